What follows belongs to an exercise in optimizing a design on an open flow for small area, a short achievable clock period and few clock cycles per item; a production flow would make more cautious choices.
At most, simulation tests tie the RTL to the original design; equivalence was not proved.
Runs are listed by start time; runs that overlapped did not see each other's results, and the first one shown may already differ from the original design.
The series may have gaps, and a smaller design here may also do less where the tests do not look.
No functional check of the RTL was part of runs 3, 4, 6, 11, 12, 17 to 21, 25, 26, 30, 31 and 33.

## design/flow/config.mk

```make
export PLATFORM = sky130hd
export DESIGN_NAME = softmax_top
export DESIGN_NICKNAME = softmax_top
export VERILOG_FILES = /design/flow/design.v
export SDC_FILE = /design/flow/constraint.sdc
export NUM_CORES = 4
export LEC_CHECK = 0
export CAP_MARGIN = 20
export CORE_MARGIN = 2
export CORE_UTILIZATION = 40
export SLEW_MARGIN = 20
```

## design/flow/constraint.sdc

```tcl
create_clock -name core_clock -period 10.0 [get_ports {clk}]
set_input_delay 2.0000 -clock core_clock [delete_from_list [all_inputs] [get_ports {clk}]]
set_output_delay 2.0000 -clock core_clock [all_outputs]
set_load 0.01 [all_outputs]
```

## design/flow/design.v

```verilog
package softmax_pkg;
  typedef logic [15:0] stream_word_t;
  typedef logic signed [15:0] lane_t;
  typedef logic [16*32-1:0] vec_t;
  typedef logic [17:0] sum_t;
  typedef logic [8-1:0] prob_t;
  typedef enum logic [1:0] {
    MODE_BYPASS  = 2'd0,
    MODE_SOFTMAX = 2'd1
  } mode_t;
endpackage
`timescale 1ns/1ps
module softmax_in_collect (
  input  logic                      clk,
  input  logic                      rst_n,
  input  logic                      run,
  input  softmax_pkg::stream_word_t fifo_data,
  input  logic                      fifo_empty,
  output logic                      rd_en,
  output logic                      out_valid,
  input  logic                      out_ready,
  output softmax_pkg::vec_t         out_vec,
  output softmax_pkg::sum_t         out_scalar
);
  softmax_pkg::vec_t       data;
  softmax_pkg::lane_t      lo_lane;
  softmax_pkg::lane_t      hi_lane;
  logic [3:0] cnt;    
  logic       full;   
  assign lo_lane = {{8{fifo_data[7]}}, fifo_data[7:0]};
  assign hi_lane = {{8{fifo_data[15]}}, fifo_data[15:8]};
  assign rd_en = run && !full && !fifo_empty;
  always_ff @(posedge clk or negedge rst_n) begin
    if (!rst_n) begin
      cnt  <= '0;
      full <= 1'b0;
    end else if (rd_en) begin
      cnt <= cnt + 4'd1;
      if (cnt == 4'(16 - 1)) full <= 1'b1;
    end else if (out_valid && out_ready) begin
      full <= 1'b0;
    end
  end
  always_ff @(posedge clk) begin
    if (rd_en) begin
      data[32*cnt +: 16]      <= lo_lane;
      data[32*cnt + 16 +: 16] <= hi_lane;
    end
  end
  assign out_valid  = full;
  assign out_vec    = data;
  assign out_scalar = '0;
endmodule
`timescale 1ns/1ps
module softmax_max_find (
  input  logic clk,
  input  logic rst_n,
  input  logic                      in_valid,
  output logic                      in_ready,
  input  softmax_pkg::vec_t         in_vec,
  input  softmax_pkg::sum_t         in_scalar,
  output logic                      out_valid,
  input  logic                      out_ready,
  output softmax_pkg::vec_t         out_vec,
  output softmax_pkg::sum_t         out_scalar
);
  typedef enum logic [1:0] {
    ST_IDLE,
    ST_SCAN,
    ST_HOLD
  } state_t;
  state_t     state;
  softmax_pkg::vec_t       data;
  softmax_pkg::lane_t      max_val;   
  softmax_pkg::lane_t      cur;
  logic [4:0] idx;
  assign cur = data[16*idx +: 16];
  always_ff @(posedge clk or negedge rst_n) begin
    if (!rst_n) begin
      state <= ST_IDLE;
      idx   <= '0;
    end else begin
      case (state)
        ST_IDLE: if (in_valid) begin
          state <= ST_SCAN;
          idx   <= '0;
        end
        ST_SCAN: begin
          idx <= idx + 5'd1;
          if (idx == 5'(32 - 1)) state <= ST_HOLD;
        end
        ST_HOLD: if (out_ready) state <= ST_IDLE;
        default: state <= ST_IDLE;
      endcase
    end
  end
  always_ff @(posedge clk) begin
    if (in_valid && in_ready) begin
      data    <= in_vec;
      max_val <= in_vec[15:0];
    end else if (state == ST_SCAN && cur > max_val) begin
      max_val <= cur;
    end
  end
  assign in_ready   = (state == ST_IDLE);
  assign out_valid  = (state == ST_HOLD);
  assign out_vec    = data;
  assign out_scalar = {{2{max_val[15]}}, max_val};   
endmodule
`timescale 1ns/1ps
module softmax_exp_sum (
  input  logic clk,
  input  logic rst_n,
  input  logic                      in_valid,
  output logic                      in_ready,
  input  softmax_pkg::vec_t         in_vec,
  input  softmax_pkg::sum_t         in_scalar,
  output logic                      out_valid,
  input  logic                      out_ready,
  output softmax_pkg::vec_t         out_vec,
  output softmax_pkg::sum_t         out_scalar
);
  typedef enum logic [1:0] {
    ST_IDLE,
    ST_EXP,
    ST_HOLD
  } state_t;
  state_t     state;
  softmax_pkg::vec_t       data;
  softmax_pkg::lane_t      mx;
  softmax_pkg::lane_t      diff;
  softmax_pkg::lane_t      exp_val;
  softmax_pkg::sum_t       sum;
  logic [4:0] idx;
  function automatic logic signed [15:0] exp_lut(input logic signed [15:0] d);
    logic signed [15:0] e;
    if (d >= $signed(16'(16))) begin
      e = '0;
    end else begin
      case (d[3:0])
        4'd0:    e = 16'sd4096;
        4'd1:    e = 16'sd1507;
        4'd2:    e = 16'sd554;
        4'd3:    e = 16'sd204;
        4'd4:    e = 16'sd75;
        4'd5:    e = 16'sd28;
        4'd6:    e = 16'sd10;
        4'd7:    e = 16'sd4;
        4'd8:    e = 16'sd1;
        4'd9:    e = 16'sd1;
        default: e = '0;   
      endcase
    end
    exp_lut = e;
  endfunction
  assign diff    = mx - softmax_pkg::lane_t'(data[16*idx +: 16]);   
  assign exp_val = exp_lut(diff);
  always_ff @(posedge clk or negedge rst_n) begin
    if (!rst_n) begin
      state <= ST_IDLE;
      idx   <= '0;
    end else begin
      case (state)
        ST_IDLE: if (in_valid) begin
          state <= ST_EXP;
          idx   <= '0;
        end
        ST_EXP: begin
          idx <= idx + 5'd1;
          if (idx == 5'(32 - 1)) state <= ST_HOLD;
        end
        ST_HOLD: if (out_ready) state <= ST_IDLE;
        default: state <= ST_IDLE;
      endcase
    end
  end
  always_ff @(posedge clk) begin
    if (in_valid && in_ready) begin
      data <= in_vec;
      mx   <= in_scalar[15:0];
      sum  <= '0;
    end else if (state == ST_EXP) begin
      data[16*idx +: 16] <= exp_val;   
      sum       <= sum + {2'b00, exp_val};
    end
  end
  assign in_ready   = (state == ST_IDLE);
  assign out_valid  = (state == ST_HOLD);
  assign out_vec    = data;
  assign out_scalar = sum;
endmodule
`timescale 1ns/1ps
module softmax_normalize (
  input  logic clk,
  input  logic rst_n,
  input  logic                      in_valid,
  output logic                      in_ready,
  input  softmax_pkg::vec_t         in_vec,
  input  softmax_pkg::sum_t         in_scalar,
  output logic                      out_valid,
  input  logic                      out_ready,
  output softmax_pkg::vec_t         out_vec,
  output softmax_pkg::sum_t         out_scalar
);
  localparam int QBITS = 8 + 1;   
  typedef enum logic [1:0] {
    ST_IDLE,
    ST_DIV,
    ST_HOLD
  } state_t;
  state_t           state;
  softmax_pkg::vec_t             data;
  softmax_pkg::sum_t             den;       
  logic [4:0]       idx;
  logic [3:0]       bcnt;      
  logic [18:0]      rem;
  logic [18:0]      rem_cur;
  logic [18:0]      rem_sub;
  logic             q_bit;
  logic [QBITS-1:0] quo;
  logic [QBITS-1:0] quo_next;
  softmax_pkg::prob_t            prob;
  assign rem_cur  = (bcnt == 4'd0) ? {3'b000, data[16*idx +: 16]} : rem;
  assign q_bit    = (rem_cur >= {1'b0, den});
  assign rem_sub  = q_bit ? rem_cur - {1'b0, den} : rem_cur;
  assign quo_next = {quo[QBITS-2:0], q_bit};
  assign prob     = quo_next[QBITS-1] ? '1 : quo_next[QBITS-2:0];   
  always_ff @(posedge clk or negedge rst_n) begin
    if (!rst_n) begin
      state <= ST_IDLE;
      idx   <= '0;
      bcnt  <= '0;
    end else begin
      case (state)
        ST_IDLE: if (in_valid) begin
          state <= ST_DIV;
          idx   <= '0;
          bcnt  <= '0;
        end
        ST_DIV: begin
          if (bcnt == 4'(QBITS - 1)) begin
            bcnt <= '0;
            idx  <= idx + 5'd1;
            if (idx == 5'(32 - 1)) state <= ST_HOLD;
          end else begin
            bcnt <= bcnt + 4'd1;
          end
        end
        ST_HOLD: if (out_ready) state <= ST_IDLE;
        default: state <= ST_IDLE;
      endcase
    end
  end
  always_ff @(posedge clk) begin
    if (in_valid && in_ready) begin
      data <= in_vec;
      den  <= in_scalar;
    end else if (state == ST_DIV) begin
      rem <= {rem_sub[17:0], 1'b0};
      quo <= quo_next;
      if (bcnt == 4'(QBITS - 1)) data[16*idx +: 16] <= {8'd0, prob};
    end
  end
  assign in_ready   = (state == ST_IDLE);
  assign out_valid  = (state == ST_HOLD);
  assign out_vec    = data;
  assign out_scalar = den;
endmodule
`timescale 1ns/1ps
module softmax_out_serialize (
  input  logic                      clk,
  input  logic                      rst_n,
  input  logic                      run,
  input  logic                      in_valid,
  output logic                      in_ready,
  input  softmax_pkg::vec_t         in_vec,
  input  softmax_pkg::sum_t         in_scalar,
  input  logic                      tx_fifo_en,
  output softmax_pkg::stream_word_t tx_data,
  output logic                      tx_empty
);
  softmax_pkg::stream_word_t words [16];
  logic [4:0]   ptr;   
  logic         pop;
  assign in_ready = tx_empty;
  assign pop      = run && tx_fifo_en && !tx_empty;
  assign tx_data  = words[ptr[3:0]];
  always_ff @(posedge clk or negedge rst_n) begin
    if (!rst_n) begin
      ptr      <= '0;
      tx_empty <= 1'b1;
    end else if (in_valid && in_ready) begin
      ptr      <= '0;
      tx_empty <= 1'b0;
    end else if (pop) begin
      ptr <= ptr + 5'd1;
      if (ptr == 5'(16 - 1)) tx_empty <= 1'b1;   
    end
  end
  always_ff @(posedge clk) begin
    if (in_valid && in_ready) begin
      for (int i = 0; i < 16; i++) begin
        words[i] <= {in_vec[32*i + 16 +: 8], in_vec[32*i +: 8]};
      end
    end
  end
endmodule
`timescale 1ns/1ps
module softmax_top (
  input  logic                      clk,
  input  logic                      rst_n,
  input  softmax_pkg::stream_word_t fifo_data,
  input  logic                      fifo_empty,
  output logic                      rd_en,
  output softmax_pkg::stream_word_t tx_data,
  output logic                      tx_empty,
  input  logic                      tx_fifo_en,
  input  logic [1:0]                control
);
  softmax_pkg::mode_t        mode;
  logic         run;        
  logic         core_rd_en;
  softmax_pkg::stream_word_t core_tx_data;
  logic         core_tx_empty;
  logic  max_valid;
  logic  max_ready;
  softmax_pkg::vec_t  max_vec;
  softmax_pkg::sum_t  max_scalar;
  logic  exp_valid;
  logic  exp_ready;
  softmax_pkg::vec_t  exp_vec;
  softmax_pkg::sum_t  exp_scalar;
  logic  norm_valid;
  logic  norm_ready;
  softmax_pkg::vec_t  norm_vec;
  softmax_pkg::sum_t  norm_scalar;
  logic  prob_valid;
  logic  prob_ready;
  softmax_pkg::vec_t  prob_vec;
  softmax_pkg::sum_t  prob_scalar;
  assign mode = softmax_pkg::mode_t'(control);
  assign run  = (mode != softmax_pkg::MODE_BYPASS);
  softmax_in_collect u_collect (
    .clk        (clk),
    .rst_n      (rst_n),
    .run        (run),
    .fifo_data  (fifo_data),
    .fifo_empty (fifo_empty),
    .rd_en      (core_rd_en),
    .out_valid(max_valid), .out_ready(max_ready), .out_vec(max_vec), .out_scalar(max_scalar)
  );
  softmax_max_find u_max (.clk(clk), .rst_n(rst_n),
    .in_valid(max_valid), .in_ready(max_ready), .in_vec(max_vec), .in_scalar(max_scalar),
    .out_valid(exp_valid), .out_ready(exp_ready), .out_vec(exp_vec), .out_scalar(exp_scalar)
  );
  softmax_exp_sum u_exp (.clk(clk), .rst_n(rst_n),
    .in_valid(exp_valid), .in_ready(exp_ready), .in_vec(exp_vec), .in_scalar(exp_scalar),
    .out_valid(norm_valid), .out_ready(norm_ready), .out_vec(norm_vec), .out_scalar(norm_scalar)
  );
  softmax_normalize u_norm (.clk(clk), .rst_n(rst_n),
    .in_valid(norm_valid), .in_ready(norm_ready), .in_vec(norm_vec), .in_scalar(norm_scalar),
    .out_valid(prob_valid), .out_ready(prob_ready), .out_vec(prob_vec), .out_scalar(prob_scalar)
  );
  softmax_out_serialize u_ser (
    .clk        (clk),
    .rst_n      (rst_n),
    .run        (run),
    .in_valid(prob_valid), .in_ready(prob_ready), .in_vec(prob_vec), .in_scalar(prob_scalar),
    .tx_fifo_en (tx_fifo_en),
    .tx_data    (core_tx_data),
    .tx_empty   (core_tx_empty)
  );
  assign rd_en    = run ? core_rd_en    : tx_fifo_en;
  assign tx_data  = run ? core_tx_data  : fifo_data;
  assign tx_empty = run ? core_tx_empty : fifo_empty;
endmodule
```

## design/flow/run.sh

```bash
#!/bin/bash
# synth_recipe.tcl (not shown) runs the flow's synth.tcl, then flattens the netlist and writes it again
# the make line also repeats each setting of config.mk as NAME=value (left out here)
make -C /OpenROAD-flow-scripts/flow DESIGN_CONFIG=/design/flow/config.mk WORK_HOME=/design/flow/orfs CLKGATE_MAP_FILE= SYNTH_SCRIPT=/design/flow/synth_recipe.tcl finish
```

==> results of run 1 <==
-- layout make-up --
type / count / area [um2] / share of cell area [%]
Sequential cell: 2434 / 72800 / 57.6
Clock inverter: 117 / 1160 / 0.922
Timing Repair Buffer: 273 / 2370 / 1.88
Antenna cell: 18 / 45.0 / 0.0357
Inverter: 95 / 383 / 0.303
Tap cell: 3743 / 4680 / 3.71
Clock buffer: 349 / 7150 / 5.66
Multi-Input combinational cell: 5222 / 37700 / 29.9
-- layout by cell type (no fill, tap or decap), types with 25 or more instances in the layout --
cell             Yosys  routed
a211oi_1            32      31
a21o_1             271     271
a21oi_1            231     227
a221oi_1            31      31
a22o_1             271     271
a22oi_1            340     340
a32oi_1            168     168
and2_1              34      34
and3_1             128     128
buf_4                1     215
clkbuf_1           546      72
clkbuf_16            0     272
clkdlybuf4s50_1      0      37
clkinv_1             4      45
clkinv_2             0      27
dfrtp_1             35      25
edfxtp_1          2380    2380
ha_1                98      98
inv_1               88      84
mux2_2             138     138
mux2i_1            211     211
mux4_2             328     328
nand2_1           1188    1185
nand3_1            269     267
nand4_1             32      32
nor2_1             222     207
nor3_1              39      31
o21ai_0            514     506
o21ai_1            307     314
o221ai_1            66      66
o22ai_1             73      73
-- metal layers --
metal | vias up | GRT usage, % | routed length (um)
met5 | - | 0.450 | 364
met4 | 20 | 12.9 | 22400
met3 | 753 | 17.2 | 88500
met2 | 6985 | 40.2 | 179000
met1 | 41900 | 45.4 | 183000
li1 | 32800 | - | -
-- Yosys cell counts, types with 32 or more instances --
cell type,n
a21oi_1,231
mux2_2,138
nand3_1,269
a32oi_1,168
a21o_1,271
nor3_1,39
and3_1,128
a211oi_1,32
o21ai_1,307
nand2_1,1188
clkbuf_1,546
buf_1,59
dfrtp_1,35
nor2_1,222
edfxtp_1,2380
nand4_1,32
o21ai_0,514
mux4_2,328
o221ai_1,66
a22o_1,271
ha_1,98
a22oi_1,340
buf_2,65
inv_1,88
mux2i_1,211
o22ai_1,73
and2_1,34
-- how the worst max path moves through the flow --
stage	from	end	slack, ps
floorplan	control[1]	rd_en	-6160
global placement	u_exp.idx[0]$_DFFE_PN0P_	u_exp.sum[16]$_SDFFE_PP0P_	1860
detailed placement	u_exp.idx[0]$_DFFE_PN0P_	u_exp.sum[16]$_SDFFE_PP0P_	1830
finish	u_exp.idx[0]$_DFFE_PN0P_	u_exp.sum[16]$_SDFFE_PP0P_	1840
CTS	u_exp.idx[0]$_DFFE_PN0P_	u_exp.sum[16]$_SDFFE_PP0P_	1790
global route	u_exp.idx[0]$_DFFE_PN0P_	u_exp.sum[14]$_SDFFE_PP0P_	1160
-- flip-flops by register name, indices dropped and copies added, names as in the netlist, 5 cells and up --
signal	cells
u_norm.data	512
u_exp.data	512
u_ser.words	256
u_max.idx	5
u_exp.sum	18
u_exp.mx	16
u_max.data	512
u_ser.ptr	5
u_norm.den	18
u_norm.rem	18
u_max.max_val	16
u_norm.idx	5
u_norm.quo	8
u_exp.idx	5
u_collect.data	512
-- kinds of logic after synthesis --
group / count (synthesis) / synth area share, %
compound gates: 2394 / 14.2
simple gates: 2007 / 7.68
mux: 680 / 9.80
xor+xnor: 40 / 0.310
flops: 2434 / 64.3
buf+inv: 767 / 2.63
fa+ha+maj: 101 / 1.14
-- through the flow --
| stage | cells | utilization, % |
|---|---|---|
| 2_1_floorplan | 8423 | - |
| 3_3_place_gp | 11800 | 41.8 |
| 3_5_place_dp | 11800 | 41.8 |
| 4_1_cts | 12200 | 44.8 |
| 5_1_grt | 12200 | 44.8 |
| 6_report | 12300 | 44.8 |
==> flow_metrics.py, run 1 <==
metrics = {
    "worst_setup_path": {
        "timing.setup.critical_path_class": "reg2reg",
        "path_delay_family": "compound AO/OA/AOI/OAI gates",
        "critical-path-slowest-cell": "dfrtp_4",
        "timing.critical_path.from_type": "flip-flop",
        "cp.required_ps": 10750,
        "regToRegEndpoint": "u_exp.sum[16]$_SDFFE_PP0P_",
        "critPathMaxStageDelay_ps": 1120,
        "worst-path-stages": 27,
        "timing.critical_path.fanout_max": 53,
        "worst_setup_path_end_kind": "flip-flop",
        "crit_buf_inv": 4,
        "worstPathArrival_ps": 8900,
        "timing.reg2reg.worst_path_depth": 27,
        "worst-r2r-setup-slack_ps": 1840,
        "worstReg2RegStart": "u_exp.idx[0]$_DFFE_PN0P_",
    },
    "logic_synthesis": {
        "synth.yosys.seq_area_share_pct": 64.3,
        "synthesis.yosys.warnings": 6,
        "synth-main-ff-cell": "edfxtp_1",
        "async_reset_ff_share_pct": 1.48,
        "netlist-cell-type-count": 77,
        "synth.net_count": 8546,
        "synth_top_area_share_pct": 63.2,
        "post_synth_instance_area_um2": 113000,
        "synth.top_cells.by_area": "edfxtp_1 (63%), mux4_2 (6.5%), nand2_1 (3.9%)",
        "synth_largest_area_cell": "edfxtp_1",
        "yosys_reg_bits": 2434,
        "syn_area_per_cell_um2": 13.4,
        "syn_inst": 8423,
        "synth_enable_flop_cells": 2380,
    },
    "placement": {
        "port-buffer-count": 39,
        "gpl_wtd_cong": 1.01,
        "dpl.hpwl_mm": 338,
        "dp_worst_setup_slack_ps": 1830,
        "detailed_place.area_um2": 118000,
    },
    "clock_tree": {
        "clock_path_buffers": 4,
        "cts_sinks": 2434,
        "tritoncts": "built",
        "postCtsSetupRepairBufs": 0,
        "clockRootBuffer": "clkbuf_16",
        "h-tree-depth": 5,
        "tritoncts.num_buffers": 269,
        "cts_resized": 0,
        "post_cts_hold_buffer_count": 0,
        "clock_insertion_delay_worst_skew_ps": 880,
        "worst_setup_hold_path_clk_slew_ps": 60,
    },
    "min_path": {
        "worstHoldEndpoint": "u_max.data[355]$_DFFE_PP_",
        "min_path_type": "reg2reg",
        "min-delay-start": "u_collect.data[355]$_DFFE_PP_",
        "hold_path_depth": 0,
    },
    "routing": {
        "drt-vias-per-instance": 6.74,
        "wl_mm": 473,
        "drtPass1Iterations": 7,
        "wire_per_inst_um": 38.6,
        "dr_vias": 82500,
        "post_detailed_route_count_of_antenna_violating_nets": 0,
        "iteration_0_drc_markers": 15900,
        "drt_drc_violations_left": 0,
    },
    "global_route": {
        "gr-total-overflow": 0,
        "grt_pass1_vias": 73800,
        "initial_antenna_violation_count": 37,
        "globalRouteTotalUtil_pct": 32.1,
        "grt_pass1_wl_mm": 637,
        "grt_max_degree": 231,
    },
    "timing": {
        "final.period_utilization_pct": 81.6,
        "least_margin_pin_slew_ps": 1360,
        "final.setup_skew_ps": 74.6,
        "timing.final.ws_setup_ps": 1840,
        "slew-limit-headroom_pct": 9.28,
        "final_max_slew_viol_count": 0,
        "post_route_hold_slack_ps": 431,
        "finalSetupViolCount": 0,
        "unrepaired_setup_endpoints_after_global_routing": "false",
        "final_period_minus_worst_setup_slack_ps": 8160,
        "maximum_clock_frequency_mhz": 123,
        "finalHoldViolations": 0,
        "tns_ps": 0,
    },
    "floorplan": {
        "standard_cell_row_count": 195,
        "top_level_ports": 40,
        "dieHeight_um": 536,
        "die_area_um2": 287000,
        "die_w_um": 536,
        "coreArea_um2": 282000,
        "starting_density_of_the_core_pct": 40.1,
    },
    "cells_and_area": {
        "postLayoutCellArea_um2": 126000,
        "nets": 8418,
        "fillCellCount": 25100,
        "share_of_cells_above_drive_strength_1_pct": 13.5,
        "flow.area_growth_from_synthesis_pct": 11.6,
    },
    "job": {
        "cap_violations": 0,
    },
    "outcome": {
        "status": "timing/DRC/antenna clean",
    },
}
Testbench counts, summed over its fixed seeds: cycles 56,464, items 192.
Power of run 1 is not shown: the default activity estimate is doubtful for this run.
==> inputs of run 2 (changes only) <==
==> design/flow/design.v (replaced) <==
package softmax_pkg;
  typedef logic [15:0] stream_word_t;
  typedef logic signed [15:0] lane_t;
  typedef logic [16*32-1:0] vec_t;
  typedef logic [17:0] sum_t;
  typedef logic [8-1:0] prob_t;
  typedef enum logic [1:0] {
    MODE_BYPASS  = 2'd0,
    MODE_SOFTMAX = 2'd1
  } mode_t;
endpackage
`timescale 1ns/1ps
module softmax_top (
  input  logic        clk,
  input  logic        rst_n,
  input  logic [15:0] fifo_data,
  input  logic        fifo_empty,
  output logic        rd_en,
  output logic [15:0] tx_data,
  output logic        tx_empty,
  input  logic        tx_fifo_en,
  input  logic [1:0]  control
);
  localparam int LD = 22;   
  logic run;
  assign run = (control != 2'd0);
  logic [255:0] xl;         
  logic [3:0]   cnt;        
  logic [4:0]   rem;        
  logic signed [7:0] mrun;  
  logic signed [7:0] mcur;  
  logic         cons_ok;
  logic         cons;
  logic         take_in;
  logic         rd_core;
  assign rd_core = (rem == 5'd0) | cons_ok;
  assign take_in = run & rd_core & ~fifo_empty;
  assign cons    = cons_ok;
  logic signed [7:0] in_lo, in_hi, in_mx, in_mx3;
  assign in_lo  = fifo_data[7:0];
  assign in_hi  = fifo_data[15:8];
  assign in_mx  = (in_hi > in_lo) ? in_hi : in_lo;
  assign in_mx3 = (mrun > in_mx) ? mrun : in_mx;
  genvar gp;
  generate
    for (gp = 0; gp < 16; gp++) begin : g_xl
      logic en;
      assign en = take_in | (cons & (gp < rem));
      always_ff @(posedge clk) begin
        if (en) begin
          if (gp == 15) xl[16*gp +: 16] <= fifo_data;
          else          xl[16*gp +: 16] <= xl[16*(gp+1) +: 16];
        end
      end
    end
  endgenerate
  always_ff @(posedge clk or negedge rst_n) begin
    if (!rst_n) begin
      cnt <= '0;
      rem <= '0;
    end else if (take_in) begin
      cnt <= cnt + 4'd1;
      if (cnt == 4'd15) rem <= 5'd16;
      else if (cons)    rem <= rem - 5'd1;
    end else if (cons) begin
      rem <= rem - 5'd1;
    end
  end
  always_ff @(posedge clk) begin
    if (take_in) begin
      mrun <= (cnt == 4'd0) ? in_mx : in_mx3;
      if (cnt == 4'd15) mcur <= in_mx3;
    end
  end
  function automatic logic [12:0] exp_of(input logic [7:0] d);
    logic [12:0] e;
    if (d[7:4] != 4'd0) e = '0;
    else begin
      case (d[3:0])
        4'd0:    e = 13'd4096;
        4'd1:    e = 13'd1507;
        4'd2:    e = 13'd554;
        4'd3:    e = 13'd204;
        4'd4:    e = 13'd75;
        4'd5:    e = 13'd28;
        4'd6:    e = 13'd10;
        4'd7:    e = 13'd4;
        4'd8:    e = 13'd1;
        4'd9:    e = 13'd1;
        default: e = '0;
      endcase
    end
    exp_of = e;
  endfunction
  function automatic logic [2:0] cls_of(input logic [7:0] d);
    cls_of = (d < 8'd6) ? d[2:0] : 3'd6;
  endfunction
  logic [7:0] d_h0, d_h1, d_t0, d_t1;
  assign d_h0 = mcur - xl[7:0];
  assign d_h1 = mcur - xl[15:8];
  assign d_t0 = mcur - xl[16*8 +: 8];
  assign d_t1 = mcur - xl[16*8+8 +: 8];
  logic [5:0]  cls_pair;
  assign cls_pair = {cls_of(d_h1), cls_of(d_h0)};
  logic [17:0] acc;
  logic [17:0] acc_next;
  logic        sum_step;
  logic        sum_last;
  assign sum_step = cons & (rem >= 5'd9);
  assign sum_last = cons & (rem == 5'd9);
  assign acc_next = ((rem == 5'd16) ? 18'd0 : acc)
                  + {5'd0, exp_of(d_h0)} + {5'd0, exp_of(d_h1)}
                  + {5'd0, exp_of(d_t0)} + {5'd0, exp_of(d_t1)};
  always_ff @(posedge clk) begin
    if (sum_step) acc <= acc_next;
  end
  logic [17:0] sdiv;
  logic [3:0]  k;
  logic        dbusy, ddone;
  logic [16:0] ra, rb;
  logic [14:0] qa, qb;
  logic [14:0] qa_n, qb_n;
  logic        div_idle;
  logic        ptab_free;
  logic        xfer;
  assign div_idle = ~dbusy & ~ddone;
  logic [16:0] ta, tb;
  logic [17:0] t2a, t2b;
  logic        gea, geb;
  always_comb begin
    case (k)
      4'd0:    ta = 17'd2048;    
      4'd9:    ta = 17'd2216;    
      default: ta = ra;
    endcase
    case (k)
      4'd0:    tb = 17'd3014;    
      4'd7:    tb = 17'd3264;    
      4'd11:   tb = 17'd2400;    
      4'd14:   tb = 17'd3584;    
      default: tb = rb;
    endcase
    t2a = {ta, 1'b0};
    t2b = {tb, 1'b0};
    gea = (t2a >= sdiv);
    geb = (t2b >= sdiv);
  end
  assign qa_n = dbusy ? {qa[13:0], gea} : qa;
  assign qb_n = dbusy ? {qb[13:0], geb} : qb;
  always_ff @(posedge clk) begin
    if (sum_last) sdiv <= acc_next;
    if (dbusy) begin
      ra <= gea ? 17'(t2a - sdiv) : t2a[16:0];
      rb <= geb ? 17'(t2b - sdiv) : t2b[16:0];
      qa <= qa_n;
      qb <= qb_n;
    end
  end
  always_ff @(posedge clk or negedge rst_n) begin
    if (!rst_n) begin
      dbusy <= 1'b0;
      ddone <= 1'b0;
      k     <= '0;
    end else begin
      if (sum_last) begin
        dbusy <= 1'b1;
        k     <= '0;
      end else if (dbusy) begin
        k <= k + 4'd1;
        if (k == 4'd14) begin
          dbusy <= 1'b0;
          ddone <= ~xfer;
        end
      end else if (xfer) begin
        ddone <= 1'b0;
      end
    end
  end
  logic [7:0] p0;
  logic [6:0] p1;
  logic [5:0] p2;
  logic [3:0] p3;
  logic [2:0] p4;
  logic       p5;
  logic       pvalid;
  logic       pop;
  logic [3:0] ocnt;
  logic       av;
  assign pop       = run & tx_fifo_en & av & pvalid;
  assign ptab_free = ~pvalid | (pop & (ocnt == 4'd15));
  assign xfer      = (ddone | (dbusy & (k == 4'd14))) & ptab_free;
  always_ff @(posedge clk) begin
    if (xfer) begin
      p0 <= qa_n[14] ? 8'd255 : qa_n[13:6];
      p2 <= qa_n[5:0];
      p1 <= qb_n[14:8];
      p3 <= qb_n[7:4];
      p4 <= qb_n[3:1];
      p5 <= qb_n[0];
    end
  end
  always_ff @(posedge clk or negedge rst_n) begin
    if (!rst_n) begin
      pvalid <= 1'b0;
      ocnt   <= '0;
    end else begin
      if (pop) ocnt <= ocnt + 4'd1;
      if (xfer) pvalid <= 1'b1;
      else if (pop && ocnt == 4'd15) pvalid <= 1'b0;
    end
  end
  logic [6*LD-1:0] dl;
  logic [LD-1:0]   dv;
  logic            bv;
  logic            dl_sh;
  assign dl_sh   = ~dv[0] | ~bv;
  assign cons_ok = (rem != 5'd0) & dl_sh & ((rem != 5'd9) | div_idle);
  always_ff @(posedge clk) begin
    if (dl_sh) dl <= {cls_pair, dl[6*LD-1:6]};
  end
  always_ff @(posedge clk or negedge rst_n) begin
    if (!rst_n) dv <= '0;
    else if (dl_sh) dv <= {cons, dv[LD-1:1]};
  end
  logic [5:0] ad, bd;
  logic       take;
  assign take = dv[0] & ~bv;
  always_ff @(posedge clk or negedge rst_n) begin
    if (!rst_n) begin
      av <= 1'b0;
      bv <= 1'b0;
    end else begin
      if (pop) begin
        av <= take | bv;
        bv <= 1'b0;
      end else if (take) begin
        if (av) bv <= 1'b1;
        else    av <= 1'b1;
      end
    end
  end
  always_ff @(posedge clk) begin
    if (pop) begin
      ad <= bv ? bd : dl[5:0];
    end else if (take) begin
      if (av) bd <= dl[5:0];
      else    ad <= dl[5:0];
    end
  end
  function automatic logic [7:0] prob_of(input logic [2:0] c,
                                         input logic [7:0] q0, input logic [6:0] q1,
                                         input logic [5:0] q2, input logic [3:0] q3,
                                         input logic [2:0] q4, input logic q5);
    logic [7:0] r;
    case (c)
      3'd0:    r = q0;
      3'd1:    r = {1'b0, q1};
      3'd2:    r = {2'b0, q2};
      3'd3:    r = {4'b0, q3};
      3'd4:    r = {5'b0, q4};
      3'd5:    r = {7'b0, q5};
      default: r = 8'd0;
    endcase
    prob_of = r;
  endfunction
  logic [15:0] core_data;
  assign core_data = {prob_of(ad[5:3], p0, p1, p2, p3, p4, p5),
                      prob_of(ad[2:0], p0, p1, p2, p3, p4, p5)};
  assign rd_en    = run ? rd_core   : tx_fifo_en;
  assign tx_data  = run ? core_data : fifo_data;
  assign tx_empty = run ? ~(av & pvalid) : fifo_empty;
endmodule
==> run 2 against run 1 <==
Still clean on timing, DRC and antenna. Sequential share of layout area increased by 0.56 points. Synthesized cell count decreased by 78%. Register-to-register slack improved by 1700 ps. Sequential cell count decreased by 1845. Maximum frequency increased by 26%. Design area decreased by 76%. Global-route usage decreased by 17 points. Cell count decreased by 76%. Worst hold slack got worse by 17 ps. Count of clock-buffer cells in the layout decreased by 273. Clock skew decreased by 57 ps. Setup slack improved by 1700 ps. Highest routed layer is now met4.
==> flow_metrics.py, run 2 <==
metrics = {
    "outcome": {
        "status": "timing/DRC/antenna clean",
    },
    "logic_synthesis": {
        "synth-main-ff-cell": "edfxtp_1",
        "syn_area_per_cell_um2": 14.1,
        "syn_inst": 1890,
        "post-synth-top-count-cell": "edfxtp_1",
        "async_reset_ff_share_pct": 7.47,
        "synth_enable_flop_cells": 545,
        "synth.net_count": 2085,
        "yosys_reg_bits": 589,
        "netlist-cell-type-count": 80,
        "synthesis.yosys.warnings": 1,
        "synth_largest_area_cell": "edfxtp_1",
        "post_synth_instance_area_um2": 26600,
        "synth.yosys.seq_area_share_pct": 65.6,
        "synth.cells.most_frequent": "edfxtp_1 (545), inv_1 (144), nand2_1 (139)",
        "synth_top_area_share_pct": 61.5,
        "synth.top_cells.by_area": "edfxtp_1 (61%), ha_1 (6.3%), dfrtp_1 (4.1%)",
    },
    "clock_tree": {
        "clock_path_buffers": 3,
        "cts_sinks": 589,
        "post_cts_hold_buffer_count": 0,
        "tritoncts.num_buffers": 59,
        "h-tree-depth": 2,
        "clock_insertion_delay_worst_skew_ps": 620,
        "worst_setup_hold_path_clk_slew_ps": 60,
        "cts_resized": 0,
        "postCtsSetupRepairBufs": 0,
        "tritoncts": "built",
        "clockRootBuffer": "clkbuf_16",
    },
    "routing": {
        "drtPass1Iterations": 7,
        "dr_vias": 14800,
        "drt-vias-per-instance": 5.13,
        "wl_mm": 50.7,
        "drt_drc_violations_left": 0,
        "post_detailed_route_count_of_antenna_violating_nets": 0,
        "iteration_0_drc_markers": 1070,
        "wire_per_inst_um": 17.6,
    },
    "timing": {
        "timing.final.ws_setup_ps": 3520,
        "finalHoldViolations": 0,
        "tns_ps": 0,
        "unrepaired_setup_endpoints_after_global_routing": "false",
        "final_max_slew_viol_count": 0,
        "maximum_clock_frequency_mhz": 154,
        "post_route_hold_slack_ps": 413,
        "final.period_utilization_pct": 64.8,
        "least_margin_pin_slew_ps": 1050,
        "final.setup_skew_ps": 17.6,
        "slew-limit-headroom_pct": 30.2,
        "finalSetupViolCount": 0,
        "final_period_minus_worst_setup_slack_ps": 6480,
    },
    "worst_setup_path": {
        "worst_setup_path_end_kind": "flip-flop",
        "timing.critical_path.from_type": "flip-flop",
        "timing.setup.critical_path_class": "reg2reg",
        "worst-r2r-setup-slack_ps": 3520,
        "worstPathArrival_ps": 6840,
        "timing.critical_path.fanout_max": 10,
        "cp.required_ps": 10360,
    },
    "global_route": {
        "globalRouteTotalUtil_pct": 15.0,
        "grt_max_degree": 85,
        "gr-total-overflow": 0,
        "grt_pass1_vias": 14700,
        "grt_pass1_wl_mm": 80.8,
        "initial_antenna_violation_count": 1,
    },
    "cells_and_area": {
        "nets": 2160,
        "flow.area_growth_from_synthesis_pct": 12.8,
        "largest_reg_flops": 256,
        "antennaDiodeCount": 0,
        "fillCellCount": 5830,
        "fin_cells": 2879,
        "largest_registers": "xl x256, dl x132, dv x22",
        "mostFrequentLayoutCells": "edfxtp_1 (545), inv_1 (144), nand2_1 (138)",
        "multi_input_area_um2": 8440,
        "final_common_cell": "edfxtp_1",
        "registers.top_by_ff_count": "xl",
        "share_of_cells_above_drive_strength_1_pct": 10.6,
        "area.sequential_um2": 17500,
    },
    "floorplan": {
        "standard_cell_row_count": 94,
        "top_level_ports": 40,
        "starting_density_of_the_core_pct": 40.4,
        "die_area_um2": 68600,
        "dieHeight_um": 262,
        "coreArea_um2": 65900,
        "die_w_um": 262,
    },
    "placement": {
        "dpl.hpwl_mm": 36.1,
        "number_of_cells_in_the_design_after_placement": 2768,
        "dp_worst_setup_slack_ps": 3290,
        "gpl_wtd_cong": 0.833,
        "port-buffer-count": 39,
    },
    "job": {
        "cap_violations": 0,
    },
    "min_path": {
        "min_path_type": "reg2reg",
    },
}
-- run 2: changes by cell type after synthesis, sizes merged, moves of 245 or more --
cell / previous run / this run
a22oi: 340 / 13
clkbuf: 546 / 37
a22o: 271 / 5
nand3: 269 / 24
mux4: 328 / 2
o21ai: 821 / 104
nand2: 1188 / 139
a21o: 271 / 20
edfxtp: 2380 / 545
-- run 2: final cells by class --
class	count	share of cell area, %
Clock inverter	35	1.26
Clock buffer	76	5.23
Timing Repair Buffer	60	1.81
Inverter	145	1.83
Multi-Input combinational cell	1110	28.1
Sequential cell	589	58.2
Tap cell	864	3.60
-- run 2: through the flow --
step | instance area [um2] | util (%)
2_1_floorplan | 26600 | -
3_3_place_gp | 28100 | 42.6
3_5_place_dp | 28100 | 42.6
4_1_cts | 30000 | 45.6
5_1_grt | 30000 | 45.6
6_report | 30000 | 45.6
-- run 2: worst max-delay path, stage by stage (launching register included) --
cell and delay (ps):
edfxtp_1 580, ha_1 350, nor2b_1 120, o21ai_0 190, a21boi_0 220, nor3_1 240, mux2i_1 300, nand4_2 270
a211oi_1 350, fa_1 520, inv_1 110, fa_1 390, inv_1 90, fa_1 400, ha_1 240, fa_1 430
a211oi_1 260, o21bai_1 120, a21oi_1 290, o31ai_1 150, a21oi_1 280, nor4bb_1 90, a211o_1 250
-- run 2: final timing paths --
kind	cells past startpoint	from	to
worst max-delay path	22	mcur[1]$_DFFE_PP_	sdiv[15]$_DFFE_PP_
worst min-delay path	0	xl[127]$_DFFE_PP_	xl[111]$_DFFE_PP_
worst max register to register	22	mcur[1]$_DFFE_PP_	sdiv[15]$_DFFE_PP_
worst min register to register	0	xl[127]$_DFFE_PP_	xl[111]$_DFFE_PP_
max in group asynchronous	2	rst_n	dbusy$_DFF_PN0_
min in group asynchronous	2	rst_n	ocnt[3]$_DFFE_PN0P_
-- run 2: routing by layer --
metal  vias to the layer above  wire (um)  GRT usage, %
li1                       7145          -             -
met1                      7280      24100          21.1
met2                       262      23800          24.5
met3                        75       1830          2.25
met4                         0       1100          4.32
met5                         -          0             0
-- run 2: kinds of logic after synthesis --
kind of cell             synth area share [%]
XOR/XNOR                                 2.14
adder cells (fa/ha/maj)                  9.23
multiplexers                             4.06
AO/OA/AOI/OAI                            8.38
AND/OR/NAND/NOR                          7.79
buffers and inverters                    2.80
flip-flops                               65.6
Testbench counts for the RTL of run 2, summed over its fixed seeds: cycles 3,384, items 192.
Power of run 2 is not shown: the default activity estimate is doubtful for this run.
==> inputs of run 3 (changes only) <==
==> design/flow/design.v (replaced) <==
package softmax_pkg;
  typedef logic [15:0] stream_word_t;
  typedef logic signed [15:0] lane_t;
  typedef logic [16*32-1:0] vec_t;
  typedef logic [17:0] sum_t;
  typedef logic [8-1:0] prob_t;
  typedef enum logic [1:0] {
    MODE_BYPASS  = 2'd0,
    MODE_SOFTMAX = 2'd1
  } mode_t;
endpackage
`timescale 1ns/1ps
module softmax_top (
  input  logic        clk,
  input  logic        rst_n,
  input  logic [15:0] fifo_data,
  input  logic        fifo_empty,
  output logic        rd_en,
  output logic [15:0] tx_data,
  output logic        tx_empty,
  input  logic        tx_fifo_en,
  input  logic [1:0]  control
);
  localparam logic [3:0] LPOS = 4'd9;   
  logic run;
  assign run = (control != 2'd0);
  logic [255:0] rx;         
  logic [95:0]  rf0, rf1;   
  logic [3:0]   ph;
  logic [3:0]   wp;         
  logic [3:0]   cnt;        
  logic [3:0]   rp;         
  logic [4:0]   rem;        
  logic         cpar;       
  logic [3:0]   op;         
  logic [3:0]   lcnt;       
  logic         opar;       
  logic [5:0]   diff;       
  logic         empty;
  logic         in_ok, take, cons, cons_ok, load;
  logic [5:0]   cls_pair;
  assign empty = (cnt == 4'd0) & (rem == 5'd0) & (diff == 6'd0);
  assign in_ok = empty |
                 ((ph == wp) & (((5'(cnt) + rem) < 5'd16) | (cons_ok & (rp == wp))));
  assign take  = run & ~fifo_empty & in_ok;
  assign cons  = cons_ok;
  always_ff @(posedge clk) begin
    rx  <= {take ? fifo_data : rx[15:0], rx[255:16]};
    rf0 <= {(cons & ~cpar) ? cls_pair : rf0[5:0], rf0[95:6]};
    rf1 <= {(cons &  cpar) ? cls_pair : rf1[5:0], rf1[95:6]};
  end
  logic signed [7:0] mrun, mcur;
  logic signed [7:0] in_lo, in_hi;
  logic hi_gt_lo, r_gt_lo, r_gt_hi;
  logic signed [7:0] in_mx, in_mx3;
  assign in_lo    = fifo_data[7:0];
  assign in_hi    = fifo_data[15:8];
  assign hi_gt_lo = (in_hi > in_lo);
  assign r_gt_lo  = (mrun > in_lo);
  assign r_gt_hi  = (mrun > in_hi);
  assign in_mx    = hi_gt_lo ? in_hi : in_lo;
  assign in_mx3   = hi_gt_lo ? (r_gt_hi ? mrun : in_hi) : (r_gt_lo ? mrun : in_lo);
  always_ff @(posedge clk) begin
    if (take) begin
      mrun <= (cnt == 4'd0) ? in_mx : in_mx3;
      if (cnt == 4'd15) mcur <= in_mx3;
    end
  end
  logic [7:0] d_h0, d_h1, d_t0, d_t1;
  assign d_h0 = mcur - rx[7:0];
  assign d_h1 = mcur - rx[15:8];
  assign d_t0 = mcur - rx[16*8 +: 8];
  assign d_t1 = mcur - rx[16*8+8 +: 8];
  function automatic logic [2:0] cls_of(input logic [7:0] d);
    cls_of = (d < 8'd6) ? d[2:0] : 3'd6;
  endfunction
  function automatic logic [3:0] sat_of(input logic [7:0] d);
    sat_of = (d[7:4] != 4'd0) ? 4'd15 : d[3:0];
  endfunction
  function automatic logic [12:0] exp_of(input logic [3:0] d);
    exp_of = (d == 4'd0) ? 13'd4096 :
             (d == 4'd1) ? 13'd1507 :
             (d == 4'd2) ? 13'd554  :
             (d == 4'd3) ? 13'd204  :
             (d == 4'd4) ? 13'd75   :
             (d == 4'd5) ? 13'd28   :
             (d == 4'd6) ? 13'd10   :
             (d == 4'd7) ? 13'd4    :
             (d == 4'd8) ? 13'd1    :
             (d == 4'd9) ? 13'd1    : 13'd0;   
  endfunction
  assign cls_pair = {cls_of(d_h1), cls_of(d_h0)};
  logic [15:0] dq;
  logic        s1_valid, s1_first, s1_last;
  logic [17:0] acc, acc_next, sdiv;
  logic        spend;     
  logic        dbusy;
  logic [3:0]  k;
  always_ff @(posedge clk) begin
    dq <= {sat_of(d_t1), sat_of(d_t0), sat_of(d_h1), sat_of(d_h0)};
  end
  assign acc_next = (s1_first ? 18'd0 : acc)
                  + 18'(exp_of(dq[3:0]))  + 18'(exp_of(dq[7:4]))
                  + 18'(exp_of(dq[11:8])) + 18'(exp_of(dq[15:12]));
  logic start;
  assign start = ~dbusy & (spend | (s1_valid & s1_last));
  always_ff @(posedge clk) begin
    if (s1_valid) acc <= acc_next;
    if (start)    sdiv <= spend ? acc : acc_next;
  end
  assign cons_ok = (rem != 5'd0) & (ph == rp) & (diff != 6'd32) &
                   ((rem != 5'd16) | ~spend);
  always_ff @(posedge clk or negedge rst_n) begin
    if (!rst_n) begin
      wp       <= '0;
      cnt      <= '0;
      rp       <= '0;
      rem      <= '0;
      cpar     <= 1'b0;
      s1_valid <= 1'b0;
      s1_first <= 1'b0;
      s1_last  <= 1'b0;
      spend    <= 1'b0;
    end else begin
      if (take) begin
        wp  <= ph + 4'd1;
        cnt <= cnt + 4'd1;
      end
      if (take && cnt == 4'd15) begin
        rem <= 5'd16;
        rp  <= ph + 4'd1;
      end else if (cons) begin
        rem <= rem - 5'd1;
        rp  <= rp + 4'd1;
      end
      if (cons && rem == 5'd1) cpar <= ~cpar;
      s1_valid <= cons & (rem >= 5'd9);
      s1_first <= (rem == 5'd16);
      s1_last  <= (rem == 5'd9);
      if (start)                      spend <= 1'b0;
      else if (s1_valid && s1_last)   spend <= 1'b1;
    end
  end
  logic [16:0] ra, rb;
  logic [14:0] qa, qb;
  logic [14:0] qa_n, qb_n;
  logic [16:0] ta, tb;
  logic [17:0] t2a, t2b;
  logic [18:0] sba, sbb;    
  logic        gea, geb;
  logic        ptab_free, xfer;
  always_comb begin
    case (k)
      4'd0:    ta = 17'd2048;    
      4'd9:    ta = 17'd2216;    
      default: ta = ra;
    endcase
    case (k)
      4'd0:    tb = 17'd3014;    
      4'd7:    tb = 17'd3264;    
      4'd11:   tb = 17'd2400;    
      4'd14:   tb = 17'd3584;    
      default: tb = rb;
    endcase
    t2a = {ta, 1'b0};
    t2b = {tb, 1'b0};
    sba = {1'b0, t2a} - {1'b0, sdiv};
    sbb = {1'b0, t2b} - {1'b0, sdiv};
    gea = ~sba[18];
    geb = ~sbb[18];
  end
  assign qa_n = {qa[13:0], gea};
  assign qb_n = {qb[13:0], geb};
  always_ff @(posedge clk) begin
    ra <= gea ? sba[16:0] : t2a[16:0];
    rb <= geb ? sbb[16:0] : t2b[16:0];
    qa <= qa_n;
    qb <= qb_n;
  end
  assign xfer = dbusy & (k == 4'd14) & ptab_free;
  always_ff @(posedge clk or negedge rst_n) begin
    if (!rst_n) begin
      dbusy <= 1'b0;
      k     <= '0;
    end else begin
      if (start) begin
        dbusy <= 1'b1;
        k     <= '0;
      end else if (dbusy) begin
        if (k == 4'd14) begin
          k <= '0;                      
          if (ptab_free) dbusy <= 1'b0;
        end else begin
          k <= k + 4'd1;
        end
      end
    end
  end
  logic [7:0] p0;
  logic [6:0] p1;
  logic [5:0] p2;
  logic [3:0] p3;
  logic [2:0] p4;
  logic       p5;
  logic       pvalid;
  logic       pop;
  logic [3:0] ocnt;
  logic       av;
  logic [5:0] ad;
  assign pop       = run & tx_fifo_en & av & pvalid;
  assign ptab_free = ~pvalid | (pop & (ocnt == 4'd15));
  always_ff @(posedge clk) begin
    if (xfer) begin
      p0 <= qa_n[14] ? 8'd255 : qa_n[13:6];
      p2 <= qa_n[5:0];
      p1 <= qb_n[14:8];
      p3 <= qb_n[7:4];
      p4 <= qb_n[3:1];
      p5 <= qb_n[0];
    end
  end
  logic [5:0] lpos_pair;
  assign lpos_pair = opar ? rf1[6*LPOS +: 6] : rf0[6*LPOS +: 6];
  assign load = (~av | pop) & (diff != 6'd0) & ((ph + LPOS) == op);
  always_ff @(posedge clk) begin
    if (load) ad <= lpos_pair;
  end
  always_ff @(posedge clk or negedge rst_n) begin
    if (!rst_n) begin
      pvalid <= 1'b0;
      ocnt   <= '0;
      av     <= 1'b0;
      op     <= '0;
      lcnt   <= '0;
      opar   <= 1'b0;
      diff   <= '0;
    end else begin
      if (pop) ocnt <= ocnt + 4'd1;
      if (xfer) pvalid <= 1'b1;
      else if (pop && ocnt == 4'd15) pvalid <= 1'b0;
      av <= load | (av & ~pop);
      if (take && empty) op <= ph;
      else if (load)     op <= op + 4'd1;
      if (load) begin
        lcnt <= lcnt + 4'd1;
        if (lcnt == 4'd15) opar <= ~opar;
      end
      diff <= diff + 6'(cons) - 6'(load);
    end
  end
  always_ff @(posedge clk or negedge rst_n) begin
    if (!rst_n) ph <= '0;
    else        ph <= ph + 4'd1;
  end
  function automatic logic [7:0] prob_of(input logic [2:0] c,
                                         input logic [7:0] q0, input logic [6:0] q1,
                                         input logic [5:0] q2, input logic [3:0] q3,
                                         input logic [2:0] q4, input logic q5);
    logic [7:0] r;
    case (c)
      3'd0:    r = q0;
      3'd1:    r = {1'b0, q1};
      3'd2:    r = {2'b0, q2};
      3'd3:    r = {4'b0, q3};
      3'd4:    r = {5'b0, q4};
      3'd5:    r = {7'b0, q5};
      default: r = 8'd0;
    endcase
    prob_of = r;
  endfunction
  logic [15:0] core_data;
  assign core_data = {prob_of(ad[5:3], p0, p1, p2, p3, p4, p5),
                      prob_of(ad[2:0], p0, p1, p2, p3, p4, p5)};
  assign rd_en    = run ? in_ok : tx_fifo_en;
  assign tx_data  = run ? core_data : fifo_data;
  assign tx_empty = run ? ~(av & pvalid) : fifo_empty;
endmodule
--- a/design/flow/config.mk
+++ b/design/flow/config.mk
@@ -10,2 +10,3 @@
 export CORE_UTILIZATION = 40
+export SETUP_SLACK_MARGIN = 5.0
 export SLEW_MARGIN = 20
==> run 3 against run 2 <==
Highest routed layer unchanged. Worst hold slack worse by 100 ps. Global-route usage rose by 0.14 points. Non-clock buffer count up 13. Critical endpoint is now tx_data[11]. Sequential cell count rose by 76. Clock skew hardly changed. Via count decreased by 0.91%. Still clean on timing, DRC and antenna. Design area down 7.0%. Setup slack improved by 1500 ps. Die area shrank 8.7%. Utilization rose by 0.85 points. Maximum frequency up 30%. Area after synthesis fell by 8.9%.
==> flow_metrics.py, run 3 <==
metrics = {
    "floorplan": {
        "die_w_um": 250,
        "starting_density_of_the_core_pct": 40.4,
        "die_area_um2": 62700,
        "standard_cell_row_count": 90,
        "coreArea_um2": 60100,
        "top_level_ports": 40,
        "dieHeight_um": 250,
    },
    "placement": {
        "gpl_wtd_cong": 0.841,
        "dpl.hpwl_mm": 33.5,
        "port-buffer-count": 39,
    },
    "timing": {
        "tns_ps": 0,
        "final_max_slew_viol_count": 0,
        "finalHoldViolations": 0,
        "slew-limit-headroom_pct": 37.5,
        "least_margin_pin_slew_ps": 937,
        "final_period_minus_worst_setup_slack_ps": 5000,
        "post_route_hold_slack_ps": 311,
        "final.period_utilization_pct": 50.0,
        "final.setup_skew_ps": 17.6,
        "maximum_clock_frequency_mhz": 200,
        "unrepaired_setup_endpoints_after_global_routing": "true",
        "finalSetupViolCount": 0,
    },
    "clock_tree": {
        "h-tree-depth": 2,
        "clock_path_buffers": 3,
        "worst_setup_hold_path_clk_slew_ps": 70,
        "post_cts_hold_buffer_count": 0,
        "clock_insertion_delay_worst_skew_ps": 620,
        "cts_sinks": 665,
        "tritoncts": "built",
        "clockRootBuffer": "clkbuf_16",
        "tritoncts.num_buffers": 60,
    },
    "logic_synthesis": {
        "synth.cells.most_frequent": "dfxtp_1 (526), inv_1 (145), ha_1 (130)",
        "async_reset_ff_share_pct": 7.82,
        "synth.net_count": 2259,
        "synthesis.yosys.warnings": 1,
        "post-synth-top-count-cell": "dfxtp_1",
        "synth.top_cells.by_area": "dfxtp_1 (43%), edfxtp_1 (11%), ha_1 (6.7%)",
        "synth_top_area_share_pct": 43.4,
        "syn_inst": 2067,
        "post_synth_instance_area_um2": 24300,
        "yosys_reg_bits": 665,
        "synth_largest_area_cell": "dfxtp_1",
        "netlist-cell-type-count": 76,
        "synth.yosys.seq_area_share_pct": 59.5,
        "synth_enable_flop_cells": 87,
        "syn_area_per_cell_um2": 11.7,
        "synth-main-ff-cell": "dfxtp_1",
    },
    "cells_and_area": {
        "flow.area_growth_from_synthesis_pct": 15.1,
        "multi_input_area_um2": 9180,
        "utilization_pct": 46.5,
        "mostFrequentLayoutCells": "dfxtp_1 (514), inv_1 (135), ha_1 (130)",
        "share_of_cells_above_drive_strength_1_pct": 13.4,
        "final_common_cell": "dfxtp_1",
        "largest_reg_flops": 256,
        "nets": 2329,
        "antennaDiodeCount": 0,
        "registers.top_by_ff_count": "rx",
        "fillCellCount": 5516,
        "largest_registers": "rx x256, rf0 x96, rf1 x96",
        "area.sequential_um2": 14500,
    },
    "worst_setup_path": {
        "worst-r2r-setup-slack_ps": 5170,
        "cp.required_ps": 8000,
        "timing.critical_path.fanout_max": 4,
        "worst_setup_path_end_kind": "primary output",
        "worstPathArrival_ps": 3000,
        "timing.setup.critical_path_class": "in2out",
        "timing.critical_path.from_type": "input pin",
    },
    "routing": {
        "wl_mm": 47.5,
        "post_detailed_route_count_of_antenna_violating_nets": 0,
        "met2RoutedLength_mm": 22.1,
        "routed-wl-met3_mm": 1.42,
        "drt-vias-per-instance": 4.92,
        "drt-met1-wl_mm": 23.0,
        "routed.top_layer": "met4",
        "drt_drc_violations_left": 0,
        "dr_vias": 14600,
        "wire_per_inst_um": 16.0,
        "iteration_0_drc_markers": 735,
        "drtPass1Iterations": 5,
    },
    "global_route": {
        "grt_pass1_wl_mm": 76.4,
        "globalRouteTotalUtil_pct": 15.2,
        "gr-total-overflow": 0,
        "initial_antenna_violation_count": 0,
        "grt_pass1_vias": 14400,
        "grt_max_degree": 53,
    },
    "job": {
        "cap_violations": 0,
    },
    "outcome": {
        "status": "timing/DRC/antenna clean",
    },
    "min_path": {
        "min_path_type": "reg2reg",
    },
}
run 3: critical path, cell delays in order:
cell	delay (ps)
clkdlybuf4s50_1	530
inv_2	90
o21ai_2	200
buf_4	180
run 3: what timing repair did:
| action | 4_1_cts | 5_1_grt |
|---|---|---|
| pin swaps | 6 | 10 |
| setup buffers | 8 | 14 |
| resized for setup | 114 | 38 |
| endpoints found under the setup margin | 28 | 28 |
| cloned | 1 | 0 |
run 3: path summary, 6_finish.rpt:
path                                       start            endpoint  depth (start not counted)
min in group asynchronous                  rst_n   diff[0]$_DFF_PN0_                          2
max in group asynchronous                  rst_n  cnt[2]$_DFFE_PN0P_                          2
worst max-delay path               fifo_data[11]         tx_data[11]                          4
worst min-delay path              rx[91]$_DFF_P_      rx[75]$_DFF_P_                          0
worst min register to register    rx[91]$_DFF_P_      rx[75]$_DFF_P_                          0
worst max register to register  dq[0]$_SDFF_PN1_  sdiv[13]$_DFFE_PP_                         16
run 3: area by class of cell:
cell class | count | area share (%)
Clock inverter | 22 | 0.788
Multi-Input combinational cell | 1191 | 32.9
Inverter | 146 | 1.98
Sequential cell | 665 | 51.8
Timing Repair Buffer | 73 | 2.32
Clock buffer | 92 | 6.72
Tap cell | 782 | 3.50
run 3: logic make-up (layout without fill, tap and decap cells):
kind of cell,Yosys count,count (layout),share of synthesized area (%)
buffers and inverters,211,333,3.35
AO/OA/AOI/OAI,368,368,9.61
flip-flops,665,665,59.5
XOR/XNOR,96,96,3.46
AND/OR/NAND/NOR,474,474,10.1
adder cells (fa/ha/maj),170,170,10.0
multiplexers,83,83,3.97
run 3: stage by stage:
step | instance area [um2] | setup WS (ps) | cells
after floorplan | 24300 | 5060 | 2067
after CTS | 27700 | 4950 | 2956
after global placement | 25500 | 4010 | 2833
after global routing | 27900 | 4980 | 2971
final | 27900 | 5000 | 2971
after detailed placement | 25500 | 4050 | 2833
run 3: routing by layer:
metal | GRT usage (%) | up-vias
met5 | 0 | -
met4 | 4.26 | 0
met3 | 2.29 | 65
met2 | 25.1 | 226
met1 | 20.7 | 7084
li1 | - | 7253
Power of run 3 is not shown: the default activity estimate is doubtful for this run.
==> inputs of run 4 (changes only) <==
--- a/design/flow/config.mk
+++ b/design/flow/config.mk
@@ -10,3 +10,5 @@
 export CORE_UTILIZATION = 40
-export SETUP_SLACK_MARGIN = 5.0
+export CTS_BUF_LIST = sky130_fd_sc_hd__clkbuf_16
+export CTS_CLUSTER_DIAMETER = 100
+export CTS_CLUSTER_SIZE = 30
 export SLEW_MARGIN = 20
==> run 4 against run 3 <==
Highest routed layer unchanged. Non-clock buffer count fell by 23. Critical path depth did not move. Count of clock-buffer cells in the layout down 66. Setup slack got worse by 960 ps. Critical endpoint unchanged. Area after synthesis unchanged. Global-route usage decreased by 0.61 points.
==> flow_metrics.py, run 4 <==
metrics = {
    "logic_synthesis": {
        "syn_area_per_cell_um2": 11.7,
        "syn_inst": 2067,
        "synthesis.yosys.warnings": 1,
        "synth_enable_flop_cells": 87,
        "yosys_reg_bits": 665,
        "synth.top_cells.by_area": "dfxtp_1 (43%), edfxtp_1 (11%), ha_1 (6.7%)",
        "netlist-cell-type-count": 76,
        "synth-main-ff-cell": "dfxtp_1",
        "async_reset_ff_share_pct": 7.82,
        "post-synth-top-count-cell": "dfxtp_1",
        "synth.cells.most_frequent": "dfxtp_1 (526), inv_1 (145), ha_1 (130)",
        "synth.yosys.seq_area_share_pct": 59.5,
        "post_synth_instance_area_um2": 24300,
        "synth.net_count": 2259,
        "synth_top_area_share_pct": 43.4,
        "synth_largest_area_cell": "dfxtp_1",
    },
    "min_path": {
        "min_path_type": "reg2reg",
    },
    "routing": {
        "post_detailed_route_count_of_antenna_violating_nets": 0,
        "routed-wl-met3_mm": 1.50,
        "iteration_0_drc_markers": 733,
        "drt-vias-per-instance": 4.94,
        "wire_per_inst_um": 15.9,
        "wl_mm": 45.8,
        "drtPass1Iterations": 5,
        "drt_drc_violations_left": 0,
        "drt-met1-wl_mm": 22.3,
        "routed.top_layer": "met4",
        "met2RoutedLength_mm": 21.2,
        "dr_vias": 14200,
    },
    "worst_setup_path": {
        "crit_path_frequent_cell": "clkdlybuf4s50_1",
        "worstPathCellList": "clkdlybuf4s50_1 > or2_2 > o21ai_0 > clkdlybuf4s50_1",
        "timing.critical_path.from_type": "input pin",
        "worstPathArrival_ps": 3960,
        "critical-path-slowest-cell": "clkdlybuf4s50_1",
        "critPathMaxStageDelay_ps": 680,
        "timing.setup.critical_path_class": "in2out",
        "worst_setup_path_end_kind": "primary output",
        "crit_buf_inv": 2,
        "path_delay_family": "buffers and inverters",
        "timing.critical_path.fanout_max": 16,
        "cp.required_ps": 8000,
    },
    "floorplan": {
        "top_level_ports": 40,
        "coreArea_um2": 60100,
        "die_w_um": 250,
        "dieHeight_um": 250,
        "die_area_um2": 62700,
        "starting_density_of_the_core_pct": 40.4,
        "standard_cell_row_count": 90,
    },
    "global_route": {
        "gr-total-overflow": 0,
        "grt_pass1_vias": 13900,
        "globalRouteTotalUtil_pct": 14.6,
        "initial_antenna_violation_count": 0,
        "grt_pass1_wl_mm": 74.1,
        "grt_max_degree": 53,
    },
    "placement": {
        "gpl_wtd_cong": 0.841,
        "dpl.hpwl_mm": 33.5,
        "port-buffer-count": 39,
    },
    "timing": {
        "tns_ps": 0,
        "maximum_clock_frequency_mhz": 168,
        "final.period_utilization_pct": 59.6,
        "final_max_slew_viol_count": 0,
        "final_period_minus_worst_setup_slack_ps": 5960,
        "slew-limit-headroom_pct": 27.3,
        "least_margin_pin_slew_ps": 1080,
        "finalSetupViolCount": 0,
        "final.setup_skew_ps": 19.1,
        "unrepaired_setup_endpoints_after_global_routing": "false",
        "finalHoldViolations": 0,
    },
    "clock_tree": {
        "clock_insertion_delay_worst_skew_ps": 610,
        "clockRootBuffer": "clkbuf_16",
        "cts_resized": 0,
        "tritoncts.num_buffers": 26,
        "worst_setup_hold_path_clk_slew_ps": 120,
        "h-tree-depth": 1,
        "post_cts_hold_buffer_count": 0,
        "cts_sinks": 665,
        "tritoncts": "built",
        "postCtsSetupRepairBufs": 0,
        "clock_path_buffers": 3,
    },
    "cells_and_area": {
        "flow.area_growth_from_synthesis_pct": 8.22,
        "largest_registers": "rx x256, rf0 x96, rf1 x96",
        "final_common_cell": "dfxtp_1",
        "nets": 2272,
        "mostFrequentLayoutCells": "dfxtp_1 (526), inv_1 (157), ha_1 (130)",
        "registers.top_by_ff_count": "rx",
        "largest_reg_flops": 256,
        "antennaDiodeCount": 0,
        "fillCellCount": 5645,
        "share_of_cells_above_drive_strength_1_pct": 6.49,
    },
    "job": {
        "cap_violations": 0,
    },
    "outcome": {
        "status": "timing/DRC/antenna clean",
    },
}
run 4: layout make-up:
type	instances	area, um2	share of cell area [%]
sequential	665	14400	55.0
tap	782	978	3.73
multi-input combinational	1191	9050	34.5
inverter	146	548	2.09
clock buffer	26	651	2.48
clock inverter	17	106	0.405
timing repair buffer	50	488	1.86
run 4: path summary, 6_finish.rpt:
| check | to | cells after the start | slack, ps | start |
|---|---|---|---|---|
| min in group asynchronous | diff[0]$_DFF_PN0_ | 2 | 1500 | rst_n |
| setup reg to reg | sdiv[17]$_DFFE_PP_ | 15 | 4590 | dq[0]$_SDFF_PN1_ |
| max in group asynchronous | spend$_DFFE_PN0P_ | 2 | 8030 | rst_n |
| hold / removal | rx[40]$_DFF_P_ | 0 | 320 | rx[56]$_DFF_P_ |
| setup / recovery | tx_data[11] | 4 | 4040 | control[1] |
| hold reg to reg | rx[40]$_DFF_P_ | 0 | 320 | rx[56]$_DFF_P_ |
run 4: logic make-up (layout without fill, tap and decap cells):
logic type               Yosys count  after routing  synth area share (%)
buffers and inverters            211            239                  3.35
multiplexers                      83             83                  3.97
adder cells (fa/ha/maj)          170            170                  10.0
AO/OA/AOI/OAI                    368            368                  9.61
XOR/XNOR                          96             96                  3.46
flip-flops                       665            665                  59.5
AND/OR/NAND/NOR                  474            474                  10.1
run 4: routing by layer:
metal | vias up | track usage, %
met4 | 0 | 3.03
met5 | - | 0
met3 | 48 | 1.47
met2 | 196 | 24.4
li1 | 7085 | -
met1 | 6878 | 20.6
run 4: metrics by stage:
step	instances	instance area, um2	utilization, %	setup WS [ps]	hold WS (ps)
after floorplan	2067	24300	-	5060	310
after global placement	2833	25500	42.4	4010	310
after detailed placement	2833	25500	42.4	4050	312
after CTS	2876	26200	43.6	4030	321
after global routing	2877	26300	43.7	3980	325
final	2877	26300	43.7	4040	322
run 4: worst register-to-register path, cell delays in order (launching register included):
cell	delay, ps
dfxtp_1	510
nor3_1	140
or3b_2	490
fa_1	490
fa_1	530
inv_1	60
fa_1	470
ha_1	230
fa_1	400
a21o_1	190
a21oi_1	310
o21ai_0	240
a211oi_1	470
o21ai_0	280
a32oi_1	240
o21ai_0	100
Power of run 4 is not shown: the default activity estimate is doubtful for this run.
==> inputs of run 5 (changes only) <==
--- a/design/flow/design.v
+++ b/design/flow/design.v
@@ -23,3 +23,3 @@
 );
-  localparam logic [3:0] LPOS = 4'd9;   
+  localparam logic [3:0] LPOS = 4'd1;   
   logic run;
@@ -68,7 +68,5 @@
   end
-  logic [7:0] d_h0, d_h1, d_t0, d_t1;
+  logic [7:0] d_h0, d_h1;
   assign d_h0 = mcur - rx[7:0];
   assign d_h1 = mcur - rx[15:8];
-  assign d_t0 = mcur - rx[16*8 +: 8];
-  assign d_t1 = mcur - rx[16*8+8 +: 8];
   function automatic logic [2:0] cls_of(input logic [7:0] d);
@@ -92,3 +90,3 @@
   assign cls_pair = {cls_of(d_h1), cls_of(d_h0)};
-  logic [15:0] dq;
+  logic [7:0]  dq;
   logic        s1_valid, s1_first, s1_last;
@@ -99,7 +97,6 @@
   always_ff @(posedge clk) begin
-    dq <= {sat_of(d_t1), sat_of(d_t0), sat_of(d_h1), sat_of(d_h0)};
+    dq <= {sat_of(d_h1), sat_of(d_h0)};
   end
   assign acc_next = (s1_first ? 18'd0 : acc)
-                  + 18'(exp_of(dq[3:0]))  + 18'(exp_of(dq[7:4]))
-                  + 18'(exp_of(dq[11:8])) + 18'(exp_of(dq[15:12]));
+                  + 18'(exp_of(dq[3:0])) + 18'(exp_of(dq[7:4]));
   logic start;
@@ -111,3 +108,3 @@
   assign cons_ok = (rem != 5'd0) & (ph == rp) & (diff != 6'd32) &
-                   ((rem != 5'd16) | ~spend);
+                   ((rem != 5'd16) | ~(spend | (s1_valid & s1_last & dbusy)));
   always_ff @(posedge clk or negedge rst_n) begin
@@ -136,5 +133,5 @@
       if (cons && rem == 5'd1) cpar <= ~cpar;
-      s1_valid <= cons & (rem >= 5'd9);
+      s1_valid <= cons;
       s1_first <= (rem == 5'd16);
-      s1_last  <= (rem == 5'd9);
+      s1_last  <= (rem == 5'd1);
       if (start)                      spend <= 1'b0;
--- a/design/flow/config.mk
+++ b/design/flow/config.mk
@@ -12,3 +12,4 @@
 export CTS_CLUSTER_DIAMETER = 100
-export CTS_CLUSTER_SIZE = 30
+export CTS_CLUSTER_SIZE = 24
+export SETUP_SLACK_MARGIN = 5.0
 export SLEW_MARGIN = 20
==> run 5 against run 4 <==
Die area down 8.2%. Register-to-register slack improved by 1000 ps. Via count decreased by 11%. Area after synthesis down 8.3%. Maximum frequency grew 19%. Sequential cell count shrank 8. Critical path depth rose by 2. Clock skew up 2.3 ps. Cell count down 7.9%. First-iteration DRC count fell by 14%. Non-clock buffer count rose by 4. Design area decreased by 7.0%. Largest cell class unchanged.
==> flow_metrics.py, run 5 <==
metrics = {
    "outcome": {
        "status": "timing/DRC/antenna clean",
    },
    "timing": {
        "final.setup_skew_ps": 21.3,
        "post_route_hold_slack_ps": 322,
        "tns_ps": 0,
        "finalHoldViolations": 0,
        "maximum_clock_frequency_mhz": 200,
        "finalSetupViolCount": 0,
        "unrepaired_setup_endpoints_after_global_routing": "true",
        "final.period_utilization_pct": 50.1,
        "final_max_slew_viol_count": 0,
        "least_margin_pin_slew_ps": 887,
        "slew-limit-headroom_pct": 40.0,
        "timing.final.ws_setup_ps": 4990,
        "final_period_minus_worst_setup_slack_ps": 5010,
    },
    "logic_synthesis": {
        "synth.top_cells.by_area": "dfxtp_1 (47%), edfxtp_1 (12%), ha_1 (5.9%)",
        "yosys_reg_bits": 657,
        "syn_inst": 1843,
        "netlist-cell-type-count": 75,
        "async_reset_ff_share_pct": 7.91,
        "syn_area_per_cell_um2": 12.1,
        "synth.cells.most_frequent": "dfxtp_1 (518), nor2_1 (124), nand2_1 (114)",
        "synth_largest_area_cell": "dfxtp_1",
        "synthesis.yosys.warnings": 1,
        "synth-main-ff-cell": "dfxtp_1",
        "synth_enable_flop_cells": 87,
        "synth_top_area_share_pct": 46.6,
        "post-synth-top-count-cell": "dfxtp_1",
        "synth.yosys.seq_area_share_pct": 64.2,
        "synth.net_count": 1988,
        "post_synth_instance_area_um2": 22300,
    },
    "placement": {
        "port-buffer-count": 39,
        "gpl_wtd_cong": 0.857,
        "dpl.hpwl_mm": 27.7,
        "number_of_cells_in_the_design_after_placement": 2589,
        "dp_worst_setup_slack_ps": 4130,
    },
    "worst_setup_path": {
        "timing.critical_path.fanout_max": 6,
        "path_delay_family": "buffers and inverters",
        "timing.critical_path.from_type": "input pin",
        "worst_setup_path_end_kind": "primary output",
        "worstPathCellList": "buf_6 > or2_4 > buf_4 > nand3b_1 > o32ai_1 > dlygate4sd1_1",
        "critical-path-slowest-cell": "dlygate4sd1_1",
        "timing.setup.critical_path_class": "in2out",
        "crit_buf_inv": 3,
        "cp.required_ps": 8000,
        "critPathMaxStageDelay_ps": 300,
        "worstPathArrival_ps": 3010,
    },
    "job": {
        "cap_violations": 0,
    },
    "floorplan": {
        "top_level_ports": 40,
        "standard_cell_row_count": 86,
        "die_area_um2": 57500,
        "starting_density_of_the_core_pct": 40.4,
        "coreArea_um2": 55100,
        "die_w_um": 240,
        "dieHeight_um": 240,
    },
    "cells_and_area": {
        "flow.area_growth_from_synthesis_pct": 9.78,
        "largest_registers": "rx x256, rf0 x96, rf1 x96",
        "mostFrequentLayoutCells": "dfxtp_1 (518), nor2_1 (121), inv_1 (117)",
        "nets": 2029,
        "fin_cells": 2650,
        "largest_reg_flops": 256,
        "final_common_cell": "dfxtp_1",
        "share_of_cells_above_drive_strength_1_pct": 8.27,
        "registers.top_by_ff_count": "rx",
        "fillCellCount": 5048,
    },
    "global_route": {
        "gr-total-overflow": 0,
        "grt_pass1_wl_mm": 63.8,
        "grt_max_degree": 53,
        "globalRouteTotalUtil_pct": 13.7,
        "grt_pass1_vias": 12300,
        "initial_antenna_violation_count": 2,
    },
    "routing": {
        "drtPass1Iterations": 5,
        "drt-vias-per-instance": 4.77,
        "iteration_0_drc_markers": 627,
        "wl_mm": 39.3,
        "drt_drc_violations_left": 0,
        "dr_vias": 12600,
        "post_detailed_route_count_of_antenna_violating_nets": 0,
        "wire_per_inst_um": 14.8,
    },
    "clock_tree": {
        "worst_setup_hold_path_clk_slew_ps": 100,
        "clockRootBuffer": "clkbuf_16",
        "tritoncts.num_buffers": 31,
        "clock_path_buffers": 3,
        "cts_sinks": 657,
        "h-tree-depth": 1,
        "tritoncts": "built",
        "clock_insertion_delay_worst_skew_ps": 620,
    },
    "min_path": {
        "min_path_type": "reg2reg",
    },
}
[run 5: layer usage]
| layer | part of all wire [%] | up-vias | global-route usage, % |
|---|---|---|---|
| li1 | - | 6333 | - |
| met3 | 3.4 | 51 | 1.89 |
| met2 | 44 | 183 | 22.1 |
| met5 | 0 | - | 0 |
| met4 | 1.8 | 0 | 3.39 |
| met1 | 50 | 6065 | 19.6 |
[run 5: logic make-up after synthesis]
logic type / share of synthesized area, %
and+or+nand+nor: 9.34
buffers and inverters: 2.74
DFF: 64.2
adders and majority gates: 7.52
xor gates and xnor gates: 3.46
AOI/OAI and AO/OA: 9.25
muxes: 3.52
[run 5: repair_timing]
item                       CTS  global route
gates resized for setup     68            27
pin swaps                    3             1
cloned                       2             0
setup endpoints to repair   18            15
setup buffers                5             3
hold buffers                 0             0
[run 5: final cells by class]
cell class | instances | area, um2 | area share (%)
Antenna cell | 3 | 7.51 | 0.0307
Clock buffer | 31 | 776 | 3.17
Clock inverter | 17 | 114 | 0.466
Inverter | 110 | 413 | 1.69
Multi-Input combinational cell | 1030 | 7440 | 30.5
Sequential cell | 657 | 14300 | 58.5
Tap cell | 748 | 936 | 3.83
Timing Repair Buffer | 54 | 459 | 1.88
[run 5: path summary, 6_finish.rpt]
| kind | depth (start not counted) | slack, ps | startpoint | end |
|---|---|---|---|---|
| hold / removal | 0 | 320 | rx[63]$_DFF_P_ | rx[47]$_DFF_P_ |
| setup / recovery | 6 | 4990 | control[0] | tx_data[15] |
| hold reg to reg | 0 | 320 | rx[63]$_DFF_P_ | rx[47]$_DFF_P_ |
| setup reg to reg | 12 | 5610 | k[0]$_DFFE_PN0P_ | ra[4]$_DFF_P_ |
| min in group asynchronous | 2 | 1490 | rst_n | diff[2]$_DFF_PN0_ |
| max in group asynchronous | 2 | 8020 | rst_n | s1_valid$_DFF_PN0_ |
[run 5: per-stage QoR]
| step | util [%] | cell area, um2 |
|---|---|---|
| final | 44.3 | 24400 |
| after global placement | 42.6 | 23500 |
| after global routing | 44.3 | 24400 |
| after floorplan | - | 22300 |
| after detailed placement | 42.6 | 23500 |
| after CTS | 44.3 | 24400 |
[run 5: worst reg2reg max path: cells and delay by family (launching register included)]
kind                     cells  cell delay [ps]
multiplexers                 1              390
XOR/XNOR                     1              250
flip-flops                   1              830
adder cells (fa/ha/maj)      1              430
buffers and inverters        1              360
AO/OA/AOI/OAI                4              990
AND/OR/NAND/NOR              4             1030
Testbench counts for the RTL of run 5, summed over its fixed seeds: cycles 3,456, items 192.
Power of run 5 is not shown: the default activity estimate is doubtful for this run.
==> inputs of run 6 (changes only) <==
--- a/design/flow/design.v
+++ b/design/flow/design.v
@@ -23,3 +23,2 @@
 );
-  localparam logic [3:0] LPOS = 4'd1;   
   logic run;
@@ -28,9 +27,10 @@
   logic [95:0]  rf0, rf1;   
-  logic [3:0]   ph;
+  logic [3:0]   ph, ph1;    
   logic [3:0]   wp;         
+  logic [3:0]   rp;         
+  logic [3:0]   opm;        
+  logic         at_wp, at_rp, at_op;
   logic [3:0]   cnt;        
-  logic [3:0]   rp;         
   logic [4:0]   rem;        
   logic         cpar;       
-  logic [3:0]   op;         
   logic [3:0]   lcnt;       
@@ -38,10 +38,7 @@
   logic [5:0]   diff;       
-  logic         empty;
-  logic         in_ok, take, cons, cons_ok, load;
+  logic         empty_r;    
+  logic         xfree_r;    
+  logic         in_ok, take, cons, load, complete;
   logic [5:0]   cls_pair;
-  assign empty = (cnt == 4'd0) & (rem == 5'd0) & (diff == 6'd0);
-  assign in_ok = empty |
-                 ((ph == wp) & (((5'(cnt) + rem) < 5'd16) | (cons_ok & (rp == wp))));
-  assign take  = run & ~fifo_empty & in_ok;
-  assign cons  = cons_ok;
+  assign ph1 = ph + 4'd1;
   always_ff @(posedge clk) begin
@@ -50,2 +47,3 @@
     rf1 <= {(cons &  cpar) ? cls_pair : rf1[5:0], rf1[95:6]};
+    ph  <= ph1;
   end
@@ -95,5 +93,7 @@
   logic        dbusy;
-  logic [3:0]  k;
-  always_ff @(posedge clk) begin
-    dq <= {sat_of(d_h1), sat_of(d_h0)};
+  logic        start;
+  always_ff @(posedge clk) begin
+    dq       <= {sat_of(d_h1), sat_of(d_h0)};
+    s1_first <= (rem == 5'd16);
+    s1_last  <= (rem == 5'd1);
   end
@@ -101,4 +101,3 @@
                   + 18'(exp_of(dq[3:0])) + 18'(exp_of(dq[7:4]));
-  logic start;
-  assign start = ~dbusy & (spend | (s1_valid & s1_last));
+  assign start    = ~dbusy & (spend | (s1_valid & s1_last));
   always_ff @(posedge clk) begin
@@ -107,31 +106,53 @@
   end
-  assign cons_ok = (rem != 5'd0) & (ph == rp) & (diff != 6'd32) &
-                   ((rem != 5'd16) | ~(spend | (s1_valid & s1_last & dbusy)));
+  assign cons     = (rem != 5'd0) & at_rp & ~diff[5] &
+                    (~rem[4] | ~(spend | (s1_valid & s1_last & dbusy)));
+  assign in_ok    = empty_r | (at_wp & (xfree_r | cons));
+  assign take     = run & ~fifo_empty & in_ok;
+  assign complete = take & (cnt == 4'd15);
+  logic       pvalid;
+  logic       pop;
+  logic [3:0] ocnt;
+  logic       av;
+  logic [5:0] ad;
+  assign pop  = run & tx_fifo_en & av & pvalid;
+  assign load = (~av | pop) & (diff != 6'd0) & at_op;
+  logic [3:0] cnt_n, wp_n, rp_n, opm_n;
+  logic [4:0] rem_n;
+  logic [5:0] diff_n;
+  always_comb begin
+    cnt_n  = take ? cnt + 4'd1 : cnt;
+    wp_n   = take ? ph1 : wp;
+    rem_n  = complete ? 5'd16 : (cons ? rem - 5'd1 : rem);
+    rp_n   = (complete | cons) ? ph1 : rp;
+    diff_n = diff + 6'(cons) - 6'(load);
+    if (take && empty_r) opm_n = ph + 4'd15;    
+    else if (load)       opm_n = ph1;
+    else                 opm_n = opm;
+  end
+  always_ff @(posedge clk) begin
+    wp    <= wp_n;
+    rp    <= rp_n;
+    opm   <= opm_n;
+    at_wp <= (wp_n == ph1);
+    at_rp <= (rp_n == ph1);
+    at_op <= (opm_n == ph1);
+  end
   always_ff @(posedge clk or negedge rst_n) begin
     if (!rst_n) begin
-      wp       <= '0;
       cnt      <= '0;
-      rp       <= '0;
       rem      <= '0;
+      diff     <= '0;
       cpar     <= 1'b0;
       s1_valid <= 1'b0;
-      s1_first <= 1'b0;
-      s1_last  <= 1'b0;
       spend    <= 1'b0;
+      empty_r  <= 1'b1;
+      xfree_r  <= 1'b1;
     end else begin
-      if (take) begin
-        wp  <= ph + 4'd1;
-        cnt <= cnt + 4'd1;
-      end
-      if (take && cnt == 4'd15) begin
-        rem <= 5'd16;
-        rp  <= ph + 4'd1;
-      end else if (cons) begin
-        rem <= rem - 5'd1;
-        rp  <= rp + 4'd1;
-      end
+      cnt      <= cnt_n;
+      rem      <= rem_n;
+      diff     <= diff_n;
+      empty_r  <= (cnt_n == 4'd0) & (rem_n == 5'd0) & (diff_n == 6'd0);
+      xfree_r  <= (5'(cnt_n) + rem_n) < 5'd16;
       if (cons && rem == 5'd1) cpar <= ~cpar;
       s1_valid <= cons;
-      s1_first <= (rem == 5'd16);
-      s1_last  <= (rem == 5'd1);
       if (start)                      spend <= 1'b0;
@@ -140,2 +161,4 @@
   end
+  logic [3:0]  k, k_n;
+  logic        fa0, fa9, fb7, fb11, fb14;    
   logic [16:0] ra, rb;
@@ -149,14 +172,10 @@
   always_comb begin
-    case (k)
-      4'd0:    ta = 17'd2048;    
-      4'd9:    ta = 17'd2216;    
-      default: ta = ra;
-    endcase
-    case (k)
-      4'd0:    tb = 17'd3014;    
-      4'd7:    tb = 17'd3264;    
-      4'd11:   tb = 17'd2400;    
-      4'd14:   tb = 17'd3584;    
-      default: tb = rb;
-    endcase
+    ta = fa0 ? 17'd2048 :     
+         fa9 ? 17'd2216 :     
+               ra;
+    tb = fa0  ? 17'd3014 :    
+         fb7  ? 17'd3264 :    
+         fb11 ? 17'd2400 :    
+         fb14 ? 17'd3584 :    
+                rb;
     t2a = {ta, 1'b0};
@@ -176,20 +195,21 @@
   end
-  assign xfer = dbusy & (k == 4'd14) & ptab_free;
+  assign xfer = dbusy & fb14 & ptab_free;
+  always_comb begin
+    if (start)               k_n = 4'd0;
+    else if (dbusy && fb14)  k_n = 4'd0;       
+    else if (dbusy)          k_n = k + 4'd1;
+    else                     k_n = k;
+  end
+  always_ff @(posedge clk) begin
+    k    <= k_n;
+    fa0  <= (k_n == 4'd0);
+    fa9  <= (k_n == 4'd9);
+    fb7  <= (k_n == 4'd7);
+    fb11 <= (k_n == 4'd11);
+    fb14 <= (k_n == 4'd14);
+  end
   always_ff @(posedge clk or negedge rst_n) begin
-    if (!rst_n) begin
-      dbusy <= 1'b0;
-      k     <= '0;
-    end else begin
-      if (start) begin
-        dbusy <= 1'b1;
-        k     <= '0;
-      end else if (dbusy) begin
-        if (k == 4'd14) begin
-          k <= '0;                      
-          if (ptab_free) dbusy <= 1'b0;
-        end else begin
-          k <= k + 4'd1;
-        end
-      end
-    end
+    if (!rst_n)     dbusy <= 1'b0;
+    else if (start) dbusy <= 1'b1;
+    else if (xfer)  dbusy <= 1'b0;
   end
@@ -201,8 +221,2 @@
   logic       p5;
-  logic       pvalid;
-  logic       pop;
-  logic [3:0] ocnt;
-  logic       av;
-  logic [5:0] ad;
-  assign pop       = run & tx_fifo_en & av & pvalid;
   assign ptab_free = ~pvalid | (pop & (ocnt == 4'd15));
@@ -219,4 +233,3 @@
   logic [5:0] lpos_pair;
-  assign lpos_pair = opar ? rf1[6*LPOS +: 6] : rf0[6*LPOS +: 6];
-  assign load = (~av | pop) & (diff != 6'd0) & ((ph + LPOS) == op);
+  assign lpos_pair = opar ? rf1[11:6] : rf0[11:6];    
   always_ff @(posedge clk) begin
@@ -229,6 +242,4 @@
       av     <= 1'b0;
-      op     <= '0;
       lcnt   <= '0;
       opar   <= 1'b0;
-      diff   <= '0;
     end else begin
@@ -238,4 +249,2 @@
       av <= load | (av & ~pop);
-      if (take && empty) op <= ph;
-      else if (load)     op <= op + 4'd1;
       if (load) begin
@@ -244,8 +253,3 @@
       end
-      diff <= diff + 6'(cons) - 6'(load);
-    end
-  end
-  always_ff @(posedge clk or negedge rst_n) begin
-    if (!rst_n) ph <= '0;
-    else        ph <= ph + 4'd1;
+    end
   end
==> run 6 against run 5 <==
Via count up 1.7%. Maximum frequency fell by 0.81%. Count of clock-buffer cells in the layout increased by 3.
==> flow_metrics.py, run 6 <==
metrics = {
    "outcome": {
        "status": "timing/DRC/antenna clean",
    },
    "floorplan": {
        "die_w_um": 241,
        "die_area_um2": 58200,
        "dieHeight_um": 241,
        "starting_density_of_the_core_pct": 40.6,
        "top_level_ports": 40,
        "coreArea_um2": 55400,
        "standard_cell_row_count": 86,
    },
    "placement": {
        "number_of_cells_in_the_design_after_placement": 2572,
        "dpl.hpwl_mm": 29.5,
        "port-buffer-count": 39,
        "detailed_place.area_um2": 23700,
        "gpl_wtd_cong": 0.851,
    },
    "clock_tree": {
        "tritoncts": "built",
        "clock_insertion_delay_worst_skew_ps": 580,
        "h-tree-depth": 2,
        "tritoncts.num_buffers": 34,
        "clock_path_buffers": 3,
        "worst_setup_hold_path_clk_slew_ps": 100,
        "clockRootBuffer": "clkbuf_16",
        "cts_sinks": 667,
    },
    "min_path": {
        "min_path_type": "reg2reg",
    },
    "logic_synthesis": {
        "synth.yosys.seq_area_share_pct": 63.9,
        "post_synth_instance_area_um2": 22500,
        "synth.top_cells.by_area": "dfxtp_1 (49%), edfxtp_1 (12%), ha_1 (5.8%)",
        "synth_largest_area_cell": "dfxtp_1",
        "netlist-cell-type-count": 78,
        "yosys_reg_bits": 667,
        "async_reset_ff_share_pct": 4.80,
        "synth_top_area_share_pct": 48.7,
        "synth_enable_flop_cells": 87,
        "synth.net_count": 1970,
        "syn_area_per_cell_um2": 12.3,
        "synth-main-ff-cell": "dfxtp_1",
        "post-synth-top-count-cell": "dfxtp_1",
        "synthesis.yosys.warnings": 1,
        "syn_inst": 1826,
        "synth.cells.most_frequent": "dfxtp_1 (548), inv_1 (109), nor2_1 (109)",
    },
    "cells_and_area": {
        "mostFrequentLayoutCells": "dfxtp_1 (548), inv_1 (116), nor2_1 (107)",
        "registers.top_by_ff_count": "rx",
        "share_of_cells_above_drive_strength_1_pct": 10.6,
        "postLayoutCellArea_um2": 24900,
        "flow.area_growth_from_synthesis_pct": 10.8,
        "largest_registers": "rx x256, rf0 x96, rf1 x96",
        "nets": 2019,
        "largest_reg_flops": 256,
        "fin_cells": 2640,
        "antennaDiodeCount": 0,
        "final_common_cell": "dfxtp_1",
    },
    "worst_setup_path": {
        "cp.required_ps": 8000,
        "crit_path_frequent_cell": "buf_12",
        "worstReg2RegStart": "dq[4]$_SDFF_PN1_",
        "worstPathCellList": "buf_8 > nor2_4 > buf_12 > buf_12 > or4_4 > o21ai_2 > buf_2",
        "timing.critical_path.fanout_max": 5,
        "regToRegEndpoint": "sdiv[14]$_DFFE_PP_",
        "critPathMaxStageDelay_ps": 420,
        "worst_setup_path_end_kind": "primary output",
        "timing.reg2reg.worst_path_depth": 11,
        "worstPathArrival_ps": 3050,
        "worst-r2r-setup-slack_ps": 5530,
        "worst-path-stages": 7,
        "crit_buf_inv": 4,
        "cp-endpoint": "tx_data[6]",
        "timing.setup.critical_path_class": "in2out",
        "critical-path-slowest-cell": "or4_4",
        "cp-startpoint": "control[0]",
        "path_delay_family": "buffers and inverters",
        "timing.critical_path.from_type": "input pin",
    },
    "routing": {
        "dr_vias": 12800,
        "wire_per_inst_um": 16.0,
        "drt-met1-wl_mm": 21.0,
        "met2RoutedLength_mm": 18.6,
        "post_detailed_route_count_of_antenna_violating_nets": 0,
        "iteration_0_drc_markers": 937,
        "drt_drc_violations_left": 0,
        "wl_mm": 42.1,
        "routed.top_layer": "met4",
        "drt-vias-per-instance": 4.87,
        "routed-wl-met3_mm": 1.64,
        "drtPass1Iterations": 6,
    },
    "global_route": {
        "grt_pass1_wl_mm": 67.6,
        "globalRouteTotalUtil_pct": 14.9,
        "initial_antenna_violation_count": 0,
        "grt_pass1_vias": 12500,
        "gr-total-overflow": 0,
        "grt_max_degree": 50,
    },
    "timing": {
        "final_max_slew_viol_count": 0,
        "finalSetupViolCount": 0,
        "least_margin_pin_slew_ps": 977,
        "slew-limit-headroom_pct": 33.9,
        "final_period_minus_worst_setup_slack_ps": 5050,
        "tns_ps": 0,
        "maximum_clock_frequency_mhz": 198,
        "unrepaired_setup_endpoints_after_global_routing": "true",
        "post_route_hold_slack_ps": 311,
        "final.setup_skew_ps": 32.9,
        "final.period_utilization_pct": 50.5,
        "finalHoldViolations": 0,
    },
    "job": {
        "cap_violations": 0,
    },
}
run 6: changes by cell type after synthesis, sizes merged, moves of 12 or more:
cell,delta
dfxtp,+30
a21oi,-23
dfrtp,-22
a221oi,+20
nand2,-19
nor2,-16
o22ai,-15
nor3,+13
o21ai,-13
mux2,+12
run 6: routing by layer:
layer,track usage [%],vias to the layer above
li1,-,6394
met1,21.1,6177
met2,23.6,221
met3,2.65,53
met4,3.82,0
met5,0,-
run 6: worst min-delay path by stage:
stage | from | end | slack [ps] | depth (start not counted)
after global placement | rf0[31]$_DFF_P_ | rf0[25]$_DFF_P_ | 310 | 0
after detailed placement | rx[37]$_DFF_P_ | rx[21]$_DFF_P_ | 310 | 0
after CTS | rx[197]$_DFF_P_ | rx[181]$_DFF_P_ | 310 | 0
after global routing | rf0[60]$_DFF_P_ | rf0[54]$_DFF_P_ | 330 | 0
after floorplan | rf0[16]$_DFF_P_ | rf0[10]$_DFF_P_ | 310 | 0
final | rx[19]$_DFF_P_ | rx[3]$_DFF_P_ | 310 | 0
run 6: area by class of cell:
| type | instances | area (um2) |
|---|---|---|
| Fill cell | 5004 | 30500 |
| Inverter | 109 | 409 |
| Clock buffer | 34 | 851 |
| Tap cell | 748 | 936 |
| Clock inverter | 19 | 110 |
| Sequential cell | 667 | 14400 |
| Multi-Input combinational cell | 1003 | 7650 |
| Timing Repair Buffer | 60 | 587 |
run 6: cells by family after synthesis:
kind of cell    share of synthesized area, %
flops                                   63.9
buf+inv                                 2.72
xor+xnor                                3.42
mux                                     4.26
simple gates                            9.15
compound gates                          9.15
fa+ha+maj                               7.38
run 6: per-stage QoR:
step	utilization (%)	worst slack [ps]
2_1_floorplan	-	5020
3_3_place_gp	42.8	3700
3_5_place_dp	42.8	3600
4_1_cts	44.8	4920
5_1_grt	45.0	4910
6_report	45.0	4950
run 6: repair_timing:
| action | 4_1_cts | 5_1_grt |
|---|---|---|
| pin swaps | 6 | 2 |
| setup buffers | 11 | 1 |
| hold buffers | 0 | 0 |
| setup endpoints to repair | 21 | 12 |
| cloned | 2 | 1 |
| endpoints found under the hold margin | 0 | 0 |
| gates resized for setup | 120 | 18 |
Power of run 6 is not shown: the default activity estimate is doubtful for this run.
==> inputs of run 7 (changes only) <==
==> design/flow/design.v: back to that of run 5 <==
==> design/flow/flow/run.sh (new file) <==
#!/bin/bash
set -uo pipefail
sed -e 's/SETUP_SLACK_MARGIN=[0-9.]*/SETUP_SLACK_MARGIN=5.5/' standard.sh > standard_margin.sh
bash standard_margin.sh > make_flow.log 2>&1
status=$?
echo "standard flow exit $status"
exit $status
==> design/flow/standard.sh (new file) <==
#!/bin/bash
# synth_recipe.tcl (not shown) runs the flow's synth.tcl, then flattens the netlist and writes it again
# the make line also repeats each setting of config.mk as NAME=value (left out here)
make -C /OpenROAD-flow-scripts/flow DESIGN_CONFIG=/design/flow/config.mk WORK_HOME=/design/flow/orfs CLKGATE_MAP_FILE= SYNTH_SCRIPT=/design/flow/synth_recipe.tcl "${@:-finish}"
removed: design/flow/run.sh
==> run 7 against run 6 <==
Via count decreased by 1.2%. Non-clock buffer count increased by 10. Area after synthesis decreased by 1.1%. Count of clock-buffer cells in the layout decreased by 3. Maximum frequency increased by 1.5%. Wire length decreased by 5.5%. Register-to-register slack improved by 370 ps.
==> flow_metrics.py, run 7 <==
metrics = {
    "worst_setup_path": {
        "worstPathArrival_ps": 2970,
        "worst_setup_path_end_kind": "primary output",
        "timing.critical_path.from_type": "input pin",
        "cp.required_ps": 8000,
        "timing.critical_path.fanout_max": 3,
        "timing.setup.critical_path_class": "in2out",
    },
    "timing": {
        "unrepaired_setup_endpoints_after_global_routing": "true",
        "final.setup_skew_ps": 23.8,
        "least_margin_pin_slew_ps": 870,
        "final_period_minus_worst_setup_slack_ps": 4970,
        "maximum_clock_frequency_mhz": 201,
        "tns_ps": 0,
        "finalSetupViolCount": 0,
        "final.period_utilization_pct": 49.7,
        "final_max_slew_viol_count": 0,
        "slew-limit-headroom_pct": 42.0,
        "finalHoldViolations": 0,
    },
    "clock_tree": {
        "clock_insertion_delay_worst_skew_ps": 620,
        "worst_setup_hold_path_clk_slew_ps": 100,
        "tritoncts": "built",
        "post_cts_hold_buffer_count": 0,
        "cts_sinks": 657,
        "tritoncts.num_buffers": 31,
        "clockRootBuffer": "clkbuf_16",
        "clock_path_buffers": 3,
        "h-tree-depth": 1,
    },
    "logic_synthesis": {
        "syn_area_per_cell_um2": 12.1,
        "netlist-cell-type-count": 75,
        "synth.yosys.seq_area_share_pct": 64.2,
        "synth_top_area_share_pct": 46.6,
        "synth.cells.most_frequent": "dfxtp_1 (518), nor2_1 (124), nand2_1 (114)",
        "synth-compound-area-share_pct": 9.25,
        "synth-main-ff-cell": "dfxtp_1",
        "synthesis.yosys.warnings": 1,
        "synth_comb_area_leader": "simple AND/OR/NAND/NOR gates",
        "synth.net_count": 1988,
        "synth_largest_area_cell": "dfxtp_1",
        "post_synth_instance_area_um2": 22300,
        "yosys.area_share.xor_xnor_pct": 3.46,
        "post-synth-top-count-cell": "dfxtp_1",
        "post_synth_fa_ha_maj_area_fraction_pct": 7.52,
        "async_reset_ff_share_pct": 7.91,
        "synth_enable_flop_cells": 87,
        "synth.top_cells.by_area": "dfxtp_1 (47%), edfxtp_1 (12%), ha_1 (5.9%)",
        "yosys-mux-area-fraction_pct": 3.52,
        "simple_gate_portion_of_the_synthesized_area_pct": 9.34,
        "syn_inst": 1843,
        "yosys_reg_bits": 657,
    },
    "cells_and_area": {
        "share_of_cells_above_drive_strength_1_pct": 10.6,
        "fillCellCount": 5010,
        "mostFrequentLayoutCells": "dfxtp_1 (518), inv_1 (114), nor2_1 (114), nand2_1 (114), ha_1 (105)",
        "flow.area_growth_from_synthesis_pct": 11.0,
        "final_common_cell": "dfxtp_1",
        "largest_reg_flops": 256,
        "largest_registers": "rx x256, rf0 x96, rf1 x96",
        "registers.top_by_ff_count": "rx",
        "nets": 2045,
    },
    "floorplan": {
        "coreArea_um2": 55100,
        "starting_density_of_the_core_pct": 40.4,
        "die_w_um": 240,
        "die_area_um2": 57500,
        "dieHeight_um": 240,
        "standard_cell_row_count": 86,
        "top_level_ports": 40,
    },
    "job": {
        "cap_violations": 0,
    },
    "global_route": {
        "grt_pass1_vias": 12400,
        "grt_max_degree": 53,
        "gr-total-overflow": 0,
        "grt_pass1_wl_mm": 64.0,
        "initial_antenna_violation_count": 4,
        "globalRouteTotalUtil_pct": 13.9,
    },
    "routing": {
        "post_detailed_route_count_of_antenna_violating_nets": 0,
        "wl_mm": 39.8,
        "wire_per_inst_um": 14.9,
        "drtPass1Iterations": 5,
        "dr_vias": 12700,
        "iteration_0_drc_markers": 817,
        "drt-vias-per-instance": 4.77,
        "drt_drc_violations_left": 0,
    },
    "min_path": {
        "min_path_type": "reg2reg",
    },
    "outcome": {
        "status": "timing/DRC/antenna clean",
    },
    "placement": {
        "port-buffer-count": 39,
        "gpl_wtd_cong": 0.814,
        "dpl.hpwl_mm": 28.1,
    },
}
run 7: metrics by stage:
stage               setup WS [ps]  std cells  util, %  area (um2)  hold WS, ps
CTS                          5030       2653     44.6       24600          324
finish                       5030       2662     44.8       24700          319
global placement             4100       2588     42.8       23600          310
detailed placement           4030       2588     42.8       23600          312
global route                 5000       2662     44.8       24700          327
floorplan                    5270       1843        -       22400          310
run 7: what timing repair did:
item,in CTS,in global routing
gates resized for setup,120,23
gates cloned,1,0
pin swaps,4,5
setup buffers,19,7
endpoints found under the setup margin,20,55
run 7: layer usage:
layer	routed length (um)	global-route usage (%)	share of wire, %	vias up
met5	0	0	0	-
met4	920	4.10	2.3	0
met3	1700	2.06	4.3	62
met2	17600	22.3	44	204
met1	19500	19.5	49	6053
li1	-	-	-	6372
run 7: worst paths after layout:
check | slack (ps) | endpoint | start | depth (start not counted)
worst min register to register | 320 | rx[192]$_DFF_P_ | rx[208]$_DFF_P_ | 0
min in group asynchronous | 1500 | ocnt[0]$_DFFE_PN0P_ | rst_n | 2
worst max-delay path | 5030 | tx_data[15] | control[0] | 7
worst max register to register | 5900 | sdiv[17]$_DFFE_PP_ | dq[2]$_SDFF_PN1_ | 16
worst min-delay path | 320 | rx[192]$_DFF_P_ | rx[208]$_DFF_P_ | 0
max in group asynchronous | 8030 | k[0]$_DFFE_PN0P_ | rst_n | 2
run 7: cell families after synthesis:
logic type | Yosys count
flip-flops | 657
AND/OR/NAND/NOR | 429
AO/OA/AOI/OAI | 320
buffers and inverters | 157
adder cells (fa/ha/maj) | 123
XOR/XNOR | 88
multiplexers | 69
run 7: critical path, cell delays in order:
cell and delay (ps):
buf_12 100, or2_4 270, buf_12 140, buf_6 110, nand3b_1 90, o32ai_2 90
buf_2 170
run 7: layout make-up:
| type | instances | area (um2) | area share, % |
|---|---|---|---|
| Sequential cell | 657 | 14300 | 57.8 |
| Multi-Input combinational cell | 1030 | 7580 | 30.7 |
| Tap cell | 748 | 936 | 3.79 |
| Clock buffer | 31 | 776 | 3.14 |
| Timing Repair Buffer | 70 | 633 | 2.56 |
| Inverter | 110 | 413 | 1.67 |
| Clock inverter | 14 | 80.1 | 0.324 |
| Antenna cell | 2 | 5.00 | 0.0203 |
Testbench counts for the RTL of run 7, summed over its fixed seeds: cycles 3,456, items 192.
Power of run 7 is not shown: the default activity estimate is doubtful for this run.
==> inputs of run 8 (changes only) <==
==> design/flow/flow/run.sh (replaced) <==
#!/bin/bash
set -uo pipefail
sed -e 's/SETUP_SLACK_MARGIN=[0-9.]*/SETUP_SLACK_MARGIN=6.0/' standard.sh > standard_margin.sh
bash standard_margin.sh > make_flow.log 2>&1
status=$?
echo "standard flow exit $status"
exit $status
==> run 8 against run 7 <==
Largest cell class unchanged. Non-clock buffer count down 7. Global-route usage is 0.18 points lower. Synthesized cell count did not move. Cell count decreased by 0.23%.
==> flow_metrics.py, run 8 <==
metrics = {
    "logic_synthesis": {
        "synth_largest_area_cell": "dfxtp_1",
        "post_synth_instance_area_um2": 22300,
        "synthesis.yosys.warnings": 1,
        "synth.yosys.seq_area_share_pct": 64.2,
        "synth-main-ff-cell": "dfxtp_1",
        "synth_top_area_share_pct": 46.6,
        "synth.net_count": 1988,
        "synth.cells.most_frequent": "dfxtp_1 (518), nor2_1 (124), nand2_1 (114)",
        "netlist-cell-type-count": 75,
        "post-synth-top-count-cell": "dfxtp_1",
        "synth_enable_flop_cells": 87,
        "syn_inst": 1843,
        "yosys_reg_bits": 657,
        "syn_area_per_cell_um2": 12.1,
        "async_reset_ff_share_pct": 7.91,
        "synth.top_cells.by_area": "dfxtp_1 (47%), edfxtp_1 (12%), ha_1 (5.9%)",
    },
    "cells_and_area": {
        "fin_cells": 2656,
        "multi_input_area_um2": 7730,
        "nets": 2039,
        "fillCellCount": 4983,
        "registers.top_by_ff_count": "rx",
        "largest_registers": "rx x256, rf0 x96, rf1 x96",
        "mostFrequentLayoutCells": "dfxtp_1 (512), inv_1 (115), nor2_1 (115)",
        "largest_reg_flops": 256,
        "share_of_cells_above_drive_strength_1_pct": 12.2,
        "final_common_cell": "dfxtp_1",
        "area.sequential_um2": 14300,
        "flow.area_growth_from_synthesis_pct": 11.6,
    },
    "worst_setup_path": {
        "timing.critical_path.fanout_max": 6,
        "worst-r2r-setup-slack_ps": 6190,
        "timing.setup.critical_path_class": "in2out",
        "regToRegEndpoint": "sdiv[12]$_DFFE_PP_",
        "worstPathArrival_ps": 2920,
        "cp.required_ps": 8000,
        "timing.reg2reg.worst_path_depth": 13,
        "worstReg2RegStart": "dq[0]$_SDFF_PN1_",
        "worst_setup_path_end_kind": "primary output",
        "timing.critical_path.from_type": "input pin",
    },
    "global_route": {
        "grt_max_degree": 53,
        "globalRouteTotalUtil_pct": 13.7,
        "grt_pass1_vias": 12400,
        "initial_antenna_violation_count": 0,
        "gr-total-overflow": 0,
        "grt_pass1_wl_mm": 63.4,
    },
    "job": {
        "cap_violations": 0,
    },
    "routing": {
        "drt-vias-per-instance": 4.73,
        "wire_per_inst_um": 14.9,
        "iteration_0_drc_markers": 676,
        "dr_vias": 12600,
        "post_detailed_route_count_of_antenna_violating_nets": 0,
        "drt_drc_violations_left": 0,
        "drtPass1Iterations": 5,
        "wl_mm": 39.6,
    },
    "clock_tree": {
        "post_cts_hold_buffer_count": 0,
        "clockRootBuffer": "clkbuf_16",
        "clock_insertion_delay_worst_skew_ps": 630,
        "clock_path_buffers": 3,
        "worst_setup_hold_path_clk_slew_ps": 90,
        "cts_sinks": 657,
        "h-tree-depth": 1,
        "tritoncts.num_buffers": 31,
        "tritoncts": "built",
    },
    "floorplan": {
        "dieHeight_um": 240,
        "die_w_um": 240,
        "starting_density_of_the_core_pct": 40.4,
        "top_level_ports": 40,
        "coreArea_um2": 55100,
        "standard_cell_row_count": 86,
        "die_area_um2": 57500,
    },
    "min_path": {
        "hold_path_depth": 0,
        "min-delay-start": "rf1[60]$_DFF_P_",
        "worstHoldEndpoint": "rf1[54]$_DFF_P_",
        "min_path_type": "reg2reg",
    },
    "placement": {
        "number_of_cells_in_the_design_after_placement": 2587,
        "port-buffer-count": 39,
        "dpl.hpwl_mm": 27.9,
        "gpl_wtd_cong": 0.815,
    },
    "timing": {
        "final.period_utilization_pct": 49.2,
        "finalHoldViolations": 0,
        "unrepaired_setup_endpoints_after_global_routing": "true",
        "final.setup_skew_ps": 28.5,
        "tns_ps": 0,
        "maximum_clock_frequency_mhz": 203,
        "post_route_hold_slack_ps": 317,
        "final_max_slew_viol_count": 0,
        "final_period_minus_worst_setup_slack_ps": 4920,
        "slew-limit-headroom_pct": 47.9,
        "finalSetupViolCount": 0,
        "least_margin_pin_slew_ps": 782,
    },
    "outcome": {
        "status": "timing/DRC/antenna clean",
    },
}
==> run 8: area by class of cell <==
class                   instances  area share (%)
inverters                     110            1.66
clock inverters                15           0.348
well taps                     748            3.77
clock buffers                  31            3.12
repair buffers                 63            2.34
flip-flops and latches        657            57.6
multi-input cells            1031            31.1
diodes                          1          0.0101
==> run 8: worst max path at each step <==
stage | from | end | slack (ps) | cells past startpoint
after floorplan | control[1] | tx_data[0] | 5260 | 4
after global placement | control[0] | rd_en | 4100 | 5
after detailed placement | control[0] | rd_en | 4040 | 5
after CTS | control[0] | tx_data[15] | 5060 | 6
after global routing | control[1] | tx_data[15] | 5050 | 6
final | control[1] | tx_data[11] | 5080 | 6
==> run 8: what timing repair did <==
action	CTS	global route
resized for setup	131	53
setup buffers	16	4
endpoints found under the setup margin	108	77
endpoints found under the hold margin	0	0
pin swaps	6	10
cloned	1	1
==> run 8: logic make-up (layout without fill, tap and decap cells) <==
group                    Yosys count  in the layout  share of synthesized area (%)
AO/OA/AOI/OAI                    320            321                           9.25
flip-flops                       657            657                           64.2
XOR/XNOR                          88             88                           3.46
adder cells (fa/ha/maj)          123            123                           7.52
AND/OR/NAND/NOR                  429            430                           9.34
other                              0              1                              0
multiplexers                      69             69                           3.52
buffers and inverters            157            219                           2.74
==> run 8: worst max-delay path: stages <==
cell	delay, ps
buf_12	110
or2_4	290
buf_6	140
buf_8	120
o21ai_2	110
buf_2	140
==> run 8: metal layers <==
| metal | vias up | wire length (um) | track usage (%) |
|---|---|---|---|
| li1 | 6371 | - | - |
| met1 | 5941 | 19600 | 19.2 |
| met2 | 196 | 17800 | 22.7 |
| met3 | 44 | 1640 | 1.77 |
| met4 | 0 | 569 | 3.14 |
| met5 | - | 0 | 0 |
==> run 8: stage by stage <==
step,area (um2),util (%),setup slack (ps)
6_report,24800,45.1,5080
5_1_grt,24800,45.1,5050
4_1_cts,24600,44.7,5060
3_5_place_dp,23600,42.8,4040
3_3_place_gp,23600,42.8,4100
2_1_floorplan,22500,-,5260
Power of run 8 is not shown: the default activity estimate is doubtful for this run.
==> inputs of run 9 (changes only) <==
==> design/flow/run.sh (new file) <==
#!/bin/bash
# synth_recipe.tcl (not shown) runs the flow's synth.tcl, then flattens the netlist and writes it again
# the make line also repeats each setting of config.mk as NAME=value (left out here)
make -C /OpenROAD-flow-scripts/flow DESIGN_CONFIG=/design/flow/config.mk WORK_HOME=/design/flow/orfs CLKGATE_MAP_FILE= SYNTH_SCRIPT=/design/flow/synth_recipe.tcl finish
--- a/design/flow/config.mk
+++ b/design/flow/config.mk
@@ -7,2 +7,3 @@
 export LEC_CHECK = 0
+export ABC_AREA = 1
 export CAP_MARGIN = 20
removed: design/flow/flow/run.sh
removed: design/flow/standard.sh
==> run 9 against run 8 <==
Synthesized cell count up 20%. Setup slack worse by 92 ps. Register-to-register slack worse by 300 ps. Critical path type unchanged.
==> flow_metrics.py, run 9 <==
metrics = {
    "logic_synthesis": {
        "simple_gate_portion_of_the_synthesized_area_pct": 15.3,
        "synth_largest_area_cell": "dfxtp_1",
        "syn_area_per_cell_um2": 10.3,
        "post-synth-top-count-cell": "dfxtp_1",
        "yosys.area_share.xor_xnor_pct": 2.63,
        "synthesis.yosys.warnings": 1,
        "synth-compound-area-share_pct": 7.04,
        "synth.net_count": 2352,
        "synth_comb_area_leader": "simple AND/OR/NAND/NOR gates",
        "synth.top_cells.by_area": "dfxtp_1 (45%), edfxtp_1 (11%), nand2_1 (7.2%)",
        "post_synth_fa_ha_maj_area_fraction_pct": 7.33,
        "netlist-cell-type-count": 64,
        "syn_inst": 2207,
        "synth.yosys.seq_area_share_pct": 62.6,
        "synth.cells.most_frequent": "dfxtp_1 (518), nand2_1 (440), inv_1 (258)",
        "yosys_reg_bits": 657,
        "async_reset_ff_share_pct": 7.91,
        "post_synth_instance_area_um2": 22800,
        "yosys-mux-area-fraction_pct": 0.0493,
        "synth_enable_flop_cells": 87,
        "synth_top_area_share_pct": 45.4,
        "synth-main-ff-cell": "dfxtp_1",
    },
    "worst_setup_path": {
        "timing.critical_path.fanout_max": 8,
        "timing.setup.critical_path_class": "in2out",
        "worst_setup_path_end_kind": "primary output",
        "worstPathArrival_ps": 3010,
        "timing.critical_path.from_type": "input pin",
        "cp.required_ps": 8000,
    },
    "timing": {
        "finalHoldViolations": 0,
        "maximum_clock_frequency_mhz": 199,
        "slew-limit-headroom_pct": 39.6,
        "final.period_utilization_pct": 50.1,
        "finalSetupViolCount": 0,
        "tns_ps": 0,
        "unrepaired_setup_endpoints_after_global_routing": "true",
        "final_period_minus_worst_setup_slack_ps": 5010,
        "least_margin_pin_slew_ps": 907,
        "final_max_slew_viol_count": 0,
        "final.setup_skew_ps": 39.7,
    },
    "cells_and_area": {
        "utilization_pct": 44.7,
        "nets": 2420,
        "multi_input_area_um2": 7440,
        "mostFrequentLayoutCells": "dfxtp_1 (518), nand2_1 (440), inv_1 (257)",
        "fillCellCount": 5367,
        "flow.area_growth_from_synthesis_pct": 10.4,
        "registers.top_by_ff_count": "rx",
        "share_of_cells_above_drive_strength_1_pct": 7.77,
        "largest_registers": "rx x256, rf0 x96, rf1 x96",
        "final_common_cell": "dfxtp_1",
        "area.sequential_um2": 14300,
        "largest_reg_flops": 256,
        "antennaDiodeCount": 0,
    },
    "routing": {
        "drtPass1Iterations": 5,
        "dr_vias": 14300,
        "iteration_0_drc_markers": 844,
        "wire_per_inst_um": 14.9,
        "wl_mm": 45.3,
        "drt-vias-per-instance": 4.71,
        "drt_drc_violations_left": 0,
        "post_detailed_route_count_of_antenna_violating_nets": 0,
    },
    "clock_tree": {
        "worst_setup_hold_path_clk_slew_ps": 90,
        "clockRootBuffer": "clkbuf_16",
        "tritoncts": "built",
        "tritoncts.num_buffers": 34,
        "post_cts_hold_buffer_count": 0,
        "clock_insertion_delay_worst_skew_ps": 580,
        "clock_path_buffers": 3,
        "cts_sinks": 657,
        "h-tree-depth": 2,
    },
    "global_route": {
        "grt_max_degree": 53,
        "gr-max-usage-layer": "met2",
        "groute.layer.met3.usage_pct": 2.09,
        "globalRouteTotalUtil_pct": 15.4,
        "use_met1_pct": 21.7,
        "initial_antenna_violation_count": 3,
        "grt_use_met2_pct": 24.7,
        "grt_pass1_vias": 13900,
        "gr-total-overflow": 0,
        "grt_pass1_wl_mm": 72.8,
    },
    "floorplan": {
        "starting_density_of_the_core_pct": 40.5,
        "coreArea_um2": 56400,
        "standard_cell_row_count": 87,
        "top_level_ports": 40,
        "die_w_um": 243,
        "dieHeight_um": 243,
        "die_area_um2": 59000,
    },
    "min_path": {
        "min_path_type": "reg2reg",
    },
    "outcome": {
        "status": "timing/DRC/antenna clean",
    },
    "placement": {
        "gpl_wtd_cong": 0.864,
        "dpl.hpwl_mm": 33.0,
        "port-buffer-count": 39,
    },
    "job": {
        "cap_violations": 0,
    },
}
==> run 9: worst paths after layout <==
path | from | endpoint | slack [ps] | cells after the start
max | control[1] | tx_data[15] | 4990 | 7
min | rx[97]$_DFF_P_ | rx[81]$_DFF_P_ | 310 | 0
max reg2reg | dq[5]$_SDFF_PN1_ | acc[13]$_DFFE_PP_ | 5890 | 17
min reg2reg | rx[97]$_DFF_P_ | rx[81]$_DFF_P_ | 310 | 0
max in group asynchronous | rst_n | lcnt[2]$_DFFE_PN0P_ | 7980 | 2
min in group asynchronous | rst_n | spend$_DFFE_PN0P_ | 1560 | 2
==> run 9: per-layer routing <==
layer  wire length [um]  vias to the layer above  share of wire (%)
met4                966                        0                2.1
met5                  0                        -                  0
met3               1680                       61                3.7
met2              20400                      253                 45
li1                   -                     7268                  -
met1              22200                     6757                 49
==> run 9: logic make-up after synthesis <==
family,after synthesis
DFF,657
AOI/OAI and AO/OA,271
buffers and inverters,295
muxes,1
xor gates and xnor gates,66
adders and majority gates,123
and+or+nand+nor,794
==> run 9: through the flow <==
step	instance area, um2	hold slack, ps	setup WS [ps]	std cells
3_3_place_gp	24100	310	3920	2983
5_1_grt	25200	331	4960	3046
2_1_floorplan	22800	310	5120	2207
6_report	25200	308	4990	3046
3_5_place_dp	24100	312	3830	2983
4_1_cts	25200	322	4970	3046
==> run 9: area by class of cell <==
class,count,area share [%]
Timing Repair inverter,1,0.0298
Timing Repair Buffer,57,1.91
Clock inverter,16,0.531
Clock buffer,35,3.48
Inverter,269,4.06
Multi-Input combinational cell,1255,29.5
Tap cell,756,3.75
Sequential cell,657,56.7
==> run 9: what timing repair did <==
item | 4_1_cts | 5_1_grt
resized for setup | 123 | 17
setup buffers | 10 | 0
pin swaps | 4 | 3
endpoints found under the setup margin | 18 | 17
gates cloned | 2 | 0
==> run 9: worst max-delay path: stages <==
cell and delay [ps]:
buf_6 100, nor2_4 150, buf_6 130, clkinvlp_4 150, buf_12 190, o22ai_2 140
buf_2 150
Power of run 9 is not shown: the default activity estimate is doubtful for this run.
==> inputs of run 10 (changes only) <==
--- a/design/flow/config.mk
+++ b/design/flow/config.mk
@@ -7,9 +7,8 @@
 export LEC_CHECK = 0
-export ABC_AREA = 1
 export CAP_MARGIN = 20
 export CORE_MARGIN = 2
-export CORE_UTILIZATION = 40
+export CORE_UTILIZATION = 65
 export CTS_BUF_LIST = sky130_fd_sc_hd__clkbuf_16
 export CTS_CLUSTER_DIAMETER = 100
-export CTS_CLUSTER_SIZE = 24
+export CTS_CLUSTER_SIZE = 28
 export SETUP_SLACK_MARGIN = 5.0
==> run 10 against run 9 <==
Design area fell by 5.1%. Still clean. Largest cell class unchanged. Utilization increased by 26 points. Via count decreased by 11%.
==> flow_metrics.py, run 10 <==
metrics = {
    "outcome": {
        "status": "timing/DRC/antenna clean",
    },
    "cells_and_area": {
        "utilization_pct": 71.1,
        "final_common_cell": "dfxtp_1",
        "registers.top_by_ff_count": "rx",
        "nets": 2028,
        "mostFrequentLayoutCells": "dfxtp_1 (518), nor2_1 (122), inv_1 (115)",
        "fillCellCount": 2280,
        "largest_registers": "rx x256, rf0 x96, rf1 x96",
        "flow.area_growth_from_synthesis_pct": 7.42,
        "largest_reg_flops": 256,
        "antennaDiodeCount": 0,
        "share_of_cells_above_drive_strength_1_pct": 8.29,
    },
    "routing": {
        "drt_drc_violations_left": 0,
        "dr_vias": 12800,
        "drtPass1Iterations": 6,
        "post_detailed_route_count_of_antenna_violating_nets": 0,
        "wire_per_inst_um": 17.9,
        "iteration_0_drc_markers": 837,
        "drt-vias-per-instance": 5.46,
        "wl_mm": 41.9,
    },
    "clock_tree": {
        "clock_insertion_delay_worst_skew_ps": 600,
        "clock_path_buffers": 3,
        "post_cts_hold_buffer_count": 0,
        "worst_setup_hold_path_clk_slew_ps": 100,
        "clockRootBuffer": "clkbuf_16",
        "h-tree-depth": 1,
        "tritoncts.num_buffers": 27,
        "cts_sinks": 657,
        "tritoncts": "built",
    },
    "logic_synthesis": {
        "syn_area_per_cell_um2": 12.1,
        "post_synth_instance_area_um2": 22300,
        "yosys_reg_bits": 657,
        "synth.top_cells.by_area": "dfxtp_1 (47%), edfxtp_1 (12%), ha_1 (5.9%)",
        "synth.cells.most_frequent": "dfxtp_1 (518), nor2_1 (124), nand2_1 (114)",
        "synth-main-ff-cell": "dfxtp_1",
        "synth.net_count": 1988,
        "synthesis.yosys.warnings": 1,
        "synth_largest_area_cell": "dfxtp_1",
        "async_reset_ff_share_pct": 7.91,
        "post-synth-top-count-cell": "dfxtp_1",
        "syn_inst": 1843,
        "synth.yosys.seq_area_share_pct": 64.2,
        "synth_top_area_share_pct": 46.6,
        "netlist-cell-type-count": 75,
        "synth_enable_flop_cells": 87,
    },
    "global_route": {
        "gr-total-overflow": 0,
        "grt_pass1_wl_mm": 67.7,
        "grt_max_degree": 53,
        "grt_pass1_vias": 12700,
        "initial_antenna_violation_count": 1,
        "globalRouteTotalUtil_pct": 24.0,
    },
    "timing": {
        "maximum_clock_frequency_mhz": 201,
        "final.setup_skew_ps": 29.7,
        "final_max_slew_viol_count": 0,
        "slew-limit-headroom_pct": 41.8,
        "unrepaired_setup_endpoints_after_global_routing": "true",
        "finalHoldViolations": 0,
        "finalSetupViolCount": 0,
        "final.period_utilization_pct": 49.7,
        "tns_ps": 0,
        "least_margin_pin_slew_ps": 860,
        "final_period_minus_worst_setup_slack_ps": 4970,
    },
    "placement": {
        "dpl.hpwl_mm": 28.4,
        "gpl_wtd_cong": 0.859,
        "port-buffer-count": 39,
    },
    "floorplan": {
        "starting_density_of_the_core_pct": 66.2,
        "standard_cell_row_count": 67,
        "top_level_ports": 40,
        "coreArea_um2": 33600,
        "dieHeight_um": 189,
        "die_area_um2": 35700,
        "die_w_um": 189,
    },
    "worst_setup_path": {
        "crit_path_frequent_cell": "buf_4",
        "timing.critical_path.fanout_max": 4,
        "critical-path-slowest-cell": "clkdlybuf4s15_2",
        "worstPathCellList": "buf_4 > nor2_4 > buf_6 > buf_4 > nor2_1 > a21oi_1 > clkdlybuf4s15_2",
        "timing.critical_path.from_type": "input pin",
        "critPathMaxStageDelay_ps": 240,
        "cp.required_ps": 8000,
        "worst_setup_path_end_kind": "primary output",
        "worstPathArrival_ps": 2970,
        "timing.setup.critical_path_class": "in2out",
    },
    "min_path": {
        "min_path_type": "reg2reg",
    },
    "job": {
        "cap_violations": 0,
    },
}
run 10: cell types whose count changed after synthesis, moves of 30 or more:
cell,previous run,this run
nand3_1,130,15
xnor2_1,25,55
nand2_1,440,114
inv_1,258,109
mux2_2,1,44
nand2b_1,3,34
nor2b_1,0,38
run 10: path summary, 6_finish.rpt:
check | startpoint | to | slack (ps) | cells past startpoint
min in group asynchronous | rst_n | pvalid$_DFFE_PN0P_ | 1500 | 2
max reg2reg | k[0]$_DFFE_PN0P_ | rb[4]$_DFF_P_ | 5650 | 12
min reg2reg | rx[192]$_DFF_P_ | rx[176]$_DFF_P_ | 320 | 0
max in group asynchronous | rst_n | s1_valid$_DFF_PN0_ | 7990 | 2
max | control[0] | tx_data[1] | 5030 | 7
min | rx[192]$_DFF_P_ | rx[176]$_DFF_P_ | 320 | 0
run 10: layer usage:
layer / up-vias / wire length (um) / global-route usage [%]
met3: 46 / 1640 / 2.58
met4: 0 / 659 / 4.66
li1: 6345 / - / -
met1: 6183 / 19900 / 34.6
met2: 216 / 19700 / 39.7
met5: - / 0 / 0
run 10: layout make-up:
class | count | area (um2) | area share (%)
multi-input cells | 1029 | 7430 | 31.1
well taps | 448 | 561 | 2.34
flip-flops and latches | 657 | 14300 | 59.8
clock inverters | 13 | 77.6 | 0.324
repair buffers | 58 | 470 | 1.97
inverters | 110 | 413 | 1.73
clock buffers | 27 | 676 | 2.83
run 10: critical path: cells and delay by family:
| kind | cells | cell delay (ps) |
|---|---|---|
| AO/OA/AOI/OAI | 1 | 140 |
| buffers and inverters | 4 | 630 |
| AND/OR/NAND/NOR | 2 | 200 |
run 10: cell families after synthesis:
family / Yosys count / share of synthesized area (%)
DFF: 657 / 64.2
and+or+nand+nor: 429 / 9.34
AOI/OAI and AO/OA: 320 / 9.25
buffers and inverters: 157 / 2.74
adders and majority gates: 123 / 7.52
xor gates and xnor gates: 88 / 3.46
muxes: 69 / 3.52
run 10: stage by stage:
step | cell area [um2] | hold WS [ps] | setup slack, ps | instances
floorplan | 22300 | 310 | 5060 | 1843
global placement | 23100 | 310 | 4190 | 2289
detailed placement | 23100 | 312 | 4180 | 2289
CTS | 23900 | 321 | 5000 | 2338
global route | 23900 | 329 | 5000 | 2342
finish | 23900 | 316 | 5030 | 2342
run 10: repair_timing:
action,4_1_cts,5_1_grt
gates cloned,1,0
setup buffers,8,4
pin swaps,2,3
gates resized for setup,83,22
endpoints found under the setup margin,18,15
Power of run 10 is not shown: the default activity estimate is doubtful for this run.
==> inputs of run 11 (changes only) <==
==> design/flow/design.v: back to that of run 6 <==
==> design/flow/flow/run.sh (new file) <==
#!/bin/bash
set -uo pipefail
sed -e 's/SETUP_SLACK_MARGIN=[0-9.]*/SETUP_SLACK_MARGIN=6.0 BUFFER_PORTS_ARGS="-buffer_cell sky130_fd_sc_hd__buf_4"/' standard.sh > standard_tuned.sh
bash standard_tuned.sh > make_flow.log 2>&1
status=$?
echo "standard flow exit $status"
exit $status
==> design/flow/standard.sh (new file) <==
#!/bin/bash
# synth_recipe.tcl (not shown) runs the flow's synth.tcl, then flattens the netlist and writes it again
# the make line also repeats each setting of config.mk as NAME=value (left out here)
make -C /OpenROAD-flow-scripts/flow DESIGN_CONFIG=/design/flow/config.mk WORK_HOME=/design/flow/orfs CLKGATE_MAP_FILE= SYNTH_SCRIPT=/design/flow/synth_recipe.tcl "${@:-finish}"
removed: design/flow/run.sh
==> run 11 against run 10 <==
Wire length shrank 2.1%. First-iteration DRC count shrank 7.9%. Design area grew 3.4%. Clock skew shrank 0.96 ps. Critical path type unchanged. Largest cell class unchanged.
==> flow_metrics.py, run 11 <==
metrics = {
    "placement": {
        "gpl_wtd_cong": 0.936,
        "port-buffer-count": 39,
        "dpl.hpwl_mm": 28.4,
        "number_of_cells_in_the_design_after_placement": 2276,
    },
    "timing": {
        "final_period_minus_worst_setup_slack_ps": 4890,
        "tns_ps": 0,
        "finalSetupViolCount": 0,
        "slew-limit-headroom_pct": 33.0,
        "final_max_slew_viol_count": 0,
        "maximum_clock_frequency_mhz": 204,
        "unrepaired_setup_endpoints_after_global_routing": "true",
        "least_margin_pin_slew_ps": 1000,
        "final.period_utilization_pct": 48.9,
        "post_route_hold_slack_ps": 320,
        "finalHoldViolations": 0,
        "final.setup_skew_ps": 28.7,
    },
    "global_route": {
        "initial_antenna_violation_count": 1,
        "grt_pass1_wl_mm": 66.3,
        "gr-total-overflow": 0,
        "grt_max_degree": 50,
        "globalRouteTotalUtil_pct": 23.2,
        "grt_pass1_vias": 12900,
    },
    "floorplan": {
        "starting_density_of_the_core_pct": 65.6,
        "dieHeight_um": 190,
        "die_w_um": 190,
        "die_area_um2": 36100,
        "standard_cell_row_count": 68,
        "top_level_ports": 40,
        "coreArea_um2": 34300,
    },
    "worst_setup_path": {
        "worstPathArrival_ps": 2890,
        "worst_setup_path_end_kind": "primary output",
        "timing.critical_path.from_type": "input pin",
        "timing.setup.critical_path_class": "in2out",
        "timing.critical_path.fanout_max": 8,
        "worst-r2r-setup-slack_ps": 6300,
        "cp.required_ps": 8000,
    },
    "logic_synthesis": {
        "synth-compound-area-share_pct": 9.14,
        "synthesis.yosys.warnings": 1,
        "synth-main-ff-cell": "dfxtp_1",
        "post_synth_instance_area_um2": 22500,
        "async_reset_ff_share_pct": 4.80,
        "synth.net_count": 1970,
        "synth_enable_flop_cells": 87,
        "post_synth_fa_ha_maj_area_fraction_pct": 7.38,
        "synth.cells.most_frequent": "dfxtp_1 (548), inv_1 (109), nor2_1 (109)",
        "netlist-cell-type-count": 78,
        "syn_area_per_cell_um2": 12.3,
        "synth_largest_area_cell": "dfxtp_1",
        "yosys-mux-area-fraction_pct": 4.26,
        "synth.top_cells.by_area": "dfxtp_1 (49%), edfxtp_1 (12%), ha_1 (5.8%)",
        "yosys_reg_bits": 667,
        "synth_comb_area_leader": "compound AO/OA/AOI/OAI gates",
        "synth_top_area_share_pct": 48.7,
        "post-synth-top-count-cell": "dfxtp_1",
        "yosys.area_share.xor_xnor_pct": 3.42,
        "simple_gate_portion_of_the_synthesized_area_pct": 9.14,
        "syn_inst": 1826,
        "synth.yosys.seq_area_share_pct": 63.9,
    },
    "clock_tree": {
        "worst_setup_hold_path_clk_slew_ps": 110,
        "h-tree-depth": 1,
        "tritoncts.num_buffers": 28,
        "clock_insertion_delay_worst_skew_ps": 610,
        "clock_path_buffers": 3,
        "post_cts_hold_buffer_count": 0,
        "tritoncts": "built",
        "cts_sinks": 667,
        "clockRootBuffer": "clkbuf_16",
    },
    "routing": {
        "drt-vias-per-instance": 5.47,
        "post_detailed_route_count_of_antenna_violating_nets": 0,
        "drt_drc_violations_left": 0,
        "wire_per_inst_um": 17.5,
        "dr_vias": 12800,
        "wl_mm": 41.1,
        "drtPass1Iterations": 5,
        "iteration_0_drc_markers": 771,
    },
    "cells_and_area": {
        "fillCellCount": 2276,
        "largest_registers": "rx x256, rf0 x96, rf1 x96",
        "fin_cells": 2346,
        "registers.top_by_ff_count": "rx",
        "mostFrequentLayoutCells": "dfxtp_1 (541), inv_1 (119), ha_1 (101)",
        "final_common_cell": "dfxtp_1",
        "antennaDiodeCount": 0,
        "nets": 2019,
        "largest_reg_flops": 256,
        "share_of_cells_above_drive_strength_1_pct": 13.4,
        "flow.area_growth_from_synthesis_pct": 9.84,
    },
    "outcome": {
        "status": "timing/DRC/antenna clean",
    },
    "min_path": {
        "min_path_type": "reg2reg",
    },
    "job": {
        "cap_violations": 0,
    },
}
==> run 11: repair_timing <==
item,CTS,global route
setup buffers,13,9
gates resized for setup,36,23
setup endpoints to repair,43,61
gates cloned,2,0
pin swaps,13,8
hold endpoints to repair,0,0
==> run 11: path summary, 6_finish.rpt <==
path | depth (start not counted) | end | startpoint
max | 6 | tx_data[14] | control[1]
min reg2reg | 0 | rx[211]$_DFF_P_ | rx[227]$_DFF_P_
min in group asynchronous | 1 | ocnt[2]$_DFFE_PN0P_ | rst_n
min | 0 | rx[211]$_DFF_P_ | rx[227]$_DFF_P_
max in group asynchronous | 1 | xfree_r$_DFF_PN1_ | rst_n
max reg2reg | 11 | sdiv[16]$_DFFE_PP_ | dq[7]$_SDFF_PN1_
==> run 11: metrics by stage <==
stage               utilization [%]  worst slack (ps)  area (um2)
floorplan                         -              5240       22800
global placement               68.4              4600       23500
detailed placement             68.4              4510       23500
CTS                            71.6              5100       24500
global route                   72.1              5090       24700
finish                         72.1              5110       24700
==> run 11: worst max-delay path, cell delays in order <==
cell and delay [ps]:
buf_12 90, nor2_4 40, buf_12 130, or4_4 430, o21ai_4 80, buf_6 110
==> run 11: cell type report <==
class | count | area (um2) | share of cell area (%)
Sequential cell | 667 | 14400 | 58.2
Multi-Input combinational cell | 1004 | 7920 | 32.0
Clock buffer | 28 | 701 | 2.83
Timing Repair Buffer | 65 | 602 | 2.43
Tap cell | 455 | 569 | 2.30
Inverter | 109 | 414 | 1.68
Clock inverter | 18 | 119 | 0.481
==> run 11: logic make-up after synthesis <==
logic type      after synthesis
compound gates              298
xor+xnor                     88
fa+ha+maj                   122
buf+inv                     157
flops                       667
mux                          82
simple gates                412
==> run 11: layer usage <==
metal	global-route usage, %	vias up	share of wire, %
li1	-	6376	-
met1	31.7	6146	46
met2	38.5	242	47
met3	3.08	69	3.7
met4	7.51	0	2.8
met5	0	-	0
Power of run 11 is not shown: the default activity estimate is doubtful for this run.
==> inputs of run 12 (changes only) <==
--- a/design/flow/design.v
+++ b/design/flow/design.v
@@ -95,5 +95,6 @@
   always_ff @(posedge clk) begin
-    dq       <= {sat_of(d_h1), sat_of(d_h0)};
-    s1_first <= (rem == 5'd16);
+    dq       <= cons ? {sat_of(d_h1), sat_of(d_h0)} : 8'hff;
+    s1_first <= cons & (rem == 5'd16);
     s1_last  <= (rem == 5'd1);
+    acc      <= acc_next;
   end
@@ -103,4 +104,3 @@
   always_ff @(posedge clk) begin
-    if (s1_valid) acc <= acc_next;
-    if (start)    sdiv <= spend ? acc : acc_next;
+    if (start) sdiv <= acc_next;
   end
==> design/flow/run.sh (new file) <==
#!/bin/bash
# synth_recipe.tcl (not shown) runs the flow's synth.tcl, then flattens the netlist and writes it again
# the make line also repeats each setting of config.mk as NAME=value (left out here)
make -C /OpenROAD-flow-scripts/flow DESIGN_CONFIG=/design/flow/config.mk WORK_HOME=/design/flow/orfs CLKGATE_MAP_FILE= SYNTH_SCRIPT=/design/flow/synth_recipe.tcl finish
removed: design/flow/flow/run.sh
removed: design/flow/standard.sh
==> run 12 against run 11 <==
Non-clock buffer count is 12 lower. Critical path depth is 2 higher. Sequential share of layout area is 1.7 points higher. First-iteration DRC count is 22% higher. Cell count is 1.6% lower. Synthesized cell count is 1.3% lower. Design area is 4.1% lower. Area after synthesis is 2.2% lower. Die area is 2.2% lower. Critical endpoint is now tx_data[13]. Largest cell class unchanged.
==> flow_metrics.py, run 12 <==
metrics = {
    "global_route": {
        "grt_max_degree": 41,
        "grt_pass1_vias": 12500,
        "globalRouteTotalUtil_pct": 23.4,
        "grt_pass1_wl_mm": 65.9,
        "gr-total-overflow": 0,
        "initial_antenna_violation_count": 0,
    },
    "job": {
        "cap_violations": 0,
    },
    "logic_synthesis": {
        "async_reset_ff_share_pct": 4.80,
        "synth_largest_area_cell": "dfxtp_1",
        "yosys.area_share.xor_xnor_pct": 3.34,
        "post_synth_instance_area_um2": 22000,
        "syn_area_per_cell_um2": 12.2,
        "synthesis.yosys.warnings": 1,
        "yosys_reg_bits": 667,
        "post_synth_fa_ha_maj_area_fraction_pct": 7.55,
        "post-synth-top-count-cell": "dfxtp_1",
        "syn_inst": 1803,
        "synth_comb_area_leader": "simple AND/OR/NAND/NOR gates",
        "synth.net_count": 1947,
        "synth_top_area_share_pct": 51.5,
        "simple_gate_portion_of_the_synthesized_area_pct": 9.39,
        "synth_enable_flop_cells": 69,
        "yosys-mux-area-fraction_pct": 3.17,
        "netlist-cell-type-count": 84,
        "synth.yosys.seq_area_share_pct": 64.6,
        "synth-compound-area-share_pct": 9.21,
        "synth.cells.most_frequent": "dfxtp_1 (566), inv_1 (114), nor2_1 (112)",
        "synth-main-ff-cell": "dfxtp_1",
        "synth.top_cells.by_area": "dfxtp_1 (51%), edfxtp_1 (9.4%), ha_1 (5.9%)",
    },
    "timing": {
        "finalSetupViolCount": 0,
        "final.period_utilization_pct": 49.8,
        "final_period_minus_worst_setup_slack_ps": 4980,
        "maximum_clock_frequency_mhz": 201,
        "slew-limit-headroom_pct": 22.5,
        "unrepaired_setup_endpoints_after_global_routing": "false",
        "tns_ps": 0,
        "final.setup_skew_ps": 30.5,
        "finalHoldViolations": 0,
        "least_margin_pin_slew_ps": 1160,
        "final_max_slew_viol_count": 0,
    },
    "clock_tree": {
        "worst_setup_hold_path_clk_slew_ps": 100,
        "clock_insertion_delay_worst_skew_ps": 610,
        "tritoncts": "built",
        "cts_sinks": 667,
        "post_cts_hold_buffer_count": 0,
        "tritoncts.num_buffers": 28,
        "h-tree-depth": 1,
        "clock_path_buffers": 3,
        "clockRootBuffer": "clkbuf_16",
    },
    "worst_setup_path": {
        "worstPathArrival_ps": 2980,
        "critPathMaxStageDelay_ps": 230,
        "timing.critical_path.fanout_max": 7,
        "worst-r2r-setup-slack_ps": 5670,
        "timing.critical_path.from_type": "input pin",
        "critical-path-slowest-cell": "clkdlybuf4s15_2",
        "cp.required_ps": 8000,
        "timing.setup.critical_path_class": "in2out",
        "worst_setup_path_end_kind": "primary output",
        "worstPathCellList": "buf_4 > nor2_2 > buf_6 > buf_6 > nor2_2 > nand2_1 > o21ai_0 > clkdlybuf4s15_2",
    },
    "routing": {
        "iteration_0_drc_markers": 941,
        "drt_drc_violations_left": 0,
        "wl_mm": 40.8,
        "drt-vias-per-instance": 5.49,
        "dr_vias": 12700,
        "wire_per_inst_um": 17.7,
        "post_detailed_route_count_of_antenna_violating_nets": 0,
        "drtPass1Iterations": 8,
    },
    "floorplan": {
        "die_area_um2": 35300,
        "coreArea_um2": 33400,
        "dieHeight_um": 188,
        "die_w_um": 188,
        "top_level_ports": 40,
        "starting_density_of_the_core_pct": 65.8,
        "standard_cell_row_count": 67,
    },
    "cells_and_area": {
        "share_of_cells_above_drive_strength_1_pct": 8.06,
        "fillCellCount": 2301,
        "flow.area_growth_from_synthesis_pct": 7.75,
        "nets": 1993,
        "registers.top_by_ff_count": "rx",
        "final_common_cell": "dfxtp_1",
        "antennaDiodeCount": 0,
        "mostFrequentLayoutCells": "dfxtp_1 (566), inv_1 (115), nor2_1 (109)",
        "largest_reg_flops": 256,
        "largest_registers": "rx x256, rf0 x96, rf1 x96",
    },
    "min_path": {
        "min_path_type": "reg2reg",
    },
    "placement": {
        "dpl.hpwl_mm": 27.6,
        "gpl_wtd_cong": 0.866,
        "port-buffer-count": 39,
    },
    "outcome": {
        "status": "timing/DRC/antenna clean",
    },
}
run 12: cell types whose count changed in the layout (fill, tap and decap cells not counted), sizes merged, moves of 14 or more:
cell,delta
nand3,+14
dfxtp,+18
mux2,-23
buf,-46
edfxtp,-18
run 12: layout make-up:
class / instances / area [um2] / share of cell area [%]
Clock inverter: 13 / 101 / 0.427
Multi-Input combinational cell: 983 / 7230 / 30.5
Sequential cell: 667 / 14200 / 59.9
Inverter: 116 / 450 / 1.90
Timing Repair Buffer: 53 / 465 / 1.96
Tap cell: 448 / 561 / 2.36
Clock buffer: 28 / 701 / 2.96
run 12: path summary, 6_finish.rpt:
| check | start | endpoint | depth (start not counted) |
|---|---|---|---|
| min | rx[165]$_DFF_P_ | rx[149]$_DFF_P_ | 0 |
| min in group asynchronous | rst_n | av$_DFF_PN0_ | 2 |
| max in group asynchronous | rst_n | xfree_r$_DFF_PN1_ | 2 |
| max | control[1] | tx_data[13] | 8 |
| max reg2reg | dq[2]$_SDFF_PP1_ | sdiv[15]$_DFFE_PP_ | 14 |
| min reg2reg | rx[165]$_DFF_P_ | rx[149]$_DFF_P_ | 0 |
run 12: layer usage:
| metal | vias to the layer above | wire length, um | part of all wire (%) | global-route usage, % |
|---|---|---|---|---|
| met5 | - | 0 | 0 | 0 |
| met4 | 0 | 623 | 1.5 | 4.15 |
| met3 | 40 | 1510 | 3.7 | 2.99 |
| met2 | 217 | 19300 | 47 | 39.2 |
| met1 | 6153 | 19400 | 47 | 33.3 |
| li1 | 6256 | - | - | - |
run 12: timing repair:
action,CTS,global route
setup buffers,7,0
pin swaps,1,2
resized for setup,80,12
setup endpoints to repair,18,13
cloned,1,0
run 12: metrics by stage:
step / hold slack (ps) / instance area [um2] / utilization, % / setup WS [ps] / std cells
detailed placement: 312 / 22800 / 68.3 / 4140 / 2259
CTS: 317 / 23700 / 70.9 / 5000 / 2308
global route: 315 / 23700 / 70.9 / 4980 / 2308
floorplan: 310 / 22000 / - / 5080 / 1803
global placement: 310 / 22800 / 68.3 / 4170 / 2259
finish: 316 / 23700 / 70.9 / 5020 / 2308
run 12: kinds of logic after synthesis:
group | after synthesis
flops | 667
simple gates | 417
compound gates | 299
buf+inv | 154
fa+ha+maj | 122
xor+xnor | 83
mux | 61
run 12: critical path, delay by kind of cell:
family / cells / cell delay, ps
AO/OA/AOI/OAI: 1 / 80
buffers and inverters: 4 / 640
AND/OR/NAND/NOR: 3 / 260
Power of run 12 is not shown: the default activity estimate is doubtful for this run.
==> inputs of run 13 (changes only) <==
--- a/design/flow/design.v
+++ b/design/flow/design.v
@@ -31,3 +31,3 @@
   logic [3:0]   opm;        
-  logic         at_wp, at_rp, at_op;
+  logic         at_op;
   logic [3:0]   cnt;        
@@ -39,3 +39,4 @@
   logic         empty_r;    
-  logic         xfree_r;    
+  logic         cons_q;     
+  logic         in_ok_q;    
   logic         in_ok, take, cons, load, complete;
@@ -106,5 +107,4 @@
   end
-  assign cons     = (rem != 5'd0) & at_rp & ~diff[5] &
-                    (~rem[4] | ~(spend | (s1_valid & s1_last & dbusy)));
-  assign in_ok    = empty_r | (at_wp & (xfree_r | cons));
+  assign cons     = cons_q;
+  assign in_ok    = in_ok_q;
   assign take     = run & ~fifo_empty & in_ok;
@@ -121,2 +121,3 @@
   logic [5:0] diff_n;
+  logic       empty_n, spend_n, dbusy_n, hold0_n, cons_n, in_ok_n;
   always_comb begin
@@ -130,2 +131,8 @@
     else                 opm_n = opm;
+    empty_n = (cnt_n == 4'd0) & (rem_n == 5'd0) & (diff_n == 6'd0);
+    spend_n = start ? 1'b0 : ((s1_valid & s1_last) | spend);
+    dbusy_n = start | (dbusy & ~xfer);
+    hold0_n = spend_n | (cons & (rem == 5'd1) & dbusy_n);
+    cons_n  = (rem_n != 5'd0) & (rp_n == ph1) & ~diff_n[5] & (~rem_n[4] | ~hold0_n);
+    in_ok_n = empty_n | ((wp_n == ph1) & (((5'(cnt_n) + rem_n) < 5'd16) | cons_n));
   end
@@ -135,4 +142,2 @@
     opm   <= opm_n;
-    at_wp <= (wp_n == ph1);
-    at_rp <= (rp_n == ph1);
     at_op <= (opm_n == ph1);
@@ -148,3 +153,4 @@
       empty_r  <= 1'b1;
-      xfree_r  <= 1'b1;
+      cons_q   <= 1'b0;
+      in_ok_q  <= 1'b1;
     end else begin
@@ -153,8 +159,8 @@
       diff     <= diff_n;
-      empty_r  <= (cnt_n == 4'd0) & (rem_n == 5'd0) & (diff_n == 6'd0);
-      xfree_r  <= (5'(cnt_n) + rem_n) < 5'd16;
+      empty_r  <= empty_n;
+      cons_q   <= cons_n;
+      in_ok_q  <= in_ok_n;
       if (cons && rem == 5'd1) cpar <= ~cpar;
       s1_valid <= cons;
-      if (start)                      spend <= 1'b0;
-      else if (s1_valid && s1_last)   spend <= 1'b1;
+      spend    <= spend_n;
     end
@@ -211,5 +217,4 @@
   always_ff @(posedge clk or negedge rst_n) begin
-    if (!rst_n)     dbusy <= 1'b0;
-    else if (start) dbusy <= 1'b1;
-    else if (xfer)  dbusy <= 1'b0;
+    if (!rst_n) dbusy <= 1'b0;
+    else        dbusy <= dbusy_n;
   end
@@ -222,11 +227,21 @@
   assign ptab_free = ~pvalid | (pop & (ocnt == 4'd15));
-  always_ff @(posedge clk) begin
-    if (xfer) begin
-      p0 <= qa_n[14] ? 8'd255 : qa_n[13:6];
-      p2 <= qa_n[5:0];
-      p1 <= qb_n[14:8];
-      p3 <= qb_n[7:4];
-      p4 <= qb_n[3:1];
-      p5 <= qb_n[0];
-    end
+  logic [7:0] p0_n;
+  logic [6:0] p1_n;
+  logic [5:0] p2_n;
+  logic [3:0] p3_n;
+  logic [2:0] p4_n;
+  logic       p5_n;
+  assign p0_n = xfer ? (qa_n[14] ? 8'd255 : qa_n[13:6]) : p0;
+  assign p2_n = xfer ? qa_n[5:0]  : p2;
+  assign p1_n = xfer ? qb_n[14:8] : p1;
+  assign p3_n = xfer ? qb_n[7:4]  : p3;
+  assign p4_n = xfer ? qb_n[3:1]  : p4;
+  assign p5_n = xfer ? qb_n[0]    : p5;
+  always_ff @(posedge clk) begin
+    p0 <= p0_n;
+    p1 <= p1_n;
+    p2 <= p2_n;
+    p3 <= p3_n;
+    p4 <= p4_n;
+    p5 <= p5_n;
   end
@@ -234,4 +249,6 @@
   assign lpos_pair = opar ? rf1[11:6] : rf0[11:6];    
-  always_ff @(posedge clk) begin
-    if (load) ad <= lpos_pair;
+  logic [5:0] ad_n;
+  assign ad_n = load ? lpos_pair : ad;
+  always_ff @(posedge clk) begin
+    ad <= ad_n;
   end
@@ -271,8 +288,16 @@
   endfunction
-  logic [15:0] core_data;
-  assign core_data = {prob_of(ad[5:3], p0, p1, p2, p3, p4, p5),
-                      prob_of(ad[2:0], p0, p1, p2, p3, p4, p5)};
+  logic [15:0] txq;
+  logic        offq;
+  always_ff @(posedge clk) begin
+    txq <= {prob_of(ad_n[5:3], p0_n, p1_n, p2_n, p3_n, p4_n, p5_n),
+            prob_of(ad_n[2:0], p0_n, p1_n, p2_n, p3_n, p4_n, p5_n)};
+  end
+  always_ff @(posedge clk or negedge rst_n) begin
+    if (!rst_n) offq <= 1'b0;
+    else        offq <= (load | (av & ~pop)) &
+                        (xfer | (pvalid & ~(pop & (ocnt == 4'd15))));
+  end
   assign rd_en    = run ? in_ok : tx_fifo_en;
-  assign tx_data  = run ? core_data : fifo_data;
-  assign tx_empty = run ? ~(av & pvalid) : fifo_empty;
+  assign tx_data  = run ? txq : fifo_data;
+  assign tx_empty = run ? ~offq : fifo_empty;
 endmodule
==> run 13 against run 12 <==
Largest cell class unchanged. First-iteration DRC count is 15% lower. Count of clock-buffer cells in the layout stayed put. Sequential cell count is 16 higher. Critical path type unchanged. Maximum frequency hardly changed. Non-clock buffer count is 1 lower. Critical path depth is 2 lower. Via count is 6.2% higher. Critical endpoint unchanged. Die area is 2.1% higher.
==> flow_metrics.py, run 13 <==
metrics = {
    "timing": {
        "finalHoldViolations": 0,
        "unrepaired_setup_endpoints_after_global_routing": "false",
        "least_margin_pin_slew_ps": 941,
        "maximum_clock_frequency_mhz": 201,
        "final.setup_skew_ps": 22.4,
        "final_period_minus_worst_setup_slack_ps": 4980,
        "finalSetupViolCount": 0,
        "tns_ps": 0,
        "final.period_utilization_pct": 49.8,
        "final_max_slew_viol_count": 0,
        "slew-limit-headroom_pct": 36.4,
    },
    "routing": {
        "post_detailed_route_count_of_antenna_violating_nets": 0,
        "drt_drc_violations_left": 0,
        "wl_mm": 44.3,
        "drt-vias-per-instance": 5.48,
        "drtPass1Iterations": 6,
        "dr_vias": 13500,
        "iteration_0_drc_markers": 801,
        "wire_per_inst_um": 18.1,
    },
    "global_route": {
        "initial_antenna_violation_count": 3,
        "grt_max_degree": 43,
        "globalRouteTotalUtil_pct": 25.0,
        "grt_pass1_wl_mm": 70.8,
        "gr-total-overflow": 0,
        "grt_pass1_vias": 13200,
    },
    "cells_and_area": {
        "nets": 2132,
        "mostFrequentLayoutCells": "dfxtp_1 (615), nand2_1 (162), inv_1 (149)",
        "flow.area_growth_from_synthesis_pct": 7.33,
        "share_of_cells_above_drive_strength_1_pct": 6.96,
        "fin_cells": 2454,
        "largest_reg_flops": 256,
        "postLayoutCellArea_um2": 24100,
        "largest_registers": "rx x256, rf0 x96, rf1 x96",
        "registers.top_by_ff_count": "rx",
        "final_common_cell": "dfxtp_1",
    },
    "logic_synthesis": {
        "synth.cells.most_frequent": "dfxtp_1 (615), nand2_1 (162), inv_1 (149)",
        "syn_inst": 1945,
        "synth.top_cells.by_area": "dfxtp_1 (55%), ha_1 (5.8%), edfxtp_1 (4.5%)",
        "yosys_reg_bits": 683,
        "async_reset_ff_share_pct": 4.98,
        "synthesis.yosys.warnings": 1,
        "synth-main-ff-cell": "dfxtp_1",
        "synth.net_count": 2090,
        "post-synth-top-count-cell": "dfxtp_1",
        "syn_area_per_cell_um2": 11.6,
        "synth.yosys.seq_area_share_pct": 63.1,
        "post_synth_instance_area_um2": 22500,
        "netlist-cell-type-count": 83,
        "synth_largest_area_cell": "dfxtp_1",
        "synth_enable_flop_cells": 34,
        "synth_top_area_share_pct": 54.8,
    },
    "floorplan": {
        "starting_density_of_the_core_pct": 65.5,
        "coreArea_um2": 34300,
        "top_level_ports": 40,
        "die_w_um": 190,
        "die_area_um2": 36100,
        "standard_cell_row_count": 68,
        "dieHeight_um": 190,
    },
    "placement": {
        "port-buffer-count": 39,
        "gpl_wtd_cong": 0.897,
        "dpl.hpwl_mm": 30.4,
        "number_of_cells_in_the_design_after_placement": 2403,
        "detailed_place.area_um2": 23300,
    },
    "clock_tree": {
        "h-tree-depth": 1,
        "cts_sinks": 683,
        "worst_setup_hold_path_clk_slew_ps": 110,
        "clock_path_buffers": 3,
        "tritoncts": "built",
        "clock_insertion_delay_worst_skew_ps": 600,
        "post_cts_hold_buffer_count": 0,
        "tritoncts.num_buffers": 28,
        "clockRootBuffer": "clkbuf_16",
    },
    "worst_setup_path": {
        "timing.critical_path.from_type": "input pin",
        "cp.required_ps": 8000,
        "worst_setup_path_end_kind": "primary output",
        "worstPathArrival_ps": 2980,
        "timing.setup.critical_path_class": "in2out",
        "timing.critical_path.fanout_max": 8,
    },
    "job": {
        "cap_violations": 0,
    },
    "outcome": {
        "status": "timing/DRC/antenna clean",
    },
    "min_path": {
        "min_path_type": "reg2reg",
    },
}
==> run 13: per-layer routing <==
metal | vias to the layer above | share of wire (%) | wire length [um] | track usage (%)
met5 | - | 0 | 0 | 0
met4 | 0 | 2.6 | 1150 | 7.16
met2 | 302 | 46 | 20400 | 40.8
met1 | 6430 | 46 | 20500 | 34.7
met3 | 67 | 5.1 | 2260 | 4.21
li1 | 6653 | - | - | -
==> run 13: timing repair <==
item / 4_1_cts / 5_1_grt
cloned: 5 / 0
endpoints found under the hold margin: 0 / 0
pin swaps: 4 / 1
setup endpoints to repair: 19 / 14
setup buffers: 3 / 1
resized for setup: 77 / 26
==> run 13: layout make-up <==
type | count | area [um2]
diodes | 2 | 5.00
clock buffers | 28 | 701
clock inverters | 12 | 73.8
fillers | 2483 | 10200
inverters | 155 | 589
multi-input cells | 1067 | 7550
flip-flops and latches | 683 | 14200
well taps | 455 | 569
repair buffers | 52 | 447
==> run 13: final timing paths <==
path                                   from                  end  slack, ps  cells past startpoint
setup / recovery                 control[0]          tx_data[13]       5020                      6
hold / removal              rf0[75]$_DFF_P_      rf0[69]$_DFF_P_        320                      0
setup reg to reg           dq[0]$_SDFF_PP1_   sdiv[16]$_DFFE_PP_       5520                     12
hold reg to reg             rf0[75]$_DFF_P_      rf0[69]$_DFF_P_        320                      0
max in group asynchronous             rst_n    empty_r$_DFF_PN1_       7800                      2
min in group asynchronous             rst_n  lcnt[1]$_DFFE_PN0N_       1830                      2
==> run 13: through the flow <==
step | hold WS (ps) | worst slack (ps) | util, %
floorplan | 310 | 5030 | -
global placement | 310 | 4040 | 67.9
detailed placement | 312 | 3920 | 67.9
CTS | 321 | 4860 | 70.3
global route | 329 | 5000 | 70.3
finish | 323 | 5020 | 70.3
==> run 13: critical path: stages <==
cell and delay, ps:
buf_4 160, or2_4 280, buf_6 140, nand2_1 60, o21ai_0 90, clkdlybuf4s15_1 240
==> run 13: cell families after synthesis <==
family | Yosys count | synth area share (%)
compound gates | 333 | 10.0
xor+xnor | 78 | 3.04
fa+ha+maj | 124 | 7.49
buf+inv | 200 | 3.52
flops | 683 | 63.1
mux | 61 | 3.01
simple gates | 466 | 9.78
Testbench counts for the RTL of run 13, summed over its fixed seeds: cycles 3,456, items 192.
Power of run 13 is not shown: the default activity estimate is doubtful for this run.
==> inputs of run 14 (changes only) <==
==> design/flow/flow/run.sh (new file) <==
#!/bin/bash
set -uo pipefail
sed -e 's/SETUP_SLACK_MARGIN=[0-9.]*/SETUP_SLACK_MARGIN=5.5 BUFFER_PORTS_ARGS="-buffer_cell sky130_fd_sc_hd__buf_4"/' standard.sh > standard_tuned.sh
bash standard_tuned.sh > make_flow.log 2>&1
status=$?
echo "standard flow exit $status"
exit $status
==> design/flow/standard.sh (new file) <==
#!/bin/bash
# synth_recipe.tcl (not shown) runs the flow's synth.tcl, then flattens the netlist and writes it again
# the make line also repeats each setting of config.mk as NAME=value (left out here)
make -C /OpenROAD-flow-scripts/flow DESIGN_CONFIG=/design/flow/config.mk WORK_HOME=/design/flow/orfs CLKGATE_MAP_FILE= SYNTH_SCRIPT=/design/flow/synth_recipe.tcl "${@:-finish}"
removed: design/flow/run.sh
==> run 14 against run 13 <==
Sequential share of layout area fell by 0.83 points. Critical endpoint is now tx_data[1]. Synthesized cell count unchanged. Setup slack improved by 81 ps. Count of clock-buffer cells in the layout stayed put. Register-to-register slack better by 330 ps. Critical path depth fell by 1. Cell count down 0.16%. Global-route usage decreased by 0.082 points. Die area stayed put. Sequential cell count stayed put. Utilization up 1.0 points.
==> flow_metrics.py, run 14 <==
metrics = {
    "logic_synthesis": {
        "simple_gate_portion_of_the_synthesized_area_pct": 9.78,
        "yosys_reg_bits": 683,
        "synth.cells.most_frequent": "dfxtp_1 (615), nand2_1 (162), inv_1 (149)",
        "synth_largest_area_cell": "dfxtp_1",
        "yosys.area_share.xor_xnor_pct": 3.04,
        "async_reset_ff_share_pct": 4.98,
        "synth.yosys.seq_area_share_pct": 63.1,
        "synthesis.yosys.warnings": 1,
        "synth_enable_flop_cells": 34,
        "syn_area_per_cell_um2": 11.6,
        "netlist-cell-type-count": 83,
        "syn_inst": 1945,
        "synth-main-ff-cell": "dfxtp_1",
        "synth-compound-area-share_pct": 10.0,
        "synth_comb_area_leader": "compound AO/OA/AOI/OAI gates",
        "yosys-mux-area-fraction_pct": 3.01,
        "post-synth-top-count-cell": "dfxtp_1",
        "synth.top_cells.by_area": "dfxtp_1 (55%), ha_1 (5.8%), edfxtp_1 (4.5%)",
        "synth_top_area_share_pct": 54.8,
        "post_synth_fa_ha_maj_area_fraction_pct": 7.49,
        "post_synth_instance_area_um2": 22500,
        "synth.net_count": 2090,
    },
    "floorplan": {
        "top_level_ports": 40,
        "coreArea_um2": 34300,
        "dieHeight_um": 190,
        "standard_cell_row_count": 68,
        "starting_density_of_the_core_pct": 65.5,
        "die_area_um2": 36100,
        "die_w_um": 190,
    },
    "cells_and_area": {
        "final_common_cell": "dfxtp_1",
        "share_of_cells_above_drive_strength_1_pct": 9.57,
        "fillCellCount": 2378,
        "largest_reg_flops": 256,
        "flow.area_growth_from_synthesis_pct": 8.87,
        "multi_input_area_um2": 7800,
        "registers.top_by_ff_count": "rx",
        "largest_registers": "rx x256, rf0 x96, rf1 x96",
        "mostFrequentLayoutCells": "dfxtp_1 (615), inv_1 (155), nand2_1 (149)",
        "area.sequential_um2": 14200,
        "antennaDiodeCount": 0,
        "nets": 2131,
    },
    "timing": {
        "finalSetupViolCount": 0,
        "slew-limit-headroom_pct": 30.8,
        "unrepaired_setup_endpoints_after_global_routing": "true",
        "tns_ps": 0,
        "finalHoldViolations": 0,
        "final.setup_skew_ps": 21.6,
        "timing.final.ws_setup_ps": 5100,
        "final_max_slew_viol_count": 0,
        "final_period_minus_worst_setup_slack_ps": 4900,
        "least_margin_pin_slew_ps": 1010,
        "maximum_clock_frequency_mhz": 204,
        "final.period_utilization_pct": 49.0,
    },
    "worst_setup_path": {
        "worstPathArrival_ps": 2900,
        "critPathMaxStageDelay_ps": 330,
        "critical-path-slowest-cell": "or2_4",
        "cp.required_ps": 8000,
        "timing.setup.critical_path_class": "in2out",
        "crit_path_frequent_cell": "buf_12",
        "timing.critical_path.fanout_max": 6,
        "worst_setup_path_end_kind": "primary output",
        "worstPathCellList": "buf_12 > or2_4 > buf_12 > o21ai_4 > buf_6",
        "timing.critical_path.from_type": "input pin",
    },
    "clock_tree": {
        "tritoncts.num_buffers": 28,
        "h-tree-depth": 1,
        "clock_insertion_delay_worst_skew_ps": 610,
        "post_cts_hold_buffer_count": 0,
        "clockRootBuffer": "clkbuf_16",
        "cts_sinks": 683,
        "worst_setup_hold_path_clk_slew_ps": 110,
        "tritoncts": "built",
        "clock_path_buffers": 3,
    },
    "routing": {
        "drtPass1Iterations": 5,
        "post_detailed_route_count_of_antenna_violating_nets": 0,
        "dr_vias": 13300,
        "drt-vias-per-instance": 5.43,
        "wl_mm": 44.6,
        "drt_drc_violations_left": 0,
        "iteration_0_drc_markers": 1080,
        "wire_per_inst_um": 18.2,
    },
    "min_path": {
        "min_path_type": "reg2reg",
    },
    "global_route": {
        "grt_pass1_vias": 13100,
        "gr-total-overflow": 0,
        "initial_antenna_violation_count": 0,
        "globalRouteTotalUtil_pct": 24.9,
        "grt_max_degree": 43,
        "grt_pass1_wl_mm": 70.4,
    },
    "placement": {
        "dp_worst_setup_slack_ps": 4150,
        "port-buffer-count": 39,
        "gpl_wtd_cong": 0.854,
        "dpl.hpwl_mm": 30.8,
    },
    "job": {
        "cap_violations": 0,
    },
    "outcome": {
        "status": "timing/DRC/antenna clean",
    },
}
==> run 14: worst max-delay path, delay by kind of cell <==
family / cells / cell delay [ps]
AO/OA/AOI/OAI: 1 / 160
AND/OR/NAND/NOR: 1 / 330
buffers and inverters: 3 / 400
==> run 14: logic make-up (layout without fill, tap and decap cells) <==
family / after synthesis / after routing
AOI/OAI and AO/OA: 333 / 333
xor gates and xnor gates: 78 / 78
adders and majority gates: 124 / 124
buffers and inverters: 200 / 247
DFF: 683 / 683
muxes: 61 / 61
and+or+nand+nor: 466 / 469
==> run 14: path summary, 6_finish.rpt <==
kind,startpoint,end,slack [ps],cells past startpoint
worst max register to register,dq[1]$_SDFF_PP1_,sdiv[17]$_DFFE_PP_,5850,14
max in group asynchronous,rst_n,in_ok_q$_DFF_PN1_,8350,1
worst min register to register,rx[40]$_DFF_P_,rx[24]$_DFF_P_,320,0
worst max-delay path,control[1],tx_data[1],5100,5
worst min-delay path,rx[40]$_DFF_P_,rx[24]$_DFF_P_,320,0
min in group asynchronous,rst_n,diff[2]$_DFF_PN0_,1320,1
==> run 14: layout make-up <==
class	instances	share of cell area [%]
Sequential cell	683	58.0
Multi-Input combinational cell	1065	31.9
Clock buffer	28	2.86
Inverter	155	2.39
Tap cell	455	2.33
Timing Repair Buffer	53	2.21
Clock inverter	11	0.327
==> run 14: timing repair <==
action,4_1_cts,5_1_grt
setup buffers,6,2
pin swaps,6,3
endpoints found under the setup margin,24,25
cloned,4,0
gates resized for setup,23,13
hold endpoints to repair,0,0
==> run 14: per-stage QoR <==
step | util (%) | cells | hold WS [ps] | cell area, um2
finish | 71.4 | 2450 | 322 | 24500
global route | 71.4 | 2450 | 324 | 24500
global placement | 68.2 | 2399 | 310 | 23400
detailed placement | 68.2 | 2399 | 312 | 23400
CTS | 71.1 | 2448 | 317 | 24400
floorplan | - | 1945 | 310 | 22800
==> run 14: routing by layer <==
metal | up-vias | wire, um | GRT usage, %
met2 | 260 | 20800 | 41.7
met3 | 66 | 1630 | 2.73
met1 | 6343 | 21000 | 34.9
li1 | 6644 | - | -
met5 | - | 0 | 0
met4 | 0 | 1200 | 6.59
Power of run 14 is not shown: the default activity estimate is doubtful for this run.
==> inputs of run 15 (changes only) <==
==> design/flow/flow/run.sh (replaced) <==
#!/bin/bash
set -uo pipefail
sed -e 's/SETUP_SLACK_MARGIN=[0-9.]*/SETUP_SLACK_MARGIN=6.0 BUFFER_PORTS_ARGS="-buffer_cell sky130_fd_sc_hd__buf_4"/' standard.sh > standard_tuned.sh
bash standard_tuned.sh > make_flow.log 2>&1
status=$?
echo "standard flow exit $status"
exit $status
==> run 15 against run 14 <==
Design area increased by 0.78%. Clock skew rose by 1.3 ps. Still clean on timing, DRC and antenna. Non-clock buffer count rose by 2. Synthesized cell count unchanged. Cell count up 0.33%. Register-to-register slack better by 340 ps. Die area is the same. Worst hold slack got worse by 6.2 ps. Setup slack improved by 130 ps. Global-route usage increased by 0.23 points. Area after synthesis unchanged. First-iteration DRC count shrank 14%.
==> flow_metrics.py, run 15 <==
metrics = {
    "routing": {
        "drtPass1Iterations": 5,
        "iteration_0_drc_markers": 926,
        "wl_mm": 44.6,
        "drt-vias-per-instance": 5.47,
        "drt_drc_violations_left": 0,
        "post_detailed_route_count_of_antenna_violating_nets": 0,
        "wire_per_inst_um": 18.2,
        "dr_vias": 13400,
    },
    "clock_tree": {
        "tritoncts": "built",
        "tritoncts.num_buffers": 28,
        "post_cts_hold_buffer_count": 0,
        "clock_insertion_delay_worst_skew_ps": 620,
        "h-tree-depth": 1,
        "worst_setup_hold_path_clk_slew_ps": 110,
        "clock_path_buffers": 3,
        "cts_sinks": 683,
        "clockRootBuffer": "clkbuf_16",
    },
    "placement": {
        "dpl.hpwl_mm": 31.0,
        "gpl_wtd_cong": 0.863,
        "port-buffer-count": 39,
    },
    "outcome": {
        "status": "timing/DRC/antenna clean",
    },
    "logic_synthesis": {
        "netlist-cell-type-count": 83,
        "post_synth_instance_area_um2": 22500,
        "synth.net_count": 2090,
        "syn_area_per_cell_um2": 11.6,
        "synth.top_cells.by_area": "dfxtp_1 (55%), ha_1 (5.8%), edfxtp_1 (4.5%)",
        "syn_inst": 1945,
        "synth.yosys.seq_area_share_pct": 63.1,
        "yosys_reg_bits": 683,
        "synthesis.yosys.warnings": 1,
        "async_reset_ff_share_pct": 4.98,
        "synth_top_area_share_pct": 54.8,
        "synth-main-ff-cell": "dfxtp_1",
        "synth_enable_flop_cells": 34,
        "synth.cells.most_frequent": "dfxtp_1 (615), nand2_1 (162), inv_1 (149)",
        "post-synth-top-count-cell": "dfxtp_1",
        "synth_largest_area_cell": "dfxtp_1",
    },
    "cells_and_area": {
        "final_common_cell": "dfxtp_1",
        "nets": 2136,
        "area.sequential_um2": 14200,
        "share_of_cells_above_drive_strength_1_pct": 11.4,
        "largest_reg_flops": 256,
        "flow.area_growth_from_synthesis_pct": 9.72,
        "fillCellCount": 2335,
        "largest_registers": "rx x256, rf0 x96, rf1 x96",
        "multi_input_area_um2": 8040,
        "mostFrequentLayoutCells": "dfxtp_1 (609), inv_1 (153), nand2_1 (146)",
        "registers.top_by_ff_count": "rx",
    },
    "timing": {
        "least_margin_pin_slew_ps": 1040,
        "unrepaired_setup_endpoints_after_global_routing": "true",
        "final_max_slew_viol_count": 0,
        "final.setup_skew_ps": 22.9,
        "final.period_utilization_pct": 47.7,
        "finalHoldViolations": 0,
        "tns_ps": 0,
        "finalSetupViolCount": 0,
        "maximum_clock_frequency_mhz": 210,
        "slew-limit-headroom_pct": 28.7,
        "final_period_minus_worst_setup_slack_ps": 4770,
    },
    "global_route": {
        "gr-total-overflow": 0,
        "grt_pass1_wl_mm": 70.9,
        "grt_use_met2_pct": 41.4,
        "gr-max-usage-layer": "met2",
        "grt_pass1_vias": 13500,
        "grt_max_degree": 43,
        "globalRouteTotalUtil_pct": 25.2,
        "initial_antenna_violation_count": 1,
        "use_met1_pct": 33.5,
        "groute.layer.met3.usage_pct": 3.95,
    },
    "worst_setup_path": {
        "worst_setup_path_end_kind": "primary output",
        "timing.critical_path.from_type": "input pin",
        "worstPathArrival_ps": 2770,
        "timing.critical_path.fanout_max": 8,
        "timing.setup.critical_path_class": "in2out",
        "cp.required_ps": 8000,
    },
    "floorplan": {
        "starting_density_of_the_core_pct": 65.5,
        "top_level_ports": 40,
        "dieHeight_um": 190,
        "die_w_um": 190,
        "standard_cell_row_count": 68,
        "coreArea_um2": 34300,
        "die_area_um2": 36100,
    },
    "min_path": {
        "min_path_type": "reg2reg",
    },
    "job": {
        "cap_violations": 0,
    },
}
run 15: worst max-delay path, stage by stage:
cell,delay [ps]
buf_12,120
or2_4,330
nand2_2,100
o21ai_2,60
buf_4,150
run 15: metrics by stage:
step | util, % | hold slack (ps) | setup slack, ps | cell area, um2 | cells
finish | 71.9 | 316 | 5230 | 24700 | 2458
detailed placement | 68.6 | 312 | 4210 | 23500 | 2401
floorplan | - | 310 | 5260 | 22900 | 1945
global placement | 68.6 | 310 | 4340 | 23500 | 2401
global route | 71.9 | 332 | 5220 | 24700 | 2456
CTS | 71.5 | 330 | 5240 | 24500 | 2452
run 15: cell families after synthesis:
logic type | Yosys count | share of synthesized area [%]
AND/OR/NAND/NOR | 466 | 9.78
adder cells (fa/ha/maj) | 124 | 7.49
multiplexers | 61 | 3.01
XOR/XNOR | 78 | 3.04
flip-flops | 683 | 63.1
AO/OA/AOI/OAI | 333 | 10.0
buffers and inverters | 200 | 3.52
run 15: area by class of cell:
class	instances	area share, %
Clock buffer	28	2.84
Tap cell	455	2.31
Multi-Input combinational cell	1068	32.6
Clock inverter	12	0.340
Antenna cell	2	0.0203
Timing Repair Buffer	55	1.91
Sequential cell	683	57.6
Inverter	155	2.42
run 15: routing by layer:
metal / up-vias / part of all wire, %
li1: 6664 / -
met1: 6397 / 44
met2: 291 / 47
met3: 97 / 4.4
met4: 0 / 4.1
met5: - / 0
run 15: final timing paths:
check	start	endpoint	slack (ps)	cells after the start
max in group asynchronous	rst_n	in_ok_q$_DFF_PN1_	8330	1
setup reg to reg	dq[5]$_SDFF_PP1_	sdiv[17]$_DFFE_PP_	6190	14
setup / recovery	control[1]	tx_data[5]	5230	5
hold / removal	rf0[84]$_DFF_P_	rf0[78]$_DFF_P_	320	0
hold reg to reg	rf0[84]$_DFF_P_	rf0[78]$_DFF_P_	320	0
min in group asynchronous	rst_n	cnt[2]$_DFF_PN0_	1320	1
run 15: repair_timing:
item / 4_1_cts / 5_1_grt
pin swaps: 16 / 6
gates resized for setup: 39 / 24
cloned: 6 / 0
setup buffers: 5 / 4
setup endpoints to repair: 47 / 63
Power of run 15 is not shown: the default activity estimate is doubtful for this run.
==> inputs of run 16 (changes only) <==
==> design/flow/flow/run.sh (replaced) <==
#!/bin/bash
# The standard layout (standard.sh), changed only in how hard and where the
# layout is optimised, not in the constraints it is signed off at:
#  - port buffers are sky130_fd_sc_hd__buf_4 instead of the delay cell buffer_ports picks
#    (every port still gets its own buffer),
#  - the pin placer keeps all pins on one edge (-exclude left:* -exclude right:* -exclude bottom:*), so the
#    bypass paths between input and output pins stay short.
# The full make output goes to make_flow.log; ORFS keeps each step's log
# under orfs/logs.
set -uo pipefail
sed -e 's/SETUP_SLACK_MARGIN=[0-9.]*/SETUP_SLACK_MARGIN=6.0 BUFFER_PORTS_ARGS="-buffer_cell sky130_fd_sc_hd__buf_4" PLACE_PINS_ARGS="-exclude left:* -exclude right:* -exclude bottom:*"/' standard.sh > standard_tuned.sh
bash standard_tuned.sh > make_flow.log 2>&1
status=$?
echo "standard flow exit $status"
exit $status
==> run 16 against run 15 <==
Still clean. First-iteration DRC count decreased by 7.2%. Worst hold slack improved by 0.80 ps. Area after synthesis unchanged. Setup slack better by 56 ps. Count of clock-buffer cells in the layout stayed put. Critical path depth unchanged. Maximum frequency grew 1.2%. Synthesized cell count is the same. Wire length rose by 0.95%. Utilization grew 0.55 points. Highest routed layer unchanged.
==> flow_metrics.py, run 16 <==
metrics = {
    "outcome": {
        "status": "timing/DRC/antenna clean",
    },
    "global_route": {
        "gr-max-usage-layer": "met2",
        "groute.layer.met3.usage_pct": 3.34,
        "grt_use_met2_pct": 43.3,
        "grt_max_degree": 43,
        "globalRouteTotalUtil_pct": 25.4,
        "initial_antenna_violation_count": 0,
        "use_met1_pct": 34.3,
        "gr-total-overflow": 0,
        "grt_pass1_wl_mm": 72.8,
        "grt_pass1_vias": 13700,
    },
    "logic_synthesis": {
        "synth.cells.most_frequent": "dfxtp_1 (615), nand2_1 (162), inv_1 (149)",
        "syn_area_per_cell_um2": 11.6,
        "synth.yosys.seq_area_share_pct": 63.1,
        "synth.top_cells.by_area": "dfxtp_1 (55%), ha_1 (5.8%), edfxtp_1 (4.5%)",
        "async_reset_ff_share_pct": 4.98,
        "synth_enable_flop_cells": 34,
        "synth_largest_area_cell": "dfxtp_1",
        "netlist-cell-type-count": 83,
        "syn_inst": 1945,
        "synth_top_area_share_pct": 54.8,
        "synth-main-ff-cell": "dfxtp_1",
        "post_synth_instance_area_um2": 22500,
        "synthesis.yosys.warnings": 1,
        "yosys_reg_bits": 683,
        "post-synth-top-count-cell": "dfxtp_1",
        "synth.net_count": 2090,
    },
    "cells_and_area": {
        "nets": 2145,
        "largest_reg_flops": 256,
        "utilization_pct": 72.5,
        "largest_registers": "rx x256, rf0 x96, rf1 x96",
        "final_common_cell": "dfxtp_1",
        "antennaDiodeCount": 0,
        "share_of_cells_above_drive_strength_1_pct": 12.0,
        "flow.area_growth_from_synthesis_pct": 10.6,
        "registers.top_by_ff_count": "rx",
        "mostFrequentLayoutCells": "dfxtp_1 (610), inv_1 (152), nand2_1 (143)",
    },
    "placement": {
        "dp_worst_setup_slack_ps": 4280,
        "gpl_wtd_cong": 0.887,
        "port-buffer-count": 39,
        "dpl.hpwl_mm": 30.2,
    },
    "routing": {
        "drt_drc_violations_left": 0,
        "post_detailed_route_count_of_antenna_violating_nets": 0,
        "wire_per_inst_um": 18.3,
        "dr_vias": 13500,
        "iteration_0_drc_markers": 859,
        "drt-vias-per-instance": 5.46,
        "drtPass1Iterations": 5,
        "wl_mm": 45.1,
    },
    "clock_tree": {
        "tritoncts": "built",
        "h-tree-depth": 1,
        "cts_sinks": 683,
        "clock_insertion_delay_worst_skew_ps": 620,
        "clock_path_buffers": 3,
        "worst_setup_hold_path_clk_slew_ps": 100,
        "tritoncts.num_buffers": 28,
        "clockRootBuffer": "clkbuf_16",
    },
    "worst_setup_path": {
        "worstReg2RegStart": "fa0$_DFF_P_",
        "cp-startpoint": "control[1]",
        "timing.critical_path.from_type": "input pin",
        "critPathMaxStageDelay_ps": 310,
        "worstPathCellList": "buf_12 > or2_4 > nand2_4 > o21ai_4 > buf_6",
        "timing.setup.critical_path_class": "in2out",
        "critical-path-slowest-cell": "or2_4",
        "timing.critical_path.fanout_max": 5,
        "cp.required_ps": 8000,
        "worstPathArrival_ps": 2710,
        "worst_setup_path_end_kind": "primary output",
        "crit_buf_inv": 2,
        "path_delay_family": "simple AND/OR/NAND/NOR gates",
    },
    "timing": {
        "finalHoldViolations": 0,
        "timing.final.ws_setup_ps": 5290,
        "final.period_utilization_pct": 47.1,
        "least_margin_pin_slew_ps": 810,
        "final.setup_skew_ps": 20.0,
        "maximum_clock_frequency_mhz": 212,
        "final_max_slew_viol_count": 0,
        "final_period_minus_worst_setup_slack_ps": 4710,
        "unrepaired_setup_endpoints_after_global_routing": "true",
        "tns_ps": 0,
        "finalSetupViolCount": 0,
        "slew-limit-headroom_pct": 45.3,
    },
    "floorplan": {
        "coreArea_um2": 34300,
        "dieHeight_um": 190,
        "die_area_um2": 36100,
        "starting_density_of_the_core_pct": 65.5,
        "standard_cell_row_count": 68,
        "top_level_ports": 40,
        "die_w_um": 190,
    },
    "min_path": {
        "min_path_type": "reg2reg",
        "min-delay-start": "rx[239]$_DFF_P_",
    },
    "job": {
        "cap_violations": 0,
    },
}
==> run 16: what timing repair did <==
item	in CTS	in global routing
endpoints found under the hold margin	0	0
resized for setup	47	31
hold buffers	0	0
setup buffers	8	6
pin swaps	22	8
endpoints found under the setup margin	44	58
cloned	8	1
==> run 16: final timing paths <==
kind | slack (ps) | cells after the start | to
min reg2reg | 320 | 0 | rx[223]$_DFF_P_
max in group asynchronous | 8330 | 1 | in_ok_q$_DFF_PN1_
max | 5290 | 5 | tx_data[2]
min | 320 | 0 | rx[223]$_DFF_P_
min in group asynchronous | 1320 | 1 | ocnt[3]$_DFFE_PN0P_
max reg2reg | 6270 | 10 | ra[4]$_DFF_P_
==> run 16: per-layer routing <==
| metal | vias up | routed length [um] |
|---|---|---|
| li1 | 6676 | - |
| met1 | 6491 | 20500 |
| met2 | 233 | 21800 |
| met3 | 70 | 1600 |
| met4 | 0 | 1160 |
| met5 | - | 0 |
==> run 16: metrics by stage <==
step / hold WS (ps) / instance area, um2 / cells
5_1_grt: 318 / 24800 / 2465
4_1_cts: 321 / 24700 / 2458
6_report: 317 / 24800 / 2465
2_1_floorplan: 310 / 22900 / 1945
3_3_place_gp: 310 / 23500 / 2402
3_5_place_dp: 312 / 23500 / 2402
==> run 16: cell type report <==
| class | instances | area [um2] |
|---|---|---|
| inverters | 155 | 597 |
| repair buffers | 64 | 641 |
| multi-input cells | 1068 | 8050 |
| fillers | 2275 | 9440 |
| clock inverters | 12 | 88.8 |
| flip-flops and latches | 683 | 14200 |
| well taps | 455 | 569 |
| clock buffers | 28 | 701 |
==> run 16: kinds of logic (layout without fill, tap and decap cells) <==
| kind of cell | after synthesis | after routing | share of synthesized area, % |
|---|---|---|---|
| mux | 61 | 61 | 3.01 |
| simple gates | 466 | 472 | 9.78 |
| flops | 683 | 683 | 63.1 |
| compound gates | 333 | 333 | 10.0 |
| xor+xnor | 78 | 78 | 3.04 |
| fa+ha+maj | 124 | 124 | 7.49 |
| buf+inv | 200 | 259 | 3.52 |
==> run 16: worst register-to-register path: cells and delay by family (launching register included) <==
family	cells	cell delay (ps)
AO/OA/AOI/OAI	4	1400
adder cells (fa/ha/maj)	1	220
AND/OR/NAND/NOR	3	610
flip-flops	1	670
multiplexers	1	390
buffers and inverters	1	370
Power of run 16 is not shown: the default activity estimate is doubtful for this run.
==> inputs of run 17 (changes only) <==
--- a/design/flow/design.v
+++ b/design/flow/design.v
@@ -168,34 +168,32 @@
   logic [3:0]  k, k_n;
-  logic        fa0, fa9, fb7, fb11, fb14;    
-  logic [16:0] ra, rb;
-  logic [14:0] qa, qb;
-  logic [14:0] qa_n, qb_n;
-  logic [16:0] ta, tb;
-  logic [17:0] t2a, t2b;
-  logic [18:0] sba, sbb;    
-  logic        gea, geb;
+  logic        f0, f4, f5, f8, f10, f13, fb14;    
+  logic [16:0] rq;
+  logic [29:0] qq, qq_n;
+  logic [16:0] t1, t2;
+  logic [17:0] u1, u2;
+  logic [18:0] sb1, sb2;    
+  logic [16:0] r1;
+  logic        ge1, ge2;
   logic        ptab_free, xfer;
   always_comb begin
-    ta = fa0 ? 17'd2048 :     
-         fa9 ? 17'd2216 :     
-               ra;
-    tb = fa0  ? 17'd3014 :    
-         fb7  ? 17'd3264 :    
-         fb11 ? 17'd2400 :    
-         fb14 ? 17'd3584 :    
-                rb;
-    t2a = {ta, 1'b0};
-    t2b = {tb, 1'b0};
-    sba = {1'b0, t2a} - {1'b0, sdiv};
-    sbb = {1'b0, t2b} - {1'b0, sdiv};
-    gea = ~sba[18];
-    geb = ~sbb[18];
+    t1 = f0  ? 17'd2048 :     
+         f5  ? 17'd3014 :     
+         f10 ? 17'd2216 :     
+         f13 ? 17'd3264 :     
+               rq;
+    u1  = {t1, 1'b0};
+    sb1 = {1'b0, u1} - {1'b0, sdiv};
+    ge1 = ~sb1[18];
+    r1  = ge1 ? sb1[16:0] : u1[16:0];
+    t2 = f4 ? 17'd3584 :      
+         f8 ? 17'd2400 :      
+              r1;
+    u2  = {t2, 1'b0};
+    sb2 = {1'b0, u2} - {1'b0, sdiv};
+    ge2 = ~sb2[18];
   end
-  assign qa_n = {qa[13:0], gea};
-  assign qb_n = {qb[13:0], geb};
+  assign qq_n = {qq[27:0], ge1, ge2};
   always_ff @(posedge clk) begin
-    ra <= gea ? sba[16:0] : t2a[16:0];
-    rb <= geb ? sbb[16:0] : t2b[16:0];
-    qa <= qa_n;
-    qb <= qb_n;
+    rq <= ge2 ? sb2[16:0] : u2[16:0];
+    qq <= qq_n;
   end
@@ -210,6 +208,8 @@
     k    <= k_n;
-    fa0  <= (k_n == 4'd0);
-    fa9  <= (k_n == 4'd9);
-    fb7  <= (k_n == 4'd7);
-    fb11 <= (k_n == 4'd11);
+    f0   <= (k_n == 4'd0);
+    f4   <= (k_n == 4'd4);
+    f5   <= (k_n == 4'd5);
+    f8   <= (k_n == 4'd8);
+    f10  <= (k_n == 4'd10);
+    f13  <= (k_n == 4'd13);
     fb14 <= (k_n == 4'd14);
@@ -233,8 +233,8 @@
   logic       p5_n;
-  assign p0_n = xfer ? (qa_n[14] ? 8'd255 : qa_n[13:6]) : p0;
-  assign p2_n = xfer ? qa_n[5:0]  : p2;
-  assign p1_n = xfer ? qb_n[14:8] : p1;
-  assign p3_n = xfer ? qb_n[7:4]  : p3;
-  assign p4_n = xfer ? qb_n[3:1]  : p4;
-  assign p5_n = xfer ? qb_n[0]    : p5;
+  assign p0_n = xfer ? (qq_n[29] ? 8'd255 : qq_n[28:21]) : p0;
+  assign p5_n = xfer ? qq_n[20]    : p5;
+  assign p1_n = xfer ? qq_n[19:13] : p1;
+  assign p4_n = xfer ? qq_n[12:10] : p4;
+  assign p2_n = xfer ? qq_n[9:4]   : p2;
+  assign p3_n = xfer ? qq_n[3:0]   : p3;
   always_ff @(posedge clk) begin
==> run 17 against run 16 <==
Still clean. Register-to-register slack worse by 1100 ps. Utilization grew 4.8 points. Count of clock-buffer cells in the layout grew 1. Design area increased by 4.3%. Die area decreased by 1.6%. Synthesized cell count down 1.1%. Critical path depth rose by 1. Via count up 4.6%. Highest routed layer unchanged.
==> flow_metrics.py, run 17 <==
metrics = {
    "logic_synthesis": {
        "synthesis.yosys.warnings": 1,
        "synth-main-ff-cell": "dfxtp_1",
        "syn_area_per_cell_um2": 11.5,
        "post-synth-top-count-cell": "dfxtp_1",
        "synth_largest_area_cell": "dfxtp_1",
        "post_synth_instance_area_um2": 22100,
        "synth.top_cells.by_area": "dfxtp_1 (54%), ha_1 (5.9%), edfxtp_1 (4.6%)",
        "synth.cells.most_frequent": "dfxtp_1 (600), nand2_1 (151), inv_1 (129)",
        "synth.yosys.seq_area_share_pct": 62.8,
        "synth_enable_flop_cells": 34,
        "netlist-cell-type-count": 82,
        "synth.net_count": 2067,
        "async_reset_ff_share_pct": 5.09,
        "yosys_reg_bits": 668,
        "syn_inst": 1924,
        "synth_top_area_share_pct": 54.3,
    },
    "floorplan": {
        "die_area_um2": 35500,
        "coreArea_um2": 33500,
        "top_level_ports": 40,
        "standard_cell_row_count": 67,
        "die_w_um": 188,
        "starting_density_of_the_core_pct": 65.9,
        "dieHeight_um": 188,
    },
    "clock_tree": {
        "cts_sinks": 668,
        "post_cts_hold_buffer_count": 0,
        "worst_setup_hold_path_clk_slew_ps": 100,
        "tritoncts.num_buffers": 28,
        "clock_insertion_delay_worst_skew_ps": 630,
        "tritoncts": "built",
        "h-tree-depth": 1,
        "clockRootBuffer": "clkbuf_16",
        "clock_path_buffers": 3,
    },
    "worst_setup_path": {
        "timing.critical_path.fanout_max": 7,
        "path_delay_family": "buffers and inverters",
        "timing.reg2reg.worst_path_depth": 22,
        "worst_setup_path_end_kind": "primary output",
        "worstPathCellList": "buf_8 > or2_4 > buf_12 > buf_16 > a21oi_4 > buf_6",
        "timing.critical_path.from_type": "input pin",
        "worst-path-stages": 6,
        "cp.required_ps": 8000,
        "critPathMaxStageDelay_ps": 270,
        "critical-path-slowest-cell": "or2_4",
        "timing.setup.critical_path_class": "in2out",
        "crit_buf_inv": 4,
        "worstPathArrival_ps": 2960,
    },
    "cells_and_area": {
        "mostFrequentLayoutCells": "dfxtp_1 (589), nand2_1 (132), inv_1 (128)",
        "flow.area_growth_from_synthesis_pct": 17.2,
        "nets": 2191,
        "share_of_cells_above_drive_strength_1_pct": 18.8,
        "largest_registers": "rx x256, rf0 x96, rf1 x96",
        "final_common_cell": "dfxtp_1",
        "registers.top_by_ff_count": "rx",
        "largest_reg_flops": 256,
        "antennaDiodeCount": 0,
    },
    "global_route": {
        "initial_antenna_violation_count": 3,
        "gr-total-overflow": 0,
        "globalRouteTotalUtil_pct": 26.9,
        "grt_max_degree": 48,
        "grt_pass1_wl_mm": 75.6,
        "grt_pass1_vias": 14100,
    },
    "outcome": {
        "status": "timing/DRC/antenna clean",
    },
    "timing": {
        "finalHoldViolations": 0,
        "tns_ps": 0,
        "slew-limit-headroom_pct": 41.5,
        "final.period_utilization_pct": 49.6,
        "final_period_minus_worst_setup_slack_ps": 4960,
        "unrepaired_setup_endpoints_after_global_routing": "true",
        "final.setup_skew_ps": 64.6,
        "finalSetupViolCount": 0,
        "maximum_clock_frequency_mhz": 202,
        "final_max_slew_viol_count": 0,
        "least_margin_pin_slew_ps": 876,
    },
    "min_path": {
        "min_path_type": "reg2reg",
        "hold_path_depth": 0,
    },
    "routing": {
        "wl_mm": 48.9,
        "post_detailed_route_count_of_antenna_violating_nets": 0,
        "iteration_0_drc_markers": 917,
        "drt-vias-per-instance": 5.62,
        "drtPass1Iterations": 5,
        "wire_per_inst_um": 19.5,
        "drt_drc_violations_left": 0,
        "dr_vias": 14100,
    },
    "job": {
        "cap_violations": 0,
    },
    "placement": {
        "gpl_wtd_cong": 0.906,
        "dpl.hpwl_mm": 30.9,
        "port-buffer-count": 39,
    },
}
[run 17: metal layers]
metal | share of wire, % | wire length, um | global-route usage, % | vias up
met2 | 49 | 23900 | 46.3 | 377
li1 | - | - | - | 6790
met3 | 3.9 | 1900 | 2.91 | 127
met4 | 3.6 | 1760 | 8.71 | 0
met1 | 44 | 21300 | 36.0 | 6792
met5 | 0 | 0 | 0 | -
[run 17: cell families after synthesis]
kind of cell / Yosys count / share of synthesized area, %
AO/OA/AOI/OAI: 329 / 9.75
XOR/XNOR: 85 / 3.37
adder cells (fa/ha/maj): 123 / 7.52
buffers and inverters: 179 / 3.08
flip-flops: 668 / 62.8
multiplexers: 60 / 2.92
AND/OR/NAND/NOR: 480 / 10.6
[run 17: final cells by class]
class	count	area, um2
flip-flops and latches	668	13900
multi-input cells	1081	8760
fillers	1976	7630
repair buffers	137	1350
clock buffers	29	726
well taps	448	561
inverters	132	509
clock inverters	10	87.6
[run 17: through the flow]
stage | instance area [um2] | setup slack, ps | instances | hold slack [ps] | utilization, %
detailed placement | 23200 | 4180 | 2370 | 312 | 69.3
finish | 25900 | 5040 | 2505 | 313 | 77.2
floorplan | 22600 | 5170 | 1924 | 310 | -
global route | 25900 | 5000 | 2505 | 322 | 77.2
CTS | 25100 | 5050 | 2467 | 311 | 74.8
global placement | 23200 | 4360 | 2369 | 310 | 69.3
[run 17: final timing paths]
path / slack, ps / endpoint / from
hold / removal: 310 / rx[8]$_DFF_P_ / rx[24]$_DFF_P_
max in group asynchronous: 8300 / in_ok_q$_DFF_PN1_ / rst_n
setup / recovery: 5040 / tx_empty / control[1]
min in group asynchronous: 1310 / diff[3]$_DFF_PN0_ / rst_n
setup reg to reg: 5170 / txq[8]$_DFF_P_ / f0$_DFF_P_
hold reg to reg: 310 / rx[8]$_DFF_P_ / rx[24]$_DFF_P_
[run 17: repair_timing]
action,CTS,global route
setup endpoints to repair,71,63
gates resized for setup,100,115
gates cloned,9,1
setup buffers,49,37
endpoints found under the hold margin,0,0
pin swaps,46,38
Power of run 17 is not shown: the default activity estimate is doubtful for this run.
==> inputs of run 18 (changes only) <==
==> design/flow/design.v (replaced) <==
package softmax_pkg;
  typedef logic [15:0] stream_word_t;
  typedef logic signed [15:0] lane_t;
  typedef logic [16*32-1:0] vec_t;
  typedef logic [17:0] sum_t;
  typedef logic [8-1:0] prob_t;
  typedef enum logic [1:0] {
    MODE_BYPASS  = 2'd0,
    MODE_SOFTMAX = 2'd1
  } mode_t;
endpackage
`timescale 1ns/1ps
module softmax_top (
  input  logic        clk,
  input  logic        rst_n,
  input  logic [15:0] fifo_data,
  input  logic        fifo_empty,
  output logic        rd_en,
  output logic [15:0] tx_data,
  output logic        tx_empty,
  input  logic        tx_fifo_en,
  input  logic [1:0]  control
);
  logic run;
  assign run = (control != 2'd0);
  logic [255:0] rx;         
  logic [95:0]  rf0, rf1;   
  logic [3:0]   ph, ph1;    
  logic [3:0]   wp;         
  logic [3:0]   rp;         
  logic [3:0]   opm;        
  logic         at_op;      
  logic [3:0]   cnt;        
  logic [4:0]   rem;        
  logic         cpar;       
  logic [3:0]   lcnt;       
  logic         opar;       
  logic [5:0]   diff;       
  logic         empty_r;    
  logic         cons_q;     
  logic         in_ok_q;    
  logic         in_ok, take, cons, load, complete;
  logic [5:0]   cls_pair;
  assign ph1 = ph + 4'd1;
  always_ff @(posedge clk) begin
    rx  <= {take ? fifo_data : rx[15:0], rx[255:16]};
    rf0 <= {(cons & ~cpar) ? cls_pair : rf0[5:0], rf0[95:6]};
    rf1 <= {(cons &  cpar) ? cls_pair : rf1[5:0], rf1[95:6]};
    ph  <= ph1;
  end
  logic signed [7:0] mrun, mcur;
  logic signed [7:0] in_lo, in_hi;
  logic hi_gt_lo, r_gt_lo, r_gt_hi;
  logic signed [7:0] in_mx, in_mx3;
  assign in_lo    = fifo_data[7:0];
  assign in_hi    = fifo_data[15:8];
  assign hi_gt_lo = (in_hi > in_lo);
  assign r_gt_lo  = (mrun > in_lo);
  assign r_gt_hi  = (mrun > in_hi);
  assign in_mx    = hi_gt_lo ? in_hi : in_lo;
  assign in_mx3   = hi_gt_lo ? (r_gt_hi ? mrun : in_hi) : (r_gt_lo ? mrun : in_lo);
  always_ff @(posedge clk) begin
    if (take) begin
      mrun <= (cnt == 4'd0) ? in_mx : in_mx3;
      if (cnt == 4'd15) mcur <= in_mx3;
    end
  end
  logic [7:0] d_h0, d_h1;
  assign d_h0 = mcur - rx[7:0];
  assign d_h1 = mcur - rx[15:8];
  function automatic logic [2:0] cls_of(input logic [7:0] d);
    cls_of = (d < 8'd6) ? d[2:0] : 3'd6;
  endfunction
  function automatic logic [12:0] exp_of(input logic [7:0] d);
    exp_of = (d == 8'd0) ? 13'd4096 :
             (d == 8'd1) ? 13'd1507 :
             (d == 8'd2) ? 13'd554  :
             (d == 8'd3) ? 13'd204  :
             (d == 8'd4) ? 13'd75   :
             (d == 8'd5) ? 13'd28   :
             (d == 8'd6) ? 13'd10   :
             (d == 8'd7) ? 13'd4    :
             (d == 8'd8) ? 13'd1    :
             (d == 8'd9) ? 13'd1    : 13'd0;   
  endfunction
  assign cls_pair = {cls_of(d_h1), cls_of(d_h0)};
  logic [17:0] acc, acc_next, sdiv;
  logic [12:0] e0, e1;
  logic        spend;     
  logic        dbusy;
  logic        start;
  logic        sum_last;
  assign e0       = cons ? exp_of(d_h0) : 13'd0;
  assign e1       = cons ? exp_of(d_h1) : 13'd0;
  assign acc_next = ((cons & rem[4]) ? 18'd0 : acc) + 18'(e0) + 18'(e1);
  assign sum_last = cons & (rem == 5'd1);
  assign start    = ~dbusy & (spend | sum_last);
  always_ff @(posedge clk) begin
    acc <= acc_next;
    if (start) sdiv <= acc_next;
  end
  assign cons     = cons_q;
  assign in_ok    = in_ok_q;
  assign take     = run & ~fifo_empty & in_ok;
  assign complete = take & (cnt == 4'd15);
  logic       pvalid;
  logic       pop;
  logic [3:0] ocnt;
  logic       av;
  logic       ptab_free, xfer;
  assign pop  = run & tx_fifo_en & av;
  assign load = (~av | pop) & (diff != 6'd0) & at_op &
                ((lcnt != 4'd0) | xfer | (pvalid & ~av));
  logic [3:0] cnt_n, wp_n, rp_n, opm_n;
  logic [4:0] rem_n;
  logic [5:0] diff_n;
  logic       empty_n, spend_n, dbusy_n, cons_n, in_ok_n;
  always_comb begin
    cnt_n  = take ? cnt + 4'd1 : cnt;
    wp_n   = take ? ph1 : wp;
    rem_n  = complete ? 5'd16 : (cons ? rem - 5'd1 : rem);
    rp_n   = (complete | cons) ? ph1 : rp;
    diff_n = diff + 6'(cons) - 6'(load);
    if (take && empty_r) opm_n = ph + 4'd14;    
    else if (load)       opm_n = ph1;
    else                 opm_n = opm;
    empty_n = (cnt_n == 4'd0) & (rem_n == 5'd0) & (diff_n == 6'd0);
    spend_n = ~start & (sum_last | spend);
    dbusy_n = start | (dbusy & ~xfer);
    cons_n  = (rem_n != 5'd0) & (rp_n == ph1) & ~diff_n[5] & (~rem_n[4] | ~spend_n);
    in_ok_n = empty_n | ((wp_n == ph1) & (((5'(cnt_n) + rem_n) < 5'd16) | cons_n));
  end
  always_ff @(posedge clk) begin
    wp    <= wp_n;
    rp    <= rp_n;
    opm   <= opm_n;
    at_op <= (opm_n == ph1);
  end
  always_ff @(posedge clk or negedge rst_n) begin
    if (!rst_n) begin
      cnt      <= '0;
      rem      <= '0;
      diff     <= '0;
      cpar     <= 1'b0;
      spend    <= 1'b0;
      empty_r  <= 1'b1;
      cons_q   <= 1'b0;
      in_ok_q  <= 1'b1;
    end else begin
      cnt      <= cnt_n;
      rem      <= rem_n;
      diff     <= diff_n;
      empty_r  <= empty_n;
      cons_q   <= cons_n;
      in_ok_q  <= in_ok_n;
      if (cons && rem == 5'd1) cpar <= ~cpar;
      spend    <= spend_n;
    end
  end
  logic [3:0]  k, k_n;
  logic        fa0, fa9, fb7, fb11, fb14;    
  logic [16:0] ra, rb;
  logic [14:0] qa, qb;
  logic [14:0] qa_n, qb_n;
  logic [16:0] ta, tb;
  logic [17:0] t2a, t2b;
  logic [18:0] sba, sbb;    
  logic        gea, geb;
  always_comb begin
    ta = fa0 ? 17'd2048 :     
         fa9 ? 17'd2216 :     
               ra;
    tb = fa0  ? 17'd3014 :    
         fb7  ? 17'd3264 :    
         fb11 ? 17'd2400 :    
         fb14 ? 17'd3584 :    
                rb;
    t2a = {ta, 1'b0};
    t2b = {tb, 1'b0};
    sba = {1'b0, t2a} - {1'b0, sdiv};
    sbb = {1'b0, t2b} - {1'b0, sdiv};
    gea = ~sba[18];
    geb = ~sbb[18];
  end
  assign qa_n = {qa[13:0], gea};
  assign qb_n = {qb[13:0], geb};
  always_ff @(posedge clk) begin
    ra <= gea ? sba[16:0] : t2a[16:0];
    rb <= geb ? sbb[16:0] : t2b[16:0];
    qa <= qa_n;
    qb <= qb_n;
  end
  assign xfer = dbusy & fb14 & ptab_free;
  always_comb begin
    if (start)               k_n = 4'd0;
    else if (dbusy && fb14)  k_n = 4'd0;       
    else if (dbusy)          k_n = k + 4'd1;
    else                     k_n = k;
  end
  always_ff @(posedge clk) begin
    k    <= k_n;
    fa0  <= (k_n == 4'd0);
    fa9  <= (k_n == 4'd9);
    fb7  <= (k_n == 4'd7);
    fb11 <= (k_n == 4'd11);
    fb14 <= (k_n == 4'd14);
  end
  always_ff @(posedge clk or negedge rst_n) begin
    if (!rst_n) dbusy <= 1'b0;
    else        dbusy <= dbusy_n;
  end
  logic [7:0] p0, p0_n;
  logic [6:0] p1, p1_n;
  logic [5:0] p2, p2_n;
  logic [3:0] p3, p3_n;
  logic [2:0] p4, p4_n;
  logic       p5, p5_n;
  assign ptab_free = ~pvalid | (pop & (ocnt == 4'd15));
  assign p0_n = xfer ? (qa_n[14] ? 8'd255 : qa_n[13:6]) : p0;
  assign p2_n = xfer ? qa_n[5:0]  : p2;
  assign p1_n = xfer ? qb_n[14:8] : p1;
  assign p3_n = xfer ? qb_n[7:4]  : p3;
  assign p4_n = xfer ? qb_n[3:1]  : p4;
  assign p5_n = xfer ? qb_n[0]    : p5;
  always_ff @(posedge clk) begin
    p0 <= p0_n;
    p1 <= p1_n;
    p2 <= p2_n;
    p3 <= p3_n;
    p4 <= p4_n;
    p5 <= p5_n;
  end
  function automatic logic [7:0] prob_of(input logic [2:0] c,
                                         input logic [7:0] q0, input logic [6:0] q1,
                                         input logic [5:0] q2, input logic [3:0] q3,
                                         input logic [2:0] q4, input logic q5);
    logic [7:0] r;
    case (c)
      3'd0:    r = q0;
      3'd1:    r = {1'b0, q1};
      3'd2:    r = {2'b0, q2};
      3'd3:    r = {4'b0, q3};
      3'd4:    r = {5'b0, q4};
      3'd5:    r = {7'b0, q5};
      default: r = 8'd0;
    endcase
    prob_of = r;
  endfunction
  logic [5:0]  lpos_pair;
  logic [15:0] txq;         
  assign lpos_pair = opar ? rf1[17:12] : rf0[17:12];    
  always_ff @(posedge clk) begin
    if (load) txq <= {prob_of(lpos_pair[5:3], p0_n, p1_n, p2_n, p3_n, p4_n, p5_n),
                      prob_of(lpos_pair[2:0], p0_n, p1_n, p2_n, p3_n, p4_n, p5_n)};
  end
  always_ff @(posedge clk or negedge rst_n) begin
    if (!rst_n) begin
      pvalid <= 1'b0;
      ocnt   <= '0;
      av     <= 1'b0;
      lcnt   <= '0;
      opar   <= 1'b0;
    end else begin
      if (pop) ocnt <= ocnt + 4'd1;
      if (xfer) pvalid <= 1'b1;
      else if (pop && ocnt == 4'd15) pvalid <= 1'b0;
      av <= load | (av & ~pop);
      if (load) begin
        lcnt <= lcnt + 4'd1;
        if (lcnt == 4'd15) opar <= ~opar;
      end
    end
  end
  assign rd_en    = run ? in_ok : tx_fifo_en;
  assign tx_data  = run ? txq : fifo_data;
  assign tx_empty = run ? ~av : fifo_empty;
endmodule
==> run 18 against run 17 <==
Worst hold slack better by 12 ps. Synthesized cell count decreased by 3.8%. First-iteration DRC count fell by 12%. Sequential share of layout area is 1.7 points higher. Utilization shrank 1.4 points. Critical path type is now reg2reg. Die area decreased by 1.4%. Still clean on timing, DRC and antenna. Critical path depth rose by 19. Area after synthesis decreased by 1.5%. Wire length down 13%. Maximum frequency fell by 5.8%. Design area is 2.6% lower. Largest cell class unchanged.
==> flow_metrics.py, run 18 <==
metrics = {
    "worst_setup_path": {
        "timing.critical_path.fanout_max": 5,
        "worst_setup_path_end_kind": "flip-flop",
        "worstPathArrival_ps": 5590,
        "timing.setup.critical_path_class": "reg2reg",
        "critical-path-slowest-cell": "fa_1",
        "timing.critical_path.from_type": "flip-flop",
        "critPathMaxStageDelay_ps": 460,
        "cp.required_ps": 10320,
    },
    "cells_and_area": {
        "final_common_cell": "dfxtp_1",
        "share_of_cells_above_drive_strength_1_pct": 18.4,
        "nets": 2116,
        "mostFrequentLayoutCells": "dfxtp_1 (581), inv_1 (139), nand2_1 (118)",
        "flow.area_growth_from_synthesis_pct": 15.8,
        "largest_reg_flops": 256,
        "largest_registers": "rx x256, rf0 x96, rf1 x96",
        "registers.top_by_ff_count": "rx",
        "postLayoutCellArea_um2": 25200,
        "fillCellCount": 2145,
        "antennaDiodeCount": 0,
    },
    "logic_synthesis": {
        "synth.cells.most_frequent": "dfxtp_1 (583), inv_1 (147), nand2_1 (136)",
        "post-synth-top-count-cell": "dfxtp_1",
        "simple_gate_portion_of_the_synthesized_area_pct": 9.35,
        "synth_top_area_share_pct": 53.6,
        "synth_largest_area_cell": "dfxtp_1",
        "syn_area_per_cell_um2": 11.8,
        "synth-compound-area-share_pct": 8.76,
        "synth.yosys.seq_area_share_pct": 64.1,
        "syn_inst": 1851,
        "post_synth_instance_area_um2": 21800,
        "yosys.area_share.xor_xnor_pct": 3.74,
        "synth.top_cells.by_area": "dfxtp_1 (54%), edfxtp_1 (6.9%), ha_1 (6.2%)",
        "synth-main-ff-cell": "dfxtp_1",
        "synthesis.yosys.warnings": 1,
        "post_synth_fa_ha_maj_area_fraction_pct": 7.86,
        "yosys-mux-area-fraction_pct": 2.81,
        "synth.net_count": 1999,
        "netlist-cell-type-count": 74,
        "synth_comb_area_leader": "simple AND/OR/NAND/NOR gates",
        "async_reset_ff_share_pct": 4.81,
        "yosys_reg_bits": 665,
        "synth_enable_flop_cells": 50,
    },
    "clock_tree": {
        "clock_insertion_delay_worst_skew_ps": 580,
        "cts_sinks": 665,
        "h-tree-depth": 1,
        "tritoncts": "built",
        "clockRootBuffer": "clkbuf_16",
        "clock_path_buffers": 3,
        "tritoncts.num_buffers": 27,
        "post_cts_hold_buffer_count": 0,
        "worst_setup_hold_path_clk_slew_ps": 110,
    },
    "routing": {
        "dr_vias": 13100,
        "wire_per_inst_um": 17.6,
        "drtPass1Iterations": 5,
        "post_detailed_route_count_of_antenna_violating_nets": 0,
        "iteration_0_drc_markers": 809,
        "drt-vias-per-instance": 5.40,
        "wl_mm": 42.7,
        "drt_drc_violations_left": 0,
    },
    "floorplan": {
        "starting_density_of_the_core_pct": 65.5,
        "dieHeight_um": 187,
        "die_area_um2": 35000,
        "top_level_ports": 40,
        "coreArea_um2": 33300,
        "die_w_um": 187,
        "standard_cell_row_count": 67,
    },
    "timing": {
        "finalHoldViolations": 0,
        "final_max_slew_viol_count": 0,
        "final_period_minus_worst_setup_slack_ps": 5270,
        "post_route_hold_slack_ps": 325,
        "final.setup_skew_ps": 16.7,
        "unrepaired_setup_endpoints_after_global_routing": "true",
        "final.period_utilization_pct": 52.7,
        "maximum_clock_frequency_mhz": 190,
        "slew-limit-headroom_pct": 31.8,
        "tns_ps": 0,
        "finalSetupViolCount": 0,
        "least_margin_pin_slew_ps": 1020,
        "timing.final.ws_setup_ps": 4730,
    },
    "global_route": {
        "gr-total-overflow": 0,
        "grt_max_degree": 50,
        "initial_antenna_violation_count": 0,
        "globalRouteTotalUtil_pct": 23.9,
        "grt_pass1_vias": 12800,
        "grt_pass1_wl_mm": 66.8,
    },
    "job": {
        "cap_violations": 0,
    },
    "min_path": {
        "min_path_type": "reg2reg",
    },
    "placement": {
        "detailed_place.area_um2": 23100,
        "gpl_wtd_cong": 0.853,
        "dp_worst_setup_slack_ps": 4370,
        "dpl.hpwl_mm": 28.0,
        "port-buffer-count": 39,
    },
    "outcome": {
        "status": "timing/DRC/antenna clean",
    },
}
==> run 18: changes by cell type after synthesis, sizes merged, moves of 14 or more <==
cell / before / now
edfxtp: 34 / 50
nor3: 43 / 26
nor2: 104 / 118
and2: 19 / 33
nand2: 151 / 136
inv: 131 / 147
nand2b: 28 / 11
dfxtp: 600 / 583
==> run 18: cell type report <==
| type | count | area, um2 | area share [%] |
|---|---|---|---|
| inverters | 147 | 578 | 2.29 |
| clock buffers | 27 | 676 | 2.68 |
| well taps | 448 | 561 | 2.22 |
| clock inverters | 11 | 68.8 | 0.273 |
| flip-flops and latches | 665 | 14000 | 55.4 |
| multi-input cells | 1003 | 8170 | 32.4 |
| repair buffers | 124 | 1200 | 4.76 |
==> run 18: repair_timing <==
item,CTS,global route
pin swaps,58,60
setup buffers,43,31
setup endpoints to repair,71,84
resized for setup,106,56
cloned,7,1
==> run 18: per-stage QoR <==
| stage | utilization, % | instances |
|---|---|---|
| finish | 75.8 | 2425 |
| floorplan | - | 1851 |
| global placement | 69.3 | 2305 |
| detailed placement | 69.3 | 2305 |
| CTS | 74.3 | 2393 |
| global route | 75.8 | 2425 |
==> run 18: final timing paths <==
check	from	to	slack, ps	depth (start not counted)
worst min-delay path	rf1[30]$_DFF_P_	rf1[24]$_DFF_P_	320	0
min in group asynchronous	rst_n	av$_DFF_PN0_	1350	1
worst min register to register	rf1[30]$_DFF_P_	rf1[24]$_DFF_P_	320	0
worst max-delay path	mcur[1]$_DFFE_PP_	sdiv[15]$_DFFE_PP_	4730	25
worst max register to register	mcur[1]$_DFFE_PP_	sdiv[15]$_DFFE_PP_	4730	25
max in group asynchronous	rst_n	in_ok_q$_DFF_PN1_	8310	1
==> run 18: cells by family (layout without fill, tap and decap cells) <==
| kind of cell | Yosys count | count (layout) |
|---|---|---|
| muxes | 57 | 57 |
| AOI/OAI and AO/OA | 295 | 295 |
| adders and majority gates | 126 | 126 |
| buffers and inverters | 188 | 309 |
| xor gates and xnor gates | 93 | 93 |
| and+or+nand+nor | 427 | 432 |
| DFF | 665 | 665 |
==> run 18: routing by layer <==
metal / vias to the layer above / routed length, um / GRT usage, %
li1: 6448 / - / -
met1: 6293 / 19100 / 32.3
met2: 269 / 20700 / 40.7
met3: 92 / 1380 / 2.57
met4: 0 / 1470 / 7.39
met5: - / 0 / 0
==> run 18: critical path: cells and delay by family (launching register included) <==
| kind | cells | cell delay [ps] |
|---|---|---|
| AOI/OAI and AO/OA | 12 | 2070 |
| xor gates and xnor gates | 1 | 160 |
| adders and majority gates | 4 | 1390 |
| buffers and inverters | 5 | 540 |
| DFF | 1 | 430 |
| and+or+nand+nor | 3 | 400 |
Power of run 18 is not shown: the default activity estimate is doubtful for this run.
==> inputs of run 19 (changes only) <==
==> design/flow/run.sh (new file) <==
#!/bin/bash
# synth_recipe.tcl (not shown) runs the flow's synth.tcl, then flattens the netlist and writes it again
# the make line also repeats each setting of config.mk as NAME=value (left out here)
make -C /OpenROAD-flow-scripts/flow DESIGN_CONFIG=/design/flow/config.mk WORK_HOME=/design/flow/orfs CLKGATE_MAP_FILE= SYNTH_SCRIPT=/design/flow/synth_recipe.tcl finish
removed: design/flow/flow/run.sh
removed: design/flow/standard.sh
==> run 19 against run 18 <==
Setup slack improved by 160 ps. Die area unchanged. Clock skew increased by 8.3 ps. Utilization decreased by 3.6 points. Sequential share of layout area increased by 2.8 points. Via count decreased by 0.85%. Count of clock-buffer cells in the layout increased by 1. Sequential cell count unchanged. Cell count decreased by 1.3%. Worst hold slack got worse by 5.4 ps. Maximum frequency increased by 3.1%. Register-to-register slack improved by 160 ps.
==> flow_metrics.py, run 19 <==
metrics = {
    "outcome": {
        "status": "timing/DRC/antenna clean",
    },
    "floorplan": {
        "top_level_ports": 40,
        "die_area_um2": 35000,
        "coreArea_um2": 33300,
        "starting_density_of_the_core_pct": 65.5,
        "die_w_um": 187,
        "dieHeight_um": 187,
        "standard_cell_row_count": 67,
    },
    "cells_and_area": {
        "registers.top_by_ff_count": "rx",
        "final_common_cell": "dfxtp_1",
        "antennaDiodeCount": 0,
        "flow.area_growth_from_synthesis_pct": 10.3,
        "largest_reg_flops": 256,
        "share_of_cells_above_drive_strength_1_pct": 12.0,
        "nets": 2082,
        "postLayoutCellArea_um2": 24000,
        "largest_registers": "rx x256, rf0 x96, rf1 x96",
        "mostFrequentLayoutCells": "dfxtp_1 (580), inv_1 (141), nand2_1 (135)",
        "fillCellCount": 2353,
    },
    "logic_synthesis": {
        "synth.cells.most_frequent": "dfxtp_1 (583), inv_1 (147), nand2_1 (136)",
        "syn_area_per_cell_um2": 11.8,
        "netlist-cell-type-count": 74,
        "yosys_reg_bits": 665,
        "synth_enable_flop_cells": 50,
        "synthesis.yosys.warnings": 1,
        "synth.net_count": 1999,
        "simple_gate_portion_of_the_synthesized_area_pct": 9.35,
        "yosys.area_share.xor_xnor_pct": 3.74,
        "synth.top_cells.by_area": "dfxtp_1 (54%), edfxtp_1 (6.9%), ha_1 (6.2%)",
        "post_synth_instance_area_um2": 21800,
        "post_synth_fa_ha_maj_area_fraction_pct": 7.86,
        "synth.yosys.seq_area_share_pct": 64.1,
        "synth-main-ff-cell": "dfxtp_1",
        "synth_top_area_share_pct": 53.6,
        "synth-compound-area-share_pct": 8.76,
        "synth_comb_area_leader": "simple AND/OR/NAND/NOR gates",
        "post-synth-top-count-cell": "dfxtp_1",
        "syn_inst": 1851,
        "async_reset_ff_share_pct": 4.81,
        "yosys-mux-area-fraction_pct": 2.81,
        "synth_largest_area_cell": "dfxtp_1",
    },
    "worst_setup_path": {
        "timing.reg2reg.worst_path_depth": 23,
        "crit_path_frequent_cell": "o21ai_2",
        "critical-path-slowest-cell": "or4_4",
        "worst-r2r-setup-slack_ps": 4890,
        "path_delay_family": "compound AO/OA/AOI/OAI gates",
        "regToRegEndpoint": "sdiv[15]$_DFFE_PP_",
        "worstPathArrival_ps": 5390,
        "crit_buf_inv": 3,
        "timing.setup.critical_path_class": "reg2reg",
        "worst_setup_path_end_kind": "flip-flop",
        "cp.required_ps": 10280,
        "critPathMaxStageDelay_ps": 520,
        "worstReg2RegStart": "mcur[1]$_DFFE_PP_",
        "timing.critical_path.fanout_max": 3,
        "timing.critical_path.from_type": "flip-flop",
        "worstPathCellList": "ha_4 > nor2b_4 > o21ai_2 > a21boi_2 > o21a_1 > or4_4 > a21o_4 > nor2_4 > nand3_2 > fa_1 > inv_1 > ha_2 > inv_2 > fa_2 > nor2b_2 > o21ai_2 > a21boi_2 > o21ai_2 > a211o_1 > buf_4 > a31oi_1 > xnor2_1 > a21oi_1",
    },
    "placement": {
        "gpl_wtd_cong": 0.868,
        "port-buffer-count": 39,
        "detailed_place.area_um2": 22700,
        "dpl.hpwl_mm": 28.3,
    },
    "global_route": {
        "grt_pass1_wl_mm": 66.2,
        "initial_antenna_violation_count": 0,
        "globalRouteTotalUtil_pct": 23.7,
        "gr-total-overflow": 0,
        "grt_max_degree": 49,
        "grt_pass1_vias": 12900,
    },
    "job": {
        "cap_violations": 0,
    },
    "min_path": {
        "min-delay-start": "rf0[10]$_DFF_P_",
        "min_path_type": "reg2reg",
        "hold_path_depth": 0,
        "worstHoldEndpoint": "rf0[4]$_DFF_P_",
    },
    "timing": {
        "tns_ps": 0,
        "final.setup_skew_ps": 24.9,
        "final.period_utilization_pct": 51.1,
        "final_max_slew_viol_count": 0,
        "maximum_clock_frequency_mhz": 196,
        "slew-limit-headroom_pct": 30.1,
        "finalSetupViolCount": 0,
        "final_period_minus_worst_setup_slack_ps": 5110,
        "least_margin_pin_slew_ps": 1050,
        "unrepaired_setup_endpoints_after_global_routing": "true",
        "finalHoldViolations": 0,
    },
    "clock_tree": {
        "worst_setup_hold_path_clk_slew_ps": 120,
        "post_cts_hold_buffer_count": 0,
        "tritoncts": "built",
        "tritoncts.num_buffers": 27,
        "clock_insertion_delay_worst_skew_ps": 590,
        "cts_sinks": 665,
        "clockRootBuffer": "clkbuf_16",
        "h-tree-depth": 1,
        "clock_path_buffers": 3,
    },
    "routing": {
        "drt-vias-per-instance": 5.43,
        "iteration_0_drc_markers": 745,
        "wl_mm": 41.1,
        "wire_per_inst_um": 17.2,
        "drt_drc_violations_left": 0,
        "dr_vias": 13000,
        "drtPass1Iterations": 5,
        "post_detailed_route_count_of_antenna_violating_nets": 0,
    },
}
## run 19: changes by cell type in the layout (fill, tap and decap cells not counted), moves of 10 or more
cell,before,now
buf_6,35,2
nand2_1,118,135
ha_4,17,7
o21ai_0,58,76
nand2_2,11,1
buf_4,80,52
dlygate4sd2_1,0,18
o21ai_4,16,0
## run 19: metal layers
layer	vias to the layer above	routed length, um	global-route usage [%]
met3	87	1600	2.72
met2	260	19600	40.9
met1	6251	18700	31.9
met5	-	0	0
met4	0	1210	6.59
li1	6393	-	-
## run 19: timing repair
item,in CTS,in global routing
setup endpoints to repair,42,33
resized for setup,134,38
setup buffers,36,6
gates cloned,4,0
pin swaps,36,26
## run 19: cells by family after synthesis
group,Yosys count
compound gates,295
xor+xnor,93
flops,665
simple gates,427
mux,57
buf+inv,188
fa+ha+maj,126
## run 19: stage by stage
step | cells | worst slack (ps) | util, % | hold slack [ps]
detailed placement | 2307 | 3530 | 68.2 | 312
floorplan | 1851 | 5000 | - | 310
global route | 2394 | 4690 | 72.2 | 329
finish | 2394 | 4890 | 72.2 | 320
global placement | 2307 | 3670 | 68.2 | 310
CTS | 2388 | 4830 | 71.9 | 322
## run 19: how the worst max path moves through the flow
| stage | startpoint | end | slack (ps) | cells past startpoint |
|---|---|---|---|---|
| after detailed placement | control[1] | in_ok_q$_DFF_PN1_ | 3530 | 17 |
| final | mcur[1]$_DFFE_PP_ | sdiv[15]$_DFFE_PP_ | 4890 | 23 |
| after global routing | mcur[0]$_DFFE_PP_ | sdiv[15]$_DFFE_PP_ | 4690 | 26 |
| after floorplan | control[1] | in_ok_q$_DFF_PN1_ | 5000 | 15 |
| after global placement | control[1] | in_ok_q$_DFF_PN1_ | 3670 | 19 |
| after CTS | mcur[0]$_DFFE_PP_ | sdiv[17]$_DFFE_PP_ | 4830 | 25 |
## run 19: area by class of cell
type	count	area, um2	area share [%]
clock inverters	13	55.1	0.229
inverters	147	552	2.30
multi-input cells	1002	7470	31.1
clock buffers	28	701	2.91
repair buffers	91	721	3.00
flip-flops and latches	665	14000	58.2
well taps	448	561	2.33
Power of run 19 is not shown: the default activity estimate is doubtful for this run.
==> inputs of run 20 (changes only) <==
--- a/design/flow/design.v
+++ b/design/flow/design.v
@@ -73,17 +73,21 @@
   endfunction
-  function automatic logic [12:0] exp_of(input logic [7:0] d);
-    exp_of = (d == 8'd0) ? 13'd4096 :
-             (d == 8'd1) ? 13'd1507 :
-             (d == 8'd2) ? 13'd554  :
-             (d == 8'd3) ? 13'd204  :
-             (d == 8'd4) ? 13'd75   :
-             (d == 8'd5) ? 13'd28   :
-             (d == 8'd6) ? 13'd10   :
-             (d == 8'd7) ? 13'd4    :
-             (d == 8'd8) ? 13'd1    :
-             (d == 8'd9) ? 13'd1    : 13'd0;   
+  function automatic logic [3:0] sat_of(input logic [7:0] d);
+    sat_of = (d[7:4] != 4'd0) ? 4'd15 : d[3:0];
+  endfunction
+  function automatic logic [12:0] exp_of(input logic [3:0] d);
+    exp_of = (d == 4'd0) ? 13'd4096 :
+             (d == 4'd1) ? 13'd1507 :
+             (d == 4'd2) ? 13'd554  :
+             (d == 4'd3) ? 13'd204  :
+             (d == 4'd4) ? 13'd75   :
+             (d == 4'd5) ? 13'd28   :
+             (d == 4'd6) ? 13'd10   :
+             (d == 4'd7) ? 13'd4    :
+             (d == 4'd8) ? 13'd1    :
+             (d == 4'd9) ? 13'd1    : 13'd0;   
   endfunction
   assign cls_pair = {cls_of(d_h1), cls_of(d_h0)};
+  logic [7:0]  dq;
+  logic        s1_valid, s1_first, s1_last;
   logic [17:0] acc, acc_next, sdiv;
-  logic [12:0] e0, e1;
   logic        spend;     
@@ -92,9 +96,13 @@
   logic        sum_last;
-  assign e0       = cons ? exp_of(d_h0) : 13'd0;
-  assign e1       = cons ? exp_of(d_h1) : 13'd0;
-  assign acc_next = ((cons & rem[4]) ? 18'd0 : acc) + 18'(e0) + 18'(e1);
-  assign sum_last = cons & (rem == 5'd1);
+  always_ff @(posedge clk) begin
+    dq       <= cons ? {sat_of(d_h1), sat_of(d_h0)} : 8'hff;
+    s1_first <= cons & rem[4];
+    s1_last  <= (rem == 5'd1);
+    acc      <= acc_next;
+  end
+  assign acc_next = (s1_first ? 18'd0 : acc)
+                  + 18'(exp_of(dq[3:0])) + 18'(exp_of(dq[7:4]));
+  assign sum_last = s1_valid & s1_last;
   assign start    = ~dbusy & (spend | sum_last);
   always_ff @(posedge clk) begin
-    acc <= acc_next;
     if (start) sdiv <= acc_next;
@@ -116,3 +124,3 @@
   logic [5:0] diff_n;
-  logic       empty_n, spend_n, dbusy_n, cons_n, in_ok_n;
+  logic       empty_n, spend_n, dbusy_n, hold0_n, cons_n, in_ok_n;
   always_comb begin
@@ -123,3 +131,3 @@
     diff_n = diff + 6'(cons) - 6'(load);
-    if (take && empty_r) opm_n = ph + 4'd14;    
+    if (take && empty_r) opm_n = ph + 4'd15;    
     else if (load)       opm_n = ph1;
@@ -129,3 +137,4 @@
     dbusy_n = start | (dbusy & ~xfer);
-    cons_n  = (rem_n != 5'd0) & (rp_n == ph1) & ~diff_n[5] & (~rem_n[4] | ~spend_n);
+    hold0_n = spend_n | (cons & (rem == 5'd1) & dbusy_n);
+    cons_n  = (rem_n != 5'd0) & (rp_n == ph1) & ~diff_n[5] & (~rem_n[4] | ~hold0_n);
     in_ok_n = empty_n | ((wp_n == ph1) & (((5'(cnt_n) + rem_n) < 5'd16) | cons_n));
@@ -144,2 +153,3 @@
       cpar     <= 1'b0;
+      s1_valid <= 1'b0;
       spend    <= 1'b0;
@@ -156,2 +166,3 @@
       if (cons && rem == 5'd1) cpar <= ~cpar;
+      s1_valid <= cons;
       spend    <= spend_n;
@@ -250,3 +261,3 @@
   logic [15:0] txq;         
-  assign lpos_pair = opar ? rf1[17:12] : rf0[17:12];    
+  assign lpos_pair = opar ? rf1[11:6] : rf0[11:6];    
   always_ff @(posedge clk) begin
==> design/flow/flow/run.sh (new file) <==
#!/bin/bash
# The standard layout (standard.sh), changed only in how hard and where the
# layout is optimised, not in the constraints it is signed off at:
#  - port buffers are sky130_fd_sc_hd__buf_4 instead of the delay cell buffer_ports picks
#    (every port still gets its own buffer),
#  - the pin placer keeps all pins on one edge (-exclude left:* -exclude right:* -exclude bottom:*), so the
#    bypass paths between input and output pins stay short.
# The full make output goes to make_flow.log; ORFS keeps each step's log
# under orfs/logs.
set -uo pipefail
sed -e 's/SETUP_SLACK_MARGIN=[0-9.]*/SETUP_SLACK_MARGIN=6.0 BUFFER_PORTS_ARGS="-buffer_cell sky130_fd_sc_hd__buf_4" PLACE_PINS_ARGS="-exclude left:* -exclude right:* -exclude bottom:*"/' standard.sh > standard_tuned.sh
bash standard_tuned.sh > make_flow.log 2>&1
status=$?
echo "standard flow exit $status"
exit $status
==> design/flow/standard.sh (new file) <==
#!/bin/bash
# synth_recipe.tcl (not shown) runs the flow's synth.tcl, then flattens the netlist and writes it again
# the make line also repeats each setting of config.mk as NAME=value (left out here)
make -C /OpenROAD-flow-scripts/flow DESIGN_CONFIG=/design/flow/config.mk WORK_HOME=/design/flow/orfs CLKGATE_MAP_FILE= SYNTH_SCRIPT=/design/flow/synth_recipe.tcl "${@:-finish}"
removed: design/flow/run.sh
==> run 20 against run 19 <==
Critical endpoint is now rd_en. Cell count increased by 0.67%. Global-route usage increased by 0.99 points. Sequential cell count increased by 11.
==> flow_metrics.py, run 20 <==
metrics = {
    "cells_and_area": {
        "flow.area_growth_from_synthesis_pct": 11.9,
        "area.sequential_um2": 14200,
        "multi_input_area_um2": 8060,
        "final_common_cell": "dfxtp_1",
        "fillCellCount": 2204,
        "registers.top_by_ff_count": "rx",
        "largest_registers": "rx x256, rf0 x96, rf1 x96",
        "nets": 2095,
        "largest_reg_flops": 256,
        "mostFrequentLayoutCells": "dfxtp_1 (582), inv_1 (138), nand2_1 (116)",
        "share_of_cells_above_drive_strength_1_pct": 14.2,
    },
    "worst_setup_path": {
        "critical-path-slowest-cell": "mux2_4",
        "cp.required_ps": 8000,
        "cp-startpoint": "control[1]",
        "crit_buf_inv": 2,
        "worst-r2r-setup-slack_ps": 6080,
        "worstPathArrival_ps": 2850,
        "regToRegEndpoint": "sdiv[15]$_DFFE_PP_",
        "cp-endpoint": "rd_en",
        "worst_setup_path_end_kind": "primary output",
        "path_delay_family": "multiplexers",
        "worstReg2RegStart": "dq[6]$_SDFF_PP1_",
        "timing.reg2reg.worst_path_depth": 13,
        "timing.critical_path.from_type": "input pin",
        "timing.setup.critical_path_class": "in2out",
        "worst-path-stages": 4,
        "critPathMaxStageDelay_ps": 320,
        "timing.critical_path.fanout_max": 4,
        "worstPathCellList": "buf_12 > or2_4 > mux2_4 > buf_6",
    },
    "floorplan": {
        "standard_cell_row_count": 67,
        "coreArea_um2": 33600,
        "starting_density_of_the_core_pct": 66.2,
        "dieHeight_um": 189,
        "die_area_um2": 35700,
        "top_level_ports": 40,
        "die_w_um": 189,
    },
    "global_route": {
        "globalRouteTotalUtil_pct": 24.7,
        "initial_antenna_violation_count": 0,
        "grt_pass1_wl_mm": 70.2,
        "grt_max_degree": 50,
        "gr-total-overflow": 0,
        "grt_pass1_vias": 13200,
    },
    "placement": {
        "gpl_wtd_cong": 0.891,
        "dpl.hpwl_mm": 29.7,
        "port-buffer-count": 39,
        "dp_worst_setup_slack_ps": 3790,
    },
    "logic_synthesis": {
        "synth-main-ff-cell": "dfxtp_1",
        "synth_largest_area_cell": "dfxtp_1",
        "synthesis.yosys.warnings": 1,
        "async_reset_ff_share_pct": 4.88,
        "synth.yosys.seq_area_share_pct": 63.8,
        "synth.net_count": 2021,
        "synth_enable_flop_cells": 50,
        "syn_area_per_cell_um2": 11.9,
        "synth.top_cells.by_area": "dfxtp_1 (53%), edfxtp_1 (6.7%), ha_1 (5.9%)",
        "netlist-cell-type-count": 76,
        "syn_inst": 1876,
        "post_synth_instance_area_um2": 22300,
        "synth_top_area_share_pct": 53.3,
        "synth.cells.most_frequent": "dfxtp_1 (593), nand2_1 (134), inv_1 (131)",
        "yosys_reg_bits": 676,
        "post-synth-top-count-cell": "dfxtp_1",
    },
    "routing": {
        "drt_drc_violations_left": 0,
        "dr_vias": 13100,
        "post_detailed_route_count_of_antenna_violating_nets": 0,
        "wl_mm": 43.7,
        "wire_per_inst_um": 18.1,
        "iteration_0_drc_markers": 657,
        "drt-vias-per-instance": 5.42,
        "drtPass1Iterations": 5,
    },
    "clock_tree": {
        "clock_insertion_delay_worst_skew_ps": 590,
        "cts_sinks": 676,
        "worst_setup_hold_path_clk_slew_ps": 100,
        "clockRootBuffer": "clkbuf_16",
        "clock_path_buffers": 3,
        "h-tree-depth": 1,
        "tritoncts.num_buffers": 28,
        "tritoncts": "built",
    },
    "job": {
        "cap_violations": 0,
    },
    "timing": {
        "final.period_utilization_pct": 48.5,
        "maximum_clock_frequency_mhz": 206,
        "slew-limit-headroom_pct": 35.4,
        "timing.final.ws_setup_ps": 5150,
        "final_max_slew_viol_count": 0,
        "unrepaired_setup_endpoints_after_global_routing": "true",
        "least_margin_pin_slew_ps": 951,
        "finalSetupViolCount": 0,
        "tns_ps": 0,
        "finalHoldViolations": 0,
        "final.setup_skew_ps": 26.3,
        "final_period_minus_worst_setup_slack_ps": 4850,
    },
    "outcome": {
        "status": "timing/DRC/antenna clean",
    },
    "min_path": {
        "min_path_type": "reg2reg",
    },
}
## run 20: routing by layer
metal	global-route usage (%)	up-vias	wire length, um	part of all wire [%]
met1	32.5	6288	19600	45
met3	2.37	82	1040	2.4
met2	43.4	188	21900	50
met4	7.51	0	1250	2.8
li1	-	6504	-	-
met5	0	-	0	0
## run 20: layout make-up
type / count / area share (%)
diodes: 1 / 0.0100
clock buffers: 28 / 2.81
clock inverters: 13 / 0.407
inverters: 132 / 1.99
multi-input cells: 1031 / 32.4
flip-flops and latches: 676 / 57.1
well taps: 448 / 2.25
repair buffers: 81 / 3.04
## run 20: worst min path at each step
stage,from,end,depth (start not counted)
finish,rx[108]$_DFF_P_,rx[92]$_DFF_P_,0
global route,rx[108]$_DFF_P_,rx[92]$_DFF_P_,0
CTS,rx[108]$_DFF_P_,rx[92]$_DFF_P_,0
detailed placement,rx[208]$_DFF_P_,rx[192]$_DFF_P_,0
global placement,rf1[91]$_DFF_P_,rf1[85]$_DFF_P_,0
floorplan,rf0[16]$_DFF_P_,rf0[10]$_DFF_P_,0
## run 20: cell families (layout without fill, tap and decap cells)
logic type                 Yosys count  after routing  share of synthesized area [%]
adders and majority gates          123            123                           7.52
buffers and inverters              173            254                           3.01
AOI/OAI and AO/OA                  295            296                           8.71
muxes                               70             70                           3.67
DFF                                676            676                           63.8
and+or+nand+nor                    461            464                           10.2
other                                0              1                              0
xor gates and xnor gates            78             78                           3.07
## run 20: what timing repair did
| item | CTS | global route |
|---|---|---|
| endpoints found under the setup margin | 90 | 61 |
| pin swaps | 22 | 18 |
| hold buffers | 0 | 0 |
| gates cloned | 4 | 1 |
| gates resized for setup | 74 | 31 |
| setup buffers | 20 | 13 |
## run 20: per-stage QoR
step                cells  area [um2]  hold WS, ps  util [%]
floorplan            1876       22700          310         -
global placement     2330       23400          310      69.5
detailed placement   2330       23400          312      69.5
CTS                  2395       24700          325      73.4
global route         2409       24900          333      74.1
finish               2410       24900          327      74.1
Power of run 20 is not shown: the default activity estimate is doubtful for this run.
==> inputs of run 21 (changes only) <==
==> design/flow/run.sh (new file) <==
#!/bin/bash
# synth_recipe.tcl (not shown) runs the flow's synth.tcl, then flattens the netlist and writes it again
# the make line also repeats each setting of config.mk as NAME=value (left out here)
make -C /OpenROAD-flow-scripts/flow DESIGN_CONFIG=/design/flow/config.mk WORK_HOME=/design/flow/orfs CLKGATE_MAP_FILE= SYNTH_SCRIPT=/design/flow/synth_recipe.tcl finish
removed: design/flow/flow/run.sh
removed: design/flow/standard.sh
==> run 21 against run 20 <==
Clock skew shrank 2.3 ps. Register-to-register slack lost 740 ps. First-iteration DRC count grew 39%. Die area is the same. Wire length shrank 2.1%. Via count grew 0.38%. Sequential cell count is the same. Maximum frequency shrank 2.5%. Critical path type unchanged.
==> flow_metrics.py, run 21 <==
metrics = {
    "outcome": {
        "status": "timing/DRC/antenna clean",
    },
    "placement": {
        "dpl.hpwl_mm": 29.4,
        "gpl_wtd_cong": 0.896,
        "port-buffer-count": 39,
    },
    "worst_setup_path": {
        "worstPathArrival_ps": 2980,
        "cp.required_ps": 8000,
        "timing.critical_path.fanout_max": 6,
        "worst_setup_path_end_kind": "primary output",
        "timing.setup.critical_path_class": "in2out",
        "worstReg2RegStart": "dq[2]$_SDFF_PP1_",
        "cp-startpoint": "control[0]",
        "timing.critical_path.from_type": "input pin",
    },
    "clock_tree": {
        "clock_path_buffers": 3,
        "clockRootBuffer": "clkbuf_16",
        "cts_sinks": 676,
        "h-tree-depth": 1,
        "clock_insertion_delay_worst_skew_ps": 600,
        "post_cts_hold_buffer_count": 0,
        "worst_setup_hold_path_clk_slew_ps": 110,
        "tritoncts.num_buffers": 28,
        "tritoncts": "built",
    },
    "logic_synthesis": {
        "yosys_reg_bits": 676,
        "synth.yosys.seq_area_share_pct": 63.8,
        "async_reset_ff_share_pct": 4.88,
        "synth-main-ff-cell": "dfxtp_1",
        "netlist-cell-type-count": 76,
        "synth.net_count": 2021,
        "synth_top_area_share_pct": 53.3,
        "post_synth_instance_area_um2": 22300,
        "synth.cells.most_frequent": "dfxtp_1 (593), nand2_1 (134), inv_1 (131)",
        "synth.top_cells.by_area": "dfxtp_1 (53%), edfxtp_1 (6.7%), ha_1 (5.9%)",
        "synthesis.yosys.warnings": 1,
        "synth_largest_area_cell": "dfxtp_1",
        "syn_area_per_cell_um2": 11.9,
        "syn_inst": 1876,
        "post-synth-top-count-cell": "dfxtp_1",
        "synth_enable_flop_cells": 50,
    },
    "cells_and_area": {
        "share_of_cells_above_drive_strength_1_pct": 8.31,
        "final_common_cell": "dfxtp_1",
        "largest_reg_flops": 256,
        "registers.top_by_ff_count": "rx",
        "largest_registers": "rx x256, rf0 x96, rf1 x96",
        "mostFrequentLayoutCells": "dfxtp_1 (593), inv_1 (135), nand2_1 (134)",
        "flow.area_growth_from_synthesis_pct": 8.17,
        "nets": 2074,
    },
    "timing": {
        "least_margin_pin_slew_ps": 990,
        "final.setup_skew_ps": 23.9,
        "final_max_slew_viol_count": 0,
        "final.period_utilization_pct": 49.8,
        "maximum_clock_frequency_mhz": 201,
        "slew-limit-headroom_pct": 33.4,
        "finalSetupViolCount": 0,
        "tns_ps": 0,
        "finalHoldViolations": 0,
        "unrepaired_setup_endpoints_after_global_routing": "true",
        "final_period_minus_worst_setup_slack_ps": 4980,
    },
    "job": {
        "cap_violations": 0,
    },
    "routing": {
        "wl_mm": 42.8,
        "iteration_0_drc_markers": 914,
        "dr_vias": 13100,
        "drt_drc_violations_left": 0,
        "drtPass1Iterations": 5,
        "wire_per_inst_um": 17.9,
        "post_detailed_route_count_of_antenna_violating_nets": 0,
        "drt-vias-per-instance": 5.49,
    },
    "floorplan": {
        "coreArea_um2": 33600,
        "die_area_um2": 35700,
        "starting_density_of_the_core_pct": 66.2,
        "die_w_um": 189,
        "dieHeight_um": 189,
        "top_level_ports": 40,
        "standard_cell_row_count": 67,
    },
    "global_route": {
        "globalRouteTotalUtil_pct": 24.0,
        "grt_pass1_vias": 12800,
        "use_met1_pct": 34.0,
        "initial_antenna_violation_count": 0,
        "gr-max-usage-layer": "met2",
        "groute.layer.met3.usage_pct": 2.78,
        "gr-total-overflow": 0,
        "grt_max_degree": 50,
        "grt_use_met2_pct": 40.0,
        "grt_pass1_wl_mm": 67.7,
    },
    "min_path": {
        "min-delay-start": "rx[73]$_DFF_P_",
        "min_path_type": "reg2reg",
    },
}
## run 21: cell counts after synthesis
No cell type changed its count.
## run 21: final timing paths
path / end / slack, ps / depth (start not counted)
max in group asynchronous: empty_r$_DFF_PN1_ / 7870 / 2
worst min register to register: rx[57]$_DFF_P_ / 320 / 0
worst max register to register: sdiv[17]$_DFFE_PP_ / 5340 / 13
worst max-delay path: tx_data[13] / 5020 / 7
worst min-delay path: rx[57]$_DFF_P_ / 320 / 0
min in group asynchronous: ocnt[2]$_DFFE_PN0P_ / 1800 / 2
## run 21: critical path, cell delays in order
cell and delay (ps):
buf_4 160, or2_4 250, buf_12 140, buf_4 140
nand2_1 70, o21ai_1 70, buf_2 150
## run 21: what timing repair did
item | 4_1_cts | 5_1_grt
endpoints found under the setup margin | 21 | 16
pin swaps | 4 | 4
resized for setup | 84 | 32
cloned | 2 | 1
hold endpoints to repair | 0 | 0
setup buffers | 11 | 1
## run 21: kinds of logic (layout without fill, tap and decap cells)
group                    Yosys count  count (layout)  synth area share (%)
buffers and inverters            173             233                  3.01
adder cells (fa/ha/maj)          123             123                  7.52
AND/OR/NAND/NOR                  461             463                  10.2
other                              0               1                     0
AO/OA/AOI/OAI                    295             295                  8.71
XOR/XNOR                          78              78                  3.07
flip-flops                       676             676                  63.8
multiplexers                      70              70                  3.67
## run 21: final cells by class
class,count,area [um2]
flip-flops and latches,676,14200
clock inverters,10,62.6
repair buffers,62,549
fillers,2347,9540
clock buffers,29,726
inverters,132,495
multi-input cells,1029,7480
well taps,448,561
diodes,1,2.50
## run 21: metal layers
layer  up-vias  wire length (um)
met4         0               819
li1       6455                 -
met1      6318             20000
met3        54              1870
met5         -                 0
met2       285             20200
## run 21: metrics by stage
step                utilization (%)  hold WS (ps)  std cells  setup slack, ps  cell area, um2
finish                         71.6           319       2387             5020           24100
global route                   71.6           327       2386             4960           24100
CTS                            71.5           324       2384             4880           24000
detailed placement             68.8           312       2332             4010           23100
global placement               68.8           310       2332             4120           23100
floorplan                         -           310       1876             5030           22300
Power of run 21 is not shown: the default activity estimate is doubtful for this run.
==> inputs of run 22 (changes only) <==
==> design/flow/design.v: back to that of run 13 <==
==> design/flow/flow/run.sh (new file) <==
#!/bin/bash
# The standard layout (standard.sh), changed only in how hard and where the
# layout is optimised, not in the constraints it is signed off at:
#  - port buffers are sky130_fd_sc_hd__buf_4 instead of the delay cell buffer_ports picks
#    (every port still gets its own buffer),
#  - the pin placer keeps all pins on one edge (-exclude left:* -exclude right:* -exclude bottom:*), so the
#    bypass paths between input and output pins stay short.
# The full make output goes to make_flow.log; ORFS keeps each step's log
# under orfs/logs.
set -uo pipefail
sed -e 's/SETUP_SLACK_MARGIN=[0-9.]*/SETUP_SLACK_MARGIN=7.0 BUFFER_PORTS_ARGS="-buffer_cell sky130_fd_sc_hd__buf_4" PLACE_PINS_ARGS="-exclude left:* -exclude right:* -exclude bottom:*"/' standard.sh > standard_tuned.sh
bash standard_tuned.sh > make_flow.log 2>&1
status=$?
echo "standard flow exit $status"
exit $status
==> design/flow/standard.sh (new file) <==
#!/bin/bash
# synth_recipe.tcl (not shown) runs the flow's synth.tcl, then flattens the netlist and writes it again
# the make line also repeats each setting of config.mk as NAME=value (left out here)
make -C /OpenROAD-flow-scripts/flow DESIGN_CONFIG=/design/flow/config.mk WORK_HOME=/design/flow/orfs CLKGATE_MAP_FILE= SYNTH_SCRIPT=/design/flow/synth_recipe.tcl "${@:-finish}"
removed: design/flow/run.sh
==> run 22 against run 21 <==
Still clean on timing, DRC and antenna. Sequential share of layout area down 7.0 points. Area after synthesis up 0.96%. Maximum frequency up 5.2%. Worst hold slack better by 0.68 ps. Sequential cell count up 7. First-iteration DRC count up 27%. Count of clock-buffer cells in the layout unchanged. Cell count up 8.5%. Largest cell class unchanged.
==> flow_metrics.py, run 22 <==
metrics = {
    "logic_synthesis": {
        "syn_area_per_cell_um2": 11.6,
        "post-synth-top-count-cell": "dfxtp_1",
        "synth.net_count": 2090,
        "simple_gate_portion_of_the_synthesized_area_pct": 9.78,
        "yosys.area_share.xor_xnor_pct": 3.04,
        "synth_largest_area_cell": "dfxtp_1",
        "syn_inst": 1945,
        "post_synth_instance_area_um2": 22500,
        "synth_enable_flop_cells": 34,
        "yosys-mux-area-fraction_pct": 3.01,
        "yosys_reg_bits": 683,
        "synth-main-ff-cell": "dfxtp_1",
        "async_reset_ff_share_pct": 4.98,
        "post_synth_fa_ha_maj_area_fraction_pct": 7.49,
        "synth.top_cells.by_area": "dfxtp_1 (55%), ha_1 (5.8%), edfxtp_1 (4.5%)",
        "synth.yosys.seq_area_share_pct": 63.1,
        "synth_comb_area_leader": "compound AO/OA/AOI/OAI gates",
        "synth.cells.most_frequent": "dfxtp_1 (615), nand2_1 (162), inv_1 (149)",
        "synthesis.yosys.warnings": 1,
        "synth_top_area_share_pct": 54.8,
        "synth-compound-area-share_pct": 10.0,
        "netlist-cell-type-count": 83,
    },
    "floorplan": {
        "standard_cell_row_count": 68,
        "coreArea_um2": 34300,
        "dieHeight_um": 190,
        "die_area_um2": 36100,
        "top_level_ports": 40,
        "die_w_um": 190,
        "starting_density_of_the_core_pct": 65.5,
    },
    "cells_and_area": {
        "mostFrequentLayoutCells": "dfxtp_1 (601), inv_1 (143), nand2_1 (133)",
        "area.sequential_um2": 14200,
        "final_common_cell": "dfxtp_1",
        "share_of_cells_above_drive_strength_1_pct": 24.0,
        "registers.top_by_ff_count": "rx",
        "multi_input_area_um2": 9170,
        "nets": 2274,
        "largest_reg_flops": 256,
        "fillCellCount": 1851,
        "largest_registers": "rx x256, rf0 x96, rf1 x96",
        "postLayoutCellArea_um2": 27400,
        "antennaDiodeCount": 0,
        "flow.area_growth_from_synthesis_pct": 21.8,
    },
    "routing": {
        "dr_vias": 14900,
        "wire_per_inst_um": 21.0,
        "iteration_0_drc_markers": 1161,
        "wl_mm": 54.4,
        "drt-vias-per-instance": 5.76,
        "drt_drc_violations_left": 0,
        "drtPass1Iterations": 7,
        "post_detailed_route_count_of_antenna_violating_nets": 0,
    },
    "worst_setup_path": {
        "path_delay_family": "simple AND/OR/NAND/NOR gates",
        "worst_setup_path_end_kind": "primary output",
        "worstPathCellList": "buf_12 > or2_4 > o21ai_2 > buf_4",
        "timing.critical_path.fanout_max": 8,
        "timing.setup.critical_path_class": "in2out",
        "critPathMaxStageDelay_ps": 330,
        "worstPathArrival_ps": 2730,
        "cp.required_ps": 8000,
        "timing.critical_path.from_type": "input pin",
        "crit_buf_inv": 2,
        "critical-path-slowest-cell": "or2_4",
    },
    "placement": {
        "port-buffer-count": 39,
        "dpl.hpwl_mm": 30.5,
        "dp_worst_setup_slack_ps": 4180,
        "detailed_place.area_um2": 23800,
        "gpl_wtd_cong": 0.876,
    },
    "outcome": {
        "status": "timing/DRC/antenna clean",
    },
    "timing": {
        "final.setup_skew_ps": 23.1,
        "least_margin_pin_slew_ps": 866,
        "unrepaired_setup_endpoints_after_global_routing": "true",
        "maximum_clock_frequency_mhz": 211,
        "final_max_slew_viol_count": 0,
        "timing.final.ws_setup_ps": 5270,
        "final_period_minus_worst_setup_slack_ps": 4730,
        "tns_ps": 0,
        "finalSetupViolCount": 0,
        "finalHoldViolations": 0,
        "slew-limit-headroom_pct": 42.1,
        "final.period_utilization_pct": 47.3,
    },
    "global_route": {
        "grt_use_met2_pct": 47.7,
        "initial_antenna_violation_count": 0,
        "groute.layer.met3.usage_pct": 3.01,
        "gr-max-usage-layer": "met2",
        "grt_pass1_vias": 14700,
        "grt_pass1_wl_mm": 78.5,
        "use_met1_pct": 36.6,
        "globalRouteTotalUtil_pct": 27.5,
        "gr-total-overflow": 0,
        "grt_max_degree": 43,
    },
    "clock_tree": {
        "tritoncts": "built",
        "clock_insertion_delay_worst_skew_ps": 590,
        "clock_path_buffers": 3,
        "tritoncts.num_buffers": 28,
        "clockRootBuffer": "clkbuf_16",
        "worst_setup_hold_path_clk_slew_ps": 110,
        "h-tree-depth": 1,
        "cts_sinks": 683,
    },
    "job": {
        "cap_violations": 0,
    },
    "min_path": {
        "min_path_type": "reg2reg",
    },
}
[run 22: cell count changes in the layout (fill, tap and decap cells not counted), moves of 11 or more]
cell and delta:
buf_4 +88, buf_6 +54, mux2i_1 -24, o21ai_0 -23
mux2i_4 +20, o21ai_4 +19, nand2_2 +18, dlygate4sd2_1 -16
edfxtp_1 -16, ha_1 -16, nor2_1 -14, ha_4 +13
nor2b_1 -11
[run 22: final timing paths]
| kind | startpoint | endpoint | slack (ps) | cells past startpoint |
|---|---|---|---|---|
| setup / recovery | control[1] | tx_data[0] | 5270 | 4 |
| hold / removal | rx[29]$_DFF_P_ | rx[13]$_DFF_P_ | 320 | 0 |
| setup reg to reg | dq[6]$_SDFF_PP1_ | sdiv[15]$_DFFE_PP_ | 6640 | 14 |
| hold reg to reg | rx[29]$_DFF_P_ | rx[13]$_DFF_P_ | 320 | 0 |
| max in group asynchronous | rst_n | in_ok_q$_DFF_PN1_ | 8310 | 1 |
| min in group asynchronous | rst_n | ocnt[2]$_DFFE_PN0P_ | 1330 | 1 |
[run 22: routing by layer]
layer / part of all wire, % / up-vias
met5: 0 / -
met4: 3.6 / 0
met3: 5.4 / 167
met2: 50 / 573
met1: 41 / 7257
li1: - / 6924
[run 22: what timing repair did]
item                       4_1_cts  5_1_grt
gates cloned                    12        5
setup buffers                   84       53
pin swaps                       96       81
gates resized for setup        199      126
hold buffers                     0        0
setup endpoints to repair      189      154
[run 22: through the flow]
stage / cells / hold WS, ps / utilization (%)
2_1_floorplan: 1945 / 310 / -
3_3_place_gp: 2400 / 310 / 69.5
3_5_place_dp: 2400 / 312 / 69.5
4_1_cts: 2533 / 321 / 76.7
5_1_grt: 2591 / 329 / 79.8
6_report: 2591 / 319 / 79.8
[run 22: cell type report]
cell class,instances,share of cell area [%]
Timing Repair inverter,2,0.0823
Clock buffer,29,2.65
Inverter,155,2.31
Clock inverter,8,0.325
Sequential cell,683,52.0
Timing Repair Buffer,189,7.06
Tap cell,455,2.08
Multi-Input combinational cell,1070,33.5
[run 22: kinds of logic (layout without fill, tap and decap cells)]
group                      Yosys count  after routing
DFF                                683            683
muxes                               61             61
AOI/OAI and AO/OA                  333            333
xor gates and xnor gates            78             78
buffers and inverters              200            383
adders and majority gates          124            124
and+or+nand+nor                    466            474
Testbench counts for the RTL of run 22, summed over its fixed seeds: cycles 3,456, items 192.
Power of run 22 is not shown: the default activity estimate is doubtful for this run.
==> inputs of run 23 (changes only) <==
--- a/design/flow/flow/run.sh
+++ b/design/flow/flow/run.sh
@@ -10,3 +10,3 @@
 set -uo pipefail
-sed -e 's/SETUP_SLACK_MARGIN=[0-9.]*/SETUP_SLACK_MARGIN=7.0 BUFFER_PORTS_ARGS="-buffer_cell sky130_fd_sc_hd__buf_4" PLACE_PINS_ARGS="-exclude left:* -exclude right:* -exclude bottom:*"/' standard.sh > standard_tuned.sh
+sed -e 's/SETUP_SLACK_MARGIN=[0-9.]*/SETUP_SLACK_MARGIN=6.0 BUFFER_PORTS_ARGS="-buffer_cell sky130_fd_sc_hd__buf_4" PLACE_PINS_ARGS="-exclude left:* -exclude right:* -exclude bottom:*"/' standard.sh > standard_tuned.sh
 bash standard_tuned.sh > make_flow.log 2>&1
--- a/design/flow/config.mk
+++ b/design/flow/config.mk
@@ -13,2 +13,3 @@
 export CTS_CLUSTER_SIZE = 28
+export PLACE_DENSITY = 0.75
 export SETUP_SLACK_MARGIN = 5.0
==> run 23 against run 22 <==
Still clean on timing, DRC and antenna. Sequential share of layout area increased by 5.2 points. Wire length shrank 20%. Clock skew decreased by 3.0 ps. Worst hold slack better by 4.3 ps. Area after synthesis unchanged. Die area unchanged. Non-clock buffer count down 129. Largest cell class unchanged. First-iteration DRC count fell by 24%. Sequential cell count unchanged. Global-route usage is 3.1 points lower.
==> flow_metrics.py, run 23 <==
metrics = {
    "floorplan": {
        "coreArea_um2": 34300,
        "die_w_um": 190,
        "standard_cell_row_count": 68,
        "top_level_ports": 40,
        "starting_density_of_the_core_pct": 65.5,
        "dieHeight_um": 190,
        "die_area_um2": 36100,
    },
    "logic_synthesis": {
        "synth.top_cells.by_area": "dfxtp_1 (55%), ha_1 (5.8%), edfxtp_1 (4.5%)",
        "synth_comb_area_leader": "compound AO/OA/AOI/OAI gates",
        "synth.yosys.seq_area_share_pct": 63.1,
        "synth.net_count": 2090,
        "synth_enable_flop_cells": 34,
        "synth-main-ff-cell": "dfxtp_1",
        "synthesis.yosys.warnings": 1,
        "post_synth_fa_ha_maj_area_fraction_pct": 7.49,
        "netlist-cell-type-count": 83,
        "synth_largest_area_cell": "dfxtp_1",
        "syn_inst": 1945,
        "yosys_reg_bits": 683,
        "simple_gate_portion_of_the_synthesized_area_pct": 9.78,
        "post_synth_instance_area_um2": 22500,
        "async_reset_ff_share_pct": 4.98,
        "post-synth-top-count-cell": "dfxtp_1",
        "synth.cells.most_frequent": "dfxtp_1 (615), nand2_1 (162), inv_1 (149)",
        "yosys.area_share.xor_xnor_pct": 3.04,
        "synth_top_area_share_pct": 54.8,
        "yosys-mux-area-fraction_pct": 3.01,
        "syn_area_per_cell_um2": 11.6,
        "synth-compound-area-share_pct": 10.0,
    },
    "worst_setup_path": {
        "critical-path-slowest-cell": "or2_4",
        "worstPathArrival_ps": 2710,
        "timing.critical_path.fanout_max": 5,
        "timing.critical_path.from_type": "input pin",
        "cp.required_ps": 8000,
        "timing.setup.critical_path_class": "in2out",
        "worstPathCellList": "buf_12 > or2_4 > nor2_4 > a21oi_4 > buf_6",
        "worst_setup_path_end_kind": "primary output",
        "worst-r2r-setup-slack_ps": 6270,
        "critPathMaxStageDelay_ps": 320,
    },
    "routing": {
        "post_detailed_route_count_of_antenna_violating_nets": 0,
        "drtPass1Iterations": 5,
        "drt_drc_violations_left": 0,
        "dr_vias": 13400,
        "wire_per_inst_um": 17.6,
        "drt-vias-per-instance": 5.46,
        "iteration_0_drc_markers": 887,
        "wl_mm": 43.4,
    },
    "timing": {
        "least_margin_pin_slew_ps": 891,
        "tns_ps": 0,
        "finalHoldViolations": 0,
        "final_max_slew_viol_count": 0,
        "maximum_clock_frequency_mhz": 212,
        "unrepaired_setup_endpoints_after_global_routing": "true",
        "final.setup_skew_ps": 20.1,
        "final.period_utilization_pct": 47.1,
        "slew-limit-headroom_pct": 39.8,
        "finalSetupViolCount": 0,
        "final_period_minus_worst_setup_slack_ps": 4710,
        "timing.final.ws_setup_ps": 5290,
    },
    "placement": {
        "dpl.hpwl_mm": 29.8,
        "port-buffer-count": 39,
        "dp_worst_setup_slack_ps": 4150,
        "gpl_wtd_cong": 0.886,
        "detailed_place.area_um2": 23500,
    },
    "global_route": {
        "globalRouteTotalUtil_pct": 24.4,
        "grt_max_degree": 43,
        "gr-total-overflow": 0,
        "grt_pass1_vias": 13400,
        "initial_antenna_violation_count": 1,
        "grt_pass1_wl_mm": 70.0,
    },
    "cells_and_area": {
        "antennaDiodeCount": 0,
        "postLayoutCellArea_um2": 24800,
        "final_common_cell": "dfxtp_1",
        "share_of_cells_above_drive_strength_1_pct": 11.8,
        "registers.top_by_ff_count": "rx",
        "flow.area_growth_from_synthesis_pct": 10.4,
        "fillCellCount": 2302,
        "largest_registers": "rx x256, rf0 x96, rf1 x96",
        "mostFrequentLayoutCells": "dfxtp_1 (610), inv_1 (152), nand2_1 (144)",
        "largest_reg_flops": 256,
        "nets": 2141,
    },
    "clock_tree": {
        "h-tree-depth": 1,
        "tritoncts": "built",
        "clock_path_buffers": 3,
        "clock_insertion_delay_worst_skew_ps": 620,
        "tritoncts.num_buffers": 28,
        "worst_setup_hold_path_clk_slew_ps": 110,
        "clockRootBuffer": "clkbuf_16",
        "cts_sinks": 683,
    },
    "job": {
        "cap_violations": 0,
    },
    "outcome": {
        "status": "timing/DRC/antenna clean",
    },
    "min_path": {
        "min_path_type": "reg2reg",
    },
}
-- run 23: critical path, delay by kind of cell --
kind,cells,cell delay (ps)
AO/OA/AOI/OAI,1,40
buffers and inverters,2,230
AND/OR/NAND/NOR,2,440
-- run 23: worst paths after layout --
path | startpoint | end | cells after the start
max reg2reg | dq[1]$_SDFF_PP1_ | sdiv[17]$_DFFE_PP_ | 14
min | rf1[34]$_DFF_P_ | rf1[28]$_DFF_P_ | 0
min reg2reg | rf1[34]$_DFF_P_ | rf1[28]$_DFF_P_ | 0
min in group asynchronous | rst_n | ocnt[0]$_DFFE_PN0P_ | 1
max | control[1] | tx_empty | 5
max in group asynchronous | rst_n | empty_r$_DFF_PN1_ | 1
-- run 23: metrics by stage --
stage,utilization [%],cells,hold WS [ps]
finish,72.4,2461,324
global placement,68.7,2402,310
CTS,71.8,2456,325
detailed placement,68.7,2402,312
floorplan,-,1945,310
global route,72.4,2461,331
-- run 23: cell type report --
cell class | instances | area, um2 | area share [%]
Inverter | 155 | 594 | 2.40
Multi-Input combinational cell | 1068 | 8050 | 32.5
Timing Repair Buffer | 60 | 611 | 2.46
Sequential cell | 683 | 14200 | 57.2
Clock inverter | 12 | 85.1 | 0.343
Clock buffer | 28 | 701 | 2.82
Tap cell | 455 | 569 | 2.29
-- run 23: kinds of logic after synthesis --
logic type / count (synthesis)
compound gates: 333
buf+inv: 200
fa+ha+maj: 124
mux: 61
simple gates: 466
xor+xnor: 78
flops: 683
-- run 23: timing repair --
item                                    4_1_cts  5_1_grt
setup buffers                                 6        4
hold buffers                                  0        0
resized for setup                            44       33
pin swaps                                    19       12
endpoints found under the setup margin       57       62
cloned                                        8        1
-- run 23: metal layers --
metal  part of all wire, %  vias to the layer above  track usage (%)
met5                     0                        -                0
met4                   2.6                        0             6.29
met3                   3.7                       65             3.12
met2                    48                      252             41.2
met1                    46                     6440             33.6
li1                      -                     6683                -
Power of run 23 is not shown: the default activity estimate is doubtful for this run.
==> inputs of run 24 (changes only) <==
--- a/design/flow/design.v
+++ b/design/flow/design.v
@@ -128,3 +128,3 @@
     diff_n = diff + 6'(cons) - 6'(load);
-    if (take && empty_r) opm_n = ph + 4'd15;    
+    if (take && empty_r) opm_n = ph + 4'd13;    
     else if (load)       opm_n = ph1;
@@ -168,6 +168,6 @@
   logic [3:0]  k, k_n;
-  logic        fa0, fa9, fb7, fb11, fb14;    
+  logic        f0, fa9, fb7, f12;    
   logic [16:0] ra, rb;
-  logic [14:0] qa, qb;
-  logic [14:0] qa_n, qb_n;
+  logic [12:0] qa, qb;
+  logic [12:0] qa_n, qb_n;
   logic [16:0] ta, tb;
@@ -178,10 +178,8 @@
   always_comb begin
-    ta = fa0 ? 17'd2048 :     
-         fa9 ? 17'd2216 :     
+    ta = f0  ? 17'd2048 :     
+         fa9 ? 17'd3264 :     
                ra;
-    tb = fa0  ? 17'd3014 :    
-         fb7  ? 17'd3264 :    
-         fb11 ? 17'd2400 :    
-         fb14 ? 17'd3584 :    
-                rb;
+    tb = f0  ? 17'd3014 :     
+         fb7 ? 17'd2216 :     
+               rb;
     t2a = {ta, 1'b0};
@@ -193,4 +191,4 @@
   end
-  assign qa_n = {qa[13:0], gea};
-  assign qb_n = {qb[13:0], geb};
+  assign qa_n = {qa[11:0], gea};
+  assign qb_n = {qb[11:0], geb};
   always_ff @(posedge clk) begin
@@ -201,16 +199,22 @@
   end
-  assign xfer = dbusy & fb14 & ptab_free;
+  logic [2:0] q4;
+  logic       q5;
+  assign q4 = (sdiv <= 18'd4800)  ? 3'd4 :
+              (sdiv <= 18'd6400)  ? 3'd3 :
+              (sdiv <= 18'd9600)  ? 3'd2 :
+              (sdiv <= 18'd19200) ? 3'd1 : 3'd0;
+  assign q5 = (sdiv <= 18'd7168);
+  assign xfer = dbusy & f12 & ptab_free;
   always_comb begin
-    if (start)               k_n = 4'd0;
-    else if (dbusy && fb14)  k_n = 4'd0;       
-    else if (dbusy)          k_n = k + 4'd1;
-    else                     k_n = k;
+    if (start)              k_n = 4'd0;
+    else if (dbusy && f12)  k_n = 4'd0;       
+    else if (dbusy)         k_n = k + 4'd1;
+    else                    k_n = k;
   end
   always_ff @(posedge clk) begin
-    k    <= k_n;
-    fa0  <= (k_n == 4'd0);
-    fa9  <= (k_n == 4'd9);
-    fb7  <= (k_n == 4'd7);
-    fb11 <= (k_n == 4'd11);
-    fb14 <= (k_n == 4'd14);
+    k   <= k_n;
+    f0  <= (k_n == 4'd0);
+    fa9 <= (k_n == 4'd9);
+    fb7 <= (k_n == 4'd7);
+    f12 <= (k_n == 4'd12);
   end
@@ -233,8 +237,8 @@
   logic       p5_n;
-  assign p0_n = xfer ? (qa_n[14] ? 8'd255 : qa_n[13:6]) : p0;
-  assign p2_n = xfer ? qa_n[5:0]  : p2;
-  assign p1_n = xfer ? qb_n[14:8] : p1;
-  assign p3_n = xfer ? qb_n[7:4]  : p3;
-  assign p4_n = xfer ? qb_n[3:1]  : p4;
-  assign p5_n = xfer ? qb_n[0]    : p5;
+  assign p0_n = xfer ? (qa_n[12] ? 8'd255 : qa_n[11:4]) : p0;
+  assign p3_n = xfer ? qa_n[3:0]  : p3;
+  assign p1_n = xfer ? qb_n[12:6] : p1;
+  assign p2_n = xfer ? qb_n[5:0]  : p2;
+  assign p4_n = xfer ? q4         : p4;
+  assign p5_n = xfer ? q5         : p5;
   always_ff @(posedge clk) begin
@@ -248,3 +252,3 @@
   logic [5:0] lpos_pair;
-  assign lpos_pair = opar ? rf1[11:6] : rf0[11:6];    
+  assign lpos_pair = opar ? rf1[23:18] : rf0[23:18];    
   logic [5:0] ad_n;
--- a/design/flow/config.mk
+++ b/design/flow/config.mk
@@ -13,3 +13,2 @@
 export CTS_CLUSTER_SIZE = 28
-export PLACE_DENSITY = 0.75
 export SETUP_SLACK_MARGIN = 5.0
==> run 24 against run 23 <==
Still clean on timing, DRC and antenna. Sequential share of layout area is 1.2 points higher. Register-to-register slack hardly changed. Maximum frequency is 0.20% higher. Via count is 1.5% lower. Sequential cell count is 5 lower. Synthesized cell count is 1.6% lower. Highest routed layer unchanged.
==> flow_metrics.py, run 24 <==
metrics = {
    "timing": {
        "slew-limit-headroom_pct": 43.7,
        "least_margin_pin_slew_ps": 844,
        "final_period_minus_worst_setup_slack_ps": 4700,
        "final.setup_skew_ps": 36.0,
        "finalHoldViolations": 0,
        "final.period_utilization_pct": 47.0,
        "final_max_slew_viol_count": 0,
        "unrepaired_setup_endpoints_after_global_routing": "true",
        "tns_ps": 0,
        "finalSetupViolCount": 0,
        "maximum_clock_frequency_mhz": 213,
    },
    "routing": {
        "drtPass1Iterations": 7,
        "drt-vias-per-instance": 5.48,
        "wire_per_inst_um": 17.9,
        "dr_vias": 13200,
        "post_detailed_route_count_of_antenna_violating_nets": 0,
        "iteration_0_drc_markers": 833,
        "wl_mm": 43.4,
        "drt_drc_violations_left": 0,
    },
    "logic_synthesis": {
        "syn_inst": 1913,
        "post-synth-top-count-cell": "dfxtp_1",
        "async_reset_ff_share_pct": 5.01,
        "synth_enable_flop_cells": 34,
        "synthesis.yosys.warnings": 1,
        "synth.yosys.seq_area_share_pct": 63.5,
        "synth-main-ff-cell": "dfxtp_1",
        "netlist-cell-type-count": 75,
        "synth_top_area_share_pct": 55.0,
        "synth.net_count": 2057,
        "synth_largest_area_cell": "dfxtp_1",
        "post_synth_instance_area_um2": 22200,
        "synth.top_cells.by_area": "dfxtp_1 (55%), ha_1 (5.9%), edfxtp_1 (4.6%)",
        "syn_area_per_cell_um2": 11.6,
        "yosys_reg_bits": 678,
        "synth.cells.most_frequent": "dfxtp_1 (610), nand2_1 (155), inv_1 (139)",
    },
    "worst_setup_path": {
        "worstReg2RegStart": "dq[6]$_SDFF_PP1_",
        "worst_setup_path_end_kind": "primary output",
        "timing.critical_path.from_type": "input pin",
        "worst-r2r-setup-slack_ps": 6260,
        "cp.required_ps": 8000,
        "regToRegEndpoint": "sdiv[15]$_DFFE_PP_",
        "timing.reg2reg.worst_path_depth": 15,
        "timing.critical_path.fanout_max": 8,
        "cp-endpoint": "tx_data[15]",
        "cp-startpoint": "control[1]",
        "timing.setup.critical_path_class": "in2out",
        "worstPathArrival_ps": 2700,
    },
    "placement": {
        "dpl.hpwl_mm": 29.7,
        "gpl_wtd_cong": 0.911,
        "port-buffer-count": 39,
    },
    "job": {
        "cap_violations": 0,
    },
    "floorplan": {
        "coreArea_um2": 33600,
        "dieHeight_um": 189,
        "standard_cell_row_count": 67,
        "top_level_ports": 40,
        "starting_density_of_the_core_pct": 66.0,
        "die_area_um2": 35600,
        "die_w_um": 189,
    },
    "clock_tree": {
        "worst_setup_hold_path_clk_slew_ps": 100,
        "cts_sinks": 678,
        "tritoncts": "built",
        "clockRootBuffer": "clkbuf_16",
        "post_cts_hold_buffer_count": 0,
        "clock_insertion_delay_worst_skew_ps": 610,
        "clock_path_buffers": 3,
        "h-tree-depth": 1,
        "tritoncts.num_buffers": 28,
    },
    "global_route": {
        "grt_pass1_wl_mm": 69.6,
        "globalRouteTotalUtil_pct": 24.6,
        "grt_pass1_vias": 13400,
        "gr-total-overflow": 0,
        "grt_max_degree": 49,
        "initial_antenna_violation_count": 0,
    },
    "min_path": {
        "min_path_type": "reg2reg",
        "min-delay-start": "rf1[36]$_DFF_P_",
    },
    "cells_and_area": {
        "fillCellCount": 2257,
        "nets": 2105,
        "largest_registers": "rx x256, rf0 x96, rf1 x96",
        "antennaDiodeCount": 0,
        "mostFrequentLayoutCells": "dfxtp_1 (603), inv_1 (142), nand2_1 (142)",
        "share_of_cells_above_drive_strength_1_pct": 9.95,
        "registers.top_by_ff_count": "rx",
        "largest_reg_flops": 256,
        "flow.area_growth_from_synthesis_pct": 8.65,
        "final_common_cell": "dfxtp_1",
    },
    "outcome": {
        "status": "timing/DRC/antenna clean",
    },
}
run 24: changes by cell type in the layout (fill, tap and decap cells not counted), moves of 9 or more:
cell / previous run / this run
o21ai_1: 2 / 12
or3_1: 3 / 21
a21oi_1: 51 / 63
a211oi_1: 13 / 4
inv_1: 152 / 142
o21ai_4: 14 / 2
buf_6: 16 / 3
nor3_1: 40 / 26
a22oi_1: 1 / 10
run 24: worst max-delay path: stages:
cell	delay (ps)
buf_8	110
or2_4	310
nand2_2	90
o21ai_2	50
buf_4	140
run 24: cells by family after synthesis:
logic type | share of synthesized area (%)
AOI/OAI and AO/OA | 8.90
xor gates and xnor gates | 3.28
adders and majority gates | 7.53
buffers and inverters | 3.15
DFF | 63.5
muxes | 3.33
and+or+nand+nor | 10.3
run 24: repair_timing:
action / in CTS / in global routing
endpoints found under the setup margin: 34 / 32
pin swaps: 20 / 9
setup buffers: 6 / 1
gates cloned: 5 / 1
gates resized for setup: 52 / 23
run 24: area by class of cell:
class | instances | area (um2) | share of cell area (%)
Clock buffer | 28 | 701 | 2.91
Clock inverter | 11 | 80.1 | 0.332
Sequential cell | 678 | 14100 | 58.4
Timing Repair Buffer | 53 | 474 | 1.97
Multi-Input combinational cell | 1061 | 7680 | 31.9
Tap cell | 448 | 561 | 2.32
Inverter | 139 | 522 | 2.16
run 24: how the worst min path moves through the flow:
stage,end,slack (ps),cells past startpoint
after floorplan,rf0[0]$_DFF_P_,310,0
after global routing,rf1[30]$_DFF_P_,330,0
after CTS,rf1[30]$_DFF_P_,310,0
final,rf1[30]$_DFF_P_,310,0
after detailed placement,rx[226]$_DFF_P_,310,0
after global placement,rx[97]$_DFF_P_,310,0
run 24: routing by layer:
layer  routed length (um)  vias to the layer above  global-route usage [%]
met3                 1520                       87                    2.81
met4                 1130                        0                    6.49
met1                19700                     6372                    33.0
met2                21000                      252                    42.6
li1                     -                     6528                       -
met5                    0                        -                       0
run 24: through the flow:
stage / cell area [um2] / cells / worst slack [ps] / utilization, % / hold WS (ps)
after global routing: 24100 / 2418 / 5270 / 71.7 / 325
after global placement: 23000 / 2366 / 4700 / 68.5 / 310
after floorplan: 22300 / 1913 / 5210 / - / 310
after CTS: 24000 / 2416 / 5320 / 71.4 / 308
final: 24100 / 2418 / 5300 / 71.7 / 313
after detailed placement: 23000 / 2366 / 4620 / 68.5 / 312
Testbench counts for the RTL of run 24, summed over its fixed seeds: cycles 3,440, items 192.
Power of run 24 is not shown: the default activity estimate is doubtful for this run.
==> inputs of run 25 (changes only) <==
--- a/design/flow/design.v
+++ b/design/flow/design.v
@@ -115,5 +115,6 @@
   logic       av;
-  logic [5:0] ad;
-  assign pop  = run & tx_fifo_en & av & pvalid;
-  assign load = (~av | pop) & (diff != 6'd0) & at_op;
+  logic       ptab_free, xfer;
+  assign pop  = run & tx_fifo_en & av;
+  assign load = (~av | pop) & (diff != 6'd0) & at_op &
+                ((lcnt != 4'd0) | xfer | (pvalid & ~av));
   logic [3:0] cnt_n, wp_n, rp_n, opm_n;
@@ -176,3 +177,2 @@
   logic        gea, geb;
-  logic        ptab_free, xfer;
   always_comb begin
@@ -253,7 +253,2 @@
   assign lpos_pair = opar ? rf1[23:18] : rf0[23:18];    
-  logic [5:0] ad_n;
-  assign ad_n = load ? lpos_pair : ad;
-  always_ff @(posedge clk) begin
-    ad <= ad_n;
-  end
   always_ff @(posedge clk or negedge rst_n) begin
@@ -293,11 +288,5 @@
   logic [15:0] txq;
-  logic        offq;
   always_ff @(posedge clk) begin
-    txq <= {prob_of(ad_n[5:3], p0_n, p1_n, p2_n, p3_n, p4_n, p5_n),
-            prob_of(ad_n[2:0], p0_n, p1_n, p2_n, p3_n, p4_n, p5_n)};
-  end
-  always_ff @(posedge clk or negedge rst_n) begin
-    if (!rst_n) offq <= 1'b0;
-    else        offq <= (load | (av & ~pop)) &
-                        (xfer | (pvalid & ~(pop & (ocnt == 4'd15))));
+    if (load) txq <= {prob_of(lpos_pair[5:3], p0_n, p1_n, p2_n, p3_n, p4_n, p5_n),
+                      prob_of(lpos_pair[2:0], p0_n, p1_n, p2_n, p3_n, p4_n, p5_n)};
   end
@@ -305,3 +294,3 @@
   assign tx_data  = run ? txq : fifo_data;
-  assign tx_empty = run ? ~offq : fifo_empty;
+  assign tx_empty = run ? ~av : fifo_empty;
 endmodule
==> run 25 against run 24 <==
Sequential share of layout area shrank 1.4 points. Die area shrank 0.33%. Critical endpoint is now rd_en. Via count grew 0.36%. Synthesized cell count shrank 0.73%. Setup slack lost 200 ps. Wire length grew 1.2%. Worst hold slack gained 12 ps. Critical path depth is the same. Highest routed layer unchanged. Design area grew 2.6%.
==> flow_metrics.py, run 25 <==
metrics = {
    "clock_tree": {
        "clockRootBuffer": "clkbuf_16",
        "clock_insertion_delay_worst_skew_ps": 600,
        "tritoncts.num_buffers": 28,
        "tritoncts": "built",
        "clock_path_buffers": 3,
        "h-tree-depth": 1,
        "cts_sinks": 671,
        "worst_setup_hold_path_clk_slew_ps": 110,
    },
    "placement": {
        "port-buffer-count": 39,
        "gpl_wtd_cong": 0.863,
        "dpl.hpwl_mm": 29.0,
    },
    "cells_and_area": {
        "mostFrequentLayoutCells": "dfxtp_1 (581), nand2_1 (142), inv_1 (117)",
        "fillCellCount": 2304,
        "final_common_cell": "dfxtp_1",
        "flow.area_growth_from_synthesis_pct": 11.9,
        "share_of_cells_above_drive_strength_1_pct": 12.9,
        "registers.top_by_ff_count": "rx",
        "largest_registers": "rx x256, rf0 x96, rf1 x96",
        "nets": 2121,
        "antennaDiodeCount": 0,
        "largest_reg_flops": 256,
    },
    "floorplan": {
        "starting_density_of_the_core_pct": 66.0,
        "die_area_um2": 35500,
        "coreArea_um2": 33500,
        "die_w_um": 188,
        "top_level_ports": 40,
        "dieHeight_um": 188,
        "standard_cell_row_count": 67,
    },
    "worst_setup_path": {
        "critPathMaxStageDelay_ps": 290,
        "crit_path_frequent_cell": "buf_6",
        "crit_buf_inv": 3,
        "timing.reg2reg.worst_path_depth": 17,
        "path_delay_family": "buffers and inverters",
        "worst-r2r-setup-slack_ps": 6120,
        "worst_setup_path_end_kind": "primary output",
        "worstPathCellList": "buf_6 > or2_4 > buf_6 > mux2_4 > buf_6",
        "timing.critical_path.from_type": "input pin",
        "worstPathArrival_ps": 2900,
        "critical-path-slowest-cell": "mux2_4",
        "cp.required_ps": 8000,
        "regToRegEndpoint": "in_ok_q$_DFF_PN1_",
        "timing.setup.critical_path_class": "in2out",
        "timing.critical_path.fanout_max": 4,
        "worstReg2RegStart": "ocnt[0]$_DFFE_PN0P_",
    },
    "global_route": {
        "grt_max_degree": 50,
        "grt_pass1_wl_mm": 68.8,
        "gr-total-overflow": 0,
        "globalRouteTotalUtil_pct": 24.4,
        "grt_pass1_vias": 13200,
        "initial_antenna_violation_count": 0,
    },
    "timing": {
        "finalHoldViolations": 0,
        "final_period_minus_worst_setup_slack_ps": 4900,
        "final.period_utilization_pct": 49.0,
        "tns_ps": 0,
        "least_margin_pin_slew_ps": 933,
        "maximum_clock_frequency_mhz": 204,
        "final_max_slew_viol_count": 0,
        "unrepaired_setup_endpoints_after_global_routing": "true",
        "final.setup_skew_ps": 19.4,
        "slew-limit-headroom_pct": 36.0,
        "finalSetupViolCount": 0,
    },
    "logic_synthesis": {
        "synth_largest_area_cell": "dfxtp_1",
        "async_reset_ff_share_pct": 4.92,
        "synth.net_count": 2043,
        "synth.top_cells.by_area": "dfxtp_1 (53%), edfxtp_1 (6.8%), ha_1 (5.9%)",
        "post_synth_instance_area_um2": 22100,
        "synthesis.yosys.warnings": 1,
        "synth.yosys.seq_area_share_pct": 63.7,
        "synth-main-ff-cell": "dfxtp_1",
        "synth.cells.most_frequent": "dfxtp_1 (588), nand2_1 (161), inv_1 (115)",
        "syn_area_per_cell_um2": 11.6,
        "synth_enable_flop_cells": 50,
        "netlist-cell-type-count": 81,
        "syn_inst": 1899,
        "synth_top_area_share_pct": 53.2,
        "yosys_reg_bits": 671,
        "post-synth-top-count-cell": "dfxtp_1",
    },
    "min_path": {
        "min-delay-start": "rf0[84]$_DFF_P_",
        "hold_path_depth": 0,
        "worstHoldEndpoint": "rf0[78]$_DFF_P_",
        "min_path_type": "reg2reg",
    },
    "outcome": {
        "status": "timing/DRC/antenna clean",
    },
    "routing": {
        "dr_vias": 13300,
        "drtPass1Iterations": 5,
        "drt_drc_violations_left": 0,
        "drt-vias-per-instance": 5.46,
        "post_detailed_route_count_of_antenna_violating_nets": 0,
        "iteration_0_drc_markers": 691,
        "wire_per_inst_um": 18.0,
        "wl_mm": 43.9,
    },
    "job": {
        "cap_violations": 0,
    },
}
## run 25: what timing repair did
action / in CTS / in global routing
endpoints found under the hold margin: 0 / 0
hold buffers: 0 / 0
setup buffers: 32 / 9
cloned: 3 / 1
pin swaps: 15 / 15
setup endpoints to repair: 62 / 51
gates resized for setup: 31 / 63
## run 25: how the worst max path moves through the flow
stage	startpoint	endpoint	slack [ps]	depth (start not counted)
floorplan	control[0]	in_ok_q$_DFF_PN1_	4490	17
global placement	control[1]	in_ok_q$_DFF_PN1_	3950	16
detailed placement	control[1]	in_ok_q$_DFF_PN1_	3810	16
CTS	control[0]	rd_en	5110	5
global route	control[0]	in_ok_q$_DFF_PN1_	5070	18
finish	control[1]	rd_en	5100	5
## run 25: per-stage QoR
step	setup slack [ps]	utilization, %	std cells	area, um2	hold WS (ps)
final	5100	73.8	2435	24700	326
after floorplan	4490	-	1899	22600	310
after detailed placement	3810	69.3	2350	23200	312
after CTS	5110	72.8	2425	24400	329
after global routing	5070	73.8	2435	24700	335
after global placement	3950	69.3	2350	23200	310
## run 25: cells by family after synthesis
group                      Yosys count  synth area share (%)
AOI/OAI and AO/OA                  324                  9.48
and+or+nand+nor                    486                  10.7
buffers and inverters              162                  2.79
muxes                               53                  2.61
xor gates and xnor gates            81                  3.21
adders and majority gates          122                  7.51
DFF                                671                  63.7
## run 25: area by class of cell
type	count	area [um2]	area share (%)
repair buffers	88	807	3.26
well taps	448	561	2.27
clock buffers	28	701	2.83
clock inverters	12	96.3	0.389
repair inverters	2	32.5	0.131
flip-flops and latches	671	14100	57.0
multi-input cells	1068	7960	32.2
inverters	118	474	1.92
## run 25: per-layer routing
metal / GRT usage [%] / share of wire [%]
met3: 2.51 / 2.8
met5: 0 / 0
met1: 32.8 / 45
met4: 9.28 / 4.0
met2: 41.0 / 48
Power of run 25 is not shown: the default activity estimate is doubtful for this run.
==> inputs of run 26 (changes only) <==
--- a/design/flow/design.v
+++ b/design/flow/design.v
@@ -51,16 +51,11 @@
   logic signed [7:0] mrun, mcur;
-  logic signed [7:0] in_lo, in_hi;
-  logic hi_gt_lo, r_gt_lo, r_gt_hi;
-  logic signed [7:0] in_mx, in_mx3;
-  assign in_lo    = fifo_data[7:0];
-  assign in_hi    = fifo_data[15:8];
-  assign hi_gt_lo = (in_hi > in_lo);
-  assign r_gt_lo  = (mrun > in_lo);
-  assign r_gt_hi  = (mrun > in_hi);
-  assign in_mx    = hi_gt_lo ? in_hi : in_lo;
-  assign in_mx3   = hi_gt_lo ? (r_gt_hi ? mrun : in_hi) : (r_gt_lo ? mrun : in_lo);
+  logic signed [7:0] in_lo, in_hi, in_mx, new_mx;
+  assign in_lo  = fifo_data[7:0];
+  assign in_hi  = fifo_data[15:8];
+  assign in_mx  = (in_hi > in_lo) ? in_hi : in_lo;
+  assign new_mx = ((cnt == 4'd0) || (in_mx > mrun)) ? in_mx : mrun;
   always_ff @(posedge clk) begin
     if (take) begin
-      mrun <= (cnt == 4'd0) ? in_mx : in_mx3;
-      if (cnt == 4'd15) mcur <= in_mx3;
+      mrun <= new_mx;
+      if (cnt == 4'd15) mcur <= new_mx;
     end
@@ -115,6 +110,5 @@
   logic       av;
-  logic       ptab_free, xfer;
-  assign pop  = run & tx_fifo_en & av;
-  assign load = (~av | pop) & (diff != 6'd0) & at_op &
-                ((lcnt != 4'd0) | xfer | (pvalid & ~av));
+  logic [5:0] ad;
+  assign pop  = run & tx_fifo_en & av & pvalid;
+  assign load = (~av | pop) & (diff != 6'd0) & at_op;
   logic [3:0] cnt_n, wp_n, rp_n, opm_n;
@@ -137,3 +131,3 @@
     cons_n  = (rem_n != 5'd0) & (rp_n == ph1) & ~diff_n[5] & (~rem_n[4] | ~hold0_n);
-    in_ok_n = empty_n | ((wp_n == ph1) & (((5'(cnt_n) + rem_n) < 5'd16) | cons_n));
+    in_ok_n = empty_n | ((wp_n == ph1) & ((rem_n == 5'd0) | (rp_n != wp_n) | cons_n));
   end
@@ -177,2 +171,3 @@
   logic        gea, geb;
+  logic        ptab_free, xfer;
   always_comb begin
@@ -253,2 +248,7 @@
   assign lpos_pair = opar ? rf1[23:18] : rf0[23:18];    
+  logic [5:0] ad_n;
+  assign ad_n = load ? lpos_pair : ad;
+  always_ff @(posedge clk) begin
+    ad <= ad_n;
+  end
   always_ff @(posedge clk or negedge rst_n) begin
@@ -288,5 +288,11 @@
   logic [15:0] txq;
-  always_ff @(posedge clk) begin
-    if (load) txq <= {prob_of(lpos_pair[5:3], p0_n, p1_n, p2_n, p3_n, p4_n, p5_n),
-                      prob_of(lpos_pair[2:0], p0_n, p1_n, p2_n, p3_n, p4_n, p5_n)};
+  logic        offq;
+  always_ff @(posedge clk) begin
+    txq <= {prob_of(ad_n[5:3], p0_n, p1_n, p2_n, p3_n, p4_n, p5_n),
+            prob_of(ad_n[2:0], p0_n, p1_n, p2_n, p3_n, p4_n, p5_n)};
+  end
+  always_ff @(posedge clk or negedge rst_n) begin
+    if (!rst_n) offq <= 1'b0;
+    else        offq <= (load | (av & ~pop)) &
+                        (xfer | (pvalid & ~(pop & (ocnt == 4'd15))));
   end
@@ -294,3 +300,3 @@
   assign tx_data  = run ? txq : fifo_data;
-  assign tx_empty = run ? ~av : fifo_empty;
+  assign tx_empty = run ? ~offq : fifo_empty;
 endmodule
==> run 26 against run 25 <==
Utilization shrank 1.8 points. Register-to-register slack gained 120 ps. Sequential cell count grew 7. Still clean. Clock skew shrank 3.5 ps. Die area shrank 1.5%.
==> flow_metrics.py, run 26 <==
metrics = {
    "clock_tree": {
        "tritoncts": "built",
        "clock_path_buffers": 3,
        "clockRootBuffer": "clkbuf_16",
        "post_cts_hold_buffer_count": 0,
        "tritoncts.num_buffers": 28,
        "clock_insertion_delay_worst_skew_ps": 590,
        "cts_sinks": 678,
        "worst_setup_hold_path_clk_slew_ps": 110,
        "h-tree-depth": 1,
    },
    "cells_and_area": {
        "largest_reg_flops": 256,
        "flow.area_growth_from_synthesis_pct": 10.1,
        "share_of_cells_above_drive_strength_1_pct": 12.2,
        "registers.top_by_ff_count": "rx",
        "antennaDiodeCount": 0,
        "mostFrequentLayoutCells": "dfxtp_1 (604), inv_1 (126), nand2_1 (112)",
        "largest_registers": "rx x256, rf0 x96, rf1 x96",
        "nets": 2001,
        "final_common_cell": "dfxtp_1",
    },
    "floorplan": {
        "coreArea_um2": 33300,
        "top_level_ports": 40,
        "standard_cell_row_count": 67,
        "die_area_um2": 35000,
        "dieHeight_um": 187,
        "starting_density_of_the_core_pct": 65.4,
        "die_w_um": 187,
    },
    "min_path": {
        "min_path_type": "reg2reg",
        "hold_path_depth": 0,
    },
    "worst_setup_path": {
        "worstPathArrival_ps": 2860,
        "cp.required_ps": 8000,
        "critPathMaxStageDelay_ps": 310,
        "worst_setup_path_end_kind": "primary output",
        "worstPathCellList": "buf_6 > nor2_4 > buf_12 > mux2_4 > buf_4",
        "timing.critical_path.fanout_max": 10,
        "timing.critical_path.from_type": "input pin",
        "timing.setup.critical_path_class": "in2out",
        "timing.reg2reg.worst_path_depth": 13,
        "critical-path-slowest-cell": "mux2_4",
    },
    "logic_synthesis": {
        "netlist-cell-type-count": 77,
        "synth_top_area_share_pct": 56.1,
        "synth_enable_flop_cells": 34,
        "syn_inst": 1810,
        "synthesis.yosys.warnings": 1,
        "post_synth_instance_area_um2": 21800,
        "synth.top_cells.by_area": "dfxtp_1 (56%), ha_1 (5.3%), edfxtp_1 (4.7%)",
        "synth.net_count": 1942,
        "synth.yosys.seq_area_share_pct": 64.7,
        "yosys_reg_bits": 678,
        "synth_largest_area_cell": "dfxtp_1",
        "async_reset_ff_share_pct": 5.01,
        "post-synth-top-count-cell": "dfxtp_1",
        "synth-main-ff-cell": "dfxtp_1",
        "syn_area_per_cell_um2": 12.0,
        "synth.cells.most_frequent": "dfxtp_1 (610), inv_1 (120), nand2_1 (112)",
    },
    "timing": {
        "final_max_slew_viol_count": 0,
        "final_period_minus_worst_setup_slack_ps": 4860,
        "unrepaired_setup_endpoints_after_global_routing": "true",
        "tns_ps": 0,
        "maximum_clock_frequency_mhz": 206,
        "slew-limit-headroom_pct": 41.2,
        "least_margin_pin_slew_ps": 874,
        "final.setup_skew_ps": 15.9,
        "finalHoldViolations": 0,
        "final.period_utilization_pct": 48.6,
        "finalSetupViolCount": 0,
    },
    "routing": {
        "post_detailed_route_count_of_antenna_violating_nets": 0,
        "drtPass1Iterations": 7,
        "drt-vias-per-instance": 5.30,
        "drt_drc_violations_left": 0,
        "dr_vias": 12300,
        "wl_mm": 38.6,
        "wire_per_inst_um": 16.6,
        "iteration_0_drc_markers": 933,
    },
    "global_route": {
        "globalRouteTotalUtil_pct": 22.3,
        "grt_pass1_wl_mm": 62.9,
        "gr-total-overflow": 0,
        "grt_max_degree": 37,
        "initial_antenna_violation_count": 2,
        "grt_pass1_vias": 12200,
    },
    "placement": {
        "port-buffer-count": 39,
        "dpl.hpwl_mm": 27.0,
        "gpl_wtd_cong": 0.874,
    },
    "job": {
        "cap_violations": 0,
    },
    "outcome": {
        "status": "timing/DRC/antenna clean",
    },
}
## run 26: cell count changes in the layout (fill, tap and decap cells not counted), moves of 11 or more
cell      change
mux2_4       +21
dfxtp_1      +23
o21ai_1      -23
nand2_2      -12
nand2_1      -30
edfxtp_1     -16
mux2i_1      +13
ha_1         -14
buf_4        -13
o21ai_4      -16
nor2b_1      -11
## run 26: timing repair
| item | in CTS | in global routing |
|---|---|---|
| cloned | 2 | 0 |
| pin swaps | 18 | 9 |
| setup buffers | 16 | 3 |
| setup endpoints to repair | 58 | 61 |
| endpoints found under the hold margin | 0 | 0 |
| gates resized for setup | 36 | 22 |
## run 26: cells by family after synthesis
kind of cell	Yosys count	share of synthesized area (%)
buf+inv	162	2.91
simple gates	398	8.97
mux	95	4.74
flops	678	64.7
compound gates	282	8.36
fa+ha+maj	110	6.94
xor+xnor	85	3.42
## run 26: final cells by class
type                            instances  area, um2
Sequential cell                       678      14100
Fill cell                            2364       9310
Multi-Input combinational cell        971       7440
Clock buffer                           28        701
Timing Repair Buffer                   68        621
Tap cell                              448        561
Inverter                              122        468
Clock inverter                         14       85.1
## run 26: worst paths after layout
kind	start	end	slack, ps
max reg2reg	dq[1]$_SDFF_PP1_	sdiv[16]$_DFFE_PP_	6240
min in group asynchronous	rst_n	av$_DFF_PN0_	1360
max in group asynchronous	rst_n	in_ok_q$_DFF_PN1_	8280
min	rf0[33]$_DFF_P_	rf0[27]$_DFF_P_	320
min reg2reg	rf0[33]$_DFF_P_	rf0[27]$_DFF_P_	320
max	control[0]	tx_data[6]	5140
## run 26: per-layer routing
| metal | track usage [%] | wire length [um] | vias to the layer above |
|---|---|---|---|
| met4 | 6.56 | 1150 | 0 |
| li1 | - | - | 6190 |
| met1 | 30.9 | 17900 | 5851 |
| met3 | 2.33 | 1290 | 72 |
| met5 | 0 | 0 | - |
| met2 | 37.3 | 18200 | 225 |
## run 26: stage by stage
stage               worst slack (ps)  cell area, um2  cells  utilization, %  hold slack (ps)
detailed placement              4210           22800   2266            68.4              312
floorplan                       4720           22000   1810               -              310
global placement                4300           22800   2266            68.4              310
CTS                             5010           23900   2326            71.7              330
finish                          5140           24000   2329            72.0              324
global route                    5040           24000   2329            72.0              329
## run 26: critical path: cells and delay by family
| kind | cells | cell delay [ps] |
|---|---|---|
| and+or+nand+nor | 1 | 120 |
| buffers and inverters | 3 | 420 |
| muxes | 1 | 310 |
Power of run 26 is not shown: the default activity estimate is doubtful for this run.
==> inputs of run 27 (changes only) <==
--- a/design/flow/design.v
+++ b/design/flow/design.v
@@ -51,11 +51,16 @@
   logic signed [7:0] mrun, mcur;
-  logic signed [7:0] in_lo, in_hi, in_mx, new_mx;
-  assign in_lo  = fifo_data[7:0];
-  assign in_hi  = fifo_data[15:8];
-  assign in_mx  = (in_hi > in_lo) ? in_hi : in_lo;
-  assign new_mx = ((cnt == 4'd0) || (in_mx > mrun)) ? in_mx : mrun;
+  logic signed [7:0] in_lo, in_hi;
+  logic hi_gt_lo, r_gt_lo, r_gt_hi;
+  logic signed [7:0] in_mx, in_mx3;
+  assign in_lo    = fifo_data[7:0];
+  assign in_hi    = fifo_data[15:8];
+  assign hi_gt_lo = (in_hi > in_lo);
+  assign r_gt_lo  = (mrun > in_lo);
+  assign r_gt_hi  = (mrun > in_hi);
+  assign in_mx    = hi_gt_lo ? in_hi : in_lo;
+  assign in_mx3   = hi_gt_lo ? (r_gt_hi ? mrun : in_hi) : (r_gt_lo ? mrun : in_lo);
   always_ff @(posedge clk) begin
     if (take) begin
-      mrun <= new_mx;
-      if (cnt == 4'd15) mcur <= new_mx;
+      mrun <= (cnt == 4'd0) ? in_mx : in_mx3;
+      if (cnt == 4'd15) mcur <= in_mx3;
     end
@@ -131,3 +136,3 @@
     cons_n  = (rem_n != 5'd0) & (rp_n == ph1) & ~diff_n[5] & (~rem_n[4] | ~hold0_n);
-    in_ok_n = empty_n | ((wp_n == ph1) & ((rem_n == 5'd0) | (rp_n != wp_n) | cons_n));
+    in_ok_n = empty_n | ((wp_n == ph1) & (((5'(cnt_n) + rem_n) < 5'd16) | cons_n));
   end
--- a/design/flow/flow/run.sh
+++ b/design/flow/flow/run.sh
@@ -10,3 +10,3 @@
 set -uo pipefail
-sed -e 's/SETUP_SLACK_MARGIN=[0-9.]*/SETUP_SLACK_MARGIN=6.0 BUFFER_PORTS_ARGS="-buffer_cell sky130_fd_sc_hd__buf_4" PLACE_PINS_ARGS="-exclude left:* -exclude right:* -exclude bottom:*"/' standard.sh > standard_tuned.sh
+sed -e 's/SETUP_SLACK_MARGIN=[0-9.]*/SETUP_SLACK_MARGIN=5.5 BUFFER_PORTS_ARGS="-buffer_cell sky130_fd_sc_hd__buf_4" PLACE_PINS_ARGS="-exclude left:* -exclude right:* -exclude bottom:*"/' standard.sh > standard_tuned.sh
 bash standard_tuned.sh > make_flow.log 2>&1
==> run 27 against run 26 <==
Count of clock-buffer cells in the layout is 1 higher. Die area rose by 1.9%. Critical path type unchanged. Critical path depth did not move. Register-to-register slack worse by 390 ps. Setup slack gained 100 ps. Utilization decreased by 0.60 points. Still clean. Highest routed layer is now met5. Global-route usage rose by 1.4 points. Cell count is 3.8% higher. Non-clock buffer count shrank 17. Area after synthesis up 1.9%.
==> flow_metrics.py, run 27 <==
metrics = {
    "outcome": {
        "status": "timing/DRC/antenna clean",
    },
    "logic_synthesis": {
        "synth_top_area_share_pct": 55.0,
        "synth.yosys.seq_area_share_pct": 63.5,
        "synth_largest_area_cell": "dfxtp_1",
        "synth.net_count": 2057,
        "post_synth_instance_area_um2": 22200,
        "yosys_reg_bits": 678,
        "async_reset_ff_share_pct": 5.01,
        "syn_inst": 1913,
        "synth_enable_flop_cells": 34,
        "synth.top_cells.by_area": "dfxtp_1 (55%), ha_1 (5.9%), edfxtp_1 (4.6%)",
        "synthesis.yosys.warnings": 1,
        "syn_area_per_cell_um2": 11.6,
        "post-synth-top-count-cell": "dfxtp_1",
        "synth.cells.most_frequent": "dfxtp_1 (610), nand2_1 (155), inv_1 (139)",
        "netlist-cell-type-count": 75,
        "synth-main-ff-cell": "dfxtp_1",
    },
    "timing": {
        "unrepaired_setup_endpoints_after_global_routing": "true",
        "final.period_utilization_pct": 47.5,
        "finalHoldViolations": 0,
        "tns_ps": 0,
        "least_margin_pin_slew_ps": 855,
        "finalSetupViolCount": 0,
        "final_period_minus_worst_setup_slack_ps": 4750,
        "maximum_clock_frequency_mhz": 210,
        "slew-limit-headroom_pct": 42.2,
        "final.setup_skew_ps": 32.9,
        "final_max_slew_viol_count": 0,
    },
    "worst_setup_path": {
        "worstPathCellList": "buf_8 > or2_4 > nand2_2 > o21ai_2 > buf_4",
        "worstPathArrival_ps": 2750,
        "timing.critical_path.from_type": "input pin",
        "timing.setup.critical_path_class": "in2out",
        "timing.reg2reg.worst_path_depth": 15,
        "cp.required_ps": 8000,
        "timing.critical_path.fanout_max": 8,
        "critical-path-slowest-cell": "or2_4",
        "worst_setup_path_end_kind": "primary output",
        "critPathMaxStageDelay_ps": 320,
    },
    "global_route": {
        "gr-total-overflow": 0,
        "grt_max_degree": 49,
        "grt_pass1_wl_mm": 67.5,
        "initial_antenna_violation_count": 1,
        "grt_pass1_vias": 13100,
        "globalRouteTotalUtil_pct": 23.7,
    },
    "clock_tree": {
        "clockRootBuffer": "clkbuf_16",
        "tritoncts.num_buffers": 28,
        "worst_setup_hold_path_clk_slew_ps": 110,
        "cts_sinks": 678,
        "tritoncts": "built",
        "clock_insertion_delay_worst_skew_ps": 590,
        "clock_path_buffers": 3,
        "post_cts_hold_buffer_count": 0,
        "h-tree-depth": 1,
    },
    "cells_and_area": {
        "registers.top_by_ff_count": "rx",
        "nets": 2104,
        "largest_reg_flops": 256,
        "mostFrequentLayoutCells": "dfxtp_1 (606), inv_1 (144), nand2_1 (141)",
        "antennaDiodeCount": 0,
        "final_common_cell": "dfxtp_1",
        "flow.area_growth_from_synthesis_pct": 8.19,
        "share_of_cells_above_drive_strength_1_pct": 9.29,
        "fillCellCount": 2280,
        "largest_registers": "rx x256, rf0 x96, rf1 x96",
        "utilization_pct": 71.4,
    },
    "floorplan": {
        "dieHeight_um": 189,
        "coreArea_um2": 33600,
        "die_w_um": 189,
        "starting_density_of_the_core_pct": 66.0,
        "die_area_um2": 35600,
        "top_level_ports": 40,
        "standard_cell_row_count": 67,
    },
    "routing": {
        "wl_mm": 42.3,
        "wire_per_inst_um": 17.5,
        "drt-vias-per-instance": 5.43,
        "dr_vias": 13100,
        "drt_drc_violations_left": 0,
        "iteration_0_drc_markers": 769,
        "drtPass1Iterations": 7,
        "post_detailed_route_count_of_antenna_violating_nets": 0,
    },
    "job": {
        "cap_violations": 0,
    },
    "placement": {
        "dpl.hpwl_mm": 29.5,
        "port-buffer-count": 39,
        "gpl_wtd_cong": 0.963,
    },
    "min_path": {
        "hold_path_depth": 0,
        "min_path_type": "reg2reg",
    },
}
## run 27: worst paths after layout
path                                  startpoint                  end  slack [ps]
worst max-delay path                  control[0]          tx_data[12]        5250
worst min-delay path              rx[19]$_DFF_P_        rx[3]$_DFF_P_         320
worst max register to register  dq[6]$_SDFF_PP1_   sdiv[15]$_DFFE_PP_        5850
worst min register to register    rx[19]$_DFF_P_        rx[3]$_DFF_P_         320
max in group asynchronous                  rst_n    in_ok_q$_DFF_PN1_        8300
min in group asynchronous                  rst_n  ocnt[2]$_DFFE_PN0P_        1340
## run 27: metal layers
layer | part of all wire, % | vias to the layer above | GRT usage [%] | wire (um)
li1 | - | 6534 | - | -
met1 | 45 | 6219 | 31.5 | 19200
met2 | 48 | 292 | 41.1 | 20400
met3 | 3.8 | 80 | 2.55 | 1620
met4 | 2.6 | 2 | 7.15 | 1100
met5 | 0.031 | - | 0 | 13
## run 27: kinds of logic after synthesis
family / share of synthesized area (%)
buffers and inverters: 3.15
flip-flops: 63.5
multiplexers: 3.33
AO/OA/AOI/OAI: 8.90
XOR/XNOR: 3.28
AND/OR/NAND/NOR: 10.3
adder cells (fa/ha/maj): 7.53
## run 27: critical path: cells and delay by family
family | cells | cell delay [ps]
AO/OA/AOI/OAI | 1 | 70
AND/OR/NAND/NOR | 2 | 420
buffers and inverters | 2 | 260
## run 27: area by class of cell
cell class | instances | area, um2 | area share [%]
inverter | 139 | 526 | 2.19
tap | 448 | 561 | 2.33
sequential | 678 | 14100 | 58.7
timing repair buffer | 51 | 413 | 1.72
clock inverter | 11 | 62.6 | 0.261
clock buffer | 29 | 726 | 3.02
multi-input combinational | 1062 | 7640 | 31.8
## run 27: timing repair
item / CTS / global route
hold endpoints to repair: 0 / 0
cloned: 4 / 2
setup buffers: 4 / 2
pin swaps: 14 / 9
gates resized for setup: 39 / 18
setup endpoints to repair: 20 / 22
## run 27: per-stage QoR
| step | hold slack [ps] | area (um2) | cells | setup WS [ps] |
|---|---|---|---|---|
| 6_report | 321 | 24000 | 2418 | 5250 |
| 4_1_cts | 322 | 23900 | 2414 | 5310 |
| 3_3_place_gp | 310 | 23000 | 2366 | 4700 |
| 5_1_grt | 330 | 24000 | 2418 | 5230 |
| 3_5_place_dp | 312 | 23000 | 2366 | 4560 |
| 2_1_floorplan | 310 | 22300 | 1913 | 5210 |
Testbench counts for the RTL of run 27, summed over its fixed seeds: cycles 3,440, items 192.
Power of run 27 is not shown: the default activity estimate is doubtful for this run.
==> inputs of run 28 (changes only) <==
--- a/design/flow/flow/run.sh
+++ b/design/flow/flow/run.sh
@@ -10,3 +10,3 @@
 set -uo pipefail
-sed -e 's/SETUP_SLACK_MARGIN=[0-9.]*/SETUP_SLACK_MARGIN=5.5 BUFFER_PORTS_ARGS="-buffer_cell sky130_fd_sc_hd__buf_4" PLACE_PINS_ARGS="-exclude left:* -exclude right:* -exclude bottom:*"/' standard.sh > standard_tuned.sh
+sed -e 's/SETUP_SLACK_MARGIN=[0-9.]*/SETUP_SLACK_MARGIN=6.0 BUFFER_PORTS_ARGS="-buffer_cell sky130_fd_sc_hd__buf_4" PLACE_PINS_ARGS="-exclude left:* -exclude right:* -exclude bottom:*"/' standard.sh > standard_tuned.sh
 bash standard_tuned.sh > make_flow.log 2>&1
--- a/design/flow/config.mk
+++ b/design/flow/config.mk
@@ -9,3 +9,3 @@
 export CORE_MARGIN = 2
-export CORE_UTILIZATION = 65
+export CORE_UTILIZATION = 75
 export CTS_BUF_LIST = sky130_fd_sc_hd__clkbuf_16
==> run 28 against run 27 <==
Via count increased by 6.8%. Die area down 13%. Maximum frequency grew 0.33%. Worst hold slack got worse by 2.8 ps. Sequential cell count is the same. Register-to-register slack gained 370 ps. Count of clock-buffer cells in the layout down 1. Design area rose by 0.24%. Global-route usage up 7.9 points. Cell count is 2.5% lower. First-iteration DRC count increased by 67%. Synthesized cell count unchanged. Critical path type unchanged. Largest cell class unchanged.
==> flow_metrics.py, run 28 <==
metrics = {
    "logic_synthesis": {
        "synth_comb_area_leader": "simple AND/OR/NAND/NOR gates",
        "synth-compound-area-share_pct": 8.90,
        "synth.cells.most_frequent": "dfxtp_1 (610), nand2_1 (155), inv_1 (139)",
        "post_synth_fa_ha_maj_area_fraction_pct": 7.53,
        "synthesis.yosys.warnings": 1,
        "post_synth_instance_area_um2": 22200,
        "synth.yosys.seq_area_share_pct": 63.5,
        "synth_top_area_share_pct": 55.0,
        "post-synth-top-count-cell": "dfxtp_1",
        "syn_area_per_cell_um2": 11.6,
        "yosys-mux-area-fraction_pct": 3.33,
        "synth_largest_area_cell": "dfxtp_1",
        "yosys.area_share.xor_xnor_pct": 3.28,
        "synth.top_cells.by_area": "dfxtp_1 (55%), ha_1 (5.9%), edfxtp_1 (4.6%)",
        "yosys_reg_bits": 678,
        "syn_inst": 1913,
        "netlist-cell-type-count": 75,
        "simple_gate_portion_of_the_synthesized_area_pct": 10.3,
        "synth.net_count": 2057,
        "synth_enable_flop_cells": 34,
        "synth-main-ff-cell": "dfxtp_1",
        "async_reset_ff_share_pct": 5.01,
    },
    "timing": {
        "unrepaired_setup_endpoints_after_global_routing": "true",
        "slew-limit-headroom_pct": 35.8,
        "final.period_utilization_pct": 47.4,
        "final_period_minus_worst_setup_slack_ps": 4740,
        "tns_ps": 0,
        "maximum_clock_frequency_mhz": 211,
        "finalSetupViolCount": 0,
        "final.setup_skew_ps": 32.1,
        "post_route_hold_slack_ps": 318,
        "final_max_slew_viol_count": 0,
        "least_margin_pin_slew_ps": 959,
        "finalHoldViolations": 0,
    },
    "routing": {
        "wl_mm": 49.1,
        "drt_drc_violations_left": 0,
        "drt-vias-per-instance": 5.94,
        "drtPass1Iterations": 5,
        "dr_vias": 14000,
        "wire_per_inst_um": 20.8,
        "iteration_0_drc_markers": 1285,
        "drt-met1-wl_mm": 19.8,
        "routed.top_layer": "met4",
        "met2RoutedLength_mm": 24.0,
        "routed-wl-met3_mm": 2.61,
        "post_detailed_route_count_of_antenna_violating_nets": 0,
    },
    "min_path": {
        "min_path_type": "reg2reg",
        "hold_path_depth": 0,
        "worstHoldEndpoint": "rf0[70]$_DFF_P_",
        "min-delay-start": "rf0[76]$_DFF_P_",
    },
    "worst_setup_path": {
        "path_delay_family": "simple AND/OR/NAND/NOR gates",
        "timing.reg2reg.worst_path_depth": 16,
        "worstPathCellList": "buf_12 > or2_4 > o21ai_4 > buf_4",
        "timing.critical_path.fanout_max": 8,
        "worst-r2r-setup-slack_ps": 6220,
        "worstPathArrival_ps": 2740,
        "timing.setup.critical_path_class": "in2out",
        "crit_buf_inv": 2,
        "critical-path-slowest-cell": "or2_4",
        "regToRegEndpoint": "sdiv[15]$_DFFE_PP_",
        "worstReg2RegStart": "dq[2]$_SDFF_PP1_",
        "worst_setup_path_end_kind": "primary output",
        "timing.critical_path.from_type": "input pin",
        "critPathMaxStageDelay_ps": 310,
        "cp.required_ps": 8000,
    },
    "global_route": {
        "gr-total-overflow": 0,
        "grt_max_degree": 35,
        "grt_pass1_vias": 14200,
        "initial_antenna_violation_count": 1,
        "globalRouteTotalUtil_pct": 31.6,
        "grt_pass1_wl_mm": 76.4,
    },
    "clock_tree": {
        "cts_sinks": 678,
        "clock_insertion_delay_worst_skew_ps": 610,
        "tritoncts.num_buffers": 28,
        "clockRootBuffer": "clkbuf_16",
        "post_cts_hold_buffer_count": 0,
        "clock_path_buffers": 3,
        "worst_setup_hold_path_clk_slew_ps": 100,
        "h-tree-depth": 1,
        "tritoncts": "built",
    },
    "cells_and_area": {
        "share_of_cells_above_drive_strength_1_pct": 10.5,
        "final_common_cell": "dfxtp_1",
        "flow.area_growth_from_synthesis_pct": 8.46,
        "mostFrequentLayoutCells": "dfxtp_1 (603), inv_1 (145), nand2_1 (137)",
        "multi_input_area_um2": 7720,
        "largest_reg_flops": 256,
        "fillCellCount": 1489,
        "largest_registers": "rx x256, rf0 x96, rf1 x96",
        "area.sequential_um2": 14100,
        "registers.top_by_ff_count": "rx",
        "nets": 2106,
    },
    "floorplan": {
        "die_w_um": 176,
        "dieHeight_um": 176,
        "coreArea_um2": 28900,
        "top_level_ports": 40,
        "starting_density_of_the_core_pct": 76.7,
        "standard_cell_row_count": 62,
        "die_area_um2": 31000,
    },
    "placement": {
        "dpl.hpwl_mm": 32.9,
        "gpl_wtd_cong": 0.951,
        "port-buffer-count": 39,
    },
    "job": {
        "cap_violations": 0,
    },
    "outcome": {
        "status": "timing/DRC/antenna clean",
    },
}
## run 28: cell counts after synthesis
No cell type changed its count.
## run 28: how the worst max path moves through the flow
stage / depth (start not counted) / endpoint / from / slack [ps]
global placement: 5 / tx_data[13] / control[0] / 4720
floorplan: 4 / tx_data[14] / control[1] / 5210
CTS: 4 / tx_data[11] / control[0] / 5290
finish: 4 / tx_data[5] / control[1] / 5260
global route: 4 / tx_data[5] / control[1] / 5260
detailed placement: 12 / in_ok_q$_DFF_PN1_ / control[0] / 4380
## run 28: per-layer routing
layer / track usage (%) / vias to the layer above
li1: - / 6531
met1: 39.6 / 6714
met2: 54.7 / 590
met3: 4.18 / 179
met4: 14.9 / 0
met5: 0 / -
## run 28: timing repair
item | CTS | global route
endpoints found under the hold margin | 0 | 0
pin swaps | 25 | 19
setup endpoints to repair | 63 | 34
setup buffers | 8 | 2
resized for setup | 53 | 35
cloned | 6 | 0
## run 28: logic make-up (layout without fill, tap and decap cells)
group	after synthesis	after routing
other cells	0	1
simple gates	471	477
xor+xnor	83	83
mux	68	68
buf+inv	179	233
fa+ha+maj	123	123
flops	678	678
compound gates	311	311
## run 28: metrics by stage
| stage | util [%] | setup slack [ps] | area, um2 | std cells |
|---|---|---|---|---|
| floorplan | - | 5210 | 22300 | 1913 |
| global placement | 79.2 | 4720 | 22900 | 2300 |
| detailed placement | 79.2 | 4380 | 22900 | 2300 |
| CTS | 82.7 | 5290 | 23900 | 2355 |
| global route | 83.2 | 5260 | 24100 | 2358 |
| finish | 83.2 | 5260 | 24100 | 2358 |
## run 28: final cells by class
cell class / instances / area share [%]
Antenna cell: 1 / 0.0104
Clock buffer: 28 / 2.91
Clock inverter: 13 / 0.385
Inverter: 139 / 2.18
Multi-Input combinational cell: 1062 / 32.1
Sequential cell: 678 / 58.5
Tap cell: 384 / 2.00
Timing Repair Buffer: 53 / 1.88
Power of run 28 is not shown: the default activity estimate is doubtful for this run.
==> inputs of run 29 (changes only) <==
==> design/flow/run.sh (new file) <==
#!/bin/bash
# synth_recipe.tcl (not shown) runs the flow's synth.tcl, then flattens the netlist and writes it again
# the make line also repeats each setting of config.mk as NAME=value (left out here)
make -C /OpenROAD-flow-scripts/flow DESIGN_CONFIG=/design/flow/config.mk WORK_HOME=/design/flow/orfs CLKGATE_MAP_FILE= SYNTH_SCRIPT=/design/flow/synth_recipe.tcl finish
--- a/design/flow/config.mk
+++ b/design/flow/config.mk
@@ -9,3 +9,3 @@
 export CORE_MARGIN = 2
-export CORE_UTILIZATION = 75
+export CORE_UTILIZATION = 65
 export CTS_BUF_LIST = sky130_fd_sc_hd__clkbuf_16
removed: design/flow/flow/run.sh
removed: design/flow/standard.sh
==> run 29 against run 28 <==
Critical path depth is 2 higher. Setup slack worse by 230 ps. Non-clock buffer count stayed put. Design area is 0.61% lower. Critical path type unchanged. Largest cell class unchanged.
==> flow_metrics.py, run 29 <==
metrics = {
    "worst_setup_path": {
        "timing.critical_path.from_type": "input pin",
        "timing.critical_path.fanout_max": 7,
        "worstReg2RegStart": "dq[2]$_SDFF_PP1_",
        "cp-startpoint": "control[1]",
        "cp.required_ps": 8000,
        "worstPathArrival_ps": 2970,
        "timing.setup.critical_path_class": "in2out",
        "timing.reg2reg.worst_path_depth": 15,
        "worst_setup_path_end_kind": "primary output",
    },
    "logic_synthesis": {
        "synth.yosys.seq_area_share_pct": 63.5,
        "synth.top_cells.by_area": "dfxtp_1 (55%), ha_1 (5.9%), edfxtp_1 (4.6%)",
        "synth.cells.most_frequent": "dfxtp_1 (610), nand2_1 (155), inv_1 (139)",
        "synth_top_area_share_pct": 55.0,
        "synth_enable_flop_cells": 34,
        "post-synth-top-count-cell": "dfxtp_1",
        "syn_inst": 1913,
        "post_synth_instance_area_um2": 22200,
        "synth_largest_area_cell": "dfxtp_1",
        "syn_area_per_cell_um2": 11.6,
        "yosys_reg_bits": 678,
        "netlist-cell-type-count": 75,
        "synthesis.yosys.warnings": 1,
        "synth-main-ff-cell": "dfxtp_1",
        "synth.net_count": 2057,
        "async_reset_ff_share_pct": 5.01,
    },
    "floorplan": {
        "standard_cell_row_count": 67,
        "dieHeight_um": 189,
        "die_w_um": 189,
        "top_level_ports": 40,
        "starting_density_of_the_core_pct": 66.0,
        "coreArea_um2": 33600,
        "die_area_um2": 35600,
    },
    "timing": {
        "final.setup_skew_ps": 23.9,
        "final.period_utilization_pct": 49.7,
        "final_period_minus_worst_setup_slack_ps": 4970,
        "least_margin_pin_slew_ps": 872,
        "finalHoldViolations": 0,
        "finalSetupViolCount": 0,
        "maximum_clock_frequency_mhz": 201,
        "final_max_slew_viol_count": 0,
        "timing.final.ws_setup_ps": 5030,
        "unrepaired_setup_endpoints_after_global_routing": "true",
        "slew-limit-headroom_pct": 41.4,
        "tns_ps": 0,
    },
    "clock_tree": {
        "clock_insertion_delay_worst_skew_ps": 620,
        "h-tree-depth": 1,
        "clock_path_buffers": 3,
        "cts_sinks": 678,
        "tritoncts.num_buffers": 28,
        "clockRootBuffer": "clkbuf_16",
        "tritoncts": "built",
        "worst_setup_hold_path_clk_slew_ps": 100,
    },
    "routing": {
        "drt-vias-per-instance": 5.45,
        "drt_drc_violations_left": 0,
        "wire_per_inst_um": 17.9,
        "iteration_0_drc_markers": 750,
        "drtPass1Iterations": 8,
        "dr_vias": 13200,
        "post_detailed_route_count_of_antenna_violating_nets": 0,
        "wl_mm": 43.4,
    },
    "cells_and_area": {
        "fillCellCount": 2371,
        "largest_registers": "rx x256, rf0 x96, rf1 x96",
        "final_common_cell": "dfxtp_1",
        "flow.area_growth_from_synthesis_pct": 7.79,
        "share_of_cells_above_drive_strength_1_pct": 6.39,
        "nets": 2104,
        "antennaDiodeCount": 0,
        "registers.top_by_ff_count": "rx",
        "largest_reg_flops": 256,
        "mostFrequentLayoutCells": "dfxtp_1 (610), nand2_1 (155), inv_1 (145)",
    },
    "global_route": {
        "grt_pass1_wl_mm": 69.6,
        "globalRouteTotalUtil_pct": 24.8,
        "initial_antenna_violation_count": 1,
        "grt_max_degree": 49,
        "gr-total-overflow": 0,
        "grt_pass1_vias": 13400,
    },
    "min_path": {
        "hold_path_depth": 0,
        "min_path_type": "reg2reg",
        "min-delay-start": "rx[207]$_DFF_P_",
    },
    "job": {
        "cap_violations": 0,
    },
    "outcome": {
        "status": "timing/DRC/antenna clean",
    },
    "placement": {
        "gpl_wtd_cong": 0.889,
        "dp_worst_setup_slack_ps": 3730,
        "port-buffer-count": 39,
        "dpl.hpwl_mm": 30.3,
    },
}
[run 29: critical path: stages]
cell and delay [ps]:
buf_6 120, or2_4 300, buf_4 170, nand2_1 60
o21ai_0 70, clkdlybuf4s15_2 230
[run 29: metal layers]
metal	track usage, %	share of wire [%]
met1	32.0	43
met2	42.9	48
met3	3.17	4.2
met4	9.25	4.0
met5	0	0
[run 29: final cells by class]
cell class              count  area (um2)  share of cell area [%]
inverters                 139         522                    2.18
clock buffers              29         726                    3.03
well taps                 448         561                    2.34
clock inverters            14        95.1                   0.397
repair buffers             53         457                    1.91
multi-input cells        1060        7480                    31.3
flip-flops and latches    678       14100                    58.9
[run 29: final timing paths]
check                           slack (ps)             endpoint
max in group asynchronous             7820    in_ok_q$_DFF_PN1_
worst min-delay path                   320      rx[191]$_DFF_P_
worst max register to register        5490   sdiv[15]$_DFFE_PP_
min in group asynchronous             1820  lcnt[3]$_DFFE_PN0N_
worst max-delay path                  5030           tx_data[2]
worst min register to register         320      rx[191]$_DFF_P_
[run 29: cells by family (layout without fill, tap and decap cells)]
family,count (synthesis),after routing,share of synthesized area (%)
compound gates,311,311,8.90
xor+xnor,83,83,3.28
fa+ha+maj,123,123,7.53
buf+inv,179,235,3.15
flops,678,678,63.5
mux,68,68,3.33
simple gates,471,475,10.3
[run 29: what timing repair did]
| item | CTS | global route |
|---|---|---|
| hold buffers | 0 | 0 |
| resized for setup | 95 | 13 |
| gates cloned | 4 | 0 |
| setup endpoints to repair | 19 | 9 |
| pin swaps | 4 | 1 |
| setup buffers | 6 | 1 |
[run 29: stage by stage]
stage | instance area [um2] | hold WS [ps] | std cells | util, %
after floorplan | 22200 | 310 | 1913 | -
after global placement | 23000 | 310 | 2367 | 68.5
after detailed placement | 23000 | 312 | 2367 | 68.5
after CTS | 23900 | 321 | 2420 | 71.1
after global routing | 23900 | 319 | 2421 | 71.2
final | 23900 | 316 | 2421 | 71.2
Power of run 29 is not shown: the default activity estimate is doubtful for this run.
==> inputs of run 30 (changes only) <==
--- a/design/flow/design.v
+++ b/design/flow/design.v
@@ -51,16 +51,11 @@
   logic signed [7:0] mrun, mcur;
-  logic signed [7:0] in_lo, in_hi;
-  logic hi_gt_lo, r_gt_lo, r_gt_hi;
-  logic signed [7:0] in_mx, in_mx3;
-  assign in_lo    = fifo_data[7:0];
-  assign in_hi    = fifo_data[15:8];
-  assign hi_gt_lo = (in_hi > in_lo);
-  assign r_gt_lo  = (mrun > in_lo);
-  assign r_gt_hi  = (mrun > in_hi);
-  assign in_mx    = hi_gt_lo ? in_hi : in_lo;
-  assign in_mx3   = hi_gt_lo ? (r_gt_hi ? mrun : in_hi) : (r_gt_lo ? mrun : in_lo);
+  logic signed [7:0] in_lo, in_hi, in_mx, new_mx;
+  assign in_lo  = fifo_data[7:0];
+  assign in_hi  = fifo_data[15:8];
+  assign in_mx  = (in_hi > in_lo) ? in_hi : in_lo;
+  assign new_mx = ((cnt == 4'd0) || (in_mx > mrun)) ? in_mx : mrun;
   always_ff @(posedge clk) begin
     if (take) begin
-      mrun <= (cnt == 4'd0) ? in_mx : in_mx3;
-      if (cnt == 4'd15) mcur <= in_mx3;
+      mrun <= new_mx;
+      if (cnt == 4'd15) mcur <= new_mx;
     end
@@ -136,3 +131,3 @@
     cons_n  = (rem_n != 5'd0) & (rp_n == ph1) & ~diff_n[5] & (~rem_n[4] | ~hold0_n);
-    in_ok_n = empty_n | ((wp_n == ph1) & (((5'(cnt_n) + rem_n) < 5'd16) | cons_n));
+    in_ok_n = empty_n | ((wp_n == ph1) & ((rem_n == 5'd0) | (rp_n != wp_n) | cons_n));
   end
@@ -231,21 +226,11 @@
   assign ptab_free = ~pvalid | (pop & (ocnt == 4'd15));
-  logic [7:0] p0_n;
-  logic [6:0] p1_n;
-  logic [5:0] p2_n;
-  logic [3:0] p3_n;
-  logic [2:0] p4_n;
-  logic       p5_n;
-  assign p0_n = xfer ? (qa_n[12] ? 8'd255 : qa_n[11:4]) : p0;
-  assign p3_n = xfer ? qa_n[3:0]  : p3;
-  assign p1_n = xfer ? qb_n[12:6] : p1;
-  assign p2_n = xfer ? qb_n[5:0]  : p2;
-  assign p4_n = xfer ? q4         : p4;
-  assign p5_n = xfer ? q5         : p5;
-  always_ff @(posedge clk) begin
-    p0 <= p0_n;
-    p1 <= p1_n;
-    p2 <= p2_n;
-    p3 <= p3_n;
-    p4 <= p4_n;
-    p5 <= p5_n;
+  always_ff @(posedge clk) begin
+    if (xfer) begin
+      p0 <= qa_n[12] ? 8'd255 : qa_n[11:4];
+      p3 <= qa_n[3:0];
+      p1 <= qb_n[12:6];
+      p2 <= qb_n[5:0];
+      p4 <= q4;
+      p5 <= q5;
+    end
   end
@@ -253,6 +238,4 @@
   assign lpos_pair = opar ? rf1[23:18] : rf0[23:18];    
-  logic [5:0] ad_n;
-  assign ad_n = load ? lpos_pair : ad;
-  always_ff @(posedge clk) begin
-    ad <= ad_n;
+  always_ff @(posedge clk) begin
+    if (load) ad <= lpos_pair;
   end
@@ -292,16 +275,8 @@
   endfunction
-  logic [15:0] txq;
-  logic        offq;
-  always_ff @(posedge clk) begin
-    txq <= {prob_of(ad_n[5:3], p0_n, p1_n, p2_n, p3_n, p4_n, p5_n),
-            prob_of(ad_n[2:0], p0_n, p1_n, p2_n, p3_n, p4_n, p5_n)};
-  end
-  always_ff @(posedge clk or negedge rst_n) begin
-    if (!rst_n) offq <= 1'b0;
-    else        offq <= (load | (av & ~pop)) &
-                        (xfer | (pvalid & ~(pop & (ocnt == 4'd15))));
-  end
+  logic [15:0] core_data;
+  assign core_data = {prob_of(ad[5:3], p0, p1, p2, p3, p4, p5),
+                      prob_of(ad[2:0], p0, p1, p2, p3, p4, p5)};
   assign rd_en    = run ? in_ok : tx_fifo_en;
-  assign tx_data  = run ? txq : fifo_data;
-  assign tx_empty = run ? ~offq : fifo_empty;
+  assign tx_data  = run ? core_data : fifo_data;
+  assign tx_empty = run ? ~(av & pvalid) : fifo_empty;
 endmodule
==> design/flow/flow/run.sh (new file) <==
#!/bin/bash
# The standard layout (standard.sh), changed only in how hard and where the
# layout is optimised, not in the constraints it is signed off at:
#  - port buffers are sky130_fd_sc_hd__buf_4 instead of the delay cell buffer_ports picks
#    (every port still gets its own buffer),
#  - the pin placer keeps all pins on one edge (-exclude left:* -exclude right:* -exclude bottom:*), so the
#    bypass paths between input and output pins stay short.
# The full make output goes to make_flow.log; ORFS keeps each step's log
# under orfs/logs.
set -uo pipefail
sed -e 's/SETUP_SLACK_MARGIN=[0-9.]*/SETUP_SLACK_MARGIN=6.0 BUFFER_PORTS_ARGS="-buffer_cell sky130_fd_sc_hd__buf_4" PLACE_PINS_ARGS="-exclude left:* -exclude right:* -exclude bottom:*"/' standard.sh > standard_tuned.sh
bash standard_tuned.sh > make_flow.log 2>&1
status=$?
echo "standard flow exit $status"
exit $status
==> design/flow/standard.sh (new file) <==
#!/bin/bash
# synth_recipe.tcl (not shown) runs the flow's synth.tcl, then flattens the netlist and writes it again
# the make line also repeats each setting of config.mk as NAME=value (left out here)
make -C /OpenROAD-flow-scripts/flow DESIGN_CONFIG=/design/flow/config.mk WORK_HOME=/design/flow/orfs CLKGATE_MAP_FILE= SYNTH_SCRIPT=/design/flow/synth_recipe.tcl "${@:-finish}"
removed: design/flow/run.sh
==> run 30 against run 29 <==
Still clean on timing, DRC and antenna. Via count fell by 9.2%. Sequential cell count fell by 17. Non-clock buffer count rose by 18. Maximum frequency rose by 1.4%. Global-route usage fell by 2.1 points. Design area fell by 0.65%. Synthesized cell count fell by 8.7%. Sequential share of layout area rose by 0.47 points. Setup slack improved by 68 ps. Die area fell by 3.3%.
==> flow_metrics.py, run 30 <==
metrics = {
    "placement": {
        "port-buffer-count": 39,
        "dp_worst_setup_slack_ps": 3880,
        "dpl.hpwl_mm": 26.9,
        "gpl_wtd_cong": 0.863,
    },
    "floorplan": {
        "starting_density_of_the_core_pct": 65.9,
        "die_area_um2": 34500,
        "coreArea_um2": 32500,
        "dieHeight_um": 186,
        "die_w_um": 186,
        "standard_cell_row_count": 66,
        "top_level_ports": 40,
    },
    "clock_tree": {
        "post_cts_hold_buffer_count": 0,
        "clockRootBuffer": "clkbuf_16",
        "clock_insertion_delay_worst_skew_ps": 600,
        "cts_sinks": 661,
        "worst_setup_hold_path_clk_slew_ps": 100,
        "tritoncts": "built",
        "clock_path_buffers": 3,
        "tritoncts.num_buffers": 27,
        "h-tree-depth": 1,
    },
    "logic_synthesis": {
        "synth-compound-area-share_pct": 8.35,
        "yosys_reg_bits": 661,
        "async_reset_ff_share_pct": 4.99,
        "synth_top_area_share_pct": 52.2,
        "yosys-mux-area-fraction_pct": 3.60,
        "simple_gate_portion_of_the_synthesized_area_pct": 9.45,
        "synth.top_cells.by_area": "dfxtp_1 (52%), edfxtp_1 (9.7%), ha_1 (5.4%)",
        "syn_area_per_cell_um2": 12.3,
        "synth-main-ff-cell": "dfxtp_1",
        "synth_largest_area_cell": "dfxtp_1",
        "post-synth-top-count-cell": "dfxtp_1",
        "synth_comb_area_leader": "simple AND/OR/NAND/NOR gates",
        "synth.net_count": 1878,
        "synthesis.yosys.warnings": 1,
        "yosys.area_share.xor_xnor_pct": 3.39,
        "netlist-cell-type-count": 72,
        "post_synth_instance_area_um2": 21400,
        "synth_enable_flop_cells": 69,
        "syn_inst": 1746,
        "synth.cells.most_frequent": "dfxtp_1 (559), nand2_1 (118), nor2_1 (104)",
        "synth.yosys.seq_area_share_pct": 65.7,
        "post_synth_fa_ha_maj_area_fraction_pct": 7.05,
    },
    "worst_setup_path": {
        "cp.required_ps": 8000,
        "timing.setup.critical_path_class": "in2out",
        "timing.critical_path.fanout_max": 4,
        "worst_setup_path_end_kind": "primary output",
        "worstPathArrival_ps": 2900,
        "timing.critical_path.from_type": "input pin",
    },
    "global_route": {
        "grt_max_degree": 45,
        "initial_antenna_violation_count": 0,
        "globalRouteTotalUtil_pct": 22.7,
        "gr-total-overflow": 0,
        "grt_pass1_wl_mm": 61.5,
        "grt_pass1_vias": 12000,
    },
    "routing": {
        "wire_per_inst_um": 17.1,
        "drt_drc_violations_left": 0,
        "drt-vias-per-instance": 5.30,
        "dr_vias": 12000,
        "post_detailed_route_count_of_antenna_violating_nets": 0,
        "iteration_0_drc_markers": 617,
        "wl_mm": 38.6,
        "drtPass1Iterations": 4,
    },
    "timing": {
        "least_margin_pin_slew_ps": 838,
        "slew-limit-headroom_pct": 44.0,
        "finalHoldViolations": 0,
        "tns_ps": 0,
        "final.period_utilization_pct": 49.0,
        "final.setup_skew_ps": 24.2,
        "timing.final.ws_setup_ps": 5100,
        "final_max_slew_viol_count": 0,
        "unrepaired_setup_endpoints_after_global_routing": "true",
        "finalSetupViolCount": 0,
        "post_route_hold_slack_ps": 319,
        "final_period_minus_worst_setup_slack_ps": 4900,
        "maximum_clock_frequency_mhz": 204,
    },
    "cells_and_area": {
        "mostFrequentLayoutCells": "dfxtp_1 (552), nand2_1 (113), inv_1 (101)",
        "largest_registers": "rx x256, rf0 x96, rf1 x96",
        "flow.area_growth_from_synthesis_pct": 10.9,
        "registers.top_by_ff_count": "rx",
        "antennaDiodeCount": 0,
        "final_common_cell": "dfxtp_1",
        "largest_reg_flops": 256,
        "nets": 1939,
        "share_of_cells_above_drive_strength_1_pct": 14.2,
    },
    "outcome": {
        "status": "timing/DRC/antenna clean",
    },
    "job": {
        "cap_violations": 0,
    },
    "min_path": {
        "min_path_type": "reg2reg",
    },
}
run 30: cell families (layout without fill, tap and decap cells):
logic type / count (synthesis) / after routing
flip-flops: 661 / 661
adder cells (fa/ha/maj): 110 / 110
AND/OR/NAND/NOR: 414 / 414
XOR/XNOR: 83 / 83
multiplexers: 67 / 67
AO/OA/AOI/OAI: 274 / 274
buffers and inverters: 137 / 209
run 30: path summary, 6_finish.rpt:
path,startpoint,to,slack (ps),cells after the start
max,control[0],tx_data[6],5100,6
min,rx[81]$_DFF_P_,rx[65]$_DFF_P_,320,0
max reg2reg,fb7$_DFF_P_,rb[6]$_DFF_P_,6170,11
min reg2reg,rx[81]$_DFF_P_,rx[65]$_DFF_P_,320,0
max in group asynchronous,rst_n,empty_r$_DFF_PN1_,8310,1
min in group asynchronous,rst_n,cons_q$_DFF_PN0_,1340,1
run 30: stage by stage:
| step | instances | util [%] | instance area (um2) |
|---|---|---|---|
| 6_report | 2260 | 73.1 | 23800 |
| 5_1_grt | 2260 | 73.1 | 23800 |
| 4_1_cts | 2254 | 72.4 | 23600 |
| 3_5_place_dp | 2191 | 68.9 | 22400 |
| 3_3_place_gp | 2191 | 68.9 | 22400 |
| 2_1_floorplan | 1746 | - | 21700 |
run 30: what timing repair did:
item / CTS / global route
setup buffers: 23 / 6
pin swaps: 21 / 15
resized for setup: 46 / 42
endpoints found under the setup margin: 120 / 55
run 30: routing by layer:
layer | wire (um) | vias to the layer above | part of all wire, % | track usage [%]
met5 | 45 | - | 0.12 | 1.04
li1 | - | 6036 | - | -
met3 | 1080 | 63 | 2.8 | 2.58
met4 | 1210 | 2 | 3.1 | 7.59
met1 | 18300 | 5735 | 47 | 31.4
met2 | 18000 | 148 | 47 | 37.6
run 30: critical path: stages:
cell and delay (ps):
buf_8 80, nor2_4 40, buf_6 110, or4_4 450, o21ai_2 90, buf_6 120
run 30: cell type report:
cell class	count	area, um2
multi-input combinational	948	7320
tap	442	553
clock buffer	29	726
clock inverter	11	58.8
sequential	661	14100
fill	2246	8770
timing repair buffer	71	624
inverter	98	380
Power of run 30 is not shown: the default activity estimate is doubtful for this run.
==> inputs of run 31 (changes only) <==
==> design/flow/run.sh (new file) <==
#!/bin/bash
# synth_recipe.tcl (not shown) runs the flow's synth.tcl, then flattens the netlist and writes it again
# the make line also repeats each setting of config.mk as NAME=value (left out here)
make -C /OpenROAD-flow-scripts/flow DESIGN_CONFIG=/design/flow/config.mk WORK_HOME=/design/flow/orfs CLKGATE_MAP_FILE= SYNTH_SCRIPT=/design/flow/synth_recipe.tcl finish
removed: design/flow/flow/run.sh
removed: design/flow/standard.sh
==> run 31 against run 30 <==
Critical path depth up 1. Cell count down 0.18%. Wire length shrank 0.13%. Still clean on timing, DRC and antenna. Worst hold slack gained 4.7 ps. Clock skew rose by 5.0 ps. Critical endpoint unchanged. Design area is 1.6% lower.
==> flow_metrics.py, run 31 <==
metrics = {
    "clock_tree": {
        "cts_sinks": 661,
        "clock_insertion_delay_worst_skew_ps": 600,
        "clockRootBuffer": "clkbuf_16",
        "clock_path_buffers": 3,
        "tritoncts.num_buffers": 27,
        "h-tree-depth": 1,
        "worst_setup_hold_path_clk_slew_ps": 100,
        "tritoncts": "built",
        "post_cts_hold_buffer_count": 0,
    },
    "global_route": {
        "grt_max_degree": 45,
        "grt_pass1_vias": 11900,
        "gr-total-overflow": 0,
        "initial_antenna_violation_count": 0,
        "grt_pass1_wl_mm": 61.8,
        "globalRouteTotalUtil_pct": 22.8,
    },
    "placement": {
        "detailed_place.area_um2": 22400,
        "port-buffer-count": 39,
        "dpl.hpwl_mm": 27.2,
        "number_of_cells_in_the_design_after_placement": 2195,
        "gpl_wtd_cong": 0.820,
    },
    "timing": {
        "post_route_hold_slack_ps": 324,
        "final.period_utilization_pct": 50.4,
        "final_max_slew_viol_count": 0,
        "tns_ps": 0,
        "final_period_minus_worst_setup_slack_ps": 5040,
        "least_margin_pin_slew_ps": 950,
        "final.setup_skew_ps": 29.2,
        "maximum_clock_frequency_mhz": 198,
        "slew-limit-headroom_pct": 35.8,
        "unrepaired_setup_endpoints_after_global_routing": "true",
        "finalHoldViolations": 0,
        "finalSetupViolCount": 0,
    },
    "floorplan": {
        "top_level_ports": 40,
        "starting_density_of_the_core_pct": 65.9,
        "standard_cell_row_count": 66,
        "coreArea_um2": 32500,
        "dieHeight_um": 186,
        "die_w_um": 186,
        "die_area_um2": 34500,
    },
    "min_path": {
        "min_path_type": "reg2reg",
        "worstHoldEndpoint": "rf0[35]$_DFF_P_",
        "min-delay-start": "rf0[41]$_DFF_P_",
        "hold_path_depth": 0,
    },
    "worst_setup_path": {
        "cp.required_ps": 8000,
        "worstReg2RegStart": "f0$_DFF_P_",
        "crit_buf_inv": 4,
        "critical-path-slowest-cell": "or4_4",
        "timing.reg2reg.worst_path_depth": 11,
        "path_delay_family": "buffers and inverters",
        "timing.critical_path.from_type": "input pin",
        "worstPathArrival_ps": 3040,
        "critPathMaxStageDelay_ps": 430,
        "worst_setup_path_end_kind": "primary output",
        "worstPathCellList": "buf_8 > nor2_2 > buf_6 > buf_8 > or4_4 > o21ai_4 > buf_6",
        "timing.setup.critical_path_class": "in2out",
        "worst-r2r-setup-slack_ps": 5850,
        "regToRegEndpoint": "ra[4]$_DFF_P_",
        "timing.critical_path.fanout_max": 5,
    },
    "routing": {
        "wl_mm": 38.6,
        "drtPass1Iterations": 4,
        "iteration_0_drc_markers": 747,
        "drt_drc_violations_left": 0,
        "drt-vias-per-instance": 5.32,
        "wire_per_inst_um": 17.1,
        "dr_vias": 12000,
        "post_detailed_route_count_of_antenna_violating_nets": 0,
    },
    "logic_synthesis": {
        "async_reset_ff_share_pct": 4.99,
        "synth.yosys.seq_area_share_pct": 65.7,
        "syn_inst": 1746,
        "synth-main-ff-cell": "dfxtp_1",
        "synth_enable_flop_cells": 69,
        "synth_top_area_share_pct": 52.2,
        "post-synth-top-count-cell": "dfxtp_1",
        "netlist-cell-type-count": 72,
        "synth.net_count": 1878,
        "synth.cells.most_frequent": "dfxtp_1 (559), nand2_1 (118), nor2_1 (104)",
        "syn_area_per_cell_um2": 12.3,
        "post_synth_instance_area_um2": 21400,
        "synth_largest_area_cell": "dfxtp_1",
        "yosys_reg_bits": 661,
        "synthesis.yosys.warnings": 1,
        "synth.top_cells.by_area": "dfxtp_1 (52%), edfxtp_1 (9.7%), ha_1 (5.4%)",
    },
    "cells_and_area": {
        "largest_reg_flops": 256,
        "registers.top_by_ff_count": "rx",
        "share_of_cells_above_drive_strength_1_pct": 10.3,
        "final_common_cell": "dfxtp_1",
        "flow.area_growth_from_synthesis_pct": 9.03,
        "nets": 1931,
        "postLayoutCellArea_um2": 23400,
        "mostFrequentLayoutCells": "dfxtp_1 (559), nand2_1 (117), inv_1 (106)",
        "largest_registers": "rx x256, rf0 x96, rf1 x96",
        "fillCellCount": 2310,
        "fin_cells": 2256,
    },
    "job": {
        "cap_violations": 0,
    },
    "outcome": {
        "status": "timing/DRC/antenna clean",
    },
}
run 31: cell count changes in the layout (fill, tap and decap cells not counted), moves of 7 or more:
cell and change:
dlygate4sd2_1 +14, buf_6 -8, dfxtp_1 +7, nor2_4 -8, buf_4 -36, nor2_1 +12
buf_2 +12
run 31: final cells by class:
cell class / instances / area [um2] / share of cell area (%)
Clock buffer: 27 / 676 / 2.89
Timing Repair Buffer: 62 / 539 / 2.31
Inverter: 98 / 375 / 1.61
Clock inverter: 16 / 83.8 / 0.359
Antenna cell: 1 / 2.50 / 0.0107
Multi-Input combinational cell: 949 / 7060 / 30.2
Tap cell: 442 / 553 / 2.37
Sequential cell: 661 / 14100 / 60.3
run 31: per-layer routing:
layer  vias to the layer above  GRT usage [%]  share of wire [%]
li1                       6012              -                  -
met1                      5749           31.5                 47
met2                       166           39.1                 48
met3                        65           2.27                2.8
met4                         0           5.70                2.3
met5                         -              0                  0
run 31: stage by stage:
step / setup slack (ps) / util [%]
after floorplan: 4820 / -
after global placement: 3440 / 68.8
after detailed placement: 3650 / 68.8
after CTS: 4910 / 71.7
after global routing: 4940 / 71.8
final: 4960 / 71.9
run 31: cell families (layout without fill, tap and decap cells):
kind of cell / count (synthesis) / count (layout) / synth area share [%]
buffers and inverters: 137 / 203 / 2.44
xor gates and xnor gates: 83 / 83 / 3.39
other: 0 / 1 / 0
AOI/OAI and AO/OA: 274 / 274 / 8.35
and+or+nand+nor: 414 / 415 / 9.45
DFF: 661 / 661 / 65.7
adders and majority gates: 110 / 110 / 7.05
muxes: 67 / 67 / 3.60
run 31: worst max path at each step:
| stage | startpoint | to | slack [ps] | cells after the start |
|---|---|---|---|---|
| global route | control[1] | tx_data[6] | 4940 | 7 |
| finish | control[1] | tx_data[6] | 4960 | 7 |
| global placement | fifo_data[1] | mcur[0]$_DFFE_PP_ | 3440 | 17 |
| detailed placement | fifo_data[1] | mcur[0]$_DFFE_PP_ | 3650 | 18 |
| CTS | control[0] | tx_data[6] | 4910 | 7 |
| floorplan | fifo_data[9] | mcur[1]$_DFFE_PP_ | 4820 | 16 |
run 31: what timing repair did:
action                                  CTS  global route
cloned                                    2             0
hold endpoints to repair                  0             0
endpoints found under the setup margin   37            27
setup buffers                            13             2
resized for setup                       123            22
pin swaps                                10             4
Power of run 31 is not shown: the default activity estimate is doubtful for this run.
==> inputs of run 32 (changes only) <==
==> design/flow/design.v: back to that of run 24 <==
==> design/flow/flow/run.sh (new file) <==
#!/bin/bash
# The standard layout (standard.sh), changed only in how hard and where the
# layout is optimised, not in the constraints it is signed off at:
#  - port buffers are sky130_fd_sc_hd__buf_4 instead of the delay cell buffer_ports picks
#    (every port still gets its own buffer),
#  - the pin placer keeps all pins on one edge (-exclude left:* -exclude right:* -exclude bottom:*), so the
#    bypass paths between input and output pins stay short.
# The full make output goes to make_flow.log; ORFS keeps each step's log
# under orfs/logs.
set -uo pipefail
sed -e 's/SETUP_SLACK_MARGIN=[0-9.]*/SETUP_SLACK_MARGIN=6.0 BUFFER_PORTS_ARGS="-buffer_cell sky130_fd_sc_hd__buf_4" PLACE_PINS_ARGS="-exclude left:* -exclude right:* -exclude bottom:*"/' standard.sh > standard_tuned.sh
bash standard_tuned.sh > make_flow.log 2>&1
status=$?
echo "standard flow exit $status"
exit $status
==> design/flow/standard.sh (new file) <==
#!/bin/bash
# synth_recipe.tcl (not shown) runs the flow's synth.tcl, then flattens the netlist and writes it again
# the make line also repeats each setting of config.mk as NAME=value (left out here)
make -C /OpenROAD-flow-scripts/flow DESIGN_CONFIG=/design/flow/config.mk WORK_HOME=/design/flow/orfs CLKGATE_MAP_FILE= SYNTH_SCRIPT=/design/flow/synth_recipe.tcl "${@:-finish}"
--- a/design/flow/config.mk
+++ b/design/flow/config.mk
@@ -7,2 +7,3 @@
 export LEC_CHECK = 0
+export ABC_CLOCK_PERIOD_IN_PS = 4700
 export CAP_MARGIN = 20
removed: design/flow/run.sh
==> run 32 against run 31 <==
Clock skew increased by 6.8 ps. Maximum frequency is 7.3% higher. Wire length rose by 12%. Count of clock-buffer cells in the layout grew 1. Largest cell class unchanged. Non-clock buffer count shrank 9. Sequential share of layout area is 1.8 points lower. Synthesized cell count increased by 9.6%. Still clean. First-iteration DRC count is 12% higher. Sequential cell count grew 17.
==> flow_metrics.py, run 32 <==
metrics = {
    "global_route": {
        "grt_max_degree": 49,
        "initial_antenna_violation_count": 0,
        "gr-total-overflow": 0,
        "globalRouteTotalUtil_pct": 24.6,
        "grt_pass1_wl_mm": 69.6,
        "grt_pass1_vias": 13400,
    },
    "placement": {
        "dpl.hpwl_mm": 29.7,
        "port-buffer-count": 39,
        "gpl_wtd_cong": 0.911,
    },
    "logic_synthesis": {
        "synth_comb_area_leader": "simple AND/OR/NAND/NOR gates",
        "yosys_reg_bits": 678,
        "synth.net_count": 2057,
        "synth_enable_flop_cells": 34,
        "syn_area_per_cell_um2": 11.6,
        "synth-main-ff-cell": "dfxtp_1",
        "synth_largest_area_cell": "dfxtp_1",
        "post_synth_instance_area_um2": 22200,
        "post_synth_fa_ha_maj_area_fraction_pct": 7.53,
        "synth-compound-area-share_pct": 8.90,
        "async_reset_ff_share_pct": 5.01,
        "synth_top_area_share_pct": 55.0,
        "yosys.area_share.xor_xnor_pct": 3.28,
        "synth.top_cells.by_area": "dfxtp_1 (55%), ha_1 (5.9%), edfxtp_1 (4.6%)",
        "synth.yosys.seq_area_share_pct": 63.5,
        "yosys-mux-area-fraction_pct": 3.33,
        "simple_gate_portion_of_the_synthesized_area_pct": 10.3,
        "post-synth-top-count-cell": "dfxtp_1",
        "synthesis.yosys.warnings": 1,
        "synth.cells.most_frequent": "dfxtp_1 (610), nand2_1 (155), inv_1 (139)",
        "netlist-cell-type-count": 75,
        "syn_inst": 1913,
    },
    "outcome": {
        "status": "timing/DRC/antenna clean",
    },
    "routing": {
        "iteration_0_drc_markers": 833,
        "routed.top_layer": "met4",
        "post_detailed_route_count_of_antenna_violating_nets": 0,
        "drt-vias-per-instance": 5.48,
        "routed-wl-met3_mm": 1.52,
        "wire_per_inst_um": 17.9,
        "met2RoutedLength_mm": 21.0,
        "wl_mm": 43.4,
        "dr_vias": 13200,
        "drt_drc_violations_left": 0,
        "drt-met1-wl_mm": 19.7,
        "drtPass1Iterations": 7,
    },
    "worst_setup_path": {
        "cp.required_ps": 8000,
        "timing.critical_path.from_type": "input pin",
        "timing.setup.critical_path_class": "in2out",
        "worstPathCellList": "buf_8 > or2_4 > nand2_2 > o21ai_2 > buf_4",
        "crit_buf_inv": 2,
        "worst_setup_path_end_kind": "primary output",
        "path_delay_family": "simple AND/OR/NAND/NOR gates",
        "timing.critical_path.fanout_max": 8,
        "worstPathArrival_ps": 2700,
        "critPathMaxStageDelay_ps": 310,
        "critical-path-slowest-cell": "or2_4",
    },
    "job": {
        "cap_violations": 0,
    },
    "clock_tree": {
        "post_cts_hold_buffer_count": 0,
        "tritoncts.num_buffers": 28,
        "worst_setup_hold_path_clk_slew_ps": 100,
        "h-tree-depth": 1,
        "clock_path_buffers": 3,
        "cts_sinks": 678,
        "tritoncts": "built",
        "clock_insertion_delay_worst_skew_ps": 610,
        "clockRootBuffer": "clkbuf_16",
    },
    "timing": {
        "finalSetupViolCount": 0,
        "final_max_slew_viol_count": 0,
        "final.setup_skew_ps": 36.0,
        "least_margin_pin_slew_ps": 844,
        "final_period_minus_worst_setup_slack_ps": 4700,
        "unrepaired_setup_endpoints_after_global_routing": "true",
        "post_route_hold_slack_ps": 313,
        "tns_ps": 0,
        "final.period_utilization_pct": 47.0,
        "finalHoldViolations": 0,
        "slew-limit-headroom_pct": 43.7,
        "maximum_clock_frequency_mhz": 213,
    },
    "cells_and_area": {
        "mostFrequentLayoutCells": "dfxtp_1 (603), inv_1 (142), nand2_1 (142)",
        "antennaDiodeCount": 0,
        "share_of_cells_above_drive_strength_1_pct": 9.95,
        "largest_reg_flops": 256,
        "nets": 2105,
        "largest_registers": "rx x256, rf0 x96, rf1 x96",
        "utilization_pct": 71.7,
        "final_common_cell": "dfxtp_1",
        "flow.area_growth_from_synthesis_pct": 8.65,
        "registers.top_by_ff_count": "rx",
    },
    "floorplan": {
        "die_area_um2": 35600,
        "starting_density_of_the_core_pct": 66.0,
        "coreArea_um2": 33600,
        "die_w_um": 189,
        "dieHeight_um": 189,
        "top_level_ports": 40,
        "standard_cell_row_count": 67,
    },
    "min_path": {
        "min_path_type": "reg2reg",
    },
}
==> run 32: cell count changes after synthesis, moves of 16 or more <==
cell / previous run / this run
dfxtp_1: 559 / 610
edfxtp_1: 69 / 34
inv_1: 97 / 139
mux2i_1: 13 / 30
nand2_1: 118 / 155
o21ai_0: 81 / 100
or3_1: 6 / 22
==> run 32: timing repair <==
| item | CTS | global route |
|---|---|---|
| endpoints found under the setup margin | 34 | 32 |
| setup buffers | 6 | 1 |
| pin swaps | 20 | 9 |
| gates resized for setup | 52 | 23 |
| cloned | 5 | 1 |
==> run 32: logic make-up after synthesis <==
| group | after synthesis |
|---|---|
| XOR/XNOR | 83 |
| flip-flops | 678 |
| AO/OA/AOI/OAI | 311 |
| multiplexers | 68 |
| adder cells (fa/ha/maj) | 123 |
| buffers and inverters | 179 |
| AND/OR/NAND/NOR | 471 |
==> run 32: worst paths after layout <==
| path | from | end | slack, ps | depth (start not counted) |
|---|---|---|---|---|
| min reg2reg | rf1[36]$_DFF_P_ | rf1[30]$_DFF_P_ | 310 | 0 |
| max in group asynchronous | rst_n | in_ok_q$_DFF_PN1_ | 8300 | 1 |
| max | control[1] | tx_data[15] | 5300 | 5 |
| min | rf1[36]$_DFF_P_ | rf1[30]$_DFF_P_ | 310 | 0 |
| max reg2reg | dq[6]$_SDFF_PP1_ | sdiv[15]$_DFFE_PP_ | 6260 | 15 |
| min in group asynchronous | rst_n | cpar$_DFFE_PN0P_ | 1340 | 1 |
==> run 32: worst register-to-register path: stages, from the launching register on <==
cell	delay (ps)
dfxtp_2	470
nor2_2	90
xnor2_1	130
nand2b_1	90
fa_1	510
inv_1	40
ha_1	220
fa_1	400
a21o_1	210
a21oi_2	160
o21ai_1	120
o41ai_2	320
o21ai_2	150
o311ai_2	300
xor2_1	160
nor2_1	70
==> run 32: final cells by class <==
type                       count  area [um2]
tap                          448         561
timing repair buffer          53         474
clock inverter                11        80.1
fill                        2257        9500
sequential                   678       14100
clock buffer                  28         701
multi-input combinational   1061        7680
inverter                     139         522
==> run 32: routing by layer <==
layer | track usage (%) | vias up
met5 | 0 | -
met2 | 42.6 | 252
met1 | 33.0 | 6372
li1 | - | 6528
met3 | 2.81 | 87
met4 | 6.49 | 0
==> run 32: stage by stage <==
stage,instances,setup WS [ps],cell area [um2]
6_report,2418,5300,24100
5_1_grt,2418,5270,24100
4_1_cts,2416,5320,24000
3_5_place_dp,2366,4620,23000
3_3_place_gp,2366,4700,23000
2_1_floorplan,1913,5210,22300
Testbench counts for the RTL of run 32, summed over its fixed seeds: cycles 3,440, items 192.
Power of run 32 is not shown: the default activity estimate is doubtful for this run.
==> inputs of run 33 (changes only) <==
--- a/design/flow/design.v
+++ b/design/flow/design.v
@@ -51,16 +51,11 @@
   logic signed [7:0] mrun, mcur;
-  logic signed [7:0] in_lo, in_hi;
-  logic hi_gt_lo, r_gt_lo, r_gt_hi;
-  logic signed [7:0] in_mx, in_mx3;
-  assign in_lo    = fifo_data[7:0];
-  assign in_hi    = fifo_data[15:8];
-  assign hi_gt_lo = (in_hi > in_lo);
-  assign r_gt_lo  = (mrun > in_lo);
-  assign r_gt_hi  = (mrun > in_hi);
-  assign in_mx    = hi_gt_lo ? in_hi : in_lo;
-  assign in_mx3   = hi_gt_lo ? (r_gt_hi ? mrun : in_hi) : (r_gt_lo ? mrun : in_lo);
+  logic signed [7:0] in_lo, in_hi, in_mx, new_mx;
+  assign in_lo  = fifo_data[7:0];
+  assign in_hi  = fifo_data[15:8];
+  assign in_mx  = (in_hi > in_lo) ? in_hi : in_lo;
+  assign new_mx = ((cnt == 4'd0) || (in_mx > mrun)) ? in_mx : mrun;
   always_ff @(posedge clk) begin
     if (take) begin
-      mrun <= (cnt == 4'd0) ? in_mx : in_mx3;
-      if (cnt == 4'd15) mcur <= in_mx3;
+      mrun <= new_mx;
+      if (cnt == 4'd15) mcur <= new_mx;
     end
@@ -136,3 +131,3 @@
     cons_n  = (rem_n != 5'd0) & (rp_n == ph1) & ~diff_n[5] & (~rem_n[4] | ~hold0_n);
-    in_ok_n = empty_n | ((wp_n == ph1) & (((5'(cnt_n) + rem_n) < 5'd16) | cons_n));
+    in_ok_n = empty_n | ((wp_n == ph1) & ((rem_n == 5'd0) | (rp_n != wp_n) | cons_n));
   end
==> run 33 against run 32 <==
Worst hold slack gained 11 ps. Global-route usage shrank 2.3 points. Setup slack worse by 160 ps. Critical path type unchanged. Critical path depth unchanged. Area after synthesis fell by 1.9%. Count of clock-buffer cells in the layout unchanged.
==> flow_metrics.py, run 33 <==
metrics = {
    "floorplan": {
        "starting_density_of_the_core_pct": 65.4,
        "dieHeight_um": 187,
        "die_area_um2": 35000,
        "coreArea_um2": 33300,
        "top_level_ports": 40,
        "die_w_um": 187,
        "standard_cell_row_count": 67,
    },
    "timing": {
        "slew-limit-headroom_pct": 41.2,
        "final.period_utilization_pct": 48.6,
        "post_route_hold_slack_ps": 324,
        "tns_ps": 0,
        "final_max_slew_viol_count": 0,
        "unrepaired_setup_endpoints_after_global_routing": "true",
        "final_period_minus_worst_setup_slack_ps": 4860,
        "least_margin_pin_slew_ps": 874,
        "maximum_clock_frequency_mhz": 206,
        "finalSetupViolCount": 0,
        "final.setup_skew_ps": 15.9,
        "finalHoldViolations": 0,
    },
    "cells_and_area": {
        "largest_registers": "rx x256, rf0 x96, rf1 x96",
        "mostFrequentLayoutCells": "dfxtp_1 (604), inv_1 (126), nand2_1 (112)",
        "final_common_cell": "dfxtp_1",
        "area.sequential_um2": 14100,
        "multi_input_area_um2": 7440,
        "antennaDiodeCount": 0,
        "nets": 2001,
        "largest_reg_flops": 256,
        "fillCellCount": 2364,
        "share_of_cells_above_drive_strength_1_pct": 12.2,
        "fin_cells": 2329,
        "utilization_pct": 72.0,
        "flow.area_growth_from_synthesis_pct": 10.1,
        "registers.top_by_ff_count": "rx",
    },
    "logic_synthesis": {
        "synth.top_cells.by_area": "dfxtp_1 (56%), ha_1 (5.3%), edfxtp_1 (4.7%)",
        "syn_inst": 1810,
        "post-synth-top-count-cell": "dfxtp_1",
        "synth-main-ff-cell": "dfxtp_1",
        "netlist-cell-type-count": 77,
        "async_reset_ff_share_pct": 5.01,
        "post_synth_instance_area_um2": 21800,
        "synth.cells.most_frequent": "dfxtp_1 (610), inv_1 (120), nand2_1 (112)",
        "synth.yosys.seq_area_share_pct": 64.7,
        "synth.net_count": 1942,
        "synthesis.yosys.warnings": 1,
        "syn_area_per_cell_um2": 12.0,
        "synth_enable_flop_cells": 34,
        "yosys_reg_bits": 678,
        "synth_top_area_share_pct": 56.1,
        "synth_largest_area_cell": "dfxtp_1",
    },
    "global_route": {
        "initial_antenna_violation_count": 2,
        "grt_max_degree": 37,
        "grt_pass1_vias": 12200,
        "gr-total-overflow": 0,
        "grt_pass1_wl_mm": 62.9,
        "globalRouteTotalUtil_pct": 22.3,
    },
    "worst_setup_path": {
        "timing.critical_path.fanout_max": 10,
        "worstPathArrival_ps": 2860,
        "worstReg2RegStart": "dq[1]$_SDFF_PP1_",
        "cp.required_ps": 8000,
        "timing.setup.critical_path_class": "in2out",
        "cp-startpoint": "control[0]",
        "worst_setup_path_end_kind": "primary output",
        "timing.critical_path.from_type": "input pin",
    },
    "routing": {
        "dr_vias": 12300,
        "drt-vias-per-instance": 5.30,
        "drt-met1-wl_mm": 17.9,
        "drt_drc_violations_left": 0,
        "wl_mm": 38.6,
        "routed-wl-met3_mm": 1.29,
        "routed.top_layer": "met4",
        "wire_per_inst_um": 16.6,
        "post_detailed_route_count_of_antenna_violating_nets": 0,
        "iteration_0_drc_markers": 933,
        "drtPass1Iterations": 7,
        "met2RoutedLength_mm": 18.2,
    },
    "clock_tree": {
        "clockRootBuffer": "clkbuf_16",
        "clock_path_buffers": 3,
        "h-tree-depth": 1,
        "cts_sinks": 678,
        "post_cts_hold_buffer_count": 0,
        "tritoncts.num_buffers": 28,
        "tritoncts": "built",
        "clock_insertion_delay_worst_skew_ps": 590,
        "worst_setup_hold_path_clk_slew_ps": 110,
    },
    "min_path": {
        "min_path_type": "reg2reg",
        "min-delay-start": "rf0[33]$_DFF_P_",
    },
    "placement": {
        "number_of_cells_in_the_design_after_placement": 2266,
        "dpl.hpwl_mm": 27.0,
        "gpl_wtd_cong": 0.874,
        "port-buffer-count": 39,
    },
    "outcome": {
        "status": "timing/DRC/antenna clean",
    },
    "job": {
        "cap_violations": 0,
    },
}
==> run 33: worst max-delay path, cell delays in order <==
cell and delay (ps):
buf_6 110, nor2_4 120, buf_12 160, mux2_4 310
buf_4 150
==> run 33: area by class of cell <==
type | instances | area share, %
flip-flops and latches | 678 | 58.8
inverters | 122 | 1.95
clock inverters | 14 | 0.355
repair buffers | 68 | 2.59
well taps | 448 | 2.34
multi-input cells | 971 | 31.0
clock buffers | 28 | 2.92
==> run 33: path summary, 6_finish.rpt <==
kind	to	slack, ps	cells past startpoint
hold reg to reg	rf0[27]$_DFF_P_	320	0
setup / recovery	tx_data[6]	5140	5
max in group asynchronous	in_ok_q$_DFF_PN1_	8280	1
min in group asynchronous	av$_DFF_PN0_	1360	1
hold / removal	rf0[27]$_DFF_P_	320	0
setup reg to reg	sdiv[16]$_DFFE_PP_	6240	13
==> run 33: kinds of logic after synthesis <==
kind of cell             after synthesis  synth area share, %
AND/OR/NAND/NOR                      398                 8.97
adder cells (fa/ha/maj)              110                 6.94
XOR/XNOR                              85                 3.42
multiplexers                          95                 4.74
buffers and inverters                162                 2.91
flip-flops                           678                 64.7
AO/OA/AOI/OAI                        282                 8.36
==> run 33: metrics by stage <==
| step | cell area, um2 | worst slack, ps |
|---|---|---|
| floorplan | 22000 | 4720 |
| global placement | 22800 | 4300 |
| detailed placement | 22800 | 4210 |
| CTS | 23900 | 5010 |
| global route | 24000 | 5040 |
| finish | 24000 | 5140 |
==> run 33: layer usage <==
metal  up-vias  track usage (%)
met5         -                0
met4         0             6.56
met3        72             2.33
met2       225             37.3
met1      5851             30.9
li1       6190                -
==> run 33: repair_timing <==
action / in CTS / in global routing
endpoints found under the hold margin: 0 / 0
endpoints found under the setup margin: 58 / 61
pin swaps: 18 / 9
setup buffers: 16 / 3
gates resized for setup: 36 / 22
gates cloned: 2 / 0
Power of run 33 is not shown: the default activity estimate is doubtful for this run.

-- static timing again, ports no longer ideal --
No port has a modelled driver above. Below, the same layouts with a new extraction and two added sets of constraints.
Step 1: set_driving_cell puts a clkbuf_16 on clk and a buf_2 on each other input, an assumption about the parent block.
Step 2 adds t to the input delays and takes it off the output delays; t is the mean of the earliest and latest rising clock arrival at the registers after step 1. Input paths then give back, and output paths get back, about the clock's delay inside the block.
Slacks: ideal / step 1 / step 2; pairs: ideal / step 1.
run	t (ns)	slack for setup (ns)	worst hold slack (ns)
run 1	0.947	1.843 / 1.843 / 1.843	0.431 / 0.431 / 0.431
run 2	0.670	3.516 / 3.516 / 3.310	0.413 / 0.413 / 0.413
run 3	0.665	5.002 / 4.972 / 4.858	0.311 / 0.311 / 0.311
run 4	0.657	4.039 / 4.016 / 4.016	0.322 / 0.322 / 0.322
run 5	0.661	4.993 / 4.953 / 4.715	0.322 / 0.322 / 0.322
run 6	0.619	4.952 / 4.903 / 4.625	0.311 / 0.311 / 0.311
run 7	0.664	5.026 / 4.972 / 4.972	0.319 / 0.319 / 0.319
run 8	0.665	5.078 / 5.025 / 5.025	0.317 / 0.317 / 0.317
run 9	0.611	4.986 / 4.953 / 4.930	0.308 / 0.308 / 0.308
run 10	0.641	5.028 / 5.006 / 4.801	0.316 / 0.316 / 0.316
run 11	0.649	5.109 / 5.041 / 5.038	0.320 / 0.320 / 0.320
run 12	0.651	5.017 / 4.992 / 4.643	0.316 / 0.316 / 0.316
run 13	0.644	5.018 / 4.995 / 4.623	0.323 / 0.323 / 0.323
run 14	0.654	5.099 / 5.050 / 4.962	0.322 / 0.322 / 0.322
run 15	0.661	5.230 / 5.176 / 5.176	0.316 / 0.316 / 0.316
run 16	0.657	5.286 / 5.187 / 5.079	0.317 / 0.317 / 0.317
run 17	0.649	5.041 / 4.999 / 4.999	0.313 / 0.313 / 0.313
run 18	0.627	4.734 / 4.734 / 4.734	0.325 / 0.325 / 0.325
run 19	0.633	4.892 / 4.892 / 4.681	0.320 / 0.320 / 0.320
run 20	0.633	5.148 / 5.101 / 5.101	0.327 / 0.327 / 0.327
run 21	0.641	5.023 / 4.999 / 4.662	0.319 / 0.319 / 0.319
run 22	0.631	5.267 / 5.175 / 5.175	0.319 / 0.319 / 0.319
run 23	0.657	5.291 / 5.195 / 5.169	0.324 / 0.324 / 0.324
run 24	0.645	5.301 / 5.255 / 5.112	0.313 / 0.313 / 0.313
run 25	0.643	5.099 / 5.047 / 4.502	0.326 / 0.326 / 0.326
run 26	0.632	5.143 / 5.100 / 4.595	0.324 / 0.324 / 0.324
run 27	0.631	5.246 / 5.196 / 5.030	0.321 / 0.321 / 0.321
run 28	0.643	5.262 / 5.208 / 5.150	0.318 / 0.318 / 0.318
run 29	0.657	5.030 / 4.997 / 4.604	0.316 / 0.316 / 0.316
run 30	0.637	5.098 / 5.037 / 4.774	0.319 / 0.319 / 0.319
run 31	0.640	4.960 / 4.895 / 4.499	0.324 / 0.324 / 0.324
run 32	0.645	5.301 / 5.255 / 5.112	0.313 / 0.313 / 0.313
run 33	0.632	5.143 / 5.100 / 4.595	0.324 / 0.324 / 0.324
After both steps setup and hold are still met in every run listed. The setup slack of run 25, which loses most, moves by -0.052 ns with the drivers and by -0.597 ns with both steps.
